This design comes from an exercise in tuning for small area, a short achievable clock period and few clock cycles on the open sky130 flow, not from production work.
RTL that was checked went through simulation tests only; none was proved equivalent to the original.
Order is by start time. A run may have started before the one above it ended, and the first run may already hold edits.
The series may have gaps, and a smaller design here may also do less where the tests do not look.
Only the layout flow was run in runs 4 to 6, 8 to 11 and 25; the RTL was not checked for function there.
Power and IR drop assume default switching activity.

File: design/flow/run.sh
#!/bin/bash
# synth_recipe.tcl (not shown) runs the flow's synth.tcl, then flattens the netlist and writes it again
# the make line also repeats each setting of config.mk as NAME=value (left out here)
make -C /OpenROAD-flow-scripts/flow DESIGN_CONFIG=/design/flow/config.mk WORK_HOME=/design/flow/orfs CLKGATE_MAP_FILE= SYNTH_SCRIPT=/design/flow/synth_recipe.tcl finish
File: design/flow/config.mk
export PLATFORM = sky130hd
export DESIGN_NAME = matrix_saddle_point_count
export DESIGN_NICKNAME = matrix_saddle_point_count
export VERILOG_FILES = /design/flow/design.v
export SDC_FILE = /design/flow/constraint.sdc
export NUM_CORES = 4
export LEC_CHECK = 0
export CAP_MARGIN = 20
export CORE_MARGIN = 2
export CORE_UTILIZATION = 35
export PLACE_DENSITY = 0.5
export SLEW_MARGIN = 20
export SYNTH_MEMORY_MAX_BITS = 16384
File: design/flow/constraint.sdc
create_clock -name core_clock -period 8.0 [get_ports {clk_i}]
set_input_delay 1.6000 -clock core_clock [delete_from_list [all_inputs] [get_ports {clk_i}]]
set_output_delay 1.6000 -clock core_clock [all_outputs]
set_load 0.01 [all_outputs]
File: design/flow/design.v
package msp_pkg;
  localparam int DATA_W    = 32;
  localparam int CFG_W     = 5;
  localparam int CFG_IDX_W = 1;
  localparam int COUNT_W   = 10;
  localparam int MAX_DIM   = 8;
  localparam int IDX_W     = 3;
endpackage
module msp_ctrl (
  input  logic                         clk_i,
  input  logic                         rst_ni,
  input  logic                         in_valid_i,
  output logic                         in_ready_o,
  input  logic                         cfg_we_i,
  input  logic [msp_pkg::CFG_IDX_W-1:0] cfg_idx_i,
  input  logic [msp_pkg::CFG_W-1:0]    cfg_data_i,
  input  logic                         last_a_i,
  input  logic                         last_b_i,
  input  logic                         cnt_valid_d_i,
  output logic                         take_o,
  output logic                         first_row_o,
  output logic                         first_col_o,
  output logic                         last_col_o,
  output logic                         last_o,
  output logic                         one_col_o,
  output logic [msp_pkg::MAX_DIM-1:0]  col_oh_o
);
  localparam int IW = msp_pkg::IDX_W;
  logic [IW-1:0] rm1_q, cm1_q, rm1_d, cm1_d;    
  logic [IW-1:0] row_q, col_q, row_d, col_d;    
  logic          ready_q, ready_d;
  logic          last_pos_d;
  logic [msp_pkg::CFG_W-1:0] cfg_m1;
  logic [IW-1:0]             cfg_eff_m1;
  assign cfg_m1 = cfg_data_i - 5'd1;
  always_comb begin
    if (cfg_data_i == 5'd0)      cfg_eff_m1 = 3'd0;
    else if (cfg_data_i > 5'd8)  cfg_eff_m1 = 3'd7;
    else                         cfg_eff_m1 = cfg_m1[IW-1:0];
  end
  assign take_o      = in_valid_i && ready_q;
  assign first_row_o = (row_q == '0);
  assign first_col_o = (col_q == '0);
  assign last_col_o  = (col_q == cm1_q);
  assign last_o      = last_col_o && (row_q == rm1_q);
  assign one_col_o   = (cm1_q == '0);
  always_comb begin
    col_oh_o = '0;
    col_oh_o[col_q] = 1'b1;
  end
  always_comb begin
    rm1_d = rm1_q;
    cm1_d = cm1_q;
    row_d = row_q;
    col_d = col_q;
    if (cfg_we_i) begin
      if (cfg_idx_i == 1'b0) rm1_d = cfg_eff_m1;
      else                   cm1_d = cfg_eff_m1;
      row_d = '0;
      col_d = '0;
    end else if (take_o) begin
      if (last_col_o) begin
        col_d = '0;
        row_d = (row_q == rm1_q) ? '0 : row_q + 3'd1;
      end else begin
        col_d = col_q + 3'd1;
      end
    end
    last_pos_d = (row_d == rm1_d) && (col_d == cm1_d);
    ready_d = !(last_pos_d && (cnt_valid_d_i || (take_o && last_o) || last_a_i || last_b_i));
  end
  always_ff @(posedge clk_i or negedge rst_ni) begin
    if (!rst_ni) begin
      rm1_q   <= 3'd3;
      cm1_q   <= 3'd3;
      row_q   <= '0;
      col_q   <= '0;
      ready_q <= 1'b1;
    end else begin
      rm1_q   <= rm1_d;
      cm1_q   <= cm1_d;
      row_q   <= row_d;
      col_q   <= col_d;
      ready_q <= ready_d;
    end
  end
  assign in_ready_o = ready_q;
endmodule
module msp_datapath (
  input  logic                               clk_i,
  input  logic                               rst_ni,
  input  logic [msp_pkg::DATA_W-1:0]         elem_value_i,
  input  logic                               take_i,
  input  logic                               first_row_i,
  input  logic                               first_col_i,
  input  logic                               last_col_i,
  input  logic                               last_i,
  input  logic                               one_col_i,
  input  logic [msp_pkg::MAX_DIM-1:0]        col_oh_i,
  input  logic                               cnt_ready_i,
  output logic                               cnt_valid_o,
  output logic                               cnt_valid_d_o,
  output logic                               last_a_o,
  output logic                               last_b_o,
  output logic [msp_pkg::COUNT_W-1:0]        count_o
);
  localparam int DW = msp_pkg::DATA_W;
  localparam int N  = msp_pkg::MAX_DIM;
  localparam int IW = msp_pkg::IDX_W;
  logic          va_q;
  logic [DW-1:0] xa_q;
  logic          a_first_row_q, a_first_col_q, a_last_col_q, a_last_q, a_one_col_q;
  logic [N-1:0]  a_col_q;
  always_ff @(posedge clk_i or negedge rst_ni) begin
    if (!rst_ni) va_q <= 1'b0;
    else         va_q <= take_i;
  end
  always_ff @(posedge clk_i) begin
    xa_q          <= elem_value_i;
    a_first_row_q <= first_row_i;
    a_first_col_q <= first_col_i;
    a_last_col_q  <= last_col_i;
    a_last_q      <= last_i;
    a_one_col_q   <= one_col_i;
    a_col_q       <= col_oh_i;
  end
  logic [DW-1:0] cmin_q [N];
  logic [DW-1:0] cmax_q [N];
  logic [N-1:0]  ka_q, kb_q;           
  logic [DW-1:0] rmax_q, rmin_q;       
  logic [IW-1:0] jmax_q, jmin_q;       
  logic          umax_q, umin_q;       
  logic          nmax_q, nmin_q;       
  logic          vb_q;
  logic [DW-1:0] xb_q;
  logic          b_first_row_q, b_first_col_q, b_last_col_q, b_last_q;
  logic [IW-1:0] b_col_q;
  logic          b_gt_rmax_q, b_eq_rmax_q, b_lt_rmin_q, b_eq_rmin_q;
  logic          b_lt_cmin_q, b_eq_cmin_q, b_gt_cmax_q, b_eq_cmax_q;
  logic [DW-1:0] cmin_rd, cmax_rd;
  always_comb begin
    cmin_rd = '0;
    cmax_rd = '0;
    for (int j = 0; j < N; j++) begin
      cmin_rd |= cmin_q[j] & {DW{a_col_q[j]}};
      cmax_rd |= cmax_q[j] & {DW{a_col_q[j]}};
    end
  end
  logic [DW-1:0] oa, ob, ormax, ormin, ocmin, ocmax;
  assign oa    = xa_q    ^ {1'b1, {(DW-1){1'b0}}};
  assign ob    = xb_q    ^ {1'b1, {(DW-1){1'b0}}};
  assign ormax = rmax_q  ^ {1'b1, {(DW-1){1'b0}}};
  assign ormin = rmin_q  ^ {1'b1, {(DW-1){1'b0}}};
  assign ocmin = cmin_rd ^ {1'b1, {(DW-1){1'b0}}};
  assign ocmax = cmax_rd ^ {1'b1, {(DW-1){1'b0}}};
  logic gt_ab, eq_ab, lt_ab;
  logic gt_rmax, eq_rmax, lt_rmin, eq_rmin;
  logic lt_cmin, eq_cmin, gt_cmax, eq_cmax;
  assign gt_ab   = oa > ob;
  assign eq_ab   = (xa_q == xb_q);
  assign lt_ab   = !gt_ab && !eq_ab;
  assign gt_rmax = oa > ormax;
  assign eq_rmax = (xa_q == rmax_q);
  assign lt_rmin = oa < ormin;
  assign eq_rmin = (xa_q == rmin_q);
  assign lt_cmin = oa < ocmin;
  assign eq_cmin = (xa_q == cmin_rd);
  assign gt_cmax = oa > ocmax;
  assign eq_cmax = (xa_q == cmax_rd);
  logic same_row, same_col;
  logic max_from_b, min_from_b, cmin_from_b, cmax_from_b;
  assign same_row    = vb_q && !a_first_col_q;
  assign same_col    = vb_q && a_one_col_q && !a_first_row_q;
  assign max_from_b  = same_row && (b_first_col_q || b_gt_rmax_q);
  assign min_from_b  = same_row && (b_first_col_q || b_lt_rmin_q);
  assign cmin_from_b = same_col && (b_first_row_q || b_lt_cmin_q);
  assign cmax_from_b = same_col && (b_first_row_q || b_gt_cmax_q);
  always_ff @(posedge clk_i or negedge rst_ni) begin
    if (!rst_ni) vb_q <= 1'b0;
    else         vb_q <= va_q;
  end
  always_ff @(posedge clk_i) begin
    xb_q          <= xa_q;
    b_first_row_q <= a_first_row_q;
    b_first_col_q <= a_first_col_q;
    b_last_col_q  <= a_last_col_q;
    b_last_q      <= a_last_q;
    b_col_q       <= '0;
    for (int j = 0; j < N; j++) begin
      if (a_col_q[j]) b_col_q <= IW'(j);
    end
    b_gt_rmax_q   <= max_from_b  ? gt_ab : gt_rmax;
    b_eq_rmax_q   <= max_from_b  ? eq_ab : eq_rmax;
    b_lt_rmin_q   <= min_from_b  ? lt_ab : lt_rmin;
    b_eq_rmin_q   <= min_from_b  ? eq_ab : eq_rmin;
    b_lt_cmin_q   <= cmin_from_b ? lt_ab : lt_cmin;
    b_eq_cmin_q   <= cmin_from_b ? eq_ab : eq_cmin;
    b_gt_cmax_q   <= cmax_from_b ? gt_ab : gt_cmax;
    b_eq_cmax_q   <= cmax_from_b ? eq_ab : eq_cmax;
  end
  logic          new_rmax, new_rmin, new_cmin, new_cmax;
  logic          umax_f, umin_f, nmax_f, nmin_f;
  logic [IW-1:0] jmax_f, jmin_f;
  logic [N-1:0]  ka_d, kb_d;
  logic          cnt_a, cnt_b;
  assign new_rmax = b_first_col_q || b_gt_rmax_q;
  assign new_rmin = b_first_col_q || b_lt_rmin_q;
  assign new_cmin = b_first_row_q || b_lt_cmin_q;
  assign new_cmax = b_first_row_q || b_gt_cmax_q;
  assign umax_f = new_rmax ? 1'b1     : (b_eq_rmax_q ? 1'b0 : umax_q);
  assign umin_f = new_rmin ? 1'b1     : (b_eq_rmin_q ? 1'b0 : umin_q);
  assign jmax_f = new_rmax ? b_col_q  : jmax_q;
  assign jmin_f = new_rmin ? b_col_q  : jmin_q;
  assign nmax_f = new_rmax ? new_cmin : nmax_q;
  assign nmin_f = new_rmin ? new_cmax : nmin_q;
  always_comb begin
    ka_d = ka_q;
    kb_d = kb_q;
    if (vb_q) begin
      if (b_first_row_q && b_first_col_q) begin
        ka_d = '0;
        kb_d = '0;
      end
      if (new_cmin || b_eq_cmin_q) ka_d[b_col_q] = 1'b0;
      if (new_cmax || b_eq_cmax_q) kb_d[b_col_q] = 1'b0;
      if (b_last_col_q) begin
        if (umax_f && nmax_f) ka_d[jmax_f] = 1'b1;
        if (umin_f && nmin_f) kb_d[jmin_f] = 1'b1;
      end
    end
  end
  assign cnt_a = |ka_d;
  assign cnt_b = |kb_d;
  always_ff @(posedge clk_i) begin
    if (vb_q) begin
      if (new_rmax) begin
        rmax_q <= xb_q;
        jmax_q <= b_col_q;
      end
      if (new_rmin) begin
        rmin_q <= xb_q;
        jmin_q <= b_col_q;
      end
      umax_q <= umax_f;
      umin_q <= umin_f;
      nmax_q <= nmax_f;
      nmin_q <= nmin_f;
      for (int j = 0; j < N; j++) begin
        if (b_col_q == IW'(j)) begin
          if (new_cmin) cmin_q[j] <= xb_q;
          if (new_cmax) cmax_q[j] <= xb_q;
        end
      end
    end
    ka_q <= ka_d;
    kb_q <= kb_d;
  end
  logic       cv_q, cv_d;
  logic [1:0] cnt_q;
  assign cv_d = (vb_q && b_last_q) || (cv_q && !cnt_ready_i);
  always_ff @(posedge clk_i or negedge rst_ni) begin
    if (!rst_ni) cv_q <= 1'b0;
    else         cv_q <= cv_d;
  end
  always_ff @(posedge clk_i) begin
    if (vb_q && b_last_q) cnt_q <= {cnt_a && cnt_b, cnt_a ^ cnt_b};
  end
  assign cnt_valid_o   = cv_q;
  assign cnt_valid_d_o = cv_d;
  assign last_a_o      = va_q && a_last_q;
  assign last_b_o      = vb_q && b_last_q;
  assign count_o       = {{(msp_pkg::COUNT_W - 2){1'b0}}, cnt_q};
endmodule
module matrix_saddle_point_count #(
  parameter int MAX_ROWS = 8,
  parameter int MAX_COLS = 8
) (
  input  logic                              clk_i,
  input  logic                              rst_ni,
  input  logic                              elem_valid_i,
  output logic                              elem_ready_o,
  input  logic signed [msp_pkg::DATA_W-1:0] elem_value_i,
  output logic                              count_valid_o,
  input  logic                              count_ready_i,
  output logic [msp_pkg::COUNT_W-1:0]       count_o,
  input  logic                              cfg_we_i,
  input  logic [msp_pkg::CFG_IDX_W-1:0]     cfg_idx_i,
  input  logic [msp_pkg::CFG_W-1:0]         cfg_data_i
);
  logic                       take, first_row, first_col, last_col, last, one_col;
  logic [msp_pkg::MAX_DIM-1:0] col_oh;
  logic                       last_a, last_b, cnt_valid_d;
  msp_ctrl u_ctrl (
    .clk_i         (clk_i),
    .rst_ni        (rst_ni),
    .in_valid_i    (elem_valid_i),
    .in_ready_o    (elem_ready_o),
    .cfg_we_i      (cfg_we_i),
    .cfg_idx_i     (cfg_idx_i),
    .cfg_data_i    (cfg_data_i),
    .last_a_i      (last_a),
    .last_b_i      (last_b),
    .cnt_valid_d_i (cnt_valid_d),
    .take_o        (take),
    .first_row_o   (first_row),
    .first_col_o   (first_col),
    .last_col_o    (last_col),
    .last_o        (last),
    .one_col_o     (one_col),
    .col_oh_o      (col_oh)
  );
  msp_datapath u_datapath (
    .clk_i         (clk_i),
    .rst_ni        (rst_ni),
    .elem_value_i  (elem_value_i),
    .take_i        (take),
    .first_row_i   (first_row),
    .first_col_i   (first_col),
    .last_col_i    (last_col),
    .last_i        (last),
    .one_col_i     (one_col),
    .col_oh_i      (col_oh),
    .cnt_ready_i   (count_ready_i),
    .cnt_valid_o   (count_valid_o),
    .cnt_valid_d_o (cnt_valid_d),
    .last_a_o      (last_a),
    .last_b_o      (last_b),
    .count_o       (count_o)
  );
endmodule
==> key figures, run 1 <==
Setup path
  • RR Endpoint: u_datapath.b_gt_cmax_q
  • Reg2reg path depth: 10
  • Max FO, Critical Path: 35
  • Reg2reg start: u_datapath.a_col_q[0]
  • CP startpoint kind: flip-flop
  • Kind of critical path: flip-flop to flip-flop
  • Worst R2R Setup Slack: 3.83 ns
  • CP endpoint kind: flip-flop
  • CP arrival: 4.65 ns
  • Crit-path max cell delay: 1.04 ns
  • Slowest cell on crit path: dfxtp_2
  • Crit path required time: 8.48 ns
  • Crit-path cells: buf_4, a22oi_1, and4_1, ha_1, nand4_1, nor4_1, nand2_1, or3_1, o41ai_1, mux2i_1

Logic synthesis
  • YS warnings: 4
  • Register area share after synthesis: 69.95%
  • Cells after Synth: 1936
  • Syn Std Cell Area: 28910 µm²
  • Asr flop ratio synth: 2.247%
  • Top-area cell type share of the netlist area: 61.07%
  • Ranking of synthesized cells by area: edfxtp_1 (61%), ha_1 (8.0%), dfxtp_1 (7.5%)
  • Mean Syn Cell Area: 14.93 µm²
  • Number of library cell types mapped by synthesis: 73
  • Post-synth EDFFs: 588
  • #FFs+latches synth: 712
  • Ys flop type: edfxtp_1
  • Synth area leader: edfxtp_1

Route
  • Met1 Wirelength: 36.13 mm
  • Drt first pass iters: 5
  • Antenna Nets Post-Route: 0
  • Uppermost layer routed: met4
  • Routed wire length per instance: 25.53 µm
  • Number of remaining DRC errors: 0
  • Drt initial violations: 1458
  • Drt total wl: 80.67 mm
  • Met2 WL: 38.39 mm
  • Met3 WL: 4.093 mm
  • Via count: 17128
  • DR vias/cell: 5.420

Clock network
  • CTS Buf Count: 79
  • PostCTS Resize Cnt: 0
  • CTS tree: done
  • H-Tree Depth: 3
  • Post-CTS Setup Bufs: 0
  • Deepest clock path buffer count: 3
  • Root Driver: clkbuf_16
  • CTS clk-pin slew, worst paths: 0.06 ns
  • CTS sink count: 712
  • Cts hold-fix bufs: 0
  • Clock latency (worst-skew pair): 0.62 ns

Place
  • Cells after DPL: 3015
  • RePlAce Congestion: 0.8252
  • Detailed placer's ending HPWL: 46.59 mm
  • Port Buffers: 46

Timing
  • Final Hold Fails: 0
  • Final setup vio count: 0
  • Slew @ Worst Pin: 1.103 ns
  • RSZ-0062 raised after global routing: false
  • Hold WS: 0.3258 ns
  • Pins Over Slew Limit: 0
  • Final worst-path cycle share: 52.12%
  • Worst Skew: 0.02024 ns
  • Worst slew margin: 26.47%
  • TNS Setup: 0 ns
  • Post-route minimum period: 4.170 ns
  • FMAX: 239.8 MHz

Die
  • Die H: 291.4 µm
  • Initial Util: 35.27%
  • Row count: 105
  • Die X: 291.4 µm
  • Core box area: 81980 µm²
  • IO Count: 55
  • DIE AREA: 84920 µm²

Final layout
  • ANT cells: 0
  • Final cell count without fillers: 3160
  • Most frequent cells in the layout: edfxtp_1 (588), a22oi_1 (258), ha_1 (185), inv_1 (123), dfxtp_1 (100)
  • Commonest non-fill, non-tap cell in the layout: edfxtp_1
  • Nets: 2254
  • Final Util: 40.66%
  • Share of cells above drive strength 1: 9.522%
  • Area delta synth->final: 15.29%

Min path
  • Hold crit path type: flip-flop to flip-flop
  • Hold path endpoint: u_datapath.b_last_col_q
  • WHS Path Cells: 0
  • Hold Startpoint: u_datapath.a_last_col_q

GRT
  • Tot GR Track Use: 18.97%
  • First-pass GRT wire length: 117.9 mm
  • Pin count of the biggest net entering global routing: 48
  • Initial antenna violation count: 0
  • Final global-route overflow total: 0
  • Vias in the first global route: 17460

Run
  • Maxcap violations: 0

Run status
  • Status: timing/DRC/antenna clean

Power and ir drop
  • VDD IR max: 146.5 µV
  • Power Density: 270.5 nW/µm²
  • Leak: 11.54 nW
[cells in the mapped netlist, drive strengths merged, types with 4 or more instances]
master and n:
edfxtp 588, a22oi 258, ha 185, inv 123, dfxtp 108, a21oi 65
and4 62, nand2 61, nor2 60, o21ai 51, buf 41, nand4 39
clkbuf 34, nor3 25, a21o 22, nand3 19, nor2b 16, nor4 14
dfrtp 11, a211oi 9, mux2i 9, and3 8, or2 8, xnor2 8
a31oi 7, nand2b 7, o31ai 7, or3 7, a22o 6, and2 6
xor2 6, a2111oi 5, dfstp 5, o21a 5, o41ai 5, a21boi 4
mux2 4, o211ai 4
[power breakdown]
group	switching [mW]	internal [mW]
clock	1.46	2.10
sequential	0.198	4.24
combinational	0.639	0.376
[through the flow]
stage	setup WS, ns	total power [mW]	cell area, µm²
2_1_floorplan	4.074	5.075	28940
3_3_place_gp	3.888	5.517	30760
3_5_place_dp	3.817	5.531	30760
4_1_cts	3.819	9.101	33330
5_1_grt	3.604	9.370	33330
6_report	3.830	9.017	33330
[kinds of logic (layout without fill, tap and decap cells)]
kind of cell | Yosys count | count (layout) | synth area share, %
adder cells (fa/ha/maj) | 186 | 186 | 8.041
AO/OA/AOI/OAI | 470 | 470 | 11.41
flip-flops | 712 | 712 | 69.95
XOR/XNOR | 14 | 14 | 0.4760
AND/OR/NAND/NOR | 342 | 342 | 6.915
buffers and inverters | 198 | 345 | 2.726
other | 1 | 8 | 0.01297
multiplexers | 13 | 13 | 0.4674
[critical path: cells and delay by family, from the launching register on]
kind                       cells  cell delay (ns)
AOI/OAI and AO/OA              2             0.26
muxes                          1             0.11
and+or+nand+nor                5             1.69
DFF                            1             1.04
buffers and inverters          1             0.62
adders and majority gates      1             0.29
[per-layer routing]
metal	track usage [%]	vias to the layer above
li1	-	7798
met1	25.83	8759
met2	31.31	469
met3	2.657	102
met4	6.173	0
met5	0	-
[worst max path at each step]
stage                     depth (start not counted)  slack [ns]                   from                 endpoint
final                                            10        3.83  u_datapath.a_col_q[0]   u_datapath.b_gt_cmax_q
after global routing                             10        3.60  u_datapath.a_col_q[0]   u_datapath.b_gt_cmax_q
after CTS                                        10        3.82  u_datapath.a_col_q[0]   u_datapath.b_gt_cmax_q
after floorplan                                   4        4.07        u_datapath.vb_q  u_datapath.cmin_q[2][0]
after detailed placement                         10        3.82  u_datapath.a_col_q[0]   u_datapath.b_gt_cmax_q
after global placement                           10        3.89  u_datapath.a_col_q[0]   u_datapath.b_gt_cmax_q
[registers in the layout, summed over array words and instances (netlist names), 2 cells and up]
name,count
u_datapath.cmax_q,256
u_datapath.cmin_q,256
u_datapath.rmax_q,32
u_datapath.rmin_q,32
u_datapath.xa_q,32
u_datapath.xb_q,32
u_datapath.a_col_q,8
u_datapath.ka_q,8
u_datapath.kb_q,8
u_ctrl.cm1_q,3
u_ctrl.col_q,3
u_ctrl.rm1_q,3
u_ctrl.row_q,3
u_datapath.b_col_q,3
u_datapath.jmax_q,3
u_datapath.jmin_q,3
u_datapath.cnt_q,2
[final cells by class]
cell class                      instances  area [µm²]
Clock buffer                          117        2298
Clock inverter                         28       271.5
Fill cell                            7484       48640
Inverter                              123       461.7
Multi-Input combinational cell       1033        8030
Sequential cell                       712       20240
Tap cell                             1070        1339
Timing Repair Buffer                   77       693.2
Testbench counts, summed over its fixed seeds: cycles 3,948.
==> run 2: changes to the inputs <==
--- a/design/flow/config.mk
+++ b/design/flow/config.mk
@@ -11,2 +11,3 @@
 export PLACE_DENSITY = 0.5
+export SETUP_SLACK_MARGIN = 5
 export SLEW_MARGIN = 20
==> key figures, run 2 <==
Run status
  • Status: timing/DRC/antenna clean

Final layout
  • Nets: 2284 (+1.3%)
  • Area delta synth->final: 18.31%
  • Area occupied by multi-input gates: 8268 µm² (+3.0%)
  • Biggest regs: u_datapath.cmax_q: 256 flops, u_datapath.cmin_q: 256 flops
  • Final std cell area, no fill: 34210 µm² (+2.6%)
  • Fillers: 7453 (-0.41%)
  • Most frequent cells in the layout: edfxtp_1 (588), a22oi_1 (258), ha_1 (183), inv_1 (121), clkbuf_16 (78)
  • Commonest non-fill, non-tap cell in the layout: edfxtp_1
  • Register area: 20320 µm² (+0.39%)
  • Final cell count without fillers: 3188 (+0.89%)
  • Share of cells above drive strength 1: 13.70% (+4.2 points)

Logic synthesis
  • Post-synth EDFFs: 588 (unchanged)
  • YS warnings: 4 (unchanged)
  • Synth area leader: edfxtp_1
  • Asr flop ratio synth: 2.247% (unchanged)
  • Number of library cell types mapped by synthesis: 73 (unchanged)
  • Most frequent cell after synthesis: edfxtp_1
  • Syn Std Cell Area: 28910 µm² (unchanged)
  • Top cells by count, synth: edfxtp_1 (588), a22oi_1 (258), ha_1 (185), inv_1 (123), dfxtp_1 (108)
  • #FFs+latches synth: 712 (unchanged)
  • Ranking of synthesized cells by area: edfxtp_1 (61%), ha_1 (8.0%), dfxtp_1 (7.5%)
  • Register area share after synthesis: 69.95% (unchanged)
  • Top-area cell type share of the netlist area: 61.07% (unchanged)
  • Ys flop type: edfxtp_1
  • Mean Syn Cell Area: 14.93 µm² (unchanged)
  • Cells after Synth: 1936 (unchanged)

GRT
  • Vias in the first global route: 17613 (+0.88%)
  • First-pass GRT wire length: 124.4 mm (+5.5%)
  • Tot GR Track Use: 20.29% (+1.3 points)
  • Pin count of the biggest net entering global routing: 48 (unchanged)
  • Initial antenna violation count: 1 (+1)
  • Final global-route overflow total: 0 (unchanged)

Route
  • Number of remaining DRC errors: 0 (unchanged)
  • Routed wire length per instance: 27.23 µm (+6.7%)
  • Antenna Nets Post-Route: 0 (unchanged)
  • DR vias/cell: 5.534 (+2.1%)
  • Drt total wl: 86.81 mm (+7.6%)
  • Drt first pass iters: 5 (unchanged)
  • Drt initial violations: 1682 (+15%)
  • Via count: 17642 (+3.0%)

Die
  • IO Count: 55 (unchanged)
  • Die H: 291.4 µm (unchanged)
  • DIE AREA: 84920 µm² (unchanged)
  • Die X: 291.4 µm (unchanged)
  • Initial Util: 35.27% (unchanged)
  • Core box area: 81980 µm² (unchanged)
  • Row count: 105 (unchanged)

Clock network
  • CTS Buf Count: 75 (-5.1%)
  • CTS sink count: 712 (unchanged)
  • CTS clk-pin slew, worst paths: 0.06 ns (about the same)
  • Deepest clock path buffer count: 3 (unchanged)
  • Root Driver: clkbuf_16
  • H-Tree Depth: 3 (unchanged)
  • Cts hold-fix bufs: 0 (unchanged)
  • CTS tree: done
  • Clock latency (worst-skew pair): 0.63 ns (about the same)

Place
  • Placed Area: 30800 µm² (+0.11%)
  • Detailed placer's ending HPWL: 47.72 mm (+2.4%)
  • Port Buffers: 46 (unchanged)
  • RePlAce Congestion: 0.8401 (+1.8%)
  • Pre-CTS WS: 3.795 ns (-0.02196 ns)
  • Cells after DPL: 3015 (unchanged)

Power and ir drop
  • Power Density: 270.3 nW/µm² (about the same)
  • VDD IR max: 163.2 µV (+11%)
  • Leak: 11.92 nW (+3.3%)

Setup path
  • Kind of critical path: flip-flop to flip-flop
  • CP endpoint kind: flip-flop
  • Crit path required time: 8.47 ns (about the same)
  • CP arrival: 3.43 ns (-1.22 ns)
  • CP startpoint kind: flip-flop
  • Max FO, Critical Path: 21 (-40%)

Timing
  • Slew @ Worst Pin: 0.9239 ns (-0.1791 ns)
  • Pins Over Slew Limit: 0 (unchanged)
  • Final setup vio count: 0 (unchanged)
  • Post-route minimum period: 2.960 ns (-1.209 ns)
  • Worst Skew: 0.03064 ns (+0.01040 ns)
  • TNS Setup: 0 ns (unchanged)
  • Final worst-path cycle share: 37.00% (-15 points)
  • PnR worst setup slack: 5.040 ns (+1.209 ns)
  • RSZ-0062 raised after global routing: true
  • Final Hold Fails: 0 (unchanged)
  • FMAX: 337.8 MHz (+41%)
  • Hold WS: 0.3194 ns (-0.006396 ns)
  • Worst slew margin: 37.93% (+11 points)

Min path
  • Hold crit path type: flip-flop to flip-flop

Run
  • Maxcap violations: 0 (unchanged)
run 2: cell types whose count changed in the layout (fill, tap and decap cells not counted), moves of 8 or more:
| cell | change |
|---|---|
| dfxtp_2 | +12 |
| dfxtp_1 | -29 |
| clkdlybuf4s50_1 | -8 |
| dfxtp_4 | +17 |
| buf_4 | +14 |
| bufinv_16 | +8 |
| buf_12 | +8 |
run 2: power by group:
part / leakage [nW] / total (mW) / switching, mW / internal [mW]
clock network: 1.30 / 3.70 / 1.44 / 2.26
logic: 4.15 / 1.14 / 0.718 / 0.419
registers: 6.47 / 4.41 / 0.168 / 4.24
total: 11.9 / 9.25 / 2.33 / 6.92
run 2: layout make-up:
class | instances | area share (%)
antenna | 1 | 0.007316
clock buffer | 106 | 6.335
clock inverter | 32 | 1.408
inverter | 123 | 1.350
multi-input combinational | 1033 | 24.17
sequential | 712 | 59.40
tap | 1070 | 3.914
timing repair buffer | 111 | 3.413
run 2: logic make-up after synthesis:
logic type | share of synthesized area, %
AOI/OAI and AO/OA | 11.41
adders and majority gates | 8.041
DFF | 69.95
xor gates and xnor gates | 0.4760
muxes | 0.4674
buffers and inverters | 2.726
other | 0.01297
and+or+nand+nor | 6.915
run 2: what timing repair did:
action	4_1_cts	5_1_grt
gates cloned	1	0
pin swaps	4	12
setup endpoints to repair	15	9
setup buffers	21	12
resized for setup	70	47
run 2: path summary, 6_finish.rpt:
| check | from | endpoint | slack (ns) | cells past startpoint |
|---|---|---|---|---|
| max in group asynchronous | rst_ni | u_datapath.va_q | 6.08 | 1 |
| min in group asynchronous | rst_ni | u_ctrl.row_q[1] | 1.44 | 1 |
| worst max register to register | u_datapath.a_col_q[3] | u_datapath.b_gt_cmax_q | 5.04 | 10 |
| worst min-delay path | u_datapath.a_last_col_q | u_datapath.b_last_col_q | 0.32 | 0 |
| worst min register to register | u_datapath.a_last_col_q | u_datapath.b_last_col_q | 0.32 | 0 |
| worst max-delay path | u_datapath.a_col_q[3] | u_datapath.b_gt_cmax_q | 5.04 | 10 |
run 2: per-layer routing:
| layer | wire, µm | share of wire [%] | track usage (%) | vias to the layer above |
|---|---|---|---|---|
| met1 | 38180 | 44 | 27.64 | 9046 |
| met5 | 0 | 0 | 0 | - |
| met2 | 41080 | 47 | 33.43 | 622 |
| met3 | 5556 | 6.4 | 3.321 | 95 |
| li1 | - | - | - | 7879 |
| met4 | 1995 | 2.3 | 5.821 | 0 |
run 2: stage by stage:
step           total power [mW]  util [%]
6_report                  9.246     41.73
5_1_grt                   9.582     41.72
4_1_cts                   9.283     41.39
3_5_place_dp              5.535     37.57
3_3_place_gp              5.523     37.57
2_1_floorplan             5.076         -
run 2: critical path: stages, from the launching register on:
cell and delay (ns):
dfxtp_4 0.52, buf_8 0.27, a22oi_1 0.14, and4_1 0.24, ha_1 0.18, a211oi_1 0.25, a211oi_1 0.16, a2111oi_2 0.40
nor3_1 0.11, o41ai_1 0.38, mux2i_1 0.14
==> run 3: changes to the inputs <==
--- a/design/flow/config.mk
+++ b/design/flow/config.mk
@@ -9,4 +9,4 @@
 export CORE_MARGIN = 2
-export CORE_UTILIZATION = 35
-export PLACE_DENSITY = 0.5
+export CORE_UTILIZATION = 60
+export PLACE_DENSITY = 0.7
 export SETUP_SLACK_MARGIN = 5
==> key figures, run 3 <==
Route
  • Antenna Nets Post-Route: 0 (unchanged)
  • Routed wire length per instance: 28.67 µm (+5.3%)
  • DR vias/cell: 6.636 (+20%)
  • Number of remaining DRC errors: 0 (unchanged)
  • Drt initial violations: 2262 (+34%)
  • Drt total wl: 78.04 mm (-10%)
  • Via count: 18062 (+2.4%)
  • Drt first pass iters: 5 (unchanged)

Power and ir drop
  • Net Sw Frac: 25.09% (-0.11 points)
  • Power Density: 272.2 nW/µm² (+0.68%)
  • Leak: 11.79 nW (-1.0%)
  • Comb pwr share: 12.3% (about the same)
  • Flop pwr share: 48.5% (+0.8 points)
  • Internal Pwr Total: 6.810 mW (-1.5%)
  • Psw: 2.282 mW (-2.1%)
  • Clock share of power: 39.2% (-0.8 points)
  • VDD IR max: 159.8 µV (-2.1%)

Run status
  • Status: timing/DRC/antenna clean

Clock network
  • Deepest clock path buffer count: 3 (unchanged)
  • CTS sink count: 712 (unchanged)
  • CTS tree: done
  • H-Tree Depth: 3 (unchanged)
  • Clock latency (worst-skew pair): 0.62 ns (about the same)
  • CTS Buf Count: 74 (-1.3%)
  • Root Driver: clkbuf_16
  • Cts hold-fix bufs: 0 (unchanged)
  • CTS clk-pin slew, worst paths: 0.06 ns (about the same)

Logic synthesis
  • Top-area cell type share of the netlist area: 61.07% (unchanged)
  • #FFs+latches synth: 712 (unchanged)
  • Ys flop type: edfxtp_1
  • Post-synth EDFFs: 588 (unchanged)
  • Cells after Synth: 1936 (unchanged)
  • Top cells by count, synth: edfxtp_1 (588), a22oi_1 (258), ha_1 (185), inv_1 (123), dfxtp_1 (108)
  • Syn Std Cell Area: 28910 µm² (unchanged)
  • Ranking of synthesized cells by area: edfxtp_1 (61%), ha_1 (8.0%), dfxtp_1 (7.5%)
  • YS warnings: 4 (unchanged)
  • Asr flop ratio synth: 2.247% (unchanged)
  • Most frequent cell after synthesis: edfxtp_1
  • Synth area leader: edfxtp_1
  • Register area share after synthesis: 69.95% (unchanged)
  • Mean Syn Cell Area: 14.93 µm² (unchanged)
  • Number of library cell types mapped by synthesis: 73 (unchanged)

Final layout
  • Final Util: 70.12% (+28 points)
  • Commonest non-fill, non-tap cell in the layout: edfxtp_1
  • Biggest regs: u_datapath.cmax_q: 256 flops, u_datapath.cmin_q: 256 flops
  • Fillers: 3080 (-59%)
  • Nets: 2276 (-0.35%)
  • Area occupied by multi-input gates: 8200 µm² (-0.82%)
  • Register area: 20290 µm² (-0.16%)
  • Most frequent cells in the layout: edfxtp_1 (588), a22oi_1 (258), ha_1 (183), inv_1 (121), clkbuf_16 (78)
  • Area delta synth->final: 15.54%
  • ANT cells: 0 (-1)
  • Share of cells above drive strength 1: 12.86% (-0.84 points)

Setup path
  • CP arrival: 3.51 ns (+0.08 ns)
  • CP endpoint kind: flip-flop
  • Max FO, Critical Path: 21 (unchanged)
  • Reg2reg path depth: 10 (unchanged)
  • Kind of critical path: flip-flop to flip-flop
  • CP startpoint kind: flip-flop
  • Crit path required time: 8.46 ns (about the same)

GRT
  • Pin count of the biggest net entering global routing: 49 (+2.1%)
  • Vias in the first global route: 17928 (+1.8%)
  • Initial antenna violation count: 1 (unchanged)
  • Tot GR Track Use: 30.81% (+11 points)
  • Final global-route overflow total: 0 (unchanged)
  • First-pass GRT wire length: 112.7 mm (-9.4%)

Timing
  • FMAX: 328.0 MHz (-2.9%)
  • Final Hold Fails: 0 (unchanged)
  • Worst Skew: 0.02650 ns (-0.004141 ns)
  • TNS Setup: 0 ns (unchanged)
  • Final worst-path cycle share: 38.11% (+1.1 points)
  • Final setup vio count: 0 (unchanged)
  • Post-route minimum period: 3.049 ns (+0.08869 ns)
  • Slew @ Worst Pin: 1.091 ns (+0.1668 ns)
  • Worst slew margin: 27.11% (-11 points)
  • Pins Over Slew Limit: 0 (unchanged)
  • RSZ-0062 raised after global routing: true

Place
  • Detailed placer's ending HPWL: 44.52 mm (-6.7%)
  • RePlAce Congestion: 0.8445 (+0.52%)
  • Port Buffers: 46 (unchanged)

Die
  • IO Count: 55 (unchanged)
  • Die H: 223.5 µm (-23%)
  • Initial Util: 60.68% (+25 points)
  • Core box area: 47650 µm² (-42%)
  • Die X: 223.5 µm (-23%)
  • DIE AREA: 49960 µm² (-41%)
  • Row count: 80 (-24%)

Run
  • Maxcap violations: 0 (unchanged)

Min path
  • WHS Path Cells: 0 (unchanged)
  • Hold crit path type: flip-flop to flip-flop
## run 3: cell counts after synthesis
No cell type changed its count.
## run 3: what timing repair did
action / 4_1_cts / 5_1_grt
endpoints found under the hold margin: 0 / 0
pin swaps: 2 / 8
setup buffers: 5 / 20
gates resized for setup: 70 / 28
endpoints found under the setup margin: 15 / 10
cloned: 0 / 3
## run 3: power by group through the flow
stage	Sequential [mW]	Combinational (mW)	Clock (mW)
floorplan	4.40	0.680	0
global placement	4.49	0.966	0
detailed placement	4.50	0.992	0
CTS	4.42	1.04	3.59
global route	4.42	1.21	3.73
finish	4.41	1.12	3.57
## run 3: logic make-up (layout without fill, tap and decap cells)
logic type	after synthesis	after routing	share of synthesized area, %
DFF	712	712	69.95
buffers and inverters	198	362	2.726
adders and majority gates	186	186	8.041
muxes	13	13	0.4674
and+or+nand+nor	342	342	6.915
xor gates and xnor gates	14	14	0.4760
other	1	8	0.01297
AOI/OAI and AO/OA	470	470	11.41
## run 3: path summary, 6_finish.rpt
| kind | start | end | slack, ns |
|---|---|---|---|
| setup / recovery | u_datapath.a_col_q[3] | u_datapath.b_gt_cmax_q | 4.95 |
| hold / removal | u_datapath.a_last_col_q | u_datapath.b_last_col_q | 0.33 |
| hold reg to reg | u_datapath.a_last_col_q | u_datapath.b_last_col_q | 0.33 |
| setup reg to reg | u_datapath.a_col_q[3] | u_datapath.b_gt_cmax_q | 4.95 |
| max in group asynchronous | rst_ni | u_datapath.va_q | 5.98 |
| min in group asynchronous | rst_ni | u_datapath.cv_q | 1.48 |
## run 3: cell type report
type | count | area share [%]
Sequential cell | 712 | 60.73
Multi-Input combinational cell | 1033 | 24.55
Clock buffer | 89 | 5.865
Timing Repair Buffer | 104 | 3.472
Tap cell | 615 | 2.303
Clock inverter | 46 | 1.704
Inverter | 123 | 1.382
## run 3: per-layer routing
metal  up-vias  share of wire, %  GRT usage, %
met2      1029                48         50.60
met5         -                 0             0
met1      8992                39         42.00
met3       186               8.8         4.873
li1       7855                 -             -
met4         0               3.8         11.40
## run 3: critical path, cell delays in order, from the launching register on
cell and delay [ns]:
dfxtp_4 0.57, buf_16 0.26, a22oi_1 0.12, and4_1 0.24, ha_1 0.31, nand4_1 0.23, nor4_4 0.39, nand2_1 0.13
or3_1 0.43, o41ai_1 0.08, mux2i_1 0.12
## run 3: per-stage QoR
step | instance area, µm² | instances | power [mW] | worst slack [ns] | hold WS [ns]
after floorplan | 28970 | 1943 | 5.076 | 4.939 | 0.3096
after global placement | 30210 | 2558 | 5.458 | 4.123 | 0.3138
after detailed placement | 30210 | 2558 | 5.490 | 4.078 | 0.3207
after CTS | 33030 | 2698 | 9.045 | 4.901 | 0.3346
after global routing | 33410 | 2722 | 9.366 | 4.959 | 0.3520
final | 33410 | 2722 | 9.092 | 4.951 | 0.3336
==> run 4: changes to the inputs <==
--- a/design/flow/design.v
+++ b/design/flow/design.v
@@ -17,3 +17,2 @@
   input  logic                         last_a_i,
-  input  logic                         last_b_i,
   input  logic                         cnt_valid_d_i,
@@ -30,3 +29,3 @@
   logic [IW-1:0] row_q, col_q, row_d, col_d;    
-  logic          ready_q, ready_d;
+  logic          ready_q;
   logic          last_pos_d;
@@ -50,2 +49,11 @@
   end
+  logic lp_cur, lp_next, lp_cfg, cfg_small, busy, stall_q, stall_d;
+  assign lp_cur    = last_o;
+  assign cfg_small = (cfg_data_i[4:1] == 4'd0);
+  always_comb begin
+    if (last_o)          lp_next = (rm1_q == 3'd0) && (cm1_q == 3'd0);
+    else if (last_col_o) lp_next = (row_q + 3'd1 == rm1_q) && (cm1_q == 3'd0);
+    else                 lp_next = (row_q == rm1_q) && (col_q + 3'd1 == cm1_q);
+  end
+  assign lp_cfg = cfg_small && ((cfg_idx_i == 1'b0) ? (cm1_q == 3'd0) : (rm1_q == 3'd0));
   always_comb begin
@@ -68,4 +76,5 @@
     end
-    last_pos_d = (row_d == rm1_d) && (col_d == cm1_d);
-    ready_d = !(last_pos_d && (cnt_valid_d_i || (take_o && last_o) || last_a_i || last_b_i));
+    last_pos_d = cfg_we_i ? lp_cfg : (take_o ? lp_next : lp_cur);
+    busy    = cnt_valid_d_i || (take_o && last_o) || last_a_i;
+    stall_d = last_pos_d && busy;
   end
@@ -77,3 +86,3 @@
       col_q   <= '0;
-      ready_q <= 1'b1;
+      stall_q <= 1'b0;
     end else begin
@@ -83,7 +92,31 @@
       col_q   <= col_d;
-      ready_q <= ready_d;
+      stall_q <= stall_d;
     end
   end
+  assign ready_q    = !stall_q;
   assign in_ready_o = ready_q;
 endmodule
+module msp_cmp #(
+  parameter int W = 32
+) (
+  input  logic [W-1:0] a_i,
+  input  logic [W-1:0] b_i,
+  output logic         gt_o,
+  output logic         eq_o
+);
+  logic [W-1:0] g, e;
+  always_comb begin
+    g = a_i & ~b_i;
+    e = ~(a_i ^ b_i);
+    g[W-1] = ~a_i[W-1] & b_i[W-1];
+    for (int n = W / 2; n >= 1; n = n / 2) begin
+      for (int k = 0; k < n; k++) begin
+        g[k] = g[2*k+1] | (e[2*k+1] & g[2*k]);
+        e[k] = e[2*k+1] & e[2*k];
+      end
+    end
+  end
+  assign gt_o = g[0];
+  assign eq_o = e[0];
+endmodule
 module msp_datapath (
@@ -103,3 +136,2 @@
   output logic                               last_a_o,
-  output logic                               last_b_o,
   output logic [msp_pkg::COUNT_W-1:0]        count_o
@@ -148,9 +180,2 @@
   end
-  logic [DW-1:0] oa, ob, ormax, ormin, ocmin, ocmax;
-  assign oa    = xa_q    ^ {1'b1, {(DW-1){1'b0}}};
-  assign ob    = xb_q    ^ {1'b1, {(DW-1){1'b0}}};
-  assign ormax = rmax_q  ^ {1'b1, {(DW-1){1'b0}}};
-  assign ormin = rmin_q  ^ {1'b1, {(DW-1){1'b0}}};
-  assign ocmin = cmin_rd ^ {1'b1, {(DW-1){1'b0}}};
-  assign ocmax = cmax_rd ^ {1'b1, {(DW-1){1'b0}}};
   logic gt_ab, eq_ab, lt_ab;
@@ -158,13 +183,8 @@
   logic lt_cmin, eq_cmin, gt_cmax, eq_cmax;
-  assign gt_ab   = oa > ob;
-  assign eq_ab   = (xa_q == xb_q);
-  assign lt_ab   = !gt_ab && !eq_ab;
-  assign gt_rmax = oa > ormax;
-  assign eq_rmax = (xa_q == rmax_q);
-  assign lt_rmin = oa < ormin;
-  assign eq_rmin = (xa_q == rmin_q);
-  assign lt_cmin = oa < ocmin;
-  assign eq_cmin = (xa_q == cmin_rd);
-  assign gt_cmax = oa > ocmax;
-  assign eq_cmax = (xa_q == cmax_rd);
+  msp_cmp #(.W(DW)) u_cmp_ab   (.a_i(xa_q),    .b_i(xb_q),    .gt_o(gt_ab),   .eq_o(eq_ab));
+  msp_cmp #(.W(DW)) u_cmp_rmax (.a_i(xa_q),    .b_i(rmax_q),  .gt_o(gt_rmax), .eq_o(eq_rmax));
+  msp_cmp #(.W(DW)) u_cmp_rmin (.a_i(rmin_q),  .b_i(xa_q),    .gt_o(lt_rmin), .eq_o(eq_rmin));
+  msp_cmp #(.W(DW)) u_cmp_cmin (.a_i(cmin_rd), .b_i(xa_q),    .gt_o(lt_cmin), .eq_o(eq_cmin));
+  msp_cmp #(.W(DW)) u_cmp_cmax (.a_i(xa_q),    .b_i(cmax_rd), .gt_o(gt_cmax), .eq_o(eq_cmax));
+  assign lt_ab = !gt_ab && !eq_ab;
   logic same_row, same_col;
@@ -270,3 +290,2 @@
   assign last_a_o      = va_q && a_last_q;
-  assign last_b_o      = vb_q && b_last_q;
   assign count_o       = {{(msp_pkg::COUNT_W - 2){1'b0}}, cnt_q};
@@ -291,3 +310,3 @@
   logic [msp_pkg::MAX_DIM-1:0] col_oh;
-  logic                       last_a, last_b, cnt_valid_d;
+  logic                       last_a, cnt_valid_d;
   msp_ctrl u_ctrl (
@@ -301,3 +320,2 @@
     .last_a_i      (last_a),
-    .last_b_i      (last_b),
     .cnt_valid_d_i (cnt_valid_d),
@@ -326,3 +344,2 @@
     .last_a_o      (last_a),
-    .last_b_o      (last_b),
     .count_o       (count_o)
--- a/design/flow/config.mk
+++ b/design/flow/config.mk
@@ -9,4 +9,4 @@
 export CORE_MARGIN = 2
-export CORE_UTILIZATION = 60
-export PLACE_DENSITY = 0.7
+export CORE_UTILIZATION = 35
+export PLACE_DENSITY = 0.5
 export SETUP_SLACK_MARGIN = 5
==> key figures, run 4 <==
Logic synthesis
  • Simple-gate share of the synthesized area: 6.221% (-0.69 points)
  • Synth area leader: edfxtp_1
  • Asr flop ratio synth: 2.247% (unchanged)
  • Register area share after synthesis: 70.57% (+0.61 points)
  • Cells after Synth: 1917 (-0.98%)
  • Top cells by count, synth: edfxtp_1 (588), a22oi_1 (259), ha_1 (182), inv_1 (129), dfxtp_1 (108)
  • #FFs+latches synth: 712 (unchanged)
  • Main combinational cell family by area after synthesis: compound AO/OA/AOI/OAI gates
  • Post-synthesis adder-cell area fraction: 8.015% (-0.025 points)
  • Post-synth EDFFs: 588 (unchanged)
  • Ys flop type: edfxtp_1
  • Syn Std Cell Area: 28660 µm² (-0.87%)
  • Mean Syn Cell Area: 14.95 µm² (+0.11%)
  • Post-synthesis mux area share: 0.2881% (-0.18 points)
  • Xor/xnor share of the synthesized area: 0.4540% (-0.022 points)
  • Most frequent cell after synthesis: edfxtp_1
  • YS warnings: 5 (+1)
  • Compound-Gate Fraction of Synth Area: 11.58% (+0.17 points)
  • Ranking of synthesized cells by area: edfxtp_1 (62%), ha_1 (7.9%), dfxtp_1 (7.5%)
  • Number of library cell types mapped by synthesis: 72 (-1.4%)
  • Top-area cell type share of the netlist area: 61.61% (+0.54 points)

Setup path
  • CP dominant cell by count: o21a_1
  • Crit path required time: 8.51 ns (+0.05 ns)
  • Slowest cell on crit path: ha_2
  • CP endpoint kind: flip-flop
  • Crit-path cells: clkbuf_8, buf_16, a22oi_1, nand4_1, ha_2, o21a_1, o21a_1, o21ai_2, a21oi_1, o21a_1, o32a_1
  • CP startpoint kind: flip-flop
  • Crit-path max cell delay: 0.38 ns (-0.19 ns)
  • Kind of critical path: flip-flop to flip-flop
  • Max FO, Critical Path: 27 (+29%)
  • CP arrival: 3.47 ns (-0.04 ns)
  • Critical path startpoint: u_datapath.a_col_q[1]
  • Reg2reg start: u_datapath.a_col_q[1]

GRT
  • Pin count of the biggest net entering global routing: 46 (-6.1%)
  • Final global-route overflow total: 0 (unchanged)
  • Vias in the first global route: 17520 (-2.3%)
  • Tot GR Track Use: 19.79% (-11 points)
  • First-pass GRT wire length: 121.8 mm (+8.1%)
  • Initial antenna violation count: 2 (+1)

Clock network
  • H-Tree Depth: 3 (unchanged)
  • CTS tree: done
  • CTS Buf Count: 79 (+6.8%)
  • Deepest clock path buffer count: 3 (unchanged)
  • Root Driver: clkbuf_16
  • CTS sink count: 712 (unchanged)
  • Clock latency (worst-skew pair): 0.63 ns (about the same)
  • CTS clk-pin slew, worst paths: 0.06 ns (about the same)

Route
  • Drt first pass iters: 5 (unchanged)
  • Number of remaining DRC errors: 0 (unchanged)
  • Drt initial violations: 1793 (-21%)
  • Via count: 17373 (-3.8%)
  • Antenna Nets Post-Route: 0 (unchanged)
  • DR vias/cell: 5.515 (-17%)
  • Routed wire length per instance: 27.23 µm (-5.0%)
  • Drt total wl: 85.78 mm (+9.9%)

Timing
  • Worst slew margin: 44.91% (+18 points)
  • Worst Skew: 0.03239 ns (+0.005893 ns)
  • Final Hold Fails: 0 (unchanged)
  • FMAX: 337.7 MHz (+3.0%)
  • Final setup vio count: 0 (unchanged)
  • RSZ-0062 raised after global routing: true
  • TNS Setup: 0 ns (unchanged)
  • Final worst-path cycle share: 37.01% (-1.1 points)
  • Pins Over Slew Limit: 0 (unchanged)
  • Slew @ Worst Pin: 0.8263 ns (-0.2644 ns)
  • Post-route minimum period: 2.961 ns (-0.08773 ns)

Final layout
  • Commonest non-fill, non-tap cell in the layout: edfxtp_1
  • Biggest regs: u_datapath.cmax_q: 256 flops, u_datapath.cmin_q: 256 flops
  • Final Util: 41.69% (-28 points)
  • Area delta synth->final: 17.54%
  • Share of cells above drive strength 1: 11.53% (-1.3 points)
  • Nets: 2248 (-1.2%)
  • ANT cells: 0 (unchanged)
  • Most frequent cells in the layout: edfxtp_1 (588), a22oi_1 (259), ha_1 (179), inv_1 (129), clkbuf_16 (83)

Min path
  • Hold Startpoint: u_datapath.a_last_col_q
  • Hold crit path type: flip-flop to flip-flop

Power and ir drop
  • Net Sw Frac: 25.03% (-0.062 points)
  • Internal Pwr Total: 6.747 mW (-0.94%)
  • Comb pwr share: 10.8% (-1.5 points)
  • Clock share of power: 40.7% (+1.5 points)
  • Power Density: 267.2 nW/µm² (-1.8%)
  • VDD IR max: 142.6 µV (-11%)
  • Leak: 11.98 nW (+1.6%)
  • Psw: 2.253 mW (-1.3%)
  • Flop pwr share: 48.5% (about the same)

Die
  • Die H: 290.2 µm (+30%)
  • Die X: 290.2 µm (+30%)
  • DIE AREA: 84190 µm² (+69%)
  • Row count: 104 (+30%)
  • Core box area: 80810 µm² (+70%)
  • Initial Util: 35.47% (-25 points)
  • IO Count: 55 (unchanged)

Place
  • Port Buffers: 46 (unchanged)
  • Detailed placer's ending HPWL: 46.90 mm (+5.3%)
  • RePlAce Congestion: 0.8495 (+0.59%)

Run
  • Maxcap violations: 0 (unchanged)

Run status
  • Status: timing/DRC/antenna clean
run 4: changes by cell type after synthesis, sizes merged, moves of 7 or more:
cell / before / now
nand4: 39 / 69
a21o: 22 / 34
nor4: 14 / 7
and4: 62 / 37
nor2: 60 / 75
nand2: 61 / 53
run 4: metal layers:
| layer | up-vias | share of wire [%] | global-route usage, % | wire length [µm] |
|---|---|---|---|---|
| met5 | - | 0.015 | 0 | 13 |
| met3 | 117 | 5.9 | 2.604 | 5041 |
| met2 | 589 | 48 | 33.29 | 41550 |
| met1 | 8915 | 43 | 26.46 | 36980 |
| met4 | 2 | 2.6 | 6.517 | 2198 |
| li1 | 7750 | - | - | - |
run 4: cells by family after synthesis:
group | Yosys count
xor gates and xnor gates | 14
muxes | 7
and+or+nand+nor | 321
buffers and inverters | 206
AOI/OAI and AO/OA | 472
DFF | 712
adders and majority gates | 184
other | 1
run 4: what timing repair did:
item,in CTS,in global routing
resized for setup,34,34
setup buffers,7,6
hold buffers,0,0
pin swaps,1,0
cloned,0,2
endpoints found under the setup margin,12,203
run 4: cell type report:
type | count | area (µm²)
inverter | 129 | 484.2
tap | 1060 | 1326
timing repair buffer | 95 | 1079
multi-input combinational | 1006 | 7896
fill | 7254 | 47120
sequential | 712 | 20280
clock inverter | 39 | 440.4
clock buffer | 109 | 2182
run 4: worst max-delay path: cells and delay by family, from the launching register on:
family / cells / cell delay (ns)
DFF: 1 / 0.31
adders and majority gates: 1 / 0.38
buffers and inverters: 2 / 0.49
and+or+nand+nor: 1 / 0.16
AOI/OAI and AO/OA: 7 / 1.44
run 4: power by group through the flow:
stage | Clock, mW | Sequential (mW) | Combinational [mW]
floorplan | 0 | 4.37 | 0.579
global placement | 0 | 4.45 | 0.895
detailed placement | 0 | 4.45 | 0.908
CTS | 3.74 | 4.37 | 0.943
global route | 3.87 | 4.39 | 1.06
finish | 3.66 | 4.37 | 0.968
run 4: per-stage QoR:
stage / hold slack (ns) / cell area, µm² / setup slack, ns / std cells / total power [mW]
5_1_grt: 0.3365 / 33690 / 4.973 / 3150 / 9.316
3_5_place_dp: 0.3135 / 30560 / 4.303 / 2987 / 5.359
3_3_place_gp: 0.3147 / 30560 / 4.326 / 2987 / 5.340
6_report: 0.3280 / 33690 / 5.039 / 3150 / 8.999
2_1_floorplan: 0.3096 / 28690 / 5.012 / 1924 / 4.950
4_1_cts: 0.3298 / 33440 / 4.956 / 3142 / 9.049
run 4: worst paths after layout:
path                                           endpoint  slack, ns  cells past startpoint
worst min-delay path            u_datapath.b_last_col_q       0.33                      0
max in group asynchronous               u_datapath.vb_q       6.06                      1
min in group asynchronous               u_ctrl.rm1_q[2]       1.42                      1
worst max register to register   u_datapath.b_lt_cmin_q       5.04                     11
worst min register to register  u_datapath.b_last_col_q       0.33                      0
worst max-delay path             u_datapath.b_lt_cmin_q       5.04                     11
==> run 5: changes to the inputs <==
==> design/flow/flow/run.sh (new file) <==
#!/bin/bash
# The standard layout, with timing repair aiming at a setup margin of 5.5 ns
# (the clock period and the constraints are unchanged).
set -euo pipefail
sed -e 's/SETUP_SLACK_MARGIN=[0-9.]*/SETUP_SLACK_MARGIN=5.5/' standard.sh > standard_tight.sh
bash standard_tight.sh > standard.log 2>&1
==> design/flow/standard.sh (new file) <==
#!/bin/bash
# synth_recipe.tcl (not shown) runs the flow's synth.tcl, then flattens the netlist and writes it again
# the make line also repeats each setting of config.mk as NAME=value (left out here)
make -C /OpenROAD-flow-scripts/flow DESIGN_CONFIG=/design/flow/config.mk WORK_HOME=/design/flow/orfs CLKGATE_MAP_FILE= SYNTH_SCRIPT=/design/flow/synth_recipe.tcl "${@:-finish}"
removed: design/flow/run.sh
==> key figures, run 5 <==
Run status
  • Status: timing/DRC/antenna clean

Timing
  • Final setup vio count: 0 (unchanged)
  • Final Hold Fails: 0 (unchanged)
  • FMAX: 365.0 MHz (+8.1%)
  • PnR worst setup slack: 5.260 ns (+0.2211 ns)
  • RSZ-0062 raised after global routing: true
  • Post-route minimum period: 2.740 ns (-0.2211 ns)
  • Worst slew margin: 46.93% (+2.0 points)
  • Pins Over Slew Limit: 0 (unchanged)
  • Final worst-path cycle share: 34.25% (-2.8 points)
  • Slew @ Worst Pin: 0.7936 ns (-0.03273 ns)
  • Worst Skew: 0.03001 ns (-0.002384 ns)
  • TNS Setup: 0 ns (unchanged)

Logic synthesis
  • Cells after Synth: 1917 (unchanged)
  • Syn Std Cell Area: 28660 µm² (unchanged)
  • Ranking of synthesized cells by area: edfxtp_1 (62%), ha_1 (7.9%), dfxtp_1 (7.5%)
  • Synth area leader: edfxtp_1
  • Most frequent cell after synthesis: edfxtp_1
  • Ys flop type: edfxtp_1
  • Top-area cell type share of the netlist area: 61.61% (unchanged)
  • Register area share after synthesis: 70.57% (unchanged)
  • #FFs+latches synth: 712 (unchanged)
  • Asr flop ratio synth: 2.247% (unchanged)
  • Mean Syn Cell Area: 14.95 µm² (unchanged)
  • Top cells by count, synth: edfxtp_1 (588), a22oi_1 (259), ha_1 (182), inv_1 (129), dfxtp_1 (108)
  • Post-synth EDFFs: 588 (unchanged)
  • Number of library cell types mapped by synthesis: 72 (unchanged)
  • YS warnings: 5 (unchanged)

Clock network
  • CTS sink count: 712 (unchanged)
  • H-Tree Depth: 3 (unchanged)
  • CTS Buf Count: 79 (unchanged)
  • CTS tree: done
  • CTS clk-pin slew, worst paths: 0.06 ns (about the same)
  • Deepest clock path buffer count: 3 (unchanged)
  • Root Driver: clkbuf_16
  • Clock latency (worst-skew pair): 0.63 ns (about the same)

GRT
  • Vias in the first global route: 18299 (+4.4%)
  • Initial antenna violation count: 3 (+1)
  • Tot GR Track Use: 20.57% (+0.79 points)
  • Final global-route overflow total: 0 (unchanged)
  • Pin count of the biggest net entering global routing: 33 (-28%)
  • First-pass GRT wire length: 126.6 mm (+4.0%)

Power and ir drop
  • Power Density: 257.2 nW/µm² (-3.7%)
  • Tot Pwr: 9.194 mW (+2.2%)
  • VDD IR max: 146.2 µV (+2.5%)
  • Leak: 12.79 nW (+6.8%)

Setup path
  • Worst R2R Setup Slack: 5.35 ns (+0.31 ns)
  • Reg2reg path depth: 11 (unchanged)
  • CP startpoint kind: flip-flop
  • Crit path required time: 6.40 ns (-2.11 ns)
  • Max FO, Critical Path: 2 (-93%)
  • Reg2reg start: u_datapath.a_col_q[3]
  • CP endpoint kind: output port
  • Worst setup path endpoint: elem_ready_o
  • Kind of critical path: flip-flop to output port
  • RR Endpoint: u_datapath.b_lt_cmin_q
  • Critical path startpoint: u_ctrl.stall_q
  • CP arrival: 1.14 ns (-2.33 ns)

Final layout
  • Nets: 2345 (+4.3%)
  • Biggest regs: u_datapath.cmax_q: 256 flops, u_datapath.cmin_q: 256 flops
  • ANT cells: 0 (unchanged)
  • Area delta synth->final: 24.74%
  • Fillers: 7010 (-3.4%)
  • Commonest non-fill, non-tap cell in the layout: edfxtp_1
  • Final std cell area, no fill: 35750 µm² (+6.1%)
  • Share of cells above drive strength 1: 21.33% (+9.8 points)
  • Register area: 20390 µm² (+0.57%)
  • Most frequent cells in the layout: edfxtp_1 (588), a22oi_1 (240), ha_1 (164), inv_1 (122), clkbuf_16 (85)
  • Area occupied by multi-input gates: 8492 µm² (+7.5%)

Min path
  • Hold Startpoint: u_datapath.a_last_col_q
  • Hold crit path type: flip-flop to flip-flop

Place
  • Detailed placer's ending HPWL: 46.72 mm (-0.39%)
  • Pre-CTS WS: 4.325 ns (+0.02163 ns)
  • Placed Area: 30580 µm² (about the same)
  • Port Buffers: 46 (unchanged)
  • RePlAce Congestion: 0.8473 (-0.26%)

Run
  • Maxcap violations: 0 (unchanged)

Route
  • Via count: 17985 (+3.5%)
  • Routed wire length per instance: 27.42 µm (+0.69%)
  • Drt initial violations: 1740 (-3.0%)
  • Number of remaining DRC errors: 0 (unchanged)
  • Drt first pass iters: 9 (+4)
  • DR vias/cell: 5.542 (+0.49%)
  • Drt total wl: 88.97 mm (+3.7%)
  • Antenna Nets Post-Route: 0 (unchanged)

Die
  • Row count: 104 (unchanged)
  • Initial Util: 35.47% (unchanged)
  • Die X: 290.2 µm (unchanged)
  • DIE AREA: 84190 µm² (unchanged)
  • Core box area: 80810 µm² (unchanged)
  • IO Count: 55 (unchanged)
  • Die H: 290.2 µm (unchanged)
[run 5: cell counts after synthesis]
Identical to the previous run, type by type.
[run 5: critical path: stages, from the launching register on]
cell and delay, ns:
dfrtp_1 0.37, inv_2 0.06, buf_6 0.09
[run 5: report_power, final]
part	switching, mW	internal, mW
clock	1.47	2.16
sequential	0.142	4.22
combinational	0.703	0.497
total	2.32	6.88
[run 5: layout make-up]
class | instances | share of cell area [%]
multi-input cells | 1006 | 23.75
flip-flops and latches | 712 | 57.05
inverters | 129 | 1.365
well taps | 1060 | 3.710
clock inverters | 38 | 1.221
repair buffers | 192 | 6.842
clock buffers | 108 | 6.062
[run 5: worst min-delay path by stage]
stage,endpoint,cells past startpoint
5_1_grt,u_datapath.b_last_col_q,0
6_report,u_datapath.b_last_col_q,0
3_5_place_dp,u_datapath.b_last_col_q,0
4_1_cts,u_datapath.b_last_col_q,0
3_3_place_gp,u_datapath.b_last_col_q,0
2_1_floorplan,u_datapath.b_last_col_q,0
[run 5: what timing repair did]
item / CTS / global route
hold buffers: 0 / 0
gates cloned: 17 / 5
pin swaps: 39 / 60
setup buffers: 60 / 31
resized for setup: 189 / 123
endpoints found under the setup margin: 109 / 189
endpoints found under the hold margin: 0 / 0
[run 5: cell families after synthesis]
family	after synthesis	share of synthesized area, %
flops	712	70.57
xor+xnor	14	0.4540
compound gates	472	11.58
other cells	1	0.01308
fa+ha+maj	184	8.015
mux	7	0.2881
buf+inv	206	2.859
simple gates	321	6.221
[run 5: metrics by stage]
step                      util (%)  cells  hold WS, ns
after global placement       37.85   2985       0.3140
after global routing         44.24   3245       0.3464
after CTS                    43.20   3208       0.3256
after floorplan                  -   1924       0.3096
after detailed placement     37.85   2985       0.3128
final                        44.24   3245       0.3252
[run 5: routing by layer]
layer | share of wire [%] | wire (µm) | global-route usage [%]
met1 | 43 | 37960 | 27.49
met2 | 48 | 42370 | 34.15
met3 | 6.4 | 5674 | 2.964
met4 | 3.3 | 2971 | 7.381
met5 | 0 | 0 | 0
==> run 6: changes to the inputs <==
--- a/design/flow/design.v
+++ b/design/flow/design.v
@@ -24,2 +24,3 @@
   output logic                         one_col_o,
+  output logic [msp_pkg::IDX_W-1:0]    col_o,
   output logic [msp_pkg::MAX_DIM-1:0]  col_oh_o
@@ -45,2 +46,3 @@
   assign one_col_o   = (cm1_q == '0);
+  assign col_o       = col_q;
   always_comb begin
@@ -131,2 +133,3 @@
   input  logic                               one_col_i,
+  input  logic [msp_pkg::IDX_W-1:0]          col_i,
   input  logic [msp_pkg::MAX_DIM-1:0]        col_oh_i,
@@ -144,3 +147,3 @@
   logic          a_first_row_q, a_first_col_q, a_last_col_q, a_last_q, a_one_col_q;
-  logic [N-1:0]  a_col_q;
+  logic [IW-1:0] a_col_q;
   always_ff @(posedge clk_i or negedge rst_ni) begin
@@ -156,3 +159,3 @@
     a_one_col_q   <= one_col_i;
-    a_col_q       <= col_oh_i;
+    a_col_q       <= col_i;
   end
@@ -171,10 +174,20 @@
   logic          b_lt_cmin_q, b_eq_cmin_q, b_gt_cmax_q, b_eq_cmax_q;
-  logic [DW-1:0] cmin_rd, cmax_rd;
+  logic [DW-1:0] cmin_rd, cmax_rd, cmin_pf, cmax_pf;
+  logic          fwd_min, fwd_max;
+  logic          new_cmin, new_cmax;
+  assign fwd_min = vb_q && new_cmin && col_oh_i[b_col_q];
+  assign fwd_max = vb_q && new_cmax && col_oh_i[b_col_q];
   always_comb begin
-    cmin_rd = '0;
-    cmax_rd = '0;
+    cmin_pf = '0;
+    cmax_pf = '0;
     for (int j = 0; j < N; j++) begin
-      cmin_rd |= cmin_q[j] & {DW{a_col_q[j]}};
-      cmax_rd |= cmax_q[j] & {DW{a_col_q[j]}};
+      cmin_pf |= cmin_q[j] & {DW{col_oh_i[j] && !fwd_min}};
+      cmax_pf |= cmax_q[j] & {DW{col_oh_i[j] && !fwd_max}};
     end
+    cmin_pf |= xb_q & {DW{fwd_min}};
+    cmax_pf |= xb_q & {DW{fwd_max}};
+  end
+  always_ff @(posedge clk_i) begin
+    cmin_rd <= cmin_pf;
+    cmax_rd <= cmax_pf;
   end
@@ -207,6 +220,3 @@
     b_last_q      <= a_last_q;
-    b_col_q       <= '0;
-    for (int j = 0; j < N; j++) begin
-      if (a_col_q[j]) b_col_q <= IW'(j);
-    end
+    b_col_q       <= a_col_q;
     b_gt_rmax_q   <= max_from_b  ? gt_ab : gt_rmax;
@@ -220,3 +230,3 @@
   end
-  logic          new_rmax, new_rmin, new_cmin, new_cmax;
+  logic          new_rmax, new_rmin;
   logic          umax_f, umin_f, nmax_f, nmin_f;
@@ -310,2 +320,3 @@
   logic [msp_pkg::MAX_DIM-1:0] col_oh;
+  logic [msp_pkg::IDX_W-1:0]   col;
   logic                       last_a, cnt_valid_d;
@@ -327,2 +338,3 @@
     .one_col_o     (one_col),
+    .col_o         (col),
     .col_oh_o      (col_oh)
@@ -339,2 +351,3 @@
     .one_col_i     (one_col),
+    .col_i         (col),
     .col_oh_i      (col_oh),
==> design/flow/run.sh (new file) <==
#!/bin/bash
# synth_recipe.tcl (not shown) runs the flow's synth.tcl, then flattens the netlist and writes it again
# the make line also repeats each setting of config.mk as NAME=value (left out here)
make -C /OpenROAD-flow-scripts/flow DESIGN_CONFIG=/design/flow/config.mk WORK_HOME=/design/flow/orfs CLKGATE_MAP_FILE= SYNTH_SCRIPT=/design/flow/synth_recipe.tcl finish
removed: design/flow/flow/run.sh
removed: design/flow/standard.sh
==> key figures, run 6 <==
Run status
  • Status: timing/DRC/antenna clean

Place
  • Pre-CTS WS: 3.842 ns (-0.4825 ns)
  • Placed Area: 32730 µm² (+7.0%)
  • Detailed placer's ending HPWL: 49.22 mm (+5.3%)
  • RePlAce Congestion: 0.8652 (+2.1%)
  • Port Buffers: 46 (unchanged)
  • Cells after DPL: 3251 (+8.9%)

Setup path
  • Max FO, Critical Path: 5 (+3)
  • Kind of critical path: flip-flop to flip-flop
  • Reg2reg start: u_datapath.b_lt_rmin_q
  • Worst setup path endpoint: u_datapath.cnt_q[0]
  • Worst R2R Setup Slack: 4.93 ns (-0.42 ns)
  • Reg2reg path depth: 10 (-1)
  • Crit path required time: 8.38 ns (+1.98 ns)
  • RR Endpoint: u_datapath.cnt_q[0]
  • CP endpoint kind: flip-flop
  • CP startpoint kind: flip-flop
  • CP arrival: 3.45 ns (+2.31 ns)
  • Critical path startpoint: u_datapath.b_lt_rmin_q

Final layout
  • Area delta synth->final: 17.00%
  • Most frequent cells in the layout: edfxtp_1 (588), ha_1 (177), a22oi_1 (165), inv_1 (156), dfxtp_1 (131)
  • Final Util: 41.43% (-2.8 points)
  • Commonest non-fill, non-tap cell in the layout: edfxtp_1
  • ANT cells: 0 (unchanged)
  • Biggest regs: u_datapath.cmax_q: 256 flops, u_datapath.cmin_q: 256 flops
  • Nets: 2436 (+3.9%)
  • Final std cell area, no fill: 36060 µm² (+0.85%)
  • Share of cells above drive strength 1: 14.65% (-6.7 points)
  • Final cell count without fillers: 3428 (+5.6%)
  • Fillers: 7958 (+14%)

Run
  • Maxcap violations: 0 (unchanged)

Die
  • DIE AREA: 90440 µm² (+7.4%)
  • Initial Util: 35.41% (-0.055 points)
  • Die H: 300.7 µm (+3.6%)
  • IO Count: 55 (unchanged)
  • Core box area: 87020 µm² (+7.7%)
  • Die X: 300.7 µm (+3.6%)
  • Row count: 108 (+3.8%)

Power and ir drop
  • Power Density: 263.0 nW/µm² (+2.3%)
  • VDD IR max: 163.6 µV (+12%)
  • Net Sw Frac: 24.25% (-0.93 points)
  • Comb pwr share: 10.7% (-2.4 points)
  • Internal Pwr Total: 7.183 mW (+4.4%)
  • Flop pwr share: 49.4% (+2.0 points)
  • Psw: 2.299 mW (-0.69%)
  • Leak: 13.49 nW (+5.5%)
  • Clock share of power: 39.9% (+0.4 points)

Min path
  • Hold crit path type: flip-flop to flip-flop

Logic synthesis
  • Post-synth EDFFs: 588 (unchanged)
  • Compound-Gate Fraction of Synth Area: 10.13% (-1.5 points)
  • Register area share after synthesis: 69.46% (-1.1 points)
  • Ranking of synthesized cells by area: edfxtp_1 (57%), dfxtp_1 (11%), ha_1 (7.5%)
  • Top cells by count, synth: edfxtp_1 (588), ha_1 (185), dfxtp_1 (167), a22oi_1 (165), inv_1 (160)
  • Most frequent cell after synthesis: edfxtp_1
  • Cells after Synth: 2099 (+9.5%)
  • Top-area cell type share of the netlist area: 57.30% (-4.3 points)
  • Asr flop ratio synth: 2.075% (-0.17 points)
  • Post-synthesis mux area share: 3.711% (+3.4 points)
  • Ys flop type: edfxtp_1
  • Mean Syn Cell Area: 14.68 µm² (-1.8%)
  • Synth area leader: edfxtp_1
  • #FFs+latches synth: 771 (+8.3%)
  • YS warnings: 5 (unchanged)
  • Simple-gate share of the synthesized area: 5.652% (-0.57 points)
  • Syn Std Cell Area: 30820 µm² (+7.5%)
  • Post-synthesis adder-cell area fraction: 7.576% (-0.44 points)
  • Xor/xnor share of the synthesized area: 0.3410% (-0.11 points)
  • Main combinational cell family by area after synthesis: compound AO/OA/AOI/OAI gates
  • Number of library cell types mapped by synthesis: 66 (-8.3%)

Clock network
  • CTS Buf Count: 81 (+2.5%)
  • CTS sink count: 771 (+8.3%)
  • Root Driver: clkbuf_16
  • Clock latency (worst-skew pair): 0.63 ns (about the same)
  • H-Tree Depth: 3 (unchanged)
  • Deepest clock path buffer count: 3 (unchanged)
  • CTS tree: done
  • CTS clk-pin slew, worst paths: 0.06 ns (about the same)
  • Cts hold-fix bufs: 0 (unchanged)

Timing
  • PnR worst setup slack: 4.927 ns (-0.3331 ns)
  • Slew @ Worst Pin: 1.092 ns (+0.2986 ns)
  • Final Hold Fails: 0 (unchanged)
  • Final worst-path cycle share: 38.41% (+4.2 points)
  • Pins Over Slew Limit: 0 (unchanged)
  • TNS Setup: 0 ns (unchanged)
  • Post-route minimum period: 3.073 ns (+0.3331 ns)
  • Final setup vio count: 0 (unchanged)
  • FMAX: 325.4 MHz (-11%)
  • Worst Skew: 0.02561 ns (-0.004402 ns)
  • RSZ-0062 raised after global routing: true
  • Worst slew margin: 26.85% (-20 points)

Route
  • Routed wire length per instance: 25.64 µm (-6.5%)
  • Antenna Nets Post-Route: 0 (unchanged)
  • Drt total wl: 87.90 mm (-1.2%)
  • Via count: 18327 (+1.9%)
  • Number of remaining DRC errors: 0 (unchanged)
  • Drt first pass iters: 5 (-4)
  • Drt initial violations: 1565 (-10%)
  • DR vias/cell: 5.346 (-3.5%)

GRT
  • Vias in the first global route: 18537 (+1.3%)
  • First-pass GRT wire length: 126.0 mm (-0.53%)
  • Final global-route overflow total: 0 (unchanged)
  • Tot GR Track Use: 19.14% (-1.4 points)
  • Pin count of the biggest net entering global routing: 43 (+30%)
  • Initial antenna violation count: 2 (-1)
==> run 6: changes by cell type after synthesis, moves of 30 or more <==
cell | previous run | this run
a221oi_1 | 4 | 58
a22oi_1 | 259 | 165
and4_1 | 37 | 4
dfxtp_1 | 108 | 167
inv_1 | 129 | 160
mux2_2 | 0 | 42
mux2i_1 | 6 | 67
nand3_1 | 20 | 73
nand4_1 | 69 | 39
==> run 6: final cells by class <==
class	count	area (µm²)	area share (%)
sequential	771	21480	59.57
multi-input combinational	1094	8852	24.55
clock buffer	122	2441	6.770
tap	1155	1445	4.008
timing repair buffer	100	984.7	2.731
inverter	160	610.6	1.693
clock inverter	26	244.0	0.6767
==> run 6: kinds of logic (layout without fill, tap and decap cells) <==
logic type / after synthesis / after routing
adders and majority gates: 187 / 187
AOI/OAI and AO/OA: 436 / 436
other: 1 / 8
DFF: 771 / 771
buffers and inverters: 244 / 408
and+or+nand+nor: 339 / 342
muxes: 109 / 109
xor gates and xnor gates: 12 / 12
==> run 6: through the flow <==
step / hold slack, ns / power (mW)
after floorplan: 0.3096 / 5.322
after global placement: 0.3107 / 5.680
after detailed placement: 0.3121 / 5.706
after CTS: 0.3241 / 9.536
after global routing: 0.3276 / 9.828
final: 0.3245 / 9.482
==> run 6: what timing repair did <==
item,in CTS,in global routing
endpoints found under the setup margin,78,72
endpoints found under the hold margin,0,0
setup buffers,17,6
resized for setup,83,27
cloned,4,2
pin swaps,4,6
==> run 6: power groups by stage <==
stage	registers, mW	clock network (mW)	logic, mW
CTS	4.68	3.86	0.998
floorplan	4.69	0	0.631
global placement	4.77	0	0.914
detailed placement	4.77	0	0.936
finish	4.68	3.79	1.02
global route	4.70	4.00	1.13
==> run 6: metal layers <==
metal,track usage [%],part of all wire (%)
met1,26.90,46
met2,30.98,47
met3,2.648,4.7
met4,5.402,2.5
met5,0,0
==> run 6: worst min-delay path by stage <==
stage	start	to	cells after the start
3_5_place_dp	u_datapath.a_col_q[2]	u_datapath.b_col_q[2]	0
4_1_cts	u_datapath.a_col_q[2]	u_datapath.b_col_q[2]	0
3_3_place_gp	u_datapath.a_col_q[2]	u_datapath.b_col_q[2]	0
6_report	u_datapath.a_col_q[2]	u_datapath.b_col_q[2]	0
2_1_floorplan	u_datapath.a_col_q[0]	u_datapath.b_col_q[0]	0
5_1_grt	u_datapath.a_col_q[2]	u_datapath.b_col_q[2]	0
==> run 6: critical path, cell delays in order (launching register included) <==
cell and delay [ns]:
dfxtp_2 0.35, nor2_4 0.17, mux2_4 0.34, inv_4 0.07, ha_4 0.14, or3_4 0.14
a2111oi_4 0.08, a32o_2 0.30, or4_4 0.53, or4_4 0.46, ha_4 0.25
==> run 7: changes to the inputs <==
--- a/design/flow/design.v
+++ b/design/flow/design.v
@@ -24,3 +24,2 @@
   output logic                         one_col_o,
-  output logic [msp_pkg::IDX_W-1:0]    col_o,
   output logic [msp_pkg::MAX_DIM-1:0]  col_oh_o
@@ -30,3 +29,3 @@
   logic [IW-1:0] row_q, col_q, row_d, col_d;    
-  logic          ready_q;
+  logic          ready_q;    
   logic          last_pos_d;
@@ -46,3 +45,2 @@
   assign one_col_o   = (cm1_q == '0);
-  assign col_o       = col_q;
   always_comb begin
@@ -51,3 +49,3 @@
   end
-  logic lp_cur, lp_next, lp_cfg, cfg_small, busy, stall_q, stall_d;
+  logic lp_cur, lp_next, lp_cfg, cfg_small, busy, stall_d;
   assign lp_cur    = last_o;
@@ -88,3 +86,3 @@
       col_q   <= '0;
-      stall_q <= 1'b0;
+      ready_q <= 1'b0;
     end else begin
@@ -94,6 +92,5 @@
       col_q   <= col_d;
-      stall_q <= stall_d;
+      ready_q <= !stall_d;
     end
   end
-  assign ready_q    = !stall_q;
   assign in_ready_o = ready_q;
@@ -133,3 +130,2 @@
   input  logic                               one_col_i,
-  input  logic [msp_pkg::IDX_W-1:0]          col_i,
   input  logic [msp_pkg::MAX_DIM-1:0]        col_oh_i,
@@ -147,3 +143,3 @@
   logic          a_first_row_q, a_first_col_q, a_last_col_q, a_last_q, a_one_col_q;
-  logic [IW-1:0] a_col_q;
+  logic [N-1:0]  a_col_q;
   always_ff @(posedge clk_i or negedge rst_ni) begin
@@ -159,3 +155,3 @@
     a_one_col_q   <= one_col_i;
-    a_col_q       <= col_i;
+    a_col_q       <= col_oh_i;
   end
@@ -174,20 +170,10 @@
   logic          b_lt_cmin_q, b_eq_cmin_q, b_gt_cmax_q, b_eq_cmax_q;
-  logic [DW-1:0] cmin_rd, cmax_rd, cmin_pf, cmax_pf;
-  logic          fwd_min, fwd_max;
-  logic          new_cmin, new_cmax;
-  assign fwd_min = vb_q && new_cmin && col_oh_i[b_col_q];
-  assign fwd_max = vb_q && new_cmax && col_oh_i[b_col_q];
+  logic [DW-1:0] cmin_rd, cmax_rd;
   always_comb begin
-    cmin_pf = '0;
-    cmax_pf = '0;
+    cmin_rd = '0;
+    cmax_rd = '0;
     for (int j = 0; j < N; j++) begin
-      cmin_pf |= cmin_q[j] & {DW{col_oh_i[j] && !fwd_min}};
-      cmax_pf |= cmax_q[j] & {DW{col_oh_i[j] && !fwd_max}};
+      cmin_rd |= cmin_q[j] & {DW{a_col_q[j]}};
+      cmax_rd |= cmax_q[j] & {DW{a_col_q[j]}};
     end
-    cmin_pf |= xb_q & {DW{fwd_min}};
-    cmax_pf |= xb_q & {DW{fwd_max}};
-  end
-  always_ff @(posedge clk_i) begin
-    cmin_rd <= cmin_pf;
-    cmax_rd <= cmax_pf;
   end
@@ -220,3 +206,6 @@
     b_last_q      <= a_last_q;
-    b_col_q       <= a_col_q;
+    b_col_q       <= '0;
+    for (int j = 0; j < N; j++) begin
+      if (a_col_q[j]) b_col_q <= IW'(j);
+    end
     b_gt_rmax_q   <= max_from_b  ? gt_ab : gt_rmax;
@@ -230,3 +219,3 @@
   end
-  logic          new_rmax, new_rmin;
+  logic          new_rmax, new_rmin, new_cmin, new_cmax;
   logic          umax_f, umin_f, nmax_f, nmin_f;
@@ -320,3 +309,2 @@
   logic [msp_pkg::MAX_DIM-1:0] col_oh;
-  logic [msp_pkg::IDX_W-1:0]   col;
   logic                       last_a, cnt_valid_d;
@@ -338,3 +326,2 @@
     .one_col_o     (one_col),
-    .col_o         (col),
     .col_oh_o      (col_oh)
@@ -351,3 +338,2 @@
     .one_col_i     (one_col),
-    .col_i         (col),
     .col_oh_i      (col_oh),
==> design/flow/flow/run.sh (new file) <==
#!/bin/bash
set -euo pipefail
sed -e 's/SETUP_SLACK_MARGIN=[0-9.]*/SETUP_SLACK_MARGIN=5.5/' standard.sh > standard_tight.sh
bash standard_tight.sh > standard.log 2>&1
==> design/flow/standard.sh (new file) <==
#!/bin/bash
# synth_recipe.tcl (not shown) runs the flow's synth.tcl, then flattens the netlist and writes it again
# the make line also repeats each setting of config.mk as NAME=value (left out here)
make -C /OpenROAD-flow-scripts/flow DESIGN_CONFIG=/design/flow/config.mk WORK_HOME=/design/flow/orfs CLKGATE_MAP_FILE= SYNTH_SCRIPT=/design/flow/synth_recipe.tcl "${@:-finish}"
removed: design/flow/run.sh
==> key figures, run 7 <==
Timing
  • FMAX: 364.2 MHz (+12%)
  • Pins Over Slew Limit: 0 (unchanged)
  • Slew @ Worst Pin: 0.8252 ns (-0.2671 ns)
  • Worst Skew: 0.02410 ns (-0.001503 ns)
  • Final Hold Fails: 0 (unchanged)
  • Worst slew margin: 44.99% (+18 points)
  • TNS Setup: 0 ns (unchanged)
  • Final worst-path cycle share: 34.32% (-4.1 points)
  • Final setup vio count: 0 (unchanged)
  • Post-route minimum period: 2.746 ns (-0.3272 ns)
  • RSZ-0062 raised after global routing: true

Clock network
  • CTS sink count: 712 (-7.7%)
  • CTS clk-pin slew, worst paths: 0.06 ns (about the same)
  • Cts hold-fix bufs: 0 (unchanged)
  • Clock latency (worst-skew pair): 0.63 ns (about the same)
  • Deepest clock path buffer count: 3 (unchanged)
  • H-Tree Depth: 3 (unchanged)
  • CTS tree: done
  • CTS Buf Count: 77 (-4.9%)
  • Root Driver: clkbuf_16

Logic synthesis
  • YS warnings: 5 (unchanged)
  • Syn Std Cell Area: 28560 µm² (-7.3%)
  • #FFs+latches synth: 712 (-7.7%)
  • Top cells by count, synth: edfxtp_1 (588), a22oi_1 (259), ha_1 (182), inv_1 (122), dfxtp_1 (108)
  • Post-synth EDFFs: 588 (unchanged)
  • Number of library cell types mapped by synthesis: 70 (+6.1%)
  • Most frequent cell after synthesis: edfxtp_1
  • Register area share after synthesis: 70.82% (+1.4 points)
  • Synth area leader: edfxtp_1
  • Top-area cell type share of the netlist area: 61.83% (+4.5 points)
  • Ys flop type: edfxtp_1
  • Mean Syn Cell Area: 14.94 µm² (+1.8%)
  • Cells after Synth: 1911 (-9.0%)
  • Ranking of synthesized cells by area: edfxtp_1 (62%), ha_1 (8.0%), dfxtp_1 (7.6%)
  • Asr flop ratio synth: 2.247% (+0.17 points)

Die
  • Initial Util: 35.40% (about the same)
  • Core box area: 80680 µm² (-7.3%)
  • Die X: 289.6 µm (-3.7%)
  • Row count: 104 (-3.7%)
  • IO Count: 55 (unchanged)
  • Die H: 289.6 µm (-3.7%)
  • DIE AREA: 83890 µm² (-7.2%)

Setup path
  • Reg2reg path depth: 10 (unchanged)
  • Crit-path max cell delay: 0.38 ns (-0.15 ns)
  • Max FO, Critical Path: 2 (-3)
  • Worst R2R Setup Slack: 5.30 ns (+0.37 ns)
  • CP startpoint kind: flip-flop
  • RR Endpoint: u_datapath.b_lt_cmin_q
  • Reg2reg start: u_datapath.a_col_q[3]
  • CP endpoint kind: output port
  • Slowest cell on crit path: dfrtp_1
  • Crit-path cells: buf_2
  • Bufs and invs on worst path: 1 (unchanged)
  • Crit path required time: 6.40 ns (-1.98 ns)
  • Kind of critical path: flip-flop to output port
  • CP arrival: 1.15 ns (-2.30 ns)
  • Crit path max-delay family: flip-flops

Route
  • Routed wire length per instance: 28.20 µm (+10%)
  • Antenna Nets Post-Route: 0 (unchanged)
  • Drt initial violations: 1901 (+21%)
  • Drt first pass iters: 5 (unchanged)
  • DR vias/cell: 5.605 (+4.8%)
  • Via count: 18025 (-1.6%)
  • Number of remaining DRC errors: 0 (unchanged)
  • Drt total wl: 90.68 mm (+3.2%)

Min path
  • Hold path endpoint: u_datapath.b_last_col_q
  • Hold Startpoint: u_datapath.a_last_col_q
  • WHS Path Cells: 0 (unchanged)
  • Hold crit path type: flip-flop to flip-flop

Final layout
  • Share of cells above drive strength 1: 20.13% (+5.5 points)
  • Area delta synth->final: 23.11%
  • Final Util: 43.58% (+2.1 points)
  • Area occupied by multi-input gates: 8347 µm² (-5.7%)
  • Biggest regs: u_datapath.cmax_q: 256 flops, u_datapath.cmin_q: 256 flops
  • ANT cells: 0 (unchanged)
  • Nets: 2320 (-4.8%)
  • Register area: 20340 µm² (-5.3%)
  • Most frequent cells in the layout: edfxtp_1 (588), a22oi_1 (234), ha_1 (166), inv_1 (114), clkbuf_16 (86)
  • Commonest non-fill, non-tap cell in the layout: edfxtp_1
  • Fillers: 7187 (-9.7%)

GRT
  • First-pass GRT wire length: 128.9 mm (+2.3%)
  • Initial antenna violation count: 3 (+1)
  • Final global-route overflow total: 0 (unchanged)
  • Pin count of the biggest net entering global routing: 35 (-19%)
  • Tot GR Track Use: 21.55% (+2.4 points)
  • Vias in the first global route: 18037 (-2.7%)

Place
  • RePlAce Congestion: 0.8325 (-3.8%)
  • Detailed placer's ending HPWL: 47.51 mm (-3.5%)
  • Port Buffers: 46 (unchanged)

Power and ir drop
  • Leak: 12.54 nW (-7.1%)
  • VDD IR max: 154.1 µV (-5.8%)
  • Power Density: 259.2 nW/µm² (-1.4%)

Run
  • Maxcap violations: 0 (unchanged)

Run status
  • Status: timing/DRC/antenna clean
## run 7: metrics by stage
stage / power (mW) / area (µm²) / cells / hold slack, ns / worst slack [ns]
finish: 9.114 / 35160 / 3216 / 0.3273 / 5.254
floorplan: 4.949 / 28680 / 1918 / 0.3096 / 5.001
CTS: 9.113 / 34760 / 3207 / 0.3266 / 5.222
global placement: 5.332 / 30480 / 2981 / 0.3108 / 4.248
detailed placement: 5.345 / 30490 / 2981 / 0.3121 / 4.215
global route: 9.420 / 35160 / 3216 / 0.3299 / 5.217
## run 7: worst max path at each step
stage	startpoint	endpoint	depth (start not counted)
6_report	u_ctrl.ready_q	elem_ready_o	1
5_1_grt	u_ctrl.ready_q	elem_ready_o	1
4_1_cts	u_ctrl.ready_q	elem_ready_o	1
3_5_place_dp	u_datapath.a_col_q[1]	u_datapath.b_gt_cmax_q	10
3_3_place_gp	u_datapath.a_col_q[1]	u_datapath.b_gt_cmax_q	10
2_1_floorplan	u_datapath.vb_q	u_datapath.cmax_q[5][0]	4
## run 7: power by group
group	internal, mW	switching (mW)
clock network	2.11	1.48
logic	0.458	0.700
registers	4.22	0.144
## run 7: per-layer routing
| layer | routed length, µm | global-route usage (%) | vias to the layer above |
|---|---|---|---|
| met1 | 39590 | 30.33 | 9268 |
| met2 | 42260 | 34.77 | 729 |
| met4 | 2295 | 6.154 | 0 |
| met3 | 6528 | 3.116 | 125 |
| li1 | - | - | 7903 |
| met5 | 0 | 0 | - |
## run 7: timing repair
action,in CTS,in global routing
endpoints found under the setup margin,250,163
pin swaps,57,54
gates resized for setup,186,82
setup buffers,77,7
cloned,9,2
## run 7: kinds of logic (layout without fill, tap and decap cells)
group	after synthesis	after routing	share of synthesized area, %
xor gates and xnor gates	13	13	0.4250
AOI/OAI and AO/OA	458	458	11.26
adders and majority gates	184	184	8.044
muxes	7	7	0.2673
other	1	8	0.01313
buffers and inverters	196	434	2.721
DFF	712	712	70.82
and+or+nand+nor	340	340	6.454
## run 7: cell type report
class | instances | area share [%]
clock buffers | 100 | 6.178
clock inverters | 40 | 1.057
inverters | 122 | 1.320
multi-input cells | 1010 | 23.74
flip-flops and latches | 712 | 57.87
well taps | 1060 | 3.773
repair buffers | 172 | 6.061
Testbench counts for the RTL of run 7, summed over its fixed seeds: cycles 3,948.
==> run 8: changes to the inputs <==
--- a/design/flow/design.v
+++ b/design/flow/design.v
@@ -16,3 +16,2 @@
   input  logic [msp_pkg::CFG_W-1:0]    cfg_data_i,
-  input  logic                         last_a_i,
   input  logic                         cnt_valid_d_i,
@@ -23,3 +22,3 @@
   output logic                         last_o,
-  output logic                         one_col_o,
+  output logic [msp_pkg::IDX_W-1:0]    col_o,
   output logic [msp_pkg::MAX_DIM-1:0]  col_oh_o
@@ -44,3 +43,3 @@
   assign last_o      = last_col_o && (row_q == rm1_q);
-  assign one_col_o   = (cm1_q == '0);
+  assign col_o       = col_q;
   always_comb begin
@@ -77,3 +76,3 @@
     last_pos_d = cfg_we_i ? lp_cfg : (take_o ? lp_next : lp_cur);
-    busy    = cnt_valid_d_i || (take_o && last_o) || last_a_i;
+    busy    = cnt_valid_d_i || (take_o && last_o);
     stall_d = last_pos_d && busy;
@@ -129,3 +128,3 @@
   input  logic                               last_i,
-  input  logic                               one_col_i,
+  input  logic [msp_pkg::IDX_W-1:0]          col_i,
   input  logic [msp_pkg::MAX_DIM-1:0]        col_oh_i,
@@ -134,3 +133,2 @@
   output logic                               cnt_valid_d_o,
-  output logic                               last_a_o,
   output logic [msp_pkg::COUNT_W-1:0]        count_o
@@ -140,19 +138,2 @@
   localparam int IW = msp_pkg::IDX_W;
-  logic          va_q;
-  logic [DW-1:0] xa_q;
-  logic          a_first_row_q, a_first_col_q, a_last_col_q, a_last_q, a_one_col_q;
-  logic [N-1:0]  a_col_q;
-  always_ff @(posedge clk_i or negedge rst_ni) begin
-    if (!rst_ni) va_q <= 1'b0;
-    else         va_q <= take_i;
-  end
-  always_ff @(posedge clk_i) begin
-    xa_q          <= elem_value_i;
-    a_first_row_q <= first_row_i;
-    a_first_col_q <= first_col_i;
-    a_last_col_q  <= last_col_i;
-    a_last_q      <= last_i;
-    a_one_col_q   <= one_col_i;
-    a_col_q       <= col_oh_i;
-  end
   logic [DW-1:0] cmin_q [N];
@@ -164,72 +145,67 @@
   logic          nmax_q, nmin_q;       
-  logic          vb_q;
-  logic [DW-1:0] xb_q;
-  logic          b_first_row_q, b_first_col_q, b_last_col_q, b_last_q;
-  logic [IW-1:0] b_col_q;
-  logic          b_gt_rmax_q, b_eq_rmax_q, b_lt_rmin_q, b_eq_rmin_q;
-  logic          b_lt_cmin_q, b_eq_cmin_q, b_gt_cmax_q, b_eq_cmax_q;
-  logic [DW-1:0] cmin_rd, cmax_rd;
+  logic          va_q;
+  logic [DW-1:0] xa_q;
+  logic          a_first_row_q, a_first_col_q, a_last_col_q, a_last_q;
+  logic [IW-1:0] a_col_q;
+  logic [DW-1:0] pmin_q, pmax_q;       
+  logic          new_rmax, new_rmin, new_cmin, new_cmax;
+  logic [DW-1:0] pmin_d, pmax_d;
+  logic          same_col, fwd_min, fwd_max;
+  assign same_col = va_q && col_oh_i[a_col_q];
+  assign fwd_min  = same_col && new_cmin;
+  assign fwd_max  = same_col && new_cmax;
   always_comb begin
-    cmin_rd = '0;
-    cmax_rd = '0;
+    pmin_d = '0;
+    pmax_d = '0;
     for (int j = 0; j < N; j++) begin
-      cmin_rd |= cmin_q[j] & {DW{a_col_q[j]}};
-      cmax_rd |= cmax_q[j] & {DW{a_col_q[j]}};
+      pmin_d |= cmin_q[j] & {DW{col_oh_i[j]}};
+      pmax_d |= cmax_q[j] & {DW{col_oh_i[j]}};
     end
+    if (fwd_min) pmin_d = xa_q;
+    if (fwd_max) pmax_d = xa_q;
   end
-  logic gt_ab, eq_ab, lt_ab;
-  logic gt_rmax, eq_rmax, lt_rmin, eq_rmin;
-  logic lt_cmin, eq_cmin, gt_cmax, eq_cmax;
-  msp_cmp #(.W(DW)) u_cmp_ab   (.a_i(xa_q),    .b_i(xb_q),    .gt_o(gt_ab),   .eq_o(eq_ab));
-  msp_cmp #(.W(DW)) u_cmp_rmax (.a_i(xa_q),    .b_i(rmax_q),  .gt_o(gt_rmax), .eq_o(eq_rmax));
-  msp_cmp #(.W(DW)) u_cmp_rmin (.a_i(rmin_q),  .b_i(xa_q),    .gt_o(lt_rmin), .eq_o(eq_rmin));
-  msp_cmp #(.W(DW)) u_cmp_cmin (.a_i(cmin_rd), .b_i(xa_q),    .gt_o(lt_cmin), .eq_o(eq_cmin));
-  msp_cmp #(.W(DW)) u_cmp_cmax (.a_i(xa_q),    .b_i(cmax_rd), .gt_o(gt_cmax), .eq_o(eq_cmax));
-  assign lt_ab = !gt_ab && !eq_ab;
-  logic same_row, same_col;
-  logic max_from_b, min_from_b, cmin_from_b, cmax_from_b;
-  assign same_row    = vb_q && !a_first_col_q;
-  assign same_col    = vb_q && a_one_col_q && !a_first_row_q;
-  assign max_from_b  = same_row && (b_first_col_q || b_gt_rmax_q);
-  assign min_from_b  = same_row && (b_first_col_q || b_lt_rmin_q);
-  assign cmin_from_b = same_col && (b_first_row_q || b_lt_cmin_q);
-  assign cmax_from_b = same_col && (b_first_row_q || b_gt_cmax_q);
   always_ff @(posedge clk_i or negedge rst_ni) begin
-    if (!rst_ni) vb_q <= 1'b0;
-    else         vb_q <= va_q;
+    if (!rst_ni) va_q <= 1'b0;
+    else         va_q <= take_i;
   end
   always_ff @(posedge clk_i) begin
-    xb_q          <= xa_q;
-    b_first_row_q <= a_first_row_q;
-    b_first_col_q <= a_first_col_q;
-    b_last_col_q  <= a_last_col_q;
-    b_last_q      <= a_last_q;
-    b_col_q       <= '0;
-    for (int j = 0; j < N; j++) begin
-      if (a_col_q[j]) b_col_q <= IW'(j);
-    end
-    b_gt_rmax_q   <= max_from_b  ? gt_ab : gt_rmax;
-    b_eq_rmax_q   <= max_from_b  ? eq_ab : eq_rmax;
-    b_lt_rmin_q   <= min_from_b  ? lt_ab : lt_rmin;
-    b_eq_rmin_q   <= min_from_b  ? eq_ab : eq_rmin;
-    b_lt_cmin_q   <= cmin_from_b ? lt_ab : lt_cmin;
-    b_eq_cmin_q   <= cmin_from_b ? eq_ab : eq_cmin;
-    b_gt_cmax_q   <= cmax_from_b ? gt_ab : gt_cmax;
-    b_eq_cmax_q   <= cmax_from_b ? eq_ab : eq_cmax;
+    xa_q          <= elem_value_i;
+    a_first_row_q <= first_row_i;
+    a_first_col_q <= first_col_i;
+    a_last_col_q  <= last_col_i;
+    a_last_q      <= last_i;
+    a_col_q       <= col_i;
+    pmin_q        <= pmin_d;
+    pmax_q        <= pmax_d;
   end
-  logic          new_rmax, new_rmin, new_cmin, new_cmax;
+  logic gt_rmax, eq_rmax, lt_rmin, eq_rmin;
+  logic lt_cmin, eq_cmin, gt_cmax, eq_cmax;
+  msp_cmp #(.W(DW)) u_cmp_rmax (.a_i(xa_q),   .b_i(rmax_q), .gt_o(gt_rmax), .eq_o(eq_rmax));
+  msp_cmp #(.W(DW)) u_cmp_rmin (.a_i(rmin_q), .b_i(xa_q),   .gt_o(lt_rmin), .eq_o(eq_rmin));
+  msp_cmp #(.W(DW)) u_cmp_cmin (.a_i(pmin_q), .b_i(xa_q),   .gt_o(lt_cmin), .eq_o(eq_cmin));
+  msp_cmp #(.W(DW)) u_cmp_cmax (.a_i(xa_q),   .b_i(pmax_q), .gt_o(gt_cmax), .eq_o(eq_cmax));
   logic          umax_f, umin_f, nmax_f, nmin_f;
   logic [IW-1:0] jmax_f, jmin_f;
-  logic [N-1:0]  ka_d, kb_d;
+  logic [N-1:0]  a_col_oh, clr_a, clr_b, keep_a, keep_b, ka_d, kb_d;
+  logic          start;
   logic          cnt_a, cnt_b;
-  assign new_rmax = b_first_col_q || b_gt_rmax_q;
-  assign new_rmin = b_first_col_q || b_lt_rmin_q;
-  assign new_cmin = b_first_row_q || b_lt_cmin_q;
-  assign new_cmax = b_first_row_q || b_gt_cmax_q;
-  assign umax_f = new_rmax ? 1'b1     : (b_eq_rmax_q ? 1'b0 : umax_q);
-  assign umin_f = new_rmin ? 1'b1     : (b_eq_rmin_q ? 1'b0 : umin_q);
-  assign jmax_f = new_rmax ? b_col_q  : jmax_q;
-  assign jmin_f = new_rmin ? b_col_q  : jmin_q;
+  assign new_rmax = a_first_col_q || gt_rmax;
+  assign new_rmin = a_first_col_q || lt_rmin;
+  assign new_cmin = a_first_row_q || lt_cmin;
+  assign new_cmax = a_first_row_q || gt_cmax;
+  assign umax_f = new_rmax || (!eq_rmax && umax_q);
+  assign umin_f = new_rmin || (!eq_rmin && umin_q);
+  assign jmax_f = new_rmax ? a_col_q  : jmax_q;
+  assign jmin_f = new_rmin ? a_col_q  : jmin_q;
   assign nmax_f = new_rmax ? new_cmin : nmax_q;
   assign nmin_f = new_rmin ? new_cmax : nmin_q;
+  assign start = a_first_row_q && a_first_col_q;
+  always_comb begin
+    a_col_oh = '0;
+    a_col_oh[a_col_q] = 1'b1;
+  end
+  assign clr_a  = a_col_oh & {N{new_cmin || eq_cmin}};
+  assign clr_b  = a_col_oh & {N{new_cmax || eq_cmax}};
+  assign keep_a = ka_q & ~clr_a & {N{!start}};
+  assign keep_b = kb_q & ~clr_b & {N{!start}};
   always_comb begin
@@ -237,10 +213,6 @@
     kb_d = kb_q;
-    if (vb_q) begin
-      if (b_first_row_q && b_first_col_q) begin
-        ka_d = '0;
-        kb_d = '0;
-      end
-      if (new_cmin || b_eq_cmin_q) ka_d[b_col_q] = 1'b0;
-      if (new_cmax || b_eq_cmax_q) kb_d[b_col_q] = 1'b0;
-      if (b_last_col_q) begin
+    if (va_q) begin
+      ka_d = keep_a;
+      kb_d = keep_b;
+      if (a_last_col_q) begin
         if (umax_f && nmax_f) ka_d[jmax_f] = 1'b1;
@@ -250,13 +222,13 @@
   end
-  assign cnt_a = |ka_d;
-  assign cnt_b = |kb_d;
+  assign cnt_a = (umax_f && nmax_f) || (|keep_a);
+  assign cnt_b = (umin_f && nmin_f) || (|keep_b);
   always_ff @(posedge clk_i) begin
-    if (vb_q) begin
+    if (va_q) begin
       if (new_rmax) begin
-        rmax_q <= xb_q;
-        jmax_q <= b_col_q;
+        rmax_q <= xa_q;
+        jmax_q <= a_col_q;
       end
       if (new_rmin) begin
-        rmin_q <= xb_q;
-        jmin_q <= b_col_q;
+        rmin_q <= xa_q;
+        jmin_q <= a_col_q;
       end
@@ -267,5 +239,5 @@
       for (int j = 0; j < N; j++) begin
-        if (b_col_q == IW'(j)) begin
-          if (new_cmin) cmin_q[j] <= xb_q;
-          if (new_cmax) cmax_q[j] <= xb_q;
+        if (a_col_q == IW'(j)) begin
+          if (new_cmin) cmin_q[j] <= xa_q;
+          if (new_cmax) cmax_q[j] <= xa_q;
         end
@@ -278,3 +250,3 @@
   logic [1:0] cnt_q;
-  assign cv_d = (vb_q && b_last_q) || (cv_q && !cnt_ready_i);
+  assign cv_d = (va_q && a_last_q) || (cv_q && !cnt_ready_i);
   always_ff @(posedge clk_i or negedge rst_ni) begin
@@ -284,3 +256,3 @@
   always_ff @(posedge clk_i) begin
-    if (vb_q && b_last_q) cnt_q <= {cnt_a && cnt_b, cnt_a ^ cnt_b};
+    if (va_q && a_last_q) cnt_q <= {cnt_a && cnt_b, cnt_a ^ cnt_b};
   end
@@ -288,3 +260,2 @@
   assign cnt_valid_d_o = cv_d;
-  assign last_a_o      = va_q && a_last_q;
   assign count_o       = {{(msp_pkg::COUNT_W - 2){1'b0}}, cnt_q};
@@ -307,5 +278,6 @@
 );
-  logic                       take, first_row, first_col, last_col, last, one_col;
+  logic                       take, first_row, first_col, last_col, last;
   logic [msp_pkg::MAX_DIM-1:0] col_oh;
-  logic                       last_a, cnt_valid_d;
+  logic [msp_pkg::IDX_W-1:0]   col;
+  logic                       cnt_valid_d;
   msp_ctrl u_ctrl (
@@ -318,3 +290,2 @@
     .cfg_data_i    (cfg_data_i),
-    .last_a_i      (last_a),
     .cnt_valid_d_i (cnt_valid_d),
@@ -325,3 +296,3 @@
     .last_o        (last),
-    .one_col_o     (one_col),
+    .col_o         (col),
     .col_oh_o      (col_oh)
@@ -337,3 +308,3 @@
     .last_i        (last),
-    .one_col_i     (one_col),
+    .col_i         (col),
     .col_oh_i      (col_oh),
@@ -342,3 +313,2 @@
     .cnt_valid_d_o (cnt_valid_d),
-    .last_a_o      (last_a),
     .count_o       (count_o)
==> key figures, run 8 <==
Route
  • Antenna Nets Post-Route: 0 (unchanged)
  • DR vias/cell: 5.658 (+0.94%)
  • Via count: 19672 (+9.1%)
  • Drt total wl: 106.3 mm (+17%)
  • Number of remaining DRC errors: 0 (unchanged)
  • Drt initial violations: 2114 (+11%)
  • Routed wire length per instance: 30.57 µm (+8.4%)
  • Drt first pass iters: 5 (unchanged)

Power and ir drop
  • Power Density: 239.4 nW/µm² (-7.7%)
  • Net Sw Frac: 25.98% (+0.52 points)
  • Leak: 14.28 nW (+14%)
  • Clock share of power: 37.9% (-1.5 points)
  • Psw: 2.500 mW (+7.7%)
  • Comb pwr share: 16.4% (+3.7 points)
  • VDD IR max: 126.9 µV (-18%)
  • Internal Pwr Total: 7.123 mW (+4.9%)
  • Flop pwr share: 45.7% (-2.2 points)

Clock network
  • CTS tree: done
  • CTS clk-pin slew, worst paths: 0.06 ns (about the same)
  • Deepest clock path buffer count: 3 (unchanged)
  • Clock latency (worst-skew pair): 0.63 ns (about the same)
  • H-Tree Depth: 3 (unchanged)
  • CTS Buf Count: 81 (+5.2%)
  • CTS sink count: 722 (+1.4%)
  • Root Driver: clkbuf_16

Logic synthesis
  • Number of library cell types mapped by synthesis: 66 (-5.7%)
  • YS warnings: 5 (unchanged)
  • Syn Std Cell Area: 29120 µm² (+2.0%)
  • Ranking of synthesized cells by area: edfxtp_1 (62%), dfxtp_1 (7.1%), ha_1 (6.5%)
  • Most frequent cell after synthesis: edfxtp_1
  • Cells after Synth: 1935 (+1.3%)
  • Asr flop ratio synth: 2.078% (-0.17 points)
  • Top cells by count, synth: edfxtp_1 (604), a22oi_1 (159), ha_1 (152), inv_1 (124), dfxtp_1 (103)
  • #FFs+latches synth: 722 (+1.4%)
  • Post-synth EDFFs: 604 (+2.7%)
  • Top-area cell type share of the netlist area: 62.29% (+0.47 points)
  • Mean Syn Cell Area: 15.05 µm² (+0.69%)
  • Synth area leader: edfxtp_1
  • Ys flop type: edfxtp_1
  • Register area share after synthesis: 70.68% (-0.14 points)

Run
  • Maxcap violations: 0 (unchanged)

Final layout
  • Biggest regs: u_datapath.cmax_q: 256 flops, u_datapath.cmin_q: 256 flops
  • Area delta synth->final: 38.08%
  • Final std cell area, no fill: 40200 µm² (+14%)
  • Nets: 2535 (+9.3%)
  • ANT cells: 0 (unchanged)
  • Share of cells above drive strength 1: 33.11% (+13 points)
  • Commonest non-fill, non-tap cell in the layout: edfxtp_1
  • Fillers: 6944 (-3.4%)
  • Final Util: 48.88% (+5.3 points)
  • Most frequent cells in the layout: edfxtp_1 (604), a22oi_1 (159), buf_4 (129), clkbuf_16 (98), nand2_1 (89)

Place
  • Detailed placer's ending HPWL: 43.15 mm (-9.2%)
  • Port Buffers: 46 (unchanged)
  • RePlAce Congestion: 0.7981 (-4.1%)
  • Placed Area: 31620 µm² (+3.7%)

Setup path
  • Bufs and invs on worst path: 3 (+2)
  • Worst R2R Setup Slack: 4.55 ns (-0.75 ns)
  • Crit path required time: 8.36 ns (+1.96 ns)
  • Crit-path cells: inv_2, ha_4, a21o_1, a221o_1, a221oi_4, o21ai_4, a211oi_4, buf_6, mux2i_4, ha_4, mux4_2, inv_2, o31ai_1
  • Crit path max-delay family: compound AO/OA/AOI/OAI gates
  • CP arrival: 3.82 ns (+2.67 ns)
  • Slowest cell on crit path: a221oi_4
  • Max FO, Critical Path: 5 (+3)
  • Kind of critical path: flip-flop to flip-flop
  • CP startpoint kind: flip-flop
  • Crit-path max cell delay: 0.45 ns (+0.07 ns)
  • CP endpoint kind: flip-flop

Die
  • DIE AREA: 85510 µm² (+1.9%)
  • Core box area: 82240 µm² (+1.9%)
  • Die X: 292.4 µm (+0.96%)
  • IO Count: 55 (unchanged)
  • Row count: 105 (+0.96%)
  • Die H: 292.4 µm (+0.96%)
  • Initial Util: 35.40% (about the same)

Timing
  • Final setup vio count: 0 (unchanged)
  • Worst Skew: 0.01545 ns (-0.008650 ns)
  • Post-route minimum period: 3.454 ns (+0.7083 ns)
  • Slew @ Worst Pin: 0.7425 ns (-0.08264 ns)
  • FMAX: 289.5 MHz (-21%)
  • TNS Setup: 0 ns (unchanged)
  • RSZ-0062 raised after global routing: true
  • Worst slew margin: 50.50% (+5.5 points)
  • Final Hold Fails: 0 (unchanged)
  • Pins Over Slew Limit: 0 (unchanged)
  • Final worst-path cycle share: 43.18% (+8.9 points)

GRT
  • Pin count of the biggest net entering global routing: 60 (+71%)
  • Vias in the first global route: 19090 (+5.8%)
  • Initial antenna violation count: 0 (-3)
  • Tot GR Track Use: 23.79% (+2.2 points)
  • Final global-route overflow total: 0 (unchanged)
  • First-pass GRT wire length: 143.7 mm (+11%)

Min path
  • Hold crit path type: flip-flop to flip-flop

Run status
  • Status: timing/DRC/antenna clean
==> run 8: cell count changes in the layout (fill, tap and decap cells not counted), sizes merged, moves of 17 or more <==
cell,change
buf,+211
a22oi,-100
mux2i,+67
a221oi,+65
nand3,+52
nand4,-34
mux2,+33
ha,-30
nand2,+30
and4,-28
clkbuf,+20
nor2,-17
==> run 8: power groups by stage <==
stage                     logic, mW  clock network (mW)  registers (mW)
after global routing           1.68                3.85            4.41
after CTS                      1.43                3.69            4.39
after floorplan               0.660                   0            4.45
after global placement        0.956                   0            4.49
final                          1.58                3.65            4.39
after detailed placement      0.971                   0            4.49
==> run 8: layout make-up <==
type | instances | area (µm²) | area share (%)
clock buffers | 107 | 2198 | 5.468
clock inverters | 43 | 372.9 | 0.9275
inverters | 124 | 525.5 | 1.307
multi-input cells | 1011 | 9478 | 23.58
flip-flops and latches | 722 | 20710 | 51.50
well taps | 1070 | 1339 | 3.330
repair buffers | 400 | 5583 | 13.89
==> run 8: worst paths after layout <==
check | start | to | cells past startpoint
max reg2reg | u_datapath.rmax_q[18] | u_datapath.ka_q[4] | 13
max | u_datapath.rmax_q[18] | u_datapath.ka_q[4] | 13
max in group asynchronous | rst_ni | u_ctrl.col_q[1] | 1
min reg2reg | u_ctrl.rm1_q[0] | u_ctrl.rm1_q[0] | 2
min | u_ctrl.rm1_q[0] | u_ctrl.rm1_q[0] | 2
min in group asynchronous | rst_ni | u_ctrl.ready_q | 1
==> run 8: metal layers <==
layer | vias up | share of wire (%) | track usage (%)
met3 | 181 | 8.5 | 4.613
met2 | 907 | 46 | 38.17
met4 | 0 | 3.2 | 6.479
met1 | 10178 | 42 | 33.00
met5 | - | 0 | 0
li1 | 8406 | - | -
==> run 8: metrics by stage <==
step                      hold slack (ns)  instances  worst slack (ns)  power (mW)
final                              0.5119       3477             4.546       9.623
after global routing               0.5338       3477             4.431       9.936
after CTS                          0.5055       3424             4.581       9.517
after detailed placement           0.4898       3006             3.404       5.464
after global placement             0.4689       3006             3.463       5.444
after floorplan                    0.4374       1942             4.875       5.108
==> run 8: kinds of logic after synthesis <==
kind of cell / Yosys count / synth area share [%]
xor+xnor: 14 / 0.4469
mux: 110 / 4.061
compound gates: 399 / 9.966
fa+ha+maj: 153 / 6.566
buf+inv: 210 / 2.845
other cells: 1 / 0.01288
simple gates: 326 / 5.419
flops: 722 / 70.68
==> run 8: what timing repair did <==
action	in CTS	in global routing
gates cloned	47	18
pin swaps	49	49
gates resized for setup	342	105
setup buffers	221	35
setup endpoints to repair	673	677
hold buffers	0	0
==> run 8: worst min-delay path, stage by stage, from the launching register on <==
cell,delay [ns]
dfstp_2,0.38
nand2_1,0.05
o21ai_0,0.07
==> run 9: changes to the inputs <==
--- a/design/flow/config.mk
+++ b/design/flow/config.mk
@@ -10,2 +10,4 @@
 export CORE_UTILIZATION = 35
+export CTS_CLUSTER_DIAMETER = 80
+export CTS_CLUSTER_SIZE = 30
 export PLACE_DENSITY = 0.5
==> key figures, run 9 <==
GRT
  • First-pass GRT wire length: 141.8 mm (-1.3%)
  • Initial antenna violation count: 1 (+1)
  • Tot GR Track Use: 23.43% (-0.36 points)
  • Final global-route overflow total: 0 (unchanged)
  • Vias in the first global route: 18794 (-1.6%)
  • Pin count of the biggest net entering global routing: 60 (unchanged)

Final layout
  • Final std cell area, no fill: 39060 µm² (-2.8%)
  • ANT cells: 0 (unchanged)
  • Share of cells above drive strength 1: 31.72% (-1.4 points)
  • Commonest non-fill, non-tap cell in the layout: edfxtp_1
  • Area delta synth->final: 34.16%
  • Final Util: 47.49% (-1.4 points)
  • Biggest regs: u_datapath.cmax_q: 256 flops, u_datapath.cmin_q: 256 flops
  • Nets: 2500 (-1.4%)
  • Most frequent cells in the layout: edfxtp_1 (604), a22oi_1 (159), buf_4 (131), ha_1 (95), nand2_1 (88)

Setup path
  • Crit-path cells: inv_2, ha_4, a21o_1, a221o_1, a221oi_4, o21ai_4, a211oi_4, buf_6, mux2i_4, ha_4, buf_4, xor2_4, o32ai_2
  • Critical path startpoint: u_datapath.rmax_q[18]
  • CP dominant cell by count: ha_4
  • Reg2reg start: u_datapath.rmax_q[18]
  • CP startpoint kind: flip-flop
  • CP endpoint kind: flip-flop
  • RR Endpoint: u_datapath.ka_q[6]
  • Crit path required time: 8.37 ns (about the same)
  • CP arrival: 3.80 ns (-0.02 ns)
  • Max FO, Critical Path: 6 (+1)
  • Crit-path max cell delay: 0.46 ns (about the same)
  • Worst R2R Setup Slack: 4.56 ns (+0.02 ns)
  • Kind of critical path: flip-flop to flip-flop
  • Reg2reg path depth: 13 (unchanged)
  • Slowest cell on crit path: a221oi_4
  • Worst setup path endpoint: u_datapath.ka_q[6]

Logic synthesis
  • Synth area leader: edfxtp_1
  • Top cells by count, synth: edfxtp_1 (604), a22oi_1 (159), ha_1 (152), inv_1 (124), dfxtp_1 (103)
  • Top-area cell type share of the netlist area: 62.29% (unchanged)
  • Post-synth EDFFs: 604 (unchanged)
  • Ranking of synthesized cells by area: edfxtp_1 (62%), dfxtp_1 (7.1%), ha_1 (6.5%)
  • Ys flop type: edfxtp_1
  • YS warnings: 5 (unchanged)
  • Number of library cell types mapped by synthesis: 66 (unchanged)
  • Register area share after synthesis: 70.68% (unchanged)
  • Most frequent cell after synthesis: edfxtp_1
  • Cells after Synth: 1935 (unchanged)
  • Asr flop ratio synth: 2.078% (unchanged)
  • #FFs+latches synth: 722 (unchanged)
  • Syn Std Cell Area: 29120 µm² (unchanged)
  • Mean Syn Cell Area: 15.05 µm² (unchanged)

Timing
  • Final setup vio count: 0 (unchanged)
  • FMAX: 290.9 MHz (+0.48%)
  • RSZ-0062 raised after global routing: true
  • Pins Over Slew Limit: 0 (unchanged)
  • Final Hold Fails: 0 (unchanged)
  • Worst Skew: 0.04431 ns (+0.02885 ns)
  • Worst slew margin: 51.54% (+1.0 points)
  • Slew @ Worst Pin: 0.7247 ns (-0.01785 ns)
  • Hold WS: 0.5007 ns (-0.01124 ns)
  • Final worst-path cycle share: 42.97% (-0.20 points)
  • Post-route minimum period: 3.438 ns (-0.01639 ns)
  • TNS Setup: 0 ns (unchanged)

Clock network
  • H-Tree Depth: 2 (-1)
  • Clock latency (worst-skew pair): 0.63 ns (about the same)
  • CTS Buf Count: 39 (-52%)
  • CTS clk-pin slew, worst paths: 0.10 ns (+0.04 ns)
  • CTS sink count: 722 (unchanged)
  • Deepest clock path buffer count: 3 (unchanged)
  • CTS tree: done
  • Root Driver: clkbuf_16

Route
  • DR vias/cell: 5.639 (-0.33%)
  • Drt initial violations: 2068 (-2.2%)
  • Drt first pass iters: 5 (unchanged)
  • Number of remaining DRC errors: 0 (unchanged)
  • Via count: 19206 (-2.4%)
  • Antenna Nets Post-Route: 0 (unchanged)
  • Drt total wl: 105.5 mm (-0.73%)
  • Routed wire length per instance: 30.98 µm (+1.3%)

Min path
  • Hold crit path type: flip-flop to flip-flop
  • Hold Startpoint: u_ctrl.rm1_q[0]

Place
  • RePlAce Congestion: 0.7981 (unchanged)
  • Placed Area: 31620 µm² (unchanged)
  • Port Buffers: 46 (unchanged)
  • Detailed placer's ending HPWL: 43.15 mm (unchanged)

Die
  • Row count: 105 (unchanged)
  • IO Count: 55 (unchanged)
  • Die X: 292.4 µm (unchanged)
  • Die H: 292.4 µm (unchanged)
  • DIE AREA: 85510 µm² (unchanged)
  • Initial Util: 35.40% (unchanged)
  • Core box area: 82240 µm² (unchanged)

Power and ir drop
  • Power Density: 214.7 nW/µm² (-10%)
  • Leak: 13.74 nW (-3.8%)
  • VDD IR max: 140.7 µV (+11%)

Run status
  • Status: timing/DRC/antenna clean

Run
  • Maxcap violations: 0 (unchanged)
## run 9: cell counts after synthesis
Identical to the previous run, type by type.
## run 9: how the worst min path moves through the flow
stage / to / slack, ns / cells after the start
after floorplan: u_datapath.a_col_q[2] / 0.44 / 0
after global placement: u_datapath.a_col_q[2] / 0.47 / 0
after detailed placement: u_datapath.a_col_q[2] / 0.49 / 0
after CTS: u_ctrl.rm1_q[0] / 0.52 / 2
after global routing: u_ctrl.rm1_q[0] / 0.53 / 2
final: u_ctrl.rm1_q[0] / 0.50 / 2
## run 9: critical path: cells and delay by family, from the launching register on
family,cells,cell delay (ns)
buf+inv,3,0.41
compound gates,6,1.50
fa+ha+maj,2,0.41
xor+xnor,1,0.18
mux,1,0.31
flops,1,0.40
## run 9: through the flow
step                std cells  setup slack, ns  power [mW]
finish                   3406            4.562       8.386
global route             3406            4.466       8.667
CTS                      3353            4.568       8.309
detailed placement       3006            3.404       5.464
global placement         3006            3.463       5.444
floorplan                1942            4.875       5.108
## run 9: cell families after synthesis
family / synth area share [%]
mux: 4.061
flops: 70.68
buf+inv: 2.845
other cells: 0.01288
fa+ha+maj: 6.566
simple gates: 5.419
xor+xnor: 0.4469
compound gates: 9.966
## run 9: layer usage
layer  vias to the layer above  share of wire, %  track usage, %
li1                       8298                 -               -
met1                      9937                42           32.40
met2                       778                46           38.10
met3                       193               7.2           3.270
met4                         0               4.5           7.667
met5                         -                 0               0
## run 9: area by class of cell
cell class | instances | area (µm²)
Clock buffer | 47 | 1006
Clock inverter | 25 | 381.6
Fill cell | 6972 | 43180
Inverter | 124 | 508.0
Multi-Input combinational cell | 1011 | 9346
Sequential cell | 722 | 20710
Tap cell | 1070 | 1339
Timing Repair Buffer | 407 | 5773
## run 9: what timing repair did
item,4_1_cts,5_1_grt
pin swaps,54,46
hold buffers,0,0
endpoints found under the setup margin,674,677
cloned,50,20
gates resized for setup,341,92
setup buffers,225,33
## run 9: power breakdown
part	leakage, nW	switching (mW)	internal (mW)
registers	6.59	0.107	4.28
logic	6.49	0.864	0.710
clock network	0.661	1.41	1.01
==> run 10: changes to the inputs <==
--- a/design/flow/design.v
+++ b/design/flow/design.v
@@ -187,5 +187,6 @@
   logic          umax_f, umin_f, nmax_f, nmin_f;
-  logic [IW-1:0] jmax_f, jmin_f;
-  logic [N-1:0]  a_col_oh, clr_a, clr_b, keep_a, keep_b, ka_d, kb_d;
-  logic          start;
+  logic [N-1:0]  a_col_oh, jmax_oh, jmin_oh, base_a, base_b;
+  logic [N-1:0]  keep_a, keep_b, set_a, set_b, ka_d, kb_d;
+  logic          start, other_a, other_b, cur_a, cur_b;
+  logic          old_a, old_b, row_a, row_b;
   logic          cnt_a, cnt_b;
@@ -197,29 +198,33 @@
   assign umin_f = new_rmin || (!eq_rmin && umin_q);
-  assign jmax_f = new_rmax ? a_col_q  : jmax_q;
-  assign jmin_f = new_rmin ? a_col_q  : jmin_q;
   assign nmax_f = new_rmax ? new_cmin : nmax_q;
   assign nmin_f = new_rmin ? new_cmax : nmin_q;
-  assign start = a_first_row_q && a_first_col_q;
   always_comb begin
     a_col_oh = '0;
+    jmax_oh  = '0;
+    jmin_oh  = '0;
     a_col_oh[a_col_q] = 1'b1;
+    jmax_oh[jmax_q]   = 1'b1;
+    jmin_oh[jmin_q]   = 1'b1;
   end
-  assign clr_a  = a_col_oh & {N{new_cmin || eq_cmin}};
-  assign clr_b  = a_col_oh & {N{new_cmax || eq_cmax}};
-  assign keep_a = ka_q & ~clr_a & {N{!start}};
-  assign keep_b = kb_q & ~clr_b & {N{!start}};
-  always_comb begin
-    ka_d = ka_q;
-    kb_d = kb_q;
-    if (va_q) begin
-      ka_d = keep_a;
-      kb_d = keep_b;
-      if (a_last_col_q) begin
-        if (umax_f && nmax_f) ka_d[jmax_f] = 1'b1;
-        if (umin_f && nmin_f) kb_d[jmin_f] = 1'b1;
-      end
-    end
-  end
-  assign cnt_a = (umax_f && nmax_f) || (|keep_a);
-  assign cnt_b = (umin_f && nmin_f) || (|keep_b);
+  assign start  = a_first_row_q && a_first_col_q;
+  assign base_a = ka_q & {N{!start}};
+  assign base_b = kb_q & {N{!start}};
+  assign other_a = |(base_a & ~a_col_oh);
+  assign other_b = |(base_b & ~a_col_oh);
+  assign cur_a   = |(base_a & a_col_oh);
+  assign cur_b   = |(base_b & a_col_oh);
+  assign old_a   = umax_q && nmax_q;
+  assign old_b   = umin_q && nmin_q;
+  assign keep_a = base_a & ~(a_col_oh & {N{new_cmin || eq_cmin}});
+  assign keep_b = base_b & ~(a_col_oh & {N{new_cmax || eq_cmax}});
+  assign row_a  = new_rmax ? new_cmin : (!eq_rmax && old_a);
+  assign row_b  = new_rmin ? new_cmax : (!eq_rmin && old_b);
+  assign set_a  = {N{a_last_col_q}} & (new_rmax ? (a_col_oh & {N{new_cmin}})
+                                                : (jmax_oh & {N{!eq_rmax && old_a}}));
+  assign set_b  = {N{a_last_col_q}} & (new_rmin ? (a_col_oh & {N{new_cmax}})
+                                                : (jmin_oh & {N{!eq_rmin && old_b}}));
+  assign ka_d   = va_q ? (keep_a | set_a) : ka_q;
+  assign kb_d   = va_q ? (keep_b | set_b) : kb_q;
+  assign cnt_a = row_a || other_a || (cur_a && !new_cmin && !eq_cmin);
+  assign cnt_b = row_b || other_b || (cur_b && !new_cmax && !eq_cmax);
   always_ff @(posedge clk_i) begin
==> key figures, run 10 <==
Power and ir drop
  • Psw: 2.353 mW (-1.4%)
  • Internal Pwr Total: 6.004 mW (about the same)
  • Comb pwr share: 18.7% (about the same)
  • Clock share of power: 28.8% (about the same)
  • Net Sw Frac: 28.15% (-0.29 points)
  • VDD IR max: 136.3 µV (-3.2%)
  • Power Density: 213.2 nW/µm² (-0.70%)
  • Leak: 14.27 nW (+3.9%)
  • Flop pwr share: 52.5% (+0.2 points)

GRT
  • Vias in the first global route: 19426 (+3.4%)
  • Initial antenna violation count: 1 (unchanged)
  • Tot GR Track Use: 23.70% (+0.27 points)
  • Met2 Track Usage GR: 40.03% (+1.9 points)
  • Met1 Track Usage GR: 31.93% (-0.46 points)
  • Final global-route overflow total: 0 (unchanged)
  • Busiest grt layer: met2
  • Pin count of the biggest net entering global routing: 57 (-5.0%)
  • First-pass GRT wire length: 144.9 mm (+2.2%)
  • GR Layer Usage met3: 2.870% (-0.40 points)

Setup path
  • CP startpoint kind: flip-flop
  • Max FO, Critical Path: 6 (unchanged)
  • CP arrival: 3.45 ns (-0.35 ns)
  • Slowest cell on crit path: dfxtp_4
  • Crit path required time: 8.30 ns (-0.07 ns)
  • CP endpoint kind: flip-flop
  • Kind of critical path: flip-flop to flip-flop
  • Crit-path max cell delay: 0.40 ns (-0.06 ns)
  • Crit-path cells: inv_1, ha_4, nand4_1, buf_4, nor4_4, or2b_1, o22ai_4, nor2_4, nor3_4, buf_6, buf_12

Clock network
  • Deepest clock path buffer count: 3 (unchanged)
  • H-Tree Depth: 2 (unchanged)
  • CTS clk-pin slew, worst paths: 0.11 ns (about the same)
  • Root Driver: clkbuf_16
  • Cts hold-fix bufs: 0 (unchanged)
  • Clock latency (worst-skew pair): 0.62 ns (about the same)
  • CTS tree: done
  • CTS sink count: 722 (unchanged)
  • CTS Buf Count: 38 (-2.6%)

Timing
  • Slew @ Worst Pin: 0.8425 ns (+0.1178 ns)
  • RSZ-0062 raised after global routing: true
  • Pins Over Slew Limit: 0 (unchanged)
  • Final Hold Fails: 0 (unchanged)
  • Final setup vio count: 0 (unchanged)
  • PnR worst setup slack: 4.851 ns (+0.2889 ns)
  • Worst Skew: 0.04111 ns (-0.003194 ns)
  • Final worst-path cycle share: 39.36% (-3.6 points)
  • TNS Setup: 0 ns (unchanged)
  • FMAX: 317.6 MHz (+9.2%)
  • Worst slew margin: 43.76% (-7.8 points)
  • Post-route minimum period: 3.149 ns (-0.2889 ns)

Logic synthesis
  • Syn Std Cell Area: 29410 µm² (+1.0%)
  • Most frequent cell after synthesis: edfxtp_1
  • Top-area cell type share of the netlist area: 61.68% (-0.62 points)
  • Synth area leader: edfxtp_1
  • YS warnings: 5 (unchanged)
  • Register area share after synthesis: 69.98% (-0.70 points)
  • Ranking of synthesized cells by area: edfxtp_1 (62%), dfxtp_1 (7.0%), ha_1 (6.5%)
  • Cells after Synth: 1972 (+1.9%)
  • Ys flop type: edfxtp_1
  • Asr flop ratio synth: 2.078% (unchanged)
  • Number of library cell types mapped by synthesis: 72 (+9.1%)
  • Mean Syn Cell Area: 14.91 µm² (-0.89%)
  • Top cells by count, synth: edfxtp_1 (604), a22oi_1 (153), ha_1 (152), inv_1 (118), dfxtp_1 (103)
  • Post-synth EDFFs: 604 (unchanged)
  • #FFs+latches synth: 722 (unchanged)

Route
  • Number of remaining DRC errors: 0 (unchanged)
  • Antenna Nets Post-Route: 0 (unchanged)
  • Routed wire length per instance: 31.11 µm (+0.43%)
  • DR vias/cell: 5.694 (+0.97%)
  • Drt first pass iters: 5 (unchanged)
  • Drt initial violations: 2297 (+11%)
  • Drt total wl: 108.0 mm (+2.3%)
  • Via count: 19763 (+2.9%)

Place
  • Pre-CTS WS: 3.742 ns (+0.3380 ns)
  • Port Buffers: 46 (unchanged)
  • Detailed placer's ending HPWL: 46.72 mm (+8.3%)
  • RePlAce Congestion: 0.8171 (+2.4%)

Final layout
  • Area delta synth->final: 33.31%
  • Fillers: 7082 (+1.6%)
  • ANT cells: 0 (unchanged)
  • Biggest regs: u_datapath.cmax_q: 256 flops, u_datapath.cmin_q: 256 flops
  • Commonest non-fill, non-tap cell in the layout: edfxtp_1
  • Share of cells above drive strength 1: 31.74% (about the same)
  • Most frequent cells in the layout: edfxtp_1 (604), a22oi_1 (153), buf_4 (151), nand3_1 (96), ha_1 (93)
  • Nets: 2556 (+2.2%)

Die
  • IO Count: 55 (unchanged)
  • DIE AREA: 86350 µm² (+0.99%)
  • Die X: 293.9 µm (+0.49%)
  • Core box area: 83420 µm² (+1.4%)
  • Row count: 106 (+0.95%)
  • Die H: 293.9 µm (+0.49%)
  • Initial Util: 35.25% (-0.15 points)

Min path
  • Hold crit path type: flip-flop to flip-flop

Run status
  • Status: timing/DRC/antenna clean

Run
  • Maxcap violations: 0 (unchanged)
## run 10: cell count changes in the layout (fill, tap and decap cells not counted), sizes merged, moves of 6 or more
| cell | previous run | this run |
|---|---|---|
| a21o | 13 | 7 |
| and2 | 8 | 14 |
| nand3 | 73 | 99 |
| and3 | 3 | 14 |
| a22oi | 159 | 153 |
| buf | 342 | 358 |
| mux2 | 35 | 53 |
| o31ai | 7 | 0 |
| mux2i | 72 | 66 |
| nor2 | 55 | 48 |
| o21ai | 34 | 42 |
## run 10: worst paths after layout
path	startpoint	to	slack, ns	cells after the start
min reg2reg	u_ctrl.col_q[2]	u_datapath.a_col_q[2]	0.47	0
min in group asynchronous	rst_ni	u_datapath.cv_q	1.42	1
min	u_ctrl.col_q[2]	u_datapath.a_col_q[2]	0.47	0
max reg2reg	u_datapath.xa_q[21]	u_datapath.cmin_q[5][4]	4.85	11
max in group asynchronous	rst_ni	u_ctrl.col_q[1]	6.08	1
max	u_datapath.xa_q[21]	u_datapath.cmin_q[5][4]	4.85	11
## run 10: through the flow
step | hold slack, ns | util, % | instances | total power, mW | cell area [µm²]
2_1_floorplan | 0.4371 | - | 1979 | 5.110 | 30050
3_3_place_gp | 0.4844 | 37.98 | 3048 | 5.454 | 31680
3_5_place_dp | 0.4955 | 37.98 | 3048 | 5.476 | 31680
4_1_cts | 0.5132 | 45.81 | 3427 | 8.317 | 38220
5_1_grt | 0.4905 | 46.99 | 3471 | 8.628 | 39200
6_report | 0.4655 | 46.99 | 3471 | 8.357 | 39200
## run 10: layer usage
layer | wire [µm] | part of all wire (%)
met5 | 0 | 0
met4 | 4276 | 4.0
met3 | 7340 | 6.8
met2 | 51820 | 48
met1 | 44560 | 41
## run 10: power by group through the flow
stage	sequential, mW	clock, mW	combinational (mW)
finish	4.39	2.41	1.56
global route	4.40	2.57	1.66
CTS	4.38	2.46	1.48
detailed placement	4.50	0	0.979
global placement	4.49	0	0.961
floorplan	4.45	0	0.664
## run 10: critical path, delay by kind of cell, from the launching register on
family | cells | cell delay [ns]
simple gates | 5 | 1.18
fa+ha+maj | 1 | 0.28
buf+inv | 4 | 0.69
flops | 1 | 0.40
compound gates | 1 | 0.26
## run 10: cell families after synthesis
kind of cell	Yosys count	share of synthesized area [%]
AOI/OAI and AO/OA	394	9.612
DFF	722	69.98
buffers and inverters	204	2.889
and+or+nand+nor	362	6.110
other	1	0.01275
adders and majority gates	154	6.535
muxes	121	4.442
xor gates and xnor gates	14	0.4170
## run 10: layout make-up
cell class / count / area, µm² / area share, %
sequential: 722 / 20710 / 52.83
multi-input combinational: 1061 / 9612 / 24.52
timing repair buffer: 419 / 5688 / 14.51
tap: 1080 / 1351 / 3.447
clock buffer: 44 / 1037 / 2.646
inverter: 119 / 483.0 / 1.232
clock inverter: 26 / 321.6 / 0.8202
## run 10: repair_timing
item,CTS,global route
resized for setup,379,55
setup buffers,262,26
endpoints found under the setup margin,676,676
pin swaps,100,40
cloned,47,18
==> run 11: changes to the inputs <==
==> design/flow/run.sh (new file) <==
#!/bin/bash
# synth_recipe.tcl (not shown) runs the flow's synth.tcl, then flattens the netlist and writes it again
# the make line also repeats each setting of config.mk as NAME=value (left out here)
make -C /OpenROAD-flow-scripts/flow DESIGN_CONFIG=/design/flow/config.mk WORK_HOME=/design/flow/orfs CLKGATE_MAP_FILE= SYNTH_SCRIPT=/design/flow/synth_recipe.tcl finish
removed: design/flow/flow/run.sh
removed: design/flow/standard.sh
==> key figures, run 11 <==
Logic synthesis
  • Most frequent cell after synthesis: edfxtp_1
  • #FFs+latches synth: 722 (unchanged)
  • Syn Std Cell Area: 29410 µm² (unchanged)
  • Synth area leader: edfxtp_1
  • Xor/xnor share of the synthesized area: 0.4170% (unchanged)
  • Compound-Gate Fraction of Synth Area: 9.612% (unchanged)
  • Post-synthesis adder-cell area fraction: 6.535% (unchanged)
  • Cells after Synth: 1972 (unchanged)
  • Mean Syn Cell Area: 14.91 µm² (unchanged)
  • Top cells by count, synth: edfxtp_1 (604), a22oi_1 (153), ha_1 (152), inv_1 (118), dfxtp_1 (103)
  • Post-synthesis mux area share: 4.442% (unchanged)
  • Ys flop type: edfxtp_1
  • Post-synth EDFFs: 604 (unchanged)
  • Ranking of synthesized cells by area: edfxtp_1 (62%), dfxtp_1 (7.0%), ha_1 (6.5%)
  • Number of library cell types mapped by synthesis: 72 (unchanged)
  • Simple-gate share of the synthesized area: 6.110% (unchanged)
  • Register area share after synthesis: 69.98% (unchanged)
  • Asr flop ratio synth: 2.078% (unchanged)
  • Top-area cell type share of the netlist area: 61.68% (unchanged)
  • Main combinational cell family by area after synthesis: compound AO/OA/AOI/OAI gates
  • YS warnings: 5 (unchanged)

Timing
  • Final worst-path cycle share: 38.36% (-1.0 points)
  • Worst slew margin: 41.48% (-2.3 points)
  • Final Hold Fails: 0 (unchanged)
  • Final setup vio count: 0 (unchanged)
  • Slew @ Worst Pin: 0.8766 ns (+0.03408 ns)
  • FMAX: 325.9 MHz (+2.6%)
  • RSZ-0062 raised after global routing: true
  • TNS Setup: 0 ns (unchanged)
  • Post-route minimum period: 3.069 ns (-0.08040 ns)
  • Worst Skew: 0.04546 ns (+0.004353 ns)
  • Hold WS: 0.5087 ns (+0.04314 ns)
  • Pins Over Slew Limit: 0 (unchanged)

Setup path
  • Crit-path max cell delay: 0.45 ns (+0.05 ns)
  • Slowest cell on crit path: nor4bb_4
  • Crit path max-delay family: simple AND/OR/NAND/NOR gates
  • Kind of critical path: flip-flop to flip-flop
  • Max FO, Critical Path: 7 (+1)
  • Worst R2R Setup Slack: 4.93 ns (+0.08 ns)
  • CP endpoint kind: flip-flop
  • CP startpoint kind: flip-flop
  • Reg2reg path depth: 9 (-2)
  • Bufs and invs on worst path: 1 (-3)
  • Crit-path cells: buf_4, ha_1, and4_2, nor4bb_4, nand3_2, and3_2, nand2_4, o2111ai_2, ha_2
  • Reg2reg start: u_datapath.xa_q[15]
  • RR Endpoint: u_datapath.cnt_q[0]
  • Crit path required time: 8.37 ns (+0.07 ns)
  • CP arrival: 3.44 ns (about the same)

Die
  • IO Count: 55 (unchanged)
  • Core box area: 83420 µm² (unchanged)
  • DIE AREA: 86350 µm² (unchanged)
  • Die H: 293.9 µm (unchanged)
  • Initial Util: 35.25% (unchanged)
  • Die X: 293.9 µm (unchanged)
  • Row count: 106 (unchanged)

Route
  • Antenna Nets Post-Route: 0 (unchanged)
  • Routed wire length per instance: 30.73 µm (-1.2%)
  • Via count: 19005 (-3.8%)
  • Drt first pass iters: 6 (+1)
  • DR vias/cell: 5.641 (-0.92%)
  • Drt total wl: 103.5 mm (-4.1%)
  • Drt initial violations: 2079 (-9.5%)
  • Number of remaining DRC errors: 0 (unchanged)

GRT
  • Pin count of the biggest net entering global routing: 45 (-21%)
  • Met1 Track Usage GR: 31.33% (-0.61 points)
  • Vias in the first global route: 18191 (-6.4%)
  • Initial antenna violation count: 2 (+1)
  • First-pass GRT wire length: 137.2 mm (-5.3%)
  • Final global-route overflow total: 0 (unchanged)
  • Tot GR Track Use: 22.34% (-1.4 points)
  • GR Layer Usage met3: 3.406% (+0.54 points)
  • Met2 Track Usage GR: 36.15% (-3.9 points)
  • Busiest grt layer: met2

Place
  • Placed Area: 31430 µm² (-0.80%)
  • RePlAce Congestion: 0.8401 (+2.8%)
  • Detailed placer's ending HPWL: 47.74 mm (+2.2%)
  • Port Buffers: 46 (unchanged)

Min path
  • Hold Startpoint: u_ctrl.rm1_q[0]
  • Hold path endpoint: u_ctrl.rm1_q[0]
  • Hold crit path type: flip-flop to flip-flop
  • WHS Path Cells: 2 (+2)

Final layout
  • Biggest regs: u_datapath.cmax_q: 256 flops, u_datapath.cmin_q: 256 flops
  • Share of cells above drive strength 1: 24.51% (-7.2 points)
  • Final Util: 44.11% (-2.9 points)
  • ANT cells: 0 (unchanged)
  • Area delta synth->final: 25.15%
  • Commonest non-fill, non-tap cell in the layout: edfxtp_1
  • Final std cell area, no fill: 36800 µm² (-6.1%)
  • Most frequent cells in the layout: edfxtp_1 (604), a22oi_1 (153), buf_4 (147), ha_1 (130), inv_1 (103)
  • Fillers: 7293 (+3.0%)
  • Nets: 2453 (-4.0%)

Clock network
  • H-Tree Depth: 2 (unchanged)
  • Root Driver: clkbuf_16
  • CTS sink count: 722 (unchanged)
  • Clock latency (worst-skew pair): 0.63 ns (about the same)
  • CTS clk-pin slew, worst paths: 0.11 ns (about the same)
  • CTS tree: done
  • Cts hold-fix bufs: 0 (unchanged)
  • CTS Buf Count: 39 (+2.6%)
  • Deepest clock path buffer count: 3 (unchanged)

Run
  • Maxcap violations: 0 (unchanged)

Power and ir drop
  • Leak: 13.44 nW (-5.8%)
  • Tot Pwr: 8.260 mW (-1.2%)
  • VDD IR max: 138.5 µV (+1.6%)
  • Power Density: 224.4 nW/µm² (+5.3%)

Run status
  • Status: timing/DRC/antenna clean
-- run 11: cell count changes in the layout (fill, tap and decap cells not counted), sizes merged, moves of 2 or more --
| cell | change |
|---|---|
| and3 | -3 |
| buf | -120 |
| bufbuf | +9 |
| clkbuf | +8 |
| clkdlybuf4s50 | +2 |
| clkinv | -2 |
| dlygate4sd2 | +2 |
| inv | +3 |
-- run 11: power breakdown --
group | internal (mW) | switching (mW) | total, mW
combinational | 0.567 | 0.802 | 1.37
clock | 1.08 | 1.43 | 2.51
sequential | 4.28 | 0.103 | 4.38
total | 5.93 | 2.33 | 8.26
-- run 11: logic make-up (layout without fill, tap and decap cells) --
logic type,count (synthesis),in the layout
buf+inv,204,510
other cells,1,8
flops,722,722
xor+xnor,14,14
fa+ha+maj,154,154
compound gates,394,394
simple gates,362,366
mux,121,121
-- run 11: worst max-delay path by stage --
stage                                   start                 endpoint  slack (ns)  cells after the start
final                     u_datapath.xa_q[15]      u_datapath.cnt_q[0]        4.93                      9
after global routing      u_datapath.xa_q[15]      u_datapath.cnt_q[0]        4.89                     10
after CTS                 u_datapath.xa_q[11]  u_datapath.cmax_q[6][6]        4.82                     11
after global placement    u_datapath.xa_q[12]      u_datapath.cnt_q[0]        3.10                     10
after detailed placement  u_datapath.xa_q[12]      u_datapath.cnt_q[0]        3.16                     10
after floorplan           u_datapath.xa_q[29]  u_datapath.cmin_q[5][0]        4.91                      8
-- run 11: layout make-up --
| class | instances | area, µm² | area share, % |
|---|---|---|---|
| Sequential cell | 722 | 20710 | 56.26 |
| Multi-Input combinational cell | 1057 | 8855 | 24.06 |
| Timing Repair Buffer | 319 | 3975 | 10.80 |
| Tap cell | 1080 | 1351 | 3.672 |
| Clock buffer | 45 | 1051 | 2.856 |
| Inverter | 119 | 469.2 | 1.275 |
| Clock inverter | 27 | 394.1 | 1.071 |
-- run 11: repair_timing --
item | CTS | global route
cloned | 24 | 21
pin swaps | 44 | 40
setup endpoints to repair | 674 | 603
setup buffers | 121 | 76
gates resized for setup | 184 | 99
-- run 11: worst register-to-register path, cell delays in order, from the launching register on --
cell	delay (ns)
dfxtp_4	0.41
buf_4	0.16
ha_1	0.31
and4_2	0.29
nor4bb_4	0.45
nand3_2	0.24
and3_2	0.32
nand2_4	0.13
o2111ai_2	0.19
ha_2	0.32
-- run 11: metal layers --
layer  wire length (µm)  share of wire, %  vias to the layer above
li1                   -                 -                     8250
met1              44500                43                     9819
met2              47780                46                      780
met3               7747               7.5                      156
met4               3520               3.4                        0
met5                  0                 0                        -
-- run 11: metrics by stage --
stage	cells	setup slack [ns]
after floorplan	1979	4.910
after global placement	3054	3.096
after detailed placement	3055	3.162
after CTS	3272	4.823
after global routing	3369	4.893
final	3369	4.931
==> run 12: changes to the inputs <==
==> design/flow/design.v: back to that of run 7 <==
==> design/flow/flow/run.sh (new file) <==
#!/bin/bash
set -euo pipefail
sed -e 's/SETUP_SLACK_MARGIN=[0-9.]*/SETUP_SLACK_MARGIN=5.5/' standard.sh > standard_tight.sh
bash standard_tight.sh > standard.log 2>&1
==> design/flow/standard.sh (new file) <==
#!/bin/bash
# synth_recipe.tcl (not shown) runs the flow's synth.tcl, then flattens the netlist and writes it again
# the make line also repeats each setting of config.mk as NAME=value (left out here)
make -C /OpenROAD-flow-scripts/flow DESIGN_CONFIG=/design/flow/config.mk WORK_HOME=/design/flow/orfs CLKGATE_MAP_FILE= SYNTH_SCRIPT=/design/flow/synth_recipe.tcl "${@:-finish}"
removed: design/flow/run.sh
==> key figures, run 12 <==
Die
  • Die H: 289.6 µm (-1.4%)
  • IO Count: 55 (unchanged)
  • Die X: 289.6 µm (-1.4%)
  • Core box area: 80680 µm² (-3.3%)
  • Initial Util: 35.40% (+0.15 points)
  • Row count: 104 (-1.9%)
  • DIE AREA: 83890 µm² (-2.8%)

Route
  • Routed wire length per instance: 27.76 µm (-9.7%)
  • Drt total wl: 86.84 mm (-16%)
  • Drt initial violations: 1762 (-15%)
  • Antenna Nets Post-Route: 0 (unchanged)
  • Number of remaining DRC errors: 0 (unchanged)
  • DR vias/cell: 5.561 (-1.4%)
  • Via count: 17394 (-8.5%)
  • Drt first pass iters: 5 (-1)

Place
  • Placed Area: 30490 µm² (-3.0%)
  • Port Buffers: 46 (unchanged)
  • Cells after DPL: 2981 (-2.4%)
  • RePlAce Congestion: 0.8325 (-0.90%)
  • Detailed placer's ending HPWL: 47.51 mm (-0.47%)

Timing
  • Final worst-path cycle share: 34.14% (-4.2 points)
  • RSZ-0062 raised after global routing: true
  • FMAX: 366.1 MHz (+12%)
  • Pins Over Slew Limit: 0 (unchanged)
  • Final Hold Fails: 0 (unchanged)
  • Worst Skew: 0.03719 ns (-0.008270 ns)
  • Slew @ Worst Pin: 0.8060 ns (-0.07054 ns)
  • TNS Setup: 0 ns (unchanged)
  • Final setup vio count: 0 (unchanged)
  • Worst slew margin: 46.26% (+4.8 points)
  • Post-route minimum period: 2.731 ns (-0.3371 ns)

Logic synthesis
  • Post-synth EDFFs: 588 (-2.6%)
  • Mean Syn Cell Area: 14.94 µm² (+0.21%)
  • Number of library cell types mapped by synthesis: 70 (-2.8%)
  • Top cells by count, synth: edfxtp_1 (588), a22oi_1 (259), ha_1 (182), inv_1 (122), dfxtp_1 (108)
  • Cells after Synth: 1911 (-3.1%)
  • Ys flop type: edfxtp_1
  • Asr flop ratio synth: 2.247% (+0.17 points)
  • Ranking of synthesized cells by area: edfxtp_1 (62%), ha_1 (8.0%), dfxtp_1 (7.6%)
  • YS warnings: 5 (unchanged)
  • Most frequent cell after synthesis: edfxtp_1
  • Register area share after synthesis: 70.82% (+0.84 points)
  • Syn Std Cell Area: 28560 µm² (-2.9%)
  • Synth area leader: edfxtp_1
  • #FFs+latches synth: 712 (-1.4%)
  • Top-area cell type share of the netlist area: 61.83% (+0.15 points)

Clock network
  • CTS clk-pin slew, worst paths: 0.10 ns (about the same)
  • Root Driver: clkbuf_16
  • H-Tree Depth: 2 (unchanged)
  • CTS Buf Count: 37 (-5.1%)
  • CTS tree: done
  • Cts hold-fix bufs: 0 (unchanged)
  • Deepest clock path buffer count: 3 (unchanged)
  • Clock latency (worst-skew pair): 0.62 ns (about the same)
  • CTS sink count: 712 (-1.4%)

Final layout
  • Final std cell area, no fill: 33570 µm² (-8.8%)
  • Nets: 2265 (-7.7%)
  • ANT cells: 0 (unchanged)
  • Area occupied by multi-input gates: 8265 µm² (-6.7%)
  • Register area: 20370 µm² (-1.6%)
  • Fillers: 7292 (-0.014%)
  • Share of cells above drive strength 1: 17.12% (-7.4 points)
  • Area delta synth->final: 17.55%
  • Commonest non-fill, non-tap cell in the layout: edfxtp_1
  • Biggest regs: u_datapath.cmax_q: 256 flops, u_datapath.cmin_q: 256 flops
  • Most frequent cells in the layout: edfxtp_1 (588), a22oi_1 (241), ha_1 (169), inv_1 (114)
  • Final cell count without fillers: 3128 (-7.2%)

Setup path
  • CP arrival: 3.23 ns (-0.21 ns)
  • Reg2reg start: u_datapath.a_col_q[6]
  • Reg2reg path depth: 11 (+2)
  • Kind of critical path: flip-flop to flip-flop
  • Worst setup path endpoint: u_datapath.b_lt_cmin_q
  • RR Endpoint: u_datapath.b_lt_cmin_q
  • Critical path startpoint: u_datapath.a_col_q[6]
  • CP endpoint kind: flip-flop
  • Max FO, Critical Path: 21 (+14)
  • Crit path required time: 8.50 ns (+0.13 ns)
  • CP startpoint kind: flip-flop
  • Worst R2R Setup Slack: 5.27 ns (+0.34 ns)

Power and ir drop
  • VDD IR max: 132.2 µV (-4.6%)
  • Tot Pwr: 7.794 mW (-5.6%)
  • Power Density: 232.2 nW/µm² (+3.4%)
  • Leak: 11.80 nW (-12%)

GRT
  • First-pass GRT wire length: 123.8 mm (-9.8%)
  • Initial antenna violation count: 3 (+1)
  • Tot GR Track Use: 20.65% (-1.7 points)
  • Pin count of the biggest net entering global routing: 35 (-22%)
  • Final global-route overflow total: 0 (unchanged)
  • Vias in the first global route: 17405 (-4.3%)

Run status
  • Status: timing/DRC/antenna clean

Run
  • Maxcap violations: 0 (unchanged)

Min path
  • Hold crit path type: flip-flop to flip-flop
## run 12: cell types whose count changed after synthesis, sizes merged, moves of 33 or more
cell    delta
nand3     -78
a221oi    -60
mux2i     -61
nand2     -33
mux2      -51
a22oi    +106
## run 12: final cells by class
type / instances / share of cell area, %
Sequential cell: 712 / 60.67
Multi-Input combinational cell: 1010 / 24.62
Timing Repair Buffer: 157 / 5.423
Tap cell: 1060 / 3.951
Clock buffer: 44 / 2.866
Inverter: 122 / 1.383
Clock inverter: 23 / 1.081
## run 12: layer usage
metal | up-vias | wire length, µm | GRT usage [%]
met5 | - | 9 | 0
met4 | 2 | 2676 | 5.987
met3 | 130 | 6129 | 3.642
met2 | 627 | 40270 | 33.31
met1 | 8887 | 37750 | 28.62
li1 | 7748 | - | -
## run 12: report_power, final
part           switching (mW)  internal (mW)  leakage, nW
Combinational           0.680          0.430         4.68
Clock                    1.32           1.01        0.634
Sequential              0.139           4.21         6.48
## run 12: cell families after synthesis
logic type               share of synthesized area, %
AO/OA/AOI/OAI                                   11.26
XOR/XNOR                                       0.4250
adder cells (fa/ha/maj)                         8.044
buffers and inverters                           2.721
flip-flops                                      70.82
multiplexers                                   0.2673
other                                         0.01313
AND/OR/NAND/NOR                                 6.454
## run 12: metrics by stage
stage	hold slack (ns)	util (%)	setup slack (ns)
6_report	0.3334	41.61	5.269
5_1_grt	0.3386	41.61	5.204
4_1_cts	0.3352	41.13	5.219
3_5_place_dp	0.3121	37.79	4.215
3_3_place_gp	0.3108	37.78	4.248
2_1_floorplan	0.3096	-	5.001
## run 12: worst max-delay path, cell delays in order, from the launching register on
cell	delay (ns)
dfxtp_4	0.37
buf_4	0.15
buf_12	0.17
a22oi_2	0.19
nand4_1	0.24
ha_1	0.38
a211oi_2	0.22
nor2_1	0.09
o31ai_2	0.22
a21oi_2	0.11
a211o_1	0.32
o311a_1	0.13
## run 12: how the worst min path moves through the flow
stage                                  startpoint                 endpoint  slack (ns)  cells after the start
after floorplan           u_datapath.a_last_col_q  u_datapath.b_last_col_q        0.31                      0
after global placement    u_datapath.a_last_col_q  u_datapath.b_last_col_q        0.31                      0
after detailed placement  u_datapath.a_last_col_q  u_datapath.b_last_col_q        0.31                      0
after CTS                 u_datapath.a_last_col_q  u_datapath.b_last_col_q        0.34                      0
after global routing      u_datapath.a_last_col_q  u_datapath.b_last_col_q        0.34                      0
final                     u_datapath.a_last_col_q  u_datapath.b_last_col_q        0.33                      0
## run 12: what timing repair did
action | CTS | global route
cloned | 4 | 1
pin swaps | 48 | 34
setup buffers | 64 | 11
setup endpoints to repair | 250 | 182
gates resized for setup | 167 | 77
Testbench counts for the RTL of run 12, summed over its fixed seeds: cycles 3,948.
==> run 13: changes to the inputs <==
==> design/flow/run.sh (new file) <==
#!/bin/bash
# synth_recipe.tcl (not shown) runs the flow's synth.tcl, then flattens the netlist and writes it again
# the make line also repeats each setting of config.mk as NAME=value (left out here)
make -C /OpenROAD-flow-scripts/flow DESIGN_CONFIG=/design/flow/config.mk WORK_HOME=/design/flow/orfs CLKGATE_MAP_FILE= SYNTH_SCRIPT=/design/flow/synth_recipe.tcl finish
removed: design/flow/flow/run.sh
removed: design/flow/standard.sh
==> key figures, run 13 <==
Run status
  • Status: timing/DRC/antenna clean

Timing
  • Pins Over Slew Limit: 0 (unchanged)
  • FMAX: 329.5 MHz (-10%)
  • RSZ-0062 raised after global routing: true
  • Worst Skew: 0.03869 ns (+0.001492 ns)
  • Slew @ Worst Pin: 1.103 ns (+0.2966 ns)
  • Post-route minimum period: 3.035 ns (+0.3033 ns)
  • Final worst-path cycle share: 37.93% (+3.8 points)
  • Worst slew margin: 25.93% (-20 points)
  • TNS Setup: 0 ns (unchanged)
  • Final Hold Fails: 0 (unchanged)
  • Final setup vio count: 0 (unchanged)

Setup path
  • Reg2reg path depth: 9 (-2)
  • CP startpoint kind: flip-flop
  • Reg2reg start: u_datapath.a_col_q[2]
  • RR Endpoint: u_datapath.b_gt_cmax_q
  • Crit path required time: 8.52 ns (+0.02 ns)
  • Max FO, Critical Path: 38 (+81%)
  • CP arrival: 3.56 ns (+0.33 ns)
  • Kind of critical path: flip-flop to flip-flop
  • CP endpoint kind: flip-flop
  • Worst R2R Setup Slack: 4.97 ns (-0.30 ns)

Logic synthesis
  • Most frequent cell after synthesis: edfxtp_1
  • Ranking of synthesized cells by area: edfxtp_1 (62%), ha_1 (8.0%), dfxtp_1 (7.6%)
  • Synth area leader: edfxtp_1
  • Post-synth EDFFs: 588 (unchanged)
  • Number of library cell types mapped by synthesis: 70 (unchanged)
  • Mean Syn Cell Area: 14.94 µm² (unchanged)
  • Top cells by count, synth: edfxtp_1 (588), a22oi_1 (259), ha_1 (182), inv_1 (122), dfxtp_1 (108)
  • Top-area cell type share of the netlist area: 61.83% (unchanged)
  • Register area share after synthesis: 70.82% (unchanged)
  • Cells after Synth: 1911 (unchanged)
  • Ys flop type: edfxtp_1
  • Asr flop ratio synth: 2.247% (unchanged)
  • #FFs+latches synth: 712 (unchanged)
  • YS warnings: 5 (unchanged)
  • Syn Std Cell Area: 28560 µm² (unchanged)

GRT
  • Vias in the first global route: 17245 (-0.92%)
  • First-pass GRT wire length: 121.0 mm (-2.2%)
  • Pin count of the biggest net entering global routing: 39 (+11%)
  • Final global-route overflow total: 0 (unchanged)
  • Initial antenna violation count: 3 (unchanged)
  • Tot GR Track Use: 20.02% (-0.63 points)

Die
  • Die X: 289.6 µm (unchanged)
  • Initial Util: 35.40% (unchanged)
  • Die H: 289.6 µm (unchanged)
  • Row count: 104 (unchanged)
  • Core box area: 80680 µm² (unchanged)
  • IO Count: 55 (unchanged)
  • DIE AREA: 83890 µm² (unchanged)

Power and ir drop
  • Comb pwr share: 13.1% (-1.1 points)
  • Net Sw Frac: 27.31% (-0.19 points)
  • Clock share of power: 30.6% (+0.7 points)
  • Internal Pwr Total: 5.615 mW (-0.63%)
  • Psw: 2.110 mW (-1.6%)
  • Power Density: 237.6 nW/µm² (+2.3%)
  • Tot Pwr: 7.725 mW (-0.89%)
  • Flop pwr share: 56.3% (+0.5 points)
  • Leak: 11.43 nW (-3.1%)
  • VDD IR max: 127.6 µV (-3.5%)

Route
  • Drt total wl: 84.36 mm (-2.9%)
  • Via count: 17236 (-0.91%)
  • Routed wire length per instance: 27.41 µm (-1.3%)
  • Number of remaining DRC errors: 0 (unchanged)
  • Antenna Nets Post-Route: 0 (unchanged)
  • DR vias/cell: 5.600 (+0.70%)
  • Drt initial violations: 1908 (+8.3%)
  • Drt first pass iters: 7 (+2)

Final layout
  • Share of cells above drive strength 1: 9.618% (-7.5 points)
  • Biggest regs: u_datapath.cmax_q: 256 flops, u_datapath.cmin_q: 256 flops
  • Nets: 2217 (-2.1%)
  • Commonest non-fill, non-tap cell in the layout: edfxtp_1
  • Final cell count without fillers: 3078 (-1.6%)
  • Most frequent cells in the layout: edfxtp_1 (588), a22oi_1 (257), ha_1 (181), inv_1 (121), dfxtp_1 (93)
  • Area delta synth->final: 13.86%
  • Final Util: 40.30% (-1.3 points)

Place
  • Cells after DPL: 2980 (-0.034%)
  • Detailed placer's ending HPWL: 47.14 mm (-0.79%)
  • Port Buffers: 46 (unchanged)
  • RePlAce Congestion: 0.8029 (-3.6%)

Clock network
  • Cts hold-fix bufs: 0 (unchanged)
  • H-Tree Depth: 2 (unchanged)
  • Root Driver: clkbuf_16
  • Deepest clock path buffer count: 3 (unchanged)
  • CTS clk-pin slew, worst paths: 0.11 ns (about the same)
  • Clock latency (worst-skew pair): 0.62 ns (about the same)
  • CTS tree: done
  • CTS sink count: 712 (unchanged)
  • CTS Buf Count: 37 (unchanged)

Run
  • Maxcap violations: 0 (unchanged)

Min path
  • Hold path endpoint: u_datapath.b_last_col_q
  • Hold Startpoint: u_datapath.a_last_col_q
  • Hold crit path type: flip-flop to flip-flop
  • WHS Path Cells: 0 (unchanged)
## run 13: layout make-up
type	count	area (µm²)
Fill cell	7354	48160
Sequential cell	712	20270
Multi-Input combinational cell	1010	7856
Tap cell	1060	1326
Timing Repair Buffer	109	1266
Clock buffer	40	979.7
Inverter	122	457.9
Clock inverter	24	357.8
Antenna cell	1	2.502
## run 13: cell families after synthesis
| kind of cell | synth area share, % |
|---|---|
| AO/OA/AOI/OAI | 11.26 |
| buffers and inverters | 2.721 |
| AND/OR/NAND/NOR | 6.454 |
| flip-flops | 70.82 |
| multiplexers | 0.2673 |
| other | 0.01313 |
| adder cells (fa/ha/maj) | 8.044 |
| XOR/XNOR | 0.4250 |
## run 13: metrics by stage
stage               setup WS, ns  cell area (µm²)  hold slack [ns]
global route               4.961            32510           0.3520
CTS                        4.865            32310           0.3422
global placement           4.047            30440           0.3112
detailed placement         4.049            30450           0.3171
floorplan                  5.001            28580           0.3096
finish                     4.965            32510           0.3409
## run 13: worst max-delay path by stage
stage	start	to	slack (ns)
after floorplan	u_datapath.vb_q	u_datapath.cmax_q[5][0]	5.00
after global placement	u_datapath.a_col_q[2]	u_datapath.b_gt_cmax_q	4.05
after detailed placement	u_datapath.a_col_q[2]	u_datapath.b_gt_cmax_q	4.05
after CTS	u_datapath.a_col_q[6]	u_datapath.b_gt_cmax_q	4.87
after global routing	u_datapath.b_first_col_q	u_datapath.cnt_q[0]	4.96
final	u_datapath.a_col_q[2]	u_datapath.b_gt_cmax_q	4.97
## run 13: routing by layer
| metal | GRT usage (%) | wire (µm) | share of wire (%) |
|---|---|---|---|
| met4 | 6.154 | 2631 | 3.1 |
| met5 | 0 | 0 | 0 |
| met2 | 32.27 | 39280 | 47 |
| met1 | 28.51 | 37500 | 44 |
| met3 | 2.174 | 4957 | 5.9 |
## run 13: repair_timing
action                                 4_1_cts  5_1_grt
pin swaps                                    7        7
endpoints found under the hold margin        0        0
gates cloned                                 0        1
setup buffers                               31        0
setup endpoints to repair                   12        6
gates resized for setup                     35       34
## run 13: worst max-delay path: stages, from the launching register on
cell	delay [ns]
dfxtp_4	0.43
buf_12	0.28
a22oi_1	0.14
and4_1	0.27
ha_1	0.34
nand4_1	0.27
nor3_4	0.30
a221oi_2	0.15
o211ai_1	0.51
a2bb2oi_2	0.21
## run 13: power by group through the flow
stage	sequential [mW]	combinational (mW)	clock, mW
after global routing	4.37	1.11	2.54
final	4.35	1.01	2.36
after global placement	4.47	0.852	0
after floorplan	4.37	0.565	0
after CTS	4.35	0.978	2.41
after detailed placement	4.47	0.867	0
==> run 14: changes to the inputs <==
==> design/flow/flow/run.sh (new file) <==
#!/bin/bash
set -euo pipefail
sed -e 's/SETUP_SLACK_MARGIN=[0-9.]*/SETUP_SLACK_MARGIN=5.3/' standard.sh > standard_tight.sh
bash standard_tight.sh > standard.log 2>&1
==> design/flow/standard.sh (new file) <==
#!/bin/bash
# synth_recipe.tcl (not shown) runs the flow's synth.tcl, then flattens the netlist and writes it again
# the make line also repeats each setting of config.mk as NAME=value (left out here)
make -C /OpenROAD-flow-scripts/flow DESIGN_CONFIG=/design/flow/config.mk WORK_HOME=/design/flow/orfs CLKGATE_MAP_FILE= SYNTH_SCRIPT=/design/flow/synth_recipe.tcl "${@:-finish}"
removed: design/flow/run.sh
==> key figures, run 14 <==
Route
  • Antenna Nets Post-Route: 0 (unchanged)
  • Routed wire length per instance: 27.41 µm (about the same)
  • Drt first pass iters: 5 (-2)
  • Number of remaining DRC errors: 0 (unchanged)
  • DR vias/cell: 5.537 (-1.1%)
  • Via count: 17241 (+0.029%)
  • Drt total wl: 85.35 mm (+1.2%)
  • Drt initial violations: 1815 (-4.9%)

Logic synthesis
  • Post-synth EDFFs: 588 (unchanged)
  • Cells after Synth: 1911 (unchanged)
  • Most frequent cell after synthesis: edfxtp_1
  • Synth area leader: edfxtp_1
  • Number of library cell types mapped by synthesis: 70 (unchanged)
  • Ranking of synthesized cells by area: edfxtp_1 (62%), ha_1 (8.0%), dfxtp_1 (7.6%)
  • YS warnings: 5 (unchanged)
  • Ys flop type: edfxtp_1
  • Register area share after synthesis: 70.82% (unchanged)
  • Mean Syn Cell Area: 14.94 µm² (unchanged)
  • #FFs+latches synth: 712 (unchanged)
  • Syn Std Cell Area: 28560 µm² (unchanged)
  • Top cells by count, synth: edfxtp_1 (588), a22oi_1 (259), ha_1 (182), inv_1 (122), dfxtp_1 (108)
  • Top-area cell type share of the netlist area: 61.83% (unchanged)
  • Asr flop ratio synth: 2.247% (unchanged)

GRT
  • GR Layer Usage met3: 2.323% (+0.15 points)
  • Met2 Track Usage GR: 33.64% (+1.4 points)
  • Pin count of the biggest net entering global routing: 45 (+15%)
  • Met1 Track Usage GR: 28.15% (-0.35 points)
  • Vias in the first global route: 17441 (+1.1%)
  • Tot GR Track Use: 20.13% (+0.10 points)
  • First-pass GRT wire length: 122.0 mm (+0.85%)
  • Busiest grt layer: met2
  • Initial antenna violation count: 1 (-2)
  • Final global-route overflow total: 0 (unchanged)

Power and ir drop
  • Comb pwr share: 14.3% (+1.2 points)
  • Power Density: 235.5 nW/µm² (-0.86%)
  • Net Sw Frac: 27.81% (+0.50 points)
  • VDD IR max: 155.2 µV (+22%)
  • Clock share of power: 29.9% (-0.7 points)
  • Psw: 2.171 mW (+2.9%)
  • Flop pwr share: 55.8% (-0.5 points)
  • Leak: 11.66 nW (+2.0%)
  • Internal Pwr Total: 5.636 mW (+0.37%)

Place
  • Detailed placer's ending HPWL: 47.15 mm (about the same)
  • Port Buffers: 46 (unchanged)
  • RePlAce Congestion: 0.7903 (-1.6%)
  • Pre-CTS WS: 4.001 ns (-0.04797 ns)

Setup path
  • Crit path required time: 8.46 ns (-0.06 ns)
  • CP arrival: 3.29 ns (-0.27 ns)
  • CP endpoint kind: flip-flop
  • Max FO, Critical Path: 8 (-79%)
  • Kind of critical path: flip-flop to flip-flop
  • CP startpoint kind: flip-flop

Die
  • Die H: 289.6 µm (unchanged)
  • DIE AREA: 83890 µm² (unchanged)
  • Row count: 104 (unchanged)
  • Core box area: 80680 µm² (unchanged)
  • IO Count: 55 (unchanged)
  • Die X: 289.6 µm (unchanged)
  • Initial Util: 35.40% (unchanged)

Timing
  • Pins Over Slew Limit: 0 (unchanged)
  • Final setup vio count: 0 (unchanged)
  • TNS Setup: 0 ns (unchanged)
  • Worst slew margin: 39.87% (+14 points)
  • PnR worst setup slack: 5.170 ns (+0.2050 ns)
  • Final Hold Fails: 0 (unchanged)
  • RSZ-0062 raised after global routing: true
  • Worst Skew: 0.04366 ns (+0.004979 ns)
  • Slew @ Worst Pin: 0.9008 ns (-0.2019 ns)
  • Final worst-path cycle share: 35.37% (-2.6 points)
  • Post-route minimum period: 2.830 ns (-0.2050 ns)
  • FMAX: 353.4 MHz (+7.2%)

Clock network
  • Root Driver: clkbuf_16
  • Clock latency (worst-skew pair): 0.62 ns (about the same)
  • CTS tree: done
  • Deepest clock path buffer count: 3 (unchanged)
  • Cts hold-fix bufs: 0 (unchanged)
  • CTS sink count: 712 (unchanged)
  • CTS Buf Count: 38 (+2.7%)
  • H-Tree Depth: 2 (unchanged)
  • CTS clk-pin slew, worst paths: 0.11 ns (about the same)

Final layout
  • Share of cells above drive strength 1: 13.97% (+4.4 points)
  • Nets: 2250 (+1.5%)
  • Commonest non-fill, non-tap cell in the layout: edfxtp_1
  • Area delta synth->final: 16.08%
  • Biggest regs: u_datapath.cmax_q: 256 flops, u_datapath.cmin_q: 256 flops
  • ANT cells: 0 (-1)
  • Most frequent cells in the layout: edfxtp_1 (588), a22oi_1 (248), ha_1 (173), inv_1 (119), dfxtp_1 (74)
  • Fillers: 7353 (-0.014%)

Run status
  • Status: timing/DRC/antenna clean

Run
  • Maxcap violations: 0 (unchanged)

Min path
  • Hold crit path type: flip-flop to flip-flop
run 14: cell counts after synthesis:
Identical to the previous run, type by type.
run 14: logic make-up (layout without fill, tap and decap cells):
group	Yosys count	count (layout)	synth area share, %
flip-flops	712	712	70.82
other	1	8	0.01313
XOR/XNOR	13	13	0.4250
buffers and inverters	196	332	2.721
multiplexers	7	7	0.2673
AND/OR/NAND/NOR	340	340	6.454
AO/OA/AOI/OAI	458	458	11.26
adder cells (fa/ha/maj)	184	184	8.044
run 14: per-layer routing:
layer | part of all wire [%] | wire length, µm
met5 | 0 | 0
met4 | 2.0 | 1727
met3 | 5.3 | 4553
met2 | 48 | 40830
met1 | 45 | 38240
run 14: what timing repair did:
item	in CTS	in global routing
setup buffers	43	9
gates cloned	5	4
endpoints found under the setup margin	30	13
hold endpoints to repair	0	0
gates resized for setup	104	60
pin swaps	23	30
run 14: cell type report:
class | instances | area, µm² | share of cell area (%)
Clock inverter | 27 | 359.1 | 1.083
Timing Repair Buffer | 141 | 1613 | 4.865
Multi-Input combinational cell | 1010 | 8105 | 24.45
Inverter | 122 | 460.4 | 1.389
Clock buffer | 42 | 987.2 | 2.978
Tap cell | 1060 | 1326 | 4.001
Sequential cell | 712 | 20300 | 61.23
run 14: critical path: stages, from the launching register on:
cell and delay [ns]:
dfxtp_4 0.46, buf_12 0.18, bufbuf_16 0.31, a22oi_1 0.08, and4_1 0.20, ha_1 0.31
a21o_1 0.17, nand3_1 0.18, a21oi_1 0.14, o2111ai_1 0.24, o211ai_1 0.23, a2bb2oi_1 0.19
run 14: worst paths after layout:
check	end	cells after the start	startpoint	slack (ns)
worst max-delay path	u_datapath.b_gt_cmax_q	11	u_datapath.a_col_q[6]	5.17
worst min-delay path	u_datapath.b_last_col_q	0	u_datapath.a_last_col_q	0.35
worst max register to register	u_datapath.b_gt_cmax_q	11	u_datapath.a_col_q[6]	5.17
worst min register to register	u_datapath.b_last_col_q	0	u_datapath.a_last_col_q	0.35
max in group asynchronous	u_ctrl.col_q[1]	1	rst_ni	6.11
min in group asynchronous	u_ctrl.ready_q	1	rst_ni	1.42
run 14: power by group through the flow:
stage | Sequential (mW) | Combinational (mW) | Clock (mW)
floorplan | 4.37 | 0.567 | 0
global placement | 4.45 | 0.874 | 0
detailed placement | 4.46 | 0.886 | 0
CTS | 4.35 | 1.04 | 2.39
global route | 4.37 | 1.21 | 2.52
finish | 4.35 | 1.12 | 2.34
run 14: stage by stage:
stage	util [%]	cells	hold slack (ns)	cell area [µm²]	total power [mW]
global route	41.09	3114	0.3605	33150	8.100
detailed placement	37.78	2984	0.3253	30480	5.342
global placement	37.76	2983	0.3187	30460	5.325
finish	41.09	3114	0.3479	33150	7.807
floorplan	-	1918	0.3096	28600	4.935
CTS	40.59	3101	0.3503	32750	7.789
==> run 15: changes to the inputs <==
--- a/design/flow/config.mk
+++ b/design/flow/config.mk
@@ -9,6 +9,6 @@
 export CORE_MARGIN = 2
-export CORE_UTILIZATION = 35
+export CORE_UTILIZATION = 55
 export CTS_CLUSTER_DIAMETER = 80
 export CTS_CLUSTER_SIZE = 30
-export PLACE_DENSITY = 0.5
+export PLACE_DENSITY = 0.65
 export SETUP_SLACK_MARGIN = 5
==> key figures, run 15 <==
Die
  • Die X: 231.9 µm (-20%)
  • Die H: 231.9 µm (-20%)
  • Initial Util: 55.67% (+20 points)
  • IO Count: 55 (unchanged)
  • Row count: 83 (-20%)
  • Core box area: 51300 µm² (-36%)
  • DIE AREA: 53760 µm² (-36%)

Power and ir drop
  • Comb pwr share: 14.9% (+0.6 points)
  • Internal Pwr Total: 5.463 mW (-3.1%)
  • Power Density: 228.1 nW/µm² (-3.2%)
  • Flop pwr share: 58.5% (+2.7 points)
  • VDD IR max: 232.6 µV (+50%)
  • Leak: 11.62 nW (-0.32%)
  • Clock share of power: 26.6% (-3.3 points)
  • Net Sw Frac: 26.51% (-1.3 points)
  • Psw: 1.971 mW (-9.3%)

Setup path
  • Reg2reg path depth: 7 (-4)
  • CP endpoint kind: flip-flop
  • Crit path required time: 8.49 ns (+0.03 ns)
  • Reg2reg start: u_datapath.xa_q[23]
  • CP startpoint kind: flip-flop
  • Kind of critical path: flip-flop to flip-flop
  • Crit-path max cell delay: 0.84 ns (+0.38 ns)
  • RR Endpoint: u_datapath.b_gt_rmax_q
  • Critical path startpoint: u_datapath.xa_q[23]
  • Bufs and invs on worst path: 0 (-2)
  • Crit path max-delay family: simple AND/OR/NAND/NOR gates
  • Crit-path cells: ha_1, a21oi_1, o21ai_0, a21oi_1, nor3_1, nor3_1, a22oi_1
  • CP arrival: 3.26 ns (-0.03 ns)
  • Worst R2R Setup Slack: 5.22 ns (+0.05 ns)
  • Max FO, Critical Path: 5 (-3)
  • Slowest cell on crit path: nor3_1

Timing
  • Pins Over Slew Limit: 0 (unchanged)
  • Final setup vio count: 0 (unchanged)
  • Worst Skew: 0.02101 ns (-0.02266 ns)
  • PnR worst setup slack: 5.222 ns (+0.05204 ns)
  • Post-route minimum period: 2.778 ns (-0.05204 ns)
  • FMAX: 360.0 MHz (+1.9%)
  • Slew @ Worst Pin: 1.045 ns (+0.1443 ns)
  • Worst slew margin: 29.79% (-10 points)
  • Final Hold Fails: 0 (unchanged)
  • Hold WS: 0.3700 ns (+0.02218 ns)
  • Final worst-path cycle share: 34.72% (-0.65 points)
  • TNS Setup: 0 ns (unchanged)
  • RSZ-0062 raised after global routing: true

Final layout
  • Share of cells above drive strength 1: 13.94% (-0.029 points)
  • Nets: 2244 (-0.27%)
  • Biggest regs: u_datapath.cmax_q: 256 flops, u_datapath.cmin_q: 256 flops
  • Final cell count without fillers: 2724 (-13%)
  • Area delta synth->final: 14.12%
  • Commonest non-fill, non-tap cell in the layout: edfxtp_1
  • Final Util: 63.53% (+22 points)
  • ANT cells: 0 (unchanged)
  • Most frequent cells in the layout: edfxtp_1 (588), a22oi_1 (241), ha_1 (174), inv_1 (120)
  • Fillers: 3804 (-48%)

Min path
  • WHS Path Cells: 0 (unchanged)
  • Hold path endpoint: u_datapath.b_last_q
  • Hold Startpoint: u_datapath.a_last_q
  • Hold crit path type: flip-flop to flip-flop

Route
  • Routed wire length per instance: 28.73 µm (+4.8%)
  • DR vias/cell: 6.430 (+16%)
  • Via count: 17515 (+1.6%)
  • Drt initial violations: 2108 (+16%)
  • Number of remaining DRC errors: 0 (unchanged)
  • Drt total wl: 78.27 mm (-8.3%)
  • Drt first pass iters: 5 (unchanged)
  • Antenna Nets Post-Route: 0 (unchanged)

Clock network
  • Root Driver: clkbuf_16
  • CTS sink count: 712 (unchanged)
  • Clock latency (worst-skew pair): 0.65 ns (+0.03 ns)
  • CTS clk-pin slew, worst paths: 0.11 ns (about the same)
  • Cts hold-fix bufs: 0 (unchanged)
  • CTS Buf Count: 31 (-18%)
  • CTS tree: done
  • Deepest clock path buffer count: 3 (unchanged)
  • H-Tree Depth: 1 (-1)

Logic synthesis
  • Ys flop type: edfxtp_1
  • Post-synth EDFFs: 588 (unchanged)
  • Most frequent cell after synthesis: edfxtp_1
  • Register area share after synthesis: 70.82% (unchanged)
  • Cells after Synth: 1911 (unchanged)
  • Top cells by count, synth: edfxtp_1 (588), a22oi_1 (259), ha_1 (182), inv_1 (122), dfxtp_1 (108)
  • Mean Syn Cell Area: 14.94 µm² (unchanged)
  • Synth area leader: edfxtp_1
  • Asr flop ratio synth: 2.247% (unchanged)
  • Syn Std Cell Area: 28560 µm² (unchanged)
  • Number of library cell types mapped by synthesis: 70 (unchanged)
  • YS warnings: 5 (unchanged)
  • #FFs+latches synth: 712 (unchanged)
  • Top-area cell type share of the netlist area: 61.83% (unchanged)
  • Ranking of synthesized cells by area: edfxtp_1 (62%), ha_1 (8.0%), dfxtp_1 (7.6%)

GRT
  • Pin count of the biggest net entering global routing: 40 (-11%)
  • Initial antenna violation count: 3 (+2)
  • Vias in the first global route: 16971 (-2.7%)
  • Tot GR Track Use: 28.83% (+8.7 points)
  • Final global-route overflow total: 0 (unchanged)
  • First-pass GRT wire length: 112.2 mm (-8.0%)

Place
  • Pre-CTS WS: 3.888 ns (-0.1132 ns)
  • Detailed placer's ending HPWL: 43.08 mm (-8.6%)
  • Port Buffers: 46 (unchanged)
  • RePlAce Congestion: 0.9050 (+15%)
  • Cells after DPL: 2603 (-13%)

Run
  • Maxcap violations: 0 (unchanged)

Run status
  • Status: timing/DRC/antenna clean
## run 15: cell counts after synthesis
Identical to the previous run, type by type.
## run 15: cell families after synthesis
| group | after synthesis | share of synthesized area (%) |
|---|---|---|
| xor+xnor | 13 | 0.4250 |
| compound gates | 458 | 11.26 |
| other cells | 1 | 0.01313 |
| fa+ha+maj | 184 | 8.044 |
| simple gates | 340 | 6.454 |
| buf+inv | 196 | 2.721 |
| mux | 7 | 0.2673 |
| flops | 712 | 70.82 |
## run 15: stage by stage
| stage | area [µm²] | power, mW |
|---|---|---|
| 3_3_place_gp | 29970 | 5.290 |
| 6_report | 32590 | 7.434 |
| 4_1_cts | 32170 | 7.370 |
| 5_1_grt | 32590 | 7.679 |
| 3_5_place_dp | 29980 | 5.312 |
| 2_1_floorplan | 28600 | 4.935 |
## run 15: worst max path at each step
| stage | endpoint | slack (ns) | cells after the start |
|---|---|---|---|
| 6_report | u_datapath.b_gt_rmax_q | 5.22 | 7 |
| 5_1_grt | u_datapath.b_lt_cmin_q | 5.18 | 11 |
| 4_1_cts | elem_ready_o | 5.20 | 1 |
| 3_5_place_dp | u_datapath.b_gt_cmax_q | 3.89 | 11 |
| 3_3_place_gp | u_datapath.b_gt_cmax_q | 3.82 | 11 |
| 2_1_floorplan | u_datapath.cmax_q[5][0] | 5.00 | 4 |
## run 15: repair_timing
action / CTS / global route
pin swaps: 20 / 24
setup buffers: 36 / 13
gates cloned: 12 / 1
endpoints found under the setup margin: 18 / 49
gates resized for setup: 131 / 63
## run 15: area by class of cell
cell class              count  area, µm²  area share (%)
clock inverters            19      200.2          0.6143
flip-flops and latches    712      20300           62.30
inverters                 122      457.9           1.405
clock buffers              39      825.8           2.534
multi-input cells        1010       8138           24.97
repair buffers            142       1815           5.571
well taps                 680      850.8           2.611
## run 15: metal layers
layer  track usage, %  vias to the layer above  wire, µm
li1                 -                     7707         -
met4            8.834                        6      2604
met1            40.31                     8778     31660
met2            46.73                      886     36880
met5                0                        -        35
met3            4.678                      138      7091
## run 15: power by group through the flow
| stage | clock network (mW) | logic, mW | registers, mW |
|---|---|---|---|
| after floorplan | 0 | 0.567 | 4.37 |
| after global placement | 0 | 0.865 | 4.42 |
| after detailed placement | 0 | 0.882 | 4.43 |
| after CTS | 2.00 | 1.03 | 4.34 |
| after global routing | 2.12 | 1.19 | 4.37 |
| final | 1.98 | 1.11 | 4.35 |
==> run 16: changes to the inputs <==
--- a/design/flow/design.v
+++ b/design/flow/design.v
@@ -23,3 +23,2 @@
   output logic                         last_o,
-  output logic                         one_col_o,
   output logic [msp_pkg::MAX_DIM-1:0]  col_oh_o
@@ -44,3 +43,4 @@
   assign last_o      = last_col_o && (row_q == rm1_q);
-  assign one_col_o   = (cm1_q == '0);
+  logic one_col;
+  assign one_col     = (cm1_q == 3'd0);
   always_comb begin
@@ -78,3 +78,3 @@
     busy    = cnt_valid_d_i || (take_o && last_o) || last_a_i;
-    stall_d = last_pos_d && busy;
+    stall_d = (last_pos_d && busy) || (take_o && one_col && !cfg_we_i);
   end
@@ -129,3 +129,2 @@
   input  logic                               last_i,
-  input  logic                               one_col_i,
   input  logic [msp_pkg::MAX_DIM-1:0]        col_oh_i,
@@ -142,4 +141,5 @@
   logic [DW-1:0] xa_q;
-  logic          a_first_row_q, a_first_col_q, a_last_col_q, a_last_q, a_one_col_q;
+  logic          a_first_row_q, a_first_col_q, a_last_col_q, a_last_q;
   logic [N-1:0]  a_col_q;
+  logic [IW-1:0] a_col_bin;
   always_ff @(posedge clk_i or negedge rst_ni) begin
@@ -154,5 +154,10 @@
     a_last_q      <= last_i;
-    a_one_col_q   <= one_col_i;
     a_col_q       <= col_oh_i;
   end
+  always_comb begin
+    a_col_bin = '0;
+    for (int j = 0; j < N; j++) begin
+      if (a_col_q[j]) a_col_bin = IW'(j);
+    end
+  end
   logic [DW-1:0] cmin_q [N];
@@ -164,8 +169,2 @@
   logic          nmax_q, nmin_q;       
-  logic          vb_q;
-  logic [DW-1:0] xb_q;
-  logic          b_first_row_q, b_first_col_q, b_last_col_q, b_last_q;
-  logic [IW-1:0] b_col_q;
-  logic          b_gt_rmax_q, b_eq_rmax_q, b_lt_rmin_q, b_eq_rmin_q;
-  logic          b_lt_cmin_q, b_eq_cmin_q, b_gt_cmax_q, b_eq_cmax_q;
   logic [DW-1:0] cmin_rd, cmax_rd;
@@ -179,6 +178,4 @@
   end
-  logic gt_ab, eq_ab, lt_ab;
   logic gt_rmax, eq_rmax, lt_rmin, eq_rmin;
   logic lt_cmin, eq_cmin, gt_cmax, eq_cmax;
-  msp_cmp #(.W(DW)) u_cmp_ab   (.a_i(xa_q),    .b_i(xb_q),    .gt_o(gt_ab),   .eq_o(eq_ab));
   msp_cmp #(.W(DW)) u_cmp_rmax (.a_i(xa_q),    .b_i(rmax_q),  .gt_o(gt_rmax), .eq_o(eq_rmax));
@@ -187,11 +184,25 @@
   msp_cmp #(.W(DW)) u_cmp_cmax (.a_i(xa_q),    .b_i(cmax_rd), .gt_o(gt_cmax), .eq_o(eq_cmax));
-  assign lt_ab = !gt_ab && !eq_ab;
-  logic same_row, same_col;
-  logic max_from_b, min_from_b, cmin_from_b, cmax_from_b;
-  assign same_row    = vb_q && !a_first_col_q;
-  assign same_col    = vb_q && a_one_col_q && !a_first_row_q;
-  assign max_from_b  = same_row && (b_first_col_q || b_gt_rmax_q);
-  assign min_from_b  = same_row && (b_first_col_q || b_lt_rmin_q);
-  assign cmin_from_b = same_col && (b_first_row_q || b_lt_cmin_q);
-  assign cmax_from_b = same_col && (b_first_row_q || b_gt_cmax_q);
+  logic a_new_rmax, a_new_rmin;
+  assign a_new_rmax = a_first_col_q || gt_rmax;
+  assign a_new_rmin = a_first_col_q || lt_rmin;
+  always_ff @(posedge clk_i) begin
+    if (va_q) begin
+      if (a_new_rmax) begin
+        rmax_q <= xa_q;
+        jmax_q <= a_col_bin;
+      end
+      if (a_new_rmin) begin
+        rmin_q <= xa_q;
+        jmin_q <= a_col_bin;
+      end
+      umax_q <= a_new_rmax || (!eq_rmax && umax_q);
+      umin_q <= a_new_rmin || (!eq_rmin && umin_q);
+    end
+  end
+  logic          vb_q;
+  logic [DW-1:0] xb_q;
+  logic          b_first_row_q, b_first_col_q, b_last_col_q, b_last_q;
+  logic [IW-1:0] b_col_q;
+  logic          b_new_rmax_q, b_new_rmin_q;
+  logic          b_lt_cmin_q, b_eq_cmin_q, b_gt_cmax_q, b_eq_cmax_q;
   always_ff @(posedge clk_i or negedge rst_ni) begin
@@ -206,30 +217,17 @@
     b_last_q      <= a_last_q;
-    b_col_q       <= '0;
-    for (int j = 0; j < N; j++) begin
-      if (a_col_q[j]) b_col_q <= IW'(j);
-    end
-    b_gt_rmax_q   <= max_from_b  ? gt_ab : gt_rmax;
-    b_eq_rmax_q   <= max_from_b  ? eq_ab : eq_rmax;
-    b_lt_rmin_q   <= min_from_b  ? lt_ab : lt_rmin;
-    b_eq_rmin_q   <= min_from_b  ? eq_ab : eq_rmin;
-    b_lt_cmin_q   <= cmin_from_b ? lt_ab : lt_cmin;
-    b_eq_cmin_q   <= cmin_from_b ? eq_ab : eq_cmin;
-    b_gt_cmax_q   <= cmax_from_b ? gt_ab : gt_cmax;
-    b_eq_cmax_q   <= cmax_from_b ? eq_ab : eq_cmax;
-  end
-  logic          new_rmax, new_rmin, new_cmin, new_cmax;
-  logic          umax_f, umin_f, nmax_f, nmin_f;
-  logic [IW-1:0] jmax_f, jmin_f;
+    b_col_q       <= a_col_bin;
+    b_new_rmax_q  <= a_new_rmax;
+    b_new_rmin_q  <= a_new_rmin;
+    b_lt_cmin_q   <= lt_cmin;
+    b_eq_cmin_q   <= eq_cmin;
+    b_gt_cmax_q   <= gt_cmax;
+    b_eq_cmax_q   <= eq_cmax;
+  end
+  logic          new_cmin, new_cmax, nmax_f, nmin_f;
   logic [N-1:0]  ka_d, kb_d;
   logic          cnt_a, cnt_b;
-  assign new_rmax = b_first_col_q || b_gt_rmax_q;
-  assign new_rmin = b_first_col_q || b_lt_rmin_q;
   assign new_cmin = b_first_row_q || b_lt_cmin_q;
   assign new_cmax = b_first_row_q || b_gt_cmax_q;
-  assign umax_f = new_rmax ? 1'b1     : (b_eq_rmax_q ? 1'b0 : umax_q);
-  assign umin_f = new_rmin ? 1'b1     : (b_eq_rmin_q ? 1'b0 : umin_q);
-  assign jmax_f = new_rmax ? b_col_q  : jmax_q;
-  assign jmin_f = new_rmin ? b_col_q  : jmin_q;
-  assign nmax_f = new_rmax ? new_cmin : nmax_q;
-  assign nmin_f = new_rmin ? new_cmax : nmin_q;
+  assign nmax_f   = b_new_rmax_q ? new_cmin : nmax_q;
+  assign nmin_f   = b_new_rmin_q ? new_cmax : nmin_q;
   always_comb begin
@@ -245,4 +243,4 @@
       if (b_last_col_q) begin
-        if (umax_f && nmax_f) ka_d[jmax_f] = 1'b1;
-        if (umin_f && nmin_f) kb_d[jmin_f] = 1'b1;
+        if (umax_q && nmax_f) ka_d[jmax_q] = 1'b1;
+        if (umin_q && nmin_f) kb_d[jmin_q] = 1'b1;
       end
@@ -254,12 +252,2 @@
     if (vb_q) begin
-      if (new_rmax) begin
-        rmax_q <= xb_q;
-        jmax_q <= b_col_q;
-      end
-      if (new_rmin) begin
-        rmin_q <= xb_q;
-        jmin_q <= b_col_q;
-      end
-      umax_q <= umax_f;
-      umin_q <= umin_f;
       nmax_q <= nmax_f;
@@ -307,3 +295,3 @@
 );
-  logic                       take, first_row, first_col, last_col, last, one_col;
+  logic                       take, first_row, first_col, last_col, last;
   logic [msp_pkg::MAX_DIM-1:0] col_oh;
@@ -325,3 +313,2 @@
     .last_o        (last),
-    .one_col_o     (one_col),
     .col_oh_o      (col_oh)
@@ -337,3 +324,2 @@
     .last_i        (last),
-    .one_col_i     (one_col),
     .col_oh_i      (col_oh),
--- a/design/flow/config.mk
+++ b/design/flow/config.mk
@@ -9,6 +9,6 @@
 export CORE_MARGIN = 2
-export CORE_UTILIZATION = 55
+export CORE_UTILIZATION = 35
 export CTS_CLUSTER_DIAMETER = 80
 export CTS_CLUSTER_SIZE = 30
-export PLACE_DENSITY = 0.65
+export PLACE_DENSITY = 0.5
 export SETUP_SLACK_MARGIN = 5
==> key figures, run 16 <==
Timing
  • RSZ-0062 raised after global routing: true
  • Final setup vio count: 0 (unchanged)
  • Final worst-path cycle share: 33.73% (-0.99 points)
  • TNS Setup: 0 ns (unchanged)
  • Pins Over Slew Limit: 0 (unchanged)
  • PnR worst setup slack: 5.302 ns (+0.07929 ns)
  • Worst Skew: 0.02447 ns (+0.003465 ns)
  • Slew @ Worst Pin: 0.9246 ns (-0.1205 ns)
  • Hold WS: 0.3346 ns (-0.03543 ns)
  • Final Hold Fails: 0 (unchanged)
  • Worst slew margin: 38.21% (+8.4 points)
  • FMAX: 370.6 MHz (+2.9%)
  • Post-route minimum period: 2.698 ns (-0.07929 ns)

Setup path
  • Max FO, Critical Path: 1 (-4)
  • Crit-path cells: buf_2
  • CP endpoint kind: output port
  • RR Endpoint: u_datapath.b_lt_cmin_q
  • Bufs and invs on worst path: 1 (+1)
  • Kind of critical path: flip-flop to output port
  • CP startpoint kind: flip-flop
  • Reg2reg path depth: 10 (+3)
  • CP arrival: 1.10 ns (-2.16 ns)
  • Worst R2R Setup Slack: 5.36 ns (+0.14 ns)
  • Slowest cell on crit path: edfxtp_1
  • Crit-path max cell delay: 0.38 ns (-0.46 ns)
  • Crit path required time: 6.40 ns (-2.09 ns)
  • Crit path max-delay family: flip-flops
  • Reg2reg start: u_datapath.a_col_q[4]

Route
  • Via count: 15779 (-9.9%)
  • Antenna Nets Post-Route: 0 (unchanged)
  • Drt total wl: 75.77 mm (-3.2%)
  • Drt initial violations: 1490 (-29%)
  • DR vias/cell: 5.432 (-16%)
  • Drt first pass iters: 5 (unchanged)
  • Routed wire length per instance: 26.08 µm (-9.2%)
  • Number of remaining DRC errors: 0 (unchanged)

Logic synthesis
  • Ranking of synthesized cells by area: edfxtp_1 (64%), dfxtp_1 (7.7%), a22oi_1 (7.0%)
  • Simple-gate share of the synthesized area: 5.848% (-0.61 points)
  • Main combinational cell family by area after synthesis: compound AO/OA/AOI/OAI gates
  • Synth area leader: edfxtp_1
  • Syn Std Cell Area: 27470 µm² (-3.8%)
  • Register area share after synthesis: 73.40% (+2.6 points)
  • Ys flop type: edfxtp_1
  • Post-synthesis adder-cell area fraction: 6.904% (-1.1 points)
  • Number of library cell types mapped by synthesis: 63 (-10%)
  • Cells after Synth: 1754 (-8.2%)
  • Top cells by count, synth: edfxtp_1 (588), a22oi_1 (256), ha_1 (150), dfxtp_1 (105), inv_1 (94)
  • Post-synth EDFFs: 588 (unchanged)
  • Xor/xnor share of the synthesized area: 0.3507% (-0.074 points)
  • Most frequent cell after synthesis: edfxtp_1
  • Mean Syn Cell Area: 15.66 µm² (+4.8%)
  • Top-area cell type share of the netlist area: 64.27% (+2.4 points)
  • YS warnings: 5 (unchanged)
  • Compound-Gate Fraction of Synth Area: 11.06% (-0.19 points)
  • Post-synthesis mux area share: 0% (-0.27 points)
  • #FFs+latches synth: 709 (-0.42%)
  • Asr flop ratio synth: 2.257% (+0.0095 points)

Power and ir drop
  • Tot Pwr: 7.493 mW (+0.80%)
  • Power Density: 238.5 nW/µm² (+4.6%)
  • Leak: 10.68 nW (-8.1%)
  • VDD IR max: 126.0 µV (-46%)

GRT
  • Final global-route overflow total: 0 (unchanged)
  • Initial antenna violation count: 3 (unchanged)
  • First-pass GRT wire length: 108.2 mm (-3.6%)
  • Tot GR Track Use: 18.04% (-11 points)
  • Vias in the first global route: 16096 (-5.2%)
  • Pin count of the biggest net entering global routing: 37 (-7.5%)

Final layout
  • Area occupied by multi-input gates: 6970 µm² (-14%)
  • Final std cell area, no fill: 31410 µm² (-3.6%)
  • Share of cells above drive strength 1: 12.06% (-1.9 points)
  • Area delta synth->final: 14.35%
  • Fillers: 7069 (+86%)
  • ANT cells: 0 (unchanged)
  • Final Util: 40.48% (-23 points)
  • Most frequent cells in the layout: edfxtp_1 (588), a22oi_1 (254), ha_1 (146), inv_1 (92), dfxtp_1 (67)
  • Nets: 2032 (-9.4%)
  • Register area: 20240 µm² (-0.33%)
  • Final cell count without fillers: 2905 (+6.6%)
  • Commonest non-fill, non-tap cell in the layout: edfxtp_1
  • Biggest regs: u_datapath.cmax_q: 256 flops, u_datapath.cmin_q: 256 flops

Clock network
  • CTS clk-pin slew, worst paths: 0.10 ns (about the same)
  • H-Tree Depth: 2 (+1)
  • Cts hold-fix bufs: 0 (unchanged)
  • CTS tree: done
  • Root Driver: clkbuf_16
  • CTS sink count: 709 (-0.42%)
  • Deepest clock path buffer count: 3 (unchanged)
  • Clock latency (worst-skew pair): 0.59 ns (-0.06 ns)
  • CTS Buf Count: 35 (+13%)

Place
  • Detailed placer's ending HPWL: 43.71 mm (+1.5%)
  • Port Buffers: 46 (unchanged)
  • RePlAce Congestion: 0.7965 (-12%)
  • Placed Area: 29390 µm² (-2.0%)
  • Pre-CTS WS: 4.505 ns (+0.6176 ns)
  • Cells after DPL: 2812 (+8.0%)

Die
  • Core box area: 77590 µm² (+51%)
  • Die X: 284.2 µm (+23%)
  • Initial Util: 35.41% (-20 points)
  • Die H: 284.2 µm (+23%)
  • IO Count: 55 (unchanged)
  • DIE AREA: 80750 µm² (+50%)
  • Row count: 102 (+23%)

Min path
  • Hold crit path type: flip-flop to flip-flop
  • Hold path endpoint: u_datapath.b_first_row_q
  • Hold Startpoint: u_datapath.a_first_row_q
  • WHS Path Cells: 0 (unchanged)

Run status
  • Status: timing/DRC/antenna clean

Run
  • Maxcap violations: 0 (unchanged)
run 16: cell count changes in the layout (fill, tap and decap cells not counted), moves of 13 or more:
cell       change
ha_1          -28
inv_1         -28
buf_4         -20
a22oi_2       -16
nor3_1        -15
clkbuf_16     +14
nor2_1        -14
o21ai_0       -14
a22oi_1       +13
run 16: timing repair:
action                                  in CTS  in global routing
gates resized for setup                    101                 50
gates cloned                                 0                  9
endpoints found under the setup margin     211                 50
setup buffers                                8                 13
pin swaps                                    7                 15
run 16: cells by family (layout without fill, tap and decap cells):
| family | Yosys count | after routing |
|---|---|---|
| AOI/OAI and AO/OA | 426 | 426 |
| adders and majority gates | 152 | 152 |
| buffers and inverters | 167 | 271 |
| xor gates and xnor gates | 11 | 11 |
| and+or+nand+nor | 288 | 288 |
| DFF | 709 | 709 |
| other | 1 | 8 |
run 16: metal layers:
layer  up-vias  part of all wire [%]  GRT usage [%]
met5         -                 0.029              0
met3        94                   5.7          2.705
met4         4                   2.4          4.776
met1      8181                    43          24.35
li1       7094                     -              -
met2       406                    49          30.38
run 16: layout make-up:
class,count,area share [%]
multi-input combinational,885,22.19
clock buffer,45,3.043
timing repair buffer,114,4.266
sequential,709,64.42
tap,1040,4.142
inverter,94,1.123
clock inverter,18,0.8205
run 16: worst register-to-register path, delay by kind of cell, from the launching register on:
family	cells	cell delay [ns]
compound gates	6	1.12
fa+ha+maj	1	0.39
buf+inv	2	0.45
flops	1	0.34
simple gates	1	0.25
run 16: how the worst max path moves through the flow:
| stage | slack (ns) | end | start | depth (start not counted) |
|---|---|---|---|---|
| after global routing | 5.24 | u_datapath.b_lt_cmin_q | u_datapath.a_col_q[4] | 10 |
| final | 5.30 | count_o[0] | u_datapath.cnt_q[0] | 1 |
| after CTS | 5.26 | count_o[0] | u_datapath.cnt_q[0] | 1 |
| after global placement | 4.52 | u_datapath.jmin_q[0] | u_datapath.xa_q[29] | 8 |
| after detailed placement | 4.51 | u_datapath.jmin_q[0] | u_datapath.xa_q[30] | 8 |
| after floorplan | 5.05 | u_datapath.cmax_q[2][0] | u_datapath.vb_q | 6 |
run 16: power by group:
group	total [mW]	switching, mW	internal [mW]
logic	0.936	0.594	0.342
registers	4.35	0.139	4.21
clock network	2.21	1.26	0.950
Testbench counts for the RTL of run 16, summed over its fixed seeds: cycles 3,948.
==> run 17: changes to the inputs <==
==> design/flow/flow/run.sh (replaced) <==
#!/bin/bash
set -euo pipefail
sed -e 's/SETUP_SLACK_MARGIN=[0-9.]*/SETUP_SLACK_MARGIN=5.5/' standard.sh > standard_tight.sh
bash standard_tight.sh > standard.log 2>&1
==> key figures, run 17 <==
Logic synthesis
  • Asr flop ratio synth: 2.257% (unchanged)
  • Synth area leader: edfxtp_1
  • Post-synth EDFFs: 588 (unchanged)
  • Top cells by count, synth: edfxtp_1 (588), a22oi_1 (256), ha_1 (150), dfxtp_1 (105), inv_1 (94)
  • Most frequent cell after synthesis: edfxtp_1
  • Top-area cell type share of the netlist area: 64.27% (unchanged)
  • YS warnings: 5 (unchanged)
  • Ranking of synthesized cells by area: edfxtp_1 (64%), dfxtp_1 (7.7%), a22oi_1 (7.0%)
  • Cells after Synth: 1754 (unchanged)
  • Mean Syn Cell Area: 15.66 µm² (unchanged)
  • #FFs+latches synth: 709 (unchanged)
  • Ys flop type: edfxtp_1
  • Number of library cell types mapped by synthesis: 63 (unchanged)
  • Register area share after synthesis: 73.40% (unchanged)
  • Syn Std Cell Area: 27470 µm² (unchanged)

Power and ir drop
  • VDD IR max: 125.5 µV (-0.41%)
  • Leak: 11.24 nW (+5.2%)
  • Power Density: 235.4 nW/µm² (-1.3%)
  • Tot Pwr: 7.694 mW (+2.7%)

Setup path
  • Kind of critical path: flip-flop to output port
  • Crit-path max cell delay: 0.40 ns (+0.02 ns)
  • Reg2reg start: u_datapath.a_col_q[3]
  • Worst setup path endpoint: count_valid_o
  • CP endpoint kind: output port
  • CP arrival: 1.13 ns (+0.03 ns)
  • Max FO, Critical Path: 2 (+1)
  • Total stage count of the critical path: 1 (unchanged)
  • Crit-path cells: buf_2
  • RR Endpoint: u_datapath.b_gt_cmax_q
  • Bufs and invs on worst path: 1 (unchanged)
  • Reg2reg path depth: 9 (-1)
  • Crit path max-delay family: flip-flops
  • Critical path startpoint: u_datapath.cv_q
  • Worst R2R Setup Slack: 5.35 ns (about the same)
  • CP startpoint kind: flip-flop
  • Crit path required time: 6.40 ns (about the same)
  • Slowest cell on crit path: dfrtp_1

Clock network
  • Root Driver: clkbuf_16
  • CTS Buf Count: 37 (+5.7%)
  • Cts hold-fix bufs: 0 (unchanged)
  • H-Tree Depth: 2 (unchanged)
  • Clock latency (worst-skew pair): 0.61 ns (+0.02 ns)
  • CTS sink count: 709 (unchanged)
  • CTS clk-pin slew, worst paths: 0.11 ns (about the same)
  • CTS tree: done
  • Deepest clock path buffer count: 3 (unchanged)

Timing
  • Hold WS: 0.3285 ns (-0.006123 ns)
  • TNS Setup: 0 ns (unchanged)
  • FMAX: 366.2 MHz (-1.2%)
  • Final setup vio count: 0 (unchanged)
  • Final Hold Fails: 0 (unchanged)
  • Final worst-path cycle share: 34.13% (+0.40 points)
  • Worst Skew: 0.03234 ns (+0.007868 ns)
  • Post-route minimum period: 2.731 ns (+0.03223 ns)
  • Worst slew margin: 46.76% (+8.6 points)
  • Slew @ Worst Pin: 0.7985 ns (-0.1261 ns)
  • Pins Over Slew Limit: 0 (unchanged)
  • RSZ-0062 raised after global routing: true

Die
  • Row count: 102 (unchanged)
  • Die X: 284.2 µm (unchanged)
  • Core box area: 77590 µm² (unchanged)
  • IO Count: 55 (unchanged)
  • DIE AREA: 80750 µm² (unchanged)
  • Initial Util: 35.41% (unchanged)
  • Die H: 284.2 µm (unchanged)

Place
  • Port Buffers: 46 (unchanged)
  • Detailed placer's ending HPWL: 42.08 mm (-3.7%)
  • RePlAce Congestion: 0.7747 (-2.7%)

Run status
  • Status: timing/DRC/antenna clean

Final layout
  • Most frequent cells in the layout: edfxtp_1 (588), a22oi_1 (250), ha_1 (136), buf_4 (99), inv_1 (85)
  • Area delta synth->final: 18.99%
  • Share of cells above drive strength 1: 18.71% (+6.6 points)
  • Nets: 2111 (+3.9%)
  • Biggest regs: u_datapath.cmax_q: 256 flops, u_datapath.cmin_q: 256 flops
  • Commonest non-fill, non-tap cell in the layout: edfxtp_1

Route
  • Routed wire length per instance: 26.31 µm (+0.87%)
  • DR vias/cell: 5.420 (-0.21%)
  • Number of remaining DRC errors: 0 (unchanged)
  • Via count: 16196 (+2.6%)
  • Drt initial violations: 1531 (+2.8%)
  • Drt total wl: 78.62 mm (+3.8%)
  • Antenna Nets Post-Route: 0 (unchanged)
  • Drt first pass iters: 5 (unchanged)

GRT
  • First-pass GRT wire length: 111.7 mm (+3.2%)
  • Final global-route overflow total: 0 (unchanged)
  • Vias in the first global route: 16179 (+0.52%)
  • Pin count of the biggest net entering global routing: 36 (-2.7%)
  • Tot GR Track Use: 18.98% (+0.93 points)
  • Initial antenna violation count: 2 (-1)

Min path
  • WHS Path Cells: 0 (unchanged)
  • Hold crit path type: flip-flop to flip-flop

Run
  • Maxcap violations: 0 (unchanged)
-- run 17: cell counts after synthesis --
No cell type changed its count.
-- run 17: power breakdown --
part | leakage, nW | switching, mW | internal (mW)
Sequential | 6.44 | 0.135 | 4.20
Combinational | 4.18 | 0.655 | 0.433
Clock | 0.612 | 1.32 | 0.952
Total | 11.2 | 2.11 | 5.59
-- run 17: final cells by class --
| class | count | area (µm²) |
|---|---|---|
| Clock inverter | 23 | 304.0 |
| Tap cell | 1040 | 1301 |
| Multi-Input combinational cell | 885 | 7322 |
| Antenna cell | 2 | 5.005 |
| Clock buffer | 44 | 962.2 |
| Sequential cell | 709 | 20300 |
| Inverter | 94 | 355.3 |
| Fill cell | 7062 | 44900 |
| Timing Repair Buffer | 191 | 2141 |
-- run 17: worst min path at each step --
stage	start	to	slack [ns]
floorplan	u_datapath.a_first_row_q	u_datapath.b_first_row_q	0.31
global placement	u_datapath.a_first_row_q	u_datapath.b_first_row_q	0.31
detailed placement	u_datapath.a_last_col_q	u_datapath.b_last_col_q	0.32
CTS	u_datapath.a_last_col_q	u_datapath.b_last_col_q	0.33
global route	u_datapath.a_last_col_q	u_datapath.b_last_col_q	0.34
finish	u_datapath.a_last_col_q	u_datapath.b_last_col_q	0.33
-- run 17: metrics by stage --
step	utilization, %	worst slack [ns]	cell area (µm²)	std cells
after global routing	42.13	5.221	32690	2988
after CTS	41.48	5.241	32180	2957
after detailed placement	37.92	4.306	29430	2808
after global placement	37.92	4.269	29430	2808
after floorplan	-	5.046	27610	1761
final	42.13	5.269	32690	2988
-- run 17: what timing repair did --
action / in CTS / in global routing
pin swaps: 32 / 34
setup endpoints to repair: 86 / 88
setup buffers: 75 / 25
cloned: 7 / 4
gates resized for setup: 176 / 47
-- run 17: cells by family (layout without fill, tap and decap cells) --
kind of cell	count (synthesis)	count (layout)	share of synthesized area, %
DFF	709	709	73.40
and+or+nand+nor	288	288	5.848
AOI/OAI and AO/OA	426	426	11.06
buffers and inverters	167	352	2.423
other	1	10	0.01365
xor gates and xnor gates	11	11	0.3507
adders and majority gates	152	152	6.904
-- run 17: metal layers --
layer / up-vias / GRT usage [%] / part of all wire (%)
met5: - / 0 / 0
met3: 110 / 3.058 / 5.7
met4: 0 / 5.355 / 2.7
li1: 7262 / - / -
met2: 516 / 31.96 / 49
met1: 8308 / 25.34 / 43
==> run 18: changes to the inputs <==
==> design/flow/flow/run.sh (replaced) <==
#!/bin/bash
set -euo pipefail
sed -e 's/SETUP_SLACK_MARGIN=[0-9.]*/SETUP_SLACK_MARGIN=5.3/' \
    -e 's|"\${@:-finish}"|BUFFER_PORTS_ARGS="-buffer_cell sky130_fd_sc_hd__buf_2" "\${@:-finish}"|' standard.sh > standard_tight.sh
bash standard_tight.sh > standard.log 2>&1
==> key figures, run 18 <==
Final layout
  • Commonest non-fill, non-tap cell in the layout: edfxtp_1
  • Most frequent cells in the layout: edfxtp_1 (588), a22oi_1 (244), ha_1 (146), inv_1 (94), dfxtp_1 (67)
  • Biggest regs: u_datapath.cmax_q: 256 flops, u_datapath.cmin_q: 256 flops
  • Nets: 2053 (-2.7%)
  • ANT cells: 0 (-2)
  • Share of cells above drive strength 1: 16.07% (-2.6 points)
  • Area delta synth->final: 15.72%
  • Final Util: 40.97% (-1.2 points)

Clock network
  • CTS tree: done
  • CTS sink count: 709 (unchanged)
  • CTS Buf Count: 34 (-8.1%)
  • CTS clk-pin slew, worst paths: 0.10 ns (about the same)
  • Cts hold-fix bufs: 0 (unchanged)
  • Root Driver: clkbuf_16
  • Deepest clock path buffer count: 3 (unchanged)
  • Clock latency (worst-skew pair): 0.60 ns (about the same)
  • H-Tree Depth: 2 (unchanged)

Logic synthesis
  • Asr flop ratio synth: 2.257% (unchanged)
  • Ranking of synthesized cells by area: edfxtp_1 (64%), dfxtp_1 (7.7%), a22oi_1 (7.0%)
  • Top-area cell type share of the netlist area: 64.27% (unchanged)
  • Number of library cell types mapped by synthesis: 63 (unchanged)
  • Synth area leader: edfxtp_1
  • Register area share after synthesis: 73.40% (unchanged)
  • Top cells by count, synth: edfxtp_1 (588), a22oi_1 (256), ha_1 (150), dfxtp_1 (105), inv_1 (94)
  • Most frequent cell after synthesis: edfxtp_1
  • Ys flop type: edfxtp_1
  • Cells after Synth: 1754 (unchanged)
  • Mean Syn Cell Area: 15.66 µm² (unchanged)
  • Post-synth EDFFs: 588 (unchanged)
  • #FFs+latches synth: 709 (unchanged)
  • YS warnings: 5 (unchanged)
  • Syn Std Cell Area: 27470 µm² (unchanged)

GRT
  • Pin count of the biggest net entering global routing: 39 (+8.3%)
  • Final global-route overflow total: 0 (unchanged)
  • Initial antenna violation count: 0 (-2)
  • Tot GR Track Use: 18.42% (-0.55 points)
  • First-pass GRT wire length: 109.7 mm (-1.7%)
  • Vias in the first global route: 15805 (-2.3%)

Setup path
  • Max FO, Critical Path: 2 (unchanged)
  • Crit path required time: 6.40 ns (about the same)
  • Kind of critical path: flip-flop to output port
  • Crit-path max cell delay: 0.39 ns (about the same)
  • CP startpoint kind: flip-flop
  • Crit path max-delay family: flip-flops
  • CP arrival: 1.12 ns (about the same)
  • Crit-path cells: buf_2
  • Slowest cell on crit path: dfrtp_1
  • CP endpoint kind: output port
  • Bufs and invs on worst path: 1 (unchanged)

Route
  • Drt initial violations: 1587 (+3.7%)
  • Via count: 15904 (-1.8%)
  • Routed wire length per instance: 26.98 µm (+2.6%)
  • Drt total wl: 78.96 mm (+0.43%)
  • Number of remaining DRC errors: 0 (unchanged)
  • DR vias/cell: 5.435 (+0.28%)
  • Drt first pass iters: 5 (unchanged)
  • Antenna Nets Post-Route: 0 (unchanged)

Power and ir drop
  • Leak: 10.91 nW (-2.9%)
  • Comb pwr share: 12.9% (-1.2 points)
  • Flop pwr share: 57.3% (+0.9 points)
  • Clock share of power: 29.7% (+0.2 points)
  • Power Density: 239.1 nW/µm² (+1.6%)
  • Net Sw Frac: 26.30% (-1.1 points)
  • VDD IR max: 121.6 µV (-3.1%)
  • Internal Pwr Total: 5.603 mW (+0.26%)
  • Psw: 1.999 mW (-5.1%)

Timing
  • Worst Skew: 0.02595 ns (-0.006388 ns)
  • Pins Over Slew Limit: 0 (unchanged)
  • TNS Setup: 0 ns (unchanged)
  • RSZ-0062 raised after global routing: true
  • FMAX: 367.9 MHz (+0.46%)
  • Final setup vio count: 0 (unchanged)
  • Worst slew margin: 47.71% (+0.94 points)
  • Post-route minimum period: 2.718 ns (-0.01261 ns)
  • Final Hold Fails: 0 (unchanged)
  • Slew @ Worst Pin: 0.7825 ns (-0.01600 ns)
  • Final worst-path cycle share: 33.97% (-0.16 points)

Die
  • Die H: 284.2 µm (unchanged)
  • Core box area: 77590 µm² (unchanged)
  • IO Count: 55 (unchanged)
  • Die X: 284.2 µm (unchanged)
  • Row count: 102 (unchanged)
  • DIE AREA: 80750 µm² (unchanged)
  • Initial Util: 35.41% (unchanged)

Place
  • Detailed placer's ending HPWL: 42.94 mm (+2.1%)
  • Port Buffers: 46 (unchanged)
  • RePlAce Congestion: 0.7781 (+0.44%)

Run
  • Maxcap violations: 0 (unchanged)

Min path
  • Hold crit path type: flip-flop to flip-flop

Run status
  • Status: timing/DRC/antenna clean
==> run 18: cell counts after synthesis <==
No cell type changed its count.
==> run 18: cell type report <==
type / count / area, µm²
clock inverter: 19 / 270.3
sequential: 709 / 20250
inverter: 94 / 352.8
multi-input combinational: 885 / 7049
clock buffer: 43 / 979.7
fill: 7077 / 45800
timing repair buffer: 136 / 1589
tap: 1040 / 1301
==> run 18: worst register-to-register path: stages (launching register included) <==
cell and delay, ns:
dfxtp_1 0.61, or3_1 0.30, nand2_1 0.14, o311ai_0 0.36, o41ai_1 0.20, or4_4 0.57
ha_1 0.29
==> run 18: layer usage <==
layer / global-route usage [%] / routed length [µm] / vias to the layer above
li1: - / - / 7135
met3: 1.862 / 3272 / 78
met1: 25.17 / 35120 / 8287
met2: 31.96 / 39020 / 404
met4: 3.592 / 1546 / 0
met5: 0 / 0 / -
==> run 18: worst paths after layout <==
kind                            slack (ns)  depth (start not counted)                 endpoint                    start
worst min register to register        0.34                          0  u_datapath.b_last_col_q  u_datapath.a_last_col_q
min in group asynchronous             0.90                          1          u_datapath.cv_q                   rst_ni
worst min-delay path                  0.34                          0  u_datapath.b_last_col_q  u_datapath.a_last_col_q
max in group asynchronous             6.80                          1          u_ctrl.cm1_q[0]                   rst_ni
worst max register to register        5.29                          6      u_datapath.cnt_q[0]   u_datapath.b_eq_cmax_q
worst max-delay path                  5.28                          1            count_valid_o          u_datapath.cv_q
==> run 18: repair_timing <==
item	4_1_cts	5_1_grt
gates cloned	4	10
gates resized for setup	100	62
setup buffers	11	29
setup endpoints to repair	130	63
hold endpoints to repair	0	0
pin swaps	7	16
==> run 18: kinds of logic (layout without fill, tap and decap cells) <==
logic type	after synthesis	in the layout	synth area share [%]
fa+ha+maj	152	152	6.904
xor+xnor	11	11	0.3507
compound gates	426	426	11.06
other cells	1	8	0.01365
simple gates	288	288	5.848
flops	709	709	73.40
buf+inv	167	292	2.423
==> run 18: per-stage QoR <==
step | hold WS [ns] | setup WS, ns | instance area, µm² | total power, mW | instances
after floorplan | 0.3096 | 5.046 | 27550 | 4.894 | 1761
after global placement | 0.3120 | 4.130 | 29150 | 5.266 | 2810
after CTS | 0.3388 | 5.244 | 30990 | 7.589 | 2887
final | 0.3373 | 5.282 | 31790 | 7.602 | 2926
after detailed placement | 0.3121 | 4.065 | 29150 | 5.283 | 2810
after global routing | 0.3557 | 5.220 | 31790 | 7.877 | 2926
==> run 18: power by group through the flow <==
stage	Sequential [mW]	Combinational (mW)	Clock, mW
floorplan	4.36	0.533	0
global placement	4.44	0.828	0
detailed placement	4.45	0.837	0
CTS	4.36	0.914	2.32
global route	4.38	1.07	2.42
finish	4.36	0.984	2.26
==> run 19: changes to the inputs <==
==> design/flow/flow/run.sh (replaced) <==
#!/bin/bash
set -euo pipefail
sed -e 's/SETUP_SLACK_MARGIN=[0-9.]*/SETUP_SLACK_MARGIN=5.3/' standard.sh > standard_tight.sh
bash standard_tight.sh > standard.log 2>&1
--- a/design/flow/config.mk
+++ b/design/flow/config.mk
@@ -10,4 +10,4 @@
 export CORE_UTILIZATION = 35
-export CTS_CLUSTER_DIAMETER = 80
-export CTS_CLUSTER_SIZE = 30
+export CTS_CLUSTER_DIAMETER = 50
+export CTS_CLUSTER_SIZE = 40
 export PLACE_DENSITY = 0.5
==> key figures, run 19 <==
Setup path
  • Max FO, Critical Path: 1 (-1)
  • Crit-path cells: buf_2
  • CP startpoint kind: flip-flop
  • Crit path required time: 6.40 ns (about the same)
  • Slowest cell on crit path: edfxtp_1
  • Bufs and invs on worst path: 1 (unchanged)
  • RR Endpoint: u_datapath.b_lt_cmin_q
  • Reg2reg start: u_datapath.a_col_q[6]
  • Kind of critical path: flip-flop to output port
  • CP arrival: 1.13 ns (about the same)
  • Worst R2R Setup Slack: 5.32 ns (+0.03 ns)
  • Crit path max-delay family: flip-flops
  • Reg2reg path depth: 10 (+4)
  • CP endpoint kind: output port
  • Crit-path max cell delay: 0.36 ns (-0.03 ns)
  • Critical path startpoint: u_datapath.cnt_q[0]

Timing
  • Post-route minimum period: 2.728 ns (+0.01027 ns)
  • Hold WS: 0.3262 ns (-0.01107 ns)
  • PnR worst setup slack: 5.272 ns (-0.01027 ns)
  • Final worst-path cycle share: 34.10% (+0.13 points)
  • Pins Over Slew Limit: 0 (unchanged)
  • Final Hold Fails: 0 (unchanged)
  • Final setup vio count: 0 (unchanged)
  • RSZ-0062 raised after global routing: true
  • Slew @ Worst Pin: 0.8767 ns (+0.09417 ns)
  • Worst Skew: 0.04406 ns (+0.01811 ns)
  • FMAX: 366.5 MHz (-0.38%)
  • TNS Setup: 0 ns (unchanged)
  • Worst slew margin: 41.41% (-6.3 points)

GRT
  • First-pass GRT wire length: 110.6 mm (+0.80%)
  • Met1 Track Usage GR: 24.45% (-0.72 points)
  • Tot GR Track Use: 18.56% (+0.14 points)
  • Vias in the first global route: 16624 (+5.2%)
  • GR Layer Usage met3: 3.860% (+2.0 points)
  • Final global-route overflow total: 0 (unchanged)
  • Initial antenna violation count: 3 (+3)
  • Busiest grt layer: met2
  • Pin count of the biggest net entering global routing: 38 (-2.6%)
  • Met2 Track Usage GR: 30.50% (-1.5 points)

Run
  • Maxcap violations: 0 (unchanged)

Route
  • Number of remaining DRC errors: 0 (unchanged)
  • Drt first pass iters: 5 (unchanged)
  • DR vias/cell: 5.394 (-0.77%)
  • Antenna Nets Post-Route: 0 (unchanged)
  • Drt total wl: 76.99 mm (-2.5%)
  • Via count: 16176 (+1.7%)
  • Routed wire length per instance: 25.67 µm (-4.9%)
  • Drt initial violations: 1277 (-20%)

Clock network
  • Deepest clock path buffer count: 3 (unchanged)
  • CTS tree: done
  • Root Driver: clkbuf_16
  • Cts hold-fix bufs: 0 (unchanged)
  • Clock latency (worst-skew pair): 0.64 ns (+0.04 ns)
  • CTS Buf Count: 81 (+140%)
  • H-Tree Depth: 3 (+1)
  • CTS sink count: 709 (unchanged)
  • CTS clk-pin slew, worst paths: 0.06 ns (-0.04 ns)

Place
  • Pre-CTS WS: 4.505 ns (+0.4400 ns)
  • Cells after DPL: 2812 (+0.071%)
  • Detailed placer's ending HPWL: 43.71 mm (+1.8%)
  • Port Buffers: 46 (unchanged)
  • RePlAce Congestion: 0.7965 (+2.4%)

Die
  • Die X: 284.2 µm (unchanged)
  • IO Count: 55 (unchanged)
  • Die H: 284.2 µm (unchanged)
  • DIE AREA: 80750 µm² (unchanged)
  • Initial Util: 35.41% (unchanged)
  • Row count: 102 (unchanged)
  • Core box area: 77590 µm² (unchanged)

Final layout
  • Area delta synth->final: 20.48%
  • Fillers: 6966 (-1.6%)
  • Final Util: 42.66% (+1.7 points)
  • Area occupied by multi-input gates: 7024 µm² (-0.35%)
  • Biggest regs: u_datapath.cmax_q: 256 flops, u_datapath.cmin_q: 256 flops
  • Register area: 20230 µm² (about the same)
  • Nets: 2084 (+1.5%)
  • Most frequent cells in the layout: edfxtp_1 (588), a22oi_1 (255), ha_1 (146), inv_1 (92), clkbuf_16 (88)
  • Share of cells above drive strength 1: 16.65% (+0.58 points)
  • Final cell count without fillers: 2999 (+2.5%)
  • Commonest non-fill, non-tap cell in the layout: edfxtp_1

Power and ir drop
  • Leak: 11.52 nW (+5.6%)
  • VDD IR max: 144.5 µV (+19%)
  • Power Density: 276.7 nW/µm² (+16%)

Logic synthesis
  • Ranking of synthesized cells by area: edfxtp_1 (64%), dfxtp_1 (7.7%), a22oi_1 (7.0%)
  • Top-area cell type share of the netlist area: 64.27% (unchanged)
  • Most frequent cell after synthesis: edfxtp_1
  • #FFs+latches synth: 709 (unchanged)
  • YS warnings: 5 (unchanged)
  • Ys flop type: edfxtp_1
  • Post-synth EDFFs: 588 (unchanged)
  • Asr flop ratio synth: 2.257% (unchanged)
  • Top cells by count, synth: edfxtp_1 (588), a22oi_1 (256), ha_1 (150), dfxtp_1 (105), inv_1 (94)
  • Mean Syn Cell Area: 15.66 µm² (unchanged)
  • Cells after Synth: 1754 (unchanged)
  • Syn Std Cell Area: 27470 µm² (unchanged)
  • Synth area leader: edfxtp_1
  • Number of library cell types mapped by synthesis: 63 (unchanged)
  • Register area share after synthesis: 73.40% (unchanged)

Min path
  • Hold path endpoint: u_datapath.b_last_col_q
  • Hold Startpoint: u_datapath.a_last_col_q
  • Hold crit path type: flip-flop to flip-flop
  • WHS Path Cells: 0 (unchanged)

Run status
  • Status: timing/DRC/antenna clean
run 19: cell counts after synthesis:
No cell type changed its count.
run 19: logic make-up (layout without fill, tap and decap cells):
family                   Yosys count  count (layout)  synth area share (%)
adder cells (fa/ha/maj)          152             152                 6.904
AO/OA/AOI/OAI                    426             426                 11.06
flip-flops                       709             709                 73.40
buffers and inverters            167             364                 2.423
AND/OR/NAND/NOR                  288             288                 5.848
XOR/XNOR                          11              11                0.3507
other                              1               9               0.01365
run 19: what timing repair did:
item	in CTS	in global routing
cloned	2	4
resized for setup	102	54
pin swaps	9	12
endpoints found under the setup margin	211	106
setup buffers	10	20
run 19: worst max path at each step:
stage                               to  cells after the start
2_1_floorplan  u_datapath.cmax_q[2][0]                      6
3_3_place_gp      u_datapath.jmin_q[0]                      8
3_5_place_dp      u_datapath.jmin_q[0]                      8
4_1_cts                     count_o[0]                      1
5_1_grt         u_datapath.b_lt_cmin_q                     10
6_report                    count_o[0]                      1
run 19: metal layers:
layer	share of wire, %	vias up	wire length [µm]
met5	0.029	-	22
met4	2.9	4	2195
met3	6.3	116	4880
met2	48	482	36990
met1	43	8312	32900
li1	-	7262	-
run 19: where the power goes:
group | total, mW | switching (mW) | internal [mW]
clock | 3.86 | 1.67 | 2.19
combinational | 0.950 | 0.600 | 0.350
sequential | 4.35 | 0.140 | 4.21
run 19: cell type report:
class,instances,share of cell area [%]
Sequential cell,709,61.13
Multi-Input combinational cell,885,21.22
Clock buffer,88,6.426
Timing Repair Buffer,120,4.094
Tap cell,1040,3.931
Clock inverter,62,2.128
Inverter,94,1.066
Antenna cell,1,0.007560
run 19: stage by stage:
step	area (µm²)	total power, mW
after detailed placement	29390	5.301
after global placement	29390	5.288
after floorplan	27550	4.894
final	33100	9.160
after global routing	33100	9.505
after CTS	32640	9.211
==> run 20: changes to the inputs <==
==> design/flow/flow/run.sh (replaced) <==
#!/bin/bash
set -euo pipefail
sed -e 's/SETUP_SLACK_MARGIN=[0-9.]*/SETUP_SLACK_MARGIN=5.25/' standard.sh > standard_tight.sh
bash standard_tight.sh > standard.log 2>&1
--- a/design/flow/config.mk
+++ b/design/flow/config.mk
@@ -10,4 +10,4 @@
 export CORE_UTILIZATION = 35
-export CTS_CLUSTER_DIAMETER = 50
-export CTS_CLUSTER_SIZE = 40
+export CTS_CLUSTER_DIAMETER = 80
+export CTS_CLUSTER_SIZE = 30
 export PLACE_DENSITY = 0.5
==> key figures, run 20 <==
Logic synthesis
  • Post-synth EDFFs: 588 (unchanged)
  • Cells after Synth: 1754 (unchanged)
  • Ys flop type: edfxtp_1
  • Number of library cell types mapped by synthesis: 63 (unchanged)
  • Synth area leader: edfxtp_1
  • Register area share after synthesis: 73.40% (unchanged)
  • #FFs+latches synth: 709 (unchanged)
  • Mean Syn Cell Area: 15.66 µm² (unchanged)
  • Top-area cell type share of the netlist area: 64.27% (unchanged)
  • YS warnings: 5 (unchanged)
  • Syn Std Cell Area: 27470 µm² (unchanged)
  • Most frequent cell after synthesis: edfxtp_1
  • Asr flop ratio synth: 2.257% (unchanged)
  • Top cells by count, synth: edfxtp_1 (588), a22oi_1 (256), ha_1 (150), dfxtp_1 (105), inv_1 (94)
  • Ranking of synthesized cells by area: edfxtp_1 (64%), dfxtp_1 (7.7%), a22oi_1 (7.0%)

Timing
  • Final worst-path cycle share: 35.24% (+1.1 points)
  • FMAX: 354.8 MHz (-3.2%)
  • Worst Skew: 0.03847 ns (-0.005593 ns)
  • Worst slew margin: 38.69% (-2.7 points)
  • TNS Setup: 0 ns (unchanged)
  • Post-route minimum period: 2.819 ns (+0.09067 ns)
  • RSZ-0062 raised after global routing: true
  • Slew @ Worst Pin: 0.9174 ns (+0.04073 ns)
  • Final Hold Fails: 0 (unchanged)
  • Final setup vio count: 0 (unchanged)
  • Pins Over Slew Limit: 0 (unchanged)

Clock network
  • Clock latency (worst-skew pair): 0.61 ns (-0.03 ns)
  • CTS Buf Count: 38 (-53%)
  • CTS sink count: 709 (unchanged)
  • CTS tree: done
  • CTS clk-pin slew, worst paths: 0.11 ns (+0.05 ns)
  • H-Tree Depth: 2 (-1)
  • Root Driver: clkbuf_16
  • Deepest clock path buffer count: 3 (unchanged)

Setup path
  • Crit path max-delay family: compound AO/OA/AOI/OAI gates
  • Max FO, Critical Path: 31 (+30)
  • CP endpoint kind: flip-flop
  • Crit-path max cell delay: 0.35 ns (about the same)
  • CP arrival: 3.32 ns (+2.19 ns)
  • Slowest cell on crit path: dfxtp_2
  • Crit path required time: 8.50 ns (+2.10 ns)
  • CP startpoint kind: flip-flop
  • Bufs and invs on worst path: 2 (+1)
  • Kind of critical path: flip-flop to flip-flop
  • Crit-path cells: buf_12, buf_16, a22oi_1, and4_1, ha_1, a21oi_1, o21ai_1, a221oi_2, o31ai_2, a221o_1

Die
  • Die X: 284.2 µm (unchanged)
  • Core box area: 77590 µm² (unchanged)
  • IO Count: 55 (unchanged)
  • Initial Util: 35.41% (unchanged)
  • DIE AREA: 80750 µm² (unchanged)
  • Die H: 284.2 µm (unchanged)
  • Row count: 102 (unchanged)

Place
  • Placed Area: 29370 µm² (about the same)
  • Detailed placer's ending HPWL: 42.84 mm (-2.0%)
  • RePlAce Congestion: 0.8069 (+1.3%)
  • Port Buffers: 46 (unchanged)

GRT
  • Tot GR Track Use: 18.26% (-0.31 points)
  • Final global-route overflow total: 0 (unchanged)
  • Initial antenna violation count: 2 (-1)
  • Pin count of the biggest net entering global routing: 50 (+32%)
  • Vias in the first global route: 15734 (-5.4%)
  • First-pass GRT wire length: 108.7 mm (-1.7%)

Min path
  • Hold crit path type: flip-flop to flip-flop

Final layout
  • Nets: 2017 (-3.2%)
  • Register area: 20210 µm² (-0.12%)
  • Commonest non-fill, non-tap cell in the layout: edfxtp_1
  • Most frequent cells in the layout: edfxtp_1 (588), a22oi_1 (256), ha_1 (146), inv_1 (94), dfxtp_1 (82)
  • Biggest regs: u_datapath.cmax_q: 256 flops, u_datapath.cmin_q: 256 flops
  • Area delta synth->final: 13.93%
  • Fillers: 7098 (+1.9%)
  • Area occupied by multi-input gates: 6973 µm² (-0.73%)
  • Share of cells above drive strength 1: 10.90% (-5.7 points)
  • Final std cell area, no fill: 31300 µm² (-5.4%)

Route
  • Drt first pass iters: 6 (+1)
  • Antenna Nets Post-Route: 0 (unchanged)
  • Drt total wl: 75.62 mm (-1.8%)
  • Routed wire length per instance: 26.13 µm (+1.8%)
  • Via count: 15706 (-2.9%)
  • Number of remaining DRC errors: 0 (unchanged)
  • Drt initial violations: 1464 (+15%)
  • DR vias/cell: 5.427 (+0.62%)

Power and ir drop
  • Power Density: 243.1 nW/µm² (-12%)
  • Leak: 10.61 nW (-7.9%)
  • VDD IR max: 124.7 µV (-14%)

Run
  • Maxcap violations: 0 (unchanged)

Run status
  • Status: timing/DRC/antenna clean
==> run 20: final cells by class <==
| cell class | instances | share of cell area [%] |
|---|---|---|
| Antenna cell | 1 | 0.007995 |
| Clock buffer | 41 | 3.142 |
| Clock inverter | 28 | 1.123 |
| Inverter | 94 | 1.127 |
| Multi-Input combinational cell | 885 | 22.28 |
| Sequential cell | 709 | 64.56 |
| Tap cell | 1040 | 4.158 |
| Timing Repair Buffer | 96 | 3.602 |
==> run 20: metrics by stage <==
step | util (%) | cells | hold slack [ns] | setup slack (ns) | power, mW
after floorplan | - | 1761 | 0.3096 | 5.046 | 4.894
after global placement | 37.85 | 2809 | 0.3130 | 4.223 | 5.282
after detailed placement | 37.85 | 2809 | 0.3157 | 4.242 | 5.295
after CTS | 40.01 | 2885 | 0.3417 | 5.170 | 7.640
after global routing | 40.33 | 2893 | 0.3476 | 5.167 | 7.902
final | 40.34 | 2894 | 0.3386 | 5.181 | 7.610
==> run 20: path summary, 6_finish.rpt <==
check / from / to / slack [ns] / cells after the start
min: u_datapath.a_first_row_q / u_datapath.b_first_row_q / 0.34 / 0
min in group asynchronous: rst_ni / u_datapath.cv_q / 1.45 / 1
max in group asynchronous: rst_ni / u_datapath.vb_q / 6.00 / 1
max: u_datapath.a_col_q[3] / u_datapath.b_gt_cmax_q / 5.18 / 10
min reg2reg: u_datapath.a_first_row_q / u_datapath.b_first_row_q / 0.34 / 0
max reg2reg: u_datapath.a_col_q[3] / u_datapath.b_gt_cmax_q / 5.18 / 10
==> run 20: per-layer routing <==
layer / vias to the layer above / GRT usage, % / wire [µm] / part of all wire (%)
met2: 368 / 31.41 / 37170 / 49
met5: - / 0 / 0 / 0
met3: 93 / 2.151 / 3261 / 4.3
met4: 0 / 4.237 / 1705 / 2.3
li1: 7065 / - / - / -
met1: 8180 / 24.69 / 33490 / 44
==> run 20: worst register-to-register path, delay by kind of cell, from the launching register on <==
family | cells | cell delay [ns]
AO/OA/AOI/OAI | 6 | 1.31
buffers and inverters | 2 | 0.49
flip-flops | 1 | 0.35
adder cells (fa/ha/maj) | 1 | 0.31
AND/OR/NAND/NOR | 1 | 0.26
==> run 20: power by group <==
group | total, mW | switching, mW | internal [mW]
combinational | 0.933 | 0.591 | 0.342
sequential | 4.35 | 0.143 | 4.21
clock | 2.33 | 1.34 | 0.984
==> run 20: timing repair <==
item | 4_1_cts | 5_1_grt
setup endpoints to repair | 197 | 80
pin swaps | 5 | 6
setup buffers | 6 | 5
resized for setup | 91 | 34
cloned | 1 | 3
hold buffers | 0 | 0
==> run 20: cells by family after synthesis <==
group / after synthesis / share of synthesized area, %
simple gates: 288 / 5.848
compound gates: 426 / 11.06
buf+inv: 167 / 2.423
flops: 709 / 73.40
other cells: 1 / 0.01365
xor+xnor: 11 / 0.3507
fa+ha+maj: 152 / 6.904
==> run 21: changes to the inputs <==
==> design/flow/flow/run.sh (replaced) <==
#!/bin/bash
set -euo pipefail
sed -e 's/SETUP_SLACK_MARGIN=[0-9.]*/SETUP_SLACK_MARGIN=5.3/' standard.sh > standard_tight.sh
bash standard_tight.sh > standard.log 2>&1
--- a/design/flow/config.mk
+++ b/design/flow/config.mk
@@ -9,6 +9,6 @@
 export CORE_MARGIN = 2
-export CORE_UTILIZATION = 35
+export CORE_UTILIZATION = 45
 export CTS_CLUSTER_DIAMETER = 80
 export CTS_CLUSTER_SIZE = 30
-export PLACE_DENSITY = 0.5
+export PLACE_DENSITY = 0.6
 export SETUP_SLACK_MARGIN = 5
==> key figures, run 21 <==
Logic synthesis
  • #FFs+latches synth: 709 (unchanged)
  • Syn Std Cell Area: 27470 µm² (unchanged)
  • Number of library cell types mapped by synthesis: 63 (unchanged)
  • Synth area leader: edfxtp_1
  • Top-area cell type share of the netlist area: 64.27% (unchanged)
  • Main combinational cell family by area after synthesis: compound AO/OA/AOI/OAI gates
  • Post-synth EDFFs: 588 (unchanged)
  • Compound-Gate Fraction of Synth Area: 11.06% (unchanged)
  • Ys flop type: edfxtp_1
  • Most frequent cell after synthesis: edfxtp_1
  • Mean Syn Cell Area: 15.66 µm² (unchanged)
  • Register area share after synthesis: 73.40% (unchanged)
  • Cells after Synth: 1754 (unchanged)
  • Post-synthesis mux area share: 0% (unchanged)
  • Asr flop ratio synth: 2.257% (unchanged)
  • Xor/xnor share of the synthesized area: 0.3507% (unchanged)
  • Top cells by count, synth: edfxtp_1 (588), a22oi_1 (256), ha_1 (150), dfxtp_1 (105), inv_1 (94)
  • Post-synthesis adder-cell area fraction: 6.904% (unchanged)
  • Simple-gate share of the synthesized area: 5.848% (unchanged)
  • YS warnings: 5 (unchanged)
  • Ranking of synthesized cells by area: edfxtp_1 (64%), dfxtp_1 (7.7%), a22oi_1 (7.0%)

Route
  • Number of remaining DRC errors: 0 (unchanged)
  • Routed wire length per instance: 28.35 µm (+8.5%)
  • DR vias/cell: 6.073 (+12%)
  • Drt initial violations: 1973 (+35%)
  • Drt total wl: 75.06 mm (-0.74%)
  • Via count: 16081 (+2.4%)
  • Drt first pass iters: 5 (-1)
  • Antenna Nets Post-Route: 0 (unchanged)

GRT
  • Met2 Track Usage GR: 40.13% (+8.7 points)
  • Final global-route overflow total: 0 (unchanged)
  • Initial antenna violation count: 0 (-2)
  • Pin count of the biggest net entering global routing: 46 (-8.0%)
  • Vias in the first global route: 15665 (-0.44%)
  • Tot GR Track Use: 22.94% (+4.7 points)
  • Met1 Track Usage GR: 31.33% (+6.6 points)
  • First-pass GRT wire length: 106.1 mm (-2.4%)
  • GR Layer Usage met3: 2.143% (-0.0076 points)
  • Busiest grt layer: met2

Die
  • DIE AREA: 63040 µm² (-22%)
  • Initial Util: 45.52% (+10 points)
  • Die X: 251.1 µm (-12%)
  • Row count: 90 (-12%)
  • IO Count: 55 (unchanged)
  • Die H: 251.1 µm (-12%)
  • Core box area: 60360 µm² (-22%)

Final layout
  • Share of cells above drive strength 1: 11.80% (+0.90 points)
  • Fillers: 4921 (-31%)
  • Nets: 2036 (+0.94%)
  • Biggest regs: u_datapath.cmax_q: 256 flops, u_datapath.cmin_q: 256 flops
  • Area delta synth->final: 13.05%
  • Most frequent cells in the layout: edfxtp_1 (588), a22oi_1 (255), ha_1 (146), inv_1 (92), dfxtp_1 (77)
  • Commonest non-fill, non-tap cell in the layout: edfxtp_1

Clock network
  • H-Tree Depth: 1 (-1)
  • Deepest clock path buffer count: 3 (unchanged)
  • CTS Buf Count: 30 (-21%)
  • CTS tree: done
  • CTS clk-pin slew, worst paths: 0.10 ns (about the same)
  • CTS sink count: 709 (unchanged)
  • Clock latency (worst-skew pair): 0.64 ns (+0.03 ns)
  • Root Driver: clkbuf_16

Setup path
  • Worst R2R Setup Slack: 5.31 ns (+0.13 ns)
  • Total stage count of the critical path: 1 (-9)
  • Kind of critical path: flip-flop to output port
  • Reg2reg start: u_datapath.a_col_q[7]
  • Worst setup path endpoint: count_valid_o
  • Max FO, Critical Path: 2 (-94%)
  • Crit-path cells: buf_2
  • Critical path startpoint: u_datapath.cv_q
  • CP arrival: 1.16 ns (-2.16 ns)
  • Crit path max-delay family: flip-flops
  • CP endpoint kind: output port
  • Reg2reg path depth: 10 (unchanged)
  • Crit path required time: 6.40 ns (-2.10 ns)
  • Crit-path max cell delay: 0.40 ns (+0.05 ns)
  • RR Endpoint: u_datapath.b_gt_cmax_q
  • Slowest cell on crit path: dfrtp_1
  • Bufs and invs on worst path: 1 (-1)
  • CP startpoint kind: flip-flop

Place
  • Port Buffers: 46 (unchanged)
  • Pre-CTS WS: 4.277 ns (+0.03457 ns)
  • Detailed placer's ending HPWL: 40.01 mm (-6.6%)
  • RePlAce Congestion: 0.8415 (+4.3%)

Power and ir drop
  • Tot Pwr: 7.207 mW (-5.3%)
  • Power Density: 232.0 nW/µm² (-4.6%)
  • Leak: 10.67 nW (+0.56%)
  • VDD IR max: 165.3 µV (+33%)

Timing
  • Worst Skew: 0.02984 ns (-0.008633 ns)
  • FMAX: 361.8 MHz (+2.0%)
  • Worst slew margin: 47.48% (+8.8 points)
  • Pins Over Slew Limit: 0 (unchanged)
  • RSZ-0062 raised after global routing: true
  • PnR worst setup slack: 5.236 ns (+0.05490 ns)
  • Final setup vio count: 0 (unchanged)
  • TNS Setup: 0 ns (unchanged)
  • Final Hold Fails: 0 (unchanged)
  • Post-route minimum period: 2.764 ns (-0.05490 ns)
  • Final worst-path cycle share: 34.55% (-0.69 points)
  • Slew @ Worst Pin: 0.7878 ns (-0.1297 ns)

Run
  • Maxcap violations: 0 (unchanged)

Min path
  • Hold crit path type: flip-flop to flip-flop
  • WHS Path Cells: 0 (unchanged)

Run status
  • Status: timing/DRC/antenna clean
run 21: worst reg2reg max path, delay by kind of cell (launching register included):
family	cells	cell delay [ns]
flops	1	0.41
compound gates	6	1.28
simple gates	1	0.27
buf+inv	2	0.38
fa+ha+maj	1	0.26
run 21: cell families (layout without fill, tap and decap cells):
| group | Yosys count | in the layout |
|---|---|---|
| xor gates and xnor gates | 11 | 11 |
| AOI/OAI and AO/OA | 426 | 426 |
| adders and majority gates | 152 | 152 |
| DFF | 709 | 709 |
| and+or+nand+nor | 288 | 288 |
| buffers and inverters | 167 | 271 |
| other | 1 | 9 |
run 21: layout make-up:
cell class / instances / area [µm²] / area share (%)
clock buffers: 40 / 809.5 / 2.606
repair buffers: 123 / 1531 / 4.931
diodes: 1 / 2.502 / 0.008057
flip-flops and latches: 709 / 20230 / 65.13
multi-input cells: 885 / 7012 / 22.58
inverters: 94 / 352.8 / 1.136
well taps: 782 / 978.4 / 3.150
clock inverters: 14 / 143.9 / 0.4633
run 21: what timing repair did:
| action | in CTS | in global routing |
|---|---|---|
| setup buffers | 16 | 17 |
| resized for setup | 105 | 48 |
| pin swaps | 7 | 16 |
| endpoints found under the hold margin | 0 | 0 |
| gates cloned | 3 | 8 |
| endpoints found under the setup margin | 98 | 81 |
| hold buffers | 0 | 0 |
run 21: power breakdown:
part           internal [mW]  switching, mW  total [mW]
logic                  0.360          0.595       0.955
clock network          0.764           1.14        1.90
registers               4.21          0.145        4.35
total                   5.33           1.88        7.21
run 21: per-stage QoR:
| stage | area [µm²] | instances | hold WS (ns) | util (%) |
|---|---|---|---|---|
| after detailed placement | 29030 | 2549 | 0.3193 | 48.10 |
| after floorplan | 27550 | 1761 | 0.3096 | - |
| after CTS | 30530 | 2622 | 0.3455 | 50.58 |
| final | 31060 | 2648 | 0.3418 | 51.46 |
| after global placement | 29030 | 2549 | 0.3106 | 48.10 |
| after global routing | 31060 | 2647 | 0.3546 | 51.45 |
run 21: metal layers:
| metal | share of wire (%) | up-vias |
|---|---|---|
| met1 | 41 | 8271 |
| met5 | 0 | - |
| met2 | 50 | 632 |
| li1 | - | 7095 |
| met3 | 6.6 | 83 |
| met4 | 2.3 | 0 |
run 21: how the worst min path moves through the flow:
| stage | start | end | slack [ns] |
|---|---|---|---|
| after floorplan | u_datapath.a_first_row_q | u_datapath.b_first_row_q | 0.31 |
| after global placement | u_datapath.a_first_row_q | u_datapath.b_first_row_q | 0.31 |
| after detailed placement | u_datapath.a_first_row_q | u_datapath.b_first_row_q | 0.32 |
| after CTS | u_datapath.a_first_row_q | u_datapath.b_first_row_q | 0.35 |
| after global routing | u_datapath.a_first_row_q | u_datapath.b_first_row_q | 0.35 |
| final | u_datapath.a_first_row_q | u_datapath.b_first_row_q | 0.34 |
==> run 22: changes to the inputs <==
==> design/flow/flow/run.sh (replaced) <==
#!/bin/bash
set -euo pipefail
sed -e 's/SETUP_SLACK_MARGIN=[0-9.]*/SETUP_SLACK_MARGIN=5.35/' standard.sh > standard_tight.sh
bash standard_tight.sh > standard.log 2>&1
--- a/design/flow/config.mk
+++ b/design/flow/config.mk
@@ -9,6 +9,6 @@
 export CORE_MARGIN = 2
-export CORE_UTILIZATION = 45
+export CORE_UTILIZATION = 35
 export CTS_CLUSTER_DIAMETER = 80
 export CTS_CLUSTER_SIZE = 30
-export PLACE_DENSITY = 0.6
+export PLACE_DENSITY = 0.5
 export SETUP_SLACK_MARGIN = 5
==> key figures, run 22 <==
Run status
  • Status: timing/DRC/antenna clean

Logic synthesis
  • Register area share after synthesis: 73.40% (unchanged)
  • Cells after Synth: 1754 (unchanged)
  • #FFs+latches synth: 709 (unchanged)
  • Syn Std Cell Area: 27470 µm² (unchanged)
  • Top-area cell type share of the netlist area: 64.27% (unchanged)
  • Post-synth EDFFs: 588 (unchanged)
  • Mean Syn Cell Area: 15.66 µm² (unchanged)
  • Ranking of synthesized cells by area: edfxtp_1 (64%), dfxtp_1 (7.7%), a22oi_1 (7.0%)
  • Number of library cell types mapped by synthesis: 63 (unchanged)
  • YS warnings: 5 (unchanged)
  • Ys flop type: edfxtp_1
  • Top cells by count, synth: edfxtp_1 (588), a22oi_1 (256), ha_1 (150), dfxtp_1 (105), inv_1 (94)
  • Most frequent cell after synthesis: edfxtp_1
  • Asr flop ratio synth: 2.257% (unchanged)
  • Synth area leader: edfxtp_1

Setup path
  • CP arrival: 1.12 ns (-0.04 ns)
  • CP startpoint kind: flip-flop
  • Total stage count of the critical path: 1 (unchanged)
  • Crit path required time: 6.40 ns (about the same)
  • Kind of critical path: flip-flop to output port
  • Reg2reg start: u_datapath.b_gt_cmax_q
  • Max FO, Critical Path: 2 (unchanged)
  • Slowest cell on crit path: dfrtp_1
  • Bufs and invs on worst path: 1 (unchanged)
  • Crit path max-delay family: flip-flops
  • Crit-path cells: buf_2
  • RR Endpoint: u_datapath.cnt_q[0]
  • CP endpoint kind: output port
  • Worst R2R Setup Slack: 5.32 ns (about the same)
  • Worst setup path endpoint: count_valid_o
  • Reg2reg path depth: 6 (-4)
  • Crit-path max cell delay: 0.39 ns (about the same)
  • Critical path startpoint: u_datapath.cv_q

Timing
  • Final worst-path cycle share: 34.01% (-0.54 points)
  • RSZ-0062 raised after global routing: true
  • Pins Over Slew Limit: 0 (unchanged)
  • Hold WS: 0.3322 ns (-0.009557 ns)
  • Final setup vio count: 0 (unchanged)
  • Final Hold Fails: 0 (unchanged)
  • Worst slew margin: 35.74% (-12 points)
  • TNS Setup: 0 ns (unchanged)
  • FMAX: 367.6 MHz (+1.6%)
  • Slew @ Worst Pin: 0.9616 ns (+0.1738 ns)
  • Worst Skew: 0.03259 ns (+0.002756 ns)
  • Post-route minimum period: 2.721 ns (-0.04336 ns)

GRT
  • Initial antenna violation count: 0 (unchanged)
  • Met2 Track Usage GR: 32.17% (-8.0 points)
  • Busiest grt layer: met2
  • Tot GR Track Use: 18.75% (-4.2 points)
  • Pin count of the biggest net entering global routing: 47 (+2.2%)
  • First-pass GRT wire length: 111.6 mm (+5.2%)
  • GR Layer Usage met3: 1.966% (-0.18 points)
  • Met1 Track Usage GR: 25.74% (-5.6 points)
  • Vias in the first global route: 16039 (+2.4%)
  • Final global-route overflow total: 0 (unchanged)

Clock network
  • Deepest clock path buffer count: 3 (unchanged)
  • CTS tree: done
  • Root Driver: clkbuf_16
  • CTS Buf Count: 36 (+20%)
  • CTS sink count: 709 (unchanged)
  • CTS clk-pin slew, worst paths: 0.11 ns (about the same)
  • Clock latency (worst-skew pair): 0.60 ns (-0.04 ns)
  • H-Tree Depth: 2 (+1)

Die
  • Die X: 284.2 µm (+13%)
  • IO Count: 55 (unchanged)
  • DIE AREA: 80750 µm² (+28%)
  • Row count: 102 (+13%)
  • Initial Util: 35.41% (-10 points)
  • Core box area: 77590 µm² (+29%)
  • Die H: 284.2 µm (+13%)

Route
  • DR vias/cell: 5.419 (-11%)
  • Antenna Nets Post-Route: 0 (unchanged)
  • Routed wire length per instance: 26.88 µm (-5.2%)
  • Via count: 15852 (-1.4%)
  • Drt total wl: 78.62 mm (+4.7%)
  • Number of remaining DRC errors: 0 (unchanged)
  • Drt first pass iters: 5 (unchanged)
  • Drt initial violations: 1439 (-27%)

Final layout
  • Commonest non-fill, non-tap cell in the layout: edfxtp_1
  • ANT cells: 0 (-1)
  • Area delta synth->final: 15.64%
  • Biggest regs: u_datapath.cmax_q: 256 flops, u_datapath.cmin_q: 256 flops
  • Share of cells above drive strength 1: 13.47% (+1.7 points)
  • Fillers: 7089 (+44%)
  • Most frequent cells in the layout: edfxtp_1 (588), a22oi_1 (253), ha_1 (144), inv_1 (94), dfxtp_1 (72)
  • Nets: 2052 (+0.79%)

Place
  • RePlAce Congestion: 0.8331 (-1.0%)
  • Port Buffers: 46 (unchanged)
  • Detailed placer's ending HPWL: 43.31 mm (+8.3%)

Power and ir drop
  • Leak: 10.85 nW (+1.7%)
  • VDD IR max: 128.4 µV (-22%)
  • Power Density: 238.1 nW/µm² (+2.6%)

Run
  • Maxcap violations: 0 (unchanged)

Min path
  • Hold crit path type: flip-flop to flip-flop
## run 22: changes by cell type in the layout (fill, tap and decap cells not counted), moves of 3 or more
cell       before  now
o21ai_0        21   17
dfxtp_1        77   72
inv_16          0    3
buf_4          43   54
o21ai_2         1    4
dfxtp_2        18   23
buf_12         10   14
clkbuf_16      39   43
inv_2           3    0
clkinv_8        1    5
## run 22: worst min path at each step
| stage | slack, ns | from | endpoint | cells past startpoint |
|---|---|---|---|---|
| 2_1_floorplan | 0.31 | u_datapath.a_first_row_q | u_datapath.b_first_row_q | 0 |
| 3_3_place_gp | 0.31 | u_datapath.a_first_row_q | u_datapath.b_first_row_q | 0 |
| 3_5_place_dp | 0.31 | u_datapath.a_first_row_q | u_datapath.b_first_row_q | 0 |
| 4_1_cts | 0.34 | u_datapath.a_first_row_q | u_datapath.b_first_row_q | 0 |
| 5_1_grt | 0.35 | u_datapath.a_first_row_q | u_datapath.b_first_row_q | 0 |
| 6_report | 0.33 | u_datapath.a_first_row_q | u_datapath.b_first_row_q | 0 |
## run 22: power breakdown
group	leakage, nW	internal [mW]	total (mW)	switching [mW]
combinational	3.83	0.370	0.985	0.615
sequential	6.44	4.21	4.35	0.142
clock	0.587	0.929	2.23	1.30
total	10.8	5.50	7.56	2.06
## run 22: cell type report
cell class,instances,area [µm²],share of cell area (%)
clock buffer,44,952.2,2.997
clock inverter,20,264.0,0.8310
inverter,94,352.8,1.111
tap,1040,1301,4.096
multi-input combinational,885,7091,22.32
timing repair buffer,133,1573,4.951
sequential,709,20230,63.69
## run 22: timing repair
item,CTS,global route
gates resized for setup,104,63
setup buffers,21,19
cloned,4,6
hold buffers,0,0
endpoints found under the hold margin,0,0
pin swaps,11,34
setup endpoints to repair,191,100
## run 22: metrics by stage
stage | setup WS, ns | area [µm²] | utilization, % | std cells | total power, mW
2_1_floorplan | 5.046 | 27560 | - | 1761 | 4.895
3_3_place_gp | 4.250 | 29390 | 37.88 | 2811 | 5.289
3_5_place_dp | 4.268 | 29390 | 37.88 | 2811 | 5.300
4_1_cts | 5.241 | 31210 | 40.23 | 2900 | 7.571
5_1_grt | 5.217 | 31770 | 40.94 | 2925 | 7.846
6_report | 5.279 | 31770 | 40.94 | 2925 | 7.563
## run 22: metal layers
metal  part of all wire [%]  up-vias
met2                     49      365
met5                      0        -
met4                    1.9        0
met1                     45     8288
met3                    4.3       69
li1                       -     7130
## run 22: cells by family (layout without fill, tap and decap cells)
group                      count (synthesis)  in the layout  share of synthesized area (%)
buffers and inverters                    167            291                          2.423
adders and majority gates                152            152                          6.904
xor gates and xnor gates                  11             11                         0.3507
other                                      1              8                        0.01365
DFF                                      709            709                          73.40
and+or+nand+nor                          288            288                          5.848
AOI/OAI and AO/OA                        426            426                          11.06
==> run 23: changes to the inputs <==
==> design/flow/flow/run.sh (replaced) <==
#!/bin/bash
set -euo pipefail
sed -e 's/SETUP_SLACK_MARGIN=[0-9.]*/SETUP_SLACK_MARGIN=5.4/' standard.sh > standard_tight.sh
bash standard_tight.sh > standard.log 2>&1
==> key figures, run 23 <==
Clock network
  • Clock latency (worst-skew pair): 0.61 ns (about the same)
  • CTS Buf Count: 36 (unchanged)
  • Root Driver: clkbuf_16
  • CTS clk-pin slew, worst paths: 0.10 ns (about the same)
  • Deepest clock path buffer count: 3 (unchanged)
  • CTS sink count: 709 (unchanged)
  • CTS tree: done
  • H-Tree Depth: 2 (unchanged)

Timing
  • Worst Skew: 0.03242 ns (-0.0001748 ns)
  • Worst slew margin: 44.84% (+9.1 points)
  • Pins Over Slew Limit: 0 (unchanged)
  • Hold WS: 0.3388 ns (+0.006558 ns)
  • TNS Setup: 0 ns (unchanged)
  • Post-route minimum period: 2.716 ns (-0.004450 ns)
  • RSZ-0062 raised after global routing: true
  • Final setup vio count: 0 (unchanged)
  • FMAX: 368.2 MHz (+0.16%)
  • Slew @ Worst Pin: 0.8273 ns (-0.1343 ns)
  • Final worst-path cycle share: 33.95% (-0.056 points)
  • Final Hold Fails: 0 (unchanged)

Route
  • Drt initial violations: 1541 (+7.1%)
  • Drt total wl: 76.62 mm (-2.5%)
  • Antenna Nets Post-Route: 0 (unchanged)
  • Met1 Wirelength: 34.10 mm (-3.1%)
  • Routed wire length per instance: 26.05 µm (-3.1%)
  • Via count: 15952 (+0.63%)
  • Number of remaining DRC errors: 0 (unchanged)
  • DR vias/cell: 5.424 (about the same)
  • Met2 WL: 37.64 mm (-2.5%)
  • Met3 WL: 3.561 mm (+6.0%)
  • Drt first pass iters: 8 (+3)
  • Uppermost layer routed: met4

Setup path
  • Crit-path max cell delay: 0.38 ns (about the same)
  • Crit-path cells: buf_2
  • Critical path startpoint: u_datapath.cnt_q[1]
  • Reg2reg start: u_datapath.jmax_q[0]
  • CP endpoint kind: output port
  • Max FO, Critical Path: 1 (-1)
  • Kind of critical path: flip-flop to output port
  • Reg2reg path depth: 7 (+1)
  • CP startpoint kind: flip-flop
  • Worst setup path endpoint: count_o[1]
  • Total stage count of the critical path: 1 (unchanged)
  • Bufs and invs on worst path: 1 (unchanged)
  • Crit path max-delay family: flip-flops
  • RR Endpoint: u_datapath.cnt_q[0]
  • Slowest cell on crit path: edfxtp_1
  • CP arrival: 1.12 ns (about the same)
  • Crit path required time: 6.40 ns (about the same)
  • Worst R2R Setup Slack: 5.37 ns (+0.05 ns)

GRT
  • Final global-route overflow total: 0 (unchanged)
  • First-pass GRT wire length: 110.9 mm (-0.56%)
  • Pin count of the biggest net entering global routing: 38 (-19%)
  • Vias in the first global route: 16114 (+0.47%)
  • Initial antenna violation count: 0 (unchanged)
  • Tot GR Track Use: 18.64% (-0.11 points)

Final layout
  • ANT cells: 0 (unchanged)
  • Commonest non-fill, non-tap cell in the layout: edfxtp_1
  • Share of cells above drive strength 1: 15.78% (+2.3 points)
  • Nets: 2066 (+0.68%)
  • Most frequent cells in the layout: edfxtp_1 (588), a22oi_1 (250), ha_1 (139), inv_1 (92), dfxtp_1 (69)
  • Area delta synth->final: 16.97%
  • Biggest regs: u_datapath.cmax_q: 256 flops, u_datapath.cmin_q: 256 flops
  • Final cell count without fillers: 2941 (+0.55%)

Logic synthesis
  • YS warnings: 5 (unchanged)
  • Ys flop type: edfxtp_1
  • Cells after Synth: 1754 (unchanged)
  • Mean Syn Cell Area: 15.66 µm² (unchanged)
  • Top-area cell type share of the netlist area: 64.27% (unchanged)
  • Synth area leader: edfxtp_1
  • Syn Std Cell Area: 27470 µm² (unchanged)
  • Post-synth EDFFs: 588 (unchanged)
  • Register area share after synthesis: 73.40% (unchanged)
  • Ranking of synthesized cells by area: edfxtp_1 (64%), dfxtp_1 (7.7%), a22oi_1 (7.0%)
  • Most frequent cell after synthesis: edfxtp_1
  • Number of library cell types mapped by synthesis: 63 (unchanged)
  • #FFs+latches synth: 709 (unchanged)
  • Asr flop ratio synth: 2.257% (unchanged)
  • Top cells by count, synth: edfxtp_1 (588), a22oi_1 (256), ha_1 (150), dfxtp_1 (105), inv_1 (94)

Place
  • Detailed placer's ending HPWL: 42.62 mm (-1.6%)
  • RePlAce Congestion: 0.7988 (-4.1%)
  • Port Buffers: 46 (unchanged)
  • Cells after DPL: 2812 (+0.036%)

Power and ir drop
  • Leak: 11.00 nW (+1.4%)
  • Power Density: 239.1 nW/µm² (+0.43%)
  • VDD IR max: 153.2 µV (+19%)

Die
  • Initial Util: 35.41% (unchanged)
  • DIE AREA: 80750 µm² (unchanged)
  • IO Count: 55 (unchanged)
  • Core box area: 77590 µm² (unchanged)
  • Die H: 284.2 µm (unchanged)
  • Row count: 102 (unchanged)
  • Die X: 284.2 µm (unchanged)

Run status
  • Status: timing/DRC/antenna clean

Min path
  • Hold crit path type: flip-flop to flip-flop

Run
  • Maxcap violations: 0 (unchanged)
[run 23: cell counts after synthesis]
No cell type changed its count.
[run 23: power by group]
part           leakage (nW)  switching [mW]  internal [mW]  total, mW
Sequential             6.44           0.141           4.20       4.35
Combinational          3.93           0.627          0.386       1.01
Clock                 0.632            1.29           1.04       2.32
Total                  11.0            2.05           5.63       7.68
[run 23: repair_timing]
item / CTS / global route
endpoints found under the setup margin: 83 / 100
pin swaps: 24 / 39
setup buffers: 32 / 22
gates cloned: 6 / 3
hold buffers: 0 / 0
resized for setup: 146 / 69
[run 23: cell type report]
cell class,instances,area (µm²)
fill,7111,45460
multi-input combinational,885,7276
tap,1040,1301
inverter,94,352.8
sequential,709,20260
clock buffer,43,968.4
timing repair buffer,147,1638
clock inverter,23,336.6
[run 23: logic make-up (layout without fill, tap and decap cells)]
family	Yosys count	count (layout)	share of synthesized area, %
DFF	709	709	73.40
AOI/OAI and AO/OA	426	426	11.06
and+or+nand+nor	288	288	5.848
buffers and inverters	167	307	2.423
adders and majority gates	152	152	6.904
xor gates and xnor gates	11	11	0.3507
other	1	8	0.01365
[run 23: worst min-delay path by stage]
| stage | startpoint | end | cells past startpoint |
|---|---|---|---|
| after CTS | u_datapath.a_first_row_q | u_datapath.b_first_row_q | 0 |
| after global placement | u_datapath.a_first_row_q | u_datapath.b_first_row_q | 0 |
| after detailed placement | u_datapath.a_first_row_q | u_datapath.b_first_row_q | 0 |
| after global routing | u_datapath.a_first_row_q | u_datapath.b_first_row_q | 0 |
| final | u_datapath.a_first_row_q | u_datapath.b_first_row_q | 0 |
| after floorplan | u_datapath.a_first_row_q | u_datapath.b_first_row_q | 0 |
[run 23: routing by layer]
metal  track usage, %  vias to the layer above
li1                 -                     7158
met1            25.45                     8272
met2            32.23                      453
met3            1.998                       69
met4            3.684                        0
met5                0                        -
[run 23: per-stage QoR]
step                      worst slack (ns)  utilization (%)  power [mW]  instance area, µm²
after floorplan                      5.046                -       4.895               27560
after global placement               4.533            37.89       5.291               29400
after detailed placement             4.515            37.89       5.297               29400
after CTS                            5.249            40.75       7.684               31620
after global routing                 5.229            41.42       7.961               32140
final                                5.284            41.42       7.683               32140
==> run 24: changes to the inputs <==
==> design/flow/run.sh (new file) <==
#!/bin/bash
# synth_recipe.tcl (not shown) runs the flow's synth.tcl, then flattens the netlist and writes it again
# the make line also repeats each setting of config.mk as NAME=value (left out here)
make -C /OpenROAD-flow-scripts/flow DESIGN_CONFIG=/design/flow/config.mk WORK_HOME=/design/flow/orfs CLKGATE_MAP_FILE= SYNTH_SCRIPT=/design/flow/synth_recipe.tcl finish
removed: design/flow/flow/run.sh
removed: design/flow/standard.sh
==> key figures, run 24 <==
Place
  • RePlAce Congestion: 0.8158 (+2.1%)
  • Pre-CTS WS: 4.133 ns (-0.3820 ns)
  • Port Buffers: 46 (unchanged)
  • Detailed placer's ending HPWL: 41.26 mm (-3.2%)

Route
  • DR vias/cell: 5.410 (-0.26%)
  • Number of remaining DRC errors: 0 (unchanged)
  • Antenna Nets Post-Route: 0 (unchanged)
  • Via count: 15565 (-2.4%)
  • Drt initial violations: 1408 (-8.6%)
  • Drt first pass iters: 5 (-3)
  • Routed wire length per instance: 25.67 µm (-1.5%)
  • Drt total wl: 73.86 mm (-3.6%)

Logic synthesis
  • Post-synth EDFFs: 588 (unchanged)
  • Synth area leader: edfxtp_1
  • Number of library cell types mapped by synthesis: 63 (unchanged)
  • Ys flop type: edfxtp_1
  • #FFs+latches synth: 709 (unchanged)
  • Syn Std Cell Area: 27470 µm² (unchanged)
  • Mean Syn Cell Area: 15.66 µm² (unchanged)
  • Cells after Synth: 1754 (unchanged)
  • Asr flop ratio synth: 2.257% (unchanged)
  • Register area share after synthesis: 73.40% (unchanged)
  • Most frequent cell after synthesis: edfxtp_1
  • Top cells by count, synth: edfxtp_1 (588), a22oi_1 (256), ha_1 (150), dfxtp_1 (105), inv_1 (94)
  • Top-area cell type share of the netlist area: 64.27% (unchanged)
  • Ranking of synthesized cells by area: edfxtp_1 (64%), dfxtp_1 (7.7%), a22oi_1 (7.0%)
  • YS warnings: 5 (unchanged)

Timing
  • Worst slew margin: 40.84% (-4.0 points)
  • TNS Setup: 0 ns (unchanged)
  • RSZ-0062 raised after global routing: true
  • FMAX: 335.7 MHz (-8.8%)
  • Final worst-path cycle share: 37.23% (+3.3 points)
  • Post-route minimum period: 2.979 ns (+0.2624 ns)
  • Final Hold Fails: 0 (unchanged)
  • Pins Over Slew Limit: 0 (unchanged)
  • Worst Skew: 0.01836 ns (-0.01406 ns)
  • Hold WS: 0.3357 ns (-0.003045 ns)
  • Slew @ Worst Pin: 0.8822 ns (+0.05482 ns)
  • PnR worst setup slack: 5.021 ns (-0.2624 ns)
  • Final setup vio count: 0 (unchanged)

Die
  • Core box area: 77590 µm² (unchanged)
  • Die X: 284.2 µm (unchanged)
  • Die H: 284.2 µm (unchanged)
  • IO Count: 55 (unchanged)
  • Row count: 102 (unchanged)
  • DIE AREA: 80750 µm² (unchanged)
  • Initial Util: 35.41% (unchanged)

Setup path
  • CP startpoint kind: flip-flop
  • CP endpoint kind: flip-flop
  • Worst R2R Setup Slack: 5.02 ns (-0.35 ns)
  • Critical path startpoint: u_datapath.a_col_q[3]
  • Reg2reg path depth: 10 (+3)
  • Crit path required time: 8.48 ns (+2.08 ns)
  • Kind of critical path: flip-flop to flip-flop
  • Max FO, Critical Path: 43 (+42)
  • CP arrival: 3.46 ns (+2.34 ns)
  • Worst setup path endpoint: u_datapath.b_gt_cmax_q
  • Reg2reg start: u_datapath.a_col_q[3]
  • RR Endpoint: u_datapath.b_gt_cmax_q

Clock network
  • CTS tree: done
  • Deepest clock path buffer count: 3 (unchanged)
  • CTS sink count: 709 (unchanged)
  • CTS Buf Count: 35 (-2.8%)
  • Root Driver: clkbuf_16
  • CTS clk-pin slew, worst paths: 0.11 ns (about the same)
  • Clock latency (worst-skew pair): 0.59 ns (-0.02 ns)
  • H-Tree Depth: 2 (unchanged)

Power and ir drop
  • VDD IR max: 147.0 µV (-4.0%)
  • Clock share of power: 30.1% (-0.2 points)
  • Leak: 10.47 nW (-4.8%)
  • Internal Pwr Total: 5.519 mW (-1.9%)
  • Flop pwr share: 58.0% (+1.4 points)
  • Psw: 1.970 mW (-4.1%)
  • Comb pwr share: 11.9% (-1.3 points)
  • Power Density: 242.3 nW/µm² (+1.3%)
  • Net Sw Frac: 26.31% (-0.44 points)

GRT
  • First-pass GRT wire length: 108.3 mm (-2.4%)
  • Vias in the first global route: 15889 (-1.4%)
  • Tot GR Track Use: 18.04% (-0.59 points)
  • Final global-route overflow total: 0 (unchanged)
  • Initial antenna violation count: 0 (unchanged)
  • Pin count of the biggest net entering global routing: 44 (+16%)

Final layout
  • ANT cells: 0 (unchanged)
  • Area delta synth->final: 12.52%
  • Nets: 2004 (-3.0%)
  • Most frequent cells in the layout: edfxtp_1 (588), a22oi_1 (256), ha_1 (148), inv_1 (94), dfxtp_1 (93)
  • Biggest regs: u_datapath.cmax_q: 256 flops, u_datapath.cmin_q: 256 flops
  • Share of cells above drive strength 1: 8.329% (-7.5 points)
  • Final Util: 39.84% (-1.6 points)
  • Commonest non-fill, non-tap cell in the layout: edfxtp_1

Run status
  • Status: timing/DRC/antenna clean

Min path
  • Hold crit path type: flip-flop to flip-flop
  • WHS Path Cells: 0 (unchanged)

Run
  • Maxcap violations: 0 (unchanged)
-- run 24: power by group through the flow --
stage | Sequential (mW) | Combinational, mW | Clock, mW
after floorplan | 4.36 | 0.527 | 0
after global placement | 4.42 | 0.858 | 0
after detailed placement | 4.42 | 0.864 | 0
after CTS | 4.34 | 0.888 | 2.31
after global routing | 4.37 | 0.994 | 2.42
final | 4.34 | 0.893 | 2.25
-- run 24: cells by family after synthesis --
logic type               synth area share (%)
other                                 0.01365
XOR/XNOR                               0.3507
AO/OA/AOI/OAI                           11.06
adder cells (fa/ha/maj)                 6.904
buffers and inverters                   2.423
AND/OR/NAND/NOR                         5.848
flip-flops                              73.40
-- run 24: layout make-up --
type                    instances  area [µm²]
repair buffers                 86       948.4
fillers                      7229       46680
clock buffers                  43       969.7
flip-flops and latches        709       20180
well taps                    1040        1301
inverters                      94       352.8
clock inverters                20       272.8
multi-input cells             885        6885
-- run 24: worst min path at each step --
| stage | slack [ns] | startpoint | endpoint |
|---|---|---|---|
| after floorplan | 0.31 | u_datapath.a_first_row_q | u_datapath.b_first_row_q |
| after global placement | 0.31 | u_datapath.a_first_row_q | u_datapath.b_first_row_q |
| after detailed placement | 0.31 | u_datapath.a_first_row_q | u_datapath.b_first_row_q |
| after CTS | 0.34 | u_datapath.a_first_row_q | u_datapath.b_first_row_q |
| after global routing | 0.35 | u_datapath.a_last_col_q | u_datapath.b_last_col_q |
| final | 0.34 | u_datapath.a_first_row_q | u_datapath.b_first_row_q |
-- run 24: worst max-delay path, cell delays in order (launching register included) --
cell and delay (ns):
dfxtp_2 0.34, buf_6 0.27, buf_12 0.34, a22oi_1 0.15, and4_1 0.24, ha_1 0.31
a21oi_1 0.13, o21ai_0 0.18, a221oi_1 0.40, o31ai_2 0.16, a221o_1 0.32
-- run 24: timing repair --
item,CTS,global route
setup buffers,2,1
pin swaps,2,2
gates cloned,0,1
gates resized for setup,50,20
hold buffers,0,0
setup endpoints to repair,71,61
-- run 24: per-layer routing --
| layer | wire length, µm | track usage (%) | up-vias |
|---|---|---|---|
| met5 | 0 | 0 | - |
| met4 | 1663 | 4.645 | 0 |
| met3 | 2882 | 1.838 | 84 |
| met2 | 36950 | 31.50 | 358 |
| met1 | 32360 | 24.02 | 8089 |
| li1 | - | - | 7034 |
-- run 24: through the flow --
stage                     instances  total power [mW]  instance area, µm²
after floorplan                1761             4.891               27510
final                          2877             7.489               30910
after global placement         2810             5.276               29370
after detailed placement       2810             5.289               29370
after global routing           2877             7.782               30910
after CTS                      2875             7.541               30810
==> run 25: changes to the inputs <==
--- a/design/flow/design.v
+++ b/design/flow/design.v
@@ -16,3 +16,2 @@
   input  logic [msp_pkg::CFG_W-1:0]    cfg_data_i,
-  input  logic                         last_a_i,
   input  logic                         cnt_valid_d_i,
@@ -77,3 +76,3 @@
     last_pos_d = cfg_we_i ? lp_cfg : (take_o ? lp_next : lp_cur);
-    busy    = cnt_valid_d_i || (take_o && last_o) || last_a_i;
+    busy    = cnt_valid_d_i || (take_o && last_o);
     stall_d = (last_pos_d && busy) || (take_o && one_col && !cfg_we_i);
@@ -133,3 +132,2 @@
   output logic                               cnt_valid_d_o,
-  output logic                               last_a_o,
   output logic [msp_pkg::COUNT_W-1:0]        count_o
@@ -248,4 +246,2 @@
   end
-  assign cnt_a = |ka_d;
-  assign cnt_b = |kb_d;
   always_ff @(posedge clk_i) begin
@@ -264,5 +260,23 @@
   end
+  logic          nmax_b, nmin_b, start_a, new_cmin_a, new_cmax_a;
+  logic [N-1:0]  base_a, base_b;
+  logic          other_a, other_b, cur_a, cur_b, row_a, row_b;
+  assign nmax_b     = vb_q ? nmax_f : nmax_q;
+  assign nmin_b     = vb_q ? nmin_f : nmin_q;
+  assign start_a    = a_first_row_q && a_first_col_q;
+  assign new_cmin_a = a_first_row_q || lt_cmin;
+  assign new_cmax_a = a_first_row_q || gt_cmax;
+  assign base_a     = ka_d & {N{!start_a}};
+  assign base_b     = kb_d & {N{!start_a}};
+  assign other_a    = |(base_a & ~a_col_q);
+  assign other_b    = |(base_b & ~a_col_q);
+  assign cur_a      = |(base_a & a_col_q);
+  assign cur_b      = |(base_b & a_col_q);
+  assign row_a      = a_new_rmax ? new_cmin_a : (!eq_rmax && umax_q && nmax_b);
+  assign row_b      = a_new_rmin ? new_cmax_a : (!eq_rmin && umin_q && nmin_b);
+  assign cnt_a      = row_a || other_a || (cur_a && !new_cmin_a && !eq_cmin);
+  assign cnt_b      = row_b || other_b || (cur_b && !new_cmax_a && !eq_cmax);
   logic       cv_q, cv_d;
   logic [1:0] cnt_q;
-  assign cv_d = (vb_q && b_last_q) || (cv_q && !cnt_ready_i);
+  assign cv_d = (va_q && a_last_q) || (cv_q && !cnt_ready_i);
   always_ff @(posedge clk_i or negedge rst_ni) begin
@@ -272,3 +286,3 @@
   always_ff @(posedge clk_i) begin
-    if (vb_q && b_last_q) cnt_q <= {cnt_a && cnt_b, cnt_a ^ cnt_b};
+    if (va_q && a_last_q) cnt_q <= {cnt_a && cnt_b, cnt_a ^ cnt_b};
   end
@@ -276,3 +290,2 @@
   assign cnt_valid_d_o = cv_d;
-  assign last_a_o      = va_q && a_last_q;
   assign count_o       = {{(msp_pkg::COUNT_W - 2){1'b0}}, cnt_q};
@@ -297,3 +310,3 @@
   logic [msp_pkg::MAX_DIM-1:0] col_oh;
-  logic                       last_a, cnt_valid_d;
+  logic                       cnt_valid_d;
   msp_ctrl u_ctrl (
@@ -306,3 +319,2 @@
     .cfg_data_i    (cfg_data_i),
-    .last_a_i      (last_a),
     .cnt_valid_d_i (cnt_valid_d),
@@ -328,3 +340,2 @@
     .cnt_valid_d_o (cnt_valid_d),
-    .last_a_o      (last_a),
     .count_o       (count_o)
==> design/flow/flow/run.sh (new file) <==
#!/bin/bash
set -euo pipefail
sed -e 's/SETUP_SLACK_MARGIN=[0-9.]*/SETUP_SLACK_MARGIN=5.3/' standard.sh > standard_tight.sh
bash standard_tight.sh > standard.log 2>&1
==> design/flow/standard.sh (new file) <==
#!/bin/bash
# synth_recipe.tcl (not shown) runs the flow's synth.tcl, then flattens the netlist and writes it again
# the make line also repeats each setting of config.mk as NAME=value (left out here)
make -C /OpenROAD-flow-scripts/flow DESIGN_CONFIG=/design/flow/config.mk WORK_HOME=/design/flow/orfs CLKGATE_MAP_FILE= SYNTH_SCRIPT=/design/flow/synth_recipe.tcl "${@:-finish}"
removed: design/flow/run.sh
==> key figures, run 25 <==
Timing
  • TNS Setup: 0 ns (unchanged)
  • Final setup vio count: 0 (unchanged)
  • Final Hold Fails: 0 (unchanged)
  • Pins Over Slew Limit: 0 (unchanged)
  • Worst Skew: 0.02500 ns (+0.006642 ns)
  • RSZ-0062 raised after global routing: true
  • Worst slew margin: 43.85% (+3.0 points)
  • Final worst-path cycle share: 43.59% (+6.4 points)
  • FMAX: 286.7 MHz (-15%)
  • Post-route minimum period: 3.488 ns (+0.5089 ns)
  • Slew @ Worst Pin: 0.8350 ns (-0.04711 ns)

Die
  • Die H: 286.0 µm (+0.64%)
  • IO Count: 55 (unchanged)
  • Die X: 286.0 µm (+0.64%)
  • Initial Util: 35.28% (-0.12 points)
  • DIE AREA: 81780 µm² (+1.3%)
  • Core box area: 78870 µm² (+1.6%)
  • Row count: 103 (+0.98%)

Final layout
  • ANT cells: 0 (unchanged)
  • Biggest regs: u_datapath.cmax_q: 256 flops, u_datapath.cmin_q: 256 flops
  • Share of cells above drive strength 1: 17.52% (+9.2 points)
  • Area delta synth->final: 19.30%
  • Final Util: 42.09% (+2.3 points)
  • Nets: 2165 (+8.0%)
  • Commonest non-fill, non-tap cell in the layout: edfxtp_1
  • Most frequent cells in the layout: edfxtp_1 (586), a22oi_1 (232), ha_1 (139), inv_1 (95), dfxtp_1 (71)
  • Fillers: 7031 (-2.7%)

Power and ir drop
  • Clock share of power: 29.4% (-0.7 points)
  • Psw: 2.007 mW (+1.9%)
  • Comb pwr share: 13.5% (+1.6 points)
  • Power Density: 227.1 nW/µm² (-6.3%)
  • Net Sw Frac: 26.62% (+0.31 points)
  • VDD IR max: 136.2 µV (-7.4%)
  • Flop pwr share: 57.1% (-0.9 points)
  • Internal Pwr Total: 5.533 mW (+0.25%)
  • Leak: 11.28 nW (+7.8%)

Min path
  • WHS Path Cells: 0 (unchanged)
  • Hold Startpoint: u_datapath.a_last_col_q
  • Hold crit path type: flip-flop to flip-flop
  • Hold path endpoint: u_datapath.b_last_col_q

Route
  • Via count: 17084 (+9.8%)
  • Number of remaining DRC errors: 0 (unchanged)
  • Drt initial violations: 1620 (+15%)
  • Drt first pass iters: 5 (unchanged)
  • Routed wire length per instance: 27.90 µm (+8.7%)
  • DR vias/cell: 5.605 (+3.6%)
  • Antenna Nets Post-Route: 0 (unchanged)
  • Drt total wl: 85.05 mm (+15%)

GRT
  • Initial antenna violation count: 3 (+3)
  • Vias in the first global route: 16938 (+6.6%)
  • Tot GR Track Use: 20.50% (+2.5 points)
  • Final global-route overflow total: 0 (unchanged)
  • Pin count of the biggest net entering global routing: 41 (-6.8%)
  • First-pass GRT wire length: 121.2 mm (+12%)

Clock network
  • CTS clk-pin slew, worst paths: 0.10 ns (about the same)
  • Cts hold-fix bufs: 0 (unchanged)
  • CTS Buf Count: 36 (+2.9%)
  • Root Driver: clkbuf_16
  • CTS sink count: 708 (-0.14%)
  • Deepest clock path buffer count: 3 (unchanged)
  • H-Tree Depth: 2 (unchanged)
  • CTS tree: done
  • Clock latency (worst-skew pair): 0.60 ns (about the same)

Place
  • Port Buffers: 46 (unchanged)
  • RePlAce Congestion: 0.8678 (+6.4%)
  • Detailed placer's ending HPWL: 44.60 mm (+8.1%)

Logic synthesis
  • Post-synth EDFFs: 586 (-0.34%)
  • Register area share after synthesis: 72.31% (-1.1 points)
  • Mean Syn Cell Area: 15.20 µm² (-3.0%)
  • Most frequent cell after synthesis: edfxtp_1
  • Synth area leader: edfxtp_1
  • Top cells by count, synth: edfxtp_1 (586), a22oi_1 (260), ha_1 (149), dfxtp_1 (106), inv_1 (99)
  • Syn Std Cell Area: 27830 µm² (+1.3%)
  • Number of library cell types mapped by synthesis: 70 (+11%)
  • Cells after Synth: 1831 (+4.4%)
  • YS warnings: 5 (unchanged)
  • #FFs+latches synth: 708 (-0.14%)
  • Ranking of synthesized cells by area: edfxtp_1 (63%), dfxtp_1 (7.6%), a22oi_1 (7.0%)
  • Top-area cell type share of the netlist area: 63.23% (-1.0 points)
  • Ys flop type: edfxtp_1
  • Asr flop ratio synth: 2.260% (+0.0032 points)

Run
  • Maxcap violations: 0 (unchanged)

Setup path
  • Crit path required time: 8.36 ns (-0.12 ns)
  • Max FO, Critical Path: 7 (-84%)
  • CP arrival: 3.84 ns (+0.38 ns)
  • Reg2reg start: u_datapath.a_col_q[0]
  • Worst R2R Setup Slack: 4.51 ns (-0.51 ns)
  • CP startpoint kind: flip-flop
  • RR Endpoint: u_datapath.cnt_q[0]
  • CP endpoint kind: flip-flop
  • Reg2reg path depth: 13 (+3)
  • Kind of critical path: flip-flop to flip-flop

Run status
  • Status: timing/DRC/antenna clean
## run 25: changes by cell type after synthesis, sizes merged, moves of 7 or more
cell,before,now
clkbuf,40,58
a32o,7,0
buf,33,22
a21o,26,8
a21oi,59,70
o21ai,29,43
nor3,9,17
nand2,59,74
## run 25: per-layer routing
layer	global-route usage, %	up-vias	wire length, µm
met4	5.039	0	2170
met3	2.624	93	4966
met2	34.60	600	41090
li1	-	7532	-
met1	28.06	8859	36820
met5	0	-	0
## run 25: timing repair
| action | in CTS | in global routing |
|---|---|---|
| setup buffers | 50 | 19 |
| pin swaps | 35 | 44 |
| endpoints found under the setup margin | 86 | 85 |
| resized for setup | 155 | 87 |
| gates cloned | 15 | 5 |
## run 25: cell families after synthesis
| group | after synthesis | synth area share (%) |
|---|---|---|
| AO/OA/AOI/OAI | 454 | 11.39 |
| buffers and inverters | 179 | 2.522 |
| other | 1 | 0.01348 |
| adder cells (fa/ha/maj) | 151 | 6.771 |
| AND/OR/NAND/NOR | 323 | 6.506 |
| XOR/XNOR | 13 | 0.4091 |
| multiplexers | 2 | 0.07194 |
| flip-flops | 708 | 72.31 |
## run 25: power by group through the flow
stage | clock network, mW | registers, mW | logic, mW
final | 2.21 | 4.31 | 1.02
after global routing | 2.38 | 4.33 | 1.10
after CTS | 2.26 | 4.30 | 0.936
after detailed placement | 0 | 4.39 | 0.784
after global placement | 0 | 4.39 | 0.780
after floorplan | 0 | 4.33 | 0.506
## run 25: final cells by class
class                   instances  area [µm²]  area share, %
clock inverters                22       256.5         0.7726
clock buffers                  41       950.9          2.864
repair buffers                176        2273          6.848
flip-flops and latches        708       20200          60.85
well taps                    1050        1314          3.957
multi-input cells             952        7824          23.57
inverters                      99       379.1          1.142
## run 25: worst max-delay path by stage
| stage | start | to | slack, ns | cells past startpoint |
|---|---|---|---|---|
| 6_report | u_datapath.a_col_q[0] | u_datapath.cnt_q[0] | 4.51 | 13 |
| 5_1_grt | u_datapath.a_col_q[1] | u_datapath.cnt_q[0] | 4.44 | 13 |
| 4_1_cts | u_datapath.a_col_q[2] | u_datapath.cnt_q[0] | 4.52 | 12 |
| 3_5_place_dp | u_datapath.a_col_q[6] | u_datapath.cnt_q[0] | 3.26 | 13 |
| 3_3_place_gp | u_datapath.a_col_q[4] | u_datapath.cnt_q[0] | 3.38 | 12 |
| 2_1_floorplan | u_datapath.b_first_row_q | u_datapath.cmax_q[1][0] | 4.47 | 3 |
## run 25: per-stage QoR
step | hold WS, ns | cells | area, µm² | setup WS [ns] | total power [mW]
5_1_grt | 0.3377 | 3048 | 33200 | 4.444 | 7.808
2_1_floorplan | 0.3096 | 1838 | 28190 | 4.472 | 4.832
4_1_cts | 0.3350 | 3024 | 32550 | 4.519 | 7.499
3_5_place_dp | 0.3132 | 2896 | 29850 | 3.261 | 5.175
3_3_place_gp | 0.3190 | 2896 | 29850 | 3.379 | 5.165
6_report | 0.3330 | 3048 | 33200 | 4.513 | 7.540
## run 25: worst max-delay path: stages (launching register included)
cell and delay (ns):
dfxtp_4 0.53, buf_6 0.18, buf_16 0.14, a22oi_1 0.10, and4_1 0.23, ha_4 0.27, and4_4 0.22, nand2_4 0.06
or4_4 0.45, nand2b_4 0.18, nor3_4 0.23, nor4_1 0.09, a211o_1 0.28, ha_2 0.25
==> run 26: changes to the inputs <==
==> design/flow/design.v: back to that of run 16 <==
--- a/design/flow/config.mk
+++ b/design/flow/config.mk
@@ -12,3 +12,3 @@
 export CTS_CLUSTER_SIZE = 30
-export PLACE_DENSITY = 0.5
+export PLACE_DENSITY = 0.6
 export SETUP_SLACK_MARGIN = 5
==> key figures, run 26 <==
Run status
  • Status: timing/DRC/antenna clean

Min path
  • Hold Startpoint: u_datapath.a_first_row_q
  • Hold path endpoint: u_datapath.b_first_row_q
  • Hold crit path type: flip-flop to flip-flop
  • WHS Path Cells: 0 (unchanged)

Final layout
  • ANT cells: 0 (unchanged)
  • Area delta synth->final: 15.75%
  • Most frequent cells in the layout: edfxtp_1 (588), a22oi_1 (254), ha_1 (147), inv_1 (94), dfxtp_1 (70)
  • Fillers: 7086 (+0.78%)
  • Commonest non-fill, non-tap cell in the layout: edfxtp_1
  • Biggest regs: u_datapath.cmax_q: 256 flops, u_datapath.cmin_q: 256 flops
  • Nets: 2056 (-5.0%)
  • Final cell count without fillers: 2931 (-3.8%)
  • Share of cells above drive strength 1: 13.43% (-4.1 points)

Die
  • DIE AREA: 80750 µm² (-1.3%)
  • Die X: 284.2 µm (-0.63%)
  • IO Count: 55 (unchanged)
  • Core box area: 77590 µm² (-1.6%)
  • Initial Util: 35.41% (+0.12 points)
  • Row count: 102 (-0.97%)
  • Die H: 284.2 µm (-0.63%)

Run
  • Maxcap violations: 0 (unchanged)

Setup path
  • Kind of critical path: flip-flop to output port
  • Bufs and invs on worst path: 1 (-1)
  • Reg2reg start: u_datapath.b_col_q[0]
  • Crit-path max cell delay: 0.39 ns (-0.14 ns)
  • Max FO, Critical Path: 2 (-5)
  • Reg2reg path depth: 7 (-6)
  • Slowest cell on crit path: dfrtp_1
  • CP arrival: 1.14 ns (-2.70 ns)
  • Crit-path cells: buf_2
  • CP startpoint kind: flip-flop
  • RR Endpoint: u_datapath.cnt_q[0]
  • Worst R2R Setup Slack: 5.28 ns (+0.77 ns)
  • Crit path required time: 6.40 ns (-1.96 ns)
  • CP endpoint kind: output port
  • Crit path max-delay family: flip-flops

Timing
  • Final setup vio count: 0 (unchanged)
  • Hold WS: 0.3346 ns (+0.001634 ns)
  • Worst slew margin: 37.70% (-6.2 points)
  • Final Hold Fails: 0 (unchanged)
  • RSZ-0062 raised after global routing: true
  • FMAX: 364.4 MHz (+27%)
  • Post-route minimum period: 2.744 ns (-0.7431 ns)
  • Slew @ Worst Pin: 0.9323 ns (+0.09728 ns)
  • Worst Skew: 0.04259 ns (+0.01759 ns)
  • TNS Setup: 0 ns (unchanged)
  • Final worst-path cycle share: 34.30% (-9.3 points)
  • Pins Over Slew Limit: 0 (unchanged)

Logic synthesis
  • Top-area cell type share of the netlist area: 64.27% (+1.0 points)
  • Asr flop ratio synth: 2.257% (-0.0032 points)
  • Post-synth EDFFs: 588 (+0.34%)
  • Top cells by count, synth: edfxtp_1 (588), a22oi_1 (256), ha_1 (150), dfxtp_1 (105), inv_1 (94)
  • YS warnings: 5 (unchanged)
  • Synth area leader: edfxtp_1
  • Ranking of synthesized cells by area: edfxtp_1 (64%), dfxtp_1 (7.7%), a22oi_1 (7.0%)
  • Most frequent cell after synthesis: edfxtp_1
  • Syn Std Cell Area: 27470 µm² (-1.3%)
  • Mean Syn Cell Area: 15.66 µm² (+3.1%)
  • #FFs+latches synth: 709 (+0.14%)
  • Register area share after synthesis: 73.40% (+1.1 points)
  • Ys flop type: edfxtp_1
  • Cells after Synth: 1754 (-4.2%)
  • Number of library cell types mapped by synthesis: 63 (-10%)

Clock network
  • CTS Buf Count: 37 (+2.8%)
  • Cts hold-fix bufs: 0 (unchanged)
  • CTS tree: done
  • CTS sink count: 709 (+0.14%)
  • H-Tree Depth: 2 (unchanged)
  • Deepest clock path buffer count: 3 (unchanged)
  • Root Driver: clkbuf_16
  • CTS clk-pin slew, worst paths: 0.10 ns (about the same)
  • Clock latency (worst-skew pair): 0.62 ns (+0.02 ns)

GRT
  • Vias in the first global route: 15680 (-7.4%)
  • Initial antenna violation count: 1 (-2)
  • Final global-route overflow total: 0 (unchanged)
  • Pin count of the biggest net entering global routing: 37 (-9.8%)
  • First-pass GRT wire length: 104.6 mm (-14%)
  • Tot GR Track Use: 17.46% (-3.0 points)

Power and ir drop
  • Flop pwr share: 56.7% (-0.4 points)
  • Net Sw Frac: 26.74% (+0.12 points)
  • Comb pwr share: 12.4% (-1.1 points)
  • Psw: 2.048 mW (+2.1%)
  • Leak: 10.88 nW (-3.6%)
  • Clock share of power: 30.9% (+1.5 points)
  • VDD IR max: 137.5 µV (+0.97%)
  • Internal Pwr Total: 5.612 mW (+1.4%)
  • Power Density: 240.9 nW/µm² (+6.1%)

Place
  • Detailed placer's ending HPWL: 41.39 mm (-7.2%)
  • RePlAce Congestion: 0.8146 (-6.1%)
  • Port Buffers: 46 (unchanged)
  • Cells after DPL: 2809 (-3.0%)

Route
  • Antenna Nets Post-Route: 0 (unchanged)
  • Drt total wl: 74.22 mm (-13%)
  • Routed wire length per instance: 25.32 µm (-9.2%)
  • Via count: 15983 (-6.4%)
  • DR vias/cell: 5.453 (-2.7%)
  • Drt initial violations: 1726 (+6.5%)
  • Drt first pass iters: 7 (+2)
  • Number of remaining DRC errors: 0 (unchanged)
[run 26: cell types whose count changed in the layout (fill, tap and decap cells not counted), moves of 10 or more]
cell / delta
a22oi_2: -26
buf_6: -11
a21oi_1: -13
nand2_1: -11
buf_16: -10
a22oi_1: +22
o21ai_0: -12
a21o_1: +18
buf_12: -12
[run 26: cell type report]
type                    instances  area, µm²  area share (%)
flip-flops and latches        709      20230           63.62
multi-input cells             885       7019           22.07
repair buffers                136       1549           4.871
well taps                    1040       1301           4.092
clock buffers                  47       1006           3.163
inverters                      94      352.8           1.110
clock inverters                20      340.3           1.070
[run 26: per-stage QoR]
| step | setup slack [ns] | total power [mW] | cell area [µm²] | utilization, % |
|---|---|---|---|---|
| after floorplan | 5.046 | 4.894 | 27550 | - |
| after global placement | 4.442 | 5.250 | 29370 | 37.85 |
| after detailed placement | 4.447 | 5.267 | 29370 | 37.85 |
| after CTS | 5.211 | 7.659 | 31190 | 40.20 |
| after global routing | 5.198 | 7.941 | 31800 | 40.98 |
| final | 5.256 | 7.660 | 31800 | 40.98 |
[run 26: timing repair]
| action | in CTS | in global routing |
|---|---|---|
| pin swaps | 8 | 18 |
| hold endpoints to repair | 0 | 0 |
| resized for setup | 100 | 52 |
| endpoints found under the setup margin | 81 | 82 |
| gates cloned | 1 | 8 |
| setup buffers | 20 | 26 |
[run 26: logic make-up (layout without fill, tap and decap cells)]
family	Yosys count	count (layout)	share of synthesized area (%)
other	1	8	0.01365
xor gates and xnor gates	11	11	0.3507
adders and majority gates	152	152	6.904
and+or+nand+nor	288	288	5.848
DFF	709	709	73.40
buffers and inverters	167	297	2.423
AOI/OAI and AO/OA	426	426	11.06
[run 26: worst max-delay path by stage]
stage / slack (ns) / start / cells past startpoint / to
after floorplan: 5.05 / u_datapath.vb_q / 6 / u_datapath.cmax_q[2][0]
after global placement: 4.44 / u_datapath.a_col_q[2] / 10 / u_datapath.b_gt_cmax_q
after detailed placement: 4.45 / u_datapath.a_col_q[6] / 9 / u_datapath.b_gt_cmax_q
after CTS: 5.21 / u_datapath.cv_q / 1 / count_valid_o
after global routing: 5.20 / u_datapath.cv_q / 1 / count_valid_o
final: 5.26 / u_datapath.cv_q / 1 / count_valid_o
[run 26: power groups by stage]
stage	registers, mW	logic, mW	clock network, mW
final	4.35	0.946	2.37
after floorplan	4.36	0.533	0
after CTS	4.35	0.899	2.41
after detailed placement	4.44	0.824	0
after global placement	4.43	0.815	0
after global routing	4.37	1.04	2.54
[run 26: per-layer routing]
layer  GRT usage [%]  up-vias  share of wire, %
li1                -     7143                 -
met1           22.90     8130                42
met2           29.63      601                48
met3           3.010      109               7.1
met4           5.184        0               2.9
met5               0        -                 0
Testbench counts for the RTL of run 26, summed over its fixed seeds: cycles 3,948.
==> run 27: changes to the inputs <==
--- a/design/flow/config.mk
+++ b/design/flow/config.mk
@@ -12,3 +12,3 @@
 export CTS_CLUSTER_SIZE = 30
-export PLACE_DENSITY = 0.6
+export PLACE_DENSITY = 0.4
 export SETUP_SLACK_MARGIN = 5
==> key figures, run 27 <==
Timing
  • Post-route minimum period: 2.747 ns (+0.002650 ns)
  • Final Hold Fails: 0 (unchanged)
  • RSZ-0062 raised after global routing: true
  • Final setup vio count: 0 (unchanged)
  • Worst Skew: 0.02882 ns (-0.01377 ns)
  • Pins Over Slew Limit: 0 (unchanged)
  • TNS Setup: 0 ns (unchanged)
  • Final worst-path cycle share: 34.34% (about the same)
  • FMAX: 364.0 MHz (about the same)
  • Worst slew margin: 42.56% (+4.9 points)
  • Slew @ Worst Pin: 0.8596 ns (-0.07273 ns)

Logic synthesis
  • Mean Syn Cell Area: 15.66 µm² (unchanged)
  • Post-synth EDFFs: 588 (unchanged)
  • Asr flop ratio synth: 2.257% (unchanged)
  • Ys flop type: edfxtp_1
  • Most frequent cell after synthesis: edfxtp_1
  • Top-area cell type share of the netlist area: 64.27% (unchanged)
  • Number of library cell types mapped by synthesis: 63 (unchanged)
  • Top cells by count, synth: edfxtp_1 (588), a22oi_1 (256), ha_1 (150), dfxtp_1 (105), inv_1 (94)
  • Cells after Synth: 1754 (unchanged)
  • #FFs+latches synth: 709 (unchanged)
  • Syn Std Cell Area: 27470 µm² (unchanged)
  • Register area share after synthesis: 73.40% (unchanged)
  • Ranking of synthesized cells by area: edfxtp_1 (64%), dfxtp_1 (7.7%), a22oi_1 (7.0%)
  • Synth area leader: edfxtp_1
  • YS warnings: 5 (unchanged)

Die
  • Die H: 284.2 µm (unchanged)
  • Initial Util: 35.41% (unchanged)
  • IO Count: 55 (unchanged)
  • Row count: 102 (unchanged)
  • Die X: 284.2 µm (unchanged)
  • Core box area: 77590 µm² (unchanged)
  • DIE AREA: 80750 µm² (unchanged)

Setup path
  • CP endpoint kind: output port
  • Reg2reg start: u_datapath.jmax_q[1]
  • Max FO, Critical Path: 2 (unchanged)
  • Crit path max-delay family: flip-flops
  • Worst R2R Setup Slack: 5.30 ns (+0.02 ns)
  • CP arrival: 1.15 ns (about the same)
  • Crit-path max cell delay: 0.40 ns (about the same)
  • CP startpoint kind: flip-flop
  • Crit-path cells: buf_2
  • Bufs and invs on worst path: 1 (unchanged)
  • Crit path required time: 6.40 ns (about the same)
  • Kind of critical path: flip-flop to output port
  • Reg2reg path depth: 8 (+1)
  • RR Endpoint: u_datapath.cnt_q[0]
  • Slowest cell on crit path: dfrtp_1
  • Critical path startpoint: u_ctrl.ready_q

Min path
  • WHS Path Cells: 0 (unchanged)
  • Hold Startpoint: u_datapath.a_last_col_q
  • Hold path endpoint: u_datapath.b_last_col_q
  • Hold crit path type: flip-flop to flip-flop

Final layout
  • Commonest non-fill, non-tap cell in the layout: edfxtp_1
  • Register area: 20230 µm² (about the same)
  • Most frequent cells in the layout: edfxtp_1 (588), a22oi_1 (254), ha_1 (147), inv_1 (93), dfxtp_1 (74)
  • Biggest regs: u_datapath.cmax_q: 256 flops, u_datapath.cmin_q: 256 flops
  • Final Util: 41.30% (+0.31 points)
  • Fillers: 7141 (+0.78%)
  • Share of cells above drive strength 1: 14.09% (+0.66 points)
  • Area delta synth->final: 16.64%
  • ANT cells: 0 (unchanged)
  • Area occupied by multi-input gates: 7024 µm² (about the same)
  • Nets: 2069 (+0.63%)

Clock network
  • Root Driver: clkbuf_16
  • Deepest clock path buffer count: 3 (unchanged)
  • Clock latency (worst-skew pair): 0.62 ns (about the same)
  • Cts hold-fix bufs: 0 (unchanged)
  • CTS sink count: 709 (unchanged)
  • CTS tree: done
  • H-Tree Depth: 2 (unchanged)
  • CTS clk-pin slew, worst paths: 0.09 ns (about the same)
  • CTS Buf Count: 41 (+11%)

Run
  • Maxcap violations: 0 (unchanged)

Place
  • Port Buffers: 46 (unchanged)
  • RePlAce Congestion: 0.7772 (-4.6%)
  • Detailed placer's ending HPWL: 46.96 mm (+13%)

Run status
  • Status: timing/DRC/antenna clean

GRT
  • Vias in the first global route: 15924 (+1.6%)
  • Initial antenna violation count: 3 (+2)
  • Tot GR Track Use: 21.09% (+3.6 points)
  • Final global-route overflow total: 0 (unchanged)
  • First-pass GRT wire length: 120.9 mm (+16%)
  • Pin count of the biggest net entering global routing: 42 (+14%)

Route
  • Drt initial violations: 1290 (-25%)
  • Number of remaining DRC errors: 0 (unchanged)
  • Routed wire length per instance: 29.24 µm (+15%)
  • Via count: 15883 (-0.63%)
  • Antenna Nets Post-Route: 0 (unchanged)
  • Drt first pass iters: 7 (unchanged)
  • Drt total wl: 86.23 mm (+16%)
  • DR vias/cell: 5.386 (-1.2%)

Power and ir drop
  • Power Density: 247.8 nW/µm² (+2.9%)
  • Leak: 11.04 nW (+1.5%)
  • Tot Pwr: 7.939 mW (+3.6%)
  • VDD IR max: 129.5 µV (-5.8%)
[run 27: cell counts after synthesis]
Identical to the previous run, type by type.
[run 27: worst max-delay path by stage]
stage / to / slack, ns / depth (start not counted)
5_1_grt: elem_ready_o / 5.20 / 1
2_1_floorplan: u_datapath.cmax_q[2][0] / 5.05 / 6
4_1_cts: elem_ready_o / 5.21 / 1
3_5_place_dp: u_datapath.rmin_q[20] / 4.28 / 8
6_report: elem_ready_o / 5.25 / 1
3_3_place_gp: u_datapath.rmin_q[22] / 4.26 / 8
[run 27: timing repair]
action,CTS,global route
gates cloned,3,1
setup buffers,45,22
gates resized for setup,86,43
setup endpoints to repair,311,131
pin swaps,11,17
[run 27: layout make-up]
cell class	count	share of cell area [%]
multi-input cells	885	21.92
well taps	1040	4.061
clock inverters	30	1.320
clock buffers	46	3.393
inverters	94	1.101
repair buffers	145	5.060
flip-flops and latches	709	63.14
[run 27: cell families after synthesis]
family          Yosys count  share of synthesized area (%)
buf+inv                 167                          2.423
simple gates            288                          5.848
xor+xnor                 11                         0.3507
flops                   709                          73.40
compound gates          426                          11.06
fa+ha+maj               152                          6.904
other cells               1                        0.01365
[run 27: per-layer routing]
metal / GRT usage, % / up-vias / part of all wire [%] / wire length [µm]
met1: 29.66 / 8242 / 45 / 39210
met4: 5.303 / 0 / 2.3 / 2014
li1: - / 7181 / - / -
met2: 33.93 / 358 / 47 / 40490
met5: 0 / - / 0 / 0
met3: 3.612 / 102 / 5.2 / 4509
[run 27: through the flow]
step	std cells	instance area (µm²)	setup WS [ns]	hold WS, ns
floorplan	1761	27550	5.046	0.3096
global placement	2802	29340	4.262	0.3110
detailed placement	2802	29340	4.284	0.3269
CTS	2926	31700	5.215	0.3464
global route	2949	32040	5.205	0.3566
finish	2949	32040	5.253	0.3380
[run 27: power by group]
| part | switching, mW | internal [mW] |
|---|---|---|
| sequential | 0.150 | 4.21 |
| clock | 1.42 | 1.15 |
| combinational | 0.642 | 0.376 |
| total | 2.21 | 5.73 |
==> run 28: changes to the inputs <==
--- a/design/flow/config.mk
+++ b/design/flow/config.mk
@@ -7,3 +7,3 @@
 export LEC_CHECK = 0
-export CAP_MARGIN = 20
+export CAP_MARGIN = 0
 export CORE_MARGIN = 2
@@ -12,5 +12,5 @@
 export CTS_CLUSTER_SIZE = 30
-export PLACE_DENSITY = 0.4
+export PLACE_DENSITY = 0.5
 export SETUP_SLACK_MARGIN = 5
-export SLEW_MARGIN = 20
+export SLEW_MARGIN = 0
 export SYNTH_MEMORY_MAX_BITS = 16384
==> key figures, run 28 <==
Clock network
  • Root Driver: clkbuf_16
  • Deepest clock path buffer count: 3 (unchanged)
  • CTS clk-pin slew, worst paths: 0.10 ns (about the same)
  • CTS sink count: 709 (unchanged)
  • Cts hold-fix bufs: 0 (unchanged)
  • H-Tree Depth: 2 (unchanged)
  • CTS tree: done
  • CTS Buf Count: 35 (-15%)
  • Clock latency (worst-skew pair): 0.59 ns (-0.03 ns)

Place
  • Placed Area: 29390 µm² (+0.19%)
  • Cells after DPL: 2812 (+0.36%)
  • Pre-CTS WS: 4.505 ns (+0.2209 ns)
  • Detailed placer's ending HPWL: 43.71 mm (-6.9%)
  • Port Buffers: 46 (unchanged)
  • RePlAce Congestion: 0.7965 (+2.5%)

Timing
  • Worst Skew: 0.02447 ns (-0.004354 ns)
  • Final Hold Fails: 0 (unchanged)
  • Slew @ Worst Pin: 0.9246 ns (+0.06500 ns)
  • Pins Over Slew Limit: 0 (unchanged)
  • FMAX: 370.6 MHz (+1.8%)
  • PnR worst setup slack: 5.302 ns (+0.04873 ns)
  • Post-route minimum period: 2.698 ns (-0.04873 ns)
  • RSZ-0062 raised after global routing: true
  • Final worst-path cycle share: 33.73% (-0.61 points)
  • Final setup vio count: 0 (unchanged)
  • Worst slew margin: 38.21% (-4.3 points)
  • TNS Setup: 0 ns (unchanged)

Final layout
  • Area occupied by multi-input gates: 6970 µm² (-0.77%)
  • Biggest regs: u_datapath.cmax_q: 256 flops, u_datapath.cmin_q: 256 flops
  • Commonest non-fill, non-tap cell in the layout: edfxtp_1
  • Fillers: 7069 (-1.0%)
  • Final cell count without fillers: 2905 (-1.5%)
  • Share of cells above drive strength 1: 12.06% (-2.0 points)
  • Nets: 2032 (-1.8%)
  • Final Util: 40.48% (-0.81 points)
  • Area delta synth->final: 14.35%
  • Register area: 20240 µm² (about the same)
  • Final std cell area, no fill: 31410 µm² (-2.0%)
  • Most frequent cells in the layout: edfxtp_1 (588), a22oi_1 (254), ha_1 (146), inv_1 (92), dfxtp_1 (67)
  • ANT cells: 0 (unchanged)

Logic synthesis
  • Syn Std Cell Area: 27470 µm² (unchanged)
  • Most frequent cell after synthesis: edfxtp_1
  • Ranking of synthesized cells by area: edfxtp_1 (64%), dfxtp_1 (7.7%), a22oi_1 (7.0%)
  • Number of library cell types mapped by synthesis: 63 (unchanged)
  • Asr flop ratio synth: 2.257% (unchanged)
  • Top cells by count, synth: edfxtp_1 (588), a22oi_1 (256), ha_1 (150), dfxtp_1 (105), inv_1 (94)
  • YS warnings: 5 (unchanged)
  • Cells after Synth: 1754 (unchanged)
  • #FFs+latches synth: 709 (unchanged)
  • Top-area cell type share of the netlist area: 64.27% (unchanged)
  • Synth area leader: edfxtp_1
  • Ys flop type: edfxtp_1
  • Mean Syn Cell Area: 15.66 µm² (unchanged)
  • Register area share after synthesis: 73.40% (unchanged)
  • Post-synth EDFFs: 588 (unchanged)

Die
  • IO Count: 55 (unchanged)
  • Row count: 102 (unchanged)
  • Die X: 284.2 µm (unchanged)
  • Initial Util: 35.41% (unchanged)
  • Die H: 284.2 µm (unchanged)
  • DIE AREA: 80750 µm² (unchanged)
  • Core box area: 77590 µm² (unchanged)

Route
  • Drt initial violations: 1490 (+16%)
  • Drt total wl: 75.77 mm (-12%)
  • Routed wire length per instance: 26.08 µm (-11%)
  • Number of remaining DRC errors: 0 (unchanged)
  • Drt first pass iters: 5 (-2)
  • DR vias/cell: 5.432 (+0.85%)
  • Antenna Nets Post-Route: 0 (unchanged)
  • Via count: 15779 (-0.65%)

Power and ir drop
  • VDD IR max: 126.0 µV (-2.6%)
  • Leak: 10.68 nW (-3.3%)
  • Power Density: 238.5 nW/µm² (-3.7%)

Setup path
  • Kind of critical path: flip-flop to output port
  • Crit path required time: 6.40 ns (about the same)
  • CP endpoint kind: output port
  • Crit path max-delay family: flip-flops
  • Max FO, Critical Path: 1 (-1)
  • Bufs and invs on worst path: 1 (unchanged)
  • CP startpoint kind: flip-flop
  • CP arrival: 1.10 ns (-0.05 ns)
  • Crit-path cells: buf_2
  • Crit-path max cell delay: 0.38 ns (-0.02 ns)
  • Slowest cell on crit path: edfxtp_1

GRT
  • Final global-route overflow total: 0 (unchanged)
  • Pin count of the biggest net entering global routing: 37 (-12%)
  • Tot GR Track Use: 18.04% (-3.0 points)
  • Initial antenna violation count: 3 (unchanged)
  • First-pass GRT wire length: 108.2 mm (-11%)
  • Vias in the first global route: 16096 (+1.1%)

Run
  • Maxcap violations: 0 (unchanged)

Run status
  • Status: timing/DRC/antenna clean

Min path
  • Hold crit path type: flip-flop to flip-flop
[run 28: through the flow]
step                hold WS, ns  power, mW
floorplan                0.3096      4.894
global placement         0.3158      5.288
CTS                      0.3401      7.537
global route             0.3418      7.788
finish                   0.3346      7.493
detailed placement       0.3154      5.301
[run 28: layout make-up]
| type | instances | share of cell area, % |
|---|---|---|
| clock buffer | 45 | 3.043 |
| clock inverter | 18 | 0.8205 |
| inverter | 94 | 1.123 |
| multi-input combinational | 885 | 22.19 |
| sequential | 709 | 64.42 |
| tap | 1040 | 4.142 |
| timing repair buffer | 114 | 4.266 |
[run 28: power by group]
group / leakage (nW) / internal [mW] / switching (mW)
combinational: 3.66 / 0.342 / 0.594
clock: 0.586 / 0.950 / 1.26
sequential: 6.44 / 4.21 / 0.139
total: 10.7 / 5.50 / 1.99
[run 28: routing by layer]
| layer | GRT usage (%) | share of wire [%] | vias up |
|---|---|---|---|
| met4 | 4.776 | 2.4 | 4 |
| li1 | - | - | 7094 |
| met2 | 30.38 | 49 | 406 |
| met1 | 24.35 | 43 | 8181 |
| met5 | 0 | 0.029 | - |
| met3 | 2.705 | 5.7 | 94 |
[run 28: cells by family (layout without fill, tap and decap cells)]
group | Yosys count | after routing | share of synthesized area, %
buffers and inverters | 167 | 271 | 2.423
xor gates and xnor gates | 11 | 11 | 0.3507
and+or+nand+nor | 288 | 288 | 5.848
DFF | 709 | 709 | 73.40
AOI/OAI and AO/OA | 426 | 426 | 11.06
other | 1 | 8 | 0.01365
adders and majority gates | 152 | 152 | 6.904
[run 28: path summary, 6_finish.rpt]
kind                                                  to  slack, ns  depth (start not counted)                     start
worst max-delay path                          count_o[0]       5.30                          1       u_datapath.cnt_q[0]
worst min register to register  u_datapath.b_first_row_q       0.33                          0  u_datapath.a_first_row_q
min in group asynchronous                u_ctrl.row_q[0]       1.46                          1                    rst_ni
worst max register to register    u_datapath.b_lt_cmin_q       5.36                         10     u_datapath.a_col_q[4]
max in group asynchronous                u_datapath.vb_q       6.00                          1                    rst_ni
worst min-delay path            u_datapath.b_first_row_q       0.33                          0  u_datapath.a_first_row_q
[run 28: worst register-to-register path, stage by stage, from the launching register on]
cell      delay, ns
dfxtp_2        0.34
buf_12         0.18
buf_16         0.27
a22oi_1        0.16
nand4_1        0.25
ha_1           0.39
a21o_1         0.18
a21o_1         0.17
a221oi_2       0.20
o31ai_1        0.11
a221o_1        0.30
[run 28: what timing repair did]
| action | 4_1_cts | 5_1_grt |
|---|---|---|
| hold endpoints to repair | 0 | 0 |
| pin swaps | 7 | 15 |
| endpoints found under the setup margin | 211 | 50 |
| setup buffers | 8 | 13 |
| gates cloned | 0 | 9 |
| resized for setup | 101 | 50 |
==> run 29: changes to the inputs <==
--- a/design/flow/config.mk
+++ b/design/flow/config.mk
@@ -7,3 +7,3 @@
 export LEC_CHECK = 0
-export CAP_MARGIN = 0
+export CAP_MARGIN = 10
 export CORE_MARGIN = 2
@@ -14,3 +14,3 @@
 export SETUP_SLACK_MARGIN = 5
-export SLEW_MARGIN = 0
+export SLEW_MARGIN = 10
 export SYNTH_MEMORY_MAX_BITS = 16384
==> key figures, run 29 <==
Run status
  • Status: timing/DRC/antenna clean

Route
  • Met3 WL: 4.286 mm (unchanged)
  • Number of remaining DRC errors: 0 (unchanged)
  • Drt initial violations: 1490 (unchanged)
  • DR vias/cell: 5.432 (unchanged)
  • Via count: 15779 (unchanged)
  • Drt first pass iters: 5 (unchanged)
  • Met2 WL: 37.21 mm (unchanged)
  • Drt total wl: 75.77 mm (unchanged)
  • Antenna Nets Post-Route: 0 (unchanged)
  • Routed wire length per instance: 26.08 µm (unchanged)
  • Uppermost layer routed: met5
  • Met1 Wirelength: 32.42 mm (unchanged)

Clock network
  • Clock latency (worst-skew pair): 0.59 ns (about the same)
  • Deepest clock path buffer count: 3 (unchanged)
  • CTS sink count: 709 (unchanged)
  • CTS Buf Count: 35 (unchanged)
  • CTS clk-pin slew, worst paths: 0.10 ns (about the same)
  • Root Driver: clkbuf_16
  • H-Tree Depth: 2 (unchanged)
  • CTS tree: done

Timing
  • TNS Setup: 0 ns (unchanged)
  • Worst slew margin: 38.21% (unchanged)
  • PnR worst setup slack: 5.302 ns (unchanged)
  • Final worst-path cycle share: 33.73% (unchanged)
  • Post-route minimum period: 2.698 ns (unchanged)
  • Final setup vio count: 0 (unchanged)
  • Slew @ Worst Pin: 0.9246 ns (unchanged)
  • FMAX: 370.6 MHz (unchanged)
  • Pins Over Slew Limit: 0 (unchanged)
  • Final Hold Fails: 0 (unchanged)
  • RSZ-0062 raised after global routing: true
  • Worst Skew: 0.02447 ns (unchanged)

Final layout
  • Biggest regs: u_datapath.cmax_q: 256 flops, u_datapath.cmin_q: 256 flops
  • Most frequent cells in the layout: edfxtp_1 (588), a22oi_1 (254), ha_1 (146), inv_1 (92), dfxtp_1 (67)
  • Nets: 2032 (unchanged)
  • Area delta synth->final: 14.35% (unchanged)
  • ANT cells: 0 (unchanged)
  • Share of cells above drive strength 1: 12.06% (unchanged)
  • Commonest non-fill, non-tap cell in the layout: edfxtp_1

Die
  • Row count: 102 (unchanged)
  • Initial Util: 35.41% (unchanged)
  • DIE AREA: 80750 µm² (unchanged)
  • Die H: 284.2 µm (unchanged)
  • Core box area: 77590 µm² (unchanged)
  • IO Count: 55 (unchanged)
  • Die X: 284.2 µm (unchanged)

Logic synthesis
  • Post-synth EDFFs: 588 (unchanged)
  • Cells after Synth: 1754 (unchanged)
  • Most frequent cell after synthesis: edfxtp_1
  • Ranking of synthesized cells by area: edfxtp_1 (64%), dfxtp_1 (7.7%), a22oi_1 (7.0%)
  • Number of library cell types mapped by synthesis: 63 (unchanged)
  • Ys flop type: edfxtp_1
  • Syn Std Cell Area: 27470 µm² (unchanged)
  • Mean Syn Cell Area: 15.66 µm² (unchanged)
  • Synth area leader: edfxtp_1
  • Register area share after synthesis: 73.40% (unchanged)
  • Top-area cell type share of the netlist area: 64.27% (unchanged)
  • Asr flop ratio synth: 2.257% (unchanged)
  • #FFs+latches synth: 709 (unchanged)
  • Top cells by count, synth: edfxtp_1 (588), a22oi_1 (256), ha_1 (150), dfxtp_1 (105), inv_1 (94)
  • YS warnings: 5 (unchanged)

Setup path
  • Worst R2R Setup Slack: 5.36 ns (about the same)
  • Bufs and invs on worst path: 1 (unchanged)
  • CP arrival: 1.10 ns (about the same)
  • Reg2reg path depth: 10 (unchanged)
  • Crit-path max cell delay: 0.38 ns (about the same)
  • Reg2reg start: u_datapath.a_col_q[4]
  • Crit-path cells: buf_2
  • Kind of critical path: flip-flop to output port
  • Slowest cell on crit path: edfxtp_1
  • RR Endpoint: u_datapath.b_lt_cmin_q
  • Max FO, Critical Path: 1 (unchanged)
  • CP endpoint kind: output port
  • Crit path required time: 6.40 ns (about the same)
  • CP startpoint kind: flip-flop
  • Total stage count of the critical path: 1 (unchanged)
  • Crit path max-delay family: flip-flops

Min path
  • Hold path endpoint: u_datapath.b_first_row_q
  • Hold Startpoint: u_datapath.a_first_row_q
  • Hold crit path type: flip-flop to flip-flop
  • WHS Path Cells: 0 (unchanged)

GRT
  • Pin count of the biggest net entering global routing: 37 (unchanged)
  • Tot GR Track Use: 18.04% (unchanged)
  • Vias in the first global route: 16096 (unchanged)
  • Initial antenna violation count: 3 (unchanged)
  • First-pass GRT wire length: 108.2 mm (unchanged)
  • Final global-route overflow total: 0 (unchanged)

Place
  • Detailed placer's ending HPWL: 43.71 mm (unchanged)
  • Port Buffers: 46 (unchanged)
  • RePlAce Congestion: 0.7965 (unchanged)
  • Pre-CTS WS: 4.505 ns (unchanged)

Power and ir drop
  • Leak: 10.68 nW (unchanged)
  • Power Density: 238.5 nW/µm² (unchanged)
  • Tot Pwr: 7.493 mW (unchanged)
  • VDD IR max: 126.0 µV (unchanged)

Run
  • Maxcap violations: 0 (unchanged)
run 29: cell counts after synthesis:
Identical to the previous run, type by type.
run 29: logic make-up (layout without fill, tap and decap cells):
kind of cell	Yosys count	in the layout	share of synthesized area (%)
AO/OA/AOI/OAI	426	426	11.06
adder cells (fa/ha/maj)	152	152	6.904
other	1	8	0.01365
flip-flops	709	709	73.40
AND/OR/NAND/NOR	288	288	5.848
XOR/XNOR	11	11	0.3507
buffers and inverters	167	271	2.423
run 29: final cells by class:
type | count | area [µm²]
Clock inverter | 18 | 257.7
Timing Repair Buffer | 114 | 1340
Fill cell | 7069 | 46180
Tap cell | 1040 | 1301
Sequential cell | 709 | 20240
Multi-Input combinational cell | 885 | 6970
Inverter | 94 | 352.8
Clock buffer | 45 | 955.9
run 29: worst max path at each step:
stage                          startpoint                      end
floorplan                 u_datapath.vb_q  u_datapath.cmax_q[2][0]
finish                u_datapath.cnt_q[0]               count_o[0]
global route        u_datapath.a_col_q[4]   u_datapath.b_lt_cmin_q
global placement      u_datapath.xa_q[29]     u_datapath.jmin_q[0]
detailed placement    u_datapath.xa_q[30]     u_datapath.jmin_q[0]
CTS                   u_datapath.cnt_q[0]               count_o[0]
run 29: routing by layer:
| layer | global-route usage, % | vias to the layer above |
|---|---|---|
| met5 | 0 | - |
| li1 | - | 7094 |
| met1 | 24.35 | 8181 |
| met2 | 30.38 | 406 |
| met3 | 2.705 | 94 |
| met4 | 4.776 | 4 |
run 29: what timing repair did:
item,in CTS,in global routing
pin swaps,7,15
setup buffers,8,13
gates cloned,0,9
hold buffers,0,0
resized for setup,101,50
endpoints found under the setup margin,211,50
run 29: per-stage QoR:
stage	hold WS (ns)	cell area (µm²)	util (%)	instances
detailed placement	0.3154	29390	37.88	2812
floorplan	0.3096	27550	-	1761
global route	0.3418	31410	40.48	2905
finish	0.3346	31410	40.48	2905
CTS	0.3401	30930	39.86	2883
global placement	0.3158	29390	37.88	2812
run 29: where the power goes:
group / total, mW / internal [mW] / switching, mW
clock: 2.21 / 0.950 / 1.26
combinational: 0.936 / 0.342 / 0.594
sequential: 4.35 / 4.21 / 0.139
total: 7.49 / 5.50 / 1.99

==> what the ideal ports hide <==
The results above use ideal ports. As a check the final layouts listed here were re-extracted and re-timed, cells and wires unchanged.
Step 1 assumes that a clkbuf_16 drives the clock port and a buf_2 every other input.
Step 2 adds t to the input delays and takes it off the output delays; t is the mean of the earliest and latest rising clock arrival at the registers after step 1. Input paths then give back, and output paths get back, about the clock's delay inside the block.
Three values: ideal, step 1, step 2; two values: the first two.
run | shift t [ns] | setup slack, ns | worst data-port slew with drivers (ns)
run 1 | 0.678 | 3.830 / 3.830 / 3.830 | 0.04
run 2 | 0.676 | 5.040 / 5.030 / 4.514 | 0.06
run 3 | 0.667 | 4.951 / 4.951 / 4.504 | 0.05
run 4 | 0.680 | 5.039 / 5.027 / 4.473 | 0.06
run 5 | 0.679 | 5.260 / 5.195 / 4.922 | 0.05
run 6 | 0.684 | 4.927 / 4.927 / 4.515 | 0.04
run 7 | 0.683 | 5.254 / 5.191 / 4.905 | 0.07
run 8 | 0.690 | 4.546 / 4.546 / 4.546 | 0.07
run 9 | 0.677 | 4.562 / 4.562 / 4.562 | 0.07
run 10 | 0.664 | 4.851 / 4.851 / 4.851 | 0.07
run 11 | 0.678 | 4.931 / 4.931 / 4.531 | 0.08
run 12 | 0.669 | 5.269 / 5.210 / 5.020 | 0.07
run 13 | 0.667 | 4.965 / 4.965 / 4.536 | 0.05
run 14 | 0.666 | 5.170 / 5.170 / 4.801 | 0.05
run 15 | 0.696 | 5.222 / 5.166 / 4.773 | 0.04
run 16 | 0.637 | 5.302 / 5.244 / 4.798 | 0.04
run 17 | 0.657 | 5.269 / 5.211 / 4.928 | 0.07
run 18 | 0.645 | 5.282 / 5.225 / 5.052 | 0.04
run 19 | 0.684 | 5.272 / 5.212 / 4.786 | 0.04
run 20 | 0.648 | 5.181 / 5.181 / 4.753 | 0.04
run 21 | 0.684 | 5.236 / 5.176 / 4.789 | 0.07
run 22 | 0.643 | 5.279 / 5.221 / 4.852 | 0.05
run 23 | 0.655 | 5.284 / 5.221 / 4.834 | 0.05
run 24 | 0.645 | 5.021 / 5.021 / 4.520 | 0.08
run 25 | 0.654 | 4.513 / 4.513 / 4.513 | 0.06
run 26 | 0.662 | 5.256 / 5.192 / 4.763 | 0.07
run 27 | 0.676 | 5.253 / 5.185 / 4.765 | 0.05
run 28 | 0.637 | 5.302 / 5.244 / 4.798 | 0.04
run 29 | 0.637 | 5.302 / 5.244 / 4.798 | 0.04
After both steps every run listed still meets setup and hold. The setup slack of run 4, which loses most, moves by -0.012 ns with the drivers and by -0.566 ns with both steps.
